Source: an optimization exercise on an open RTL-to-GDS flow (aim: small area). Production flows keep margins and buffers that such runs may drop. RTL that was checked went through simulation tests only; none was proved equivalent to the original. The runs stand in the order in which they began. Some may have run side by side, so a run need not build on the results above it, and the first need not be the original design. Some runs may be left out. An edit can pass the tests and still lose a function that they never use. Only the layout flow was run in runs 2 to 6, 8, 15, 16, 19, 20 and 23; the RTL was not checked for function there. No activity file was given, so power comes from the tool's default toggle rates.

==> flow/design.v <==
package requant_pkg;
    localparam int ACC_W   = 22;
    localparam int MANT_W  = 9;
    localparam int PROD_W  = 2 * MANT_W;
    localparam int ACT_W   = 8;
    localparam int SHIFT_W = 5;
    typedef logic signed [ACC_W-1:0] acc_t;
    typedef logic signed [MANT_W-1:0] mant_t;
    typedef logic signed [PROD_W-1:0] prod_t;
    typedef logic signed [ACT_W-1:0] act_t;
    typedef logic [SHIFT_W-1:0] shift_t;
    typedef enum logic [1:0] {
        WIN_13 = 2'd0,
        WIN_8  = 2'd1,
        WIN_5  = 2'd2,
        WIN_3  = 2'd3
    } win_lo_t;
    localparam act_t ACT_MAX = 8'sh7f;
    localparam act_t ACT_MIN = 8'sh80;
endpackage
`timescale 1ns/1ps
import requant_pkg::*;
module acc_normalize
#(
    parameter int DN = 6
) (
    input  logic                     clk,
    input  logic                     rst_n,
    input  logic [DN*ACC_W-1:0]      acc_data,
    input  logic                     acc_valid,
    input  logic [SHIFT_W-1:0]       n,
    output logic [DN*MANT_W-1:0]     norm_mant,
    output logic [DN*SHIFT_W-1:0]    norm_shift
);
    for (genvar i = 0; i < DN; i++) begin : g_lane
        logic signed [ACC_W-1:0]    a;
        logic    run16;
        logic    run13;
        logic    run11;
        logic [1:0] sel;
        logic [SHIFT_W-1:0]  lo;
        logic signed [MANT_W-1:0]   win;
        logic [SHIFT_W-1:0]  cnt;
        assign a = acc_data[i*ACC_W +: ACC_W];
        always_comb begin
            run16 = (a[ACC_W-1:16] == {6{a[ACC_W-1]}});
            run13 = (a[ACC_W-1:13] == {9{a[ACC_W-1]}});
            run11 = (a[ACC_W-1:11] == {11{a[ACC_W-1]}});
            if (!run16) begin
                sel = WIN_13;
            end else if (!run13) begin
                sel = WIN_8;
            end else if (!run11) begin
                sel = WIN_5;
            end else begin
                sel = WIN_3;
            end
            case (sel)
                WIN_8: begin
                    lo = 5'd8;
                end
                WIN_5: begin
                    lo = 5'd5;
                end
                WIN_3: begin
                    lo = 5'd3;
                end
                default: begin
                    lo = 5'd13;
                end
            endcase
            win = a[lo +: MANT_W];
            cnt = n - lo;
        end
        always_ff @(posedge clk or negedge rst_n) begin
            if (!rst_n) begin
                norm_mant[i*MANT_W +: MANT_W]    <= '0;
                norm_shift[i*SHIFT_W +: SHIFT_W] <= '0;
            end else if (acc_valid) begin
                norm_mant[i*MANT_W +: MANT_W]    <= win;
                norm_shift[i*SHIFT_W +: SHIFT_W] <= cnt;
            end
        end
    end
endmodule
`timescale 1ns/1ps
import requant_pkg::*;
module scale_table
#(
    parameter int DN     = 6,
    parameter int GROUPS = 4
) (
    input  logic                        clk,
    input  logic                        rst_n,
    input  logic                        scale_we,
    input  logic [$clog2(GROUPS)-1:0]   scale_addr,
    input  logic [DN*MANT_W-1:0]        scale_wdata,
    input  logic [$clog2(GROUPS)-1:0]   grp,
    input  logic                        acc_valid,
    output logic [DN*MANT_W-1:0]        rd_scale
);
    localparam int WW = DN * MANT_W;
    logic [GROUPS*WW-1:0] mem;
    for (genvar g = 0; g < GROUPS; g++) begin : g_word
        always_ff @(posedge clk or negedge rst_n) begin
            if (!rst_n) begin
                mem[g*WW +: WW] <= '0;
            end else if (scale_we && scale_addr == g) begin
                mem[g*WW +: WW] <= scale_wdata;
            end
        end
    end
    always_ff @(posedge clk or negedge rst_n) begin
        if (!rst_n) begin
            rd_scale <= '0;
        end else if (acc_valid) begin
            rd_scale <= mem[grp*WW +: WW];
        end
    end
endmodule
`timescale 1ns/1ps
import requant_pkg::*;
module requant_lanes
#(
    parameter int DN = 6
) (
    input  logic                     clk,
    input  logic                     rst_n,
    input  logic [DN*MANT_W-1:0]     norm_mant,
    input  logic [DN*SHIFT_W-1:0]    norm_shift,
    input  logic [DN*MANT_W-1:0]     rd_scale,
    input  logic                     acc_valid,
    input  logic                     relu_en,
    output logic [DN*ACT_W-1:0]      act_data,
    output logic                     act_valid
);
    localparam int RW = PROD_W + 2;
    logic [3:0] vld_q;
    logic [1:0] relu_q;
    always_ff @(posedge clk or negedge rst_n) begin
        if (!rst_n) begin
            vld_q  <= '0;
            relu_q <= '0;
        end else begin
            vld_q  <= {vld_q[2:0], acc_valid};
            relu_q <= {relu_q[0], relu_en};
        end
    end
    for (genvar i = 0; i < DN; i++) begin : g_lane
        logic signed [MANT_W-1:0]  m;
        logic signed [MANT_W-1:0]  sc;
        logic signed [PROD_W-1:0]  prod_q;
        logic [SHIFT_W-1:0] shift_q;
        logic signed [RW-1:0] dbl;
        logic signed [RW-1:0] rnd;
        logic signed [ACT_W-1:0]                 res;
        logic signed [ACT_W-1:0] res_q;
        assign m  = norm_mant[i*MANT_W +: MANT_W];
        assign sc = rd_scale[i*MANT_W +: MANT_W];
        always_ff @(posedge clk) begin
            if (vld_q[0]) begin
                prod_q  <= PROD_W'(m * sc);
                shift_q <= norm_shift[i*SHIFT_W +: SHIFT_W];
            end
        end
        always_comb begin
            dbl = {{2{prod_q[PROD_W-1]}}, prod_q} <<< 1;
            rnd = ((dbl >>> shift_q) + RW'(1)) >>> 1;
            if (rnd > RW'(ACT_MAX)) begin
                res = ACT_MAX;
            end else if (rnd < RW'(ACT_MIN)) begin
                res = ACT_MIN;
            end else begin
                res = ACT_W'(rnd);
            end
            if (relu_q[1] && prod_q[PROD_W-1]) begin
                res = '0;
            end
        end
        always_ff @(posedge clk) begin
            if (vld_q[1]) begin
                res_q <= res;
            end
        end
        always_ff @(posedge clk or negedge rst_n) begin
            if (!rst_n) begin
                act_data[i*ACT_W +: ACT_W] <= '0;
            end else if (vld_q[2]) begin
                act_data[i*ACT_W +: ACT_W] <= res_q;
            end
        end
    end
    assign act_valid = vld_q[3];
endmodule
`timescale 1ns/1ps
import requant_pkg::*;
module requant_top
#(
    parameter int DN     = 6,
    parameter int GROUPS = 4
) (
    input  logic                        clk,
    input  logic                        rst_n,
    input  logic [DN*ACC_W-1:0]         acc_data,
    input  logic                        acc_valid,
    input  logic [$clog2(GROUPS)-1:0]   grp,
    input  logic [SHIFT_W-1:0]          n,
    input  logic                        relu_en,
    input  logic                        scale_we,
    input  logic [$clog2(GROUPS)-1:0]   scale_addr,
    input  logic [DN*MANT_W-1:0]        scale_wdata,
    output logic [DN*ACT_W-1:0]         act_data,
    output logic                        act_valid
);
    logic [DN*MANT_W-1:0]  norm_mant;
    logic [DN*SHIFT_W-1:0] norm_shift;
    logic [DN*MANT_W-1:0]  rd_scale;
    acc_normalize #(
        .DN         (DN)
    ) u_acc_normalize (
        .clk        (clk),
        .rst_n      (rst_n),
        .acc_data   (acc_data),
        .acc_valid  (acc_valid),
        .n          (n),
        .norm_mant  (norm_mant),
        .norm_shift (norm_shift)
    );
    scale_table #(
        .DN          (DN),
        .GROUPS      (GROUPS)
    ) u_scale_table (
        .clk         (clk),
        .rst_n       (rst_n),
        .scale_we    (scale_we),
        .scale_addr  (scale_addr),
        .scale_wdata (scale_wdata),
        .grp         (grp),
        .acc_valid   (acc_valid),
        .rd_scale    (rd_scale)
    );
    requant_lanes #(
        .DN         (DN)
    ) u_requant_lanes (
        .clk        (clk),
        .rst_n      (rst_n),
        .norm_mant  (norm_mant),
        .norm_shift (norm_shift),
        .rd_scale   (rd_scale),
        .acc_valid  (acc_valid),
        .relu_en    (relu_en),
        .act_data   (act_data),
        .act_valid  (act_valid)
    );
endmodule
==> flow/run.sh <==
#!/bin/bash
# synth_recipe.tcl (not shown) runs the flow's synth.tcl, then flattens the netlist and writes it again
# the make line also repeats each setting of config.mk as NAME=value (left out here)
make -C /OpenROAD-flow-scripts/flow DESIGN_CONFIG=/design/flow/config.mk WORK_HOME=/design/flow/orfs CLKGATE_MAP_FILE= SYNTH_SCRIPT=/design/flow/synth_recipe.tcl finish
==> flow/config.mk <==
export PLATFORM = sky130hd
export DESIGN_NAME = requant_top
export DESIGN_NICKNAME = requant_top
export VERILOG_FILES = /design/flow/design.v
export SDC_FILE = /design/flow/constraint.sdc
export NUM_CORES = 4
export LEC_CHECK = 0
export CAP_MARGIN = 20
export CORE_MARGIN = 2
export CORE_UTILIZATION = 40
export SLEW_MARGIN = 20
==> flow/constraint.sdc <==
create_clock -name core_clock -period 6.5 [get_ports {clk}]
set_input_delay 1.3000 -clock core_clock [delete_from_list [all_inputs] [get_ports {clk}]]
set_output_delay 1.3000 -clock core_clock [all_outputs]
set_load 0.01 [all_outputs]
==> results_dict.tcl, run 1 <==
set metrics [dict create \
    slowest_delay_ns 0.61 \
    critPathMaxFanout 10 \
    period_needed_ns 5.66 \
    reg2reg_depth 17 \
    layout.nets 5933 \
    cp_common_cell "fa_1" \
    boundaryPins 249 \
    drv_slew 0 \
    initial_core_util_pct 40.4 \
    cts_resized 0 \
    crit_type "reg -> reg" \
    arrival_ns 6.08 \
    yosysUniqueCellTypes 103 \
    drt-wirelength-per-cell_um 18.2 \
    postRouteAntennaNets 0 \
    fin_cells 6865 \
    placed_cells 6727 \
    endpoint_kind "register" \
    rows 133 \
    yosys_warnings 3 \
    insertion_delay_ns 0.67 \
    drc 0 \
    routabilityCongestion 0.891 \
    cts_max_path_buffers 3 \
    synth_comb_area_leader "adder cells" \
    vias 37100 \
    maxCapViolations 0 \
    wl_mm 125 \
    clkTransAtPathRegs_ns 0.06 \
    synth-simple-area-share_pct 11.7 \
    cp_num_buf_inv 1 \
    period_share_pct 87.0 \
    dieHeight_um 369 \
    syn_area_per_cell_um2 10.7 \
    cts_root_buffer "clkbuf_16" \
    yosys.area.top_type "dfrtp_1" \
    crit_path_start_kind "register" \
    grt_overflow 0 \
    netlist_area_um2 53300 \
    setup_viol_count_final 0 \
    portBuffers 235 \
    synth_ff_type "dfrtp_1" \
    worstHoldStart "u_requant_lanes.relu_q[0]$_DFF_PN0_" \
    post-cts-setup-buffers 0 \
    ys_seq_area_share_pct 29.6 \
    tightest_slew_ns 1.06 \
    grt_use_total_pct 18.6 \
    hold_violations 0 \
    area_growth_pct 11.5 \
    synth_compound_area_share_pct 9.49 \
    viasPerCell 5.41 \
    grt_start_max_net_pins 147 \
    hold_buffers 0 \
    fmax_mhz 177 \
    drt-initial-drc-count 2498 \
    required_ns 6.92 \
    antenna_found_initial 10 \
    yosysMostFrequentCell "inv_1" \
    ys_seq_elements 594 \
    core_area_um2 132000 \
    final.setup_skew_ns 0.0318 \
    grt_pass1_wl_mm 206 \
    synthMuxAreaShare_pct 18.1 \
    min_path_cells 0 \
    ys_top_cells_by_count "inv_1 (520), fa_1 (426), nand2_1 (424)" \
    min_path_type "reg -> reg" \
    status "timing/DRC/antenna clean" \
    cts_made_buffers 73 \
    htree_levels 3 \
    drive_above_1_share_pct 15.6 \
    rsz0062_at_grt "false" \
    setup_tns_ns 0 \
    crit_family "adder cells" \
    synthTopCellsByArea "dfrtp_1 (19%), fa_1 (16%), edfxtp_1 (10%)" \
    r2r-start "u_scale_table.rd_scale[18]$_DFFE_PN0P_" \
    slew_headroom_pct 29.4 \
    cts_tree "done" \
    crit_slowest_cell "dfrtp_1" \
    synthArstFlopShare_pct 68.7 \
    synth_fa_ha_area_share_pct 22.1 \
    first_global_vias 37300 \
    r2r-end "u_requant_lanes.g_lane[2].prod_q[17]$_DFFE_PP_" \
    fp.dieW_um 369 \
    fin_area_um2 59400 \
    drtPass1Iterations 6 \
    yosysTopAreaCellShare_pct 19.2 \
    yosys.area_share.xor_xnor_pct 2.96 \
    dp_hpwl_mm 93.8 \
    synth-edff-count 186 \
    clock-sinks 594 \
    whs_endpoint "u_requant_lanes.relu_q[1]$_DFF_PN0_" \
    synthCells 4984 \
    placed_area_um2 57000 \
    r2r_slack_ns 0.84 \
    crit_chain "nand2_1 -> fa_1 -> inv_1 -> fa_1 -> fa_1 -> fa_1 -> fa_1 -> ha_1 -> a21oi_1 -> o21bai_1 -> a21oi_1 -> o21bai_1 -> a21oi_1 -> o21bai_1 -> a2111oi_0 -> nor3_1 -> xnor2_1" \
    die_area_um2 136000 \
]
==> worst register-to-register path: stages (launching register included) <==
cell and delay, ns:
dfrtp_1 0.61, nand2_1 0.18, fa_1 0.56, inv_1 0.06, fa_1 0.56, fa_1 0.45
fa_1 0.57, fa_1 0.42, ha_1 0.34, a21oi_1 0.22, o21bai_1 0.08, a21oi_1 0.23
o21bai_1 0.10, a21oi_1 0.23, o21bai_1 0.11, a2111oi_0 0.42, nor3_1 0.13, xnor2_1 0.15
==> per-stage QoR <==
step                      hold slack (ns)  worst slack, ns  util (%)
final                               0.350            0.844      45.1
after global routing                0.357            0.498      45.1
after CTS                           0.351            0.814      45.1
after detailed placement            0.348            0.816      43.2
after global placement              0.338            0.906      43.2
after floorplan                     0.331             1.20         -
==> cell usage in the layout, fill, tap and decap left out, types with 18 or more instances in the layout <==
cell type / n
nand3_1: 48
a21o_1: 38
edfxtp_1: 186
o31ai_1: 24
or2_2: 20
nand2b_1: 42
or3_1: 22
dfrtp_1: 405
nand4_1: 19
a211oi_1: 27
inv_1: 520
clkdlybuf4s50_1: 228
nand2_1: 424
nor2_1: 217
and3_1: 18
a21oi_1: 211
a31oi_1: 34
buf_4: 42
fa_1: 426
o21ai_0: 107
mux2_2: 404
clkbuf_16: 74
and2_1: 222
xnor2_1: 145
o21bai_1: 32
xor2_1: 35
o21a_1: 28
mux4_2: 163
o211ai_1: 33
a22oi_1: 23
o22ai_1: 24
ha_1: 258
nor2b_1: 71
nor3_1: 62
mux2i_1: 140
==> metal layers <==
metal / track usage, % / part of all wire (%) / vias to the layer above
met3: 2.56 / 4.3 / 122
met1: 27.8 / 49 / 18800
met5: 0 / 0.078 / -
met4: 4.14 / 1.5 / 14
li1: - / - / 17500
met2: 28.7 / 45 / 748
==> how the worst max path moves through the flow <==
stage / startpoint / slack (ns) / depth (start not counted) / endpoint
floorplan: u_acc_normalize.norm_mant[5]$_DFFE_PN0P_ / 1.20 / 22 / u_requant_lanes.g_lane[0].prod_q[17]$_DFFE_PP_
global placement: u_scale_table.rd_scale[18]$_DFFE_PN0P_ / 0.91 / 21 / u_requant_lanes.g_lane[2].prod_q[17]$_DFFE_PP_
detailed placement: u_scale_table.rd_scale[18]$_DFFE_PN0P_ / 0.82 / 17 / u_requant_lanes.g_lane[2].prod_q[17]$_DFFE_PP_
CTS: u_scale_table.rd_scale[18]$_DFFE_PN0P_ / 0.81 / 17 / u_requant_lanes.g_lane[2].prod_q[17]$_DFFE_PP_
global route: u_scale_table.rd_scale[9]$_DFFE_PN0P_ / 0.50 / 21 / u_requant_lanes.g_lane[1].prod_q[17]$_DFFE_PP_
finish: u_scale_table.rd_scale[18]$_DFFE_PN0P_ / 0.84 / 17 / u_requant_lanes.g_lane[2].prod_q[17]$_DFFE_PP_
==> sequential cells by signal, summed over array words and instances (netlist names) <==
register                        flops
u_acc_normalize.norm_mant          54
u_acc_normalize.norm_shift         30
u_requant_lanes.act_data           48
u_requant_lanes.g_lane.prod_q     108
u_requant_lanes.g_lane.res_q       48
u_requant_lanes.g_lane.shift_q     30
u_requant_lanes.relu_q              2
u_requant_lanes.vld_q               4
u_scale_table.mem                 216
u_scale_table.rd_scale             54
==> kinds of logic after synthesis <==
kind of cell             count (synthesis)
adder cells (fa/ha/maj)                684
AO/OA/AOI/OAI                          752
AND/OR/NAND/NOR                       1251
buffers and inverters                  816
multiplexers                           707
flip-flops                             594
XOR/XNOR                               180
==> final cells by class <==
cell class	count	area, µm²
Antenna cell	1	2.50
Clock buffer	98	2060
Clock inverter	37	389
Fill cell	12300	72400
Inverter	525	1970
Multi-Input combinational cell	3574	34300
Sequential cell	594	15800
Tap cell	1755	2200
Timing Repair Buffer	281	2740
Power of run 1 is not shown: the default activity estimate is doubtful for this run.
==> inputs of run 2 (changes only) <==
==> flow/design.v (replaced) <==
package requant_pkg;
    localparam int ACC_W   = 22;
    localparam int MANT_W  = 9;
    localparam int PROD_W  = 2 * MANT_W;
    localparam int ACT_W   = 8;
    localparam int SHIFT_W = 5;
    typedef logic signed [ACC_W-1:0] acc_t;
    typedef logic signed [MANT_W-1:0] mant_t;
    typedef logic signed [PROD_W-1:0] prod_t;
    typedef logic signed [ACT_W-1:0] act_t;
    typedef logic [SHIFT_W-1:0] shift_t;
    typedef enum logic [1:0] {
        WIN_13 = 2'd0,
        WIN_8  = 2'd1,
        WIN_5  = 2'd2,
        WIN_3  = 2'd3
    } win_lo_t;
    localparam act_t ACT_MAX = 8'sh7f;
    localparam act_t ACT_MIN = 8'sh80;
endpackage
`timescale 1ns/1ps
import requant_pkg::*;
module acc_normalize (
    input  logic [ACC_W-1:0]     a,
    output logic [MANT_W-1:0]    win,
    output logic [1:0]           sel
);
    logic run16, run13, run11;
    always_comb begin
        run16 = (a[ACC_W-1:16] == {6{a[ACC_W-1]}});
        run13 = (a[ACC_W-1:13] == {9{a[ACC_W-1]}});
        run11 = (a[ACC_W-1:11] == {11{a[ACC_W-1]}});
        if (!run16) begin
            sel = WIN_13;
            win = a[21:13];
        end else if (!run13) begin
            sel = WIN_8;
            win = a[16:8];
        end else if (!run11) begin
            sel = WIN_5;
            win = a[13:5];
        end else begin
            sel = WIN_3;
            win = a[11:3];
        end
    end
endmodule
`timescale 1ns/1ps
import requant_pkg::*;
module scale_table
#(
    parameter int DN     = 6,
    parameter int GROUPS = 4
) (
    input  logic                        clk,
    input  logic                        rst_n,
    input  logic                        scale_we,
    input  logic [$clog2(GROUPS)-1:0]   scale_addr,
    input  logic [DN*MANT_W-1:0]        scale_wdata,
    input  logic [$clog2(GROUPS)-1:0]   grp,
    output logic [DN*MANT_W-1:0]        rd_scale
);
    localparam int WW = DN * MANT_W;
    logic [GROUPS*WW-1:0] mem;
    logic [GROUPS-1:0]    wr_seen;
    for (genvar g = 0; g < GROUPS; g++) begin : g_word
        always_ff @(posedge clk) begin
            if (scale_we && scale_addr == g) begin
                mem[g*WW +: WW] <= scale_wdata;
            end
        end
        always_ff @(posedge clk or negedge rst_n) begin
            if (!rst_n) begin
                wr_seen[g] <= 1'b0;
            end else if (scale_we && scale_addr == g) begin
                wr_seen[g] <= 1'b1;
            end
        end
    end
    assign rd_scale = wr_seen[grp] ? mem[grp*WW +: WW] : '0;
endmodule
`timescale 1ns/1ps
import requant_pkg::*;
module requant_lanes (
    input  logic [PROD_W-1:0]    prod,
    input  logic [1:0]           sel,
    input  logic [SHIFT_W-1:0]   n,
    input  logic                 relu_en,
    output logic [ACT_W-1:0]     res
);
    localparam int RW = PROD_W + 2;
    logic [SHIFT_W-1:0]       lo;
    logic [SHIFT_W-1:0]       sh;
    logic signed [RW-1:0]     dbl;
    logic signed [RW-1:0]     rnd;
    always_comb begin
        case (sel)
            WIN_8:   lo = 5'd8;
            WIN_5:   lo = 5'd5;
            WIN_3:   lo = 5'd3;
            default: lo = 5'd13;
        endcase
        sh = n - lo;
        dbl = {{2{prod[PROD_W-1]}}, prod} <<< 1;
        rnd = ((dbl >>> sh) + RW'(1)) >>> 1;
        if (rnd > RW'(ACT_MAX)) begin
            res = ACT_MAX;
        end else if (rnd < RW'(ACT_MIN)) begin
            res = ACT_MIN;
        end else begin
            res = ACT_W'(rnd);
        end
        if (relu_en && prod[PROD_W-1]) begin
            res = '0;
        end
    end
endmodule
`timescale 1ns/1ps
module bw_mul9 (
    input  logic [8:0] a,
    input  logic [8:0] b,
    output logic [17:0] p
);
    logic pp_0_0;
    logic pp_0_1;
    logic pp_0_2;
    logic pp_0_3;
    logic pp_0_4;
    logic pp_0_5;
    logic pp_0_6;
    logic pp_0_7;
    logic pp_0_8;
    logic pp_1_0;
    logic pp_1_1;
    logic pp_1_2;
    logic pp_1_3;
    logic pp_1_4;
    logic pp_1_5;
    logic pp_1_6;
    logic pp_1_7;
    logic pp_1_8;
    logic pp_2_0;
    logic pp_2_1;
    logic pp_2_2;
    logic pp_2_3;
    logic pp_2_4;
    logic pp_2_5;
    logic pp_2_6;
    logic pp_2_7;
    logic pp_2_8;
    logic pp_3_0;
    logic pp_3_1;
    logic pp_3_2;
    logic pp_3_3;
    logic pp_3_4;
    logic pp_3_5;
    logic pp_3_6;
    logic pp_3_7;
    logic pp_3_8;
    logic pp_4_0;
    logic pp_4_1;
    logic pp_4_2;
    logic pp_4_3;
    logic pp_4_4;
    logic pp_4_5;
    logic pp_4_6;
    logic pp_4_7;
    logic pp_4_8;
    logic pp_5_0;
    logic pp_5_1;
    logic pp_5_2;
    logic pp_5_3;
    logic pp_5_4;
    logic pp_5_5;
    logic pp_5_6;
    logic pp_5_7;
    logic pp_5_8;
    logic pp_6_0;
    logic pp_6_1;
    logic pp_6_2;
    logic pp_6_3;
    logic pp_6_4;
    logic pp_6_5;
    logic pp_6_6;
    logic pp_6_7;
    logic pp_6_8;
    logic pp_7_0;
    logic pp_7_1;
    logic pp_7_2;
    logic pp_7_3;
    logic pp_7_4;
    logic pp_7_5;
    logic pp_7_6;
    logic pp_7_7;
    logic pp_7_8;
    logic pp_8_0;
    logic pp_8_1;
    logic pp_8_2;
    logic pp_8_3;
    logic pp_8_4;
    logic pp_8_5;
    logic pp_8_6;
    logic pp_8_7;
    logic pp_8_8;
    logic s0;
    logic c0;
    logic s1;
    logic c1;
    logic s2;
    logic c2;
    logic s3;
    logic c3;
    logic s4;
    logic c4;
    logic s5;
    logic c5;
    logic s6;
    logic c6;
    logic s7;
    logic c7;
    logic s8;
    logic c8;
    logic s9;
    logic c9;
    logic s10;
    logic c10;
    logic s11;
    logic c11;
    logic s12;
    logic c12;
    logic s13;
    logic c13;
    logic s14;
    logic c14;
    logic s15;
    logic c15;
    logic s16;
    logic c16;
    logic s17;
    logic c17;
    logic s18;
    logic c18;
    logic s19;
    logic c19;
    logic s20;
    logic c20;
    logic s21;
    logic c21;
    logic s22;
    logic c22;
    logic s23;
    logic c23;
    logic s24;
    logic c24;
    logic s25;
    logic c25;
    logic s26;
    logic c26;
    logic s27;
    logic c27;
    logic s28;
    logic c28;
    logic s29;
    logic c29;
    logic s30;
    logic c30;
    logic s31;
    logic c31;
    logic s32;
    logic c32;
    logic s33;
    logic c33;
    logic s34;
    logic c34;
    logic s35;
    logic c35;
    logic s36;
    logic c36;
    logic s37;
    logic c37;
    logic s38;
    logic c38;
    logic s39;
    logic c39;
    logic s40;
    logic c40;
    logic s41;
    logic c41;
    logic s42;
    logic c42;
    logic s43;
    logic c43;
    logic s44;
    logic c44;
    logic s45;
    logic c45;
    logic s46;
    logic c46;
    logic s47;
    logic c47;
    logic s48;
    logic c48;
    logic s49;
    logic c49;
    logic s50;
    logic c50;
    logic s51;
    logic c51;
    logic s52;
    logic c52;
    logic s53;
    logic c53;
    logic s54;
    logic c54;
    logic s55;
    logic c55;
    assign pp_0_0 = a[0] & b[0];
    assign pp_0_1 = a[0] & b[1];
    assign pp_0_2 = a[0] & b[2];
    assign pp_0_3 = a[0] & b[3];
    assign pp_0_4 = a[0] & b[4];
    assign pp_0_5 = a[0] & b[5];
    assign pp_0_6 = a[0] & b[6];
    assign pp_0_7 = a[0] & b[7];
    assign pp_0_8 = ~(a[0] & b[8]);
    assign pp_1_0 = a[1] & b[0];
    assign pp_1_1 = a[1] & b[1];
    assign pp_1_2 = a[1] & b[2];
    assign pp_1_3 = a[1] & b[3];
    assign pp_1_4 = a[1] & b[4];
    assign pp_1_5 = a[1] & b[5];
    assign pp_1_6 = a[1] & b[6];
    assign pp_1_7 = a[1] & b[7];
    assign pp_1_8 = ~(a[1] & b[8]);
    assign pp_2_0 = a[2] & b[0];
    assign pp_2_1 = a[2] & b[1];
    assign pp_2_2 = a[2] & b[2];
    assign pp_2_3 = a[2] & b[3];
    assign pp_2_4 = a[2] & b[4];
    assign pp_2_5 = a[2] & b[5];
    assign pp_2_6 = a[2] & b[6];
    assign pp_2_7 = a[2] & b[7];
    assign pp_2_8 = ~(a[2] & b[8]);
    assign pp_3_0 = a[3] & b[0];
    assign pp_3_1 = a[3] & b[1];
    assign pp_3_2 = a[3] & b[2];
    assign pp_3_3 = a[3] & b[3];
    assign pp_3_4 = a[3] & b[4];
    assign pp_3_5 = a[3] & b[5];
    assign pp_3_6 = a[3] & b[6];
    assign pp_3_7 = a[3] & b[7];
    assign pp_3_8 = ~(a[3] & b[8]);
    assign pp_4_0 = a[4] & b[0];
    assign pp_4_1 = a[4] & b[1];
    assign pp_4_2 = a[4] & b[2];
    assign pp_4_3 = a[4] & b[3];
    assign pp_4_4 = a[4] & b[4];
    assign pp_4_5 = a[4] & b[5];
    assign pp_4_6 = a[4] & b[6];
    assign pp_4_7 = a[4] & b[7];
    assign pp_4_8 = ~(a[4] & b[8]);
    assign pp_5_0 = a[5] & b[0];
    assign pp_5_1 = a[5] & b[1];
    assign pp_5_2 = a[5] & b[2];
    assign pp_5_3 = a[5] & b[3];
    assign pp_5_4 = a[5] & b[4];
    assign pp_5_5 = a[5] & b[5];
    assign pp_5_6 = a[5] & b[6];
    assign pp_5_7 = a[5] & b[7];
    assign pp_5_8 = ~(a[5] & b[8]);
    assign pp_6_0 = a[6] & b[0];
    assign pp_6_1 = a[6] & b[1];
    assign pp_6_2 = a[6] & b[2];
    assign pp_6_3 = a[6] & b[3];
    assign pp_6_4 = a[6] & b[4];
    assign pp_6_5 = a[6] & b[5];
    assign pp_6_6 = a[6] & b[6];
    assign pp_6_7 = a[6] & b[7];
    assign pp_6_8 = ~(a[6] & b[8]);
    assign pp_7_0 = a[7] & b[0];
    assign pp_7_1 = a[7] & b[1];
    assign pp_7_2 = a[7] & b[2];
    assign pp_7_3 = a[7] & b[3];
    assign pp_7_4 = a[7] & b[4];
    assign pp_7_5 = a[7] & b[5];
    assign pp_7_6 = a[7] & b[6];
    assign pp_7_7 = a[7] & b[7];
    assign pp_7_8 = ~(a[7] & b[8]);
    assign pp_8_0 = ~(a[8] & b[0]);
    assign pp_8_1 = ~(a[8] & b[1]);
    assign pp_8_2 = ~(a[8] & b[2]);
    assign pp_8_3 = ~(a[8] & b[3]);
    assign pp_8_4 = ~(a[8] & b[4]);
    assign pp_8_5 = ~(a[8] & b[5]);
    assign pp_8_6 = ~(a[8] & b[6]);
    assign pp_8_7 = ~(a[8] & b[7]);
    assign pp_8_8 = a[8] & b[8];
    assign s0 = pp_0_6 ^ pp_1_5;
    assign c0 = pp_0_6 & pp_1_5;
    assign s1 = pp_0_7 ^ pp_1_6 ^ pp_2_5;
    assign c1 = (pp_0_7 & pp_1_6) | (pp_0_7 & pp_2_5) | (pp_1_6 & pp_2_5);
    assign s2 = pp_3_4 ^ pp_4_3;
    assign c2 = pp_3_4 & pp_4_3;
    assign s3 = pp_0_8 ^ pp_1_7 ^ pp_2_6;
    assign c3 = (pp_0_8 & pp_1_7) | (pp_0_8 & pp_2_6) | (pp_1_7 & pp_2_6);
    assign s4 = pp_3_5 ^ pp_4_4 ^ pp_5_3;
    assign c4 = (pp_3_5 & pp_4_4) | (pp_3_5 & pp_5_3) | (pp_4_4 & pp_5_3);
    assign s5 = pp_6_2 ^ pp_7_1;
    assign c5 = pp_6_2 & pp_7_1;
    assign s6 = pp_1_8 ^ pp_2_7 ^ pp_3_6;
    assign c6 = (pp_1_8 & pp_2_7) | (pp_1_8 & pp_3_6) | (pp_2_7 & pp_3_6);
    assign s7 = pp_4_5 ^ pp_5_4 ^ pp_6_3;
    assign c7 = (pp_4_5 & pp_5_4) | (pp_4_5 & pp_6_3) | (pp_5_4 & pp_6_3);
    assign s8 = pp_7_2 ^ pp_8_1 ^ 1'b1;
    assign c8 = (pp_7_2 & pp_8_1) | (pp_7_2 & 1'b1) | (pp_8_1 & 1'b1);
    assign s9 = pp_2_8 ^ pp_3_7 ^ pp_4_6;
    assign c9 = (pp_2_8 & pp_3_7) | (pp_2_8 & pp_4_6) | (pp_3_7 & pp_4_6);
    assign s10 = pp_5_5 ^ pp_6_4 ^ pp_7_3;
    assign c10 = (pp_5_5 & pp_6_4) | (pp_5_5 & pp_7_3) | (pp_6_4 & pp_7_3);
    assign s11 = pp_3_8 ^ pp_4_7 ^ pp_5_6;
    assign c11 = (pp_3_8 & pp_4_7) | (pp_3_8 & pp_5_6) | (pp_4_7 & pp_5_6);
    assign s12 = pp_0_4 ^ pp_1_3;
    assign c12 = pp_0_4 & pp_1_3;
    assign s13 = pp_0_5 ^ pp_1_4 ^ pp_2_3;
    assign c13 = (pp_0_5 & pp_1_4) | (pp_0_5 & pp_2_3) | (pp_1_4 & pp_2_3);
    assign s14 = pp_3_2 ^ pp_4_1;
    assign c14 = pp_3_2 & pp_4_1;
    assign s15 = pp_2_4 ^ pp_3_3 ^ pp_4_2;
    assign c15 = (pp_2_4 & pp_3_3) | (pp_2_4 & pp_4_2) | (pp_3_3 & pp_4_2);
    assign s16 = pp_5_1 ^ pp_6_0 ^ s0;
    assign c16 = (pp_5_1 & pp_6_0) | (pp_5_1 & s0) | (pp_6_0 & s0);
    assign s17 = pp_5_2 ^ pp_6_1 ^ pp_7_0;
    assign c17 = (pp_5_2 & pp_6_1) | (pp_5_2 & pp_7_0) | (pp_6_1 & pp_7_0);
    assign s18 = c0 ^ s1 ^ s2;
    assign c18 = (c0 & s1) | (c0 & s2) | (s1 & s2);
    assign s19 = pp_8_0 ^ c1 ^ c2;
    assign c19 = (pp_8_0 & c1) | (pp_8_0 & c2) | (c1 & c2);
    assign s20 = s3 ^ s4 ^ s5;
    assign c20 = (s3 & s4) | (s3 & s5) | (s4 & s5);
    assign s21 = c3 ^ c4 ^ c5;
    assign c21 = (c3 & c4) | (c3 & c5) | (c4 & c5);
    assign s22 = s6 ^ s7 ^ s8;
    assign c22 = (s6 & s7) | (s6 & s8) | (s7 & s8);
    assign s23 = pp_8_2 ^ c6 ^ c7;
    assign c23 = (pp_8_2 & c6) | (pp_8_2 & c7) | (c6 & c7);
    assign s24 = c8 ^ s9 ^ s10;
    assign c24 = (c8 & s9) | (c8 & s10) | (s9 & s10);
    assign s25 = pp_6_5 ^ pp_7_4 ^ pp_8_3;
    assign c25 = (pp_6_5 & pp_7_4) | (pp_6_5 & pp_8_3) | (pp_7_4 & pp_8_3);
    assign s26 = c9 ^ c10 ^ s11;
    assign c26 = (c9 & c10) | (c9 & s11) | (c10 & s11);
    assign s27 = pp_4_8 ^ pp_5_7 ^ pp_6_6;
    assign c27 = (pp_4_8 & pp_5_7) | (pp_4_8 & pp_6_6) | (pp_5_7 & pp_6_6);
    assign s28 = pp_7_5 ^ pp_8_4 ^ c11;
    assign c28 = (pp_7_5 & pp_8_4) | (pp_7_5 & c11) | (pp_8_4 & c11);
    assign s29 = pp_5_8 ^ pp_6_7 ^ pp_7_6;
    assign c29 = (pp_5_8 & pp_6_7) | (pp_5_8 & pp_7_6) | (pp_6_7 & pp_7_6);
    assign s30 = pp_0_3 ^ pp_1_2;
    assign c30 = pp_0_3 & pp_1_2;
    assign s31 = pp_2_2 ^ pp_3_1 ^ pp_4_0;
    assign c31 = (pp_2_2 & pp_3_1) | (pp_2_2 & pp_4_0) | (pp_3_1 & pp_4_0);
    assign s32 = pp_5_0 ^ c12 ^ s13;
    assign c32 = (pp_5_0 & c12) | (pp_5_0 & s13) | (c12 & s13);
    assign s33 = c13 ^ c14 ^ s15;
    assign c33 = (c13 & c14) | (c13 & s15) | (c14 & s15);
    assign s34 = c15 ^ c16 ^ s17;
    assign c34 = (c15 & c16) | (c15 & s17) | (c16 & s17);
    assign s35 = c17 ^ c18 ^ s19;
    assign c35 = (c17 & c18) | (c17 & s19) | (c18 & s19);
    assign s36 = c19 ^ c20 ^ s21;
    assign c36 = (c19 & c20) | (c19 & s21) | (c20 & s21);
    assign s37 = c21 ^ c22 ^ s23;
    assign c37 = (c21 & c22) | (c21 & s23) | (c22 & s23);
    assign s38 = c23 ^ c24 ^ s25;
    assign c38 = (c23 & c24) | (c23 & s25) | (c24 & s25);
    assign s39 = c25 ^ c26 ^ s27;
    assign c39 = (c25 & c26) | (c25 & s27) | (c26 & s27);
    assign s40 = pp_8_5 ^ c27 ^ c28;
    assign c40 = (pp_8_5 & c27) | (pp_8_5 & c28) | (c27 & c28);
    assign s41 = pp_6_8 ^ pp_7_7 ^ pp_8_6;
    assign c41 = (pp_6_8 & pp_7_7) | (pp_6_8 & pp_8_6) | (pp_7_7 & pp_8_6);
    assign s42 = pp_0_2 ^ pp_1_1;
    assign c42 = pp_0_2 & pp_1_1;
    assign s43 = pp_2_1 ^ pp_3_0 ^ s30;
    assign c43 = (pp_2_1 & pp_3_0) | (pp_2_1 & s30) | (pp_3_0 & s30);
    assign s44 = s12 ^ c30 ^ s31;
    assign c44 = (s12 & c30) | (s12 & s31) | (c30 & s31);
    assign s45 = s14 ^ c31 ^ s32;
    assign c45 = (s14 & c31) | (s14 & s32) | (c31 & s32);
    assign s46 = s16 ^ c32 ^ s33;
    assign c46 = (s16 & c32) | (s16 & s33) | (c32 & s33);
    assign s47 = s18 ^ c33 ^ s34;
    assign c47 = (s18 & c33) | (s18 & s34) | (c33 & s34);
    assign s48 = s20 ^ c34 ^ s35;
    assign c48 = (s20 & c34) | (s20 & s35) | (c34 & s35);
    assign s49 = s22 ^ c35 ^ s36;
    assign c49 = (s22 & c35) | (s22 & s36) | (c35 & s36);
    assign s50 = s24 ^ c36 ^ s37;
    assign c50 = (s24 & c36) | (s24 & s37) | (c36 & s37);
    assign s51 = s26 ^ c37 ^ s38;
    assign c51 = (s26 & c37) | (s26 & s38) | (c37 & s38);
    assign s52 = s28 ^ c38 ^ s39;
    assign c52 = (s28 & c38) | (s28 & s39) | (c38 & s39);
    assign s53 = s29 ^ c39 ^ s40;
    assign c53 = (s29 & c39) | (s29 & s40) | (c39 & s40);
    assign s54 = c29 ^ c40 ^ s41;
    assign c54 = (c29 & c40) | (c29 & s41) | (c40 & s41);
    assign s55 = pp_7_8 ^ pp_8_7 ^ c41;
    assign c55 = (pp_7_8 & pp_8_7) | (pp_7_8 & c41) | (pp_8_7 & c41);
    logic [17:0] r0, r1;
    assign r0 = {1'b1, pp_8_8, c54, c53, c52, c51, c50, c49, c48, c47, c46, c45, c44, c43, c42, pp_2_0, pp_0_1, pp_0_0};
    assign r1 = {1'b0, c55, s55, s54, s53, s52, s51, s50, s49, s48, s47, s46, s45, s44, s43, s42, pp_1_0, 1'b0};
    assign p = r0 + r1;
endmodule
`timescale 1ns/1ps
import requant_pkg::*;
module requant_top
#(
    parameter int DN     = 6,
    parameter int GROUPS = 4
) (
    input  logic                        clk,
    input  logic                        rst_n,
    input  logic [DN*ACC_W-1:0]         acc_data,
    input  logic                        acc_valid,
    input  logic [$clog2(GROUPS)-1:0]   grp,
    input  logic [SHIFT_W-1:0]          n,
    input  logic                        relu_en,
    input  logic                        scale_we,
    input  logic [$clog2(GROUPS)-1:0]   scale_addr,
    input  logic [DN*MANT_W-1:0]        scale_wdata,
    output logic [DN*ACT_W-1:0]         act_data,
    output logic                        act_valid
);
    logic [DN*MANT_W-1:0] rd_scale;
    scale_table #(
        .DN          (DN),
        .GROUPS      (GROUPS)
    ) u_scale_table (
        .clk         (clk),
        .rst_n       (rst_n),
        .scale_we    (scale_we),
        .scale_addr  (scale_addr),
        .scale_wdata (scale_wdata),
        .grp         (grp),
        .rd_scale    (rd_scale)
    );
    logic [SHIFT_W-1:0] n_q;
    logic               relu_q;
    always_ff @(posedge clk) begin
        n_q    <= n;
        relu_q <= relu_en;
    end
    for (genvar i = 0; i < DN; i++) begin : g_lane
        logic [MANT_W-1:0] win;
        logic [1:0]        sel;
        logic [PROD_W-1:0] prod_q;
        logic [1:0]        sel_q;
        logic [PROD_W-1:0] prod;
        bw_mul9 u_mul (
            .a (win),
            .b (rd_scale[i*MANT_W +: MANT_W]),
            .p (prod)
        );
        acc_normalize u_norm (
            .a   (acc_data[i*ACC_W +: ACC_W]),
            .win (win),
            .sel (sel)
        );
        always_ff @(posedge clk) begin
            prod_q <= prod;
            sel_q  <= sel;
        end
        requant_lanes u_lane (
            .prod    (prod_q),
            .sel     (sel_q),
            .n       (n_q),
            .relu_en (relu_q),
            .res     (act_data[i*ACT_W +: ACT_W])
        );
    end
    always_ff @(posedge clk or negedge rst_n) begin
        if (!rst_n) begin
            act_valid <= 1'b0;
        end else begin
            act_valid <= acc_valid;
        end
    end
endmodule
==> run 2 against run 1 <==
Net effect:
- now fails the layout checks on negative setup slack
- final area decreased by 14%
- synthesized cell count fell by 16%
- die area decreased by 29%
- worst setup slack got worse by 1.2 ns
- highest routed layer unchanged
- worst hold slack better by 0.12 ns
- non-clock buffer count is 841 higher
==> results_dict.tcl, run 2 <==
set metrics [dict create \
    boundaryPins 249 \
    endpoint_kind "output pin" \
    required_ns 5.20 \
    cts_max_path_buffers 3 \
    setup_ws_ns -0.345 \
    r2r_slack_ns 1.14 \
    postRouteAntennaNets 0 \
    crit_start "n_q[0]$_DFF_P_" \
    crit_path_start_kind "register" \
    cts_root_buffer "clkbuf_16" \
    slew_headroom_pct 35.8 \
    whs_endpoint "u_scale_table.wr_seen[2]$_DFFE_PN0P_" \
    grt_overflow 0 \
    rows 112 \
    clock-sinks 347 \
    grt_util_met3_pct 3.62 \
    area_growth_pct 35.5 \
    die_area_um2 96300 \
    rsz0062_at_grt "true" \
    crit_slowest_cell "or4b_4" \
    leakage_nw 22.8 \
    drtPass1Iterations 6 \
    ir_drop_mv 0.292 \
    insertion_delay_ns 0.57 \
    finalPower_mw 20.6 \
    dp_hpwl_mm 87.3 \
    drt-wirelength-per-cell_um 17.0 \
    setup_viol_count_final 24 \
    synthArstFlopShare_pct 1.44 \
    hold_buffers 0 \
    critPathMaxFanout 7 \
    p_per_area_nw_per_um2 405 \
    drt-initial-drc-count 1893 \
    final.setup_skew_ns 0.0114 \
    antenna_found_initial 20 \
    initial_core_util_pct 40.3 \
    grt.busiest_layer "met2" \
    tightest_slew_ns 0.963 \
    placed_cells 6274 \
    layout.nets 5859 \
    yosysMostFrequentCell "inv_1" \
    yosysUniqueCellTypes 97 \
    slowest_delay_ns 0.57 \
    fp.dieW_um 310 \
    placed_area_um2 46900 \
    vias 34000 \
    yosysTopAreaCellShare_pct 17.3 \
    mostFrequentLayoutCells "buf_4 (855), inv_1 (481), nand2_1 (453), nor2_1 (387), fa_1 (279)" \
    clkTransAtPathRegs_ns 0.06 \
    num-fill-cells 8454 \
    yosys_warnings 4 \
    grtUsageMet1_pct 27.8 \
    reg_top3 "u_scale_table.mem x216, g_lane.prod_q x108, g_lane.sel_q x12" \
    grt_start_max_net_pins 58 \
    cts_tree "done" \
    drc 0 \
    largest-register "u_scale_table.mem" \
    portBuffers 230 \
    crit_chain "inv_4 -> buf_6 -> buf_8 -> ha_4 -> fa_2 -> buf_6 -> buf_12 -> mux2i_4 -> mux2i_1 -> buf_4 -> nand2_2 -> o21a_1 -> mux2i_2 -> a31oi_4 -> or4b_4 -> or4_4 -> a21boi_2 -> or3_4 -> o41ai_4 -> buf_4 -> o21ai_1 -> buf_2" \
    r2r-end "g_lane[5].prod_q[17]$_DFF_P_" \
    synth-edff-count 216 \
    routabilityCongestion 0.924 \
    fin_cells 6480 \
    largest_reg_flops 216 \
    violatedChecks "negative setup slack" \
    synth_ff_type "edfxtp_1" \
    period_share_pct 105 \
    ys_seq_area_share_pct 24.3 \
    crit_type "reg -> out" \
    reg2reg_depth 21 \
    htree_levels 2 \
    fin_area_um2 50800 \
    drive_above_1_share_pct 29.3 \
    syn_area_per_cell_um2 8.98 \
    netlist_area_um2 37500 \
    fmax_mhz 146 \
    synthTopCellsByArea "edfxtp_1 (17%), fa_1 (16%), dfxtp_1 (6.7%)" \
    status "complete, but fails checks" \
    final_common_cell "buf_4" \
    yosys.area.top_type "edfxtp_1" \
    synthCells 4177 \
    hold_violations 0 \
    cts_made_buffers 43 \
    grt_pass1_wl_mm 175 \
    maxCapViolations 0 \
    dieHeight_um 310 \
    wl_mm 110 \
    grt_use_total_pct 22.5 \
    r2r-start "u_scale_table.wr_seen[1]$_DFFE_PN0P_" \
    min_path_type "reg -> reg" \
    met2_usage_pct 39.8 \
    period_needed_ns 6.85 \
    core_area_um2 93200 \
    ys_top_cells_by_count "inv_1 (494), nand2_1 (468), nor2_1 (399)" \
    min_path_cells 1 \
    ys_seq_elements 347 \
    drv_slew 0 \
    first_global_vias 34200 \
    worstHoldStart "u_scale_table.wr_seen[2]$_DFFE_PN0P_" \
    viasPerCell 5.24 \
    arrival_ns 5.55 \
]
[run 2: changes by cell type after synthesis, sizes merged, moves of 34 or more]
cell / previous run / this run
mux2: 404 / 62
ha: 258 / 174
o21ai: 126 / 205
clkbuf: 222 / 124
dfrtp: 408 / 5
nand3: 49 / 90
xnor2: 145 / 92
nand2: 424 / 469
mux4: 163 / 95
fa: 426 / 300
buf: 69 / 35
nor2: 217 / 400
and2: 224 / 76
dfxtp: 0 / 126
[run 2: worst max path at each step]
stage | to | slack [ns] | depth (start not counted)
4_1_cts | act_data[29] | -0.43 | 21
3_3_place_gp | g_lane[0].prod_q[17]$_DFF_P_ | -0.64 | 24
3_5_place_dp | g_lane[2].prod_q[15]$_DFF_P_ | -0.71 | 25
6_report | act_data[24] | -0.35 | 22
5_1_grt | act_data[24] | -0.53 | 22
2_1_floorplan | g_lane[0].prod_q[17]$_DFF_P_ | -0.05 | 22
[run 2: cell families after synthesis]
logic type,after synthesis,synth area share [%]
compound gates,808,14.3
xor+xnor,147,3.43
fa+ha+maj,474,21.8
buf+inv,657,6.66
flops,347,24.3
mux,302,11.4
simple gates,1442,18.0
[run 2: worst max-delay path: cells and delay by family, from the launching register on]
| kind | cells | cell delay [ns] |
|---|---|---|
| buffers and inverters | 8 | 1.05 |
| AOI/OAI and AO/OA | 5 | 0.90 |
| DFF | 1 | 0.34 |
| muxes | 3 | 0.61 |
| and+or+nand+nor | 4 | 1.47 |
| adders and majority gates | 2 | 0.62 |
[run 2: stage by stage]
stage / hold slack [ns] / util, % / setup WS (ns) / TNS (ns)
finish: 0.472 / 54.5 / -0.345 / -5.21
global route: 0.481 / 54.5 / -0.533 / -13.30
CTS: 0.473 / 52.9 / -0.425 / -7.02
detailed placement: 0.457 / 50.4 / -0.706 / -25.46
global placement: 0.446 / 50.4 / -0.636 / -23.91
floorplan: 0.434 / - / -0.0475 / -0.0490
[run 2: where the power goes]
group / internal, mW / leakage (nW) / switching, mW
registers: 2.87 / 3.09 / 0.351
logic: 7.74 / 19.0 / 7.17
clock network: 1.45 / 0.712 / 1.02
total: 12.1 / 22.8 / 8.54
[run 2: timing repair]
action / in CTS / in global routing
pin swaps: 55 / 139
gates resized for setup: 287 / 298
setup buffers: 53 / 66
gates cloned: 4 / 0
endpoints found under the setup margin: 57 / 75
[run 2: layout make-up]
type	count	area, µm²	share of cell area [%]
clock buffer	49	1180	2.32
antenna	6	15.0	0.0295
inverter	498	1880	3.69
sequential	347	9140	18.0
clock inverter	31	297	0.583
multi-input combinational	3173	27600	54.3
tap	1254	1570	3.09
timing repair buffer	1122	9140	18.0
[run 2: per-layer routing]
| layer | wire, µm | part of all wire, % |
|---|---|---|
| met5 | 185 | 0.17 |
| met4 | 3570 | 3.2 |
| met2 | 54800 | 50 |
| met1 | 46600 | 42 |
| met3 | 5080 | 4.6 |
==> inputs of run 3 (changes only) <==
--- a/flow/design.v
+++ b/flow/design.v
@@ -88,11 +88,17 @@
     input  logic                 relu_en,
     output logic [ACT_W-1:0]     res
 );
-    localparam int RW = PROD_W + 2;
-    logic [SHIFT_W-1:0]       lo;
-    logic [SHIFT_W-1:0]       sh;
-    logic signed [RW-1:0]     dbl;
-    logic signed [RW-1:0]     rnd;
+    logic [SHIFT_W-1:0] lo;
+    logic [SHIFT_W-1:0] sh;
+    logic               sgn;
+    logic [26:0]        ext;
+    logic [26:0]        win;
+    logic [7:0]         f8;
+    logic               g;
+    logic               fits;
+    logic [17:7]        run;
+    logic               zero;
+    logic [8:0]         inc;
     always_comb begin
         case (sel)
             WIN_8:   lo = 5'd8;
@@ -100,18 +106,25 @@
             WIN_3:   lo = 5'd3;
             default: lo = 5'd13;
         endcase
-        sh = n - lo;
-        dbl = {{2{prod[PROD_W-1]}}, prod} <<< 1;
-        rnd = ((dbl >>> sh) + RW'(1)) >>> 1;
-        if (rnd > RW'(ACT_MAX)) begin
-            res = ACT_MAX;
-        end else if (rnd < RW'(ACT_MIN)) begin
-            res = ACT_MIN;
-        end else begin
-            res = ACT_W'(rnd);
+        sh  = n - lo;
+        sgn = prod[PROD_W-1];
+        ext = {{8{sgn}}, prod, 1'b0};
+        win = ext >> sh[4:0];
+        g   = win[0];
+        f8  = win[8:1];
+        run[17] = 1'b1;
+        for (int k = 16; k >= 7; k--) begin
+            run[k] = run[k+1] & (prod[k] == sgn);
         end
-        if (relu_en && prod[PROD_W-1]) begin
+        fits = (sh >= 5'd10) ? 1'b1 : run[sh + 5'd7];
+        zero = (sh >= 5'd18) || (relu_en && sgn);
+        inc = {1'b0, f8} + {8'd0, g};
+        if (zero) begin
             res = '0;
+        end else if (!fits || (inc[7] && !f8[7])) begin
+            res = sgn ? ACT_MIN : ACT_MAX;
+        end else begin
+            res = inc[7:0];
         end
     end
 endmodule
==> run 3 against run 2 <==
Net effect:
- the layout still fails its checks (negative setup slack)
- maximum frequency is 1.8% higher
- sequential share of layout area increased by 1.2 points
- die area decreased by 0.57%
- clock skew grew 0.019 ns
==> results_dict.tcl, run 3 <==
set metrics [dict create \
    syn_area_per_cell_um2 9.21 \
    die_area_um2 95700 \
    period_needed_ns 6.73 \
    insertion_delay_ns 0.59 \
    crit_type "reg -> out" \
    mostFrequentLayoutCells "buf_4 (592), inv_1 (467), nor2_1 (375), nand2_1 (371), fa_1 (283)" \
    violatedChecks "negative setup slack" \
    netlist_area_um2 37300 \
    leakage_nw 21.0 \
    arrival_ns 5.43 \
    rsz0062_at_grt "true" \
    fin_cells 6061 \
    final.setup_skew_ns 0.0300 \
    yosys.area.top_type "edfxtp_1" \
    ys_seq_elements 347 \
    status "complete, but fails checks" \
    core_area_um2 92900 \
    synthCells 4051 \
    setup_ws_ns -0.227 \
    area_growth_pct 27.6 \
    synth_ff_type "edfxtp_1" \
    hold_violations 0 \
    synthArstFlopShare_pct 1.44 \
    maxCapViolations 0 \
    r2r-end "g_lane[1].prod_q[15]$_DFF_P_" \
    dieHeight_um 309 \
    endpoint_kind "output pin" \
    ys_seq_area_share_pct 24.5 \
    dp_hpwl_mm 81.9 \
    period_share_pct 103 \
    clock-sinks 347 \
    whs_endpoint "u_scale_table.wr_seen[0]$_DFFE_PN0P_" \
    reg_top3 "u_scale_table.mem x216, g_lane.prod_q x108, g_lane.sel_q x12" \
    slew_headroom_pct 32.1 \
    ys_top_cells_by_count "inv_1 (473), nor2_1 (389), nand2_1 (383)" \
    clkTransAtPathRegs_ns 0.06 \
    setup_tns_ns -1.23 \
    worstHoldStart "u_scale_table.wr_seen[0]$_DFFE_PN0P_" \
    yosysUniqueCellTypes 107 \
    grt_pass1_wl_mm 166 \
    layout.nets 5468 \
    required_ns 5.20 \
    postRouteAntennaNets 0 \
    fp.dieW_um 309 \
    tightest_slew_ns 1.02 \
    crit_start "g_lane[5].sel_q[1]$_SDFF_PN0_" \
    critPathMaxFanout 8 \
    synth-edff-count 216 \
    r2r-start "u_scale_table.wr_seen[3]$_DFFE_PN0P_" \
    first_global_vias 31900 \
    htree_levels 2 \
    grt.busiest_layer "met2" \
    drt-wirelength-per-cell_um 17.2 \
    drtPass1Iterations 5 \
    antenna_found_initial 20 \
    initial_core_util_pct 40.2 \
    grtUsageMet1_pct 29.1 \
    largest-register "u_scale_table.mem" \
    largest_reg_flops 216 \
    fmax_mhz 149 \
    cts_max_path_buffers 3 \
    wl_mm 104 \
    yosysMostFrequentCell "inv_1" \
    reg2reg_depth 18 \
    yosys_warnings 4 \
    placed_cells 5939 \
    cts_made_buffers 41 \
    drt-initial-drc-count 1997 \
    drive_above_1_share_pct 23.4 \
    drc 0 \
    yosysTopAreaCellShare_pct 17.4 \
    ir_drop_mv 0.354 \
    p_per_area_nw_per_um2 392 \
    grt_start_max_net_pins 56 \
    crit_path_start_kind "register" \
    cts_tree "done" \
    final_common_cell "buf_4" \
    grt_util_met3_pct 4.35 \
    rows 112 \
    drv_slew 0 \
    grt_use_total_pct 21.5 \
    cts_root_buffer "clkbuf_16" \
    portBuffers 230 \
    grt_overflow 0 \
    viasPerCell 5.34 \
    boundaryPins 249 \
    met2_usage_pct 35.6 \
    vias 32400 \
    routabilityCongestion 0.922 \
    setup_viol_count_final 8 \
    num-fill-cells 8659 \
    synthTopCellsByArea "edfxtp_1 (17%), fa_1 (16%), dfxtp_1 (6.8%)" \
    min_path_type "reg -> reg" \
    r2r_slack_ns 1.01 \
    min_path_cells 1 \
]
-- run 3: changes by cell type after synthesis, sizes merged, moves of 18 or more --
cell    change
buf        +39
clkbuf     -18
o21ai      -38
nand2      -85
ha         +24
mux2i      -63
o21a       -37
-- run 3: cell type report --
| type | instances | area [µm²] | area share (%) |
|---|---|---|---|
| Multi-Input combinational cell | 3044 | 26500 | 55.7 |
| Sequential cell | 347 | 9140 | 19.2 |
| Timing Repair Buffer | 856 | 7250 | 15.2 |
| Inverter | 480 | 1810 | 3.79 |
| Tap cell | 1254 | 1570 | 3.30 |
| Clock buffer | 47 | 1050 | 2.20 |
| Clock inverter | 29 | 287 | 0.602 |
| Antenna cell | 4 | 10.0 | 0.0210 |
-- run 3: cell families (layout without fill, tap and decap cells) --
group | Yosys count | after routing | synth area share [%]
simple gates | 1351 | 1351 | 17.1
compound gates | 827 | 827 | 15.3
buf+inv | 660 | 1412 | 6.88
fa+ha+maj | 498 | 498 | 22.7
flops | 347 | 347 | 24.5
mux | 239 | 239 | 10.3
xor+xnor | 129 | 129 | 3.11
other cells | 0 | 4 | 0
-- run 3: per-layer routing --
metal / vias up / part of all wire, %
li1: 15700 / -
met1: 15700 / 45
met2: 740 / 47
met3: 159 / 5.7
met4: 30 / 2.2
met5: - / 0.19
-- run 3: worst max path at each step --
stage	slack [ns]	to
2_1_floorplan	-0.04	g_lane[3].prod_q[16]$_DFF_P_
3_3_place_gp	-0.71	g_lane[2].prod_q[14]$_DFF_P_
3_5_place_dp	-0.76	g_lane[2].prod_q[14]$_DFF_P_
4_1_cts	-0.19	act_data[44]
5_1_grt	-0.49	act_data[42]
6_report	-0.23	act_data[47]
-- run 3: report_power, final --
part	total [mW]	leakage (nW)	internal, mW	switching (mW)
sequential	3.47	3.09	2.88	0.583
clock	2.27	0.623	1.27	1.00
combinational	12.9	17.3	6.76	6.19
total	18.7	21.0	10.9	7.78
-- run 3: what timing repair did --
action | CTS | global route
setup buffers | 14 | 24
cloned | 2 | 3
endpoints found under the setup margin | 55 | 78
endpoints found under the hold margin | 0 | 0
pin swaps | 23 | 44
hold buffers | 0 | 0
resized for setup | 138 | 181
-- run 3: per-stage QoR --
stage / power (mW) / util (%) / worst slack (ns) / hold slack (ns) / instance area, µm²
floorplan: 11.7 / - / -0.0430 / 0.434 / 37500
global placement: 15.8 / 48.6 / -0.708 / 0.446 / 45200
detailed placement: 16.0 / 48.6 / -0.755 / 0.451 / 45200
CTS: 18.4 / 50.5 / -0.189 / 0.466 / 46900
global route: 20.6 / 51.2 / -0.485 / 0.486 / 47600
finish: 18.7 / 51.2 / -0.227 / 0.465 / 47600
-- run 3: worst max-delay path: stages (launching register included) --
cell,delay [ns]
dfxtp_4,0.38
nand2b_4,0.14
ha_4,0.12
inv_2,0.04
fa_2,0.65
buf_12,0.16
buf_4,0.11
mux4_2,0.52
a31oi_1,0.28
a21oi_1,0.12
ha_2,0.18
o211ai_1,0.12
nor3_2,0.08
and3b_2,0.24
ha_4,0.17
a221o_1,0.27
a221oi_2,0.21
mux2i_2,0.14
o32ai_4,0.24
buf_4,0.16
buf_6,0.09
nor2_4,0.03
a211oi_2,0.21
buf_4,0.17
==> inputs of run 4 (changes only) <==
--- a/flow/config.mk
+++ b/flow/config.mk
@@ -8,4 +8,5 @@
 export CAP_MARGIN = 20
 export CORE_MARGIN = 2
 export CORE_UTILIZATION = 40
+export GPL_TIMING_DRIVEN = 0
 export SLEW_MARGIN = 20
==> run 4 against run 3 <==
Net effect:
- still fails the layout checks on negative setup slack
- count of clock-buffer cells in the layout rose by 1
- power fell by 8.0%
- maximum frequency shrank 0.74%
- worst setup slack worse by 0.050 ns
- critical endpoint is now act_data[42]
==> results_dict.tcl, run 4 <==
set metrics [dict create \
    status "complete, but fails checks" \
    violatedChecks "negative setup slack" \
    endpoint_kind "output pin" \
    crit_slowest_cell "fa_2" \
    crit_path_start_kind "register" \
    num-fill-cells 8705 \
    setup_viol_count_final 9 \
    ys_seq_area_share_pct 24.5 \
    arrival_ns 5.48 \
    dp_hpwl_mm 84.1 \
    r2r-end "g_lane[3].prod_q[15]$_DFF_P_" \
    drive_above_1_share_pct 18.5 \
    ys_seq_elements 347 \
    slew_headroom_pct 39.7 \
    period_needed_ns 6.78 \
    worstHoldStart "u_scale_table.wr_seen[3]$_DFFE_PN0P_" \
    yosysTopAreaCellShare_pct 17.4 \
    cts_made_buffers 38 \
    drt-wirelength-per-cell_um 19.3 \
    portBuffers 225 \
    largest-register "u_scale_table.mem" \
    routabilityCongestion 0.935 \
    min_path_type "reg -> reg" \
    drv_slew 0 \
    yosys_warnings 4 \
    layout.nets 5145 \
    core_area_um2 92900 \
    fmax_mhz 148 \
    fp.dieW_um 309 \
    hold_violations 0 \
    tightest_slew_ns 0.897 \
    yosysMostFrequentCell "inv_1" \
    boundaryPins 249 \
    drc 0 \
    rows 112 \
    grt_use_total_pct 22.7 \
    regArea_um2 9150 \
    p_per_area_nw_per_um2 376 \
    synth_ff_type "edfxtp_1" \
    reg_top3 "u_scale_table.mem x216, g_lane.prod_q x108, g_lane.sel_q x12" \
    initial_core_util_pct 40.2 \
    slowest_delay_ns 0.59 \
    drt-initial-drc-count 2361 \
    reg2reg_depth 19 \
    final_common_cell "inv_1" \
    grt_pass1_wl_mm 172 \
    drtPass1Iterations 7 \
    min_path_cells 1 \
    cts_tree "done" \
    viasPerCell 5.60 \
    mostFrequentLayoutCells "inv_1 (465), nor2_1 (375), nand2_1 (363), fa_1 (282), edfxtp_1 (216)" \
    ys_top_cells_by_count "inv_1 (473), nor2_1 (389), nand2_1 (383)" \
    ir_drop_mv 0.271 \
    setup_ws_ns -0.277 \
    clkTransAtPathRegs_ns 0.06 \
    clock-sinks 347 \
    hold_buffers 0 \
    synthArstFlopShare_pct 1.44 \
    multi_input_area_um2 27300 \
    final.setup_skew_ns 0.0385 \
    rsz0062_at_grt "true" \
    placed_cells 5543 \
    vias 32100 \
    leakage_nw 19.4 \
    area_growth_pct 22.6 \
    die_area_um2 95700 \
    wl_mm 111 \
    fin_cells 5738 \
    cp_common_cell "nor2_1" \
    period_share_pct 104 \
    postRouteAntennaNets 0 \
    antenna_found_initial 27 \
    critPathMaxFanout 8 \
    htree_levels 2 \
    finalPower_mw 17.2 \
    crit_type "reg -> out" \
    cts_max_path_buffers 3 \
    maxCapViolations 0 \
    netlist_area_um2 37300 \
    r2r-start "u_scale_table.wr_seen[2]$_DFFE_PN0P_" \
    syn_area_per_cell_um2 9.21 \
    r2r_slack_ns 0.87 \
    grt_start_max_net_pins 44 \
    synthTopCellsByArea "edfxtp_1 (17%), fa_1 (16%), dfxtp_1 (6.8%)" \
    holdWs_ns 0.468 \
    largest_reg_flops 216 \
    first_global_vias 31100 \
    grt_overflow 0 \
    dieHeight_um 309 \
    whs_endpoint "u_scale_table.wr_seen[3]$_DFFE_PN0P_" \
    cts_root_buffer "clkbuf_16" \
    synthCells 4051 \
    required_ns 5.20 \
    yosysUniqueCellTypes 107 \
    yosys.area.top_type "edfxtp_1" \
    insertion_delay_ns 0.59 \
    synth-edff-count 216 \
]
## run 4: cell counts after synthesis
Identical to the previous run, type by type.
## run 4: how the worst max path moves through the flow
stage,slack (ns),depth (start not counted),to,startpoint
5_1_grt,-0.55,28,act_data[42],n_q[0]$_DFF_P_
3_5_place_dp,-2.63,19,g_lane[0].prod_q[15]$_DFF_P_,grp[1]
4_1_cts,-0.30,26,act_data[44],n_q[0]$_DFF_P_
3_3_place_gp,-3.36,3,u_scale_table.wr_seen[0]$_DFFE_PN0P_,scale_we
2_1_floorplan,-0.04,23,g_lane[3].prod_q[16]$_DFF_P_,acc_data[87]
6_report,-0.28,29,act_data[42],n_q[0]$_DFF_P_
## run 4: kinds of logic after synthesis
group	after synthesis	share of synthesized area (%)
multiplexers	239	10.3
adder cells (fa/ha/maj)	498	22.7
AO/OA/AOI/OAI	827	15.3
XOR/XNOR	129	3.11
flip-flops	347	24.5
AND/OR/NAND/NOR	1351	17.1
buffers and inverters	660	6.88
## run 4: report_power, final
| group | internal, mW | total, mW | switching [mW] | leakage, nW |
|---|---|---|---|---|
| clock network | 1.29 | 2.21 | 0.919 | 0.618 |
| logic | 5.42 | 11.7 | 6.25 | 15.7 |
| registers | 2.88 | 3.32 | 0.437 | 3.09 |
## run 4: repair_timing
| action | 4_1_cts | 5_1_grt |
|---|---|---|
| endpoints found under the setup margin | 118 | 85 |
| gates resized for setup | 448 | 214 |
| setup buffers | 73 | 52 |
| pin swaps | 59 | 58 |
| gates cloned | 1 | 0 |
## run 4: metal layers
layer | vias up | wire [µm] | track usage (%)
met5 | - | 144 | 0
met4 | 24 | 2960 | 6.88
met3 | 176 | 8080 | 3.82
met2 | 1081 | 51400 | 36.4
met1 | 15800 | 48300 | 31.6
li1 | 15100 | - | -
## run 4: per-stage QoR
step           utilization (%)  instance area [µm²]  setup WS (ns)  setup TNS, ns
2_1_floorplan                -                37500        -0.0430        -0.0430
5_1_grt                   49.2                45700         -0.546          -9.67
3_5_place_dp              44.7                41600          -2.63        -154.60
3_3_place_gp              44.5                41300          -3.36        -344.24
6_report                  49.2                45700         -0.277          -1.94
4_1_cts                   48.0                44600         -0.296          -1.93
## run 4: final cells by class
| type | count | share of cell area (%) |
|---|---|---|
| repair buffers | 362 | 7.48 |
| plain buffers | 173 | 2.50 |
| clock buffers | 48 | 2.23 |
| flip-flops and latches | 347 | 20.0 |
| diodes | 8 | 0.0438 |
| well taps | 1254 | 3.43 |
| inverters | 480 | 3.97 |
| clock inverters | 21 | 0.561 |
| multi-input cells | 3045 | 59.8 |
## run 4: critical path: cells and delay by family (launching register included)
kind	cells	cell delay, ns
AO/OA/AOI/OAI	8	1.39
flip-flops	1	0.33
multiplexers	3	0.55
buffers and inverters	8	0.91
adder cells (fa/ha/maj)	4	1.09
AND/OR/NAND/NOR	6	0.60
==> inputs of run 5 (changes only) <==
--- a/flow/design.v
+++ b/flow/design.v
@@ -58,7 +58,8 @@
     input  logic [$clog2(GROUPS)-1:0]   scale_addr,
     input  logic [DN*MANT_W-1:0]        scale_wdata,
     input  logic [$clog2(GROUPS)-1:0]   grp,
-    output logic [DN*MANT_W-1:0]        rd_scale
+    output logic [DN*MANT_W-1:0]        rd_scale,
+    output logic                        rd_zero
 );
     localparam int WW = DN * MANT_W;
     logic [GROUPS*WW-1:0] mem;
@@ -77,19 +78,18 @@
             end
         end
     end
-    assign rd_scale = wr_seen[grp] ? mem[grp*WW +: WW] : '0;
+    assign rd_scale = mem[grp*WW +: WW];
+    assign rd_zero  = !wr_seen[grp];
 endmodule
 `timescale 1ns/1ps
 import requant_pkg::*;
 module requant_lanes (
     input  logic [PROD_W-1:0]    prod,
-    input  logic [1:0]           sel,
-    input  logic [SHIFT_W-1:0]   n,
+    input  logic [SHIFT_W-1:0]   sh,
+    input  logic                 zero_scale,
     input  logic                 relu_en,
     output logic [ACT_W-1:0]     res
 );
-    logic [SHIFT_W-1:0] lo;
-    logic [SHIFT_W-1:0] sh;
     logic               sgn;
     logic [26:0]        ext;
     logic [26:0]        win;
@@ -97,19 +97,13 @@
     logic               g;
     logic               fits;
     logic [17:7]        run;
+    logic [7:0]         cy;
+    logic               p01, p23, p45, p0123;
     logic               zero;
-    logic [8:0]         inc;
     always_comb begin
-        case (sel)
-            WIN_8:   lo = 5'd8;
-            WIN_5:   lo = 5'd5;
-            WIN_3:   lo = 5'd3;
-            default: lo = 5'd13;
-        endcase
-        sh  = n - lo;
         sgn = prod[PROD_W-1];
         ext = {{8{sgn}}, prod, 1'b0};
-        win = ext >> sh[4:0];
+        win = ext >> sh;
         g   = win[0];
         f8  = win[8:1];
         run[17] = 1'b1;
@@ -117,14 +111,25 @@
             run[k] = run[k+1] & (prod[k] == sgn);
         end
         fits = (sh >= 5'd10) ? 1'b1 : run[sh + 5'd7];
-        zero = (sh >= 5'd18) || (relu_en && sgn);
-        inc = {1'b0, f8} + {8'd0, g};
+        zero = (sh >= 5'd18) || zero_scale || (relu_en && sgn);
+        p01   = f8[0] & f8[1];
+        p23   = f8[2] & f8[3];
+        p45   = f8[4] & f8[5];
+        p0123 = p01 & p23;
+        cy[0] = g;
+        cy[1] = g & f8[0];
+        cy[2] = g & p01;
+        cy[3] = g & p01 & f8[2];
+        cy[4] = g & p0123;
+        cy[5] = g & p0123 & f8[4];
+        cy[6] = g & p0123 & p45;
+        cy[7] = g & p0123 & p45 & f8[6];
         if (zero) begin
             res = '0;
-        end else if (!fits || (inc[7] && !f8[7])) begin
+        end else if (!fits || (cy[7] && !f8[7])) begin
             res = sgn ? ACT_MIN : ACT_MAX;
         end else begin
-            res = inc[7:0];
+            res = f8 ^ cy[7:0];
         end
     end
 endmodule
@@ -546,6 +551,7 @@
     output logic                        act_valid
 );
     logic [DN*MANT_W-1:0] rd_scale;
+    logic                 rd_zero;
     scale_table #(
         .DN          (DN),
         .GROUPS      (GROUPS)
@@ -556,40 +562,50 @@
         .scale_addr  (scale_addr),
         .scale_wdata (scale_wdata),
         .grp         (grp),
-        .rd_scale    (rd_scale)
+        .rd_scale    (rd_scale),
+        .rd_zero     (rd_zero)
     );
-    logic [SHIFT_W-1:0] n_q;
-    logic               relu_q;
+    logic relu_q;
+    logic zero_q;
     always_ff @(posedge clk) begin
-        n_q    <= n;
         relu_q <= relu_en;
+        zero_q <= rd_zero;
     end
     for (genvar i = 0; i < DN; i++) begin : g_lane
-        logic [MANT_W-1:0] win;
-        logic [1:0]        sel;
-        logic [PROD_W-1:0] prod_q;
-        logic [1:0]        sel_q;
-        logic [PROD_W-1:0] prod;
-        bw_mul9 u_mul (
-            .a (win),
-            .b (rd_scale[i*MANT_W +: MANT_W]),
-            .p (prod)
-        );
+        logic [MANT_W-1:0]  win;
+        logic [1:0]         sel;
+        logic [SHIFT_W-1:0] lo;
+        logic [PROD_W-1:0]  prod;
+        logic [PROD_W-1:0]  prod_q;
+        logic [SHIFT_W-1:0] sh_q;
         acc_normalize u_norm (
             .a   (acc_data[i*ACC_W +: ACC_W]),
             .win (win),
             .sel (sel)
         );
+        bw_mul9 u_mul (
+            .a (win),
+            .b (rd_scale[i*MANT_W +: MANT_W]),
+            .p (prod)
+        );
+        always_comb begin
+            case (sel)
+                WIN_8:   lo = 5'd8;
+                WIN_5:   lo = 5'd5;
+                WIN_3:   lo = 5'd3;
+                default: lo = 5'd13;
+            endcase
+        end
         always_ff @(posedge clk) begin
             prod_q <= prod;
-            sel_q  <= sel;
+            sh_q   <= n - lo;
         end
         requant_lanes u_lane (
-            .prod    (prod_q),
-            .sel     (sel_q),
-            .n       (n_q),
-            .relu_en (relu_q),
-            .res     (act_data[i*ACT_W +: ACT_W])
+            .prod       (prod_q),
+            .sh         (sh_q),
+            .zero_scale (zero_q),
+            .relu_en    (relu_q),
+            .res        (act_data[i*ACT_W +: ACT_W])
         );
     end
     always_ff @(posedge clk or negedge rst_n) begin
==> run 5 against run 4 <==
Net effect:
- the run now finishes clean
- final cell count fell by 1.7%
- sequential power up 5%
- sequential cell count is 14 higher
- global-route usage down 1.2 points
- power decreased by 5.1%
- wire length decreased by 3.9%
- worst setup slack better by 0.43 ns
- count of clock-buffer cells in the layout up 6
- largest power group unchanged
==> results_dict.tcl, run 5 <==
set metrics [dict create \
    setup_tns_ns 0 \
    yosysUniqueCellTypes 90 \
    leakage_nw 19.1 \
    synthTopCellsByArea "edfxtp_1 (17%), fa_1 (16%), mux4_2 (7.9%)" \
    grt_overflow 0 \
    clkTransAtPathRegs_ns 0.06 \
    finalPower_mw 16.3 \
    clock-sinks 361 \
    first_global_vias 30500 \
    intPower_mw 9.22 \
    yosysTopAreaCellShare_pct 17.2 \
    routabilityCongestion 0.919 \
    drv_slew 0 \
    grt_use_total_pct 21.6 \
    grt_start_max_net_pins 46 \
    ys_seq_area_share_pct 25.0 \
    boundaryPins 249 \
    switching_share_pct 43.5 \
    viasPerCell 5.48 \
    grt_util_met3_pct 3.71 \
    insertion_delay_ns 0.58 \
    ir_drop_mv 0.212 \
    wl_mm 107 \
    endpoint_kind "register" \
    area_growth_pct 19.4 \
    cts_made_buffers 42 \
    fp.dieW_um 311 \
    initial_core_util_pct 40.4 \
    yosysMostFrequentCell "inv_1" \
    vias 30900 \
    portBuffers 228 \
    cts_tree "done" \
    drc 0 \
    dieHeight_um 311 \
    min_path_type "reg -> reg" \
    drtPass1Iterations 6 \
    worstHoldStart "u_scale_table.wr_seen[0]$_DFFE_PN0P_" \
    grt_pass1_wl_mm 168 \
    p_seq_share_pct 21.3 \
    ys_top_cells_by_count "inv_1 (512), nand2_1 (364), fa_1 (300)" \
    die_area_um2 96700 \
    status "timing/DRC/antenna clean" \
    hold_buffers 0 \
    maxCapViolations 0 \
    fmax_mhz 158 \
    holdWs_ns 0.470 \
    synth_ff_type "edfxtp_1" \
    r2r-end "g_lane[1].prod_q[16]$_DFF_P_" \
    tightest_slew_ns 1.13 \
    period_needed_ns 6.35 \
    rsz0062_at_grt "true" \
    drt-wirelength-per-cell_um 18.9 \
    core_area_um2 93300 \
    synthArstFlopShare_pct 1.39 \
    netlist_area_um2 37700 \
    drive_above_1_share_pct 14.8 \
    synthCells 3968 \
    crit_type "in -> reg" \
    postRouteAntennaNets 0 \
    largest-register "u_scale_table.mem" \
    period_share_pct 97.7 \
    syn_area_per_cell_um2 9.50 \
    r2r_slack_ns 1.48 \
    ys_seq_elements 361 \
    hold_violations 0 \
    final.setup_skew_ns 0.0176 \
    cts_root_buffer "clkbuf_16" \
    whs_endpoint "u_scale_table.wr_seen[0]$_DFFE_PN0P_" \
    critPathMaxFanout 8 \
    pwr-share-comb_pct 64.6 \
    final_common_cell "inv_1" \
    dp_hpwl_mm 81.1 \
    layout.nets 5058 \
    min_path_cells 1 \
    synth-edff-count 216 \
    setup_viol_count_final 0 \
    yosys.area.top_type "edfxtp_1" \
    antenna_found_initial 27 \
    reg_top3 "u_scale_table.mem x216, g_lane.prod_q x108, g_lane.sh_q x30" \
    reg2reg_depth 17 \
    slew_headroom_pct 24.3 \
    p_per_area_nw_per_um2 363 \
    yosys_warnings 4 \
    r2r-start "u_scale_table.mem[15]$_DFFE_PP_" \
    mostFrequentLayoutCells "inv_1 (510), nand2_1 (355), fa_1 (296), nor2_1 (293), edfxtp_1 (216)" \
    grtUsageMet1_pct 29.2 \
    arrival_ns 6.80 \
    p_clk_share_pct 14.1 \
    rows 112 \
    switchingPower_mw 7.11 \
    drt-initial-drc-count 2151 \
    met2_usage_pct 36.1 \
    crit_path_start_kind "primary input" \
    htree_levels 2 \
    grt.busiest_layer "met2" \
    required_ns 6.95 \
    cts_max_path_buffers 3 \
    largest_reg_flops 216 \
]
[run 5: per-stage QoR]
stage                     util, %  setup slack, ns  std cells  instance area (µm²)
final                        48.2            0.153       5642                45000
after CTS                    47.3          -0.0531       5586                44100
after global routing         48.2          -0.0223       5639                45000
after detailed placement     44.8            -2.03       5461                41800
after global placement       44.6            -3.40       5450                41600
after floorplan                 -          -0.0429       3968                37700
[run 5: cell type report]
type | count | area, µm²
Clock inverter | 23 | 178
Inverter | 521 | 1960
Sequential cell | 361 | 9420
Tap cell | 1254 | 1570
Timing Repair Buffer | 337 | 3250
Multi-Input combinational cell | 2931 | 26600
Fill cell | 8870 | 48300
Antenna cell | 7 | 17.5
Clock buffer | 54 | 1160
Buffer | 154 | 847
[run 5: timing repair]
action	in CTS	in global routing
setup buffers	46	49
pin swaps	21	43
cloned	2	1
setup endpoints to repair	60	49
resized for setup	171	152
endpoints found under the hold margin	0	0
[run 5: power groups by stage]
stage	Clock [mW]	Combinational [mW]	Sequential, mW
2_1_floorplan	0	7.84	3.31
3_3_place_gp	0	9.91	3.50
3_5_place_dp	0	9.98	3.51
4_1_cts	2.36	10.2	3.46
5_1_grt	2.44	11.9	3.54
6_report	2.30	10.5	3.48
[run 5: kinds of logic after synthesis]
group	Yosys count	share of synthesized area (%)
buffers and inverters	677	7.05
AO/OA/AOI/OAI	786	13.7
adder cells (fa/ha/maj)	510	22.9
AND/OR/NAND/NOR	1180	15.1
multiplexers	334	13.4
XOR/XNOR	120	2.79
flip-flops	361	25.0
[run 5: worst max-delay path: stages]
cell and delay [ns]:
dlygate4sd2_1 0.30, or4_4 0.58, mux2i_4 0.18, nand3_4 0.14, nand3b_1 0.12, o221a_2 0.22
mux2i_4 0.10, buf_4 0.20, nand2b_1 0.16, fa_1 0.41, fa_1 0.52, inv_1 0.06
fa_1 0.52, inv_1 0.05, fa_1 0.54, inv_1 0.05, ha_1 0.34, o221ai_1 0.13
a21oi_1 0.17, o41ai_2 0.37, o21ai_1 0.16, xor2_1 0.15
[run 5: worst max-delay path by stage]
stage | slack (ns) | endpoint | from | cells past startpoint
after floorplan | -0.04 | g_lane[1].prod_q[16]$_DFF_P_ | acc_data[39] | 22
after global placement | -3.40 | u_scale_table.wr_seen[0]$_DFFE_PN0P_ | scale_we | 3
after detailed placement | -2.03 | g_lane[1].prod_q[16]$_DFF_P_ | grp[1] | 22
after CTS | -0.05 | g_lane[1].prod_q[16]$_DFF_P_ | acc_data[39] | 24
after global routing | -0.02 | g_lane[4].prod_q[17]$_DFF_P_ | acc_data[109] | 23
final | 0.15 | g_lane[3].prod_q[15]$_DFF_P_ | acc_data[82] | 22
[run 5: layer usage]
metal | vias to the layer above | share of wire [%]
li1 | 14600 | -
met3 | 173 | 6.4
met5 | - | 0.15
met1 | 15200 | 44
met4 | 26 | 2.4
met2 | 941 | 47
==> inputs of run 6 (changes only) <==
==> flow/flow/run.sh (new file) <==
#!/bin/bash
# Standard ORFS layout with two changes: ports are buffered with the smallest
# buffer instead of a delay cell, and after global-route timing repair the
# non-critical cells are downsized again (ORFS power recovery).
set -euo pipefail
export BUFFER_PORTS_ARGS="-buffer_cell sky130_fd_sc_hd__buf_1"
export RECOVER_POWER=100
bash standard.sh > standard.log 2>&1
==> flow/standard.sh (new file) <==
#!/bin/bash
# synth_recipe.tcl (not shown) runs the flow's synth.tcl, then flattens the netlist and writes it again
# the make line also repeats each setting of config.mk as NAME=value (left out here)
make -C /OpenROAD-flow-scripts/flow DESIGN_CONFIG=/design/flow/config.mk WORK_HOME=/design/flow/orfs CLKGATE_MAP_FILE= SYNTH_SCRIPT=/design/flow/synth_recipe.tcl "${@:-finish}"
removed: flow/run.sh
==> run 6 against run 5 <==
Net effect:
- now fails the layout checks on max-capacitance violations, max-slew violations
- global-route usage shrank 0.62 points
- utilization shrank 2.4 points
- final area shrank 5.1%
- critical path depth is the same
- worst setup slack gained 0.023 ns
- sequential cell count is the same
- largest cell class unchanged
- highest routed layer unchanged
==> results_dict.tcl, run 6 <==
set metrics [dict create \
    status "complete, but fails checks" \
    violatedChecks "max-capacitance violations, max-slew violations" \
    ys_seq_elements 361 \
    clock-sinks 361 \
    period_needed_ns 6.32 \
    insertion_delay_ns 0.57 \
    wl_mm 104 \
    dp_hpwl_mm 80.3 \
    drtPass1Iterations 5 \
    synthCells 3968 \
    drive_above_1_share_pct 12.5 \
    hold_violations 0 \
    synth_ff_type "edfxtp_1" \
    drt-initial-drc-count 2182 \
    synthArstFlopShare_pct 1.39 \
    final_common_cell "inv_1" \
    ir_drop_mv 0.208 \
    leakage_nw 17.9 \
    vias 30500 \
    first_global_vias 29500 \
    crit_path_start_kind "primary input" \
    htree_levels 2 \
    routabilityCongestion 0.935 \
    ys_top_cells_by_count "inv_1 (512), nand2_1 (364), fa_1 (300)" \
    cts_root_buffer "clkbuf_16" \
    fp.dieW_um 311 \
    endpoint_kind "register" \
    postRouteAntennaNets 0 \
    period_share_pct 97.3 \
    maxCapViolations 3 \
    clkTransAtPathRegs_ns 0.06 \
    largest-register "u_scale_table.mem" \
    mostFrequentLayoutCells "inv_1 (512), nand2_1 (356), nor2_1 (297), fa_1 (297), buf_1 (233)" \
    yosysUniqueCellTypes 90 \
    rsz0062_at_grt "true" \
    portBuffers 228 \
    layout.nets 5019 \
    dieHeight_um 311 \
    antenna_found_initial 41 \
    drv_slew 102 \
    required_ns 6.95 \
    min_path_type "reg -> reg" \
    yosysTopAreaCellShare_pct 17.2 \
    crit_type "in -> reg" \
    largest_reg_flops 216 \
    initial_core_util_pct 40.4 \
    ys_seq_area_share_pct 25.0 \
    cts_tree "done" \
    reg_top3 "u_scale_table.mem x216, g_lane.prod_q x108, g_lane.sh_q x30" \
    drc 0 \
    cts_made_buffers 43 \
    syn_area_per_cell_um2 9.50 \
    setup_tns_ns 0 \
    yosys_warnings 4 \
    drt-wirelength-per-cell_um 18.6 \
    area_growth_pct 13.3 \
    slew_headroom_pct -97.9 \
    setup_viol_count_final 0 \
    hold_buffers 0 \
    critPathMaxFanout 10 \
    viasPerCell 5.43 \
    rows 112 \
    post-route-util_pct 45.8 \
    final.setup_skew_ns 0.0155 \
    grt_overflow 0 \
    arrival_ns 6.78 \
    synthTopCellsByArea "edfxtp_1 (17%), fa_1 (16%), mux4_2 (7.9%)" \
    boundaryPins 249 \
    tightest_slew_ns 2.97 \
    netlist_area_um2 37700 \
    cts_max_path_buffers 3 \
    yosysMostFrequentCell "inv_1" \
    yosys.area.top_type "edfxtp_1" \
    die_area_um2 96700 \
    grt_pass1_wl_mm 164 \
    synth-edff-count 216 \
    p_per_area_nw_per_um2 368 \
    core_area_um2 93300 \
    fmax_mhz 158 \
    grt_start_max_net_pins 44 \
    grt_use_total_pct 21.0 \
]
## run 6: changes by cell type in the layout (fill, tap and decap cells not counted), sizes merged, moves of 2 or more
cell / before / now
diode: 7 / 16
a21oi: 196 / 198
clkinvlp: 5 / 2
dlymetal6s2s: 24 / 0
buf: 190 / 358
clkdlybuf4s50: 193 / 0
clkbuf: 130 / 143
dlygate4sd2: 7 / 0
clkinv: 22 / 27
## run 6: path summary, 6_finish.rpt
check / start / end / slack (ns) / depth (start not counted)
worst min register to register: u_scale_table.wr_seen[3]$_DFFE_PN0P_ / u_scale_table.wr_seen[3]$_DFFE_PN0P_ / 0.47 / 1
worst min-delay path: u_scale_table.wr_seen[3]$_DFFE_PN0P_ / u_scale_table.wr_seen[3]$_DFFE_PN0P_ / 0.47 / 1
worst max register to register: u_scale_table.mem[123]$_DFFE_PP_ / g_lane[1].prod_q[16]$_DFF_P_ / 1.38 / 16
max in group asynchronous: rst_n / u_scale_table.wr_seen[3]$_DFFE_PN0P_ / 5.52 / 1
min in group asynchronous: rst_n / u_scale_table.wr_seen[1]$_DFFE_PN0P_ / 0.66 / 1
worst max-delay path: acc_data[109] / g_lane[4].prod_q[17]$_DFF_P_ / 0.18 / 22
## run 6: cell families (layout without fill, tap and decap cells)
family,count (synthesis),in the layout,share of synthesized area (%)
AO/OA/AOI/OAI,786,789,13.7
XOR/XNOR,120,120,2.79
adder cells (fa/ha/maj),510,510,22.9
buffers and inverters,677,1047,7.05
flip-flops,361,361,25.0
multiplexers,334,334,13.4
other,0,16,0
AND/OR/NAND/NOR,1180,1180,15.1
## run 6: timing repair
item	4_1_cts	5_1_grt
pin swaps	3	24
hold endpoints to repair	0	0
setup buffers	12	41
gates resized for setup	75	125
cloned	0	3
setup endpoints to repair	48	31
## run 6: where the power goes
part / switching [mW] / leakage (nW) / total (mW) / internal, mW
clock network: 0.931 / 0.631 / 2.20 / 1.27
registers: 0.510 / 3.21 / 3.47 / 2.96
logic: 5.47 / 14.1 / 10.1 / 4.59
## run 6: cell type report
type,instances,area [µm²]
inverter,521,1960
fill,9097,50600
antenna,16,40.0
timing repair buffer,293,1330
clock buffer,52,1120
multi-input combinational,2933,26300
buffer,156,811
clock inverter,25,169
tap,1254,1570
sequential,361,9420
## run 6: metal layers
metal	GRT usage [%]	vias up	share of wire, %
met5	0	-	0.19
met4	6.96	32	3.3
met3	3.60	187	5.9
met2	33.8	833	46
met1	28.5	14900	44
li1	-	14500	-
## run 6: per-stage QoR
stage,power (mW),worst slack (ns),hold WS (ns),cells,area (µm²)
2_1_floorplan,11.1,-0.0429,0.434,3968,37700
3_3_place_gp,13.2,-2.92,0.447,5450,40200
3_5_place_dp,13.3,-1.67,0.456,5462,40400
4_1_cts,15.6,-0.0314,0.470,5551,42100
5_1_grt,17.2,-0.0227,0.485,5604,42700
6_report,15.7,0.175,0.474,5611,42700
## run 6: worst max-delay path: stages
cell and delay [ns]:
buf_1 0.08, clkbuf_2 0.19, or2_2 0.38, o31ai_4 0.30, nor2_1 0.09, a31oi_2 0.23
mux2i_4 0.18, nand2b_1 0.23, fa_1 0.47, fa_1 0.51, inv_1 0.06, fa_1 0.53
inv_1 0.05, fa_1 0.52, inv_1 0.04, ha_1 0.20, or3_1 0.31, o22ai_1 0.18
a211oi_1 0.11, o31ai_2 0.37, o21ai_1 0.16, o41ai_1 0.29
==> inputs of run 7 (changes only) <==
--- a/flow/design.v
+++ b/flow/design.v
@@ -97,8 +97,7 @@
     logic               g;
     logic               fits;
     logic [17:7]        run;
-    logic [7:0]         cy;
-    logic               p01, p23, p45, p0123;
+    logic [8:0]         cy;
     logic               zero;
     always_comb begin
         sgn = prod[PROD_W-1];
@@ -112,18 +111,12 @@
         end
         fits = (sh >= 5'd10) ? 1'b1 : run[sh + 5'd7];
         zero = (sh >= 5'd18) || zero_scale || (relu_en && sgn);
-        p01   = f8[0] & f8[1];
-        p23   = f8[2] & f8[3];
-        p45   = f8[4] & f8[5];
-        p0123 = p01 & p23;
-        cy[0] = g;
-        cy[1] = g & f8[0];
-        cy[2] = g & p01;
-        cy[3] = g & p01 & f8[2];
-        cy[4] = g & p0123;
-        cy[5] = g & p0123 & f8[4];
-        cy[6] = g & p0123 & p45;
-        cy[7] = g & p0123 & p45 & f8[6];
+        for (int k = 0; k <= 8; k++) begin
+            cy[k] = g;
+            for (int j = 0; j < k; j++) begin
+                cy[k] = cy[k] & f8[j];
+            end
+        end
         if (zero) begin
             res = '0;
         end else if (!fits || (cy[7] && !f8[7])) begin
==> flow/run.sh (new file) <==
#!/bin/bash
# synth_recipe.tcl (not shown) runs the flow's synth.tcl, then flattens the netlist and writes it again
# the make line also repeats each setting of config.mk as NAME=value (left out here)
make -C /OpenROAD-flow-scripts/flow DESIGN_CONFIG=/design/flow/config.mk WORK_HOME=/design/flow/orfs CLKGATE_MAP_FILE= SYNTH_SCRIPT=/design/flow/synth_recipe.tcl finish
removed: flow/flow/run.sh
removed: flow/standard.sh
==> run 7 against run 6 <==
Net effect:
- now clean on timing, DRC and antenna
- power grew 2.9%
- area after synthesis shrank 2.8%
- critical path depth shrank 1
- utilization grew 2.7 points
- final cell count shrank 2.4%
- non-clock buffer count grew 8
- sequential cell count is the same
- worst setup slack lost 0.031 ns
- wire length shrank 0.91%
- final area grew 3.6%
- critical path type unchanged
==> results_dict.tcl, run 7 <==
set metrics [dict create \
    cts_root_buffer "clkbuf_16" \
    r2r-end "g_lane[0].prod_q[16]$_DFF_P_" \
    yosysTopAreaCellShare_pct 17.7 \
    cts_max_path_buffers 3 \
    ir_drop_mv 0.215 \
    final_common_cell "inv_1" \
    crit_path_start_kind "primary input" \
    drtPass1Iterations 5 \
    synthArstFlopShare_pct 1.39 \
    yosys_warnings 4 \
    min_path_cells 1 \
    p_per_area_nw_per_um2 366 \
    tightest_slew_ns 1.18 \
    reg_top3 "u_scale_table.mem x216, g_lane.prod_q x108, g_lane.sh_q x30" \
    mostFrequentLayoutCells "inv_1 (490), nand2_1 (352), fa_1 (299), nor2_1 (261), ha_1 (222)" \
    cts_tree "done" \
    endpoint_kind "register" \
    hold_violations 0 \
    ys_seq_elements 361 \
    drc 0 \
    post-route-util_pct 48.5 \
    ys_seq_area_share_pct 25.7 \
    reg2reg_depth 16 \
    r2r_slack_ns 1.54 \
    fmax_mhz 157 \
    fp.dieW_um 307 \
    portBuffers 226 \
    synthTopCellsByArea "edfxtp_1 (18%), fa_1 (16%), ha_1 (7.8%)" \
    insertion_delay_ns 0.60 \
    htree_levels 2 \
    slew_headroom_pct 21.1 \
    min_path_type "reg -> reg" \
    leakage_nw 19.4 \
    setup_viol_count_final 0 \
    cts_made_buffers 43 \
    top_layer "met5" \
    initial_core_util_pct 40.2 \
    layout.nets 4968 \
    period_needed_ns 6.36 \
    final.setup_skew_ns 0.0231 \
    critPathMaxFanout 7 \
    grt_use_total_pct 21.7 \
    yosys.area.top_type "edfxtp_1" \
    crit_start "acc_data[128]" \
    drt-wirelength-per-cell_um 18.8 \
    area_growth_pct 20.8 \
    clock-sinks 361 \
    antenna_found_initial 33 \
    wl_met2_mm 48.2 \
    core_area_um2 91200 \
    largest_reg_flops 216 \
    maxCapViolations 0 \
    required_ns 6.99 \
    hold_buffers 0 \
    worstHoldStart "u_scale_table.wr_seen[3]$_DFFE_PN0P_" \
    rows 111 \
    syn_area_per_cell_um2 9.42 \
    drt-initial-drc-count 2185 \
    r2r-start "u_scale_table.mem[0]$_DFFE_PP_" \
    drv_slew 0 \
    netlist_area_um2 36600 \
    crit_type "in -> reg" \
    grt_start_max_net_pins 42 \
    largest-register "u_scale_table.mem" \
    period_share_pct 97.8 \
    ys_top_cells_by_count "inv_1 (491), nand2_1 (361), fa_1 (300)" \
    synth_ff_type "edfxtp_1" \
    wl_mm 103 \
    clkTransAtPathRegs_ns 0.06 \
    setup_tns_ns 0 \
    vias 29900 \
    dp_hpwl_mm 78.1 \
    synth-edff-count 216 \
    yosysMostFrequentCell "inv_1" \
    postRouteAntennaNets 0 \
    grt_pass1_wl_mm 164 \
    whs_endpoint "u_scale_table.wr_seen[3]$_DFFE_PN0P_" \
    first_global_vias 29700 \
    dieHeight_um 307 \
    synthCells 3892 \
    wl_met1_mm 46.0 \
    num-fill-cells 8476 \
    drive_above_1_share_pct 14.2 \
    boundaryPins 249 \
    die_area_um2 94000 \
    arrival_ns 6.85 \
    rsz0062_at_grt "true" \
    routabilityCongestion 0.936 \
    viasPerCell 5.47 \
    status "timing/DRC/antenna clean" \
    route.met3.wl_mm 6.69 \
    grt_overflow 0 \
    yosysUniqueCellTypes 98 \
]
==> run 7: cell types whose count changed in the layout (fill, tap and decap cells not counted), sizes merged, moves of 13 or more <==
| cell | previous run | this run |
|---|---|---|
| dlymetal6s2s | 0 | 32 |
| buf | 358 | 144 |
| ha | 210 | 228 |
| clkinv | 27 | 14 |
| mux4 | 132 | 103 |
| mux2i | 148 | 102 |
| and2 | 87 | 104 |
| a21oi | 198 | 229 |
| dlygate4sd2 | 0 | 29 |
| nor2 | 298 | 271 |
| clkdlybuf4s50 | 0 | 151 |
| a21o | 51 | 83 |
| nor3 | 35 | 51 |
==> run 7: cells by family after synthesis <==
family / count (synthesis) / share of synthesized area, %
buffers and inverters: 664 / 7.05
DFF: 361 / 25.7
AOI/OAI and AO/OA: 807 / 14.3
adders and majority gates: 528 / 24.2
and+or+nand+nor: 1172 / 15.7
muxes: 251 / 10.5
xor gates and xnor gates: 109 / 2.61
==> run 7: repair_timing <==
| action | in CTS | in global routing |
|---|---|---|
| pin swaps | 18 | 38 |
| resized for setup | 271 | 232 |
| endpoints found under the setup margin | 97 | 84 |
| gates cloned | 0 | 3 |
| setup buffers | 40 | 37 |
==> run 7: power breakdown <==
group	switching [mW]	internal [mW]
combinational	5.51	4.73
clock	1.02	1.54
sequential	0.433	2.96
total	6.97	9.22
==> run 7: area by class of cell <==
class	instances	area (µm²)	share of cell area, %
Buffer	141	948	2.14
Timing Repair Buffer	316	3090	6.98
Tap cell	1186	1480	3.35
Sequential cell	361	9440	21.3
Clock inverter	25	363	0.820
Inverter	507	1910	4.31
Antenna cell	17	42.5	0.0961
Multi-Input combinational cell	2870	25800	58.3
Clock buffer	55	1170	2.64
==> run 7: routing by layer <==
layer,up-vias,GRT usage (%)
met4,28,5.51
met2,806,35.5
met3,145,4.30
met5,-,0
li1,14200,-
met1,14700,29.5
==> run 7: worst max path at each step <==
stage	endpoint	slack (ns)	cells after the start
after floorplan	g_lane[0].prod_q[16]$_DFF_P_	-0.02	19
final	g_lane[5].prod_q[14]$_DFF_P_	0.14	21
after global routing	g_lane[3].prod_q[17]$_DFF_P_	-0.05	22
after global placement	u_scale_table.wr_seen[0]$_DFFE_PN0P_	-3.40	3
after detailed placement	g_lane[0].prod_q[16]$_DFF_P_	-1.44	19
after CTS	act_data[38]	0.001	21
==> run 7: stage by stage <==
| stage | cell area, µm² | setup slack [ns] | power, mW | hold slack (ns) | cells |
|---|---|---|---|---|---|
| finish | 44300 | 0.145 | 16.2 | 0.462 | 5478 |
| global route | 44200 | -0.0502 | 17.7 | 0.489 | 5467 |
| CTS | 43300 | 0.00135 | 15.8 | 0.462 | 5426 |
| detailed placement | 40600 | -1.44 | 13.0 | 0.447 | 5316 |
| global placement | 40400 | -3.40 | 12.9 | 0.448 | 5304 |
| floorplan | 36700 | -0.0157 | 10.7 | 0.434 | 3892 |
==> run 7: critical path, stage by stage <==
cell and delay (ns):
clkdlybuf4s50_1 0.54, or3_4 0.44, o22a_4 0.30, nor2_4 0.23, inv_4 0.12, o221ai_4 0.34
nand2_2 0.10, fa_1 0.54, inv_1 0.06, fa_1 0.42, fa_1 0.51, inv_1 0.05
fa_1 0.47, inv_1 0.04, ha_1 0.34, o21ai_2 0.11, a21boi_2 0.11, and3_1 0.21
a211o_1 0.33, a21oi_2 0.16, xnor2_1 0.14
==> inputs of run 8 (changes only) <==
==> flow/design.v (replaced) <==
package requant_pkg;
    localparam int ACC_W   = 22;
    localparam int MANT_W  = 9;
    localparam int PROD_W  = 2 * MANT_W;
    localparam int ACT_W   = 8;
    localparam int SHIFT_W = 5;
    typedef logic signed [ACC_W-1:0] acc_t;
    typedef logic signed [MANT_W-1:0] mant_t;
    typedef logic signed [PROD_W-1:0] prod_t;
    typedef logic signed [ACT_W-1:0] act_t;
    typedef logic [SHIFT_W-1:0] shift_t;
    typedef enum logic [1:0] {
        WIN_13 = 2'd0,
        WIN_8  = 2'd1,
        WIN_5  = 2'd2,
        WIN_3  = 2'd3
    } win_lo_t;
    localparam act_t ACT_MAX = 8'sh7f;
    localparam act_t ACT_MIN = 8'sh80;
endpackage
`timescale 1ns/1ps
module rq_fa (
    input  logic a,
    input  logic b,
    input  logic ci,
    output logic s,
    output logic co
);
    assign s  = a ^ b ^ ci;
    assign co = (a & b) | (a & ci) | (b & ci);
endmodule
`timescale 1ns/1ps
import requant_pkg::*;
module scale_table
#(
    parameter int DN     = 6,
    parameter int GROUPS = 4
) (
    input  logic                        clk,
    input  logic                        rst_n,
    input  logic                        scale_we,
    input  logic [$clog2(GROUPS)-1:0]   scale_addr,
    input  logic [DN*MANT_W-1:0]        scale_wdata,
    input  logic [$clog2(GROUPS)-1:0]   grp,
    output logic [DN*MANT_W-1:0]        rd_scale,
    output logic                        rd_zero
);
    localparam int WW = DN * MANT_W;
    logic [GROUPS*WW-1:0] mem;
    logic [GROUPS-1:0]    wr_seen;
    for (genvar g = 0; g < GROUPS; g++) begin : g_word
        always_ff @(posedge clk) begin
            if (scale_we && scale_addr == g) begin
                mem[g*WW +: WW] <= scale_wdata;
            end
        end
        always_ff @(posedge clk or negedge rst_n) begin
            if (!rst_n) begin
                wr_seen[g] <= 1'b0;
            end else if (scale_we && scale_addr == g) begin
                wr_seen[g] <= 1'b1;
            end
        end
    end
    assign rd_scale = mem[grp*WW +: WW];
    assign rd_zero  = !wr_seen[grp];
endmodule
`timescale 1ns/1ps
import requant_pkg::*;
module requant_top
#(
    parameter int DN     = 6,
    parameter int GROUPS = 4
) (
    input  logic                        clk,
    input  logic                        rst_n,
    input  logic [DN*ACC_W-1:0]         acc_data,
    input  logic                        acc_valid,
    input  logic [$clog2(GROUPS)-1:0]   grp,
    input  logic [SHIFT_W-1:0]          n,
    input  logic                        relu_en,
    input  logic                        scale_we,
    input  logic [$clog2(GROUPS)-1:0]   scale_addr,
    input  logic [DN*MANT_W-1:0]        scale_wdata,
    output logic [DN*ACT_W-1:0]         act_data,
    output logic                        act_valid
);
    logic [DN*MANT_W-1:0] rd_scale;
    logic                 rd_zero;
    scale_table #(
        .DN          (DN),
        .GROUPS      (GROUPS)
    ) u_scale_table (
        .clk         (clk),
        .rst_n       (rst_n),
        .scale_we    (scale_we),
        .scale_addr  (scale_addr),
        .scale_wdata (scale_wdata),
        .grp         (grp),
        .rd_scale    (rd_scale),
        .rd_zero     (rd_zero)
    );
    logic relu_q;
    logic zero_q;
    always_ff @(posedge clk) begin
        relu_q <= relu_en;
        zero_q <= rd_zero;
    end
    for (genvar i = 0; i < DN; i++) begin : g_lane
        logic [ACC_W-1:0]   a;
        logic [MANT_W-1:0]  scl;
        logic               run16, run13, run11;
        logic [MANT_W-1:0]  win;
        logic [SHIFT_W-1:0] lo;
        logic [PROD_W-1:0]  prod;
        logic [PROD_W-1:0]  prod_q;
        logic [SHIFT_W-1:0] sh_q;
        assign a   = acc_data[i*ACC_W +: ACC_W];
        assign scl = rd_scale[i*MANT_W +: MANT_W];
        always_comb begin
            run16 = (a[ACC_W-1:16] == {6{a[ACC_W-1]}});
            run13 = (a[ACC_W-1:13] == {9{a[ACC_W-1]}});
            run11 = (a[ACC_W-1:11] == {11{a[ACC_W-1]}});
            if (!run16) begin
                lo  = 5'd13;
                win = a[21:13];
            end else if (!run13) begin
                lo  = 5'd8;
                win = a[16:8];
            end else if (!run11) begin
                lo  = 5'd5;
                win = a[13:5];
            end else begin
                lo  = 5'd3;
                win = a[11:3];
            end
        end
        logic ppn_0_0;
        logic ppn_0_1;
        logic ppn_0_2;
        logic ppn_0_3;
        logic ppn_0_4;
        logic ppn_0_5;
        logic ppn_0_6;
        logic ppn_0_7;
        logic ppn_0_8;
        logic ppn_1_0;
        logic ppn_1_1;
        logic ppn_1_2;
        logic ppn_1_3;
        logic ppn_1_4;
        logic ppn_1_5;
        logic ppn_1_6;
        logic ppn_1_7;
        logic ppn_1_8;
        logic ppn_2_0;
        logic ppn_2_1;
        logic ppn_2_2;
        logic ppn_2_3;
        logic ppn_2_4;
        logic ppn_2_5;
        logic ppn_2_6;
        logic ppn_2_7;
        logic ppn_2_8;
        logic ppn_3_0;
        logic ppn_3_1;
        logic ppn_3_2;
        logic ppn_3_3;
        logic ppn_3_4;
        logic ppn_3_5;
        logic ppn_3_6;
        logic ppn_3_7;
        logic ppn_3_8;
        logic ppn_4_0;
        logic ppn_4_1;
        logic ppn_4_2;
        logic ppn_4_3;
        logic ppn_4_4;
        logic ppn_4_5;
        logic ppn_4_6;
        logic ppn_4_7;
        logic ppn_4_8;
        logic ppn_5_0;
        logic ppn_5_1;
        logic ppn_5_2;
        logic ppn_5_3;
        logic ppn_5_4;
        logic ppn_5_5;
        logic ppn_5_6;
        logic ppn_5_7;
        logic ppn_5_8;
        logic ppn_6_0;
        logic ppn_6_1;
        logic ppn_6_2;
        logic ppn_6_3;
        logic ppn_6_4;
        logic ppn_6_5;
        logic ppn_6_6;
        logic ppn_6_7;
        logic ppn_6_8;
        logic ppn_7_0;
        logic ppn_7_1;
        logic ppn_7_2;
        logic ppn_7_3;
        logic ppn_7_4;
        logic ppn_7_5;
        logic ppn_7_6;
        logic ppn_7_7;
        logic ppn_7_8;
        logic ppn_8_0;
        logic ppn_8_1;
        logic ppn_8_2;
        logic ppn_8_3;
        logic ppn_8_4;
        logic ppn_8_5;
        logic ppn_8_6;
        logic ppn_8_7;
        logic ppn_8_8;
        logic ts0;
        logic tc0;
        logic ts1;
        logic tc1;
        logic ts2;
        logic tc2;
        logic ts3;
        logic tc3;
        logic ts4;
        logic tc4;
        logic ts5;
        logic tc5;
        logic ts6;
        logic tc6;
        logic ts7;
        logic tc7;
        logic ts8;
        logic tc8;
        logic ts9;
        logic tc9;
        logic ts10;
        logic tc10;
        logic ts11;
        logic tc11;
        logic ts12;
        logic tc12;
        logic ts13;
        logic tc13;
        logic ts14;
        logic tc14;
        logic ts15;
        logic tc15;
        logic ts16;
        logic tc16;
        logic ts17;
        logic tc17;
        logic ts18;
        logic tc18;
        logic ts19;
        logic tc19;
        logic ts20;
        logic tc20;
        logic ts21;
        logic tc21;
        logic ts22;
        logic tc22;
        logic ts23;
        logic tc23;
        logic ts24;
        logic tc24;
        logic ts25;
        logic tc25;
        logic ts26;
        logic tc26;
        logic ts27;
        logic tc27;
        logic ts28;
        logic tc28;
        logic ts29;
        logic tc29;
        logic ts30;
        logic tc30;
        logic ts31;
        logic tc31;
        logic ts32;
        logic tc32;
        logic ts33;
        logic tc33;
        logic ts34;
        logic tc34;
        logic ts35;
        logic tc35;
        logic ts36;
        logic tc36;
        logic ts37;
        logic tc37;
        logic ts38;
        logic tc38;
        logic ts39;
        logic tc39;
        logic ts40;
        logic tc40;
        logic ts41;
        logic tc41;
        logic ts42;
        logic tc42;
        logic ts43;
        logic tc43;
        logic ts44;
        logic tc44;
        logic ts45;
        logic tc45;
        logic ts46;
        logic tc46;
        logic ts47;
        logic tc47;
        logic ts48;
        logic tc48;
        logic ts49;
        logic tc49;
        logic ts50;
        logic tc50;
        logic ts51;
        logic tc51;
        logic ts52;
        logic tc52;
        logic ts53;
        logic tc53;
        logic ts54;
        logic tc54;
        logic ts55;
        logic tc55;
        logic [17:0] r0n, r1n;
        assign ppn_0_0 = ~(win[0] & scl[0]);
        assign ppn_0_1 = ~(win[0] & scl[1]);
        assign ppn_0_2 = ~(win[0] & scl[2]);
        assign ppn_0_3 = ~(win[0] & scl[3]);
        assign ppn_0_4 = ~(win[0] & scl[4]);
        assign ppn_0_5 = ~(win[0] & scl[5]);
        assign ppn_0_6 = ~(win[0] & scl[6]);
        assign ppn_0_7 = ~(win[0] & scl[7]);
        assign ppn_0_8 = win[0] & scl[8];
        assign ppn_1_0 = ~(win[1] & scl[0]);
        assign ppn_1_1 = ~(win[1] & scl[1]);
        assign ppn_1_2 = ~(win[1] & scl[2]);
        assign ppn_1_3 = ~(win[1] & scl[3]);
        assign ppn_1_4 = ~(win[1] & scl[4]);
        assign ppn_1_5 = ~(win[1] & scl[5]);
        assign ppn_1_6 = ~(win[1] & scl[6]);
        assign ppn_1_7 = ~(win[1] & scl[7]);
        assign ppn_1_8 = win[1] & scl[8];
        assign ppn_2_0 = ~(win[2] & scl[0]);
        assign ppn_2_1 = ~(win[2] & scl[1]);
        assign ppn_2_2 = ~(win[2] & scl[2]);
        assign ppn_2_3 = ~(win[2] & scl[3]);
        assign ppn_2_4 = ~(win[2] & scl[4]);
        assign ppn_2_5 = ~(win[2] & scl[5]);
        assign ppn_2_6 = ~(win[2] & scl[6]);
        assign ppn_2_7 = ~(win[2] & scl[7]);
        assign ppn_2_8 = win[2] & scl[8];
        assign ppn_3_0 = ~(win[3] & scl[0]);
        assign ppn_3_1 = ~(win[3] & scl[1]);
        assign ppn_3_2 = ~(win[3] & scl[2]);
        assign ppn_3_3 = ~(win[3] & scl[3]);
        assign ppn_3_4 = ~(win[3] & scl[4]);
        assign ppn_3_5 = ~(win[3] & scl[5]);
        assign ppn_3_6 = ~(win[3] & scl[6]);
        assign ppn_3_7 = ~(win[3] & scl[7]);
        assign ppn_3_8 = win[3] & scl[8];
        assign ppn_4_0 = ~(win[4] & scl[0]);
        assign ppn_4_1 = ~(win[4] & scl[1]);
        assign ppn_4_2 = ~(win[4] & scl[2]);
        assign ppn_4_3 = ~(win[4] & scl[3]);
        assign ppn_4_4 = ~(win[4] & scl[4]);
        assign ppn_4_5 = ~(win[4] & scl[5]);
        assign ppn_4_6 = ~(win[4] & scl[6]);
        assign ppn_4_7 = ~(win[4] & scl[7]);
        assign ppn_4_8 = win[4] & scl[8];
        assign ppn_5_0 = ~(win[5] & scl[0]);
        assign ppn_5_1 = ~(win[5] & scl[1]);
        assign ppn_5_2 = ~(win[5] & scl[2]);
        assign ppn_5_3 = ~(win[5] & scl[3]);
        assign ppn_5_4 = ~(win[5] & scl[4]);
        assign ppn_5_5 = ~(win[5] & scl[5]);
        assign ppn_5_6 = ~(win[5] & scl[6]);
        assign ppn_5_7 = ~(win[5] & scl[7]);
        assign ppn_5_8 = win[5] & scl[8];
        assign ppn_6_0 = ~(win[6] & scl[0]);
        assign ppn_6_1 = ~(win[6] & scl[1]);
        assign ppn_6_2 = ~(win[6] & scl[2]);
        assign ppn_6_3 = ~(win[6] & scl[3]);
        assign ppn_6_4 = ~(win[6] & scl[4]);
        assign ppn_6_5 = ~(win[6] & scl[5]);
        assign ppn_6_6 = ~(win[6] & scl[6]);
        assign ppn_6_7 = ~(win[6] & scl[7]);
        assign ppn_6_8 = win[6] & scl[8];
        assign ppn_7_0 = ~(win[7] & scl[0]);
        assign ppn_7_1 = ~(win[7] & scl[1]);
        assign ppn_7_2 = ~(win[7] & scl[2]);
        assign ppn_7_3 = ~(win[7] & scl[3]);
        assign ppn_7_4 = ~(win[7] & scl[4]);
        assign ppn_7_5 = ~(win[7] & scl[5]);
        assign ppn_7_6 = ~(win[7] & scl[6]);
        assign ppn_7_7 = ~(win[7] & scl[7]);
        assign ppn_7_8 = win[7] & scl[8];
        assign ppn_8_0 = win[8] & scl[0];
        assign ppn_8_1 = win[8] & scl[1];
        assign ppn_8_2 = win[8] & scl[2];
        assign ppn_8_3 = win[8] & scl[3];
        assign ppn_8_4 = win[8] & scl[4];
        assign ppn_8_5 = win[8] & scl[5];
        assign ppn_8_6 = win[8] & scl[6];
        assign ppn_8_7 = win[8] & scl[7];
        assign ppn_8_8 = ~(win[8] & scl[8]);
        rq_fa u_fa0 (.a(ppn_0_6), .b(ppn_1_5), .ci(1'b1), .s(ts0), .co(tc0));
        rq_fa u_fa1 (.a(ppn_0_7), .b(ppn_1_6), .ci(ppn_2_5), .s(ts1), .co(tc1));
        rq_fa u_fa2 (.a(ppn_3_4), .b(ppn_4_3), .ci(1'b1), .s(ts2), .co(tc2));
        rq_fa u_fa3 (.a(ppn_0_8), .b(ppn_1_7), .ci(ppn_2_6), .s(ts3), .co(tc3));
        rq_fa u_fa4 (.a(ppn_3_5), .b(ppn_4_4), .ci(ppn_5_3), .s(ts4), .co(tc4));
        rq_fa u_fa5 (.a(ppn_6_2), .b(ppn_7_1), .ci(1'b1), .s(ts5), .co(tc5));
        rq_fa u_fa6 (.a(ppn_1_8), .b(ppn_2_7), .ci(ppn_3_6), .s(ts6), .co(tc6));
        rq_fa u_fa7 (.a(ppn_4_5), .b(ppn_5_4), .ci(ppn_6_3), .s(ts7), .co(tc7));
        rq_fa u_fa8 (.a(ppn_7_2), .b(ppn_8_1), .ci(1'b0), .s(ts8), .co(tc8));
        rq_fa u_fa9 (.a(ppn_2_8), .b(ppn_3_7), .ci(ppn_4_6), .s(ts9), .co(tc9));
        rq_fa u_fa10 (.a(ppn_5_5), .b(ppn_6_4), .ci(ppn_7_3), .s(ts10), .co(tc10));
        rq_fa u_fa11 (.a(ppn_3_8), .b(ppn_4_7), .ci(ppn_5_6), .s(ts11), .co(tc11));
        rq_fa u_fa12 (.a(ppn_0_4), .b(ppn_1_3), .ci(1'b1), .s(ts12), .co(tc12));
        rq_fa u_fa13 (.a(ppn_0_5), .b(ppn_1_4), .ci(ppn_2_3), .s(ts13), .co(tc13));
        rq_fa u_fa14 (.a(ppn_3_2), .b(ppn_4_1), .ci(1'b1), .s(ts14), .co(tc14));
        rq_fa u_fa15 (.a(ppn_2_4), .b(ppn_3_3), .ci(ppn_4_2), .s(ts15), .co(tc15));
        rq_fa u_fa16 (.a(ppn_5_1), .b(ppn_6_0), .ci(ts0), .s(ts16), .co(tc16));
        rq_fa u_fa17 (.a(ppn_5_2), .b(ppn_6_1), .ci(ppn_7_0), .s(ts17), .co(tc17));
        rq_fa u_fa18 (.a(tc0), .b(ts1), .ci(ts2), .s(ts18), .co(tc18));
        rq_fa u_fa19 (.a(ppn_8_0), .b(tc1), .ci(tc2), .s(ts19), .co(tc19));
        rq_fa u_fa20 (.a(ts3), .b(ts4), .ci(ts5), .s(ts20), .co(tc20));
        rq_fa u_fa21 (.a(tc3), .b(tc4), .ci(tc5), .s(ts21), .co(tc21));
        rq_fa u_fa22 (.a(ts6), .b(ts7), .ci(ts8), .s(ts22), .co(tc22));
        rq_fa u_fa23 (.a(ppn_8_2), .b(tc6), .ci(tc7), .s(ts23), .co(tc23));
        rq_fa u_fa24 (.a(tc8), .b(ts9), .ci(ts10), .s(ts24), .co(tc24));
        rq_fa u_fa25 (.a(ppn_6_5), .b(ppn_7_4), .ci(ppn_8_3), .s(ts25), .co(tc25));
        rq_fa u_fa26 (.a(tc9), .b(tc10), .ci(ts11), .s(ts26), .co(tc26));
        rq_fa u_fa27 (.a(ppn_4_8), .b(ppn_5_7), .ci(ppn_6_6), .s(ts27), .co(tc27));
        rq_fa u_fa28 (.a(ppn_7_5), .b(ppn_8_4), .ci(tc11), .s(ts28), .co(tc28));
        rq_fa u_fa29 (.a(ppn_5_8), .b(ppn_6_7), .ci(ppn_7_6), .s(ts29), .co(tc29));
        rq_fa u_fa30 (.a(ppn_0_3), .b(ppn_1_2), .ci(1'b1), .s(ts30), .co(tc30));
        rq_fa u_fa31 (.a(ppn_2_2), .b(ppn_3_1), .ci(ppn_4_0), .s(ts31), .co(tc31));
        rq_fa u_fa32 (.a(ppn_5_0), .b(tc12), .ci(ts13), .s(ts32), .co(tc32));
        rq_fa u_fa33 (.a(tc13), .b(tc14), .ci(ts15), .s(ts33), .co(tc33));
        rq_fa u_fa34 (.a(tc15), .b(tc16), .ci(ts17), .s(ts34), .co(tc34));
        rq_fa u_fa35 (.a(tc17), .b(tc18), .ci(ts19), .s(ts35), .co(tc35));
        rq_fa u_fa36 (.a(tc19), .b(tc20), .ci(ts21), .s(ts36), .co(tc36));
        rq_fa u_fa37 (.a(tc21), .b(tc22), .ci(ts23), .s(ts37), .co(tc37));
        rq_fa u_fa38 (.a(tc23), .b(tc24), .ci(ts25), .s(ts38), .co(tc38));
        rq_fa u_fa39 (.a(tc25), .b(tc26), .ci(ts27), .s(ts39), .co(tc39));
        rq_fa u_fa40 (.a(ppn_8_5), .b(tc27), .ci(tc28), .s(ts40), .co(tc40));
        rq_fa u_fa41 (.a(ppn_6_8), .b(ppn_7_7), .ci(ppn_8_6), .s(ts41), .co(tc41));
        rq_fa u_fa42 (.a(ppn_0_2), .b(ppn_1_1), .ci(1'b1), .s(ts42), .co(tc42));
        rq_fa u_fa43 (.a(ppn_2_1), .b(ppn_3_0), .ci(ts30), .s(ts43), .co(tc43));
        rq_fa u_fa44 (.a(ts12), .b(tc30), .ci(ts31), .s(ts44), .co(tc44));
        rq_fa u_fa45 (.a(ts14), .b(tc31), .ci(ts32), .s(ts45), .co(tc45));
        rq_fa u_fa46 (.a(ts16), .b(tc32), .ci(ts33), .s(ts46), .co(tc46));
        rq_fa u_fa47 (.a(ts18), .b(tc33), .ci(ts34), .s(ts47), .co(tc47));
        rq_fa u_fa48 (.a(ts20), .b(tc34), .ci(ts35), .s(ts48), .co(tc48));
        rq_fa u_fa49 (.a(ts22), .b(tc35), .ci(ts36), .s(ts49), .co(tc49));
        rq_fa u_fa50 (.a(ts24), .b(tc36), .ci(ts37), .s(ts50), .co(tc50));
        rq_fa u_fa51 (.a(ts26), .b(tc37), .ci(ts38), .s(ts51), .co(tc51));
        rq_fa u_fa52 (.a(ts28), .b(tc38), .ci(ts39), .s(ts52), .co(tc52));
        rq_fa u_fa53 (.a(ts29), .b(tc39), .ci(ts40), .s(ts53), .co(tc53));
        rq_fa u_fa54 (.a(tc29), .b(tc40), .ci(ts41), .s(ts54), .co(tc54));
        rq_fa u_fa55 (.a(ppn_7_8), .b(ppn_8_7), .ci(tc41), .s(ts55), .co(tc55));
        assign r0n = {1'b0, ppn_8_8, tc54, tc53, tc52, tc51, tc50, tc49, tc48, tc47, tc46, tc45, tc44, tc43, tc42, ppn_2_0, ppn_0_1, ppn_0_0};
        assign r1n = {1'b1, tc55, ts55, ts54, ts53, ts52, ts51, ts50, ts49, ts48, ts47, ts46, ts45, ts44, ts43, ts42, ppn_1_0, 1'b1};
        assign prod = ~(r0n + r1n + 18'd1);
        always_ff @(posedge clk) begin
            prod_q <= prod;
            sh_q   <= n - lo;
        end
        logic               sgn;
        logic [26:0]        ext;
        logic [26:0]        sw;
        logic [7:0]         f8;
        logic               g;
        logic               fits;
        logic [17:7]        run;
        logic [7:0]         cy;
        logic               p01, p23, p45, p0123;
        logic               zero;
        logic [ACT_W-1:0]   res;
        always_comb begin
            sgn = prod_q[PROD_W-1];
            ext = {{8{sgn}}, prod_q, 1'b0};
            sw  = ext >> sh_q;
            g   = sw[0];
            f8  = sw[8:1];
            run[17] = 1'b1;
            for (int k = 16; k >= 7; k--) begin
                run[k] = run[k+1] & (prod_q[k] == sgn);
            end
            fits = (sh_q >= 5'd10) ? 1'b1 : run[sh_q + 5'd7];
            zero = (sh_q >= 5'd18) || zero_q || (relu_q && sgn);
            p01   = f8[0] & f8[1];
            p23   = f8[2] & f8[3];
            p45   = f8[4] & f8[5];
            p0123 = p01 & p23;
            cy[0] = g;
            cy[1] = g & f8[0];
            cy[2] = g & p01;
            cy[3] = g & p01 & f8[2];
            cy[4] = g & p0123;
            cy[5] = g & p0123 & f8[4];
            cy[6] = g & p0123 & p45;
            cy[7] = g & p0123 & p45 & f8[6];
            if (zero) begin
                res = '0;
            end else if (!fits || (cy[7] && !f8[7])) begin
                res = sgn ? ACT_MIN : ACT_MAX;
            end else begin
                res = f8 ^ cy;
            end
        end
        assign act_data[i*ACT_W +: ACT_W] = res;
    end
    always_ff @(posedge clk or negedge rst_n) begin
        if (!rst_n) begin
            act_valid <= 1'b0;
        end else begin
            act_valid <= acc_valid;
        end
    end
endmodule
==> flow/flow/run.sh (new file) <==
#!/bin/bash
# Standard ORFS layout with two changes: ports are buffered with the smallest
# buffer instead of a delay cell, and after global-route timing repair the
# non-critical cells are downsized again (ORFS power recovery), followed by a
# design repair so no slew or capacitance limit is left broken.
set -euo pipefail
here=$(pwd)
export BUFFER_PORTS_ARGS="-buffer_cell sky130_fd_sc_hd__buf_1"
export RECOVER_POWER=100
export POST_GLOBAL_ROUTE_TCL="$here/flow/post_grt.tcl"
bash standard.sh > standard.log 2>&1
==> flow/flow/post_grt.tcl (new file) <==
# after power recovery: fix any slew / capacitance limit it broke
global_route -start_incremental
repair_design -slew_margin $::env(SLEW_MARGIN) -cap_margin $::env(CAP_MARGIN)
detailed_placement
global_route -end_incremental
estimate_parasitics -global_routing
report_check_types -max_slew -max_capacitance -violators
report_worst_slack -max
==> flow/standard.sh (new file) <==
#!/bin/bash
# synth_recipe.tcl (not shown) runs the flow's synth.tcl, then flattens the netlist and writes it again
# the make line also repeats each setting of config.mk as NAME=value (left out here)
make -C /OpenROAD-flow-scripts/flow DESIGN_CONFIG=/design/flow/config.mk WORK_HOME=/design/flow/orfs CLKGATE_MAP_FILE= SYNTH_SCRIPT=/design/flow/synth_recipe.tcl "${@:-finish}"
--- a/flow/config.mk
+++ b/flow/config.mk
@@ -10,3 +10,4 @@
 export CORE_UTILIZATION = 40
 export GPL_TIMING_DRIVEN = 0
 export SLEW_MARGIN = 20
+export SYNTH_HIERARCHICAL = 1
removed: flow/run.sh
==> run 8 against run 7 <==
Net effect:
- sequential power rose by 4%
- die area decreased by 1.3%
- utilization decreased by 3.1 points
- sequential cell count did not move
- maximum frequency increased by 0.96%
- critical path depth shrank 2
- still clean
- clock power is 5% lower
- register-to-register slack gained 0.12 ns
- final cell count down 6.4%
==> results_dict.tcl, run 8 <==
set metrics [dict create \
    status "timing/DRC/antenna clean" \
    slew_headroom_pct 34.8 \
    top_layer "met5" \
    crit_chain "clkbuf_2 -> or4_4 -> o32ai_4 -> and2_4 -> nand2_1 -> o221a_2 -> buf_2 -> and2_1 -> fa_1 -> fa_1 -> fa_1 -> fa_1 -> ha_2 -> a21oi_1 -> nor2_1 -> nor2_1 -> nor3b_1 -> or4_1 -> a311oi_2" \
    syn_area_per_cell_um2 10.2 \
    arrival_ns 6.80 \
    setup_tns_ns 0 \
    largest-register "u_scale_table.mem" \
    core_area_um2 89700 \
    first_global_vias 28700 \
    drt-wirelength-per-cell_um 19.4 \
    period_share_pct 96.8 \
    tightest_slew_ns 0.977 \
    boundaryPins 249 \
    wl_met2_mm 45.3 \
    netlist_area_um2 36100 \
    period_needed_ns 6.29 \
    critPathMaxFanout 9 \
    required_ns 7.00 \
    synthArstFlopShare_pct 1.39 \
    cts_max_path_buffers 3 \
    cts_resized 24 \
    routabilityCongestion 0.946 \
    wl_met1_mm 43.8 \
    final.setup_skew_ns 0.0339 \
    synthCells 3557 \
    crit_slowest_cell "or4_4" \
    reg_top3 "u_scale_table.mem x216, g_lane.prod_q x108, g_lane.sh_q x30" \
    yosys.area.top_type "fa_1" \
    grt_overflow 0 \
    initial_core_util_pct 40.3 \
    crit_type "in -> reg" \
    ir_drop_mv 0.292 \
    dieHeight_um 305 \
    crit_path_start_kind "primary input" \
    drc 0 \
    area_growth_pct 12.7 \
    clock-sinks 361 \
    ys_seq_area_share_pct 26.0 \
    grt_pass1_wl_mm 159 \
    antenna_found_initial 37 \
    yosys_warnings 8 \
    mostFrequentLayoutCells "nand2_1 (595), fa_1 (348), buf_1 (273), edfxtp_1 (216), nor2_1 (181)" \
    yosysTopAreaCellShare_pct 19.3 \
    maxCapViolations 0 \
    num-fill-cells 8621 \
    setup_viol_count_final 0 \
    wl_mm 99.6 \
    synth-edff-count 216 \
    setup_ws_ns 0.205 \
    layout.nets 4615 \
    slowest_delay_ns 0.59 \
    p_per_area_nw_per_um2 426 \
    viasPerCell 5.61 \
    post-route-util_pct 45.4 \
    synth_ff_type "edfxtp_1" \
    rows 110 \
    hold_violations 0 \
    htree_levels 2 \
    holdWs_ns 0.469 \
    drv_slew 0 \
    ys_top_cells_by_count "nand2_1 (599), fa_1 (348), edfxtp_1 (216)" \
    leakage_nw 15.4 \
    dp_hpwl_mm 76.7 \
    endpoint_kind "register" \
    cp_common_cell "fa_1" \
    drtPass1Iterations 5 \
    hold_buffers 0 \
    die_area_um2 92800 \
    drt-initial-drc-count 1850 \
    yosysMostFrequentCell "nand2_1" \
    portBuffers 225 \
    drive_above_1_share_pct 11.0 \
    route.met3.wl_mm 7.68 \
    final_common_cell "nand2_1" \
    vias 28800 \
    post-cts-setup-buffers 8 \
    fp.dieW_um 305 \
    insertion_delay_ns 0.61 \
    postRouteAntennaNets 0 \
    min_path_type "reg -> reg" \
    dp_slack_ns -1.02 \
    largest_reg_flops 216 \
    synthTopCellsByArea "fa_1 (19%), edfxtp_1 (18%), mux4_2 (8.0%)" \
    yosysUniqueCellTypes 102 \
    grt_use_total_pct 21.2 \
    fmax_mhz 159 \
    cts_made_buffers 42 \
    cts_root_buffer "clkbuf_16" \
    ys_seq_elements 361 \
    cts_tree "done" \
    grt_start_max_net_pins 41 \
    clkTransAtPathRegs_ns 0.07 \
]
[run 8: cell types whose count changed in the layout (fill, tap and decap cells not counted), sizes merged, moves of 67 or more]
cell / before / now
nand2: 361 / 599
clkdlybuf4s50: 151 / 0
buf: 144 / 363
nor2: 271 / 187
nor2b: 114 / 47
inv: 509 / 134
[run 8: metrics by stage]
stage	area, µm²	std cells	power, mW
6_report	40700	5128	17.3
4_1_cts	40500	5103	17.3
3_5_place_dp	38900	5018	14.8
3_3_place_gp	38600	5004	14.7
2_1_floorplan	36300	3603	12.4
[run 8: area by class of cell]
type,count,area [µm²],area share [%]
plain buffers,190,978,2.40
clock inverters,20,255,0.627
multi-input cells,2913,25800,63.3
diodes,13,32.5,0.0799
repair buffers,263,1100,2.71
flip-flops and latches,361,9420,23.1
clock buffers,58,1190,2.91
well taps,1176,1470,3.61
inverters,134,503,1.23
[run 8: Yosys stat by module (local to each module, per instance), a selection]
module | times used | cell area, µm² | flops+latches
rq_fa | 336 | 20.0 | 0
requant_top | 1 | 21400 | 141
[run 8: logic make-up after synthesis]
group,count (synthesis),share of synthesized area (%)
AOI/OAI and AO/OA,756,14.0
adders and majority gates,510,24.9
xor gates and xnor gates,117,2.84
DFF,361,26.0
buffers and inverters,330,4.08
muxes,262,12.4
other,2,0.0208
and+or+nand+nor,1219,15.7
[run 8: critical path: cells and delay by family]
family | cells | cell delay (ns)
adder cells (fa/ha/maj) | 5 | 2.18
buffers and inverters | 2 | 0.36
AND/OR/NAND/NOR | 8 | 2.01
AO/OA/AOI/OAI | 4 | 0.94
[run 8: final timing paths]
path | from | to | slack (ns) | cells after the start
worst min register to register | u_scale_table.wr_seen[0]$_DFFE_PN0P_ | u_scale_table.wr_seen[0]$_DFFE_PN0P_ | 0.47 | 1
worst max-delay path | acc_data[131] | g_lane[5].prod_q[16]$_DFF_P_ | 0.21 | 19
worst min-delay path | u_scale_table.wr_seen[0]$_DFFE_PN0P_ | u_scale_table.wr_seen[0]$_DFFE_PN0P_ | 0.47 | 1
worst max register to register | u_scale_table.mem[73]$_DFFE_PP_ | g_lane[2].prod_q[17]$_DFF_P_ | 1.66 | 14
max in group asynchronous | rst_n | u_scale_table.wr_seen[0]$_DFFE_PN0P_ | 5.76 | 1
min in group asynchronous | rst_n | u_scale_table.wr_seen[3]$_DFFE_PN0P_ | 0.53 | 1
[run 8: routing by layer]
layer	global-route usage, %	up-vias
met2	33.7	814
met3	4.92	158
li1	-	13500
met4	5.86	40
met1	29.1	14300
met5	0	-
[run 8: report_power, final]
part	total [mW]	internal (mW)	switching, mW
registers	3.51	3.01	0.498
logic	11.4	5.16	6.24
clock network	2.44	1.42	1.02
total	17.3	9.59	7.75
==> inputs of run 9 (changes only) <==
--- a/flow/design.v
+++ b/flow/design.v
@@ -474,27 +474,35 @@
             sh_q   <= n - lo;
         end
         logic               sgn;
-        logic [26:0]        ext;
-        logic [26:0]        sw;
+        logic [26:0]        e;
+        logic [23:0]        s4;
+        logic [14:0]        s3;
+        logic [10:0]        s2;
+        logic [8:0]         s1;
+        logic [7:0]         s0;
         logic [7:0]         f8;
         logic               g;
         logic               fits;
-        logic [17:7]        run;
+        logic [18:8]        run;
         logic [7:0]         cy;
         logic               p01, p23, p45, p0123;
         logic               zero;
         logic [ACT_W-1:0]   res;
         always_comb begin
             sgn = prod_q[PROD_W-1];
-            ext = {{8{sgn}}, prod_q, 1'b0};
-            sw  = ext >> sh_q;
-            g   = sw[0];
-            f8  = sw[8:1];
-            run[17] = 1'b1;
-            for (int k = 16; k >= 7; k--) begin
-                run[k] = run[k+1] & (prod_q[k] == sgn);
+            e   = {{8{sgn}}, prod_q, 1'b0};
+            for (int k = 0; k < 24; k++) s4[k] = (sh_q[4] && k < 10) ? e[k+16] : e[k];
+            for (int k = 0; k < 15; k++) s3[k] = sh_q[3] ? s4[k+8] : s4[k];
+            for (int k = 0; k < 11; k++) s2[k] = sh_q[2] ? s3[k+4] : s3[k];
+            for (int k = 0; k < 9;  k++) s1[k] = sh_q[1] ? s2[k+2] : s2[k];
+            for (int k = 0; k < 8;  k++) s0[k] = sh_q[0] ? s1[k+1] : s1[k];
+            g  = s0[0];
+            f8 = {sgn, s0[7:1]};
+            run[18] = 1'b1;
+            for (int k = 17; k >= 8; k--) begin
+                run[k] = run[k+1] & (e[k] == sgn);
             end
-            fits = (sh_q >= 5'd10) ? 1'b1 : run[sh_q + 5'd7];
+            fits = (sh_q >= 5'd11) ? 1'b1 : run[sh_q + 5'd8];
             zero = (sh_q >= 5'd18) || zero_q || (relu_q && sgn);
             p01   = f8[0] & f8[1];
             p23   = f8[2] & f8[3];
==> flow/flow/post_grt.tcl (replaced) <==
# after power recovery: fix any slew / capacitance limit it broke, and any
# setup path it slowed too far, then legalize and reroute what changed
global_route -start_incremental
repair_design -slew_margin $::env(SLEW_MARGIN) -cap_margin $::env(CAP_MARGIN)
repair_timing -setup -setup_margin 0.05 -repair_tns 100
detailed_placement
global_route -end_incremental
estimate_parasitics -global_routing
report_check_types -max_slew -max_capacitance -violators
report_worst_slack -max
--- a/flow/config.mk
+++ b/flow/config.mk
@@ -8,6 +8,7 @@
 export CAP_MARGIN = 20
 export CORE_MARGIN = 2
 export CORE_UTILIZATION = 40
+export CTS_BUF_LIST = sky130_fd_sc_hd__clkbuf_4 sky130_fd_sc_hd__clkbuf_8
 export GPL_TIMING_DRIVEN = 0
 export SLEW_MARGIN = 20
 export SYNTH_HIERARCHICAL = 1
==> run 9 against run 8 <==
Net effect:
- still clean
- power fell by 8.4%
- maximum frequency rose by 0.37%
- utilization shrank 0.40 points
- clock skew rose by 0.0016 ns
- final area fell by 6.4%
- wire length decreased by 11%
==> results_dict.tcl, run 9 <==
set metrics [dict create \
    status "timing/DRC/antenna clean" \
    slowest_delay_ns 0.59 \
    grt_start_max_net_pins 37 \
    cts_made_buffers 59 \
    htree_levels 2 \
    drc 0 \
    synth-simple-area-share_pct 14.4 \
    largest-register "u_scale_table.mem" \
    reg_top3 "u_scale_table.mem x216, g_lane.prod_q x108, g_lane.sh_q x30" \
    initial_core_util_pct 40.2 \
    insertion_delay_ns 0.67 \
    grt_overflow 0 \
    routabilityCongestion 0.909 \
    yosysUniqueCellTypes 101 \
    synth_compound_area_share_pct 12.3 \
    finalPower_mw 15.9 \
    required_ns 7.01 \
    wl_mm 89.1 \
    slew_headroom_pct 23.4 \
    post-cts-setup-buffers 0 \
    yosys.area_share.xor_xnor_pct 2.90 \
    placed_cells 4661 \
    drt-wirelength-per-cell_um 18.6 \
    rows 107 \
    yosys_warnings 86 \
    clkTransAtPathRegs_ns 0.06 \
    netlist_area_um2 34100 \
    dp_slack_ns -0.785 \
    wl_met1_mm 39.6 \
    period_share_pct 96.5 \
    dieHeight_um 296 \
    period_needed_ns 6.27 \
    maxCapViolations 0 \
    synthArstFlopShare_pct 1.39 \
    layout.nets 4294 \
    num-fill-cells 8144 \
    synthCells 3233 \
    top_layer "met5" \
    final.setup_skew_ns 0.0354 \
    crit_slowest_cell "or4_4" \
    dp_hpwl_mm 68.8 \
    yosysMostFrequentCell "nand2_1" \
    drv_slew 0 \
    crit_type "in -> reg" \
    antenna_found_initial 34 \
    mostFrequentLayoutCells "nand2_1 (522), fa_1 (348), buf_1 (275), edfxtp_1 (216), ha_1 (168)" \
    drtPass1Iterations 5 \
    endpoint_kind "register" \
    drive_above_1_share_pct 12.2 \
    vias 26000 \
    clock-sinks 361 \
    crit_chain "buf_1 -> or4_4 -> o32ai_4 -> and2_4 -> nand2_2 -> o221a_2 -> and2_1 -> fa_1 -> fa_1 -> fa_1 -> fa_1 -> ha_1 -> o21ai_0 -> nand2b_1 -> and2_1 -> nand2_1 -> nor2_1 -> a211oi_1 -> o21ai_0" \
    cp_common_cell "fa_1" \
    setup_viol_count_final 0 \
    synth_ff_type "edfxtp_1" \
    route.met3.wl_mm 5.84 \
    boundaryPins 249 \
    yosysTopAreaCellShare_pct 20.4 \
    crit_family "adder cells" \
    hold_buffers 0 \
    cts_root_buffer "clkbuf_8" \
    setup_ws_ns 0.229 \
    synth_fa_ha_area_share_pct 26.6 \
    grt_pass1_wl_mm 140 \
    fin_area_um2 38100 \
    grt_use_total_pct 20.2 \
    hold_violations 0 \
    ir_drop_mv 0.227 \
    first_global_vias 26000 \
    leakage_nw 14.6 \
    crit_path_start_kind "primary input" \
    portBuffers 226 \
    yosys.area.top_type "fa_1" \
    arrival_ns 6.78 \
    largest_reg_flops 216 \
    final_common_cell "nand2_1" \
    die_area_um2 87600 \
    fmax_mhz 159 \
    synth-edff-count 216 \
    synthTopCellsByArea "fa_1 (20%), edfxtp_1 (19%), dfxtp_1 (8.2%)" \
    viasPerCell 5.44 \
    p_per_area_nw_per_um2 417 \
    ys_seq_elements 361 \
    drt-initial-drc-count 1564 \
    cts_max_path_buffers 3 \
    tightest_slew_ns 1.15 \
    cts_tree "done" \
    wl_met2_mm 41.3 \
    fp.dieW_um 296 \
    synth_comb_area_leader "adder cells" \
    syn_area_per_cell_um2 10.5 \
    cp_num_buf_inv 1 \
    ys_seq_area_share_pct 27.6 \
    postRouteAntennaNets 0 \
    placed_area_um2 36700 \
    area_growth_pct 11.9 \
    min_path_type "reg -> reg" \
    synthMuxAreaShare_pct 12.3 \
    cts_resized 1 \
    fin_cells 4786 \
    core_area_um2 84700 \
    critPathMaxFanout 9 \
    ys_top_cells_by_count "nand2_1 (524), fa_1 (348), edfxtp_1 (216)" \
    holdWs_ns 0.462 \
]
## run 9: final timing paths
check                                                startpoint                              endpoint  slack (ns)  cells after the start
max reg2reg                     u_scale_table.mem[23]$_DFFE_PP_          g_lane[2].prod_q[17]$_DFF_P_        1.46                     15
min in group asynchronous                                 rst_n  u_scale_table.wr_seen[0]$_DFFE_PN0P_        0.47                      1
max                                                acc_data[87]          g_lane[3].prod_q[17]$_DFF_P_        0.23                     19
min                        u_scale_table.wr_seen[1]$_DFFE_PN0P_  u_scale_table.wr_seen[1]$_DFFE_PN0P_        0.46                      1
max in group asynchronous                                 rst_n  u_scale_table.wr_seen[2]$_DFFE_PN0P_        5.80                      1
min reg2reg                u_scale_table.wr_seen[1]$_DFFE_PN0P_  u_scale_table.wr_seen[1]$_DFFE_PN0P_        0.46                      1
## run 9: modules after synthesis, one instance, submodules excluded, excerpt
module	times used	area, µm²
rq_fa	336	20.0
requant_top	1	19300
## run 9: logic make-up after synthesis
kind of cell,count (synthesis)
other,2
buffers and inverters,291
AND/OR/NAND/NOR,1044
multiplexers,298
XOR/XNOR,113
adder cells (fa/ha/maj),516
flip-flops,361
AO/OA/AOI/OAI,608
## run 9: report_power, final
group          switching (mW)  leakage, nW  internal, mW
Combinational            5.67         10.7          4.70
Clock                   0.913        0.674          1.19
Sequential              0.395         3.21          3.01
Total                    6.98         14.6          8.90
## run 9: area by class of cell
class	count	area, µm²	area share, %
clock inverter	25	251	0.660
multi-input combinational	2627	23700	62.1
inverter	117	449	1.18
sequential	361	9420	24.7
clock buffer	84	1030	2.70
buffer	172	886	2.32
tap	1144	1430	3.75
timing repair buffer	240	950	2.49
antenna	16	40.0	0.105
## run 9: metrics by stage
| stage | util [%] | TNS (ns) |
|---|---|---|
| CTS | 44.8 | 0 |
| floorplan | - | 0 |
| detailed placement | 43.3 | -12.59 |
| finish | 45.0 | 0 |
| global placement | 43.1 | -173.70 |
## run 9: routing by layer
metal,vias up,global-route usage (%)
met1,12900,27.4
met4,38,6.57
met5,-,0
met2,698,32.2
met3,150,4.20
li1,12200,-
==> inputs of run 10 (changes only) <==
==> flow/flow/post_grt.tcl (replaced) <==
# after power recovery: fix any slew / capacitance limit it broke
global_route -start_incremental
repair_design -slew_margin $::env(SLEW_MARGIN) -cap_margin $::env(CAP_MARGIN)
detailed_placement
global_route -end_incremental
estimate_parasitics -global_routing
report_check_types -max_slew -max_capacitance -violators
report_worst_slack -max
--- a/flow/config.mk
+++ b/flow/config.mk
@@ -8,7 +8,6 @@
 export CAP_MARGIN = 20
 export CORE_MARGIN = 2
 export CORE_UTILIZATION = 40
-export CTS_BUF_LIST = sky130_fd_sc_hd__clkbuf_4 sky130_fd_sc_hd__clkbuf_8
 export GPL_TIMING_DRIVEN = 0
 export SLEW_MARGIN = 20
 export SYNTH_HIERARCHICAL = 1
==> run 10 against run 9 <==
Net effect:
- area after synthesis unchanged
- global-route usage about the same
- via count decreased by 0.72%
- sequential share of layout area decreased by 0.078 points
- clock power increased by 9.5%
- sequential cell count unchanged
- die area unchanged
- synthesized cell count unchanged
- largest power group unchanged
- sequential power about the same
- maximum frequency decreased by 0.89%
- critical endpoint unchanged
==> results_dict.tcl, run 10 <==
set metrics [dict create \
    drt-initial-drc-count 1449 \
    holdWs_ns 0.461 \
    wl_met1_mm 39.4 \
    yosysUniqueCellTypes 101 \
    cp_common_cell "fa_1" \
    period_needed_ns 6.33 \
    drive_above_1_share_pct 11.1 \
    endpoint_kind "register" \
    fmax_mhz 158 \
    layout.nets 4277 \
    grt_pass1_wl_mm 140 \
    placed_area_um2 36700 \
    ys_seq_elements 361 \
    routabilityCongestion 0.909 \
    cts_max_path_buffers 3 \
    slowest_delay_ns 0.59 \
    arrival_ns 6.76 \
    switching_share_pct 43.5 \
    crit_path_start_kind "primary input" \
    cp_num_buf_inv 1 \
    dieHeight_um 296 \
    final.setup_skew_ns 0.0159 \
    fin_area_um2 38300 \
    clock-sinks 361 \
    p_clk_share_pct 14.3 \
    grt_use_total_pct 20.2 \
    die_area_um2 87600 \
    antenna_found_initial 33 \
    yosysTopAreaCellShare_pct 20.4 \
    vias 25900 \
    crit_type "in -> reg" \
    intPower_mw 9.09 \
    netlist_area_um2 34100 \
    rows 107 \
    pwr-share-comb_pct 64.6 \
    first_global_vias 25800 \
    synth_ff_type "edfxtp_1" \
    clkTransAtPathRegs_ns 0.06 \
    postRouteAntennaNets 0 \
    placed_cells 4661 \
    synthCells 3233 \
    drt-wirelength-per-cell_um 18.8 \
    fp.dieW_um 296 \
    top_layer "met5" \
    crit_slowest_cell "or4_4" \
    grt_start_max_net_pins 37 \
    reg_top3 "u_scale_table.mem x216, g_lane.prod_q x108, g_lane.sh_q x30" \
    largest-register "u_scale_table.mem" \
    ys_top_cells_by_count "nand2_1 (524), fa_1 (348), edfxtp_1 (216)" \
    ir_drop_mv 0.221 \
    wl_met2_mm 41.2 \
    hold_violations 0 \
    crit_family "adder cells" \
    dp_hpwl_mm 68.8 \
    boundaryPins 249 \
    initial_core_util_pct 40.2 \
    final_common_cell "nand2_1" \
    syn_area_per_cell_um2 10.5 \
    cts_root_buffer "clkbuf_16" \
    status "timing/DRC/antenna clean" \
    slew_headroom_pct 27.1 \
    setup_tns_ns 0 \
    portBuffers 226 \
    yosys.area.top_type "fa_1" \
    core_area_um2 84700 \
    setup_viol_count_final 0 \
    insertion_delay_ns 0.56 \
    critPathMaxFanout 9 \
    drv_slew 0 \
    fin_cells 4751 \
    p_per_area_nw_per_um2 421 \
    area_growth_pct 12.2 \
    leakage_nw 14.5 \
    route.met3.wl_mm 6.16 \
    tightest_slew_ns 1.09 \
    drtPass1Iterations 7 \
    largest_reg_flops 216 \
    post-cts-setup-buffers 0 \
    cts_resized 2 \
    synth-edff-count 216 \
    grt_overflow 0 \
    crit_chain "clkbuf_1 -> or4_4 -> o32ai_4 -> and2_4 -> nand2_2 -> o221a_2 -> and2_1 -> fa_1 -> fa_1 -> fa_1 -> fa_1 -> ha_1 -> o21ai_0 -> nand2b_1 -> and2_1 -> nand2_1 -> nor2_1 -> a211oi_1 -> o21ai_0" \
    maxCapViolations 0 \
    mostFrequentLayoutCells "nand2_1 (521), fa_1 (348), buf_1 (272), edfxtp_1 (216), ha_1 (168)" \
    cts_tree "done" \
    yosys_warnings 86 \
    synthArstFlopShare_pct 1.39 \
    htree_levels 2 \
    viasPerCell 5.44 \
    drc 0 \
    ys_seq_area_share_pct 27.6 \
    period_share_pct 97.4 \
    min_path_type "reg -> reg" \
    hold_buffers 0 \
    p_seq_share_pct 21.1 \
    wl_mm 89.2 \
    switchingPower_mw 7.00 \
    required_ns 6.93 \
    synthTopCellsByArea "fa_1 (20%), edfxtp_1 (19%), dfxtp_1 (8.2%)" \
    yosysMostFrequentCell "nand2_1" \
    num-fill-cells 8134 \
    cts_made_buffers 40 \
]
## run 10: changes by cell type in the layout (fill, tap and decap cells not counted), sizes merged
cell      before  now
clkbuf       145  117
diode         16   14
mux2          83   84
clkinvlp       2    4
clkinv        22   14
## run 10: kinds of logic (layout without fill, tap and decap cells)
group           Yosys count  after routing  synth area share (%)
compound gates          608            608                  12.3
xor+xnor                113            113                  2.90
fa+ha+maj               516            516                  26.6
buf+inv                 291            604                  3.89
flops                   361            361                  27.6
mux                     298            299                  12.3
other cells               2             62                0.0220
simple gates           1044           1044                  14.4
## run 10: per-layer routing
layer / global-route usage [%] / vias to the layer above
met4: 6.50 / 38
met3: 4.05 / 148
met1: 27.7 / 12800
li1: - / 12200
met2: 32.2 / 693
met5: 0 / -
## run 10: layout make-up
type	count	area (µm²)	share of cell area (%)
buffer	168	858	2.24
clock inverter	19	218	0.569
antenna	14	35.0	0.0916
multi-input combinational	2628	23700	62.1
sequential	361	9420	24.6
timing repair buffer	245	987	2.58
clock buffer	55	1120	2.93
tap	1144	1430	3.74
inverter	117	449	1.17
## run 10: final timing paths
| check | slack (ns) | to | from | depth (start not counted) |
|---|---|---|---|---|
| max | 0.17 | g_lane[3].prod_q[17]$_DFF_P_ | acc_data[87] | 19 |
| min | 0.46 | u_scale_table.wr_seen[1]$_DFFE_PN0P_ | u_scale_table.wr_seen[1]$_DFFE_PN0P_ | 1 |
| max reg2reg | 1.48 | g_lane[5].prod_q[15]$_DFF_P_ | u_scale_table.mem[51]$_DFFE_PP_ | 15 |
| min reg2reg | 0.46 | u_scale_table.wr_seen[1]$_DFFE_PN0P_ | u_scale_table.wr_seen[1]$_DFFE_PN0P_ | 1 |
| max in group asynchronous | 5.70 | u_scale_table.wr_seen[2]$_DFFE_PN0P_ | rst_n | 1 |
| min in group asynchronous | 0.58 | u_scale_table.wr_seen[3]$_DFFE_PN0P_ | rst_n | 1 |
## run 10: power groups by stage
| stage | clock network [mW] | registers, mW | logic (mW) |
|---|---|---|---|
| 6_report | 2.30 | 3.40 | 10.4 |
| 4_1_cts | 2.36 | 3.39 | 10.4 |
| 3_5_place_dp | 0 | 3.44 | 10.3 |
| 3_3_place_gp | 0 | 3.44 | 10.2 |
| 2_1_floorplan | 0 | 3.27 | 8.22 |
## run 10: metrics by stage
stage               setup WS [ns]  util (%)  power (mW)
floorplan                  0.0646         -        11.5
global placement            -3.06      43.1        13.6
detailed placement         -0.785      43.3        13.7
CTS                        0.0192      44.9        16.1
finish                      0.172      45.1        16.1
## run 10: per-module statistics from Yosys, one instance, submodules excluded, excerpt
module,cells inside,area (µm²),flip-flops and latches
rq_fa,1,20.0,0
requant_top,2600,19300,141
## run 10: worst register-to-register path: stages, from the launching register on
cell and delay [ns]:
edfxtp_1 0.36, mux4_1 0.63, buf_1 0.30, nand2_1 0.16
fa_1 0.42, fa_1 0.40, fa_1 0.53, fa_1 0.41
ha_1 0.31, o21ai_0 0.12, a21bo_2 0.18, nor2_1 0.05
a221oi_2 0.31, o21ai_1 0.15, or4_1 0.40, and3_1 0.17
==> inputs of run 11 (changes only) <==
==> flow/flow/run.sh (replaced) <==
#!/bin/bash
set -euo pipefail
here=$(pwd)
export BUFFER_PORTS_ARGS="-buffer_cell sky130_fd_sc_hd__buf_1"
export CTS_ARGS="-sink_clustering_enable -repair_clock_nets -dont_use_dummy_load -buf_list sky130_fd_sc_hd__clkbuf_8 -sink_clustering_size 12 -sink_clustering_max_diameter 60"
export RECOVER_POWER=100
export POST_GLOBAL_ROUTE_TCL="$here/flow/post_grt.tcl"
bash standard.sh > standard.log 2>&1
==> flow/flow/post_grt.tcl (replaced) <==
# after power recovery: fix any slew / capacitance limit it broke, and any
# setup path it slowed too far, then legalize and reroute what changed
global_route -start_incremental
repair_design -slew_margin $::env(SLEW_MARGIN) -cap_margin $::env(CAP_MARGIN)
repair_timing -setup -setup_margin 0.05 -repair_tns 100
detailed_placement
global_route -end_incremental
estimate_parasitics -global_routing
report_check_types -max_slew -max_capacitance -violators
report_worst_slack -max
==> run 11 against run 10 <==
Net effect:
- still clean
- register-to-register slack worse by 0.02 ns
- power fell by 6.2%
- clock power shrank 44%
- sequential cell count unchanged
- utilization down 0.90 points
- via count hardly changed
- clock skew up 0.046 ns
- first-iteration DRC count up 2.1%
- sequential power hardly changed
- maximum frequency rose by 1.4%
- wire length shrank 0.25%
- critical endpoint unchanged
- highest routed layer unchanged
==> results_dict.tcl, run 11 <==
set metrics [dict create \
    hold_violations 0 \
    antenna_found_initial 34 \
    placed_area_um2 36700 \
    vias 25900 \
    final_common_cell "nand2_1" \
    slew_headroom_pct 24.1 \
    slowest_delay_ns 0.59 \
    ys_seq_area_share_pct 27.6 \
    setup_viol_count_final 0 \
    boundaryPins 249 \
    yosysUniqueCellTypes 101 \
    cp_num_buf_inv 1 \
    dp_slack_ns -0.785 \
    r2r-end "g_lane[5].prod_q[15]$_DFF_P_" \
    crit_chain "buf_1 -> or4_4 -> o32ai_4 -> and2_4 -> nand2_2 -> o221a_2 -> and2_1 -> fa_1 -> fa_1 -> fa_1 -> fa_1 -> ha_1 -> o21ai_0 -> nand2b_1 -> and2_1 -> nand2_1 -> nor2_1 -> a211oi_2 -> o21ai_0" \
    cp_common_cell "fa_1" \
    holdWs_ns 0.465 \
    drt-wirelength-per-cell_um 18.9 \
    first_global_vias 25700 \
    grt_util_met3_pct 3.99 \
    yosysMostFrequentCell "nand2_1" \
    endpoint_kind "register" \
    p_per_area_nw_per_um2 403 \
    tightest_slew_ns 1.14 \
    final.setup_skew_ns 0.0616 \
    required_ns 6.93 \
    regArea_um2 9420 \
    yosys_warnings 86 \
    dieHeight_um 296 \
    initial_core_util_pct 40.2 \
    synth_compound_area_share_pct 12.3 \
    grt_use_total_pct 20.1 \
    largest-register "u_scale_table.mem" \
    cts_root_buffer "clkbuf_8" \
    reg2reg_depth 13 \
    r2r_slack_ns 1.46 \
    cts_tree "done" \
    htree_levels 2 \
    fin_cells 4720 \
    num-fill-cells 8193 \
    leakage_nw 14.2 \
    synth_fa_ha_area_share_pct 26.6 \
    synthMuxAreaShare_pct 12.3 \
    fmax_mhz 160 \
    r2r-start "u_scale_table.mem[51]$_DFFE_PP_" \
    drt-initial-drc-count 1479 \
    clkTransAtPathRegs_ns 0.07 \
    grt.busiest_layer "met2" \
    worstHoldStart "u_scale_table.wr_seen[1]$_DFFE_PN0P_" \
    yosysTopAreaCellShare_pct 20.4 \
    core_area_um2 84700 \
    crit_path_start_kind "primary input" \
    ys_top_cells_by_count "nand2_1 (524), fa_1 (348), edfxtp_1 (216)" \
    synthTopCellsByArea "fa_1 (20%), edfxtp_1 (19%), dfxtp_1 (8.2%)" \
    synthCells 3233 \
    min_path_type "reg -> reg" \
    routabilityCongestion 0.909 \
    yosys.area.top_type "fa_1" \
    setup_ws_ns 0.259 \
    ys_seq_elements 361 \
    synth-edff-count 216 \
    crit_type "in -> reg" \
    placed_cells 4661 \
    synth_ff_type "edfxtp_1" \
    yosys.area_share.xor_xnor_pct 2.90 \
    critPathMaxFanout 9 \
    arrival_ns 6.67 \
    drtPass1Iterations 5 \
    synth-simple-area-share_pct 14.4 \
    drv_slew 0 \
    crit_slowest_cell "or4_4" \
    cts_max_path_buffers 3 \
    cts_resized 1 \
    grt_start_max_net_pins 37 \
    multi_input_area_um2 23700 \
    drc 0 \
    largest_reg_flops 216 \
    synth_comb_area_leader "adder cells" \
    post-cts-setup-buffers 0 \
    dp_hpwl_mm 68.8 \
    die_area_um2 87600 \
    period_share_pct 96.0 \
    reg_top3 "u_scale_table.mem x216, g_lane.prod_q x108, g_lane.sh_q x30" \
    fin_area_um2 37500 \
    period_needed_ns 6.24 \
    clock-sinks 361 \
    cts_made_buffers 40 \
    portBuffers 226 \
    hold_buffers 0 \
    area_growth_pct 9.98 \
    ir_drop_mv 0.223 \
    netlist_area_um2 34100 \
    postRouteAntennaNets 0 \
    fp.dieW_um 296 \
    whs_endpoint "u_scale_table.wr_seen[1]$_DFFE_PN0P_" \
    maxCapViolations 0 \
    min_path_cells 1 \
    grt_overflow 0 \
    drive_above_1_share_pct 10.9 \
    wl_mm 89.0 \
    syn_area_per_cell_um2 10.5 \
    finalPower_mw 15.1 \
    grt_pass1_wl_mm 140 \
    met2_usage_pct 32.0 \
    layout.nets 4278 \
    rows 107 \
    crit_family "adder cells" \
    insertion_delay_ns 0.62 \
    mostFrequentLayoutCells "nand2_1 (522), fa_1 (348), buf_1 (275), edfxtp_1 (216), ha_1 (168)" \
    grtUsageMet1_pct 27.6 \
    viasPerCell 5.48 \
    synthArstFlopShare_pct 1.39 \
    status "timing/DRC/antenna clean" \
]
run 11: per-layer routing:
| metal | share of wire [%] | up-vias |
|---|---|---|
| met5 | 0.26 | - |
| met4 | 2.4 | 36 |
| met3 | 6.6 | 145 |
| met2 | 46 | 691 |
| met1 | 45 | 12900 |
| li1 | - | 12100 |
run 11: report_power, final:
group | internal, mW | switching (mW)
logic | 4.72 | 5.69
registers | 3.00 | 0.392
clock network | 0.546 | 0.737
run 11: worst max-delay path by stage:
stage | start | end | slack [ns] | depth (start not counted)
after global placement | scale_we | u_scale_table.wr_seen[0]$_DFFE_PN0P_ | -3.06 | 3
final | acc_data[87] | g_lane[3].prod_q[17]$_DFF_P_ | 0.26 | 19
after CTS | acc_data[65] | g_lane[2].prod_q[17]$_DFF_P_ | 0.02 | 17
after floorplan | acc_data[20] | g_lane[0].prod_q[17]$_DFF_P_ | 0.06 | 18
after detailed placement | acc_data[126] | g_lane[5].prod_q[15]$_DFF_P_ | -0.79 | 18
run 11: final cells by class:
type                    count  area share (%)
multi-input cells        2628            63.3
flip-flops and latches    361            25.1
well taps                1144            3.82
repair buffers            245            2.64
plain buffers             169            2.31
clock buffers              40            1.47
inverters                 117            1.20
diodes                     16           0.107
run 11: logic make-up (layout without fill, tap and decap cells):
| kind of cell | Yosys count | after routing |
|---|---|---|
| flops | 361 | 361 |
| mux | 298 | 299 |
| simple gates | 1044 | 1044 |
| other cells | 2 | 64 |
| fa+ha+maj | 516 | 516 |
| xor+xnor | 113 | 113 |
| buf+inv | 291 | 571 |
| compound gates | 608 | 608 |
run 11: Yosys stat by module, one instance, submodules excluded, a selection:
| module | cells | area [µm²] | times used |
|---|---|---|---|
| requant_top | 2600 | 19300 | 1 |
| rq_fa | 1 | 20.0 | 336 |
run 11: per-stage QoR:
step           util [%]  TNS, ns
2_1_floorplan         -        0
3_3_place_gp       43.1  -173.70
3_5_place_dp       43.3   -12.59
4_1_cts            44.0        0
6_report           44.2        0
==> inputs of run 12 (changes only) <==
==> flow/flow/run.sh (replaced) <==
#!/bin/bash
# Standard ORFS layout with two changes: ports are buffered with the smallest
# buffer instead of a delay cell, and after global-route timing repair the
# non-critical cells are downsized again (ORFS power recovery), followed by a
# design repair so no slew or capacitance limit is left broken.
set -euo pipefail
here=$(pwd)
export BUFFER_PORTS_ARGS="-buffer_cell sky130_fd_sc_hd__buf_1"
export RECOVER_POWER=100
export POST_GLOBAL_ROUTE_TCL="$here/flow/post_grt.tcl"
bash standard.sh > standard.log 2>&1
--- a/flow/config.mk
+++ b/flow/config.mk
@@ -8,6 +8,8 @@
 export CAP_MARGIN = 20
 export CORE_MARGIN = 2
 export CORE_UTILIZATION = 40
+export CTS_BUF_LIST = sky130_fd_sc_hd__clkbuf_4 sky130_fd_sc_hd__clkbuf_8
 export GPL_TIMING_DRIVEN = 0
+export PLACE_DENSITY = 0.75
 export SLEW_MARGIN = 20
 export SYNTH_HIERARCHICAL = 1
==> run 12 against run 11 <==
Net effect:
- still clean
- non-clock buffer count increased by 2
- area after synthesis unchanged
- worst hold slack gained 0.014 ns
- maximum frequency is 0.97% lower
- worst setup slack worse by 0.061 ns
- wire length down 0.21%
- largest cell class unchanged
- highest routed layer unchanged
==> results_dict.tcl, run 12 <==
set metrics [dict create \
    yosysTopAreaCellShare_pct 20.4 \
    drtPass1Iterations 6 \
    synth-simple-area-share_pct 14.4 \
    first_global_vias 27100 \
    grt_start_max_net_pins 44 \
    yosys_warnings 86 \
    grt_use_total_pct 20.2 \
    synthTopCellsByArea "fa_1 (20%), edfxtp_1 (19%), dfxtp_1 (8.2%)" \
    dieHeight_um 296 \
    viasPerCell 5.52 \
    drt-initial-drc-count 1719 \
    hold_buffers 0 \
    regArea_um2 9410 \
    boundaryPins 249 \
    maxCapViolations 0 \
    grt_pass1_wl_mm 141 \
    drv_slew 0 \
    critPathMaxFanout 10 \
    finalPower_mw 15.9 \
    period_share_pct 97.0 \
    synthCells 3233 \
    mostFrequentLayoutCells "nand2_1 (522), fa_1 (348), buf_1 (274), edfxtp_1 (216), ha_1 (168)" \
    synth-edff-count 216 \
    portBuffers 226 \
    status "timing/DRC/antenna clean" \
    post-cts-setup-buffers 0 \
    drive_above_1_share_pct 11.8 \
    layout.nets 4297 \
    cts_max_path_buffers 3 \
    crit_path_start_kind "primary input" \
    largest_reg_flops 216 \
    die_area_um2 87600 \
    num-fill-cells 7889 \
    drc 0 \
    rows 107 \
    ys_seq_elements 361 \
    vias 26400 \
    yosys.area_share.xor_xnor_pct 2.90 \
    synth_comb_area_leader "adder cells" \
    p_per_area_nw_per_um2 418 \
    wl_mm 88.8 \
    synth_fa_ha_area_share_pct 26.6 \
    yosysUniqueCellTypes 101 \
    netlist_area_um2 34100 \
    hold_violations 0 \
    cts_made_buffers 58 \
    antenna_found_initial 26 \
    routabilityCongestion 0.935 \
    clkTransAtPathRegs_ns 0.07 \
    arrival_ns 6.84 \
    required_ns 7.04 \
    ir_drop_mv 0.257 \
    synth_compound_area_share_pct 12.3 \
    setup_viol_count_final 0 \
    fin_area_um2 38100 \
    reg_top3 "u_scale_table.mem x216, g_lane.prod_q x108, g_lane.sh_q x30" \
    ys_seq_area_share_pct 27.6 \
    final_common_cell "nand2_1" \
    synthMuxAreaShare_pct 12.3 \
    final.setup_skew_ns 0.0308 \
    ys_top_cells_by_count "nand2_1 (524), fa_1 (348), edfxtp_1 (216)" \
    crit_type "in -> reg" \
    holdWs_ns 0.479 \
    syn_area_per_cell_um2 10.5 \
    area_growth_pct 11.7 \
    cts_resized 1 \
    multi_input_area_um2 23600 \
    tightest_slew_ns 1.19 \
    clock-sinks 361 \
    dp_hpwl_mm 68.7 \
    period_needed_ns 6.30 \
    endpoint_kind "register" \
    insertion_delay_ns 0.66 \
    min_path_type "reg -> reg" \
    leakage_nw 14.5 \
    post-route-util_pct 44.9 \
    slew_headroom_pct 20.9 \
    postRouteAntennaNets 0 \
    core_area_um2 84700 \
    synthArstFlopShare_pct 1.39 \
    synth_ff_type "edfxtp_1" \
    largest-register "u_scale_table.mem" \
    yosysMostFrequentCell "nand2_1" \
    yosys.area.top_type "fa_1" \
    fmax_mhz 159 \
    cts_root_buffer "clkbuf_8" \
    cts_tree "done" \
    fp.dieW_um 296 \
    placed_area_um2 36800 \
    initial_core_util_pct 40.2 \
    htree_levels 2 \
    drt-wirelength-per-cell_um 18.6 \
    grt_overflow 0 \
]
## run 12: modules after synthesis (local to each module, per instance), a selection
module	cells inside	cell area (µm²)	flops+latches	times used
requant_top	2600	19300	141	1
rq_fa	1	20.0	0	336
## run 12: worst paths after layout
path	from	endpoint	slack, ns	cells after the start
setup reg to reg	u_scale_table.mem[132]$_DFFE_PP_	g_lane[2].prod_q[17]$_DFF_P_	1.43	15
hold reg to reg	u_scale_table.wr_seen[3]$_DFFE_PN0P_	u_scale_table.wr_seen[3]$_DFFE_PN0P_	0.48	1
setup / recovery	acc_data[87]	g_lane[3].prod_q[17]$_DFF_P_	0.20	19
min in group asynchronous	rst_n	u_scale_table.wr_seen[2]$_DFFE_PN0P_	0.49	1
hold / removal	u_scale_table.wr_seen[3]$_DFFE_PN0P_	u_scale_table.wr_seen[3]$_DFFE_PN0P_	0.48	1
max in group asynchronous	rst_n	u_scale_table.wr_seen[0]$_DFFE_PN0P_	5.77	1
## run 12: through the flow
| stage | setup TNS [ns] | setup WS (ns) | std cells |
|---|---|---|---|
| 3_5_place_dp | -12.82 | -0.768 | 4662 |
| 2_1_floorplan | 0 | 0.0646 | 3279 |
| 4_1_cts | 0 | 0.136 | 4771 |
| 6_report | 0 | 0.198 | 4786 |
| 3_3_place_gp | -169.13 | -3.01 | 4649 |
## run 12: kinds of logic (layout without fill, tap and decap cells)
family,after synthesis,after routing
adders and majority gates,516,516
other,2,60
buffers and inverters,291,642
AOI/OAI and AO/OA,608,608
DFF,361,361
muxes,298,298
xor gates and xnor gates,113,113
and+or+nand+nor,1044,1044
## run 12: layout make-up
type	count	area share [%]
Multi-Input combinational cell	2627	62.1
Sequential cell	361	24.7
Tap cell	1144	3.76
Clock buffer	80	2.68
Timing Repair Buffer	244	2.61
Buffer	172	2.22
Inverter	117	1.17
Clock inverter	29	0.670
Antenna cell	12	0.0788
## run 12: power by group
part / switching [mW] / leakage [nW] / internal (mW)
combinational: 5.70 / 10.6 / 4.70
clock: 0.935 / 0.663 / 1.18
sequential: 0.394 / 3.21 / 3.01
total: 7.03 / 14.5 / 8.89
## run 12: routing by layer
metal	wire length [µm]	up-vias	global-route usage [%]
li1	-	12200	-
met1	37700	13000	26.5
met2	40800	941	32.5
met3	7390	193	5.26
met4	2710	30	6.51
met5	194	-	0
## run 12: critical path, cell delays in order
cell and delay [ns]:
clkbuf_1 0.16, or4_4 0.60, o32ai_4 0.40, buf_4 0.28, nor2_1 0.09, a211oi_4 0.50, nand2_1 0.16, fa_1 0.51
fa_1 0.47, fa_1 0.55, fa_1 0.42, ha_1 0.32, o21ai_0 0.18, nand2b_1 0.09, and2_1 0.20, nand2_1 0.07
nor2_1 0.05, a211oi_1 0.34, o21ai_0 0.13
==> inputs of run 13 (changes only) <==
==> flow/flow/run.sh (replaced) <==
#!/bin/bash
set -euo pipefail
here=$(pwd)
export BUFFER_PORTS_ARGS="-buffer_cell sky130_fd_sc_hd__buf_1"
export CTS_ARGS="-sink_clustering_enable -repair_clock_nets -dont_use_dummy_load -buf_list sky130_fd_sc_hd__clkbuf_4 -sink_clustering_size 10 -sink_clustering_max_diameter 50"
export RECOVER_POWER=100
export POST_GLOBAL_ROUTE_TCL="$here/flow/post_grt.tcl"
bash standard.sh > standard.log 2>&1
--- a/flow/config.mk
+++ b/flow/config.mk
@@ -8,8 +8,6 @@
 export CAP_MARGIN = 20
 export CORE_MARGIN = 2
 export CORE_UTILIZATION = 40
-export CTS_BUF_LIST = sky130_fd_sc_hd__clkbuf_4 sky130_fd_sc_hd__clkbuf_8
 export GPL_TIMING_DRIVEN = 0
-export PLACE_DENSITY = 0.75
 export SLEW_MARGIN = 20
 export SYNTH_HIERARCHICAL = 1
==> run 13 against run 12 <==
Net effect:
- still clean on timing, DRC and antenna
- non-clock buffer count is 2 lower
- final cell count is 1.2% lower
- maximum frequency is 1.3% higher
- synthesized cell count stayed put
- sequential cell count stayed put
- final area is 2.4% lower
- worst hold slack worse by 0.13 ns
- area after synthesis stayed put
==> results_dict.tcl, run 13 <==
set metrics [dict create \
    setup_tns_ns 0 \
    ys_seq_area_share_pct 27.6 \
    drt-wirelength-per-cell_um 18.7 \
    setup_viol_count_final 0 \
    cp_common_cell "fa_1" \
    postRouteAntennaNets 0 \
    viasPerCell 5.46 \
    crit_path_start_kind "primary input" \
    crit_family "adder cells" \
    drv_slew 0 \
    tightest_slew_ns 1.15 \
    boundaryPins 249 \
    cts_resized 0 \
    yosysUniqueCellTypes 101 \
    arrival_ns 6.86 \
    final_common_cell "nand2_1" \
    largest-register "u_scale_table.mem" \
    grt_start_max_net_pins 37 \
    cts_made_buffers 48 \
    setup_ws_ns 0.280 \
    crit_slowest_cell "or4_1" \
    core_area_um2 84700 \
    grt_pass1_wl_mm 140 \
    netlist_area_um2 34100 \
    crit_type "in -> reg" \
    endpoint_kind "register" \
    slowest_delay_ns 0.55 \
    crit_chain "buf_1 -> or4_1 -> nor2_1 -> o22a_1 -> buf_2 -> inv_2 -> nand2_2 -> o221a_2 -> buf_2 -> nand2_1 -> fa_1 -> fa_1 -> fa_1 -> fa_1 -> ha_1 -> a21o_1 -> a221oi_2 -> o21ai_1 -> or4_1 -> and3_1" \
    p_per_area_nw_per_um2 398 \
    initial_core_util_pct 40.2 \
    yosys.area.top_type "fa_1" \
    synth-edff-count 216 \
    period_needed_ns 6.22 \
    required_ns 7.14 \
    clock-sinks 361 \
    syn_area_per_cell_um2 10.5 \
    dieHeight_um 296 \
    period_share_pct 95.7 \
    layout.nets 4285 \
    hold_buffers 0 \
    routabilityCongestion 0.909 \
    htree_levels 2 \
    ys_seq_elements 361 \
    fp.dieW_um 296 \
    rows 107 \
    grt_use_total_pct 20.1 \
    yosysTopAreaCellShare_pct 20.4 \
    first_global_vias 25800 \
    largest_reg_flops 216 \
    yosysMostFrequentCell "nand2_1" \
    slew_headroom_pct 23.0 \
    wl_mm 88.5 \
    antenna_found_initial 35 \
    area_growth_pct 9.09 \
    mostFrequentLayoutCells "nand2_1 (524), fa_1 (348), buf_1 (276), edfxtp_1 (216), ha_1 (168)" \
    critPathMaxFanout 10 \
    ys_top_cells_by_count "nand2_1 (524), fa_1 (348), edfxtp_1 (216)" \
    synth_ff_type "edfxtp_1" \
    synthTopCellsByArea "fa_1 (20%), edfxtp_1 (19%), dfxtp_1 (8.2%)" \
    vias 25800 \
    fmax_mhz 161 \
    drc 0 \
    drt-initial-drc-count 1439 \
    synthArstFlopShare_pct 1.39 \
    drtPass1Iterations 7 \
    post-cts-setup-buffers 0 \
    reg_top3 "u_scale_table.mem x216, g_lane.prod_q x108, g_lane.sh_q x30" \
    cts_max_path_buffers 3 \
    grt_overflow 0 \
    portBuffers 226 \
    dp_slack_ns -0.785 \
    status "timing/DRC/antenna clean" \
    hold_violations 0 \
    synthCells 3233 \
    ir_drop_mv 0.210 \
    cp_num_buf_inv 4 \
    min_path_type "in -> async" \
    cts_root_buffer "clkbuf_4" \
    insertion_delay_ns 0.78 \
    placed_area_um2 36700 \
    fin_area_um2 37200 \
    leakage_nw 14.1 \
    drive_above_1_share_pct 10.8 \
    maxCapViolations 0 \
    die_area_um2 87600 \
    final.setup_skew_ns 0.0599 \
    cts_tree "done" \
    clkTransAtPathRegs_ns 0.10 \
    yosys_warnings 86 \
    dp_hpwl_mm 68.8 \
]
[run 13: cell counts after synthesis]
No cell type changed its count.
[run 13: cells by family (layout without fill, tap and decap cells)]
group,count (synthesis),after routing,synth area share [%]
flops,361,361,27.6
simple gates,1044,1044,14.4
mux,298,298,12.3
xor+xnor,113,113,2.90
buf+inv,291,579,3.89
fa+ha+maj,516,516,26.6
other cells,2,64,0.0220
compound gates,608,608,12.3
[run 13: layout make-up]
type | count | area (µm²)
Antenna cell | 16 | 40.0
Clock buffer | 48 | 360
Sequential cell | 361 | 9420
Fill cell | 8225 | 47600
Multi-Input combinational cell | 2627 | 23700
Tap cell | 1144 | 1430
Inverter | 117 | 449
Timing Repair Buffer | 240 | 950
Buffer | 174 | 886
[run 13: routing by layer]
layer	global-route usage, %	wire [µm]	up-vias	share of wire [%]
met2	32.0	40800	617	46
met5	0	244	-	0.28
met1	27.5	40000	12800	45
met4	6.72	2100	36	2.4
met3	4.03	5310	154	6.0
li1	-	-	12200	-
[run 13: per-module statistics from Yosys, one instance, submodules excluded, excerpt]
module,flip-flops and latches,cells inside
requant_top,141,2600
rq_fa,0,1
[run 13: worst paths after layout]
kind	to	depth (start not counted)	startpoint	slack, ns
worst min-delay path	u_scale_table.wr_seen[3]$_DFFE_PN0P_	1	rst_n	0.35
worst max-delay path	g_lane[5].prod_q[15]$_DFF_P_	20	acc_data[131]	0.28
worst min register to register	u_scale_table.wr_seen[1]$_DFFE_PN0P_	1	u_scale_table.wr_seen[1]$_DFFE_PN0P_	0.47
max in group asynchronous	u_scale_table.wr_seen[2]$_DFFE_PN0P_	1	rst_n	5.93
worst max register to register	g_lane[5].prod_q[15]$_DFF_P_	14	u_scale_table.mem[51]$_DFFE_PP_	1.39
min in group core_clock	u_scale_table.wr_seen[1]$_DFFE_PN0P_	1	u_scale_table.wr_seen[1]$_DFFE_PN0P_	0.47
[run 13: report_power, final]
group	leakage, nW	switching (mW)	internal, mW
clock	0.221	0.703	0.337
combinational	10.7	5.66	4.70
sequential	3.21	0.394	3.00
[run 13: worst register-to-register path, stage by stage (launching register included)]
cell and delay, ns:
edfxtp_1 0.38, mux4_1 0.61, buf_1 0.29, nand2_1 0.16
fa_1 0.42, fa_1 0.40, fa_1 0.53, fa_1 0.41
ha_1 0.22, nor3_1 0.25, o21ai_0 0.22, a221oi_2 0.34
o21ai_1 0.16, or4_1 0.40, and3_1 0.17
[run 13: stage by stage]
stage                     cells  hold slack [ns]  total power [mW]  util [%]
final                      4727            0.349              14.8      43.9
after CTS                  4709            0.257              14.8      43.8
after detailed placement   4661            0.446              13.7      43.3
after global placement     4649            0.443              13.6      43.1
after floorplan            3279            0.430              11.5         -
==> inputs of run 14 (changes only) <==
==> flow/flow/run.sh (replaced) <==
#!/bin/bash
set -euo pipefail
here=$(pwd)
export BUFFER_PORTS_ARGS="-buffer_cell sky130_fd_sc_hd__buf_1"
export CTS_ARGS="-sink_clustering_enable -repair_clock_nets -dont_use_dummy_load -buf_list sky130_fd_sc_hd__clkbuf_8 -sink_clustering_size 16 -sink_clustering_max_diameter 80"
export RECOVER_POWER=100
export POST_GLOBAL_ROUTE_TCL="$here/flow/post_grt.tcl"
bash standard.sh > standard.log 2>&1
==> run 14 against run 13 <==
Net effect:
- sequential cell count is the same
- combinational power hardly changed
- global-route usage down 0.13 points
- wire length up 0.38%
- area after synthesis unchanged
- sequential share of layout area about the same
- worst setup slack lost 0.087 ns
- clock skew increased by 0.015 ns
- largest power group unchanged
- utilization hardly changed
- clock power grew 4%
- still clean on timing, DRC and antenna
- maximum frequency down 1.4%
- critical path type unchanged
==> results_dict.tcl, run 14 <==
set metrics [dict create \
    status "timing/DRC/antenna clean" \
    cts_root_buffer "clkbuf_8" \
    netlist_area_um2 34100 \
    area_growth_pct 9.17 \
    r2r_slack_ns 1.42 \
    insertion_delay_ns 0.67 \
    holdWs_ns 0.471 \
    tightest_slew_ns 1.13 \
    setup_viol_count_final 0 \
    num-fill-cells 8206 \
    yosysUniqueCellTypes 101 \
    period_share_pct 97.0 \
    leakage_nw 14.1 \
    clock-sinks 361 \
    postRouteAntennaNets 0 \
    grt_overflow 0 \
    cts_max_path_buffers 3 \
    grt_use_total_pct 20.0 \
    required_ns 7.04 \
    reg_top3 "u_scale_table.mem x216, g_lane.prod_q x108, g_lane.sh_q x30" \
    fp.dieW_um 296 \
    fmax_mhz 159 \
    routabilityCongestion 0.909 \
    cts_made_buffers 28 \
    synthCells 3233 \
    crit_type "in -> reg" \
    clkTransAtPathRegs_ns 0.10 \
    critPathMaxFanout 9 \
    die_area_um2 87600 \
    syn_area_per_cell_um2 10.5 \
    drc 0 \
    grt_pass1_wl_mm 139 \
    portBuffers 226 \
    core_area_um2 84700 \
    antenna_found_initial 33 \
    rows 107 \
    cts_resized 1 \
    boundaryPins 249 \
    maxCapViolations 0 \
    slew_headroom_pct 24.4 \
    ys_top_cells_by_count "nand2_1 (524), fa_1 (348), edfxtp_1 (216)" \
    yosysMostFrequentCell "nand2_1" \
    largest_reg_flops 216 \
    viasPerCell 5.47 \
    final_common_cell "nand2_1" \
    drv_slew 0 \
    synth_ff_type "edfxtp_1" \
    arrival_ns 6.84 \
    finalPower_mw 14.9 \
    period_needed_ns 6.31 \
    initial_core_util_pct 40.2 \
    crit_path_start_kind "primary input" \
    drtPass1Iterations 5 \
    synthArstFlopShare_pct 1.39 \
    setup_tns_ns 0 \
    hold_violations 0 \
    htree_levels 1 \
    vias 25700 \
    largest-register "u_scale_table.mem" \
    layout.nets 4262 \
    drive_above_1_share_pct 10.1 \
    dp_hpwl_mm 68.8 \
    cts_tree "done" \
    post-cts-setup-buffers 0 \
    synthTopCellsByArea "fa_1 (20%), edfxtp_1 (19%), dfxtp_1 (8.2%)" \
    mostFrequentLayoutCells "nand2_1 (522), fa_1 (348), buf_1 (271), edfxtp_1 (216), ha_1 (168)" \
    endpoint_kind "register" \
    ir_drop_mv 0.216 \
    final.setup_skew_ns 0.0749 \
    first_global_vias 25600 \
    yosysTopAreaCellShare_pct 20.4 \
    ys_seq_area_share_pct 27.6 \
    yosys_warnings 86 \
    hold_buffers 0 \
    synth-edff-count 216 \
    ys_seq_elements 361 \
    drt-initial-drc-count 1496 \
    dieHeight_um 296 \
    grt_start_max_net_pins 37 \
    drt-wirelength-per-cell_um 18.9 \
    min_path_type "in -> async" \
    wl_mm 88.9 \
    yosys.area.top_type "fa_1" \
    p_per_area_nw_per_um2 399 \
]
## run 14: stage by stage
stage	area [µm²]	utilization, %	worst slack (ns)	instances
detailed placement	36700	43.3	-0.785	4661
CTS	37100	43.8	0.0460	4689
global placement	36500	43.1	-3.06	4649
finish	37200	43.9	0.193	4702
floorplan	34300	-	0.0646	3279
## run 14: cell type report
| type | count | area, µm² | share of cell area (%) |
|---|---|---|---|
| Antenna cell | 14 | 35.0 | 0.0941 |
| Buffer | 169 | 851 | 2.29 |
| Clock buffer | 28 | 385 | 1.04 |
| Inverter | 117 | 449 | 1.21 |
| Multi-Input combinational cell | 2628 | 23700 | 63.7 |
| Sequential cell | 361 | 9420 | 25.3 |
| Tap cell | 1144 | 1430 | 3.85 |
| Timing Repair Buffer | 241 | 957 | 2.57 |
## run 14: kinds of logic after synthesis
logic type | Yosys count | share of synthesized area (%)
multiplexers | 298 | 12.3
other | 2 | 0.0220
buffers and inverters | 291 | 3.89
AO/OA/AOI/OAI | 608 | 12.3
flip-flops | 361 | 27.6
AND/OR/NAND/NOR | 1044 | 14.4
adder cells (fa/ha/maj) | 516 | 26.6
XOR/XNOR | 113 | 2.90
## run 14: per-module statistics from Yosys, one instance, submodules excluded, a selection
module | copies in the design | cells | flip-flops and latches
requant_top | 1 | 2600 | 141
rq_fa | 336 | 1 | 0
## run 14: worst paths after layout
kind | cells after the start | to | start
setup / recovery | 19 | g_lane[3].prod_q[17]$_DFF_P_ | acc_data[87]
min in group core_clock | 1 | u_scale_table.wr_seen[1]$_DFFE_PN0P_ | u_scale_table.wr_seen[1]$_DFFE_PN0P_
hold reg to reg | 1 | u_scale_table.wr_seen[1]$_DFFE_PN0P_ | u_scale_table.wr_seen[1]$_DFFE_PN0P_
setup reg to reg | 15 | g_lane[5].prod_q[15]$_DFF_P_ | u_scale_table.mem[105]$_DFFE_PP_
hold / removal | 1 | u_scale_table.wr_seen[0]$_DFFE_PN0P_ | rst_n
max in group asynchronous | 1 | u_scale_table.wr_seen[2]$_DFFE_PN0P_ | rst_n
## run 14: critical path, cell delays in order
cell and delay, ns:
clkbuf_1 0.15, or4_1 0.63, o32ai_4 0.41, and2_4 0.28, nand2_2 0.17, o221a_2 0.37
and2_1 0.20, fa_1 0.52, fa_1 0.46, fa_1 0.55, fa_1 0.42, ha_1 0.33
o21ai_0 0.17, nand2b_1 0.09, and2_1 0.20, nand2_1 0.08, nor2_1 0.04, a211oi_1 0.33
o21ai_0 0.16
## run 14: routing by layer
metal / vias to the layer above / wire length [µm] / track usage, %
li1: 12100 / - / -
met1: 12800 / 39400 / 27.5
met2: 659 / 41100 / 32.1
met3: 140 / 6070 / 3.93
met4: 38 / 2040 / 5.56
met5: - / 258 / 0
## run 14: power breakdown
part           internal [mW]  total (mW)  switching (mW)
logic                   4.70        10.4            5.68
registers               3.00        3.39           0.393
clock network          0.383        1.08           0.702
==> inputs of run 15 (changes only) <==
--- a/flow/design.v
+++ b/flow/design.v
@@ -62,8 +62,27 @@
             end
         end
     end
-    assign rd_scale = mem[grp*WW +: WW];
-    assign rd_zero  = !wr_seen[grp];
+    logic [GROUPS-1:0] rd_sel;
+    always_comb begin
+        for (int g = 0; g < GROUPS; g++) begin
+            rd_sel[g] = (grp == g);
+        end
+    end
+    for (genvar b = 0; b < WW; b++) begin : g_rd
+        rq_sel4 u_sel (
+            .d ({mem[3*WW + b], mem[2*WW + b], mem[WW + b], mem[b]}),
+            .s (rd_sel),
+            .y (rd_scale[b])
+        );
+    end
+    assign rd_zero = !wr_seen[grp];
+endmodule
+module rq_sel4 (
+    input  logic [3:0] d,
+    input  logic [3:0] s,
+    output logic       y
+);
+    assign y = (d[0] & s[0]) | (d[1] & s[1]) | (d[2] & s[2]) | (d[3] & s[3]);
 endmodule
 `timescale 1ns/1ps
 import requant_pkg::*;
==> flow/flow/run.sh (replaced) <==
#!/bin/bash
set -euo pipefail
here=$(pwd)
export BUFFER_PORTS_ARGS="-buffer_cell sky130_fd_sc_hd__buf_1"
export CTS_ARGS="-sink_clustering_enable -repair_clock_nets -dont_use_dummy_load -buf_list sky130_fd_sc_hd__clkbuf_8 -sink_clustering_size 12 -sink_clustering_max_diameter 60"
export RECOVER_POWER=100
export POST_GLOBAL_ROUTE_TCL="$here/flow/post_grt.tcl"
bash standard.sh > standard.log 2>&1
==> run 15 against run 14 <==
Net effect:
- via count rose by 2.8%
- clock skew is 0.020 ns higher
- sequential share of layout area is 0.090 points higher
- combinational power fell by 4%
- final cell count grew 1.5%
- utilization up 0.60 points
- power down 0.81%
- final area down 0.37%
- critical path depth rose by 1
- highest routed layer unchanged
- critical endpoint is now g_lane[5].prod_q[15]$_DFF_P_
- largest power group unchanged
- still clean
- worst setup slack better by 0.051 ns
==> results_dict.tcl, run 15 <==
set metrics [dict create \
    status "timing/DRC/antenna clean" \
    postRouteAntennaNets 0 \
    min_path_type "in -> async" \
    grt_overflow 0 \
    wl_mm 90.9 \
    fin_cells 4774 \
    yosysMostFrequentCell "nand2_1" \
    synth_fa_ha_area_share_pct 27.0 \
    boundaryPins 249 \
    crit_type "in -> reg" \
    drt-initial-drc-count 1719 \
    hold_violations 0 \
    ys_seq_elements 361 \
    regArea_um2 9410 \
    netlist_area_um2 33500 \
    crit_path_start_kind "primary input" \
    p_per_area_nw_per_um2 397 \
    arrival_ns 6.73 \
    insertion_delay_ns 0.67 \
    critPathMaxFanout 9 \
    synthMuxAreaShare_pct 8.19 \
    mostFrequentLayoutCells "nand2_1 (564), fa_1 (348), buf_1 (276), edfxtp_1 (216), ha_1 (168)" \
    antenna_found_initial 22 \
    die_area_um2 86200 \
    synthCells 3341 \
    multi_input_area_um2 23400 \
    post-cts-setup-buffers 0 \
    cts_max_path_buffers 3 \
    fp.dieW_um 294 \
    synth_compound_area_share_pct 14.7 \
    maxCapViolations 0 \
    drive_above_1_share_pct 8.60 \
    cts_tree "done" \
    ys_top_cells_by_count "nand2_1 (567), fa_1 (348), edfxtp_1 (216)" \
    finalPower_mw 14.7 \
    final_common_cell "nand2_1" \
    grt_pass1_wl_mm 144 \
    largest-register "u_scale_table.mem" \
    viasPerCell 5.54 \
    synthTopCellsByArea "fa_1 (21%), edfxtp_1 (19%), dfxtp_1 (8.4%)" \
    setup_ws_ns 0.244 \
    dieHeight_um 294 \
    grt_use_total_pct 20.9 \
    core_area_um2 83300 \
    period_needed_ns 6.26 \
    htree_levels 2 \
    drc 0 \
    tightest_slew_ns 1.04 \
    syn_area_per_cell_um2 10.0 \
    rows 106 \
    holdWs_ns 0.459 \
    reg_top3 "u_scale_table.mem x216, g_lane.prod_q x108, g_lane.sh_q x30" \
    clkTransAtPathRegs_ns 0.08 \
    drv_slew 0 \
    setup_viol_count_final 0 \
    fmax_mhz 160 \
    cts_resized 7 \
    yosys.area.top_type "fa_1" \
    synth-edff-count 216 \
    yosysTopAreaCellShare_pct 20.8 \
    leakage_nw 14.0 \
    drt-wirelength-per-cell_um 19.0 \
    synth-simple-area-share_pct 15.5 \
    num-fill-cells 8088 \
    endpoint_kind "register" \
    ir_drop_mv 0.219 \
    cts_made_buffers 45 \
    hold_buffers 0 \
    drtPass1Iterations 5 \
    initial_core_util_pct 40.3 \
    dp_slack_ns -0.853 \
    first_global_vias 26400 \
    yosys.area_share.xor_xnor_pct 3.11 \
    area_growth_pct 10.6 \
    yosysUniqueCellTypes 92 \
    placed_cells 4713 \
    final.setup_skew_ns 0.0951 \
    synthArstFlopShare_pct 1.39 \
    slew_headroom_pct 30.3 \
    routabilityCongestion 0.926 \
    vias 26400 \
    ys_seq_area_share_pct 28.1 \
    largest_reg_flops 216 \
    required_ns 6.97 \
    layout.nets 4402 \
    clock-sinks 361 \
    dp_hpwl_mm 68.3 \
    synth_comb_area_leader "adder cells" \
    portBuffers 229 \
    synth_ff_type "edfxtp_1" \
    grt_start_max_net_pins 34 \
    cts_root_buffer "clkbuf_8" \
    period_share_pct 96.2 \
    yosys_warnings 86 \
]
==> run 15: cell types whose count changed after synthesis, sizes merged, moves of 9 or more <==
cell    delta
xnor2      +9
o211ai    -18
nand3     -12
o22ai      -9
a22oi    +111
mux4      -59
nor3      +28
a211oi    +12
nor2      +25
o211a     -12
buf       -22
nand2b    +12
nand2     +41
==> run 15: metal layers <==
metal,global-route usage (%),wire (µm),vias up
met5,0,125,-
li1,-,-,12500
met4,7.69,3160,18
met1,28.5,40800,13000
met2,33.6,41500,685
met3,3.43,5290,158
==> run 15: worst max-delay path, cell delays in order <==
cell and delay, ns:
buf_1 0.10, or4_1 0.55, nor2_2 0.15, o22a_1 0.15, clkbuf_4 0.19, inv_2 0.11, nand2_4 0.15, o221a_2 0.26
clkbuf_4 0.22, nand2_1 0.10, fa_1 0.50, fa_1 0.40, fa_1 0.58, fa_1 0.43, ha_1 0.34, a21o_1 0.19
a221oi_2 0.32, o21ai_1 0.14, or4_1 0.39, and3_1 0.17
==> run 15: cells by family after synthesis <==
kind of cell,count (synthesis)
AO/OA/AOI/OAI,717
buffers and inverters,276
XOR/XNOR,119
other,2
AND/OR/NAND/NOR,1119
flip-flops,361
multiplexers,231
adder cells (fa/ha/maj),516
==> run 15: through the flow <==
step	utilization, %	cell area, µm²	setup TNS [ns]
detailed placement	43.5	36200	-20.26
floorplan	-	33700	0
CTS	44.3	36900	-0.00180
finish	44.5	37100	0
global placement	43.1	35900	-267.96
==> run 15: layout make-up <==
type | count | share of cell area [%]
timing repair buffer | 253 | 2.97
sequential | 361 | 25.4
inverter | 117 | 1.18
multi-input combinational | 2753 | 63.2
buffer | 155 | 1.89
clock buffer | 45 | 1.67
tap | 1080 | 3.64
antenna | 10 | 0.0675
==> run 15: worst paths after layout <==
kind                                                 startpoint                                   end  slack [ns]  cells past startpoint
setup / recovery                                  acc_data[126]          g_lane[5].prod_q[15]$_DFF_P_        0.24                     20
hold / removal                                            rst_n  u_scale_table.wr_seen[2]$_DFFE_PN0P_        0.46                      1
min in group core_clock    u_scale_table.wr_seen[3]$_DFFE_PN0P_  u_scale_table.wr_seen[3]$_DFFE_PN0P_        0.47                      1
max in group asynchronous                                 rst_n                   act_valid$_DFF_PN0_        5.83                      1
setup reg to reg                u_scale_table.mem[24]$_DFFE_PP_          g_lane[2].prod_q[17]$_DFF_P_        1.59                     16
hold reg to reg            u_scale_table.wr_seen[3]$_DFFE_PN0P_  u_scale_table.wr_seen[3]$_DFFE_PN0P_        0.47                      1
==> run 15: report_power, final <==
part / switching (mW) / total (mW) / internal, mW
combinational: 5.50 / 9.95 / 4.45
clock: 0.763 / 1.37 / 0.609
sequential: 0.423 / 3.42 / 2.99
==> run 15: modules after synthesis (local to each module, per instance), excerpt <==
| module | cell area, µm² | times used |
|---|---|---|
| requant_top | 19100 | 1 |
| rq_fa | 20.0 | 336 |
| rq_sel4 | 18.8 | 54 |
==> inputs of run 16 (changes only) <==
==> flow/flow/run.sh (replaced) <==
#!/bin/bash
set -euo pipefail
here=$(pwd)
export BUFFER_PORTS_ARGS="-buffer_cell sky130_fd_sc_hd__buf_1"
export CTS_ARGS="-sink_clustering_enable -repair_clock_nets -dont_use_dummy_load -buf_list sky130_fd_sc_hd__clkbuf_4 -sink_clustering_size 10 -sink_clustering_max_diameter 50"
export RECOVER_POWER=100
export POST_GLOBAL_ROUTE_TCL="$here/flow/post_grt.tcl"
bash standard.sh > standard.log 2>&1
==> run 16 against run 15 <==
Net effect:
- maximum frequency up 0.56%
- synthesized cell count stayed put
- highest routed layer unchanged
- final cell count grew 0.19%
==> results_dict.tcl, run 16 <==
set metrics [dict create \
    routabilityCongestion 0.926 \
    hold_violations 0 \
    insertion_delay_ns 0.84 \
    dieHeight_um 294 \
    synth_ff_type "edfxtp_1" \
    netlist_area_um2 33500 \
    cts_resized 0 \
    r2r-start "u_scale_table.mem[24]$_DFFE_PP_" \
    synthCells 3341 \
    fin_area_um2 36800 \
    period_share_pct 95.7 \
    dp_slack_ns -0.853 \
    required_ns 7.13 \
    crit_start "acc_data[65]" \
    initial_core_util_pct 40.3 \
    drv_slew 0 \
    antenna_found_initial 23 \
    slew_headroom_pct 31.1 \
    pwr-share-comb_pct 68.8 \
    p_clk_share_pct 7.5 \
    min_path_type "in -> async" \
    intPower_mw 7.76 \
    cts_max_path_buffers 3 \
    grt_use_total_pct 20.8 \
    synthArstFlopShare_pct 1.39 \
    dp_hpwl_mm 68.3 \
    tightest_slew_ns 1.03 \
    yosys_warnings 86 \
    setup_ws_ns 0.279 \
    post-route-util_pct 44.1 \
    period_needed_ns 6.22 \
    boundaryPins 249 \
    fp.dieW_um 294 \
    vias 26400 \
    yosys.area.top_type "fa_1" \
    first_global_vias 26400 \
    crit_path_start_kind "primary input" \
    drive_above_1_share_pct 8.32 \
    drtPass1Iterations 5 \
    crit_type "in -> reg" \
    grt_start_max_net_pins 55 \
    synth-edff-count 216 \
    cts_made_buffers 51 \
    met2_usage_pct 33.4 \
    switching_share_pct 46.1 \
    final_common_cell "nand2_1" \
    setup_viol_count_final 0 \
    final.setup_skew_ns 0.122 \
    num-fill-cells 8137 \
    core_area_um2 83300 \
    cts_root_buffer "clkbuf_4" \
    ys_seq_area_share_pct 28.1 \
    switchingPower_mw 6.63 \
    die_area_um2 86200 \
    grt.busiest_layer "met2" \
    grtUsageMet1_pct 28.3 \
    maxCapViolations 0 \
    drt-initial-drc-count 1694 \
    grt_overflow 0 \
    grt_util_met3_pct 3.44 \
    yosysUniqueCellTypes 92 \
    clkTransAtPathRegs_ns 0.10 \
    wl_mm 90.8 \
    grt_pass1_wl_mm 144 \
    mostFrequentLayoutCells "nand2_1 (566), fa_1 (348), buf_1 (276), edfxtp_1 (216), ha_1 (168)" \
    critPathMaxFanout 10 \
    fmax_mhz 161 \
    p_per_area_nw_per_um2 391 \
    yosysMostFrequentCell "nand2_1" \
    reg_top3 "u_scale_table.mem x216, g_lane.prod_q x108, g_lane.sh_q x30" \
    syn_area_per_cell_um2 10.0 \
    area_growth_pct 9.60 \
    synthTopCellsByArea "fa_1 (21%), edfxtp_1 (19%), dfxtp_1 (8.4%)" \
    placed_area_um2 36200 \
    arrival_ns 6.85 \
    post-cts-setup-buffers 0 \
    endpoint_kind "register" \
    finalPower_mw 14.4 \
    rows 106 \
    fin_cells 4783 \
    clock-sinks 361 \
    portBuffers 229 \
    cts_tree "done" \
    drt-wirelength-per-cell_um 19.0 \
    placed_cells 4713 \
    layout.nets 4410 \
    largest-register "u_scale_table.mem" \
    setup_tns_ns 0 \
    drc 0 \
    htree_levels 2 \
    viasPerCell 5.52 \
    largest_reg_flops 216 \
    p_seq_share_pct 23.7 \
    leakage_nw 13.9 \
    postRouteAntennaNets 0 \
    ir_drop_mv 0.219 \
    holdWs_ns 0.289 \
    status "timing/DRC/antenna clean" \
    yosysTopAreaCellShare_pct 20.8 \
    ys_top_cells_by_count "nand2_1 (567), fa_1 (348), edfxtp_1 (216)" \
    hold_buffers 0 \
    ys_seq_elements 361 \
]
[run 16: path summary, 6_finish.rpt]
kind / endpoint / slack [ns] / depth (start not counted)
max in group asynchronous: u_scale_table.wr_seen[0]$_DFFE_PN0P_ / 6.01 / 1
hold reg to reg: u_scale_table.wr_seen[3]$_DFFE_PN0P_ / 0.47 / 1
setup reg to reg: g_lane[2].prod_q[17]$_DFF_P_ / 1.49 / 16
hold / removal: u_scale_table.wr_seen[3]$_DFFE_PN0P_ / 0.29 / 1
setup / recovery: g_lane[2].prod_q[17]$_DFF_P_ / 0.28 / 19
min in group core_clock: u_scale_table.wr_seen[3]$_DFFE_PN0P_ / 0.47 / 1
[run 16: worst max-delay path, cell delays in order]
cell and delay, ns:
buf_1 0.16, or4_1 0.60, nand2_1 0.24, buf_2 0.23
o21ai_0 0.15, o21ai_4 0.33, nand2_1 0.12, fa_1 0.51
fa_1 0.40, fa_1 0.54, fa_1 0.43, ha_1 0.37
a21o_1 0.20, a21o_1 0.17, a21oi_1 0.23, o21ai_1 0.14
or3_1 0.36, a21boi_1 0.22, o21ai_0 0.13
[run 16: routing by layer]
layer  part of all wire [%]  vias up
li1                       -    12600
met1                     45    13000
met2                     46      700
met3                    5.8      156
met4                    3.4       16
met5                   0.12        -
[run 16: area by class of cell]
cell class | instances | area, µm² | area share, %
Antenna cell | 11 | 27.5 | 0.0749
Tap cell | 1080 | 1350 | 3.68
Buffer | 158 | 697 | 1.90
Sequential cell | 361 | 9410 | 25.6
Multi-Input combinational cell | 2753 | 23300 | 63.5
Clock buffer | 51 | 383 | 1.04
Timing Repair Buffer | 252 | 1090 | 2.97
Inverter | 117 | 439 | 1.19
[run 16: Yosys stat by module, one instance, submodules excluded, a selection]
module	cells inside	area [µm²]
requant_top	2608	19100
rq_fa	1	20.0
rq_sel4	3	18.8
[run 16: logic make-up (layout without fill, tap and decap cells)]
logic type / count (synthesis) / count (layout) / share of synthesized area, %
adder cells (fa/ha/maj): 516 / 516 / 27.0
flip-flops: 361 / 361 / 28.1
AND/OR/NAND/NOR: 1119 / 1122 / 15.5
AO/OA/AOI/OAI: 717 / 717 / 14.7
buffers and inverters: 276 / 578 / 3.36
XOR/XNOR: 119 / 119 / 3.11
multiplexers: 231 / 231 / 8.19
other: 2 / 59 / 0.0224
[run 16: power groups by stage]
stage / registers (mW) / logic, mW / clock network, mW
after floorplan: 3.28 / 7.77 / 0
after global placement: 3.45 / 9.70 / 0
after detailed placement: 3.45 / 9.81 / 0
after CTS: 3.40 / 9.87 / 1.14
final: 3.41 / 9.90 / 1.07
==> inputs of run 17 (changes only) <==
--- a/flow/design.v
+++ b/flow/design.v
@@ -29,6 +29,38 @@
     assign s  = a ^ b ^ ci;
     assign co = (a & b) | (a & ci) | (b & ci);
 endmodule
+module rq_fa1 (
+    input  logic a,
+    input  logic b,
+    output logic s,
+    output logic co
+);
+    rq_xnor2 u_s  (.a(a), .b(b), .y(s));
+    rq_or2   u_co (.a(a), .b(b), .y(co));
+endmodule
+module rq_xnor2 (
+    input  logic a,
+    input  logic b,
+    output logic y
+);
+    assign y = ~(a ^ b);
+endmodule
+module rq_or2 (
+    input  logic a,
+    input  logic b,
+    output logic y
+);
+    assign y = a | b;
+endmodule
+module rq_ha (
+    input  logic a,
+    input  logic b,
+    output logic s,
+    output logic co
+);
+    assign s  = a ^ b;
+    assign co = a & b;
+endmodule
 `timescale 1ns/1ps
 import requant_pkg::*;
 module scale_table
@@ -429,21 +461,21 @@
         assign ppn_8_6 = win[8] & scl[6];
         assign ppn_8_7 = win[8] & scl[7];
         assign ppn_8_8 = ~(win[8] & scl[8]);
-        rq_fa u_fa0 (.a(ppn_0_6), .b(ppn_1_5), .ci(1'b1), .s(ts0), .co(tc0));
+        rq_fa1 u_fa0 (.a(ppn_0_6), .b(ppn_1_5), .s(ts0), .co(tc0));
         rq_fa u_fa1 (.a(ppn_0_7), .b(ppn_1_6), .ci(ppn_2_5), .s(ts1), .co(tc1));
-        rq_fa u_fa2 (.a(ppn_3_4), .b(ppn_4_3), .ci(1'b1), .s(ts2), .co(tc2));
+        rq_fa1 u_fa2 (.a(ppn_3_4), .b(ppn_4_3), .s(ts2), .co(tc2));
         rq_fa u_fa3 (.a(ppn_0_8), .b(ppn_1_7), .ci(ppn_2_6), .s(ts3), .co(tc3));
         rq_fa u_fa4 (.a(ppn_3_5), .b(ppn_4_4), .ci(ppn_5_3), .s(ts4), .co(tc4));
-        rq_fa u_fa5 (.a(ppn_6_2), .b(ppn_7_1), .ci(1'b1), .s(ts5), .co(tc5));
+        rq_fa1 u_fa5 (.a(ppn_6_2), .b(ppn_7_1), .s(ts5), .co(tc5));
         rq_fa u_fa6 (.a(ppn_1_8), .b(ppn_2_7), .ci(ppn_3_6), .s(ts6), .co(tc6));
         rq_fa u_fa7 (.a(ppn_4_5), .b(ppn_5_4), .ci(ppn_6_3), .s(ts7), .co(tc7));
-        rq_fa u_fa8 (.a(ppn_7_2), .b(ppn_8_1), .ci(1'b0), .s(ts8), .co(tc8));
+        rq_ha u_fa8 (.a(ppn_7_2), .b(ppn_8_1), .s(ts8), .co(tc8));
         rq_fa u_fa9 (.a(ppn_2_8), .b(ppn_3_7), .ci(ppn_4_6), .s(ts9), .co(tc9));
         rq_fa u_fa10 (.a(ppn_5_5), .b(ppn_6_4), .ci(ppn_7_3), .s(ts10), .co(tc10));
         rq_fa u_fa11 (.a(ppn_3_8), .b(ppn_4_7), .ci(ppn_5_6), .s(ts11), .co(tc11));
-        rq_fa u_fa12 (.a(ppn_0_4), .b(ppn_1_3), .ci(1'b1), .s(ts12), .co(tc12));
+        rq_fa1 u_fa12 (.a(ppn_0_4), .b(ppn_1_3), .s(ts12), .co(tc12));
         rq_fa u_fa13 (.a(ppn_0_5), .b(ppn_1_4), .ci(ppn_2_3), .s(ts13), .co(tc13));
-        rq_fa u_fa14 (.a(ppn_3_2), .b(ppn_4_1), .ci(1'b1), .s(ts14), .co(tc14));
+        rq_fa1 u_fa14 (.a(ppn_3_2), .b(ppn_4_1), .s(ts14), .co(tc14));
         rq_fa u_fa15 (.a(ppn_2_4), .b(ppn_3_3), .ci(ppn_4_2), .s(ts15), .co(tc15));
         rq_fa u_fa16 (.a(ppn_5_1), .b(ppn_6_0), .ci(ts0), .s(ts16), .co(tc16));
         rq_fa u_fa17 (.a(ppn_5_2), .b(ppn_6_1), .ci(ppn_7_0), .s(ts17), .co(tc17));
@@ -459,7 +491,7 @@
         rq_fa u_fa27 (.a(ppn_4_8), .b(ppn_5_7), .ci(ppn_6_6), .s(ts27), .co(tc27));
         rq_fa u_fa28 (.a(ppn_7_5), .b(ppn_8_4), .ci(tc11), .s(ts28), .co(tc28));
         rq_fa u_fa29 (.a(ppn_5_8), .b(ppn_6_7), .ci(ppn_7_6), .s(ts29), .co(tc29));
-        rq_fa u_fa30 (.a(ppn_0_3), .b(ppn_1_2), .ci(1'b1), .s(ts30), .co(tc30));
+        rq_fa1 u_fa30 (.a(ppn_0_3), .b(ppn_1_2), .s(ts30), .co(tc30));
         rq_fa u_fa31 (.a(ppn_2_2), .b(ppn_3_1), .ci(ppn_4_0), .s(ts31), .co(tc31));
         rq_fa u_fa32 (.a(ppn_5_0), .b(tc12), .ci(ts13), .s(ts32), .co(tc32));
         rq_fa u_fa33 (.a(tc13), .b(tc14), .ci(ts15), .s(ts33), .co(tc33));
@@ -471,7 +503,7 @@
         rq_fa u_fa39 (.a(tc25), .b(tc26), .ci(ts27), .s(ts39), .co(tc39));
         rq_fa u_fa40 (.a(ppn_8_5), .b(tc27), .ci(tc28), .s(ts40), .co(tc40));
         rq_fa u_fa41 (.a(ppn_6_8), .b(ppn_7_7), .ci(ppn_8_6), .s(ts41), .co(tc41));
-        rq_fa u_fa42 (.a(ppn_0_2), .b(ppn_1_1), .ci(1'b1), .s(ts42), .co(tc42));
+        rq_fa1 u_fa42 (.a(ppn_0_2), .b(ppn_1_1), .s(ts42), .co(tc42));
         rq_fa u_fa43 (.a(ppn_2_1), .b(ppn_3_0), .ci(ts30), .s(ts43), .co(tc43));
         rq_fa u_fa44 (.a(ts12), .b(tc30), .ci(ts31), .s(ts44), .co(tc44));
         rq_fa u_fa45 (.a(ts14), .b(tc31), .ci(ts32), .s(ts45), .co(tc45));
==> run 17 against run 16 <==
Net effect:
- still clean
- maximum frequency is essentially flat
- count of clock-buffer cells in the layout fell by 1
- clock skew is 0.029 ns lower
- sequential cell count unchanged
- combinational power shrank 8.2%
- worst hold slack better by 0.20 ns
- critical path depth rose by 1
- final cell count fell by 0.46%
- wire length is 3.0% lower
- sequential power barely moved
- global-route usage down 0.45 points
- power decreased by 5.8%
- critical path type unchanged
- critical endpoint is now g_lane[5].prod_q[15]$_DFF_P_
==> results_dict.tcl, run 17 <==
set metrics [dict create \
    status "timing/DRC/antenna clean" \
    setup_viol_count_final 0 \
    viasPerCell 5.54 \
    synthCells 3381 \
    boundaryPins 249 \
    mostFrequentLayoutCells "nand2_1 (567), fa_1 (300), buf_1 (275), edfxtp_1 (216), ha_1 (174)" \
    ys_seq_elements 361 \
    cts_made_buffers 50 \
    cts_tree "done" \
    leakage_nw 13.5 \
    grt_pass1_wl_mm 141 \
    reg_top3 "u_scale_table.mem x216, g_lane.prod_q x108, g_lane.sh_q x30" \
    crit_type "in -> reg" \
    cts_max_path_buffers 3 \
    final_common_cell "nand2_1" \
    vias 26400 \
    wl_mm 88.1 \
    first_global_vias 26300 \
    drtPass1Iterations 6 \
    rows 105 \
    slew_headroom_pct 23.5 \
    ys_top_cells_by_count "nand2_1 (567), fa_1 (300), edfxtp_1 (216)" \
    hold_buffers 0 \
    tightest_slew_ns 1.15 \
    die_area_um2 85500 \
    pwr-share-comb_pct 67.1 \
    yosys.area.top_type "edfxtp_1" \
    grt_overflow 0 \
    holdWs_ns 0.487 \
    required_ns 7.18 \
    ir_drop_mv 0.173 \
    synthArstFlopShare_pct 1.39 \
    min_path_type "reg -> reg" \
    portBuffers 229 \
    p_per_area_nw_per_um2 374 \
    intPower_mw 7.37 \
    switchingPower_mw 6.18 \
    antenna_found_initial 28 \
    fp.dieW_um 292 \
    yosysTopAreaCellShare_pct 19.5 \
    drt-wirelength-per-cell_um 18.5 \
    core_area_um2 82200 \
    synthTopCellsByArea "edfxtp_1 (19%), fa_1 (18%), dfxtp_1 (8.4%)" \
    period_needed_ns 6.23 \
    period_share_pct 95.8 \
    insertion_delay_ns 0.79 \
    netlist_area_um2 33300 \
    final.setup_skew_ns 0.0927 \
    syn_area_per_cell_um2 9.84 \
    dp_hpwl_mm 66.9 \
    cts_root_buffer "clkbuf_4" \
    post-cts-setup-buffers 0 \
    yosysUniqueCellTypes 92 \
    yosysMostFrequentCell "nand2_1" \
    dieHeight_um 292 \
    htree_levels 2 \
    clock-sinks 361 \
    p_seq_share_pct 24.9 \
    grt_use_total_pct 20.4 \
    maxCapViolations 0 \
    crit_path_start_kind "primary input" \
    ys_seq_area_share_pct 28.3 \
    p_clk_share_pct 8.0 \
    fmax_mhz 161 \
    endpoint_kind "register" \
    postRouteAntennaNets 0 \
    arrival_ns 6.90 \
    synth-edff-count 216 \
    largest-register "u_scale_table.mem" \
    drt-initial-drc-count 1729 \
    yosys_warnings 86 \
    synth_ff_type "edfxtp_1" \
    routabilityCongestion 0.908 \
    layout.nets 4355 \
    drive_above_1_share_pct 7.86 \
    setup_tns_ns 0 \
    largest_reg_flops 216 \
    critPathMaxFanout 9 \
    initial_core_util_pct 40.5 \
    grt_start_max_net_pins 47 \
    drc 0 \
    area_growth_pct 8.95 \
    hold_violations 0 \
    cts_resized 0 \
    switching_share_pct 45.6 \
    clkTransAtPathRegs_ns 0.09 \
    drv_slew 0 \
    post-route-util_pct 44.1 \
]
## run 17: cell count changes in the layout (fill, tap and decap cells not counted), sizes merged
| cell | before | now |
|---|---|---|
| fa | 348 | 300 |
| and2b | 3 | 1 |
| and2 | 128 | 127 |
| conb | 48 | 0 |
| diode | 11 | 12 |
| or2 | 9 | 51 |
| ha | 168 | 174 |
| xnor2 | 60 | 102 |
| clkbuf | 121 | 118 |
| buf | 340 | 339 |
## run 17: logic make-up after synthesis
kind of cell               count (synthesis)  share of synthesized area, %
muxes                                    231                          8.25
and+or+nand+nor                         1161                          16.4
AOI/OAI and AO/OA                        717                          14.8
DFF                                      361                          28.3
adders and majority gates                474                          24.6
xor gates and xnor gates                 161                          4.24
buffers and inverters                    276                          3.39
## run 17: worst paths after layout
path | startpoint | slack [ns] | to | cells past startpoint
setup / recovery | acc_data[126] | 0.27 | g_lane[5].prod_q[15]$_DFF_P_ | 20
hold / removal | u_scale_table.wr_seen[1]$_DFFE_PN0P_ | 0.49 | u_scale_table.wr_seen[1]$_DFFE_PN0P_ | 1
setup reg to reg | u_scale_table.mem[7]$_DFFE_PP_ | 1.65 | g_lane[0].prod_q[17]$_DFF_P_ | 15
hold reg to reg | u_scale_table.wr_seen[1]$_DFFE_PN0P_ | 0.49 | u_scale_table.wr_seen[1]$_DFFE_PN0P_ | 1
max in group asynchronous | rst_n | 5.45 | act_valid$_DFF_PN0_ | 1
min in group asynchronous | rst_n | 0.50 | u_scale_table.wr_seen[0]$_DFFE_PN0P_ | 1
## run 17: layout make-up
class                   count  area [µm²]
well taps                1070        1340
repair buffers            249        1120
clock buffers              50         375
plain buffers             158         691
diodes                     12        30.0
flip-flops and latches    361        9410
inverters                 117         439
fillers                  8007       46000
multi-input cells        2744       22800
## run 17: per-layer routing
| layer | share of wire (%) | track usage (%) | up-vias |
|---|---|---|---|
| met5 | 0.20 | 0 | - |
| met4 | 2.6 | 6.25 | 28 |
| met3 | 6.9 | 4.23 | 165 |
| met2 | 46 | 33.1 | 764 |
| met1 | 44 | 27.2 | 12800 |
| li1 | - | - | 12600 |
## run 17: worst max-delay path, cell delays in order
cell,delay (ns)
buf_1,0.10
or4_1,0.51
nor2_1,0.20
o22a_1,0.16
buf_2,0.20
inv_1,0.20
nand2_4,0.18
o221a_2,0.21
buf_2,0.23
nand2_1,0.10
fa_1,0.48
fa_1,0.46
fa_1,0.55
fa_1,0.42
ha_1,0.34
a21o_1,0.18
a221oi_2,0.34
o21ai_1,0.16
or4_1,0.40
and3_1,0.17
## run 17: per-module statistics from Yosys (local to each module, per instance), excerpt
| module | copies in the design | flip-flops and latches | area [µm²] | cells inside |
|---|---|---|---|---|
| rq_sel4 | 54 | 0 | 18.8 | 3 |
| rq_or2 | 42 | 0 | 6.26 | 1 |
| requant_top | 1 | 141 | 19100 | 2606 |
| rq_xnor2 | 42 | 0 | 8.76 | 1 |
| rq_ha | 6 | 0 | 12.5 | 1 |
| rq_fa | 288 | 0 | 20.0 | 1 |
## run 17: power by group through the flow
stage / sequential, mW / combinational, mW / clock [mW]
6_report: 3.38 / 9.09 / 1.08
4_1_cts: 3.36 / 9.10 / 1.14
3_5_place_dp: 3.42 / 9.04 / 0
3_3_place_gp: 3.42 / 8.96 / 0
2_1_floorplan: 3.25 / 7.16 / 0
## run 17: stage by stage
step / cell area (µm²) / instances / setup slack [ns] / power [mW]
6_report: 36200 / 4761 / 0.273 / 13.5
4_1_cts: 36200 / 4747 / 0.190 / 13.6
3_5_place_dp: 35800 / 4697 / -0.716 / 12.5
3_3_place_gp: 35500 / 4680 / -2.91 / 12.4
2_1_floorplan: 33300 / 3381 / 0.00116 / 10.4
==> inputs of run 18 (changes only) <==
--- a/flow/flow/run.sh
+++ b/flow/flow/run.sh
@@ -5,4 +5,5 @@
 export CTS_ARGS="-sink_clustering_enable -repair_clock_nets -dont_use_dummy_load -buf_list sky130_fd_sc_hd__clkbuf_4 -sink_clustering_size 10 -sink_clustering_max_diameter 50"
 export RECOVER_POWER=100
 export POST_GLOBAL_ROUTE_TCL="$here/flow/post_grt.tcl"
+export PRE_GLOBAL_PLACE_TCL="$here/flow/pre_gpl.tcl"
 bash standard.sh > standard.log 2>&1
==> flow/flow/pre_gpl.tcl (new file) <==
# drop the buffers synthesis inserted; placement-aware repair re-buffers
# where a net needs it
remove_buffers
==> run 18 against run 17 <==
Net effect:
- still clean on timing, DRC and antenna
- count of clock-buffer cells in the layout increased by 4
- register-to-register slack improved by 0.14 ns
- area after synthesis is the same
- utilization shrank 0.63 points
- clock power barely moved
- global-route usage down 0.60 points
- sequential share of layout area up 0.40 points
- largest cell class unchanged
==> results_dict.tcl, run 18 <==
set metrics [dict create \
    status "timing/DRC/antenna clean" \
    drive_above_1_share_pct 7.59 \
    crit_type "in -> reg" \
    ir_drop_mv 0.191 \
    area_growth_pct 7.40 \
    synthCells 3381 \
    setup_ws_ns 0.279 \
    final_common_cell "nand2_1" \
    fp.dieW_um 292 \
    drt-wirelength-per-cell_um 18.3 \
    portBuffers 230 \
    yosys.area.top_type "edfxtp_1" \
    syn_area_per_cell_um2 9.84 \
    endpoint_kind "register" \
    leakage_nw 13.2 \
    synth_ff_type "edfxtp_1" \
    netlist_area_um2 33300 \
    tightest_slew_ns 1.12 \
    ys_seq_area_share_pct 28.3 \
    synth-simple-area-share_pct 16.4 \
    drv_slew 0 \
    dieHeight_um 292 \
    hold_buffers 0 \
    reg_top3 "u_scale_table.mem x216, g_lane.prod_q x108, g_lane.sh_q x30" \
    synthArstFlopShare_pct 1.39 \
    dp_slack_ns -0.881 \
    min_path_type "reg -> reg" \
    grt_overflow 0 \
    critPathMaxFanout 16 \
    dp_hpwl_mm 64.0 \
    post-cts-setup-buffers 0 \
    ys_seq_elements 361 \
    crit_start "acc_data[131]" \
    initial_core_util_pct 40.5 \
    yosys_warnings 86 \
    yosysUniqueCellTypes 92 \
    slowest_delay_ns 0.58 \
    crit_chain "clkbuf_2 -> or4_1 -> nor2_1 -> o22a_2 -> inv_2 -> nand2_2 -> o221a_2 -> nand2_1 -> fa_1 -> fa_1 -> fa_1 -> fa_1 -> ha_1 -> a21bo_2 -> nor2_1 -> a221oi_2 -> o21ai_0 -> or4_1 -> and3_1" \
    period_needed_ns 6.22 \
    grt_pass1_wl_mm 136 \
    die_area_um2 85500 \
    cts_resized 1 \
    yosysMostFrequentCell "nand2_1" \
    ys_top_cells_by_count "nand2_1 (567), fa_1 (300), edfxtp_1 (216)" \
    first_global_vias 25400 \
    required_ns 7.14 \
    boundaryPins 249 \
    synthTopCellsByArea "edfxtp_1 (19%), fa_1 (18%), dfxtp_1 (8.4%)" \
    cts_tree "done" \
    clkTransAtPathRegs_ns 0.10 \
    cp_common_cell "fa_1" \
    mostFrequentLayoutCells "nand2_1 (564), fa_1 (300), buf_1 (218), edfxtp_1 (216), ha_1 (174)" \
    drt-initial-drc-count 1725 \
    grt_start_max_net_pins 55 \
    grt_use_total_pct 19.8 \
    routabilityCongestion 0.869 \
    post-route-util_pct 43.4 \
    cts_root_buffer "clkbuf_4" \
    fmax_mhz 161 \
    core_area_um2 82200 \
    synthMuxAreaShare_pct 8.25 \
    synth_fa_ha_area_share_pct 24.6 \
    synth_compound_area_share_pct 14.8 \
    wl_mm 84.5 \
    yosysTopAreaCellShare_pct 19.5 \
    largest-register "u_scale_table.mem" \
    antenna_found_initial 29 \
    clock-sinks 361 \
    setup_viol_count_final 0 \
    cts_max_path_buffers 3 \
    yosys.area_share.xor_xnor_pct 4.24 \
    drc 0 \
    holdWs_ns 0.482 \
    insertion_delay_ns 0.80 \
    crit_path_start_kind "primary input" \
    maxCapViolations 0 \
    crit_slowest_cell "or4_1" \
    rows 105 \
    hold_violations 0 \
    synth-edff-count 216 \
    viasPerCell 5.56 \
    arrival_ns 6.86 \
    r2r-start "u_scale_table.mem[134]$_DFFE_PP_" \
    synth_comb_area_leader "adder cells" \
    vias 25700 \
    drtPass1Iterations 5 \
    cts_made_buffers 54 \
    final.setup_skew_ns 0.105 \
    postRouteAntennaNets 0 \
    slew_headroom_pct 25.5 \
    largest_reg_flops 216 \
    worstHoldStart "u_scale_table.wr_seen[1]$_DFFE_PN0P_" \
    p_per_area_nw_per_um2 373 \
    layout.nets 4206 \
    period_share_pct 95.7 \
    htree_levels 2 \
]
==> run 18: layer usage <==
metal  part of all wire (%)  wire, µm  vias up  track usage [%]
met4                    2.0      1710       22             5.23
li1                       -         -    12400                -
met1                     45     38000    12500             26.9
met5                   0.17       142        -                0
met2                     47     39600      612             32.4
met3                    6.0      5040      127             3.68
==> run 18: cell families after synthesis <==
| group | Yosys count |
|---|---|
| XOR/XNOR | 161 |
| buffers and inverters | 276 |
| multiplexers | 231 |
| flip-flops | 361 |
| adder cells (fa/ha/maj) | 474 |
| AND/OR/NAND/NOR | 1161 |
| AO/OA/AOI/OAI | 717 |
==> run 18: area by class of cell <==
| type | count | area [µm²] |
|---|---|---|
| tap | 1070 | 1340 |
| multi-input combinational | 2744 | 22900 |
| inverter | 117 | 439 |
| clock buffer | 54 | 405 |
| timing repair buffer | 254 | 1170 |
| antenna | 17 | 42.5 |
| fill | 7945 | 46500 |
| sequential | 361 | 9420 |
==> run 18: critical path, delay by kind of cell <==
kind | cells | cell delay, ns
adder cells (fa/ha/maj) | 5 | 2.21
AND/OR/NAND/NOR | 7 | 1.63
AO/OA/AOI/OAI | 5 | 1.32
buffers and inverters | 2 | 0.38
==> run 18: Yosys stat by module, one instance, submodules excluded, a selection <==
module	area (µm²)	flip-flops and latches
requant_top	19100	141
rq_ha	12.5	0
rq_or2	6.26	0
rq_fa	20.0	0
rq_sel4	18.8	0
rq_xnor2	8.76	0
==> run 18: final timing paths <==
path / endpoint / slack [ns] / cells past startpoint
setup reg to reg: g_lane[2].prod_q[16]$_DFF_P_ / 1.79 / 14
hold / removal: u_scale_table.wr_seen[1]$_DFFE_PN0P_ / 0.48 / 1
setup / recovery: g_lane[5].prod_q[15]$_DFF_P_ / 0.28 / 19
min in group asynchronous: u_scale_table.wr_seen[2]$_DFFE_PN0P_ / 0.53 / 1
hold reg to reg: u_scale_table.wr_seen[1]$_DFFE_PN0P_ / 0.48 / 1
max in group asynchronous: act_valid$_DFF_PN0_ / 5.46 / 1
==> run 18: power by group <==
group	leakage [nW]	internal (mW)	switching [mW]	total, mW
combinational	9.78	3.97	4.70	8.67
clock	0.249	0.375	0.712	1.09
sequential	3.21	2.96	0.609	3.57
total	13.2	7.31	6.02	13.3
==> run 18: through the flow <==
step	TNS, ns	std cells	power (mW)	instance area [µm²]
2_1_floorplan	0	3381	10.4	33300
3_5_place_dp	-24.15	4541	12.3	35200
3_3_place_gp	-261.27	4522	12.2	34800
6_report	0	4617	13.3	35700
4_1_cts	0	4595	13.4	35600
==> inputs of run 19 (changes only) <==
--- a/flow/design.v
+++ b/flow/design.v
@@ -380,6 +380,52 @@
         logic ts55;
         logic tc55;
         logic [17:0] r0n, r1n;
+        logic [18:0] ac;
+        logic [17:0] sm;
+        logic pg_p4, pg_g4;
+        logic pg_p5, pg_g5;
+        logic pg_p6, pg_g6;
+        logic pg_p7, pg_g7;
+        logic pg_p8, pg_g8;
+        logic pg_p9, pg_g9;
+        logic pg_p10, pg_g10;
+        logic pg_p11, pg_g11;
+        logic pg_p12, pg_g12;
+        logic pg_p13, pg_g13;
+        logic pg_p14, pg_g14;
+        logic pg_p15, pg_g15;
+        logic pg_p16, pg_g16;
+        logic pg_p17, pg_g17;
+        logic pf_g0;
+        logic pf_gx0;
+        logic pf_gx1;
+        logic pf_px1;
+        logic pf_gx2;
+        logic pf_px2;
+        logic pf_gx3;
+        logic pf_px3;
+        logic pf_gx4;
+        logic pf_px4;
+        logic pf_gx5;
+        logic pf_px5;
+        logic pf_gx6;
+        logic pf_px6;
+        logic pf_gx7;
+        logic pf_gx8;
+        logic pf_px8;
+        logic pf_gx9;
+        logic pf_px9;
+        logic pf_gx10;
+        logic pf_gx11;
+        logic pf_gx12;
+        logic pf_gx13;
+        logic pf_gx14;
+        logic pf_gx15;
+        logic pf_gx16;
+        logic pf_gx17;
+        logic pf_gx18;
+        logic pf_gx19;
+        logic pf_gx20;
         assign ppn_0_0 = ~(win[0] & scl[0]);
         assign ppn_0_1 = ~(win[0] & scl[1]);
         assign ppn_0_2 = ~(win[0] & scl[2]);
@@ -519,7 +565,98 @@
         rq_fa u_fa55 (.a(ppn_7_8), .b(ppn_8_7), .ci(tc41), .s(ts55), .co(tc55));
         assign r0n = {1'b0, ppn_8_8, tc54, tc53, tc52, tc51, tc50, tc49, tc48, tc47, tc46, tc45, tc44, tc43, tc42, ppn_2_0, ppn_0_1, ppn_0_0};
         assign r1n = {1'b1, tc55, ts55, ts54, ts53, ts52, ts51, ts50, ts49, ts48, ts47, ts46, ts45, ts44, ts43, ts42, ppn_1_0, 1'b1};
-        assign prod = ~(r0n + r1n + 18'd1);
+        assign ac[0] = 1'b1;
+        rq_fa u_cpa0 (.a(r0n[0]), .b(r1n[0]), .ci(ac[0]), .s(sm[0]), .co(ac[1]));
+        rq_fa u_cpa1 (.a(r0n[1]), .b(r1n[1]), .ci(ac[1]), .s(sm[1]), .co(ac[2]));
+        rq_fa u_cpa2 (.a(r0n[2]), .b(r1n[2]), .ci(ac[2]), .s(sm[2]), .co(ac[3]));
+        rq_fa u_cpa3 (.a(r0n[3]), .b(r1n[3]), .ci(ac[3]), .s(sm[3]), .co(ac[4]));
+        assign pg_p4 = r0n[4] ^ r1n[4];
+        assign pg_g4 = r0n[4] & r1n[4];
+        assign pg_p5 = r0n[5] ^ r1n[5];
+        assign pg_g5 = r0n[5] & r1n[5];
+        assign pg_p6 = r0n[6] ^ r1n[6];
+        assign pg_g6 = r0n[6] & r1n[6];
+        assign pg_p7 = r0n[7] ^ r1n[7];
+        assign pg_g7 = r0n[7] & r1n[7];
+        assign pg_p8 = r0n[8] ^ r1n[8];
+        assign pg_g8 = r0n[8] & r1n[8];
+        assign pg_p9 = r0n[9] ^ r1n[9];
+        assign pg_g9 = r0n[9] & r1n[9];
+        assign pg_p10 = r0n[10] ^ r1n[10];
+        assign pg_g10 = r0n[10] & r1n[10];
+        assign pg_p11 = r0n[11] ^ r1n[11];
+        assign pg_g11 = r0n[11] & r1n[11];
+        assign pg_p12 = r0n[12] ^ r1n[12];
+        assign pg_g12 = r0n[12] & r1n[12];
+        assign pg_p13 = r0n[13] ^ r1n[13];
+        assign pg_g13 = r0n[13] & r1n[13];
+        assign pg_p14 = r0n[14] ^ r1n[14];
+        assign pg_g14 = r0n[14] & r1n[14];
+        assign pg_p15 = r0n[15] ^ r1n[15];
+        assign pg_g15 = r0n[15] & r1n[15];
+        assign pg_p16 = r0n[16] ^ r1n[16];
+        assign pg_g16 = r0n[16] & r1n[16];
+        assign pg_p17 = r0n[17] ^ r1n[17];
+        assign pg_g17 = r0n[17] & r1n[17];
+        assign pf_g0 = pg_g4 | (pg_p4 & ac[4]);
+        assign pf_gx0 = pg_g5 | (pg_p5 & pf_g0);
+        assign pf_gx1 = pg_g7 | (pg_p7 & pg_g6);
+        assign pf_px1 = pg_p7 & pg_p6;
+        assign pf_gx2 = pg_g9 | (pg_p9 & pg_g8);
+        assign pf_px2 = pg_p9 & pg_p8;
+        assign pf_gx3 = pg_g11 | (pg_p11 & pg_g10);
+        assign pf_px3 = pg_p11 & pg_p10;
+        assign pf_gx4 = pg_g13 | (pg_p13 & pg_g12);
+        assign pf_px4 = pg_p13 & pg_p12;
+        assign pf_gx5 = pg_g15 | (pg_p15 & pg_g14);
+        assign pf_px5 = pg_p15 & pg_p14;
+        assign pf_gx6 = pg_g17 | (pg_p17 & pg_g16);
+        assign pf_px6 = pg_p17 & pg_p16;
+        assign pf_gx7 = pf_gx1 | (pf_px1 & pf_gx0);
+        assign pf_gx8 = pf_gx3 | (pf_px3 & pf_gx2);
+        assign pf_px8 = pf_px3 & pf_px2;
+        assign pf_gx9 = pf_gx5 | (pf_px5 & pf_gx4);
+        assign pf_px9 = pf_px5 & pf_px4;
+        assign pf_gx10 = pf_gx8 | (pf_px8 & pf_gx7);
+        assign pf_gx11 = pf_gx9 | (pf_px9 & pf_gx10);
+        assign pf_gx12 = pf_gx2 | (pf_px2 & pf_gx7);
+        assign pf_gx13 = pf_gx4 | (pf_px4 & pf_gx10);
+        assign pf_gx14 = pf_gx6 | (pf_px6 & pf_gx11);
+        assign pf_gx15 = pg_g6 | (pg_p6 & pf_gx0);
+        assign pf_gx16 = pg_g8 | (pg_p8 & pf_gx7);
+        assign pf_gx17 = pg_g10 | (pg_p10 & pf_gx12);
+        assign pf_gx18 = pg_g12 | (pg_p12 & pf_gx10);
+        assign pf_gx19 = pg_g14 | (pg_p14 & pf_gx13);
+        assign pf_gx20 = pg_g16 | (pg_p16 & pf_gx11);
+        assign ac[5] = pf_g0;
+        assign sm[4] = pg_p4 ^ ac[4];
+        assign ac[6] = pf_gx0;
+        assign sm[5] = pg_p5 ^ ac[5];
+        assign ac[7] = pf_gx15;
+        assign sm[6] = pg_p6 ^ ac[6];
+        assign ac[8] = pf_gx7;
+        assign sm[7] = pg_p7 ^ ac[7];
+        assign ac[9] = pf_gx16;
+        assign sm[8] = pg_p8 ^ ac[8];
+        assign ac[10] = pf_gx12;
+        assign sm[9] = pg_p9 ^ ac[9];
+        assign ac[11] = pf_gx17;
+        assign sm[10] = pg_p10 ^ ac[10];
+        assign ac[12] = pf_gx10;
+        assign sm[11] = pg_p11 ^ ac[11];
+        assign ac[13] = pf_gx18;
+        assign sm[12] = pg_p12 ^ ac[12];
+        assign ac[14] = pf_gx13;
+        assign sm[13] = pg_p13 ^ ac[13];
+        assign ac[15] = pf_gx19;
+        assign sm[14] = pg_p14 ^ ac[14];
+        assign ac[16] = pf_gx11;
+        assign sm[15] = pg_p15 ^ ac[15];
+        assign ac[17] = pf_gx20;
+        assign sm[16] = pg_p16 ^ ac[16];
+        assign ac[18] = pf_gx14;
+        assign sm[17] = pg_p17 ^ ac[17];
+        assign prod = ~sm;
         always_ff @(posedge clk) begin
             prod_q <= prod;
             sh_q   <= n - lo;
==> flow/flow/run.sh (replaced) <==
#!/bin/bash
set -euo pipefail
here=$(pwd)
export BUFFER_PORTS_ARGS="-buffer_cell sky130_fd_sc_hd__buf_1"
export CTS_ARGS="-sink_clustering_enable -repair_clock_nets -dont_use_dummy_load -buf_list sky130_fd_sc_hd__clkbuf_4 -sink_clustering_size 10 -sink_clustering_max_diameter 50"
export RECOVER_POWER=100
export POST_GLOBAL_ROUTE_TCL="$here/flow/post_grt.tcl"
bash standard.sh > standard.log 2>&1
removed: flow/flow/pre_gpl.tcl
==> run 19 against run 18 <==
Net effect:
- sequential power fell by 3%
- register-to-register slack got worse by 0.28 ns
- clock power barely moved
- sequential share of layout area fell by 0.50 points
- area after synthesis fell by 0.45%
- still clean
- global-route usage rose by 0.59 points
- worst hold slack got worse by 0.12 ns
- die area fell by 0.45%
- via count fell by 1.2%
==> results_dict.tcl, run 19 <==
set metrics [dict create \
    p_per_area_nw_per_um2 346 \
    yosysUniqueCellTypes 78 \
    post-cts-setup-buffers 3 \
    drc 0 \
    drtPass1Iterations 6 \
    setup_ws_ns 0.220 \
    crit_chain "clkbuf_2 -> and2b_2 -> a22oi_1 -> nand2_1 -> buf_1 -> nand2_1 -> fa_1 -> fa_1 -> fa_1 -> fa_1 -> ha_1 -> or3_1 -> o221ai_1 -> a21oi_1 -> o41ai_1 -> fa_1" \
    cts_root_buffer "clkbuf_4" \
    arrival_ns 6.91 \
    yosys.area_share.xor_xnor_pct 2.86 \
    crit_slowest_cell "and2b_2" \
    largest_reg_flops 216 \
    grt_use_total_pct 20.3 \
    portBuffers 228 \
    die_area_um2 85100 \
    clock-sinks 361 \
    routabilityCongestion 0.884 \
    tightest_slew_ns 1.03 \
    slew_headroom_pct 31.1 \
    hold_buffers 0 \
    grt_overflow 0 \
    drv_slew 0 \
    endpoint_kind "register" \
    critPathMaxFanout 27 \
    yosysTopAreaCellShare_pct 22.1 \
    antenna_found_initial 29 \
    fp.dieW_um 292 \
    synthTopCellsByArea "fa_1 (22%), edfxtp_1 (20%), dfxtp_1 (8.5%)" \
    cts_resized 13 \
    largest-register "u_scale_table.mem" \
    synth_comb_area_leader "adder cells" \
    crit_type "in -> reg" \
    synth_fa_ha_area_share_pct 27.3 \
    final_common_cell "nand2_1" \
    grt_pass1_wl_mm 138 \
    insertion_delay_ns 0.78 \
    reg2reg_depth 14 \
    regArea_um2 9410 \
    cts_made_buffers 50 \
    wl_mm 87.9 \
    hold_violations 0 \
    switching_share_pct 43.4 \
    layout.nets 4183 \
    synthArstFlopShare_pct 1.39 \
    min_path_type "in -> async" \
    dp_slack_ns -1.18 \
    r2r-end "g_lane[0].prod_q[16]$_DFF_P_" \
    viasPerCell 5.56 \
    num-fill-cells 7978 \
    htree_levels 2 \
    mostFrequentLayoutCells "nand2_1 (537), fa_1 (366), buf_1 (276), edfxtp_1 (216), inv_1 (189)" \
    initial_core_util_pct 40.4 \
    p_seq_share_pct 27.4 \
    drt-wirelength-per-cell_um 19.3 \
    core_area_um2 82000 \
    rows 105 \
    drive_above_1_share_pct 10.8 \
    ys_seq_area_share_pct 28.4 \
    vias 25400 \
    yosys.area.top_type "fa_1" \
    synth-simple-area-share_pct 13.9 \
    area_growth_pct 9.87 \
    synthMuxAreaShare_pct 11.0 \
    leakage_nw 13.7 \
    postRouteAntennaNets 0 \
    boundaryPins 249 \
    multi_input_area_um2 22600 \
    ir_drop_mv 0.189 \
    switchingPower_mw 5.46 \
    status "timing/DRC/antenna clean" \
    reg_top3 "u_scale_table.mem x216, g_lane.prod_q x108, g_lane.sh_q x30" \
    drt-initial-drc-count 1525 \
    cts_max_path_buffers 3 \
    setup_tns_ns 0 \
    dp_hpwl_mm 67.2 \
    pwr-share-comb_pct 64.1 \
    cp_common_cell "fa_1" \
    maxCapViolations 0 \
    r2r_slack_ns 1.51 \
    required_ns 7.13 \
    synth_compound_area_share_pct 12.0 \
    crit_path_start_kind "primary input" \
    ys_seq_elements 361 \
    intPower_mw 7.12 \
    period_share_pct 96.6 \
    yosys_warnings 86 \
    syn_area_per_cell_um2 10.4 \
    setup_viol_count_final 0 \
    period_needed_ns 6.28 \
    fmax_mhz 159 \
    final.setup_skew_ns 0.0751 \
    synth-edff-count 216 \
    synth_ff_type "edfxtp_1" \
    r2r-start "u_scale_table.mem[115]$_DFFE_PP_" \
    synthCells 3172 \
    grt_start_max_net_pins 55 \
    slowest_delay_ns 0.79 \
    clkTransAtPathRegs_ns 0.10 \
    dieHeight_um 292 \
    ys_top_cells_by_count "nand2_1 (540), fa_1 (366), edfxtp_1 (216)" \
    yosysMostFrequentCell "nand2_1" \
    netlist_area_um2 33100 \
    first_global_vias 25500 \
    p_clk_share_pct 8.5 \
    cts_tree "done" \
]
run 19: routing by layer:
metal  vias up  track usage [%]  routed length (µm)
met2       786             33.2               40900
met5         -                0                 244
met3       159             4.31                6310
li1      11800                -                   -
met4        38             5.92                2370
met1     12600             27.3               38100
run 19: Yosys stat by module, one instance, submodules excluded, excerpt:
module / area (µm²) / cells inside / copies in the design
rq_xnor2: 8.76 / 1 / 42
requant_top: 18500 / 2373 / 1
rq_sel4: 18.8 / 3 / 54
rq_or2: 6.26 / 1 / 42
rq_fa: 20.0 / 1 / 312
rq_ha: 12.5 / 1 / 6
run 19: how the worst max path moves through the flow:
stage / startpoint / endpoint / slack [ns] / cells past startpoint
floorplan: acc_data[109] / g_lane[4].prod_q[16]$_DFF_P_ / -0.05 / 19
global placement: scale_we / u_scale_table.wr_seen[0]$_DFFE_PN0P_ / -3.26 / 3
detailed placement: acc_data[131] / g_lane[5].prod_q[16]$_DFF_P_ / -1.18 / 17
CTS: g_lane[2].sh_q[4]$_DFF_P_ / act_data[21] / 0.01 / 14
finish: grp[0] / g_lane[0].prod_q[16]$_DFF_P_ / 0.22 / 16
run 19: layout make-up:
cell class | instances | area share, %
multi-input combinational | 2456 | 62.2
sequential | 361 | 25.9
tap | 1070 | 3.68
timing repair buffer | 258 | 3.25
inverter | 199 | 2.05
buffer | 153 | 1.88
clock buffer | 50 | 1.03
antenna | 9 | 0.0619
run 19: metrics by stage:
| step | hold WS [ns] | utilization [%] | instance area [µm²] | power [mW] | cells |
|---|---|---|---|---|---|
| after floorplan | 0.434 | - | 33200 | 9.55 | 3183 |
| final | 0.364 | 44.4 | 36400 | 12.6 | 4556 |
| after detailed placement | 0.451 | 43.6 | 35700 | 11.5 | 4498 |
| after global placement | 0.452 | 43.2 | 35400 | 11.4 | 4481 |
| after CTS | 0.272 | 44.2 | 36200 | 12.6 | 4551 |
run 19: logic make-up (layout without fill, tap and decap cells):
family | after synthesis | count (layout)
buffers and inverters | 367 | 660
XOR/XNOR | 108 | 108
AND/OR/NAND/NOR | 1005 | 1006
multiplexers | 255 | 255
AO/OA/AOI/OAI | 571 | 571
other | 1 | 21
adder cells (fa/ha/maj) | 504 | 504
flip-flops | 361 | 361
run 19: power by group through the flow:
stage          Combinational [mW]  Sequential (mW)  Clock (mW)
2_1_floorplan                6.28             3.27           0
3_3_place_gp                 7.86             3.49           0
3_5_place_dp                 8.04             3.49           0
4_1_cts                      8.08             3.43        1.12
6_report                     8.06             3.45        1.07
run 19: worst max-delay path, delay by kind of cell:
kind / cells / cell delay [ns]
and+or+nand+nor: 4 / 1.43
adders and majority gates: 6 / 2.69
buffers and inverters: 2 / 0.58
AOI/OAI and AO/OA: 4 / 0.89
==> inputs of run 20 (changes only) <==
--- a/flow/flow/run.sh
+++ b/flow/flow/run.sh
@@ -5,4 +5,5 @@
 export CTS_ARGS="-sink_clustering_enable -repair_clock_nets -dont_use_dummy_load -buf_list sky130_fd_sc_hd__clkbuf_4 -sink_clustering_size 10 -sink_clustering_max_diameter 50"
 export RECOVER_POWER=100
 export POST_GLOBAL_ROUTE_TCL="$here/flow/post_grt.tcl"
+export PRE_GLOBAL_PLACE_TCL="$here/flow/pre_gpl.tcl"
 bash standard.sh > standard.log 2>&1
==> flow/flow/pre_gpl.tcl (new file) <==
# drop the buffers synthesis inserted; placement-aware repair re-buffers
# where a net needs it
remove_buffers
==> run 20 against run 19 <==
Net effect:
- still clean
- area after synthesis unchanged
- first-iteration DRC count increased by 8.0%
- utilization decreased by 0.72 points
- critical path depth unchanged
- maximum frequency decreased by 0.35%
- critical path type unchanged
- largest power group unchanged
==> results_dict.tcl, run 20 <==
set metrics [dict create \
    layout.nets 4037 \
    hold_buffers 0 \
    antenna_found_initial 28 \
    cts_root_buffer "clkbuf_4" \
    portBuffers 230 \
    mostFrequentLayoutCells "nand2_1 (537), fa_1 (366), buf_1 (216), edfxtp_1 (216), inv_1 (188)" \
    fmax_mhz 159 \
    min_path_type "in -> async" \
    hold_violations 0 \
    fin_cells 4413 \
    endpoint_kind "register" \
    grt_start_max_net_pins 55 \
    placed_cells 4333 \
    grt_overflow 0 \
    yosysMostFrequentCell "nand2_1" \
    synth_ff_type "edfxtp_1" \
    dp_slack_ns -1.35 \
    grt_pass1_wl_mm 136 \
    final_common_cell "nand2_1" \
    drv_slew 0 \
    ir_drop_mv 0.178 \
    area_growth_pct 8.10 \
    cts_tree "done" \
    grtUsageMet1_pct 26.7 \
    ys_seq_area_share_pct 28.4 \
    rows 105 \
    viasPerCell 5.57 \
    leakage_nw 13.3 \
    synthArstFlopShare_pct 1.39 \
    crit_path_start_kind "primary input" \
    drtPass1Iterations 5 \
    yosys_warnings 86 \
    num-fill-cells 7928 \
    slew_headroom_pct 28.7 \
    maxCapViolations 0 \
    cts_resized 21 \
    status "timing/DRC/antenna clean" \
    finalPower_mw 12.4 \
    drt-wirelength-per-cell_um 19.3 \
    drc 0 \
    first_global_vias 25100 \
    drt-initial-drc-count 1647 \
    postRouteAntennaNets 0 \
    ys_seq_elements 361 \
    period_needed_ns 6.30 \
    arrival_ns 6.97 \
    cts_max_path_buffers 3 \
    drive_above_1_share_pct 10.4 \
    syn_area_per_cell_um2 10.4 \
    reg_top3 "u_scale_table.mem x216, g_lane.prod_q x108, g_lane.sh_q x30" \
    initial_core_util_pct 40.4 \
    netlist_area_um2 33100 \
    vias 24600 \
    reg2reg_depth 14 \
    yosysTopAreaCellShare_pct 22.1 \
    boundaryPins 249 \
    required_ns 7.17 \
    yosysUniqueCellTypes 78 \
    die_area_um2 85100 \
    synthCells 3172 \
    dieHeight_um 292 \
    insertion_delay_ns 0.78 \
    core_area_um2 82000 \
    largest_reg_flops 216 \
    setup_viol_count_final 0 \
    fp.dieW_um 292 \
    setup_ws_ns 0.198 \
    dp_hpwl_mm 64.2 \
    clock-sinks 361 \
    cts_made_buffers 50 \
    setup_tns_ns 0 \
    grt_util_met3_pct 4.19 \
    final.setup_skew_ns 0.126 \
    critPathMaxFanout 17 \
    wl_mm 85.3 \
    ys_top_cells_by_count "nand2_1 (540), fa_1 (366), edfxtp_1 (216)" \
    routabilityCongestion 0.841 \
    period_share_pct 97.0 \
    synthTopCellsByArea "fa_1 (22%), edfxtp_1 (20%), dfxtp_1 (8.5%)" \
    met2_usage_pct 32.5 \
    htree_levels 2 \
    holdWs_ns 0.380 \
    grt_use_total_pct 19.9 \
    post-cts-setup-buffers 2 \
    synth-edff-count 216 \
    grt.busiest_layer "met2" \
    tightest_slew_ns 1.07 \
    clkTransAtPathRegs_ns 0.11 \
    crit_type "in -> reg" \
    p_per_area_nw_per_um2 346 \
    yosys.area.top_type "fa_1" \
    largest-register "u_scale_table.mem" \
]
run 20: changes by cell type in the layout (fill, tap and decap cells not counted), moves of 4 or more:
cell / before / now
dfxtp_1: 140 / 129
o21ai_2: 6 / 2
o21ai_1: 3 / 7
buf_2: 46 / 9
buf_4: 16 / 10
dfxtp_2: 0 / 9
a21o_2: 2 / 12
a21oi_2: 11 / 5
a21o_1: 24 / 14
clkbuf_1: 45 / 9
buf_1: 276 / 216
a21oi_4: 0 / 5
run 20: cell families after synthesis:
| family | count (synthesis) | synth area share (%) |
|---|---|---|
| xor gates and xnor gates | 108 | 2.86 |
| muxes | 255 | 11.0 |
| adders and majority gates | 504 | 27.3 |
| buffers and inverters | 367 | 4.43 |
| other | 1 | 0.0113 |
| DFF | 361 | 28.4 |
| and+or+nand+nor | 1005 | 13.9 |
| AOI/OAI and AO/OA | 571 | 12.0 |
run 20: stage by stage:
stage | util, % | area, µm²
3_3_place_gp | 42.3 | 34700
4_1_cts | 43.3 | 35500
6_report | 43.7 | 35800
3_5_place_dp | 42.7 | 35000
2_1_floorplan | - | 33200
run 20: final timing paths:
path	slack, ns	from	end
setup reg to reg	1.59	u_scale_table.mem[148]$_DFFE_PP_	g_lane[4].prod_q[16]$_DFF_P_
max in group asynchronous	5.86	rst_n	u_scale_table.wr_seen[0]$_DFFE_PN0P_
hold reg to reg	0.49	u_scale_table.wr_seen[0]$_DFFE_PN0P_	u_scale_table.wr_seen[0]$_DFFE_PN0P_
hold / removal	0.38	rst_n	u_scale_table.wr_seen[2]$_DFFE_PN0P_
min in group core_clock	0.49	u_scale_table.wr_seen[0]$_DFFE_PN0P_	u_scale_table.wr_seen[0]$_DFFE_PN0P_
setup / recovery	0.20	acc_data[43]	g_lane[1].prod_q[16]$_DFF_P_
run 20: metal layers:
layer  share of wire, %  wire length (µm)
met5               0.27               230
met3                6.9              5860
met4                2.5              2090
met1                 44             37400
met2                 47             39800
run 20: critical path, cell delays in order:
cell and delay [ns]:
clkbuf_2 0.25, or4_1 0.67, o32a_2 0.48, a211oi_1 0.22, a21o_2 0.23, nand2_1 0.11
fa_1 0.52, fa_1 0.44, fa_1 0.55, fa_1 0.47, ha_1 0.22, or3_1 0.37
o221ai_1 0.23, a21oi_1 0.16, o41ai_2 0.27, fa_1 0.48
run 20: power by group:
part,leakage (nW),total (mW),internal [mW],switching (mW)
combinational,9.89,7.69,3.72,3.97
sequential,3.21,3.64,2.97,0.670
clock,0.230,1.06,0.350,0.708
total,13.3,12.4,7.04,5.34
run 20: area by class of cell:
type,count,area [µm²],area share (%)
clock buffers,50,375,1.05
diodes,12,30.0,0.0839
repair buffers,263,1210,3.38
well taps,1070,1340,3.74
flip-flops and latches,361,9430,26.3
inverters,199,756,2.11
multi-input cells,2458,22700,63.3
run 20: modules after synthesis (local to each module, per instance), a selection:
module	times used	flip-flops and latches	cell area [µm²]
rq_xnor2	42	0	8.76
rq_or2	42	0	6.26
rq_fa	312	0	20.0
requant_top	1	141	18500
rq_ha	6	0	12.5
rq_sel4	54	0	18.8
==> inputs of run 21 (changes only) <==
==> flow/design.v: back to that of run 17 <==
--- a/flow/config.mk
+++ b/flow/config.mk
@@ -5,9 +5,9 @@
 export SDC_FILE = /design/flow/constraint.sdc
 export NUM_CORES = 4
 export LEC_CHECK = 0
-export CAP_MARGIN = 20
+export CAP_MARGIN = 5
 export CORE_MARGIN = 2
 export CORE_UTILIZATION = 40
 export GPL_TIMING_DRIVEN = 0
-export SLEW_MARGIN = 20
+export SLEW_MARGIN = 5
 export SYNTH_HIERARCHICAL = 1
==> run 21 against run 20 <==
Net effect:
- still clean on timing, DRC and antenna
- count of clock-buffer cells in the layout grew 3
- via count grew 5.0%
- sequential share of layout area grew 0.14 points
- die area grew 0.45%
- area after synthesis grew 0.45%
- power grew 7.6%
- combinational power grew 13%
- critical endpoint is now g_lane[5].prod_q[15]$_DFF_P_
- highest routed layer unchanged
==> results_dict.tcl, run 21 <==
set metrics [dict create \
    largest_reg_flops 216 \
    p_per_area_nw_per_um2 374 \
    drtPass1Iterations 7 \
    yosysTopAreaCellShare_pct 19.5 \
    ir_drop_mv 0.187 \
    fp.dieW_um 292 \
    cts_root_buffer "clkbuf_4" \
    synthMuxAreaShare_pct 8.25 \
    ys_seq_elements 361 \
    min_path_type "reg -> reg" \
    period_needed_ns 6.21 \
    leakage_nw 13.2 \
    post-cts-setup-buffers 0 \
    regArea_um2 9420 \
    area_growth_pct 6.89 \
    cts_tree "done" \
    largest-register "u_scale_table.mem" \
    num-fill-cells 7981 \
    die_area_um2 85500 \
    initial_core_util_pct 40.5 \
    status "timing/DRC/antenna clean" \
    synthTopCellsByArea "edfxtp_1 (19%), fa_1 (18%), dfxtp_1 (8.4%)" \
    portBuffers 230 \
    clock-sinks 361 \
    synth_comb_area_leader "adder cells" \
    layout.nets 4198 \
    synth-edff-count 216 \
    reg_top3 "u_scale_table.mem x216, g_lane.prod_q x108, g_lane.sh_q x30" \
    yosys.area.top_type "edfxtp_1" \
    yosys_warnings 86 \
    switching_share_pct 45.3 \
    post-route-util_pct 43.2 \
    intPower_mw 7.28 \
    final_common_cell "nand2_1" \
    dieHeight_um 292 \
    insertion_delay_ns 0.84 \
    drt-wirelength-per-cell_um 18.4 \
    antenna_found_initial 26 \
    clkTransAtPathRegs_ns 0.10 \
    cp_common_cell "fa_1" \
    required_ns 7.11 \
    wl_mm 85.0 \
    synthArstFlopShare_pct 1.39 \
    crit_type "in -> reg" \
    drc 0 \
    cts_resized 3 \
    dp_hpwl_mm 63.7 \
    yosysUniqueCellTypes 92 \
    endpoint_kind "register" \
    fin_cells 4606 \
    first_global_vias 25500 \
    hold_buffers 0 \
    multi_input_area_um2 22900 \
    grt_start_max_net_pins 35 \
    netlist_area_um2 33300 \
    viasPerCell 5.61 \
    switchingPower_mw 6.03 \
    ys_top_cells_by_count "nand2_1 (567), fa_1 (300), edfxtp_1 (216)" \
    setup_viol_count_final 0 \
    syn_area_per_cell_um2 9.84 \
    yosys.area_share.xor_xnor_pct 4.24 \
    drv_slew 0 \
    fmax_mhz 161 \
    slowest_delay_ns 0.53 \
    slew_headroom_pct 7.96 \
    core_area_um2 82200 \
    grt_overflow 0 \
    yosysMostFrequentCell "nand2_1" \
    crit_path_start_kind "primary input" \
    boundaryPins 249 \
    placed_cells 4536 \
    arrival_ns 6.82 \
    rows 105 \
    crit_chain "buf_1 -> or4_1 -> nor2_1 -> o22a_2 -> inv_2 -> nand2_2 -> o221a_2 -> nand2_1 -> fa_1 -> fa_1 -> fa_1 -> fa_1 -> ha_1 -> nand2_1 -> nor2_1 -> a221oi_2 -> o21ai_0 -> or4_1 -> and3_1" \
    routabilityCongestion 0.869 \
    htree_levels 2 \
    synth_fa_ha_area_share_pct 24.6 \
    cts_max_path_buffers 3 \
    synth_ff_type "edfxtp_1" \
    hold_violations 0 \
    synth-simple-area-share_pct 16.4 \
    crit_slowest_cell "or4_1" \
    cts_made_buffers 53 \
    critPathMaxFanout 9 \
    p_clk_share_pct 8.1 \
    p_seq_share_pct 26.8 \
    vias 25800 \
    maxCapViolations 0 \
    pwr-share-comb_pct 65.0 \
    grt_use_total_pct 19.8 \
    period_share_pct 95.6 \
    synth_compound_area_share_pct 14.8 \
    final.setup_skew_ns 0.126 \
    postRouteAntennaNets 0 \
    drt-initial-drc-count 1794 \
    ys_seq_area_share_pct 28.3 \
    synthCells 3381 \
    mostFrequentLayoutCells "nand2_1 (565), fa_1 (300), buf_1 (220), edfxtp_1 (216), ha_1 (174)" \
    grt_pass1_wl_mm 137 \
    tightest_slew_ns 1.38 \
    finalPower_mw 13.3 \
    drive_above_1_share_pct 6.93 \
]
[run 21: changes by cell type after synthesis, moves of 28 or more]
cell and change:
a21oi_1 +43, fa_1 -66, ha_1 +36, inv_1 -82
mux2i_1 +30, mux4_2 -53, nor2_1 +48, o21ai_0 +43
xor2_1 +28
[run 21: final cells by class]
cell class | instances | share of cell area (%)
tap | 1070 | 3.76
sequential | 361 | 26.5
antenna | 14 | 0.0985
timing repair buffer | 247 | 2.92
multi-input combinational | 2744 | 64.4
inverter | 117 | 1.23
clock buffer | 53 | 1.12
[run 21: per-module statistics from Yosys (local to each module, per instance), excerpt]
module       cells  flip-flops and latches  cell area (µm²)  times used
requant_top   2606                     141            19100           1
rq_or2           1                       0             6.26          42
rq_fa            1                       0             20.0         288
rq_xnor2         1                       0             8.76          42
rq_sel4          3                       0             18.8          54
rq_ha            1                       0             12.5           6
[run 21: per-stage QoR]
step	TNS, ns	setup slack [ns]	instance area [µm²]	hold slack [ns]
3_5_place_dp	-24.17	-0.934	35000	0.455
2_1_floorplan	0	0.00116	33300	0.434
6_report	0	0.288	35600	0.478
4_1_cts	0	0.0281	35500	0.394
3_3_place_gp	-261.27	-3.24	34800	0.451
[run 21: power by group through the flow]
| stage | clock, mW | combinational (mW) | sequential [mW] |
|---|---|---|---|
| floorplan | 0 | 7.16 | 3.25 |
| global placement | 0 | 8.57 | 3.61 |
| detailed placement | 0 | 8.65 | 3.61 |
| CTS | 1.15 | 8.71 | 3.56 |
| finish | 1.08 | 8.66 | 3.57 |
[run 21: cell families (layout without fill, tap and decap cells)]
logic type | after synthesis | count (layout)
and+or+nand+nor | 1161 | 1161
AOI/OAI and AO/OA | 717 | 717
adders and majority gates | 474 | 474
DFF | 361 | 361
buffers and inverters | 276 | 417
muxes | 231 | 231
xor gates and xnor gates | 161 | 161
other | 0 | 14
[run 21: critical path, delay by kind of cell]
kind	cells	cell delay (ns)
buffers and inverters	2	0.21
AO/OA/AOI/OAI	4	1.23
adder cells (fa/ha/maj)	5	2.21
AND/OR/NAND/NOR	8	1.84
[run 21: path summary, 6_finish.rpt]
kind / startpoint / endpoint / slack (ns) / cells after the start
worst min register to register: u_scale_table.wr_seen[1]$_DFFE_PN0P_ / u_scale_table.wr_seen[1]$_DFFE_PN0P_ / 0.48 / 1
worst max-delay path: acc_data[126] / g_lane[5].prod_q[15]$_DFF_P_ / 0.29 / 19
max in group asynchronous: rst_n / act_valid$_DFF_PN0_ / 5.45 / 1
worst min-delay path: u_scale_table.wr_seen[1]$_DFFE_PN0P_ / u_scale_table.wr_seen[1]$_DFFE_PN0P_ / 0.48 / 1
min in group asynchronous: rst_n / u_scale_table.wr_seen[0]$_DFFE_PN0P_ / 0.51 / 1
worst max register to register: u_scale_table.mem[161]$_DFFE_PP_ / g_lane[5].prod_q[15]$_DFF_P_ / 1.75 / 13
[run 21: routing by layer]
layer	wire length [µm]	vias up	track usage (%)
met1	37800	12600	27.1
met5	159	-	0
met4	1970	24	5.45
li1	-	12300	-
met3	5600	136	3.51
met2	39400	719	32.4
==> inputs of run 22 (changes only) <==
==> flow/flow/run.sh (replaced) <==
#!/bin/bash
set -euo pipefail
here=$(pwd)
export BUFFER_PORTS_ARGS="-buffer_cell sky130_fd_sc_hd__buf_1"
export CTS_ARGS="-sink_clustering_enable -repair_clock_nets -dont_use_dummy_load -buf_list sky130_fd_sc_hd__clkbuf_2 -sink_clustering_size 6 -sink_clustering_max_diameter 40"
export RECOVER_POWER=100
export POST_GLOBAL_ROUTE_TCL="$here/flow/post_grt.tcl"
export PRE_GLOBAL_PLACE_TCL="$here/flow/pre_gpl.tcl"
bash standard.sh > standard.log 2>&1
==> run 22 against run 21 <==
Net effect:
- combinational power about the same
- final area about the same
- via count rose by 0.43%
- critical endpoint unchanged
- utilization barely moved
- worst hold slack worse by 0.21 ns
- clock power hardly changed
==> results_dict.tcl, run 22 <==
set metrics [dict create \
    drv_slew 0 \
    synth-simple-area-share_pct 16.4 \
    grt_overflow 0 \
    leakage_nw 13.2 \
    ir_drop_mv 0.189 \
    fp.dieW_um 292 \
    reg2reg_depth 13 \
    wl_mm 85.1 \
    cts_root_buffer "clkbuf_2" \
    clkTransAtPathRegs_ns 0.10 \
    p_per_area_nw_per_um2 375 \
    hold_buffers 0 \
    yosysTopAreaCellShare_pct 19.5 \
    grt_pass1_wl_mm 137 \
    postRouteAntennaNets 0 \
    boundaryPins 249 \
    die_area_um2 85500 \
    required_ns 7.40 \
    hold_violations 0 \
    syn_area_per_cell_um2 9.84 \
    antenna_found_initial 25 \
    largest-register "u_scale_table.mem" \
    core_area_um2 82200 \
    synth_fa_ha_area_share_pct 24.6 \
    period_needed_ns 6.21 \
    cts_max_path_buffers 3 \
    synthCells 3381 \
    portBuffers 230 \
    holdWs_ns 0.264 \
    r2r_slack_ns 1.70 \
    tightest_slew_ns 1.33 \
    r2r-start "u_scale_table.mem[53]$_DFFE_PP_" \
    setup_viol_count_final 0 \
    synthArstFlopShare_pct 1.39 \
    clock-sinks 361 \
    endpoint_kind "register" \
    htree_levels 3 \
    finalPower_mw 13.3 \
    grt_start_max_net_pins 35 \
    reg_top3 "u_scale_table.mem x216, g_lane.prod_q x108, g_lane.sh_q x30" \
    yosys_warnings 86 \
    synthTopCellsByArea "edfxtp_1 (19%), fa_1 (18%), dfxtp_1 (8.4%)" \
    first_global_vias 25700 \
    drc 0 \
    drtPass1Iterations 5 \
    min_path_type "in -> async" \
    fmax_mhz 161 \
    period_share_pct 95.5 \
    netlist_area_um2 33300 \
    crit_path_start_kind "primary input" \
    insertion_delay_ns 1.04 \
    viasPerCell 5.60 \
    synth_ff_type "edfxtp_1" \
    synth-edff-count 216 \
    r2r-end "g_lane[5].prod_q[15]$_DFF_P_" \
    num-fill-cells 8003 \
    yosys.area_share.xor_xnor_pct 4.24 \
    drt-wirelength-per-cell_um 18.4 \
    cts_resized 1 \
    crit_start "acc_data[131]" \
    post-cts-setup-buffers 0 \
    synth_compound_area_share_pct 14.8 \
    dieHeight_um 292 \
    area_growth_pct 6.80 \
    ys_top_cells_by_count "nand2_1 (567), fa_1 (300), edfxtp_1 (216)" \
    mostFrequentLayoutCells "nand2_1 (566), fa_1 (300), buf_1 (220), edfxtp_1 (216), ha_1 (174)" \
    status "timing/DRC/antenna clean" \
    maxCapViolations 0 \
    yosys.area.top_type "edfxtp_1" \
    dp_hpwl_mm 63.7 \
    slew_headroom_pct 11.6 \
    cts_tree "done" \
    drt-initial-drc-count 1752 \
    arrival_ns 7.11 \
    critPathMaxFanout 16 \
    grt_use_total_pct 20.0 \
    rows 105 \
    layout.nets 4225 \
    drive_above_1_share_pct 7.78 \
    final.setup_skew_ns 0.149 \
    vias 25900 \
    ys_seq_elements 361 \
    ys_seq_area_share_pct 28.3 \
    post-route-util_pct 43.2 \
    crit_type "in -> reg" \
    synthMuxAreaShare_pct 8.25 \
    final_common_cell "nand2_1" \
    synth_comb_area_leader "adder cells" \
    setup_tns_ns 0 \
    yosysUniqueCellTypes 92 \
    initial_core_util_pct 40.5 \
    yosysMostFrequentCell "nand2_1" \
    cts_made_buffers 81 \
    routabilityCongestion 0.869 \
    crit_path_end "g_lane[5].prod_q[15]$_DFF_P_" \
    largest_reg_flops 216 \
]
run 22: cell count changes in the layout (fill, tap and decap cells not counted), sizes merged:
cell	change
clkbuf	+28
buf	-1
clkinv	-1
clkinvlp	+1
diode	+1
run 22: logic make-up (layout without fill, tap and decap cells):
family                   count (synthesis)  count (layout)
AND/OR/NAND/NOR                       1161            1161
AO/OA/AOI/OAI                          717             717
adder cells (fa/ha/maj)                474             474
flip-flops                             361             361
buffers and inverters                  276             444
multiplexers                           231             231
XOR/XNOR                               161             161
other                                    0              15
run 22: modules after synthesis, one instance, submodules excluded, a selection:
module | cells | times used | cell area [µm²] | flops+latches
rq_fa | 1 | 288 | 20.0 | 0
rq_or2 | 1 | 42 | 6.26 | 0
requant_top | 2606 | 1 | 19100 | 141
rq_xnor2 | 1 | 42 | 8.76 | 0
rq_sel4 | 3 | 54 | 18.8 | 0
rq_ha | 1 | 6 | 12.5 | 0
run 22: worst min path at each step:
stage | cells after the start | endpoint | startpoint | slack, ns
finish | 1 | u_scale_table.wr_seen[0]$_DFFE_PN0P_ | rst_n | 0.26
CTS | 1 | u_scale_table.wr_seen[1]$_DFFE_PN0P_ | rst_n | 0.13
detailed placement | 1 | u_scale_table.wr_seen[1]$_DFFE_PN0P_ | u_scale_table.wr_seen[1]$_DFFE_PN0P_ | 0.45
global placement | 1 | u_scale_table.wr_seen[3]$_DFFE_PN0P_ | u_scale_table.wr_seen[3]$_DFFE_PN0P_ | 0.45
floorplan | 1 | u_scale_table.wr_seen[3]$_DFFE_PN0P_ | u_scale_table.wr_seen[3]$_DFFE_PN0P_ | 0.43
run 22: stage by stage:
stage | instances | worst slack (ns) | area (µm²)
6_report | 4634 | 0.294 | 35500
3_5_place_dp | 4536 | -0.934 | 35000
3_3_place_gp | 4522 | -3.24 | 34800
4_1_cts | 4617 | 0.0327 | 35500
2_1_floorplan | 3381 | 0.00116 | 33300
run 22: routing by layer:
metal,wire length (µm),up-vias,track usage (%)
met5,145,-,0
li1,-,12400,-
met2,39700,723,32.3
met4,1870,22,5.80
met1,37900,12600,27.0
met3,5570,146,4.14
run 22: final cells by class:
class	count	area, µm²	share of cell area (%)
inverters	117	443	1.25
diodes	15	37.5	0.106
repair buffers	246	1030	2.90
clock buffers	81	405	1.14
well taps	1070	1340	3.77
flip-flops and latches	361	9430	26.5
multi-input cells	2744	22800	64.3
run 22: critical path, cell delays in order:
cell	delay, ns
clkbuf_2	0.26
or4_1	0.58
nor2_1	0.10
o22a_2	0.25
inv_1	0.17
nand2_2	0.23
o221a_2	0.39
nand2_1	0.12
fa_1	0.51
fa_1	0.44
fa_1	0.54
fa_1	0.42
ha_1	0.32
a21bo_2	0.21
nor2_1	0.04
a221oi_1	0.41
o21ai_0	0.21
or4_1	0.42
and3_1	0.17
run 22: power by group:
group	internal (mW)	leakage, nW	switching [mW]
clock	0.322	0.337	0.776
combinational	3.94	9.69	4.70
sequential	2.97	3.21	0.608
total	7.23	13.2	6.09
==> inputs of run 23 (changes only) <==
--- a/flow/design.v
+++ b/flow/design.v
@@ -151,20 +151,23 @@
         .rd_scale    (rd_scale),
         .rd_zero     (rd_zero)
     );
-    logic relu_q;
-    logic zero_q;
+    logic               relu_q;
+    logic               zero_q;
+    logic [SHIFT_W-1:0] n_q;
     always_ff @(posedge clk) begin
         relu_q <= relu_en;
         zero_q <= rd_zero;
+        n_q    <= n;
     end
     for (genvar i = 0; i < DN; i++) begin : g_lane
         logic [ACC_W-1:0]   a;
         logic [MANT_W-1:0]  scl;
         logic               run16, run13, run11;
         logic [MANT_W-1:0]  win;
-        logic [SHIFT_W-1:0] lo;
         logic [PROD_W-1:0]  prod;
         logic [PROD_W-1:0]  prod_q;
+        logic [1:0]         sel;
+        logic [1:0]         sel_q;
         logic [SHIFT_W-1:0] sh_q;
         assign a   = acc_data[i*ACC_W +: ACC_W];
         assign scl = rd_scale[i*MANT_W +: MANT_W];
@@ -173,16 +176,16 @@
             run13 = (a[ACC_W-1:13] == {9{a[ACC_W-1]}});
             run11 = (a[ACC_W-1:11] == {11{a[ACC_W-1]}});
             if (!run16) begin
-                lo  = 5'd13;
+                sel = WIN_13;
                 win = a[21:13];
             end else if (!run13) begin
-                lo  = 5'd8;
+                sel = WIN_8;
                 win = a[16:8];
             end else if (!run11) begin
-                lo  = 5'd5;
+                sel = WIN_5;
                 win = a[13:5];
             end else begin
-                lo  = 5'd3;
+                sel = WIN_3;
                 win = a[11:3];
             end
         end
@@ -522,7 +525,15 @@
         assign prod = ~(r0n + r1n + 18'd1);
         always_ff @(posedge clk) begin
             prod_q <= prod;
-            sh_q   <= n - lo;
+            sel_q  <= sel;
+        end
+        always_comb begin
+            case (sel_q)
+                WIN_8:   sh_q = n_q - 5'd8;
+                WIN_5:   sh_q = n_q - 5'd5;
+                WIN_3:   sh_q = n_q - 5'd3;
+                default: sh_q = n_q - 5'd13;
+            endcase
         end
         logic               sgn;
         logic [26:0]        e;
==> flow/flow/run.sh (replaced) <==
#!/bin/bash
set -euo pipefail
here=$(pwd)
export BUFFER_PORTS_ARGS="-buffer_cell sky130_fd_sc_hd__buf_1"
export CTS_ARGS="-sink_clustering_enable -repair_clock_nets -dont_use_dummy_load -buf_list sky130_fd_sc_hd__clkbuf_4 -sink_clustering_size 10 -sink_clustering_max_diameter 50"
export RECOVER_POWER=100
export POST_GLOBAL_ROUTE_TCL="$here/flow/post_grt.tcl"
export PRE_GLOBAL_PLACE_TCL="$here/flow/pre_gpl.tcl"
bash standard.sh > standard.log 2>&1
==> run 23 against run 22 <==
Net effect:
- non-clock buffer count is 149 higher
- wire length is 16% higher
- first-iteration DRC count is 27% higher
- die area is 0.38% lower
- highest routed layer unchanged
- final cell count is 8.4% higher
- synthesized cell count is 9.0% higher
- critical path depth is 2 lower
==> results_dict.tcl, run 23 <==
set metrics [dict create \
    htree_levels 2 \
    portBuffers 230 \
    ys_seq_elements 348 \
    synthCells 3685 \
    maxCapViolations 0 \
    cts_root_buffer "clkbuf_4" \
    rows 105 \
    pwr-share-comb_pct 67.1 \
    ys_seq_area_share_pct 27.6 \
    core_area_um2 82100 \
    synthArstFlopShare_pct 1.44 \
    yosys.area.top_type "edfxtp_1" \
    dp_hpwl_mm 69.3 \
    clock-sinks 348 \
    endpoint_kind "output pin" \
    p_clk_share_pct 7.9 \
    cts_made_buffers 52 \
    reg_top3 "u_scale_table.mem x216, g_lane.prod_q x108, g_lane.sel_q x12" \
    yosysMostFrequentCell "nand2_1" \
    r2r_slack_ns 1.58 \
    hold_violations 0 \
    grt_overflow 0 \
    holdWs_ns 0.266 \
    mostFrequentLayoutCells "nand2_1 (688), fa_1 (294), edfxtp_1 (216), buf_1 (203), a21oi_1 (179)" \
    viasPerCell 5.84 \
    insertion_delay_ns 0.86 \
    setup_viol_count_final 0 \
    ys_top_cells_by_count "nand2_1 (694), fa_1 (294), edfxtp_1 (216)" \
    synthTopCellsByArea "edfxtp_1 (20%), fa_1 (18%), nand2_1 (7.9%)" \
    boundaryPins 249 \
    vias 29400 \
    wl_mm 98.5 \
    min_path_type "in -> async" \
    synth_ff_type "edfxtp_1" \
    dieHeight_um 292 \
    initial_core_util_pct 40.4 \
    status "timing/DRC/antenna clean" \
    switching_share_pct 46.3 \
    cts_tree "done" \
    switchingPower_mw 6.27 \
    final_common_cell "nand2_1" \
    synth-edff-count 216 \
    intPower_mw 7.28 \
    period_needed_ns 6.36 \
    cts_max_path_buffers 3 \
    syn_area_per_cell_um2 8.99 \
    p_per_area_nw_per_um2 354 \
    critPathMaxFanout 5 \
    grt_use_total_pct 22.2 \
    placed_area_um2 35100 \
    fin_area_um2 38300 \
    yosys_warnings 86 \
    ir_drop_mv 0.206 \
    p_seq_share_pct 25.0 \
    drt-initial-drc-count 2228 \
    clkTransAtPathRegs_ns 0.11 \
    largest-register "u_scale_table.mem" \
    grt_pass1_wl_mm 153 \
    final.setup_skew_ns 0.111 \
    drtPass1Iterations 6 \
    yosysUniqueCellTypes 87 \
    crit_path_start_kind "register" \
    drive_above_1_share_pct 13.2 \
    largest_reg_flops 216 \
    hold_buffers 0 \
    die_area_um2 85200 \
    drc 0 \
    area_growth_pct 15.5 \
    slew_headroom_pct 7.32 \
    yosysTopAreaCellShare_pct 19.6 \
    crit_type "reg -> out" \
    routabilityCongestion 0.881 \
    leakage_nw 14.0 \
    fp.dieW_um 292 \
    required_ns 5.20 \
    drv_slew 0 \
    num-fill-cells 7862 \
    first_global_vias 28200 \
    fmax_mhz 157 \
    period_share_pct 97.9 \
    layout.nets 4581 \
    cts_resized 144 \
    grt_start_max_net_pins 37 \
    post-cts-setup-buffers 73 \
    arrival_ns 5.06 \
    drt-wirelength-per-cell_um 19.6 \
    postRouteAntennaNets 0 \
    netlist_area_um2 33100 \
    antenna_found_initial 9 \
    tightest_slew_ns 1.38 \
]
-- run 23: layer usage --
layer / routed length (µm) / GRT usage [%] / vias to the layer above
met3: 5170 / 2.87 / 171
met4: 2610 / 6.55 / 10
li1: - / - / 13900
met5: 63 / 0 / -
met1: 43500 / 30.0 / 14400
met2: 47200 / 37.1 / 874
-- run 23: worst max-delay path, stage by stage, from the launching register on --
cell and delay (ns):
dfxtp_4 0.41, buf_6 0.14, o21a_4 0.22, o211a_4 0.25, or4_4 0.52, or3_4 0.41, a21oi_1 0.21, o22ai_2 0.17
mux2i_1 0.30, o21a_1 0.19, and3b_1 0.20, ha_2 0.18, ha_4 0.17, a31o_4 0.23, o21ai_4 0.15, and2_4 0.19
o211a_1 0.21, buf_2 0.16
-- run 23: kinds of logic after synthesis --
| logic type | synth area share, % |
|---|---|
| and+or+nand+nor | 20.8 |
| AOI/OAI and AO/OA | 18.8 |
| adders and majority gates | 22.8 |
| DFF | 27.6 |
| buffers and inverters | 3.23 |
| xor gates and xnor gates | 3.99 |
| muxes | 2.71 |
-- run 23: area by class of cell --
cell class	count	area (µm²)	share of cell area [%]
multi-input combinational	3069	24600	64.3
sequential	348	9180	24.0
clock buffer	52	390	1.02
timing repair buffer	395	2400	6.26
antenna	4	10.0	0.0262
tap	1070	1340	3.50
inverter	87	354	0.925
-- run 23: power by group through the flow --
stage                     registers [mW]  clock network (mW)  logic (mW)
final                               3.38                1.08        9.09
after CTS                           3.35                1.13        8.71
after detailed placement            3.41                   0        8.45
after global placement              3.41                   0        8.36
after floorplan                     3.14                   0        6.84
-- run 23: worst paths after layout --
path | endpoint | cells after the start | startpoint
worst min-delay path | act_valid$_DFF_PN0_ | 1 | rst_n
worst max-delay path | act_data[45] | 17 | n_q[0]$_DFF_P_
min in group core_clock | u_scale_table.wr_seen[1]$_DFFE_PN0P_ | 1 | u_scale_table.wr_seen[1]$_DFFE_PN0P_
max in group asynchronous | u_scale_table.wr_seen[2]$_DFFE_PN0P_ | 1 | rst_n
worst max register to register | g_lane[2].prod_q[14]$_DFF_P_ | 14 | u_scale_table.mem[26]$_DFFE_PP_
worst min register to register | u_scale_table.wr_seen[1]$_DFFE_PN0P_ | 1 | u_scale_table.wr_seen[1]$_DFFE_PN0P_
-- run 23: per-stage QoR --
stage	TNS [ns]	setup slack, ns	utilization, %	total power, mW	std cells
4_1_cts	-0.314	-0.0675	44.6	13.2	4950
6_report	0	0.139	46.6	13.5	5025
3_3_place_gp	-448.64	-3.92	42.1	11.8	4797
2_1_floorplan	0	0.0191	-	9.98	3685
3_5_place_dp	-111.30	-2.18	42.7	11.9	4823
-- run 23: per-module statistics from Yosys (local to each module, per instance), a selection --
module | times used | flip-flops and latches
rq_or2 | 42 | 0
requant_top | 1 | 128
rq_xnor2 | 42 | 0
rq_sel4 | 54 | 0
rq_ha | 6 | 0
rq_fa | 288 | 0
==> inputs of run 24 (changes only) <==
--- a/flow/design.v
+++ b/flow/design.v
@@ -151,23 +151,20 @@
         .rd_scale    (rd_scale),
         .rd_zero     (rd_zero)
     );
-    logic               relu_q;
-    logic               zero_q;
-    logic [SHIFT_W-1:0] n_q;
+    logic relu_q;
+    logic zero_q;
     always_ff @(posedge clk) begin
         relu_q <= relu_en;
         zero_q <= rd_zero;
-        n_q    <= n;
     end
     for (genvar i = 0; i < DN; i++) begin : g_lane
         logic [ACC_W-1:0]   a;
         logic [MANT_W-1:0]  scl;
         logic               run16, run13, run11;
         logic [MANT_W-1:0]  win;
+        logic [SHIFT_W-1:0] lo;
         logic [PROD_W-1:0]  prod;
         logic [PROD_W-1:0]  prod_q;
-        logic [1:0]         sel;
-        logic [1:0]         sel_q;
         logic [SHIFT_W-1:0] sh_q;
         assign a   = acc_data[i*ACC_W +: ACC_W];
         assign scl = rd_scale[i*MANT_W +: MANT_W];
@@ -176,16 +173,16 @@
             run13 = (a[ACC_W-1:13] == {9{a[ACC_W-1]}});
             run11 = (a[ACC_W-1:11] == {11{a[ACC_W-1]}});
             if (!run16) begin
-                sel = WIN_13;
+                lo  = 5'd13;
                 win = a[21:13];
             end else if (!run13) begin
-                sel = WIN_8;
+                lo  = 5'd8;
                 win = a[16:8];
             end else if (!run11) begin
-                sel = WIN_5;
+                lo  = 5'd5;
                 win = a[13:5];
             end else begin
-                sel = WIN_3;
+                lo  = 5'd3;
                 win = a[11:3];
             end
         end
@@ -525,15 +522,7 @@
         assign prod = ~(r0n + r1n + 18'd1);
         always_ff @(posedge clk) begin
             prod_q <= prod;
-            sel_q  <= sel;
-        end
-        always_comb begin
-            case (sel_q)
-                WIN_8:   sh_q = n_q - 5'd8;
-                WIN_5:   sh_q = n_q - 5'd5;
-                WIN_3:   sh_q = n_q - 5'd3;
-                default: sh_q = n_q - 5'd13;
-            endcase
+            sh_q   <= n - lo;
         end
         logic               sgn;
         logic [26:0]        e;
--- a/flow/config.mk
+++ b/flow/config.mk
@@ -7,7 +7,8 @@
 export LEC_CHECK = 0
 export CAP_MARGIN = 5
 export CORE_MARGIN = 2
-export CORE_UTILIZATION = 40
+export CORE_UTILIZATION = 55
 export GPL_TIMING_DRIVEN = 0
+export PLACE_DENSITY = 0.7
 export SLEW_MARGIN = 5
 export SYNTH_HIERARCHICAL = 1
==> run 24 against run 23 <==
Net effect:
- area after synthesis increased by 0.39%
- final area decreased by 8.2%
- critical path type is now in -> reg
- largest power group unchanged
- first-iteration DRC count decreased by 14%
- global-route usage increased by 4.9 points
- via count decreased by 11%
- largest cell class unchanged
- combinational power decreased by 2.9%
- final cell count decreased by 14%
- maximum frequency increased by 1.5%
- worst hold slack improved by 0.037 ns
- sequential power increased by 5%
==> results_dict.tcl, run 24 <==
set metrics [dict create \
    hold_buffers 0 \
    dieHeight_um 250 \
    post-cts-setup-buffers 0 \
    drv_slew 0 \
    largest_reg_flops 216 \
    synthCells 3381 \
    synth_ff_type "edfxtp_1" \
    ys_seq_elements 361 \
    crit_type "in -> reg" \
    maxCapViolations 0 \
    leakage_nw 13.1 \
    ir_drop_mv 0.198 \
    r2r_slack_ns 1.69 \
    period_share_pct 96.4 \
    arrival_ns 6.96 \
    fp.dieW_um 250 \
    cts_tree "done" \
    ys_top_cells_by_count "nand2_1 (567), fa_1 (300), edfxtp_1 (216)" \
    yosysUniqueCellTypes 92 \
    synth-edff-count 216 \
    fin_area_um2 35100 \
    grt_start_max_net_pins 55 \
    drt-wirelength-per-cell_um 19.6 \
    finalPower_mw 13.4 \
    crit_slowest_cell "or4_1" \
    layout.nets 4192 \
    netlist_area_um2 33300 \
    antenna_found_initial 16 \
    final.setup_skew_ns 0.0728 \
    status "timing/DRC/antenna clean" \
    portBuffers 230 \
    crit_family "adder cells" \
    postRouteAntennaNets 0 \
    largest-register "u_scale_table.mem" \
    slew_headroom_pct 28.4 \
    period_needed_ns 6.27 \
    grt_overflow 0 \
    final_common_cell "nand2_1" \
    dp_hpwl_mm 64.9 \
    cts_max_path_buffers 3 \
    cts_made_buffers 49 \
    yosys_warnings 86 \
    yosys.area.top_type "edfxtp_1" \
    rows 90 \
    yosysTopAreaCellShare_pct 19.5 \
    clock-sinks 361 \
    slowest_delay_ns 0.56 \
    drive_above_1_share_pct 7.14 \
    wl_mm 84.5 \
    cts_resized 1 \
    grt_pass1_wl_mm 137 \
    vias 26200 \
    drt-initial-drc-count 1918 \
    hold_violations 0 \
    min_path_type "in -> async" \
    clkTransAtPathRegs_ns 0.11 \
    required_ns 7.19 \
    crit_chain "buf_1 -> or4_1 -> nor3_2 -> o21bai_2 -> and2_1 -> nand2_1 -> o221a_2 -> nand2_1 -> fa_1 -> fa_1 -> fa_1 -> fa_1 -> ha_1 -> o21a_1 -> o21a_1 -> and3_1 -> nor2_1 -> a2111oi_0 -> o211a_1" \
    cp_num_buf_inv 1 \
    post-route-util_pct 58.4 \
    placed_area_um2 34700 \
    synthTopCellsByArea "edfxtp_1 (19%), fa_1 (18%), dfxtp_1 (8.4%)" \
    mostFrequentLayoutCells "nand2_1 (564), fa_1 (300), buf_1 (220), edfxtp_1 (216), ha_1 (174)" \
    ys_seq_area_share_pct 28.3 \
    core_area_um2 60100 \
    tightest_slew_ns 1.07 \
    die_area_um2 62500 \
    setup_viol_count_final 0 \
    crit_path_start_kind "primary input" \
    cts_root_buffer "clkbuf_4" \
    fmax_mhz 160 \
    reg_top3 "u_scale_table.mem x216, g_lane.prod_q x108, g_lane.sh_q x30" \
    drtPass1Iterations 8 \
    cp_common_cell "fa_1" \
    grt_use_total_pct 27.0 \
    first_global_vias 26600 \
    r2r-start "u_scale_table.mem[52]$_DFFE_PP_" \
    htree_levels 2 \
    reg2reg_depth 13 \
    routabilityCongestion 0.932 \
    synthArstFlopShare_pct 1.39 \
    initial_core_util_pct 55.3 \
    endpoint_kind "register" \
    yosysMostFrequentCell "nand2_1" \
    boundaryPins 249 \
    insertion_delay_ns 0.81 \
    critPathMaxFanout 11 \
    area_growth_pct 5.61 \
    drc 0 \
    viasPerCell 6.08 \
    p_per_area_nw_per_um2 382 \
    syn_area_per_cell_um2 9.84 \
    r2r-end "g_lane[5].prod_q[15]$_DFF_P_" \
]
[run 24: cell types whose count changed after synthesis, moves of 33 or more]
cell	delta
a21oi_1	-51
ha_1	+40
mux2_2	+61
o21ai_0	-33
nand3_1	-66
clkbuf_1	-70
nand2_1	-127
mux2i_1	+54
nor3_1	-48
[run 24: kinds of logic after synthesis]
| logic type | count (synthesis) | synth area share [%] |
|---|---|---|
| AOI/OAI and AO/OA | 717 | 14.8 |
| xor gates and xnor gates | 161 | 4.24 |
| adders and majority gates | 474 | 24.6 |
| buffers and inverters | 276 | 3.39 |
| DFF | 361 | 28.3 |
| muxes | 231 | 8.25 |
| and+or+nand+nor | 1161 | 16.4 |
[run 24: final cells by class]
type / instances / area [µm²]
Sequential cell: 361 / 9420
Timing Repair Buffer: 245 / 1010
Clock buffer: 49 / 368
Fill cell: 5230 / 25000
Inverter: 117 / 443
Multi-Input combinational cell: 2744 / 22900
Antenna cell: 12 / 30.0
Tap cell: 782 / 978
[run 24: worst max path at each step]
stage	endpoint	slack (ns)	start	depth (start not counted)
after CTS	g_lane[2].prod_q[16]$_DFF_P_	0.05	acc_data[65]	18
after detailed placement	g_lane[2].prod_q[16]$_DFF_P_	-1.13	acc_data[65]	18
after floorplan	g_lane[5].prod_q[15]$_DFF_P_	0.001	grp[0]	16
final	g_lane[0].prod_q[16]$_DFF_P_	0.23	acc_data[20]	19
after global placement	u_scale_table.wr_seen[0]$_DFFE_PN0P_	-3.23	scale_addr[0]	3
[run 24: power breakdown]
| part | switching (mW) | total [mW] | internal, mW |
|---|---|---|---|
| registers | 0.590 | 3.55 | 2.96 |
| clock network | 0.693 | 1.04 | 0.344 |
| logic | 4.84 | 8.83 | 3.99 |
| total | 6.12 | 13.4 | 7.30 |
[run 24: worst reg2reg max path, delay by kind of cell, from the launching register on]
kind,cells,cell delay [ns]
DFF,1,0.39
adders and majority gates,5,2.29
AOI/OAI and AO/OA,4,0.94
and+or+nand+nor,4,1.05
[run 24: through the flow]
| stage | cells | hold slack [ns] | setup TNS, ns | setup slack [ns] |
|---|---|---|---|---|
| 2_1_floorplan | 3381 | 0.434 | 0 | 0.00116 |
| 3_3_place_gp | 4234 | 0.446 | -251.03 | -3.23 |
| 3_5_place_dp | 4247 | 0.461 | -22.20 | -1.13 |
| 4_1_cts | 4296 | 0.208 | 0 | 0.0495 |
| 6_report | 4310 | 0.303 | 0 | 0.233 |
[run 24: modules after synthesis (local to each module, per instance), excerpt]
module	area [µm²]	cells	flip-flops and latches	times used
requant_top	19100	2606	141	1
rq_fa	20.0	1	0	288
rq_sel4	18.8	3	0	54
rq_or2	6.26	1	0	42
rq_xnor2	8.76	1	0	42
rq_ha	12.5	1	0	6
[run 24: metal layers]
metal	vias to the layer above	GRT usage, %	share of wire [%]
met5	-	0	0.062
met4	8	12.0	4.0
met3	190	4.14	6.1
met2	840	45.6	49
met1	12800	34.6	41
li1	12300	-	-
==> inputs of run 25 (changes only) <==
==> flow/config.mk (replaced) <==
export PLATFORM = sky130hd
export DESIGN_NAME = requant_top
export DESIGN_NICKNAME = requant_top
export VERILOG_FILES = /design/flow/design.v
export SDC_FILE = /design/flow/constraint.sdc
export NUM_CORES = 4
export LEC_CHECK = 0
export CAP_MARGIN = 0
export CORE_MARGIN = 2
export CORE_UTILIZATION = 40
export GPL_TIMING_DRIVEN = 0
export SLEW_MARGIN = 0
export SYNTH_HIERARCHICAL = 1
==> run 25 against run 24 <==
Net effect:
- critical path depth is the same
- count of clock-buffer cells in the layout grew 3
- clock power grew 4%
- clock skew is 0.051 ns higher
- worst setup slack worse by 0.074 ns
- synthesized cell count is the same
- maximum frequency down 1.2%
- combinational power is 2% lower
- sequential share of layout area shrank 0.29 points
- non-clock buffer count is 2 lower
- sequential power hardly changed
- final cell count grew 6.7%
- largest cell class unchanged
==> results_dict.tcl, run 25 <==
set metrics [dict create \
    status "timing/DRC/antenna clean" \
    yosysTopAreaCellShare_pct 19.5 \
    htree_levels 2 \
    arrival_ns 7.01 \
    mostFrequentLayoutCells "nand2_1 (565), fa_1 (300), buf_1 (219), edfxtp_1 (216), ha_1 (174)" \
    critPathMaxFanout 16 \
    fp.dieW_um 292 \
    cts_root_buffer "clkbuf_4" \
    syn_area_per_cell_um2 9.84 \
    vias 25600 \
    cts_resized 2 \
    die_area_um2 85500 \
    antenna_found_initial 27 \
    tightest_slew_ns 1.33 \
    largest_reg_flops 216 \
    hold_violations 0 \
    worstHoldStart "u_scale_table.wr_seen[3]$_DFFE_PN0P_" \
    clkTransAtPathRegs_ns 0.11 \
    yosysUniqueCellTypes 92 \
    first_global_vias 25400 \
    fmax_mhz 158 \
    grtUsageMet1_pct 26.7 \
    postRouteAntennaNets 0 \
    period_needed_ns 6.34 \
    synthCells 3381 \
    switchingPower_mw 6.03 \
    dp_hpwl_mm 63.7 \
    cts_max_path_buffers 3 \
    leakage_nw 13.1 \
    ys_top_cells_by_count "nand2_1 (567), fa_1 (300), edfxtp_1 (216)" \
    yosys_warnings 86 \
    holdWs_ns 0.473 \
    portBuffers 230 \
    crit_start "acc_data[131]" \
    reg_top3 "u_scale_table.mem x216, g_lane.prod_q x108, g_lane.sh_q x30" \
    core_area_um2 82200 \
    required_ns 7.17 \
    dieHeight_um 292 \
    area_growth_pct 6.77 \
    post-route-util_pct 43.2 \
    synth_ff_type "edfxtp_1" \
    routabilityCongestion 0.869 \
    grt.busiest_layer "met2" \
    cp_common_cell "fa_1" \
    slowest_delay_ns 0.58 \
    drt-initial-drc-count 1920 \
    insertion_delay_ns 0.84 \
    pwr-share-comb_pct 65.0 \
    setup_viol_count_final 0 \
    crit_slowest_cell "or4_1" \
    crit_type "in -> reg" \
    viasPerCell 5.57 \
    period_share_pct 97.6 \
    synthTopCellsByArea "edfxtp_1 (19%), fa_1 (18%), dfxtp_1 (8.4%)" \
    setup_tns_ns 0 \
    maxCapViolations 0 \
    drive_above_1_share_pct 7.02 \
    rows 105 \
    clock-sinks 361 \
    final.setup_skew_ns 0.124 \
    switching_share_pct 45.3 \
    min_path_type "reg -> reg" \
    yosysMostFrequentCell "nand2_1" \
    placed_cells 4534 \
    cts_tree "done" \
    synthArstFlopShare_pct 1.39 \
    yosys.area.top_type "edfxtp_1" \
    cts_made_buffers 52 \
    ys_seq_area_share_pct 28.3 \
    grt_util_met3_pct 3.76 \
    grt_pass1_wl_mm 136 \
    met2_usage_pct 32.3 \
    grt_start_max_net_pins 56 \
    p_clk_share_pct 8.1 \
    wl_mm 84.7 \
    post-cts-setup-buffers 0 \
    slew_headroom_pct 11.3 \
    intPower_mw 7.28 \
    netlist_area_um2 33300 \
    fin_cells 4600 \
    synth-edff-count 216 \
    ir_drop_mv 0.193 \
    r2r-start "u_scale_table.mem[161]$_DFFE_PP_" \
    drc 0 \
    drtPass1Iterations 5 \
    crit_chain "clkbuf_2 -> or4_1 -> nor2_1 -> o22a_2 -> inv_2 -> nand2_2 -> o221a_2 -> nand2_1 -> fa_1 -> fa_1 -> fa_1 -> fa_1 -> ha_1 -> a21bo_2 -> nor2_1 -> a221oi_1 -> o21ai_0 -> or4_1 -> and3_1" \
    boundaryPins 249 \
    initial_core_util_pct 40.5 \
    grt_use_total_pct 19.7 \
    drv_slew 0 \
    endpoint_kind "register" \
    final_common_cell "nand2_1" \
    crit_path_start_kind "primary input" \
    grt_overflow 0 \
    drt-wirelength-per-cell_um 18.4 \
    p_per_area_nw_per_um2 375 \
    layout.nets 4193 \
    hold_buffers 0 \
    ys_seq_elements 361 \
    largest-register "u_scale_table.mem" \
    p_seq_share_pct 26.9 \
]
run 25: cell counts after synthesis:
Identical to the previous run, type by type.
run 25: layer usage:
metal | part of all wire [%] | wire length, µm
met1 | 44 | 37500
met2 | 47 | 39600
met3 | 6.6 | 5590
met4 | 2.2 | 1870
met5 | 0.15 | 126
run 25: area by class of cell:
type | count | area, µm²
diodes | 13 | 32.5
clock buffers | 52 | 390
inverters | 117 | 439
well taps | 1070 | 1340
multi-input cells | 2744 | 22900
repair buffers | 243 | 1000
flip-flops and latches | 361 | 9420
fillers | 7992 | 46700
run 25: critical path: cells and delay by family:
family                   cells  cell delay (ns)
buffers and inverters        2             0.38
AND/OR/NAND/NOR              7             1.64
adder cells (fa/ha/maj)      5             2.19
AO/OA/AOI/OAI                5             1.49
run 25: worst paths after layout:
path                       slack, ns  depth (start not counted)                              endpoint
setup / recovery                0.16                         19          g_lane[5].prod_q[15]$_DFF_P_
hold / removal                  0.47                          1  u_scale_table.wr_seen[3]$_DFFE_PN0P_
setup reg to reg                1.62                         13          g_lane[5].prod_q[15]$_DFF_P_
hold reg to reg                 0.47                          1  u_scale_table.wr_seen[3]$_DFFE_PN0P_
max in group asynchronous       5.47                          1                   act_valid$_DFF_PN0_
min in group asynchronous       0.51                          1  u_scale_table.wr_seen[3]$_DFFE_PN0P_
run 25: per-module statistics from Yosys, one instance, submodules excluded, a selection:
module	flip-flops and latches	area, µm²	cells inside	times used
requant_top	141	19100	2606	1
rq_fa	0	20.0	1	288
rq_ha	0	12.5	1	6
rq_or2	0	6.26	1	42
rq_sel4	0	18.8	3	54
rq_xnor2	0	8.76	1	42
run 25: kinds of logic after synthesis:
group	Yosys count	synth area share, %
AOI/OAI and AO/OA	717	14.8
xor gates and xnor gates	161	4.24
adders and majority gates	474	24.6
buffers and inverters	276	3.39
DFF	361	28.3
muxes	231	8.25
and+or+nand+nor	1161	16.4
run 25: per-stage QoR:
stage | setup WS (ns) | cell area [µm²] | power [mW]
2_1_floorplan | 0.00116 | 33300 | 10.4
3_3_place_gp | -3.24 | 34800 | 12.2
3_5_place_dp | -0.896 | 35000 | 12.3
4_1_cts | 0.0358 | 35400 | 13.4
6_report | 0.159 | 35500 | 13.3
run 25: power by group through the flow:
stage,logic [mW],clock network [mW],registers (mW)
after detailed placement,8.64,0,3.61
after global placement,8.57,0,3.61
final,8.64,1.08,3.58
after floorplan,7.16,0,3.25
after CTS,8.70,1.15,3.56
==> inputs of run 26 (changes only) <==
--- a/flow/design.v
+++ b/flow/design.v
@@ -534,7 +534,7 @@
         logic [7:0]         f8;
         logic               g;
         logic               fits;
-        logic [18:8]        run;
+        logic               ok3, ok2, ok1, ok0;
         logic [7:0]         cy;
         logic               p01, p23, p45, p0123;
         logic               zero;
@@ -549,11 +549,12 @@
             for (int k = 0; k < 8;  k++) s0[k] = sh_q[0] ? s1[k+1] : s1[k];
             g  = s0[0];
             f8 = {sgn, s0[7:1]};
-            run[18] = 1'b1;
-            for (int k = 17; k >= 8; k--) begin
-                run[k] = run[k+1] & (e[k] == sgn);
-            end
-            fits = (sh_q >= 5'd11) ? 1'b1 : run[sh_q + 5'd8];
+            ok3  = (e[17:15] == {3{sgn}});
+            ok2  = (s3[14:11] == {4{sgn}});
+            ok1  = (s2[10:9] == {2{sgn}});
+            ok0  = (s1[8] == sgn);
+            fits = sh_q[4] || ((sh_q[3] || ok3) && (sh_q[2] || ok2) &&
+                               (sh_q[1] || ok1) && (sh_q[0] || ok0));
             zero = (sh_q >= 5'd18) || zero_q || (relu_q && sgn);
             p01   = f8[0] & f8[1];
             p23   = f8[2] & f8[3];
--- a/flow/config.mk
+++ b/flow/config.mk
@@ -5,9 +5,9 @@
 export SDC_FILE = /design/flow/constraint.sdc
 export NUM_CORES = 4
 export LEC_CHECK = 0
-export CAP_MARGIN = 0
+export CAP_MARGIN = 5
 export CORE_MARGIN = 2
 export CORE_UTILIZATION = 40
 export GPL_TIMING_DRIVEN = 0
-export SLEW_MARGIN = 0
+export SLEW_MARGIN = 5
 export SYNTH_HIERARCHICAL = 1
==> run 26 against run 25 <==
Net effect:
- critical path type unchanged
- largest power group unchanged
- global-route usage increased by 0.43 points
- clock power is essentially flat
- largest cell class unchanged
- worst setup slack better by 0.081 ns
==> results_dict.tcl, run 26 <==
set metrics [dict create \
    status "timing/DRC/antenna clean" \
    ys_seq_area_share_pct 29.1 \
    grt_overflow 0 \
    synth-edff-count 216 \
    final.setup_skew_ns 0.108 \
    r2r-start "u_scale_table.mem[134]$_DFFE_PP_" \
    final_common_cell "nand2_1" \
    yosysMostFrequentCell "nand2_1" \
    area_growth_pct 7.98 \
    leakage_nw 13.0 \
    ys_top_cells_by_count "nand2_1 (567), fa_1 (300), edfxtp_1 (216)" \
    drt-initial-drc-count 1465 \
    clkTransAtPathRegs_ns 0.10 \
    period_needed_ns 6.26 \
    synth-simple-area-share_pct 16.7 \
    fp.dieW_um 288 \
    intPower_mw 7.53 \
    wl_mm 84.5 \
    crit_type "in -> reg" \
    grt_use_total_pct 20.2 \
    htree_levels 2 \
    first_global_vias 24700 \
    cp_common_cell "fa_1" \
    post-cts-setup-buffers 1 \
    grt_start_max_net_pins 46 \
    synthMuxAreaShare_pct 7.39 \
    crit_chain "clkbuf_2 -> or4_1 -> o32ai_4 -> and2_1 -> nand2_1 -> o22ai_1 -> a21oi_1 -> nand2_1 -> fa_1 -> fa_1 -> fa_1 -> fa_1 -> ha_1 -> a21o_1 -> a21o_1 -> a21oi_1 -> o21bai_1 -> a21oi_1 -> a31oi_1 -> xnor2_1" \
    r2r-end "g_lane[2].prod_q[14]$_DFF_P_" \
    synthCells 3254 \
    syn_area_per_cell_um2 9.94 \
    cts_made_buffers 48 \
    mostFrequentLayoutCells "nand2_1 (561), fa_1 (300), buf_1 (219), edfxtp_1 (216), ha_1 (162)" \
    initial_core_util_pct 40.3 \
    layout.nets 4080 \
    min_path_type "in -> async" \
    period_share_pct 96.3 \
    crit_path_start_kind "primary input" \
    yosys.area_share.xor_xnor_pct 4.31 \
    crit_slowest_cell "or4_1" \
    required_ns 7.16 \
    drtPass1Iterations 6 \
    hold_violations 0 \
    viasPerCell 5.57 \
    cts_tree "done" \
    maxCapViolations 0 \
    dieHeight_um 288 \
    rows 104 \
    ir_drop_mv 0.193 \
    antenna_found_initial 31 \
    critPathMaxFanout 15 \
    drv_slew 0 \
    ys_seq_elements 361 \
    netlist_area_um2 32300 \
    num-fill-cells 7765 \
    drc 0 \
    largest-register "u_scale_table.mem" \
    hold_buffers 0 \
    synth_ff_type "edfxtp_1" \
    cts_root_buffer "clkbuf_4" \
    portBuffers 230 \
    yosysTopAreaCellShare_pct 20.1 \
    endpoint_kind "register" \
    placed_area_um2 34200 \
    synthArstFlopShare_pct 1.39 \
    synth_fa_ha_area_share_pct 24.8 \
    crit_start "acc_data[87]" \
    p_per_area_nw_per_um2 393 \
    fmax_mhz 160 \
    grt_pass1_wl_mm 133 \
    yosys.area.top_type "edfxtp_1" \
    switching_share_pct 45.1 \
    p_clk_share_pct 7.7 \
    drive_above_1_share_pct 7.67 \
    p_seq_share_pct 25.1 \
    boundaryPins 249 \
    r2r_slack_ns 1.74 \
    setup_tns_ns 0 \
    synth_compound_area_share_pct 14.4 \
    arrival_ns 6.92 \
    dp_hpwl_mm 63.8 \
    vias 25000 \
    routabilityCongestion 0.882 \
    drt-wirelength-per-cell_um 18.8 \
    core_area_um2 80300 \
    slew_headroom_pct 3.19 \
    fin_area_um2 34900 \
    die_area_um2 83200 \
    tightest_slew_ns 1.45 \
    yosysUniqueCellTypes 87 \
    reg2reg_depth 15 \
    postRouteAntennaNets 0 \
    slowest_delay_ns 0.65 \
    cts_resized 21 \
    setup_viol_count_final 0 \
    reg_top3 "u_scale_table.mem x216, g_lane.prod_q x108, g_lane.sh_q x30" \
    largest_reg_flops 216 \
    clock-sinks 361 \
    switchingPower_mw 6.18 \
    yosys_warnings 86 \
    synth_comb_area_leader "adder cells" \
    cts_max_path_buffers 3 \
    pwr-share-comb_pct 67.2 \
    insertion_delay_ns 0.80 \
    synthTopCellsByArea "edfxtp_1 (20%), fa_1 (19%), dfxtp_1 (8.7%)" \
]
## run 26: logic make-up after synthesis
family / after synthesis
AOI/OAI and AO/OA: 679
xor gates and xnor gates: 159
and+or+nand+nor: 1153
adders and majority gates: 462
buffers and inverters: 261
muxes: 179
DFF: 361
## run 26: layout make-up
cell class / instances / area [µm²] / area share [%]
flip-flops and latches: 361 / 9420 / 27.0
well taps: 1060 / 1330 / 3.80
clock buffers: 48 / 360 / 1.03
multi-input cells: 2633 / 22200 / 63.6
diodes: 10 / 25.0 / 0.0716
inverters: 118 / 443 / 1.27
repair buffers: 256 / 1140 / 3.27
## run 26: critical path: cells and delay by family
kind | cells | cell delay (ns)
adder cells (fa/ha/maj) | 5 | 2.24
AND/OR/NAND/NOR | 4 | 1.37
AO/OA/AOI/OAI | 9 | 1.66
XOR/XNOR | 1 | 0.14
buffers and inverters | 1 | 0.22
## run 26: worst max path at each step
stage	cells after the start	slack, ns	end
final	20	0.24	g_lane[3].prod_q[16]$_DFF_P_
after CTS	19	0.006	g_lane[1].prod_q[15]$_DFF_P_
after detailed placement	17	-1.19	g_lane[0].prod_q[15]$_DFF_P_
after global placement	3	-2.88	u_scale_table.wr_seen[0]$_DFFE_PN0P_
after floorplan	18	-0.01	g_lane[4].prod_q[14]$_DFF_P_
## run 26: modules after synthesis (local to each module, per instance), a selection
| module | times used | cells inside |
|---|---|---|
| requant_top | 1 | 2479 |
| rq_fa | 288 | 1 |
| rq_ha | 6 | 1 |
| rq_or2 | 42 | 1 |
| rq_sel4 | 54 | 3 |
| rq_xnor2 | 42 | 1 |
## run 26: metal layers
metal	part of all wire [%]	GRT usage (%)
met4	2.6	5.89
met5	0.33	0
met3	7.6	5.22
met1	43	26.4
met2	46	32.8
## run 26: power by group through the flow
| stage | clock network (mW) | logic (mW) | registers (mW) |
|---|---|---|---|
| after floorplan | 0 | 7.50 | 3.20 |
| after global placement | 0 | 9.07 | 3.49 |
| after detailed placement | 0 | 9.18 | 3.49 |
| after CTS | 1.12 | 9.23 | 3.44 |
| final | 1.05 | 9.22 | 3.44 |
## run 26: stage by stage
stage | util (%) | hold slack (ns) | instances | total power [mW] | setup WS [ns]
after floorplan | - | 0.434 | 3254 | 10.7 | -0.0137
after detailed placement | 42.6 | 0.452 | 4415 | 12.7 | -1.19
final | 43.5 | 0.363 | 4486 | 13.7 | 0.240
after global placement | 42.3 | 0.450 | 4401 | 12.6 | -2.88
after CTS | 43.2 | 0.258 | 4464 | 13.8 | 0.00649
==> inputs of run 27 (changes only) <==
--- a/flow/design.v
+++ b/flow/design.v
@@ -380,6 +380,74 @@
         logic ts55;
         logic tc55;
         logic [17:0] r0n, r1n;
+        logic [18:0] ac;
+        logic [17:0] sm;
+        logic pg_p2, pg_g2;
+        logic pg_p3, pg_g3;
+        logic pg_p4, pg_g4;
+        logic pg_p5, pg_g5;
+        logic pg_p6, pg_g6;
+        logic pg_p7, pg_g7;
+        logic pg_p8, pg_g8;
+        logic pg_p9, pg_g9;
+        logic pg_p10, pg_g10;
+        logic pg_p11, pg_g11;
+        logic pg_p12, pg_g12;
+        logic pg_p13, pg_g13;
+        logic pg_p14, pg_g14;
+        logic pg_p15, pg_g15;
+        logic pg_p16, pg_g16;
+        logic pg_p17, pg_g17;
+        logic pf_g0;
+        logic pf_gx0;
+        logic pf_gx1;
+        logic pf_px1;
+        logic pf_gx2;
+        logic pf_px2;
+        logic pf_gx3;
+        logic pf_px3;
+        logic pf_gx4;
+        logic pf_px4;
+        logic pf_gx5;
+        logic pf_px5;
+        logic pf_gx6;
+        logic pf_px6;
+        logic pf_gx7;
+        logic pf_px7;
+        logic pf_gx8;
+        logic pf_gx9;
+        logic pf_gx10;
+        logic pf_px10;
+        logic pf_gx11;
+        logic pf_px11;
+        logic pf_gx12;
+        logic pf_px12;
+        logic pf_gx13;
+        logic pf_px13;
+        logic pf_gx14;
+        logic pf_px14;
+        logic pf_gx15;
+        logic pf_px15;
+        logic pf_gx16;
+        logic pf_gx17;
+        logic pf_gx18;
+        logic pf_gx19;
+        logic pf_gx20;
+        logic pf_px20;
+        logic pf_gx21;
+        logic pf_px21;
+        logic pf_gx22;
+        logic pf_px22;
+        logic pf_gx23;
+        logic pf_px23;
+        logic pf_gx24;
+        logic pf_gx25;
+        logic pf_gx26;
+        logic pf_gx27;
+        logic pf_gx28;
+        logic pf_gx29;
+        logic pf_gx30;
+        logic pf_gx31;
         assign ppn_0_0 = ~(win[0] & scl[0]);
         assign ppn_0_1 = ~(win[0] & scl[1]);
         assign ppn_0_2 = ~(win[0] & scl[2]);
@@ -519,7 +587,124 @@
         rq_fa u_fa55 (.a(ppn_7_8), .b(ppn_8_7), .ci(tc41), .s(ts55), .co(tc55));
         assign r0n = {1'b0, ppn_8_8, tc54, tc53, tc52, tc51, tc50, tc49, tc48, tc47, tc46, tc45, tc44, tc43, tc42, ppn_2_0, ppn_0_1, ppn_0_0};
         assign r1n = {1'b1, tc55, ts55, ts54, ts53, ts52, ts51, ts50, ts49, ts48, ts47, ts46, ts45, ts44, ts43, ts42, ppn_1_0, 1'b1};
-        assign prod = ~(r0n + r1n + 18'd1);
+        assign ac[0] = 1'b1;
+        rq_fa u_cpa0 (.a(r0n[0]), .b(r1n[0]), .ci(ac[0]), .s(sm[0]), .co(ac[1]));
+        rq_fa u_cpa1 (.a(r0n[1]), .b(r1n[1]), .ci(ac[1]), .s(sm[1]), .co(ac[2]));
+        assign pg_p2 = r0n[2] ^ r1n[2];
+        assign pg_g2 = r0n[2] & r1n[2];
+        assign pg_p3 = r0n[3] ^ r1n[3];
+        assign pg_g3 = r0n[3] & r1n[3];
+        assign pg_p4 = r0n[4] ^ r1n[4];
+        assign pg_g4 = r0n[4] & r1n[4];
+        assign pg_p5 = r0n[5] ^ r1n[5];
+        assign pg_g5 = r0n[5] & r1n[5];
+        assign pg_p6 = r0n[6] ^ r1n[6];
+        assign pg_g6 = r0n[6] & r1n[6];
+        assign pg_p7 = r0n[7] ^ r1n[7];
+        assign pg_g7 = r0n[7] & r1n[7];
+        assign pg_p8 = r0n[8] ^ r1n[8];
+        assign pg_g8 = r0n[8] & r1n[8];
+        assign pg_p9 = r0n[9] ^ r1n[9];
+        assign pg_g9 = r0n[9] & r1n[9];
+        assign pg_p10 = r0n[10] ^ r1n[10];
+        assign pg_g10 = r0n[10] & r1n[10];
+        assign pg_p11 = r0n[11] ^ r1n[11];
+        assign pg_g11 = r0n[11] & r1n[11];
+        assign pg_p12 = r0n[12] ^ r1n[12];
+        assign pg_g12 = r0n[12] & r1n[12];
+        assign pg_p13 = r0n[13] ^ r1n[13];
+        assign pg_g13 = r0n[13] & r1n[13];
+        assign pg_p14 = r0n[14] ^ r1n[14];
+        assign pg_g14 = r0n[14] & r1n[14];
+        assign pg_p15 = r0n[15] ^ r1n[15];
+        assign pg_g15 = r0n[15] & r1n[15];
+        assign pg_p16 = r0n[16] ^ r1n[16];
+        assign pg_g16 = r0n[16] & r1n[16];
+        assign pg_p17 = r0n[17] ^ r1n[17];
+        assign pg_g17 = r0n[17] & r1n[17];
+        assign pf_g0 = pg_g2 | (pg_p2 & ac[2]);
+        assign pf_gx0 = pg_g3 | (pg_p3 & pf_g0);
+        assign pf_gx1 = pg_g5 | (pg_p5 & pg_g4);
+        assign pf_px1 = pg_p5 & pg_p4;
+        assign pf_gx2 = pg_g7 | (pg_p7 & pg_g6);
+        assign pf_px2 = pg_p7 & pg_p6;
+        assign pf_gx3 = pg_g9 | (pg_p9 & pg_g8);
+        assign pf_px3 = pg_p9 & pg_p8;
+        assign pf_gx4 = pg_g11 | (pg_p11 & pg_g10);
+        assign pf_px4 = pg_p11 & pg_p10;
+        assign pf_gx5 = pg_g13 | (pg_p13 & pg_g12);
+        assign pf_px5 = pg_p13 & pg_p12;
+        assign pf_gx6 = pg_g15 | (pg_p15 & pg_g14);
+        assign pf_px6 = pg_p15 & pg_p14;
+        assign pf_gx7 = pg_g17 | (pg_p17 & pg_g16);
+        assign pf_px7 = pg_p17 & pg_p16;
+        assign pf_gx8 = pg_g4 | (pg_p4 & pf_gx0);
+        assign pf_gx9 = pf_gx1 | (pf_px1 & pf_gx0);
+        assign pf_gx10 = pg_g8 | (pg_p8 & pf_gx2);
+        assign pf_px10 = pg_p8 & pf_px2;
+        assign pf_gx11 = pf_gx3 | (pf_px3 & pf_gx2);
+        assign pf_px11 = pf_px3 & pf_px2;
+        assign pf_gx12 = pg_g12 | (pg_p12 & pf_gx4);
+        assign pf_px12 = pg_p12 & pf_px4;
+        assign pf_gx13 = pf_gx5 | (pf_px5 & pf_gx4);
+        assign pf_px13 = pf_px5 & pf_px4;
+        assign pf_gx14 = pg_g16 | (pg_p16 & pf_gx6);
+        assign pf_px14 = pg_p16 & pf_px6;
+        assign pf_gx15 = pf_gx7 | (pf_px7 & pf_gx6);
+        assign pf_px15 = pf_px7 & pf_px6;
+        assign pf_gx16 = pg_g6 | (pg_p6 & pf_gx9);
+        assign pf_gx17 = pf_gx2 | (pf_px2 & pf_gx9);
+        assign pf_gx18 = pf_gx10 | (pf_px10 & pf_gx9);
+        assign pf_gx19 = pf_gx11 | (pf_px11 & pf_gx9);
+        assign pf_gx20 = pg_g14 | (pg_p14 & pf_gx13);
+        assign pf_px20 = pg_p14 & pf_px13;
+        assign pf_gx21 = pf_gx6 | (pf_px6 & pf_gx13);
+        assign pf_px21 = pf_px6 & pf_px13;
+        assign pf_gx22 = pf_gx14 | (pf_px14 & pf_gx13);
+        assign pf_px22 = pf_px14 & pf_px13;
+        assign pf_gx23 = pf_gx15 | (pf_px15 & pf_gx13);
+        assign pf_px23 = pf_px15 & pf_px13;
+        assign pf_gx24 = pg_g10 | (pg_p10 & pf_gx19);
+        assign pf_gx25 = pf_gx4 | (pf_px4 & pf_gx19);
+        assign pf_gx26 = pf_gx12 | (pf_px12 & pf_gx19);
+        assign pf_gx27 = pf_gx13 | (pf_px13 & pf_gx19);
+        assign pf_gx28 = pf_gx20 | (pf_px20 & pf_gx19);
+        assign pf_gx29 = pf_gx21 | (pf_px21 & pf_gx19);
+        assign pf_gx30 = pf_gx22 | (pf_px22 & pf_gx19);
+        assign pf_gx31 = pf_gx23 | (pf_px23 & pf_gx19);
+        assign ac[3] = pf_g0;
+        assign sm[2] = pg_p2 ^ ac[2];
+        assign ac[4] = pf_gx0;
+        assign sm[3] = pg_p3 ^ ac[3];
+        assign ac[5] = pf_gx8;
+        assign sm[4] = pg_p4 ^ ac[4];
+        assign ac[6] = pf_gx9;
+        assign sm[5] = pg_p5 ^ ac[5];
+        assign ac[7] = pf_gx16;
+        assign sm[6] = pg_p6 ^ ac[6];
+        assign ac[8] = pf_gx17;
+        assign sm[7] = pg_p7 ^ ac[7];
+        assign ac[9] = pf_gx18;
+        assign sm[8] = pg_p8 ^ ac[8];
+        assign ac[10] = pf_gx19;
+        assign sm[9] = pg_p9 ^ ac[9];
+        assign ac[11] = pf_gx24;
+        assign sm[10] = pg_p10 ^ ac[10];
+        assign ac[12] = pf_gx25;
+        assign sm[11] = pg_p11 ^ ac[11];
+        assign ac[13] = pf_gx26;
+        assign sm[12] = pg_p12 ^ ac[12];
+        assign ac[14] = pf_gx27;
+        assign sm[13] = pg_p13 ^ ac[13];
+        assign ac[15] = pf_gx28;
+        assign sm[14] = pg_p14 ^ ac[14];
+        assign ac[16] = pf_gx29;
+        assign sm[15] = pg_p15 ^ ac[15];
+        assign ac[17] = pf_gx30;
+        assign sm[16] = pg_p16 ^ ac[16];
+        assign ac[18] = pf_gx31;
+        assign sm[17] = pg_p17 ^ ac[17];
+        assign prod = ~sm;
         always_ff @(posedge clk) begin
             prod_q <= prod;
             sh_q   <= n - lo;
==> run 27 against run 26 <==
Net effect:
- clock skew fell by 0.024 ns
- die area shrank 0.59%
- utilization is 0.44 points higher
- combinational power is 11% lower
- critical path type unchanged
- register-to-register slack better by 0.11 ns
- count of clock-buffer cells in the layout is 6 higher
- global-route usage is 0.24 points lower
- area after synthesis is 0.59% lower
- maximum frequency increased by 0.46%
==> results_dict.tcl, run 27 <==
set metrics [dict create \
    dp_hpwl_mm 62.0 \
    setup_ws_ns 0.269 \
    drive_above_1_share_pct 9.05 \
    maxCapViolations 0 \
    p_per_area_nw_per_um2 367 \
    period_needed_ns 6.23 \
    arrival_ns 6.93 \
    reg_top3 "u_scale_table.mem x216, g_lane.prod_q x108, g_lane.sh_q x30" \
    postRouteAntennaNets 0 \
    largest_reg_flops 216 \
    synthTopCellsByArea "fa_1 (21%), edfxtp_1 (20%), dfxtp_1 (8.7%)" \
    crit_type "in -> reg" \
    yosys.area.top_type "fa_1" \
    period_share_pct 95.9 \
    fp.dieW_um 288 \
    grt_pass1_wl_mm 131 \
    layout.nets 4012 \
    dieHeight_um 288 \
    largest-register "u_scale_table.mem" \
    boundaryPins 249 \
    yosysTopAreaCellShare_pct 20.9 \
    min_path_type "in -> async" \
    tightest_slew_ns 1.22 \
    hold_violations 0 \
    final_common_cell "nand2_1" \
    antenna_found_initial 28 \
    grt_overflow 0 \
    yosys_warnings 86 \
    die_area_um2 82700 \
    synthCells 3152 \
    syn_area_per_cell_um2 10.2 \
    netlist_area_um2 32200 \
    endpoint_kind "register" \
    ys_seq_elements 361 \
    cts_resized 21 \
    required_ns 7.20 \
    synth-edff-count 216 \
    status "timing/DRC/antenna clean" \
    drc 0 \
    post-route-util_pct 43.9 \
    synthArstFlopShare_pct 1.39 \
    drt-wirelength-per-cell_um 18.8 \
    hold_buffers 0 \
    ir_drop_mv 0.179 \
    ys_top_cells_by_count "nand2_1 (607), fa_1 (336), edfxtp_1 (216)" \
    viasPerCell 5.49 \
    vias 24100 \
    wl_mm 82.4 \
    leakage_nw 13.1 \
    grt_use_total_pct 19.9 \
    cts_tree "done" \
    slew_headroom_pct 18.6 \
    drt-initial-drc-count 1376 \
    setup_viol_count_final 0 \
    drv_slew 0 \
    dp_slack_ns -1.31 \
    num-fill-cells 7666 \
    initial_core_util_pct 40.6 \
    cts_max_path_buffers 3 \
    cts_made_buffers 54 \
    htree_levels 2 \
    grt_start_max_net_pins 33 \
    final.setup_skew_ns 0.0845 \
    yosysMostFrequentCell "nand2_1" \
    first_global_vias 24000 \
    portBuffers 230 \
    rows 103 \
    core_area_um2 79300 \
    post-cts-setup-buffers 0 \
    reg2reg_depth 14 \
    yosysUniqueCellTypes 92 \
    mostFrequentLayoutCells "nand2_1 (604), fa_1 (336), buf_1 (220), edfxtp_1 (216), inv_1 (142)" \
    ys_seq_area_share_pct 29.3 \
    insertion_delay_ns 0.82 \
    clock-sinks 361 \
    fmax_mhz 160 \
    critPathMaxFanout 17 \
    cts_root_buffer "clkbuf_4" \
    clkTransAtPathRegs_ns 0.10 \
    crit_path_start_kind "primary input" \
    synth_ff_type "edfxtp_1" \
    drtPass1Iterations 5 \
    routabilityCongestion 0.854 \
    area_growth_pct 8.32 \
]
[run 27: report_power, final]
group	internal, mW	switching, mW	total, mW
combinational	3.91	4.30	8.21
sequential	2.97	0.502	3.47
clock	0.376	0.734	1.11
total	7.26	5.54	12.8
[run 27: per-stage QoR]
stage                     hold slack [ns]  total power, mW  area (µm²)  TNS [ns]  cells
final                               0.391             12.8       34800         0   4392
after global placement              0.449             11.6       33800   -279.39   4307
after detailed placement            0.454             11.7       34100    -47.80   4323
after CTS                           0.296             12.9       34600         0   4377
after floorplan                     0.434             9.95       32200         0   3163
[run 27: worst paths after layout]
path | slack, ns | endpoint | startpoint
min | 0.39 | act_valid$_DFF_PN0_ | rst_n
min reg2reg | 0.47 | u_scale_table.wr_seen[3]$_DFFE_PN0P_ | u_scale_table.wr_seen[3]$_DFFE_PN0P_
max reg2reg | 1.85 | g_lane[2].prod_q[16]$_DFF_P_ | u_scale_table.mem[132]$_DFFE_PP_
max | 0.27 | g_lane[4].prod_q[16]$_DFF_P_ | acc_data[109]
min in group core_clock | 0.47 | u_scale_table.wr_seen[3]$_DFFE_PN0P_ | u_scale_table.wr_seen[3]$_DFFE_PN0P_
max in group asynchronous | 5.80 | u_scale_table.wr_seen[2]$_DFFE_PN0P_ | rst_n
[run 27: layout make-up]
| class | instances | area (µm²) | area share [%] |
|---|---|---|---|
| Inverter | 155 | 586 | 1.68 |
| Timing Repair Buffer | 255 | 1110 | 3.18 |
| Tap cell | 1050 | 1310 | 3.77 |
| Sequential cell | 361 | 9430 | 27.1 |
| Multi-Input combinational cell | 2511 | 22000 | 63.1 |
| Clock buffer | 54 | 405 | 1.16 |
| Antenna cell | 6 | 15.0 | 0.0431 |
[run 27: cells by family (layout without fill, tap and decap cells)]
group	after synthesis	after routing	synth area share, %
other	1	18	0.0117
xor gates and xnor gates	138	138	3.78
DFF	361	361	29.3
muxes	218	218	9.17
and+or+nand+nor	1067	1067	15.4
buffers and inverters	291	464	3.59
adders and majority gates	474	474	26.3
AOI/OAI and AO/OA	602	602	12.5
[run 27: per-module statistics from Yosys, one instance, submodules excluded, excerpt]
module	cells inside	copies in the design
rq_ha	1	6
rq_xnor2	1	42
rq_sel4	3	54
requant_top	2365	1
rq_or2	1	42
rq_fa	1	300
[run 27: routing by layer]
layer | wire (µm) | vias up | track usage (%)
met1 | 35900 | 11900 | 26.1
li1 | - | 11400 | -
met3 | 5080 | 141 | 4.07
met4 | 1400 | 42 | 4.28
met5 | 264 | - | 0
met2 | 39700 | 575 | 34.0
[run 27: critical path: stages]
cell and delay (ns):
clkbuf_1 0.58, or4_1 0.23, nor3_1 0.09, a31oi_4 0.60, o22a_1 0.59, nand2_1 0.18, fa_1 0.53, fa_1 0.43
fa_1 0.55, fa_1 0.46, ha_1 0.34, a21oi_1 0.14, nor2b_1 0.06, o21ai_0 0.26, nand3_1 0.15, a31oi_1 0.27
xnor2_1 0.15
==> inputs of run 28 (changes only) <==
==> flow/flow/run.sh (replaced) <==
#!/bin/bash
set -euo pipefail
here=$(pwd)
export BUFFER_PORTS_ARGS="-buffer_cell sky130_fd_sc_hd__buf_1"
export CTS_ARGS="-sink_clustering_enable -repair_clock_nets -dont_use_dummy_load -buf_list sky130_fd_sc_hd__clkbuf_4 -sink_clustering_size 10 -sink_clustering_max_diameter 50"
export RECOVER_POWER=100
export SKIP_CTS_REPAIR_TIMING=1
export POST_GLOBAL_ROUTE_TCL="$here/flow/post_grt.tcl"
export PRE_GLOBAL_PLACE_TCL="$here/flow/pre_gpl.tcl"
bash standard.sh > standard.log 2>&1
==> run 28 against run 27 <==
Net effect:
- first-iteration DRC count is 3.2% lower
- count of clock-buffer cells in the layout unchanged
- area after synthesis stayed put
- combinational power about the same
- sequential power hardly changed
- sequential share of layout area barely moved
- die area did not move
- non-clock buffer count grew 2
- largest power group unchanged
==> results_dict.tcl, run 28 <==
set metrics [dict create \
    min_path_type "in -> async" \
    setup_viol_count_final 0 \
    pwr-share-comb_pct 64.2 \
    first_global_vias 24000 \
    synthCells 3152 \
    htree_levels 2 \
    synth_compound_area_share_pct 12.5 \
    synth_fa_ha_area_share_pct 26.3 \
    yosysTopAreaCellShare_pct 20.9 \
    hold_violations 0 \
    post-route-util_pct 44.0 \
    status "timing/DRC/antenna clean" \
    fin_cells 4396 \
    endpoint_kind "register" \
    viasPerCell 5.48 \
    syn_area_per_cell_um2 10.2 \
    routabilityCongestion 0.854 \
    placed_cells 4323 \
    yosys_warnings 86 \
    crit_chain "clkbuf_1 -> or4_1 -> nor3_1 -> a31oi_4 -> o22a_1 -> nand2_1 -> fa_1 -> fa_1 -> fa_1 -> fa_1 -> ha_1 -> a21oi_1 -> nor2b_1 -> o21ai_0 -> nand3_1 -> a31oi_1 -> xnor2_1" \
    p_clk_share_pct 8.7 \
    grt_pass1_wl_mm 131 \
    insertion_delay_ns 0.82 \
    core_area_um2 79300 \
    ys_top_cells_by_count "nand2_1 (607), fa_1 (336), edfxtp_1 (216)" \
    arrival_ns 6.94 \
    portBuffers 230 \
    fmax_mhz 160 \
    mostFrequentLayoutCells "nand2_1 (604), fa_1 (336), buf_1 (220), edfxtp_1 (216), inv_1 (142)" \
    slew_headroom_pct 19.0 \
    period_share_pct 95.9 \
    largest-register "u_scale_table.mem" \
    synth-edff-count 216 \
    intPower_mw 7.25 \
    fp.dieW_um 288 \
    rows 103 \
    vias 24100 \
    yosysMostFrequentCell "nand2_1" \
    maxCapViolations 0 \
    crit_start "acc_data[109]" \
    leakage_nw 13.1 \
    synthMuxAreaShare_pct 9.17 \
    cts_root_buffer "clkbuf_4" \
    num-fill-cells 7664 \
    final.setup_skew_ns 0.0832 \
    r2r-start "u_scale_table.mem[132]$_DFFE_PP_" \
    grt_start_max_net_pins 33 \
    crit_type "in -> reg" \
    largest_reg_flops 216 \
    dp_slack_ns -1.31 \
    grt_overflow 0 \
    cts_made_buffers 54 \
    yosys.area_share.xor_xnor_pct 3.78 \
    crit_path_start_kind "primary input" \
    period_needed_ns 6.23 \
    initial_core_util_pct 40.6 \
    crit_path_end "g_lane[4].prod_q[16]$_DFF_P_" \
    synth_ff_type "edfxtp_1" \
    yosys.area.top_type "fa_1" \
    yosysUniqueCellTypes 92 \
    cts_max_path_buffers 3 \
    cts_tree "done" \
    wl_mm 82.4 \
    ys_seq_elements 361 \
    drc 0 \
    die_area_um2 82700 \
    ys_seq_area_share_pct 29.3 \
    final_common_cell "nand2_1" \
    area_growth_pct 8.39 \
    layout.nets 4014 \
    p_per_area_nw_per_um2 367 \
    boundaryPins 249 \
    reg_top3 "u_scale_table.mem x216, g_lane.prod_q x108, g_lane.sh_q x30" \
    slowest_delay_ns 0.59 \
    drive_above_1_share_pct 9.11 \
    reg2reg_depth 14 \
    critPathMaxFanout 17 \
    clock-sinks 361 \
    dieHeight_um 288 \
    cp_common_cell "fa_1" \
    crit_slowest_cell "clkbuf_1" \
    synthTopCellsByArea "fa_1 (21%), edfxtp_1 (20%), dfxtp_1 (8.7%)" \
    switching_share_pct 43.3 \
    p_seq_share_pct 27.1 \
    drv_slew 0 \
    netlist_area_um2 32200 \
    antenna_found_initial 29 \
    r2r_slack_ns 1.84 \
    synth_comb_area_leader "adder cells" \
    tightest_slew_ns 1.21 \
    finalPower_mw 12.8 \
    switchingPower_mw 5.54 \
    r2r-end "g_lane[2].prod_q[16]$_DFF_P_" \
    ir_drop_mv 0.179 \
    grt_use_total_pct 19.9 \
    synthArstFlopShare_pct 1.39 \
    drtPass1Iterations 6 \
    dp_hpwl_mm 62.0 \
    drt-wirelength-per-cell_um 18.7 \
    synth-simple-area-share_pct 15.4 \
    drt-initial-drc-count 1332 \
    postRouteAntennaNets 0 \
    clkTransAtPathRegs_ns 0.10 \
    setup_ws_ns 0.267 \
    required_ns 7.20 \
]
run 28: power groups by stage:
| stage | clock (mW) | combinational [mW] | sequential, mW |
|---|---|---|---|
| floorplan | 0 | 6.75 | 3.21 |
| global placement | 0 | 8.11 | 3.51 |
| detailed placement | 0 | 8.22 | 3.51 |
| CTS | 1.18 | 8.27 | 3.46 |
| finish | 1.11 | 8.21 | 3.47 |
run 28: layout make-up:
| cell class | instances | area [µm²] | area share (%) |
|---|---|---|---|
| repair buffers | 257 | 1120 | 3.22 |
| well taps | 1050 | 1310 | 3.77 |
| multi-input cells | 2511 | 22000 | 63.0 |
| flip-flops and latches | 361 | 9430 | 27.1 |
| diodes | 8 | 20.0 | 0.0574 |
| clock buffers | 54 | 405 | 1.16 |
| inverters | 155 | 586 | 1.68 |
run 28: worst min path at each step:
stage                                                 to  slack [ns]  depth (start not counted)                                  from
floorplan           u_scale_table.wr_seen[3]$_DFFE_PN0P_        0.43                          1  u_scale_table.wr_seen[3]$_DFFE_PN0P_
global placement    u_scale_table.wr_seen[3]$_DFFE_PN0P_        0.45                          1  u_scale_table.wr_seen[3]$_DFFE_PN0P_
detailed placement  u_scale_table.wr_seen[3]$_DFFE_PN0P_        0.45                          1  u_scale_table.wr_seen[3]$_DFFE_PN0P_
CTS                 u_scale_table.wr_seen[1]$_DFFE_PN0P_        0.30                          1                                 rst_n
finish                               act_valid$_DFF_PN0_        0.39                          1                                 rst_n
run 28: worst max-delay path: cells and delay by family:
family	cells	cell delay [ns]
compound gates	5	1.84
xor+xnor	1	0.15
fa+ha+maj	5	2.31
buf+inv	1	0.59
simple gates	5	0.71
run 28: routing by layer:
layer | global-route usage, % | routed length, µm | vias up
met5 | 0 | 268 | -
met4 | 4.38 | 1390 | 42
met3 | 4.18 | 5290 | 136
met2 | 33.9 | 39800 | 628
met1 | 25.9 | 35600 | 11800
li1 | - | - | 11400
run 28: cells by family after synthesis:
group | Yosys count
compound gates | 602
xor+xnor | 138
fa+ha+maj | 474
buf+inv | 291
flops | 361
mux | 218
other cells | 1
simple gates | 1067
run 28: per-stage QoR:
| step | setup TNS, ns | hold WS, ns | area [µm²] |
|---|---|---|---|
| final | 0 | 0.390 | 34900 |
| after floorplan | 0 | 0.434 | 32200 |
| after detailed placement | -47.80 | 0.454 | 34100 |
| after CTS | -5.78 | 0.296 | 34500 |
| after global placement | -279.39 | 0.449 | 33800 |
run 28: Yosys stat by module, one instance, submodules excluded, excerpt:
module / times used / cell area (µm²) / cells inside
rq_xnor2: 42 / 8.76 / 1
rq_fa: 300 / 20.0 / 1
rq_sel4: 54 / 18.8 / 3
rq_or2: 42 / 6.26 / 1
rq_ha: 6 / 12.5 / 1
requant_top: 1 / 17700 / 2365

==> re-timing with driven ports <==
No port has a modelled driver above. Below, the same layouts with a new extraction and two added sets of constraints.
Step 1: set_driving_cell puts a clkbuf_16 on clk and a buf_2 on each other input, an assumption about the parent block.
Step 2 moves the port delays by t, midway between the first and last clock arrival at a register: inputs arrive t later, outputs are due t later. That takes back most of the time a late clock gives input paths.
Three values: ideal ports, drivers, drivers and shift; two values: the first two.
run	t (ns)	setup WS [ns]	worst hold slack (ns)	worst setup path after step 2	worst register clock-pin slew, ns
run 1	0.721	0.844 / 0.844 / 0.844	0.350 / 0.350 / 0.350	register to register	0.07 / 0.07
run 2	0.627	-0.345 / -0.409 / -0.418	0.472 / 0.472 / 0.472	input to register	0.06 / 0.06
run 3	0.637	-0.227 / -0.287 / -0.447	0.465 / 0.465 / 0.465	input to register	0.07 / 0.07
run 4	0.639	-0.277 / -0.340 / -0.439	0.468 / 0.468 / 0.468	input to register	0.06 / 0.06
run 5	0.634	0.153 / 0.164 / -0.470	0.470 / 0.470 / 0.470	input to register	0.06 / 0.06
run 6	0.623	0.175 / 0.217 / -0.405	0.474 / 0.474 / 0.474	input to register	0.06 / 0.06
run 7	0.645	0.145 / 0.137 / -0.501	0.462 / 0.462 / 0.462	input to register	0.07 / 0.07
run 8	0.659	0.205 / 0.141 / -0.434	0.469 / 0.469 / 0.469	input to register	0.07 / 0.07
run 9	0.712	0.229 / 0.265 / -0.447	0.462 / 0.443 / 0.462	input to register	0.08 / 0.08
run 10	0.627	0.172 / 0.220 / -0.408	0.461 / 0.461 / 0.461	input to register	0.07 / 0.07
run 11	0.637	0.259 / 0.299 / -0.338	0.465 / 0.465 / 0.465	input to register	0.08 / 0.08
run 12	0.707	0.198 / 0.237 / -0.469	0.479 / 0.449 / 0.479	input to register	0.07 / 0.07
run 13	0.802	0.280 / 0.273 / -0.487	0.349 / 0.317 / 0.470	input to register	0.11 / 0.11
run 14	0.692	0.193 / 0.234 / -0.458	0.471 / 0.434 / 0.472	input to register	0.10 / 0.10
run 15	0.682	0.244 / 0.292 / -0.391	0.459 / 0.412 / 0.468	input to register	0.08 / 0.08
run 16	0.847	0.279 / 0.328 / -0.519	0.289 / 0.244 / 0.474	input to register	0.11 / 0.11
run 17	0.819	0.273 / 0.308 / -0.510	0.487 / 0.466 / 0.487	input to register	0.11 / 0.11
run 18	0.808	0.279 / 0.314 / -0.495	0.482 / 0.482 / 0.482	input to register	0.11 / 0.11
run 19	0.787	0.220 / 0.249 / -0.538	0.364 / 0.339 / 0.477	input to register	0.11 / 0.11
run 20	0.781	0.198 / 0.227 / -0.554	0.380 / 0.350 / 0.493	input to register	0.11 / 0.11
run 21	0.833	0.288 / 0.322 / -0.510	0.478 / 0.473 / 0.478	input to register	0.11 / 0.11
run 22	1.012	0.294 / 0.328 / -0.683	0.264 / 0.231 / 0.479	input to register	0.12 / 0.12
run 23	0.842	0.139 / 0.078 / -0.479	0.266 / 0.229 / 0.474	input to register	0.11 / 0.11
run 24	0.833	0.233 / 0.269 / -0.564	0.303 / 0.265 / 0.475	input to register	0.11 / 0.11
run 25	0.835	0.159 / 0.197 / -0.638	0.473 / 0.470 / 0.473	input to register	0.11 / 0.11
run 26	0.812	0.240 / 0.276 / -0.536	0.363 / 0.328 / 0.480	input to register	0.11 / 0.11
run 27	0.818	0.269 / 0.293 / -0.525	0.391 / 0.363 / 0.474	input to register	0.11 / 0.11
run 28	0.815	0.267 / 0.291 / -0.524	0.390 / 0.362 / 0.474	input to register	0.11 / 0.11
The setup slack of run 22, which loses most, moves by +0.034 ns with the drivers and by -0.977 ns with both steps.
